Background: an optimization exercise with open tools, aiming at small area and few clock cycles per item. Do not read the settings as production practice.
RTL that was checked went through simulation tests only; none was proved equivalent to the original.
Order is by start time. A run may have started before the one above it ended, and the first run may already hold edits.
Not every run is shown, and edits may drop behaviour that the tests do not exercise.
The RTL of runs 1 to 9, 11 to 16, 19 and 29 was laid out without a check of its function.
Power and IR drop assume default switching activity.

File: constraint.sdc
create_clock -name core_clock -period 8.5 [get_ports {clk}]
set_input_delay 1.7000 -clock core_clock [delete_from_list [all_inputs] [get_ports {clk}]]
set_output_delay 1.7000 -clock core_clock [all_outputs]
set_load 0.01 [all_outputs]
File: run.sh
#!/bin/bash
# synth_recipe.tcl (not shown) runs the flow's synth.tcl, then flattens the netlist and writes it again
# the make line also repeats each setting of config.mk as NAME=value (left out here)
make -C /OpenROAD-flow-scripts/flow DESIGN_CONFIG=/design/flow/config.mk WORK_HOME=/design/flow/orfs CLKGATE_MAP_FILE= SYNTH_SCRIPT=/design/flow/synth_recipe.tcl finish
File: design.v
`timescale 1ns / 1ps
`default_nettype none
module multi_slot_stopwatch (
	input  wire                 clk,
	input  wire                 arst_n,
	input  wire                 cmd_valid,
	output logic                cmd_stall,
	input  wire  [7:0]          cmd,
	output logic                rsp_valid,
	input  wire                 rsp_stall,
	output logic [70:0]         rsp
);
	localparam logic [3:0] OP_TICK       = 4'd0;
	localparam logic [3:0] OP_START      = 4'd1;
	localparam logic [3:0] OP_STOP       = 4'd2;
	localparam logic [3:0] OP_RESTART    = 4'd3;
	localparam logic [3:0] OP_CLAIM      = 4'd4;
	localparam logic [3:0] OP_CLAIM_FREE = 4'd5;
	localparam logic [3:0] OP_RELEASE    = 4'd6;
	localparam logic [3:0] OP_RESTAMP    = 4'd7;
	localparam logic [3:0] OP_QUERY      = 4'd8;
	localparam logic [10:0] MAX_H  = 11'd1193;
	localparam logic [5:0]  MAX_M  = 6'd2;
	localparam logic [5:0]  MAX_S  = 6'd47;
	localparam logic [9:0]  MAX_MS = 10'd295;
	wire [3:0] op = cmd[7:4];
	wire [3:0] sl = cmd[3:0];
	wire take = cmd_valid && !rsp_stall;
	assign cmd_stall = rsp_stall;
	assign rsp_valid = take;
	logic [9:0]  e_ms;
	logic [5:0]  e_s, e_m;
	logic [10:0] e_h;
	logic        running;
	logic [15:0] busy;
	logic [9:0]  st_ms [16];
	logic [5:0]  st_s  [16];
	logic [5:0]  st_m  [16];
	logic [10:0] st_h  [16];
	logic [15:0] free_oh;
	logic [3:0]  free_idx;
	logic        free_found;
	always_comb begin
		free_oh  = '0;
		free_idx = '0;
		for (int i = 15; i >= 0; i--) begin
			if (!busy[i]) begin
				free_oh     = '0;
				free_oh[i]  = 1'b1;
				free_idx    = 4'(i);
			end
		end
		free_found = !(&busy);
	end
	logic [15:0] sl_oh;
	always_comb begin
		sl_oh = '0;
		sl_oh[sl] = 1'b1;
	end
	wire is_claim   = op == OP_CLAIM;
	wire is_cfree   = op == OP_CLAIM_FREE;
	wire is_release = op == OP_RELEASE;
	wire is_restamp = op == OP_RESTAMP;
	wire is_query   = op == OP_QUERY;
	wire [15:0] we = {16{take}} &
		(({16{is_claim | is_release | is_restamp}} & sl_oh) | ({16{is_cfree}} & free_oh));
	wire e_zero = (e_ms == '0) && (e_s == '0) && (e_m == '0) && (e_h == '0);
	wire e_max  = (e_ms == MAX_MS) && (e_s == MAX_S) && (e_m == MAX_M) && (e_h == MAX_H);
	always_ff @(posedge clk or negedge arst_n) begin
		if (!arst_n) begin
			e_ms    <= '0;
			e_s     <= '0;
			e_m     <= '0;
			e_h     <= '0;
			running <= 1'b0;
			busy    <= '0;
		end else if (take) begin
			case (op)
				OP_TICK: begin
					if (running) begin
						if (e_max) begin
							e_ms <= '0;
							e_s  <= '0;
							e_m  <= '0;
							e_h  <= '0;
						end else if (e_ms != 10'd999) begin
							e_ms <= e_ms + 10'd1;
						end else begin
							e_ms <= '0;
							if (e_s != 6'd59) begin
								e_s <= e_s + 6'd1;
							end else begin
								e_s <= '0;
								if (e_m != 6'd59) begin
									e_m <= e_m + 6'd1;
								end else begin
									e_m <= '0;
									e_h <= e_h + 11'd1;
								end
							end
						end
					end
				end
				OP_START, OP_STOP: begin
					e_ms    <= '0;
					e_s     <= '0;
					e_m     <= '0;
					e_h     <= '0;
					running <= op == OP_START;
				end
				OP_RESTART: begin
					if (e_zero) begin
						running <= 1'b1;
					end
				end
				OP_CLAIM: busy[sl] <= 1'b1;
				OP_CLAIM_FREE: busy <= busy | free_oh;
				OP_RELEASE: busy[sl] <= 1'b0;
				default: begin
				end
			endcase
		end
	end
	always_ff @(posedge clk) begin
		for (int i = 0; i < 16; i++) begin
			if (we[i]) begin
				st_ms[i] <= e_ms;
				st_s[i]  <= e_s;
				st_m[i]  <= e_m;
				st_h[i]  <= e_h;
			end
		end
	end
	wire [15:0] qsel = {16{is_query}} & busy & sl_oh;
	wire        qb   = |qsel;
	logic [9:0]  s_ms;
	logic [5:0]  s_s, s_m;
	logic [10:0] s_h;
	always_comb begin
		s_ms = '0;
		s_s  = '0;
		s_m  = '0;
		s_h  = '0;
		for (int i = 0; i < 16; i++) begin
			s_ms = s_ms | ({10{qsel[i]}} & st_ms[i]);
			s_s  = s_s  | ({6{qsel[i]}}  & st_s[i]);
			s_m  = s_m  | ({6{qsel[i]}}  & st_m[i]);
			s_h  = s_h  | ({11{qsel[i]}} & st_h[i]);
		end
	end
	wire [9:0]  g_ms = {10{qb}} & e_ms;
	wire [5:0]  g_s  = {6{qb}}  & e_s;
	wire [5:0]  g_m  = {6{qb}}  & e_m;
	wire [10:0] g_h  = {11{qb}} & e_h;
	wire wrap = {g_h, g_m, g_s, g_ms} < {s_h, s_m, s_s, s_ms};
	wire signed [11:0] d_ms = $signed({2'b0, g_ms}) - $signed({2'b0, s_ms});
	wire signed [7:0]  d_s  = $signed({2'b0, g_s})  - $signed({2'b0, s_s});
	wire signed [7:0]  d_m  = $signed({2'b0, g_m})  - $signed({2'b0, s_m});
	wire signed [12:0] d_h  = $signed({2'b0, g_h})  - $signed({2'b0, s_h});
	logic signed [11:0] x0;
	logic signed [7:0]  x1, x2;
	logic signed [12:0] x3;
	logic [9:0]  o_ms;
	logic [5:0]  o_s, o_m;
	logic [10:0] o_h;
	always_comb begin
		x0 = d_ms + (wrap ? 12'sd296 : 12'sd0);
		if (x0 < 0) begin
			o_ms = 10'(x0 + 12'sd1000);
			x1   = d_s + (wrap ? 8'sd47 : 8'sd0) - 8'sd1;
		end else if (x0 >= 12'sd1000) begin
			o_ms = 10'(x0 - 12'sd1000);
			x1   = d_s + (wrap ? 8'sd47 : 8'sd0) + 8'sd1;
		end else begin
			o_ms = 10'(x0);
			x1   = d_s + (wrap ? 8'sd47 : 8'sd0);
		end
		if (x1 < 0) begin
			o_s = 6'(x1 + 8'sd60);
			x2  = d_m + (wrap ? 8'sd2 : 8'sd0) - 8'sd1;
		end else if (x1 >= 8'sd60) begin
			o_s = 6'(x1 - 8'sd60);
			x2  = d_m + (wrap ? 8'sd2 : 8'sd0) + 8'sd1;
		end else begin
			o_s = 6'(x1);
			x2  = d_m + (wrap ? 8'sd2 : 8'sd0);
		end
		if (x2 < 0) begin
			o_m = 6'(x2 + 8'sd60);
			x3  = d_h + (wrap ? 13'sd1193 : 13'sd0) - 13'sd1;
		end else if (x2 >= 8'sd60) begin
			o_m = 6'(x2 - 8'sd60);
			x3  = d_h + (wrap ? 13'sd1193 : 13'sd0) + 13'sd1;
		end else begin
			o_m = 6'(x2);
			x3  = d_h + (wrap ? 13'sd1193 : 13'sd0);
		end
		o_h = 11'(x3);
	end
	wire [31:0] a_w   = 32'(d_h);
	wire [31:0] a_hm  = (a_w << 6) - (a_w << 2) + 32'(d_m);
	wire [31:0] a_hms = (a_hm << 6) - (a_hm << 2) + 32'(d_s);
	wire [31:0] delta = (a_hms << 10) - (a_hms << 5) + (a_hms << 3) + 32'(d_ms);
	logic [3:0] slot_out;
	logic       status;
	logic       slot_busy;
	wire        busy_sl = |(busy & sl_oh);
	always_comb begin
		slot_out  = '0;
		status    = 1'b0;
		slot_busy = 1'b0;
		case (op)
			OP_CLAIM: begin
				slot_out  = sl;
				slot_busy = 1'b1;
			end
			OP_CLAIM_FREE: begin
				slot_out  = free_found ? free_idx : 4'd0;
				slot_busy = free_found;
				status    = !free_found;
			end
			OP_RELEASE: slot_out = sl;
			OP_RESTAMP, OP_QUERY: begin
				slot_out  = sl;
				slot_busy = busy_sl;
			end
			default: begin
			end
		endcase
	end
	assign rsp = {slot_out, status, slot_busy, delta, o_h, o_m, o_s, o_ms};
endmodule
`default_nettype wire
File: config.mk
export PLATFORM = sky130hd
export DESIGN_NAME = multi_slot_stopwatch
export DESIGN_NICKNAME = multi_slot_stopwatch
export VERILOG_FILES = /design/flow/design.v
export SDC_FILE = /design/flow/constraint.sdc
export NUM_CORES = 4
export LEC_CHECK = 0
export ABC_AREA = 1
export CAP_MARGIN = 20
export CORE_MARGIN = 2
export CORE_UTILIZATION = 40
export SLEW_MARGIN = 20
==> summary.md, run 1 <==
| Metric | Value |
|---|---|
| R2r endpoint | `e_h[6]` |
| Critical R2R Launch | `e_ms[5]` |
| Met1 usage | `0.3081` |
| Initial Util | `0.4020` |
| Clk Latency, worst-skew pair | `0.61 ns` |
| Hold Fails Final Rpt | `0` |
| R2R cell count | `15` |
| Fin crit share | `1.548` |
| Layout check failures | `setup timing` |
| Number of nets with antenna violations after routing | `0` |
| Hold wc startpoint | `running` |
| Post-synth cell types | `62` |
| Post-synth EDFFs | `528` |
| Share of layout cells above drive strength 1 | `0.3953` |
| Die ar. | `82840 um^2` |
| Total track usage | `0.2372` |
| Synth Area per Inst | `10.51 um^2` |
| GRT overflow | `0` |
| Largest net degree at the start of global routing | `51` |
| R2r setup slk | `3.99 ns` |
| CP arrival | `11.46 ns` |
| Crit path kind | `input port to primary output` |
| CP max FO | `6` |
| CTS Hold Bufs | `0` |
| Vias | `26680` |
| Number of setup violations in the final report | `57` |
| Total CTS buffers | `54` |
| Worst Hold Endpoint | `running` |
| DRT Pass-1 Iters | `6` |
| Post-synth ARST share | `0.08651` |
| Post-detail-place hpwl | `66850 um` |
| CP peak stage delay | `0.52 ns` |
| Post-synthesis sequential area ratio | `0.5309` |
| Final WS setup | `-4.660 ns` |
| Global-route wire length before repair | `150800 um` |
| Layer with the highest usage | `met2` |
| Layout area overhead | `43.73%` |
| Vias in the first global route | `26780` |
| Die X | `287.8 um` |
| Clock Pin Slew Worst Setup and Hold Paths | `0.06 ns` |
| H-tree levels | `2` |
| Yosys reg bits | `578` |
| DRC viols | `0` |
| HP Class | `register to register` |
| Tmin final | `13.16 ns` |
| Final wirelength | `99180 um` |
| Global routing usage on met2 | `0.4130` |
| Worst Max-Slew Pin Slew | `0.9692 ns` |
| Initial antenna violation count | `0` |
| Status | `complete, but fails checks` |
| GRT met3 Usage | `0.02805` |
| Slowest-stage cell, CP | `fa_1` |
| IO Pins | `85` |
| Startpoint types | `input port` |
| Final Max Tran Viols | `0` |
| Setup TNS | `-146.32 ns` |
| Die H | `287.8 um` |
| Slew HR | `0.3524` |
| Port buffer count | `84` |
| RSZ-0062 raised after global routing | `yes` |
| Util after Layout | `0.5778` |
| CTS tree | `built` |
| Mapped Cells | `3067` |
| Detailed router's first-iteration violation count | `2071` |
| CTS Sinks | `578` |
| Core ar. | `80160 um^2` |
| Fillers | `6598` |
| FP Rows | `104` |
| Worst EP required | `6.80 ns` |
| Highest Clock Rate | `0.07599 GHz` |
| CP dominant cell by count | `inv_2` |
| CTS Root Buffer Type | `clkbuf_16` |
| Nets | `4302` |
| Top FF cell, synth | `edfxtp_1` |
| Type of element capturing the critical path | `primary output` |
| Min-Delay Path Depth | `2` |
| CTS max path bufs | `3` |
| Yosys warns | `5` |
| Gpl congestion | `0.8847` |
| Maxcap violations | `0` |
| Post-Syn Area | `32220 um^2` |
| Fin Clk Skew | `0.01926 ns` |
| Avg WL per Cell | `19.31 um` |
| Vias per cell | `5.195` |
| Antenna cell count | `0` |
critical path, delay by kind of cell:
kind                     cells  cell delay, ns
AO/OA/AOI/OAI               16            2.02
XOR/XNOR                     3            0.66
adder cells (fa/ha/maj)     10            3.37
buffers and inverters       15            1.08
AND/OR/NAND/NOR             23            2.59
per-stage QoR:
step           worst slack, ns  cells  hold WS (ns)  area (um^2)
3_5_place_dp            -5.890   4872        0.4745        40750
5_1_grt                 -5.196   5135        0.5178        46310
4_1_cts                 -4.680   5117        0.4888        45530
2_1_floorplan           -4.088   3067        0.4521        33170
3_3_place_gp            -5.601   4872        0.4690        40750
6_report                -4.660   5135        0.4859        46310
kinds of logic after synthesis:
| kind of cell | after synthesis | share of synthesized area |
|---|---|---|
| and+or+nand+nor | 1075 | 0.1463 |
| DFF | 578 | 0.5309 |
| AOI/OAI and AO/OA | 515 | 0.1064 |
| buffers and inverters | 509 | 0.06085 |
| adders and majority gates | 257 | 0.1187 |
| xor gates and xnor gates | 133 | 0.03681 |
repair_timing:
item / CTS / global route
resized for setup: 686 / 151
gates cloned: 2 / 0
pin swaps: 223 / 110
setup buffers: 160 / 25
setup endpoints to repair: 60 / 60
cells in the mapped netlist (all sizes together) (4+ instances only):
cell	instances	area [um^2]
nand4	79	500.5
a31oi	6	37.54
ha	176	2202
clkinv	5	18.77
nor3	52	260.3
a21o	9	67.56
o21ai	110	554.3
o21a	5	37.54
or2	12	75.07
fa	81	1622
nand3b	7	52.55
edfxtp	528	15860
nor4	18	112.6
dfrtp	50	1251
a22oi	53	397.9
a22o	77	674.4
xnor2	23	201.4
a21oi	139	699.4
o31ai	4	30.03
nand2	562	2172
o21bai	10	86.33
nor3b	5	37.54
a2111oi	15	131.4
buf	22	132.6
o22ai	8	50.05
nor2	201	757.0
o211ai	5	37.54
a211oi	15	112.6
xor2	109	962.2
nand3	130	690.7
clkbuf	47	176.4
inv	435	1633
a221oi	43	376.6
worst max-delay path by stage:
| stage | startpoint | endpoint | depth (start not counted) |
|---|---|---|---|
| floorplan | cmd[1] | rsp[64] | 65 |
| global placement | cmd[1] | rsp[63] | 63 |
| detailed placement | cmd[0] | rsp[64] | 64 |
| CTS | cmd[0] | rsp[64] | 68 |
| global route | cmd[0] | rsp[63] | 67 |
| finish | cmd[1] | rsp[64] | 67 |
flip-flops by register name, summed over array words and instances, names as in the netlist, named ones only:
signal	cells
st_s	96
st_m	96
busy	1
e_m	6
st_ms	160
e_h	11
running	1
e_s	6
st_h	176
e_ms	10
area by class of cell:
| class | count | area [um^2] | area share |
|---|---|---|---|
| multi-input cells | 1980 | 16670 | 0.3599 |
| flip-flops and latches | 578 | 17110 | 0.3694 |
| inverters | 440 | 1732 | 0.03739 |
| repair buffers | 978 | 7764 | 0.1676 |
| clock buffers | 69 | 1471 | 0.03177 |
| well taps | 1060 | 1326 | 0.02864 |
| clock inverters | 29 | 235.2 | 0.005079 |
| repair inverters | 1 | 8.758 | 0.0001891 |
layout by cell type, fill, tap and decap left out, types with 60 or more instances in the layout:
cell,instances
buf_4,807
nand3_1,106
nand2_2,75
ha_4,71
nand2_1,469
ha_1,101
buf_6,73
edfxtp_1,528
inv_2,60
fa_1,74
o21ai_0,67
inv_1,363
nor2_1,153
nand4_1,78
a21oi_1,61
a22o_1,77
metal layers:
| metal | part of all wire | wire [um] | vias up |
|---|---|---|---|
| li1 | - | - | 12620 |
| met1 | 0.41 | 40340 | 12910 |
| met2 | 0.49 | 48760 | 956 |
| met3 | 0.068 | 6778 | 198 |
| met4 | 0.033 | 3298 | 0 |
| met5 | 0 | 0 | - |
Power of run 1 is left out: the tool's default activity adds up to more than one toggle a clock period on the data nets, which glitch-free logic cannot reach.
==> inputs of run 2 (changes only) <==
--- a/config.mk
+++ b/config.mk
@@ -5,7 +5,6 @@
 export SDC_FILE = /design/flow/constraint.sdc
 export NUM_CORES = 4
 export LEC_CHECK = 0
-export ABC_AREA = 1
 export CAP_MARGIN = 20
 export CORE_MARGIN = 2
 export CORE_UTILIZATION = 40
==> summary.md, run 2 <==
| Metric | Value |
|---|---|
| Status | `complete, but fails checks` |
| Layout check failures | `setup timing` |
| Post-Syn Area | `31330 um^2 (-2.8%)` |
| CTS Sinks | `578 (unchanged)` |
| Slowest-stage cell, CP | `fa_1` |
| CP dominant cell by count | `a21o_1` |
| Yosys warns | `5 (unchanged)` |
| Maxcap violations | `0 (unchanged)` |
| Global-route wire length before repair | `149100 um (-1.1%)` |
| Most common library cell in the layout ignoring fill and taps | `buf_4` |
| Gpl congestion | `0.8558 (-3.3%)` |
| Vias in the first global route | `25760 (-3.8%)` |
| Final WS setup | `-4.960 ns (-0.3003 ns)` |
| Fillers | `6340 (-3.9%)` |
| Die H | `283.9 um (-1.4%)` |
| Slew HR | `0.4491 (+0.09671)` |
| Biggest regs | `st_h (176), st_ms (160)` |
| Synth Area per Inst | `12.06 um^2 (+15%)` |
| Number of setup violations in the final report | `57 (unchanged)` |
| Synth top area share | `0.5060 (+0.01395)` |
| Final Max Tran Viols | `0 (unchanged)` |
| CTS Root Buffer Type | `clkbuf_16` |
| Tmin final | `13.46 ns (+0.3003 ns)` |
| Share of layout cells above drive strength 1 | `0.3806 (-0.01476)` |
| Die ar. | `80590 um^2 (-2.7%)` |
| Number of nets with antenna violations after routing | `0 (unchanged)` |
| Largest net degree at the start of global routing | `51 (unchanged)` |
| Worst Max-Slew Pin Slew | `0.8187 ns (-0.1505 ns)` |
| Max FFs per register | `176 (unchanged)` |
| Vias | `25050 (-6.1%)` |
| RSZ-0062 raised after global routing | `yes` |
| CTS tree | `built` |
| Die X | `283.9 um (-1.4%)` |
| Final hold slack | `0.5524 ns (+0.06648 ns)` |
| Top-count cell post-synth | `edfxtp_1` |
| Post-synth top cells | `528 x edfxtp_1, 219 x inv_1, 176 x ha_1, 162 x a22oi_1, 158 x nor2_1` |
| GRT overflow | `0 (unchanged)` |
| Most flops, register | `st_h` |
| Core ar. | `77470 um^2 (-3.4%)` |
| Post-synth ARST share | `0.08651 (unchanged)` |
| Avg WL per Cell | `21.84 um (+13%)` |
| Post-synth cell types | `80 (+29%)` |
| Fin crit share | `1.584 (+0.03532)` |
| Type of element capturing the critical path | `primary output` |
| Startpoint types | `input port` |
| Yosys reg bits | `578 (unchanged)` |
| Total CTS buffers | `55 (+1.9%)` |
| Initial Util | `0.4045 (+0.002491)` |
| CP max FO | `7 (+1)` |
| Antenna cell count | `0 (unchanged)` |
| CTS max path bufs | `3 (unchanged)` |
| CP arrival | `11.76 ns (+0.30 ns)` |
| Crit path kind | `input port to primary output` |
| Hold Fails Final Rpt | `0 (unchanged)` |
| Clock Pin Slew Worst Setup and Hold Paths | `0.06 ns (about the same)` |
| Final wirelength | `98070 um (-1.1%)` |
| Worst EP required | `6.80 ns (about the same)` |
| Fin Clk Skew | `0.01441 ns (-0.004857 ns)` |
| DRC viols | `0 (unchanged)` |
| Clk Latency, worst-skew pair | `0.61 ns (about the same)` |
| DRT Pass-1 Iters | `6 (unchanged)` |
| Layout area overhead | `39.00%` |
| Vias per cell | `5.578 (+7.4%)` |
| FP Rows | `102 (-1.9%)` |
| HP Class | `register to register` |
| Post-detail-place hpwl | `64030 um (-4.2%)` |
| Post-synthesis sequential area ratio | `0.5460 (+0.01505)` |
| Synth area leaders | `edfxtp_1 51%, ha_1 7.0%, fa_1 5.2%` |
| CP peak stage delay | `0.55 ns (+0.03 ns)` |
| Initial antenna violation count | `0 (unchanged)` |
| Mapped Cells | `2598 (-15%)` |
| Commonest non-fill, non-tap cells in the layout | `690 x buf_4, 528 x edfxtp_1, 185 x inv_1` |
| Detailed router's first-iteration violation count | `2640 (+27%)` |
| IO Pins | `85 (unchanged)` |
| Top FF cell, synth | `edfxtp_1` |
| Area leader, netlist | `edfxtp_1` |
| Post-synth EDFFs | `528 (unchanged)` |
| Highest Clock Rate | `0.07429 GHz (-2.2%)` |
| Setup TNS | `-188.32 ns (-42.00 ns)` |
| H-tree levels | `2 (unchanged)` |
| Nets | `3677 (-15%)` |
| Total track usage | `0.2375 (+0.0003033)` |
| Port buffer count | `84 (unchanged)` |
| CTS Hold Bufs | `0 (unchanged)` |
[run 2: per-stage QoR]
stage	cell area, um^2	setup WS, ns	util	instances
detailed placement	38770	-6.315	0.5005	4261
finish	43550	-4.960	0.5622	4490
CTS	42730	-4.795	0.5516	4462
floorplan	32170	-4.471	-	2598
global route	43550	-5.472	0.5622	4490
global placement	38770	-6.114	0.5004	4261
[run 2: path summary, 6_finish.rpt]
check / endpoint / cells after the start / slack, ns / startpoint
max: rsp[64] / 60 / -4.96 / cmd[1]
min: running / 2 / 0.55 / running
max reg2reg: e_h[9] / 12 / 3.89 / e_ms[6]
min reg2reg: running / 2 / 0.55 / running
max in group asynchronous: e_ms[0] / 1 / 6.78 / arst_n
min in group asynchronous: asynchronous set/reset pin / 1 / 1.19 / arst_n
[run 2: repair_timing]
action,CTS,global route
pin swaps,221,112
setup buffers,106,35
endpoints found under the setup margin,59,59
resized for setup,546,125
gates cloned,2,0
[run 2: layout make-up]
cell class                      count  area (um^2)  area share
Clock inverter                     30        322.8    0.007412
Tap cell                         1040         1301     0.02988
Inverter                          221        853.3     0.01959
Multi-Input combinational cell   1711        15690      0.3601
Timing Repair Buffer              841         6834      0.1569
Sequential cell                   578        17110      0.3928
Clock buffer                       69         1449     0.03327
[run 2: kinds of logic after synthesis]
kind of cell             synth area share
AO/OA/AOI/OAI                      0.1424
XOR/XNOR                          0.04465
adder cells (fa/ha/maj)            0.1220
buffers and inverters             0.03830
flip-flops                         0.5460
multiplexers                     0.001318
AND/OR/NAND/NOR                    0.1054
[run 2: worst max-delay path: cells and delay by family]
kind	cells	cell delay [ns]
AOI/OAI and AO/OA	22	3.61
xor gates and xnor gates	4	0.60
buffers and inverters	14	1.13
and+or+nand+nor	10	1.33
adders and majority gates	10	3.42
[run 2: metal layers]
metal,vias up,part of all wire,GRT usage
met2,1068,0.50,0.4105
met1,12410,0.40,0.3120
li1,11370,-,-
met5,-,0,0
met4,0,0.031,0.07434
met3,196,0.076,0.02765
Power of run 2 is left out for the same reason.
==> inputs of run 3 (changes only) <==
--- a/design.v
+++ b/design.v
@@ -25,9 +25,18 @@
 	localparam logic [9:0]  MAX_MS = 10'd295;
 	wire [3:0] op = cmd[7:4];
 	wire [3:0] sl = cmd[3:0];
-	wire take = cmd_valid && !rsp_stall;
-	assign cmd_stall = rsp_stall;
-	assign rsp_valid = take;
+	logic vld_q;
+	wire  hold = vld_q && rsp_stall;
+	wire  take = cmd_valid && !hold;
+	assign cmd_stall = hold;
+	assign rsp_valid = vld_q;
+	always_ff @(posedge clk or negedge arst_n) begin
+		if (!arst_n) begin
+			vld_q <= 1'b0;
+		end else if (!hold) begin
+			vld_q <= cmd_valid;
+		end
+	end
 	logic [9:0]  e_ms;
 	logic [5:0]  e_s, e_m;
 	logic [10:0] e_h;
@@ -197,10 +206,6 @@
 		end
 		o_h = 11'(x3);
 	end
-	wire [31:0] a_w   = 32'(d_h);
-	wire [31:0] a_hm  = (a_w << 6) - (a_w << 2) + 32'(d_m);
-	wire [31:0] a_hms = (a_hm << 6) - (a_hm << 2) + 32'(d_s);
-	wire [31:0] delta = (a_hms << 10) - (a_hms << 5) + (a_hms << 3) + 32'(d_ms);
 	logic [3:0] slot_out;
 	logic       status;
 	logic       slot_busy;
@@ -228,6 +233,27 @@
 			end
 		endcase
 	end
-	assign rsp = {slot_out, status, slot_busy, delta, o_h, o_m, o_s, o_ms};
+	logic [3:0]  r_slot;
+	logic        r_status;
+	logic        r_busy;
+	logic [9:0]  r_ms;
+	logic [5:0]  r_s, r_m;
+	logic [10:0] r_h;
+	always_ff @(posedge clk) begin
+		if (!hold) begin
+			r_slot   <= slot_out;
+			r_status <= status;
+			r_busy   <= slot_busy;
+			r_ms     <= o_ms;
+			r_s      <= o_s;
+			r_m      <= o_m;
+			r_h      <= o_h;
+		end
+	end
+	wire [16:0] t_hm  = {r_h, r_m} - {4'b0, r_h, 2'b0};
+	wire [22:0] t_hms = {t_hm, r_s} - {4'b0, t_hm, 2'b0};
+	wire [31:0] t_w   = 32'(t_hms);
+	wire [31:0] delta = {t_hms[21:0], r_ms} - (t_w << 5) + (t_w << 3);
+	assign rsp = {r_slot, r_status, r_busy, delta, r_h, r_m, r_s, r_ms};
 endmodule
 `default_nettype wire
==> summary.md, run 3 <==
| Metric | Value |
|---|---|
| Status | `complete, but fails checks` |
| Layout check failures | `setup timing` |
| Avg WL per Cell | `22.44 um (+2.7%)` |
| Initial antenna violation count | `3 (+3)` |
| Number of nets with antenna violations after routing | `0 (unchanged)` |
| FP Rows | `102 (unchanged)` |
| Fin Clk Skew | `0.03116 ns (+0.01676 ns)` |
| Final wirelength | `96340 um (-1.8%)` |
| Initial Util | `0.4032 (-0.001272)` |
| Global-route wire length before repair | `142800 um (-4.2%)` |
| Layout area overhead | `33.62%` |
| Layout Cells excl Fill | `4293 (-4.4%)` |
| Layer with the highest usage | `met2` |
| Type of element capturing the critical path | `register` |
| Largest net degree at the start of global routing | `52 (+2.0%)` |
| GRT overflow | `0 (unchanged)` |
| Biggest regs | `st_h (176), st_ms (160)` |
| DRC viols | `0 (unchanged)` |
| Die X | `283.0 um (-0.32%)` |
| Top-count cell post-synth | `edfxtp_1` |
| Port buffer count | `84 (unchanged)` |
| Kind of cell adding the most delay to the critical path | `simple AND/OR/NAND/NOR gates` |
| Area leader, netlist | `edfxtp_1` |
| Post-synth cell types | `92 (+15%)` |
| H-tree levels | `3 (+1)` |
| Post-synth ARST share | `0.08252 (-0.003981)` |
| Post-detail-place hpwl | `62970 um (-1.7%)` |
| Detailed router's first-iteration violation count | `2480 (-6.1%)` |
| Post-synth top cells | `567 x edfxtp_1, 165 x a22oi_1, 160 x nand2_1, 155 x inv_1, 154 x nor2_1` |
| Die H | `283.0 um (-0.32%)` |
| Final Max Tran Viols | `0 (unchanged)` |
| Synth Area per Inst | `12.28 um^2 (+1.8%)` |
| Post-Syn Area | `31130 um^2 (-0.64%)` |
| Nets | `3384 (-8.0%)` |
| Post-synth EDFFs | `567 (+7.4%)` |
| Worst Max-Slew Pin Slew | `0.9049 ns (+0.08612 ns)` |
| Startpoint types | `input port` |
| Synth area leaders | `edfxtp_1 55%, ha_1 5.7%, dfrtp_1 4.1%` |
| Clk Latency, worst-skew pair | `0.63 ns (+0.02 ns)` |
| CP arrival | `10.19 ns (-1.57 ns)` |
| CTS tree | `built` |
| Met1 usage | `0.2951 (-0.01695)` |
| Fin crit share | `1.158 (-0.4251)` |
| Gpl congestion | `0.9004 (+5.2%)` |
| Die ar. | `80070 um^2 (-0.63%)` |
| Crit path kind | `input port to register` |
| Vias per cell | `5.665 (+1.5%)` |
| Most common library cell in the layout ignoring fill and taps | `edfxtp_1` |
| CP peak stage delay | `0.55 ns (about the same)` |
| Worst EP required | `8.85 ns (+2.05 ns)` |
| Commonest non-fill, non-tap cells in the layout | `567 x edfxtp_1, 563 x buf_4, 165 x a22oi_1` |
| Number of setup violations in the final report | `17 (-70%)` |
| Mapped Cells | `2535 (-2.4%)` |
| Clock Pin Slew Worst Setup and Hold Paths | `0.06 ns (about the same)` |
| Crit path buf inv count | `8 (-6)` |
| Final WS setup | `-1.346 ns (+3.614 ns)` |
| CP max FO | `8 (+1)` |
| Most flops, register | `st_h` |
| Yosys reg bits | `618 (+6.9%)` |
| Share of layout cells above drive strength 1 | `0.2954 (-0.08516)` |
| Vias | `24320 (-2.9%)` |
| GRT met3 Usage | `0.05169 (+0.02404)` |
| Slowest-stage cell, CP | `or4b_4` |
| Highest Clock Rate | `0.1016 GHz (+37%)` |
| CTS max path bufs | `3 (unchanged)` |
| Slew HR | `0.3953 (-0.05381)` |
| Total track usage | `0.2333 (-0.004177)` |
| IO Pins | `85 (unchanged)` |
| Global routing usage on met2 | `0.3922 (-0.01830)` |
| Post-synthesis sequential area ratio | `0.5879 (+0.04196)` |
| Maxcap violations | `0 (unchanged)` |
| Synth top area share | `0.5469 (+0.04089)` |
| CTS Sinks | `618 (+6.9%)` |
| Total CTS buffers | `68 (+24%)` |
| CTS Root Buffer Type | `clkbuf_16` |
| Tmin final | `9.846 ns (-3.614 ns)` |
| DRT Pass-1 Iters | `6 (unchanged)` |
| Top FF cell, synth | `edfxtp_1` |
| Antenna cell count | `0 (unchanged)` |
| Max FFs per register | `176 (unchanged)` |
| Hold Fails Final Rpt | `0 (unchanged)` |
| RSZ-0062 raised after global routing | `yes` |
| Yosys warns | `5 (unchanged)` |
| Vias in the first global route | `24030 (-6.7%)` |
| HP Class | `register to register` |
| Placed instance count | `4111 (-3.5%)` |
| Core ar. | `77210 um^2 (-0.33%)` |
-- run 3: changes by cell type in the layout (fill, tap and decap cells not counted), moves of 35 or more --
cell / previous run / this run
inv_1: 185 / 148
buf_4: 690 / 563
fa_1: 76 / 27
edfxtp_1: 528 / 567
clkdlybuf4s50_1: 17 / 68
buf_6: 50 / 14
ha_4: 51 / 16
-- run 3: worst paths after layout --
path | from | end | slack [ns] | cells past startpoint
worst min register to register | e_h[3] | st_h[7][3] | 0.57 | 0
max in group asynchronous | arst_n | e_h[4] | 6.69 | 2
worst max-delay path | cmd[1] | r_h[9] | -1.35 | 52
worst max register to register | register | r_h[9] | 0.10 | 45
min in group asynchronous | arst_n | asynchronous set/reset pin | 1.27 | 2
worst min-delay path | e_h[3] | st_h[7][3] | 0.57 | 0
-- run 3: cell type report --
cell class	instances	area, um^2
clock buffer	82	1828
clock inverter	40	615.6
fill	6452	35610
inverter	157	594.3
multi-input combinational	1663	13110
sequential	618	18300
tap	1040	1301
timing repair buffer	693	5847
-- run 3: cells by family after synthesis --
logic type / count (synthesis) / synth area share
AND/OR/NAND/NOR: 712 / 0.1163
AO/OA/AOI/OAI: 635 / 0.1468
flip-flops: 618 / 0.5879
buffers and inverters: 255 / 0.03215
adder cells (fa/ha/maj): 172 / 0.07604
XOR/XNOR: 139 / 0.03911
multiplexers: 4 / 0.001728
-- run 3: through the flow --
step | setup TNS (ns) | hold WS (ns) | utilization | area (um^2) | setup slack (ns)
floorplan | -28.91 | 0.5056 | - | 31400 | -1.859
global placement | -42.91 | 0.5265 | 0.4894 | 37790 | -2.400
detailed placement | -49.67 | 0.5490 | 0.4894 | 37790 | -2.745
CTS | -21.36 | 0.5617 | 0.5288 | 40830 | -1.474
global route | -26.89 | 0.5647 | 0.5388 | 41600 | -1.689
finish | -18.97 | 0.5700 | 0.5388 | 41600 | -1.346
-- run 3: per-layer routing --
layer  part of all wire  routed length, um  vias to the layer above
li1                   -                  -                    11090
met1               0.39              37690                    11930
met2               0.49              46900                     1072
met3              0.089               8563                      219
met4              0.033               3138                        6
met5            0.00055                 53                        -
-- run 3: timing repair --
action	CTS	global route
pin swaps	79	91
setup buffers	27	33
endpoints found under the setup margin	32	34
gates cloned	1	0
hold buffers	0	0
resized for setup	112	120
Power of run 3 is left out for the same reason.
==> inputs of run 4 (changes only) <==
--- a/design.v
+++ b/design.v
@@ -142,70 +142,22 @@
 	end
 	wire [15:0] qsel = {16{is_query}} & busy & sl_oh;
 	wire        qb   = |qsel;
-	logic [9:0]  s_ms;
-	logic [5:0]  s_s, s_m;
-	logic [10:0] s_h;
-	always_comb begin
-		s_ms = '0;
-		s_s  = '0;
-		s_m  = '0;
-		s_h  = '0;
+	logic [32:0] s_cat;
+	always_comb begin
+		s_cat = {33{!qb}} & {e_h, e_m, e_s, e_ms};
 		for (int i = 0; i < 16; i++) begin
-			s_ms = s_ms | ({10{qsel[i]}} & st_ms[i]);
-			s_s  = s_s  | ({6{qsel[i]}}  & st_s[i]);
-			s_m  = s_m  | ({6{qsel[i]}}  & st_m[i]);
-			s_h  = s_h  | ({11{qsel[i]}} & st_h[i]);
-		end
-	end
-	wire [9:0]  g_ms = {10{qb}} & e_ms;
-	wire [5:0]  g_s  = {6{qb}}  & e_s;
-	wire [5:0]  g_m  = {6{qb}}  & e_m;
-	wire [10:0] g_h  = {11{qb}} & e_h;
-	wire wrap = {g_h, g_m, g_s, g_ms} < {s_h, s_m, s_s, s_ms};
-	wire signed [11:0] d_ms = $signed({2'b0, g_ms}) - $signed({2'b0, s_ms});
-	wire signed [7:0]  d_s  = $signed({2'b0, g_s})  - $signed({2'b0, s_s});
-	wire signed [7:0]  d_m  = $signed({2'b0, g_m})  - $signed({2'b0, s_m});
-	wire signed [12:0] d_h  = $signed({2'b0, g_h})  - $signed({2'b0, s_h});
-	logic signed [11:0] x0;
-	logic signed [7:0]  x1, x2;
-	logic signed [12:0] x3;
-	logic [9:0]  o_ms;
-	logic [5:0]  o_s, o_m;
-	logic [10:0] o_h;
-	always_comb begin
-		x0 = d_ms + (wrap ? 12'sd296 : 12'sd0);
-		if (x0 < 0) begin
-			o_ms = 10'(x0 + 12'sd1000);
-			x1   = d_s + (wrap ? 8'sd47 : 8'sd0) - 8'sd1;
-		end else if (x0 >= 12'sd1000) begin
-			o_ms = 10'(x0 - 12'sd1000);
-			x1   = d_s + (wrap ? 8'sd47 : 8'sd0) + 8'sd1;
-		end else begin
-			o_ms = 10'(x0);
-			x1   = d_s + (wrap ? 8'sd47 : 8'sd0);
-		end
-		if (x1 < 0) begin
-			o_s = 6'(x1 + 8'sd60);
-			x2  = d_m + (wrap ? 8'sd2 : 8'sd0) - 8'sd1;
-		end else if (x1 >= 8'sd60) begin
-			o_s = 6'(x1 - 8'sd60);
-			x2  = d_m + (wrap ? 8'sd2 : 8'sd0) + 8'sd1;
-		end else begin
-			o_s = 6'(x1);
-			x2  = d_m + (wrap ? 8'sd2 : 8'sd0);
-		end
-		if (x2 < 0) begin
-			o_m = 6'(x2 + 8'sd60);
-			x3  = d_h + (wrap ? 13'sd1193 : 13'sd0) - 13'sd1;
-		end else if (x2 >= 8'sd60) begin
-			o_m = 6'(x2 - 8'sd60);
-			x3  = d_h + (wrap ? 13'sd1193 : 13'sd0) + 13'sd1;
-		end else begin
-			o_m = 6'(x2);
-			x3  = d_h + (wrap ? 13'sd1193 : 13'sd0);
-		end
-		o_h = 11'(x3);
-	end
+			s_cat = s_cat | ({33{qsel[i]}} & {st_h[i], st_m[i], st_s[i], st_ms[i]});
+		end
+	end
+	wire [9:0]  s_ms = s_cat[9:0];
+	wire [5:0]  s_s  = s_cat[15:10];
+	wire [5:0]  s_m  = s_cat[21:16];
+	wire [10:0] s_h  = s_cat[32:22];
+	wire wrap = {e_h, e_m, e_s, e_ms} < s_cat;
+	wire signed [11:0] d_ms = $signed({2'b0, e_ms}) - $signed({2'b0, s_ms});
+	wire signed [7:0]  d_s  = $signed({2'b0, e_s})  - $signed({2'b0, s_s});
+	wire signed [7:0]  d_m  = $signed({2'b0, e_m})  - $signed({2'b0, s_m});
+	wire signed [12:0] d_h  = $signed({2'b0, e_h})  - $signed({2'b0, s_h});
 	logic [3:0] slot_out;
 	logic       status;
 	logic       slot_busy;
@@ -233,27 +185,69 @@
 			end
 		endcase
 	end
-	logic [3:0]  r_slot;
-	logic        r_status;
-	logic        r_busy;
-	logic [9:0]  r_ms;
-	logic [5:0]  r_s, r_m;
-	logic [10:0] r_h;
+	logic [3:0]         r_slot;
+	logic               r_status;
+	logic               r_busy;
+	logic               r_wrap;
+	logic signed [11:0] r_dms;
+	logic signed [7:0]  r_ds, r_dm;
+	logic signed [12:0] r_dh;
 	always_ff @(posedge clk) begin
 		if (!hold) begin
 			r_slot   <= slot_out;
 			r_status <= status;
 			r_busy   <= slot_busy;
-			r_ms     <= o_ms;
-			r_s      <= o_s;
-			r_m      <= o_m;
-			r_h      <= o_h;
-		end
-	end
-	wire [16:0] t_hm  = {r_h, r_m} - {4'b0, r_h, 2'b0};
-	wire [22:0] t_hms = {t_hm, r_s} - {4'b0, t_hm, 2'b0};
-	wire [31:0] t_w   = 32'(t_hms);
-	wire [31:0] delta = {t_hms[21:0], r_ms} - (t_w << 5) + (t_w << 3);
-	assign rsp = {r_slot, r_status, r_busy, delta, r_h, r_m, r_s, r_ms};
+			r_wrap   <= wrap;
+			r_dms    <= d_ms;
+			r_ds     <= d_s;
+			r_dm     <= d_m;
+			r_dh     <= d_h;
+		end
+	end
+	logic signed [11:0] x0;
+	logic signed [7:0]  x1, x2;
+	logic signed [12:0] x3;
+	logic [9:0]  o_ms;
+	logic [5:0]  o_s, o_m;
+	logic [10:0] o_h;
+	always_comb begin
+		x0 = r_dms + (r_wrap ? 12'sd296 : 12'sd0);
+		if (x0 < 0) begin
+			o_ms = 10'(x0 + 12'sd1000);
+			x1   = r_ds + (r_wrap ? 8'sd47 : 8'sd0) - 8'sd1;
+		end else if (x0 >= 12'sd1000) begin
+			o_ms = 10'(x0 - 12'sd1000);
+			x1   = r_ds + (r_wrap ? 8'sd47 : 8'sd0) + 8'sd1;
+		end else begin
+			o_ms = 10'(x0);
+			x1   = r_ds + (r_wrap ? 8'sd47 : 8'sd0);
+		end
+		if (x1 < 0) begin
+			o_s = 6'(x1 + 8'sd60);
+			x2  = r_dm + (r_wrap ? 8'sd2 : 8'sd0) - 8'sd1;
+		end else if (x1 >= 8'sd60) begin
+			o_s = 6'(x1 - 8'sd60);
+			x2  = r_dm + (r_wrap ? 8'sd2 : 8'sd0) + 8'sd1;
+		end else begin
+			o_s = 6'(x1);
+			x2  = r_dm + (r_wrap ? 8'sd2 : 8'sd0);
+		end
+		if (x2 < 0) begin
+			o_m = 6'(x2 + 8'sd60);
+			x3  = r_dh + (r_wrap ? 13'sd1193 : 13'sd0) - 13'sd1;
+		end else if (x2 >= 8'sd60) begin
+			o_m = 6'(x2 - 8'sd60);
+			x3  = r_dh + (r_wrap ? 13'sd1193 : 13'sd0) + 13'sd1;
+		end else begin
+			o_m = 6'(x2);
+			x3  = r_dh + (r_wrap ? 13'sd1193 : 13'sd0);
+		end
+		o_h = 11'(x3);
+	end
+	wire [17:0] a_hm  = 18'(r_dh) * 18'd60 + 18'(r_dm);
+	wire [23:0] a_hms = 24'(signed'(a_hm)) * 24'd60 + 24'(r_ds);
+	wire [31:0] a_w   = 32'(signed'(a_hms));
+	wire [31:0] delta = (a_w << 10) - (a_w << 5) + (a_w << 3) + 32'(r_dms);
+	assign rsp = {r_slot, r_status, r_busy, delta, o_h, o_m, o_s, o_ms};
 endmodule
 `default_nettype wire
==> summary.md, run 4 <==
| Metric | Value |
|---|---|
| Status | `complete, but fails checks` |
| Layout check failures | `setup timing` |
| Initial antenna violation count | `1 (-2)` |
| Fin Clk Skew | `0.01687 ns (-0.01429 ns)` |
| Area leader, netlist | `edfxtp_1` |
| Mapped Cells | `2868 (+13%)` |
| Synth Area per Inst | `12.02 um^2 (-2.1%)` |
| Final Max Tran Viols | `0 (unchanged)` |
| FP Rows | `107 (+4.9%)` |
| Tmin final | `12.52 ns (+2.677 ns)` |
| Placed instance count | `4381 (+6.6%)` |
| R2R cell count | `20 (-56%)` |
| Crit path kind | `register to primary output` |
| IO Pins | `85 (unchanged)` |
| Number of setup violations in the final report | `21 (+4)` |
| Crit path buf inv count | `13 (+5)` |
| Final hold slack | `0.5857 ns (+0.01574 ns)` |
| Highest Clock Rate | `0.07985 GHz (-21%)` |
| Post-detail-place hpwl | `63740 um (+1.2%)` |
| Share of layout cells above drive strength 1 | `0.2565 (-0.03895)` |
| Nets | `3669 (+8.4%)` |
| Post-synth EDFFs | `572 (+0.88%)` |
| Post-Syn Area | `34470 um^2 (+11%)` |
| Multiplexer share of the synthesized area | `0.002142 (+0.0004135)` |
| Total track usage | `0.2212 (-0.01211)` |
| Fin crit share | `1.473 (+0.3149)` |
| Largest net degree at the start of global routing | `52 (unchanged)` |
| Core ar. | `85280 um^2 (+10%)` |
| Kind of cell adding the most delay to the critical path | `adder cells` |
| Most flops, register | `st_h` |
| Die X | `297.5 um (+5.1%)` |
| Worst Max-Slew Pin Slew | `1.047 ns (+0.1422 ns)` |
| Post-synthesis simple-gate area fraction | `0.09652 (-0.01975)` |
| Top FF cell, synth | `edfxtp_1` |
| Detailed router's first-iteration violation count | `2756 (+11%)` |
| Type of element capturing the critical path | `primary output` |
| CP arrival | `10.82 ns (+0.63 ns)` |
| Total CTS buffers | `57 (-16%)` |
| Number of nets with antenna violations after routing | `0 (unchanged)` |
| Layout area overhead | `25.70%` |
| DRT Pass-1 Iters | `10 (+4)` |
| Final wirelength | `100900 um (+4.8%)` |
| Global-route wire length before repair | `152800 um (+7.0%)` |
| Clk Latency, worst-skew pair | `0.63 ns (about the same)` |
| R2r endpoint | `r_wrap` |
| CTS Root Buffer Type | `clkbuf_16` |
| Antenna cell count | `0 (unchanged)` |
| RSZ-0062 raised after global routing | `yes` |
| Fillers | `7311 (+13%)` |
| DRC viols | `0 (unchanged)` |
| Vias | `25840 (+6.3%)` |
| CTS Hold Bufs | `0 (unchanged)` |
| Post-synthesis sequential area ratio | `0.5354 (-0.05256)` |
| Post-synth top cells | `572 x edfxtp_1, 287 x inv_1, 206 x ha_1, 166 x a22oi_1, 157 x nor2_1` |
| Min-Delay Path Depth | `2 (+2)` |
| Worst EP required | `6.80 ns (-2.05 ns)` |
| R2r setup slk | `3.36 ns (+3.26 ns)` |
| GRT overflow | `0 (unchanged)` |
| CTS Sinks | `623 (+0.81%)` |
| Synth area leaders | `edfxtp_1 50%, ha_1 7.5%, fa_1 5.7%` |
| Gpl congestion | `0.8645 (-4.0%)` |
| Post-synth cell types | `87 (-5.4%)` |
| Slowest-stage cell, CP | `fa_1` |
| Port buffer count | `84 (unchanged)` |
| CP max FO | `4 (-4)` |
| Die ar. | `88530 um^2 (+11%)` |
| CTS tree | `built` |
| Largest family of logic cells by synthesized area | `compound AO/OA/AOI/OAI gates` |
| Startpoint types | `register` |
| Post-synthesis adder-cell area fraction | `0.1317 (+0.05566)` |
| Initial Util | `0.4042 (+0.0009803)` |
| Vias in the first global route | `25790 (+7.3%)` |
| DP Area | `39800 um^2 (+5.3%)` |
| Maxcap violations | `0 (unchanged)` |
| H-tree levels | `2 (-1)` |
| Yosys warns | `5 (unchanged)` |
| Most common library cell in the layout ignoring fill and taps | `edfxtp_1` |
| CP peak stage delay | `0.57 ns (+0.02 ns)` |
| Hold Fails Final Rpt | `0 (unchanged)` |
| Avg WL per Cell | `22.21 um (-1.0%)` |
| Biggest regs | `st_h (176), st_ms (160)` |
| Post-synth ARST share | `0.08186 (-0.0006623)` |
| Final Instance Area | `43330 um^2 (+4.2%)` |
| Slew HR | `0.3019 (-0.09339)` |
| Layout Cells excl Fill | `4544 (+5.8%)` |
| Xor/xnor share of the synthesized area | `0.04650 (+0.007395)` |
| HP Class | `register to register` |
| Post-synthesis compound-gate area fraction | `0.1448 (-0.001941)` |
| Yosys reg bits | `623 (+0.81%)` |
| Synth top area share | `0.4983 (-0.04859)` |
| Clock Pin Slew Worst Setup and Hold Paths | `0.06 ns (about the same)` |
| Commonest non-fill, non-tap cells in the layout | `572 x edfxtp_1, 411 x buf_4, 246 x inv_1` |
| Max FFs per register | `176 (unchanged)` |
| Die H | `297.5 um (+5.1%)` |
| Vias per cell | `5.687 (+0.40%)` |
| CTS max path bufs | `3 (unchanged)` |
| Final WS setup | `-4.023 ns (-2.677 ns)` |
| Top-count cell post-synth | `edfxtp_1` |
==> run 4: worst max-delay path by stage <==
stage            start  endpoint  slack, ns  cells after the start
2_1_floorplan  r_dh[2]   rsp[64]      -3.05                     49
3_3_place_gp   r_dh[1]   rsp[64]      -3.81                     47
3_5_place_dp   r_dh[1]   rsp[64]      -3.94                     43
4_1_cts        r_dh[1]   rsp[64]      -4.15                     53
5_1_grt        r_dh[1]   rsp[64]      -4.55                     51
6_report       r_dh[1]   rsp[63]      -4.02                     51
==> run 4: logic make-up (layout without fill, tap and decap cells) <==
| kind of cell | Yosys count | in the layout |
|---|---|---|
| XOR/XNOR | 183 | 183 |
| AND/OR/NAND/NOR | 670 | 670 |
| adder cells (fa/ha/maj) | 304 | 304 |
| flip-flops | 623 | 623 |
| AO/OA/AOI/OAI | 699 | 699 |
| multiplexers | 7 | 7 |
| buffers and inverters | 382 | 914 |
==> run 4: layer usage <==
metal	wire length, um	track usage	vias up	part of all wire
met2	51540	0.3961	987	0.51
met1	39950	0.2825	12930	0.40
met4	2900	0.06205	2	0.029
met5	12	0	-	0.00012
met3	6535	0.02425	184	0.065
li1	-	-	11740	-
==> run 4: stage by stage <==
stage	setup slack, ns	setup TNS, ns	utilization
3_3_place_gp	-3.813	-50.39	0.4667
2_1_floorplan	-3.054	-28.98	-
6_report	-4.023	-51.39	0.5081
4_1_cts	-4.150	-52.85	0.5008
3_5_place_dp	-3.943	-52.57	0.4667
5_1_grt	-4.551	-61.01	0.5081
==> run 4: layout make-up <==
class | count | area (um^2) | area share
clock buffers | 66 | 1491 | 0.03442
clock inverters | 40 | 395.4 | 0.009125
inverters | 288 | 1084 | 0.02501
multi-input cells | 1863 | 16350 | 0.3774
flip-flops and latches | 623 | 18450 | 0.4259
well taps | 1144 | 1431 | 0.03304
repair buffers | 520 | 4123 | 0.09515
==> run 4: tightest hold or removal path: cells and delay by family (launching register included) <==
| family | cells | cell delay, ns |
|---|---|---|
| flops | 1 | 0.43 |
| simple gates | 1 | 0.06 |
| compound gates | 1 | 0.05 |
==> run 4: what timing repair did <==
item / CTS / global route
endpoints found under the hold margin: 0 / 0
setup buffers: 40 / 17
gates cloned: 0 / 1
gates resized for setup: 262 / 111
pin swaps: 106 / 79
setup endpoints to repair: 38 / 39
Power of run 4 is left out for the same reason.
==> inputs of run 5 (changes only) <==
--- a/design.v
+++ b/design.v
@@ -154,10 +154,42 @@
 	wire [5:0]  s_m  = s_cat[21:16];
 	wire [10:0] s_h  = s_cat[32:22];
 	wire wrap = {e_h, e_m, e_s, e_ms} < s_cat;
-	wire signed [11:0] d_ms = $signed({2'b0, e_ms}) - $signed({2'b0, s_ms});
-	wire signed [7:0]  d_s  = $signed({2'b0, e_s})  - $signed({2'b0, s_s});
-	wire signed [7:0]  d_m  = $signed({2'b0, e_m})  - $signed({2'b0, s_m});
-	wire signed [12:0] d_h  = $signed({2'b0, e_h})  - $signed({2'b0, s_h});
+	wire signed [11:0] b0 = $signed({2'b0, e_ms}) - $signed({2'b0, s_ms}) + (wrap ? 12'sd296 : 18'sd0);
+	wire signed [7:0]  b1 = $signed({2'b0, e_s})  - $signed({2'b0, s_s})  + (wrap ? 8'sd47 : 8'sd0);
+	wire signed [7:0]  b2 = $signed({2'b0, e_m})  - $signed({2'b0, s_m})  + (wrap ? 8'sd2 : 8'sd0);
+	wire signed [12:0] b3 = $signed({2'b0, e_h})  - $signed({2'b0, s_h})  + (wrap ? 13'sd1193 : 13'sd0);
+	function automatic logic [7:0] norm60(input logic signed [7:0] b, input logic signed [7:0] cin);
+		logic signed [7:0] x;
+		begin
+			x = b + cin;
+			if (x < 0) begin
+				norm60 = {2'b10, 6'(x + 8'sd60)};
+			end else if (x >= 8'sd60) begin
+				norm60 = {2'b01, 6'(x - 8'sd60)};
+			end else begin
+				norm60 = {2'b00, 6'(x)};
+			end
+		end
+	endfunction
+	logic [9:0]  o_ms;
+	logic [5:0]  o_s, o_m;
+	logic [10:0] o_h;
+	logic        n0, p0, n1, p1, n2, p2;
+	logic [7:0]  s_dn, s_0, s_up, m_dn, m_0, m_up;
+	always_comb begin
+		n0 = b0 < 0;
+		p0 = b0 >= 12'sd1000;
+		o_ms = n0 ? 10'(b0 + 12'sd1000) : p0 ? 10'(b0 - 12'sd1000) : 10'(b0);
+		s_dn = norm60(b1, -8'sd1);
+		s_0  = norm60(b1, 8'sd0);
+		s_up = norm60(b1, 8'sd1);
+		m_dn = norm60(b2, -8'sd1);
+		m_0  = norm60(b2, 8'sd0);
+		m_up = norm60(b2, 8'sd1);
+		{n1, p1, o_s} = n0 ? s_dn : p0 ? s_up : s_0;
+		{n2, p2, o_m} = n1 ? m_dn : p1 ? m_up : m_0;
+		o_h = n2 ? 11'(b3 - 13'sd1) : p2 ? 11'(b3 + 13'sd1) : 11'(b3);
+	end
 	logic [3:0] slot_out;
 	logic       status;
 	logic       slot_busy;
@@ -185,69 +217,27 @@
 			end
 		endcase
 	end
-	logic [3:0]         r_slot;
-	logic               r_status;
-	logic               r_busy;
-	logic               r_wrap;
-	logic signed [11:0] r_dms;
-	logic signed [7:0]  r_ds, r_dm;
-	logic signed [12:0] r_dh;
+	logic [3:0]  r_slot;
+	logic        r_status;
+	logic        r_busy;
+	logic [9:0]  r_ms;
+	logic [5:0]  r_s, r_m;
+	logic [10:0] r_h;
 	always_ff @(posedge clk) begin
 		if (!hold) begin
 			r_slot   <= slot_out;
 			r_status <= status;
 			r_busy   <= slot_busy;
-			r_wrap   <= wrap;
-			r_dms    <= d_ms;
-			r_ds     <= d_s;
-			r_dm     <= d_m;
-			r_dh     <= d_h;
-		end
-	end
-	logic signed [11:0] x0;
-	logic signed [7:0]  x1, x2;
-	logic signed [12:0] x3;
-	logic [9:0]  o_ms;
-	logic [5:0]  o_s, o_m;
-	logic [10:0] o_h;
-	always_comb begin
-		x0 = r_dms + (r_wrap ? 12'sd296 : 12'sd0);
-		if (x0 < 0) begin
-			o_ms = 10'(x0 + 12'sd1000);
-			x1   = r_ds + (r_wrap ? 8'sd47 : 8'sd0) - 8'sd1;
-		end else if (x0 >= 12'sd1000) begin
-			o_ms = 10'(x0 - 12'sd1000);
-			x1   = r_ds + (r_wrap ? 8'sd47 : 8'sd0) + 8'sd1;
-		end else begin
-			o_ms = 10'(x0);
-			x1   = r_ds + (r_wrap ? 8'sd47 : 8'sd0);
-		end
-		if (x1 < 0) begin
-			o_s = 6'(x1 + 8'sd60);
-			x2  = r_dm + (r_wrap ? 8'sd2 : 8'sd0) - 8'sd1;
-		end else if (x1 >= 8'sd60) begin
-			o_s = 6'(x1 - 8'sd60);
-			x2  = r_dm + (r_wrap ? 8'sd2 : 8'sd0) + 8'sd1;
-		end else begin
-			o_s = 6'(x1);
-			x2  = r_dm + (r_wrap ? 8'sd2 : 8'sd0);
-		end
-		if (x2 < 0) begin
-			o_m = 6'(x2 + 8'sd60);
-			x3  = r_dh + (r_wrap ? 13'sd1193 : 13'sd0) - 13'sd1;
-		end else if (x2 >= 8'sd60) begin
-			o_m = 6'(x2 - 8'sd60);
-			x3  = r_dh + (r_wrap ? 13'sd1193 : 13'sd0) + 13'sd1;
-		end else begin
-			o_m = 6'(x2);
-			x3  = r_dh + (r_wrap ? 13'sd1193 : 13'sd0);
-		end
-		o_h = 11'(x3);
-	end
-	wire [17:0] a_hm  = 18'(r_dh) * 18'd60 + 18'(r_dm);
-	wire [23:0] a_hms = 24'(signed'(a_hm)) * 24'd60 + 24'(r_ds);
-	wire [31:0] a_w   = 32'(signed'(a_hms));
-	wire [31:0] delta = (a_w << 10) - (a_w << 5) + (a_w << 3) + 32'(r_dms);
-	assign rsp = {r_slot, r_status, r_busy, delta, o_h, o_m, o_s, o_ms};
+			r_ms     <= o_ms;
+			r_s      <= o_s;
+			r_m      <= o_m;
+			r_h      <= o_h;
+		end
+	end
+	wire [16:0] t_hm  = {r_h, r_m} - {4'b0, r_h, 2'b0};
+	wire [22:0] t_hms = {t_hm, r_s} - {4'b0, t_hm, 2'b0};
+	wire [31:0] t_w   = 32'(t_hms);
+	wire [31:0] delta = {t_hms[21:0], r_ms} - (t_w << 5) + (t_w << 3);
+	assign rsp = {r_slot, r_status, r_busy, delta, r_h, r_m, r_s, r_ms};
 endmodule
 `default_nettype wire
==> summary.md, run 5 <==
| Metric | Value |
|---|---|
| Status | `complete, but fails checks` |
| Layout check failures | `setup timing` |
| Number of setup violations in the final report | `21 (unchanged)` |
| CTS max path bufs | `3 (unchanged)` |
| Commonest non-fill, non-tap cells in the layout | `590 x buf_4, 567 x edfxtp_1, 161 x nand2_1` |
| Top FF cell, synth | `edfxtp_1` |
| Placed instance count | `4223 (-3.6%)` |
| RSZ-0062 raised after global routing | `yes` |
| Antenna cell count | `0 (unchanged)` |
| Most common library cell in the layout ignoring fill and taps | `buf_4` |
| Global-route wire length before repair | `155900 um (+2.0%)` |
| DRC viols | `0 (unchanged)` |
| Mapped Cells | `2644 (-7.8%)` |
| Synth Area per Inst | `12.20 um^2 (+1.5%)` |
| Top-count cell post-synth | `edfxtp_1` |
| FP Rows | `104 (-2.8%)` |
| Synth area leaders | `edfxtp_1 53%, ha_1 6.1%, dfrtp_1 4.0%` |
| Most flops, register | `st_h` |
| CP peak stage delay | `0.43 ns (-0.14 ns)` |
| Final hold slack | `0.6046 ns (+0.01884 ns)` |
| Max FFs per register | `176 (unchanged)` |
| CTS tree | `built` |
| Nets | `3528 (-3.8%)` |
| CTS Sinks | `618 (-0.80%)` |
| Post-synth EDFFs | `567 (-0.87%)` |
| Layout area overhead | `33.11%` |
| Hold Fails Final Rpt | `0 (unchanged)` |
| Biggest regs | `st_h (176), st_ms (160)` |
| Highest Clock Rate | `0.1126 GHz (+41%)` |
| Tmin final | `8.880 ns (-3.643 ns)` |
| Die ar. | `82910 um^2 (-6.4%)` |
| Total track usage | `0.2471 (+0.02588)` |
| HP Class | `register to register` |
| Final wirelength | `104600 um (+3.6%)` |
| Synth top area share | `0.5280 (+0.02964)` |
| Number of nets with antenna violations after routing | `0 (unchanged)` |
| Die H | `287.9 um (-3.2%)` |
| Post-Syn Area | `32250 um^2 (-6.4%)` |
| Fin Clk Skew | `0.04979 ns (+0.03292 ns)` |
| Clock Pin Slew Worst Setup and Hold Paths | `0.06 ns (about the same)` |
| Detailed router's first-iteration violation count | `2294 (-17%)` |
| Avg WL per Cell | `23.58 um (+6.1%)` |
| Area leader, netlist | `edfxtp_1` |
| Register area | `18300 um^2 (-0.81%)` |
| Fin crit share | `1.045 (-0.4286)` |
| Maxcap violations | `0 (unchanged)` |
| Multi-input logic area | `14590 um^2 (-11%)` |
| CP max FO | `7 (+3)` |
| Post-synth ARST share | `0.08252 (+0.0006623)` |
| Post-synthesis sequential area ratio | `0.5675 (+0.03219)` |
| Startpoint types | `input port` |
| H-tree levels | `2 (unchanged)` |
| Final Max Tran Viols | `0 (unchanged)` |
| Vias in the first global route | `25720 (-0.26%)` |
| Post-synth cell types | `101 (+16%)` |
| IO Pins | `85 (unchanged)` |
| Core ar. | `80160 um^2 (-6.0%)` |
| Clk Latency, worst-skew pair | `0.67 ns (+0.04 ns)` |
| Largest net degree at the start of global routing | `52 (unchanged)` |
| Crit path kind | `input port to register` |
| CP dominant cell by count | `buf_4` |
| DRT Pass-1 Iters | `10 (unchanged)` |
| Vias | `25770 (-0.29%)` |
| GRT overflow | `0 (unchanged)` |
| Post-synth top cells | `567 x edfxtp_1, 171 x nand2_1, 158 x ha_1, 156 x inv_1, 136 x nor2_1` |
| Worst EP required | `9.03 ns (+2.23 ns)` |
| Setup crit start | `cmd[7]` |
| Slowest-stage cell, CP | `clkdlybuf4s50_1` |
| CP arrival | `9.41 ns (-1.41 ns)` |
| Yosys reg bits | `618 (-0.80%)` |
| Share of layout cells above drive strength 1 | `0.3152 (+0.05870)` |
| Final WS setup | `-0.3803 ns (+3.643 ns)` |
| Worst Max-Slew Pin Slew | `0.9916 ns (-0.05544 ns)` |
| Fillers | `6875 (-6.0%)` |
| Total CTS buffers | `61 (+7.0%)` |
| Hold wc startpoint | `e_ms[9]` |
| Port buffer count | `84 (unchanged)` |
| CTS Root Buffer Type | `clkbuf_16` |
| Slew HR | `0.3389 (+0.03696)` |
| Type of element capturing the critical path | `register` |
| Layout Cells excl Fill | `4436 (-2.4%)` |
| Vias per cell | `5.809 (+2.1%)` |
| Initial Util | `0.4023 (-0.001856)` |
| CTS Hold Bufs | `0 (unchanged)` |
| Post-detail-place hpwl | `71280 um (+12%)` |
| Gpl congestion | `0.9135 (+5.7%)` |
| Yosys warns | `5 (unchanged)` |
| Initial antenna violation count | `1 (unchanged)` |
| Die X | `287.9 um (-3.2%)` |
[run 5: changes by cell type in the layout (fill, tap and decap cells not counted), moves of 18 or more]
| cell | before | now |
|---|---|---|
| clkdlybuf4s50_1 | 46 | 68 |
| a22oi_1 | 166 | 111 |
| ha_1 | 163 | 127 |
| fa_1 | 96 | 29 |
| buf_4 | 411 | 590 |
| a211oi_1 | 36 | 10 |
| o211ai_1 | 4 | 22 |
| nor2_2 | 26 | 7 |
| inv_2 | 41 | 15 |
| inv_1 | 246 | 141 |
| buf_12 | 1 | 22 |
| a221oi_1 | 1 | 22 |
[run 5: final cells by class]
class / count / area share
Clock buffer: 69 / 0.03649
Clock inverter: 44 / 0.01148
Timing Repair Buffer: 728 / 0.1410
Inverter: 158 / 0.01393
Sequential cell: 618 / 0.4264
Tap cell: 1060 / 0.03090
Multi-Input combinational cell: 1759 / 0.3399
[run 5: per-layer routing]
| metal | vias to the layer above | global-route usage | share of wire | wire (um) |
|---|---|---|---|---|
| met3 | 179 | 0.03510 | 0.062 | 6461 |
| met4 | 2 | 0.07241 | 0.029 | 3028 |
| met5 | - | 0 | 0.00012 | 13 |
| met2 | 928 | 0.4333 | 0.50 | 52570 |
| li1 | 11680 | - | - | - |
| met1 | 12980 | 0.3172 | 0.41 | 42510 |
[run 5: critical path: cells and delay by family]
family,cells,cell delay [ns]
XOR/XNOR,1,0.12
buffers and inverters,31,4.33
AND/OR/NAND/NOR,7,1.31
adder cells (fa/ha/maj),1,0.24
AO/OA/AOI/OAI,9,1.70
[run 5: path summary, 6_finish.rpt]
path                                         endpoint  slack (ns)  cells past startpoint
max                                           r_h[10]       -0.38                     49
min                                      st_ms[11][9]        0.60                      0
max reg2reg                                   r_h[10]        0.97                     47
min reg2reg                              st_ms[11][9]        0.60                      0
max in group asynchronous                      e_s[1]        6.75                      2
min in group asynchronous  asynchronous set/reset pin        1.20                      2
[run 5: timing repair]
item / CTS / global route
endpoints found under the setup margin: 39 / 39
gates cloned: 1 / 0
setup buffers: 81 / 31
resized for setup: 198 / 124
pin swaps: 90 / 119
[run 5: through the flow]
stage          TNS [ns]    util  cell area (um^2)  setup WS (ns)
6_report         -5.082  0.5355             42930        -0.3803
5_1_grt          -11.58  0.5355             42930        -0.6144
4_1_cts          -1.386  0.5266             42210        -0.2574
3_5_place_dp     -38.15  0.4836             38760         -1.552
3_3_place_gp     -33.59  0.4835             38750         -1.442
2_1_floorplan    -8.094       -             32660        -0.5739
[run 5: cells by family (layout without fill, tap and decap cells)]
| kind of cell | after synthesis | after routing | synth area share |
|---|---|---|---|
| AND/OR/NAND/NOR | 699 | 699 | 0.1106 |
| flip-flops | 618 | 618 | 0.5675 |
| AO/OA/AOI/OAI | 718 | 718 | 0.1647 |
| multiplexers | 2 | 2 | 0.0006596 |
| buffers and inverters | 267 | 999 | 0.03298 |
| adder cells (fa/ha/maj) | 190 | 190 | 0.08117 |
| XOR/XNOR | 150 | 150 | 0.04237 |
Power of run 5 is left out for the same reason.
==> inputs of run 6 (changes only) <==
--- a/design.v
+++ b/design.v
@@ -25,16 +25,23 @@
 	localparam logic [9:0]  MAX_MS = 10'd295;
 	wire [3:0] op = cmd[7:4];
 	wire [3:0] sl = cmd[3:0];
-	logic vld_q;
-	wire  hold = vld_q && rsp_stall;
-	wire  take = cmd_valid && !hold;
-	assign cmd_stall = hold;
+	logic vld1_q, vld_q;
+	wire  hold  = vld_q && rsp_stall;
+	wire  hold1 = vld1_q && hold;
+	wire  take  = cmd_valid && !hold1;
+	assign cmd_stall = hold1;
 	assign rsp_valid = vld_q;
 	always_ff @(posedge clk or negedge arst_n) begin
 		if (!arst_n) begin
-			vld_q <= 1'b0;
-		end else if (!hold) begin
-			vld_q <= cmd_valid;
+			vld1_q <= 1'b0;
+			vld_q  <= 1'b0;
+		end else begin
+			if (!hold1) begin
+				vld1_q <= cmd_valid;
+			end
+			if (!hold) begin
+				vld_q <= vld1_q;
+			end
 		end
 	end
 	logic [9:0]  e_ms;
@@ -144,20 +151,38 @@
 	wire        qb   = |qsel;
 	logic [32:0] s_cat;
 	always_comb begin
-		s_cat = {33{!qb}} & {e_h, e_m, e_s, e_ms};
+		s_cat = '0;
 		for (int i = 0; i < 16; i++) begin
 			s_cat = s_cat | ({33{qsel[i]}} & {st_h[i], st_m[i], st_s[i], st_ms[i]});
 		end
 	end
-	wire [9:0]  s_ms = s_cat[9:0];
-	wire [5:0]  s_s  = s_cat[15:10];
-	wire [5:0]  s_m  = s_cat[21:16];
-	wire [10:0] s_h  = s_cat[32:22];
-	wire wrap = {e_h, e_m, e_s, e_ms} < s_cat;
-	wire signed [11:0] b0 = $signed({2'b0, e_ms}) - $signed({2'b0, s_ms}) + (wrap ? 12'sd296 : 18'sd0);
-	wire signed [7:0]  b1 = $signed({2'b0, e_s})  - $signed({2'b0, s_s})  + (wrap ? 8'sd47 : 8'sd0);
-	wire signed [7:0]  b2 = $signed({2'b0, e_m})  - $signed({2'b0, s_m})  + (wrap ? 8'sd2 : 8'sd0);
-	wire signed [12:0] b3 = $signed({2'b0, e_h})  - $signed({2'b0, s_h})  + (wrap ? 13'sd1193 : 13'sd0);
+	logic [32:0] s_q;
+	logic        qb_q;
+	logic [3:0]  h_slot;
+	logic        h_status;
+	logic        h_busy;
+	always_ff @(posedge clk) begin
+		if (!hold1) begin
+			s_q      <= s_cat;
+			qb_q     <= qb;
+			h_slot   <= slot_out;
+			h_status <= status;
+			h_busy   <= slot_busy;
+		end
+	end
+	wire [9:0]  s_ms = s_q[9:0];
+	wire [5:0]  s_s  = s_q[15:10];
+	wire [5:0]  s_m  = s_q[21:16];
+	wire [10:0] s_h  = s_q[32:22];
+	wire [9:0]  g_ms = {10{qb_q}} & e_ms;
+	wire [5:0]  g_s  = {6{qb_q}}  & e_s;
+	wire [5:0]  g_m  = {6{qb_q}}  & e_m;
+	wire [10:0] g_h  = {11{qb_q}} & e_h;
+	wire wrap = {g_h, g_m, g_s, g_ms} < s_q;
+	wire signed [11:0] b0 = $signed({2'b0, g_ms}) - $signed({2'b0, s_ms}) + (wrap ? 12'sd296 : 12'sd0);
+	wire signed [7:0]  b1 = $signed({2'b0, g_s})  - $signed({2'b0, s_s})  + (wrap ? 8'sd47 : 8'sd0);
+	wire signed [7:0]  b2 = $signed({2'b0, g_m})  - $signed({2'b0, s_m})  + (wrap ? 8'sd2 : 8'sd0);
+	wire signed [12:0] b3 = $signed({2'b0, g_h})  - $signed({2'b0, s_h})  + (wrap ? 13'sd1193 : 13'sd0);
 	function automatic logic [7:0] norm60(input logic signed [7:0] b, input logic signed [7:0] cin);
 		logic signed [7:0] x;
 		begin
@@ -225,9 +250,9 @@
 	logic [10:0] r_h;
 	always_ff @(posedge clk) begin
 		if (!hold) begin
-			r_slot   <= slot_out;
-			r_status <= status;
-			r_busy   <= slot_busy;
+			r_slot   <= h_slot;
+			r_status <= h_status;
+			r_busy   <= h_busy;
 			r_ms     <= o_ms;
 			r_s      <= o_s;
 			r_m      <= o_m;
==> summary.md, run 6 <==
| Metric | Value |
|---|---|
| IO Pins | `85 (unchanged)` |
| Yosys reg bits | `659 (+6.6%)` |
| Number of nets with antenna violations after routing | `0 (unchanged)` |
| Post-synth EDFFs | `607 (+7.1%)` |
| Top FF cell, synth | `edfxtp_1` |
| Startpoint types | `register` |
| CTS max path bufs | `3 (unchanged)` |
| CTS tree | `built` |
| Antenna cell count | `0 (unchanged)` |
| Slowest-stage cell, CP | `fa_1` |
| Slew HR | `0.3285 (-0.01038)` |
| Highest Clock Rate | `0.1156 GHz (+2.7%)` |
| DP Area | `36370 um^2 (-6.2%)` |
| CP max FO | `4 (-3)` |
| Final WS setup | `-0.1487 ns (+0.2317 ns)` |
| Mapped Cells | `2647 (+0.11%)` |
| Avg WL per Cell | `24.08 um (+2.1%)` |
| Biggest regs | `st_h (176), st_ms (160)` |
| Die ar. | `84910 um^2 (+2.4%)` |
| Fin Clk Skew | `0.04141 ns (-0.008375 ns)` |
| Commonest non-fill, non-tap cells in the layout | `607 x edfxtp_1, 185 x nand2_1, 184 x inv_1` |
| Die H | `291.4 um (+1.2%)` |
| Total CTS buffers | `69 (+13%)` |
| Total track usage | `0.2246 (-0.02249)` |
| CP arrival | `6.95 ns (-2.46 ns)` |
| Layout check failures | `setup timing` |
| CTS Sinks | `659 (+6.6%)` |
| Layout area overhead | `18.50%` |
| Detailed router's first-iteration violation count | `2785 (+21%)` |
| Share of layout cells above drive strength 1 | `0.1453 (-0.1699)` |
| Initial antenna violation count | `0 (-1)` |
| Gpl congestion | `0.8941 (-2.1%)` |
| Port buffer count | `84 (unchanged)` |
| Final Instance Area | `39150 um^2 (-8.8%)` |
| H-tree levels | `3 (+1)` |
| Synth area leaders | `edfxtp_1 55%, ha_1 6.0%, dfrtp_1 3.9%` |
| Worst Max-Slew Pin Slew | `1.005 ns (+0.01318 ns)` |
| FP Rows | `105 (+0.96%)` |
| Crit path kind | `register to primary output` |
| Tmin final | `8.649 ns (-0.2317 ns)` |
| R2r setup slk | `0.66 ns (-0.31 ns)` |
| Vias | `23610 (-8.4%)` |
| Synth Area per Inst | `12.48 um^2 (+2.3%)` |
| Post-synth top cells | `607 x edfxtp_1, 188 x inv_1, 186 x nand2_1, 158 x ha_1, 142 x nor2_1` |
| Die X | `291.4 um (+1.2%)` |
| CP peak stage delay | `0.53 ns (+0.10 ns)` |
| Multi-input logic area | `13120 um^2 (-10%)` |
| Vias per cell | `5.868 (+1.0%)` |
| Critical R2R Launch | `qb_q` |
| Most flops, register | `st_h` |
| Nets | `3100 (-12%)` |
| Clock Pin Slew Worst Setup and Hold Paths | `0.06 ns (about the same)` |
| Maxcap violations | `0 (unchanged)` |
| Post-synth ARST share | `0.07891 (-0.003617)` |
| Top-count cell post-synth | `edfxtp_1` |
| Final wirelength | `96860 um (-7.4%)` |
| Most common library cell in the layout ignoring fill and taps | `edfxtp_1` |
| RSZ-0062 raised after global routing | `yes` |
| Setup TNS | `-0.2918 ns (+4.790 ns)` |
| Register area | `19530 um^2 (+6.7%)` |
| Core ar. | `81980 um^2 (+2.3%)` |
| HP Class | `register to register` |
| Max FFs per register | `176 (unchanged)` |
| Worst slack, placed | `-0.4044 ns (+1.148 ns)` |
| Initial Util | `0.4030 (+0.0006750)` |
| Number of setup violations in the final report | `3 (-86%)` |
| Worst EP required | `6.80 ns (-2.23 ns)` |
| GRT overflow | `0 (unchanged)` |
| Hold wc startpoint | `h_busy` |
| Type of element capturing the critical path | `primary output` |
| CTS Root Buffer Type | `clkbuf_16` |
| Fillers | `7212 (+4.9%)` |
| Yosys warns | `5 (unchanged)` |
| Post-Syn Area | `33040 um^2 (+2.4%)` |
| Largest net degree at the start of global routing | `53 (+1.9%)` |
| Vias in the first global route | `23460 (-8.8%)` |
| Post-detail-place hpwl | `59550 um (-16%)` |
| Status | `complete, but fails checks` |
| DRT Pass-1 Iters | `5 (-5)` |
| Hold Fails Final Rpt | `0 (unchanged)` |
| Final Max Tran Viols | `0 (unchanged)` |
| CP dominant cell by count | `a21oi_2` |
| Fin crit share | `1.017 (-0.02725)` |
| Clk Latency, worst-skew pair | `0.63 ns (-0.04 ns)` |
| Setup crit start | `r_m[2]` |
| Post-synthesis sequential area ratio | `0.5911 (+0.02357)` |
| Global-route wire length before repair | `144900 um (-7.0%)` |
| Synth top area share | `0.5517 (+0.02376)` |
| Area leader, netlist | `edfxtp_1` |
| Post-synth cell types | `90 (-11%)` |
| DRC viols | `0 (unchanged)` |
## run 6: cell types whose count changed after synthesis, sizes merged, moves of 16 or more
cell    change
nand3      -39
inv        +31
and2       +19
a222oi     -43
edfxtp     +40
o211ai     -17
a31oi      -19
clkbuf     -16
a221oi     +33
a22o       +35
## run 6: cell families after synthesis
group / share of synthesized area
xor gates and xnor gates: 0.04280
muxes: 0.002651
DFF: 0.5911
AOI/OAI and AO/OA: 0.1466
and+or+nand+nor: 0.1051
buffers and inverters: 0.03250
adders and majority gates: 0.07923
## run 6: timing repair
action	CTS	global route
hold buffers	0	0
setup endpoints to repair	10	14
gates resized for setup	62	57
cloned	0	0
pin swaps	36	38
setup buffers	8	6
## run 6: final timing paths
check / depth (start not counted) / end
max: 35 / rsp[64]
max reg2reg: 29 / r_h[7]
max in group asynchronous: 2 / e_s[5]
min: 0 / r_busy
min reg2reg: 0 / r_busy
min in group asynchronous: 2 / asynchronous set/reset pin
## run 6: metal layers
metal	share of wire	track usage	vias to the layer above
met2	0.49	0.3815	1004
met3	0.077	0.03703	153
met1	0.41	0.2998	11810
met4	0.022	0.05670	0
li1	-	-	10640
met5	0	0	-
## run 6: final cells by class
| type | count | area share |
|---|---|---|
| Clock inverter | 41 | 0.01128 |
| Clock buffer | 85 | 0.04698 |
| Tap cell | 1070 | 0.03420 |
| Timing Repair Buffer | 265 | 0.05558 |
| Multi-Input combinational cell | 1714 | 0.3350 |
| Sequential cell | 659 | 0.4988 |
| Inverter | 189 | 0.01812 |
## run 6: per-stage QoR
stage | hold slack, ns | instances | utilization
2_1_floorplan | 0.4003 | 2647 | -
3_3_place_gp | 0.4096 | 3882 | 0.4433
3_5_place_dp | 0.4056 | 3883 | 0.4437
4_1_cts | 0.4222 | 4017 | 0.4737
5_1_grt | 0.4421 | 4023 | 0.4776
6_report | 0.4257 | 4023 | 0.4776
## run 6: critical path: cells and delay by family (launching register included)
family | cells | cell delay, ns
buffers and inverters | 8 | 0.83
AND/OR/NAND/NOR | 2 | 0.42
XOR/XNOR | 4 | 0.54
adder cells (fa/ha/maj) | 5 | 1.42
flip-flops | 1 | 0.38
AO/OA/AOI/OAI | 16 | 2.76
Power of run 6 is left out for the same reason.
==> inputs of run 7 (changes only) <==
--- a/design.v
+++ b/design.v
@@ -25,23 +25,16 @@
 	localparam logic [9:0]  MAX_MS = 10'd295;
 	wire [3:0] op = cmd[7:4];
 	wire [3:0] sl = cmd[3:0];
-	logic vld1_q, vld_q;
-	wire  hold  = vld_q && rsp_stall;
-	wire  hold1 = vld1_q && hold;
-	wire  take  = cmd_valid && !hold1;
-	assign cmd_stall = hold1;
+	logic vld_q;
+	wire  hold = vld_q && rsp_stall;
+	wire  take = cmd_valid && !hold;
+	assign cmd_stall = hold;
 	assign rsp_valid = vld_q;
 	always_ff @(posedge clk or negedge arst_n) begin
 		if (!arst_n) begin
-			vld1_q <= 1'b0;
-			vld_q  <= 1'b0;
-		end else begin
-			if (!hold1) begin
-				vld1_q <= cmd_valid;
-			end
-			if (!hold) begin
-				vld_q <= vld1_q;
-			end
+			vld_q <= 1'b0;
+		end else if (!hold) begin
+			vld_q <= cmd_valid;
 		end
 	end
 	logic [9:0]  e_ms;
@@ -151,70 +144,18 @@
 	wire        qb   = |qsel;
 	logic [32:0] s_cat;
 	always_comb begin
-		s_cat = '0;
+		s_cat = {33{!qb}} & {e_h, e_m, e_s, e_ms};
 		for (int i = 0; i < 16; i++) begin
 			s_cat = s_cat | ({33{qsel[i]}} & {st_h[i], st_m[i], st_s[i], st_ms[i]});
 		end
 	end
-	logic [32:0] s_q;
-	logic        qb_q;
-	logic [3:0]  h_slot;
-	logic        h_status;
-	logic        h_busy;
-	always_ff @(posedge clk) begin
-		if (!hold1) begin
-			s_q      <= s_cat;
-			qb_q     <= qb;
-			h_slot   <= slot_out;
-			h_status <= status;
-			h_busy   <= slot_busy;
-		end
-	end
-	wire [9:0]  s_ms = s_q[9:0];
-	wire [5:0]  s_s  = s_q[15:10];
-	wire [5:0]  s_m  = s_q[21:16];
-	wire [10:0] s_h  = s_q[32:22];
-	wire [9:0]  g_ms = {10{qb_q}} & e_ms;
-	wire [5:0]  g_s  = {6{qb_q}}  & e_s;
-	wire [5:0]  g_m  = {6{qb_q}}  & e_m;
-	wire [10:0] g_h  = {11{qb_q}} & e_h;
-	wire wrap = {g_h, g_m, g_s, g_ms} < s_q;
-	wire signed [11:0] b0 = $signed({2'b0, g_ms}) - $signed({2'b0, s_ms}) + (wrap ? 12'sd296 : 12'sd0);
-	wire signed [7:0]  b1 = $signed({2'b0, g_s})  - $signed({2'b0, s_s})  + (wrap ? 8'sd47 : 8'sd0);
-	wire signed [7:0]  b2 = $signed({2'b0, g_m})  - $signed({2'b0, s_m})  + (wrap ? 8'sd2 : 8'sd0);
-	wire signed [12:0] b3 = $signed({2'b0, g_h})  - $signed({2'b0, s_h})  + (wrap ? 13'sd1193 : 13'sd0);
-	function automatic logic [7:0] norm60(input logic signed [7:0] b, input logic signed [7:0] cin);
-		logic signed [7:0] x;
-		begin
-			x = b + cin;
-			if (x < 0) begin
-				norm60 = {2'b10, 6'(x + 8'sd60)};
-			end else if (x >= 8'sd60) begin
-				norm60 = {2'b01, 6'(x - 8'sd60)};
-			end else begin
-				norm60 = {2'b00, 6'(x)};
-			end
-		end
-	endfunction
-	logic [9:0]  o_ms;
-	logic [5:0]  o_s, o_m;
-	logic [10:0] o_h;
-	logic        n0, p0, n1, p1, n2, p2;
-	logic [7:0]  s_dn, s_0, s_up, m_dn, m_0, m_up;
-	always_comb begin
-		n0 = b0 < 0;
-		p0 = b0 >= 12'sd1000;
-		o_ms = n0 ? 10'(b0 + 12'sd1000) : p0 ? 10'(b0 - 12'sd1000) : 10'(b0);
-		s_dn = norm60(b1, -8'sd1);
-		s_0  = norm60(b1, 8'sd0);
-		s_up = norm60(b1, 8'sd1);
-		m_dn = norm60(b2, -8'sd1);
-		m_0  = norm60(b2, 8'sd0);
-		m_up = norm60(b2, 8'sd1);
-		{n1, p1, o_s} = n0 ? s_dn : p0 ? s_up : s_0;
-		{n2, p2, o_m} = n1 ? m_dn : p1 ? m_up : m_0;
-		o_h = n2 ? 11'(b3 - 13'sd1) : p2 ? 11'(b3 + 13'sd1) : 11'(b3);
-	end
+	wire [9:0]  s_ms = s_cat[9:0];
+	wire [5:0]  s_s  = s_cat[15:10];
+	wire [5:0]  s_m  = s_cat[21:16];
+	wire [10:0] s_h  = s_cat[32:22];
+	wire [32:0] e_cat = {e_h, e_m, e_s, e_ms};
+	wire [33:0] dif   = {1'b0, e_cat} - {1'b0, s_cat};
+	wire [33:0] brw   = dif ^ {1'b0, e_cat} ^ {1'b0, s_cat};
 	logic [3:0] slot_out;
 	logic       status;
 	logic       slot_busy;
@@ -245,24 +186,45 @@
 	logic [3:0]  r_slot;
 	logic        r_status;
 	logic        r_busy;
-	logic [9:0]  r_ms;
-	logic [5:0]  r_s, r_m;
-	logic [10:0] r_h;
+	logic [32:0] r_dif;
+	logic        r_b_ms, r_b_s, r_b_m, r_wrap;
 	always_ff @(posedge clk) begin
 		if (!hold) begin
-			r_slot   <= h_slot;
-			r_status <= h_status;
-			r_busy   <= h_busy;
-			r_ms     <= o_ms;
-			r_s      <= o_s;
-			r_m      <= o_m;
-			r_h      <= o_h;
-		end
-	end
-	wire [16:0] t_hm  = {r_h, r_m} - {4'b0, r_h, 2'b0};
-	wire [22:0] t_hms = {t_hm, r_s} - {4'b0, t_hm, 2'b0};
-	wire [31:0] t_w   = 32'(t_hms);
-	wire [31:0] delta = {t_hms[21:0], r_ms} - (t_w << 5) + (t_w << 3);
-	assign rsp = {r_slot, r_status, r_busy, delta, r_h, r_m, r_s, r_ms};
+			r_slot   <= slot_out;
+			r_status <= status;
+			r_busy   <= slot_busy;
+			r_dif    <= dif[32:0];
+			r_b_ms   <= brw[10];
+			r_b_s    <= brw[16];
+			r_b_m    <= brw[22];
+			r_wrap   <= brw[33];
+		end
+	end
+	wire [9:0]  f_ms = r_dif[9:0];
+	wire [5:0]  f_s  = r_dif[15:10];
+	wire [5:0]  f_m  = r_dif[21:16];
+	wire [10:0] f_h  = r_dif[32:22];
+	wire [9:0]  d_ms = r_b_ms ? f_ms - 10'd24 : f_ms;
+	wire [5:0]  d_s  = r_b_s  ? f_s - 6'd4 : f_s;
+	wire [5:0]  d_m  = r_b_m  ? f_m - 6'd4 : f_m;
+	wire [10:0] x0   = {1'b0, d_ms} + (r_wrap ? 11'd296 : 11'd0);
+	wire        c0   = x0 >= 11'd1000;
+	wire [9:0]  o_ms = c0 ? 10'(x0 - 11'd1000) : x0[9:0];
+	wire [6:0]  x1   = {1'b0, d_s} + (r_wrap ? 7'd47 : 7'd0) + 7'(c0);
+	wire        c1   = x1 >= 7'd60;
+	wire [5:0]  o_s  = c1 ? 6'(x1 - 7'd60) : x1[5:0];
+	wire [6:0]  x2   = {1'b0, d_m} + (r_wrap ? 7'd2 : 7'd0) + 7'(c1);
+	wire        c2   = x2 >= 7'd60;
+	wire [5:0]  o_m  = c2 ? 6'(x2 - 7'd60) : x2[5:0];
+	wire [10:0] o_h  = f_h + (r_wrap ? 11'd1193 : 11'd0) + 11'(c2);
+	wire [31:0] k_fix = (r_b_m ? 32'd240000 : 32'd0) + (r_b_s ? 32'd4000 : 32'd0)
+		+ (r_b_ms ? 32'd24 : 32'd0) + (r_wrap ? 32'd3077832704 : 32'd0);
+	wire [31:0] w_h  = 32'(f_h);
+	wire [31:0] w_m  = 32'(f_m);
+	wire [31:0] w_s  = 32'(f_s);
+	wire [31:0] delta = (w_h << 22) - (w_h << 19) - (w_h << 16) - (w_h << 12) - (w_h << 9) + (w_h << 7)
+		+ (w_m << 16) - (w_m << 13) + (w_m << 11) + (w_m << 9) + (w_m << 7) - (w_m << 5)
+		+ (w_s << 10) - (w_s << 5) + (w_s << 3) + 32'(f_ms) - k_fix;
+	assign rsp = {r_slot, r_status, r_busy, delta, o_h, o_m, o_s, o_ms};
 endmodule
 `default_nettype wire
==> summary.md, run 7 <==
| Metric | Value |
|---|---|
| Core ar. | `81720 um^2 (-0.32%)` |
| Post-synth ARST share | `0.08199 (+0.003086)` |
| Detailed router's first-iteration violation count | `2319 (-17%)` |
| Final wirelength | `96310 um (-0.56%)` |
| Synth Area per Inst | `12.80 um^2 (+2.6%)` |
| Hold Fails Final Rpt | `0 (unchanged)` |
| Vias per cell | `5.788 (-1.4%)` |
| Slowest-stage cell, CP | `edfxtp_1` |
| FP Rows | `105 (unchanged)` |
| Status | `complete, but fails checks` |
| Total track usage | `0.2247 (about the same)` |
| Die ar. | `84590 um^2 (-0.38%)` |
| Max FFs per register | `176 (unchanged)` |
| Avg WL per Cell | `24.49 um (+1.7%)` |
| Worst Max-Slew Pin Slew | `1.093 ns (+0.08793 ns)` |
| CTS tree | `built` |
| CTS Sinks | `622 (-5.6%)` |
| Yosys reg bits | `622 (-5.6%)` |
| Share of layout cells above drive strength 1 | `0.1516 (+0.006366)` |
| Tmin final | `8.796 ns (+0.1472 ns)` |
| Setup TNS | `-1.198 ns (-0.9064 ns)` |
| Post-synth top cells | `571 x edfxtp_1, 229 x inv_1, 213 x ha_1, 181 x nand2_1, 132 x nor2_1` |
| Most flops, register | `st_h` |
| Number of setup violations in the final report | `5 (+2)` |
| CTS max path bufs | `3 (unchanged)` |
| Crit path kind | `register to primary output` |
| Post-detail-place hpwl | `62530 um (+5.0%)` |
| Area leader, netlist | `edfxtp_1` |
| Hold wc startpoint | `running` |
| Post-synthesis sequential area ratio | `0.5598 (-0.03134)` |
| R2r endpoint | `r_dif[27]` |
| Top-count cell post-synth | `edfxtp_1` |
| Clock Pin Slew Worst Setup and Hold Paths | `0.06 ns (about the same)` |
| Vias in the first global route | `22950 (-2.1%)` |
| Top FF cell, synth | `edfxtp_1` |
| Initial Util | `0.4027 (about the same)` |
| CP arrival | `7.10 ns (+0.15 ns)` |
| Util after Layout | `0.4757 (-0.001879)` |
| DRT Pass-1 Iters | `6 (+1)` |
| Startpoint types | `register` |
| CTS Hold Bufs | `0 (unchanged)` |
| RSZ-0062 raised after global routing | `yes` |
| Layout area overhead | `18.11%` |
| Synth area leaders | `edfxtp_1 52%, ha_1 8.1%, fa_1 6.8%` |
| IO Pins | `85 (unchanged)` |
| Yosys warns | `5 (unchanged)` |
| Fin Clk Skew | `0.03257 ns (-0.008847 ns)` |
| R2r setup slk | `2.65 ns (+1.99 ns)` |
| HP Class | `register to register` |
| CP max FO | `3 (-1)` |
| Worst EP required | `6.80 ns (about the same)` |
| Post-Syn Area | `32910 um^2 (-0.38%)` |
| Global-route wire length before repair | `144000 um (-0.62%)` |
| Fin crit share | `1.035 (+0.01731)` |
| Nets | `3149 (+1.6%)` |
| CP peak stage delay | `0.41 ns (-0.12 ns)` |
| Vias | `22760 (-3.6%)` |
| DRC viols | `0 (unchanged)` |
| GRT overflow | `0 (unchanged)` |
| Min-Delay Path Depth | `2 (+2)` |
| Initial antenna violation count | `0 (unchanged)` |
| Layout check failures | `setup timing` |
| Worst Hold Endpoint | `running` |
| Crit path buf inv count | `2 (-6)` |
| Kind of cell adding the most delay to the critical path | `adder cells` |
| Antenna cell count | `0 (unchanged)` |
| Commonest non-fill, non-tap cells in the layout | `571 x edfxtp_1, 227 x inv_1, 200 x ha_1` |
| Number of nets with antenna violations after routing | `0 (unchanged)` |
| Total CTS buffers | `66 (-4.3%)` |
| Synth top area share | `0.5210 (-0.03073)` |
| H-tree levels | `3 (unchanged)` |
| Clk Latency, worst-skew pair | `0.61 ns (-0.02 ns)` |
| Post-synth EDFFs | `571 (-5.9%)` |
| Final Max Tran Viols | `0 (unchanged)` |
| Biggest regs | `st_h (176), st_ms (160)` |
| Die X | `290.8 um (-0.19%)` |
| Mapped Cells | `2571 (-2.9%)` |
| Final WS setup | `-0.2958 ns (-0.1472 ns)` |
| Die H | `290.8 um (-0.19%)` |
| Largest net degree at the start of global routing | `52 (-1.9%)` |
| Layout Cells excl Fill | `3932 (-2.3%)` |
| Type of element capturing the critical path | `primary output` |
| Most common library cell in the layout ignoring fill and taps | `edfxtp_1` |
| Highest Clock Rate | `0.1137 GHz (-1.7%)` |
| Port buffer count | `84 (unchanged)` |
| Gpl congestion | `0.8749 (-2.1%)` |
| Post-synth cell types | `79 (-12%)` |
| R2R cell count | `22 (-24%)` |
| Slew HR | `0.2648 (-0.06375)` |
| Maxcap violations | `0 (unchanged)` |
| CTS Root Buffer Type | `clkbuf_16` |
| Placed instance count | `3797 (-2.2%)` |
run 7: changes by cell type after synthesis, sizes merged, moves of 23 or more:
cell | previous run | this run
fa | 32 | 112
ha | 158 | 213
xnor2 | 108 | 66
a22oi | 111 | 71
inv | 189 | 229
edfxtp | 607 | 571
and2 | 47 | 12
buf | 16 | 48
a211oi | 10 | 40
a21oi | 118 | 91
nor3 | 44 | 21
run 7: cell type report:
class	instances	area, um^2
flip-flops and latches	622	18420
clock inverters	34	399.1
inverters	229	859.6
well taps	1070	1339
clock buffers	84	1792
multi-input cells	1607	13660
fillers	7078	42840
repair buffers	286	2399
run 7: cells by family (layout without fill, tap and decap cells):
kind of cell             count (synthesis)  in the layout  share of synthesized area
multiplexers                            15             15                   0.004829
buffers and inverters                  342            633                    0.04254
XOR/XNOR                               117            117                    0.03114
AO/OA/AOI/OAI                          592            592                     0.1303
adder cells (fa/ha/maj)                325            325                     0.1491
AND/OR/NAND/NOR                        558            558                    0.08227
flip-flops                             622            622                     0.5598
run 7: worst reg2reg max path: cells and delay by family, from the launching register on:
kind,cells,cell delay [ns]
compound gates,9,2.71
fa+ha+maj,1,0.31
buf+inv,5,0.98
flops,1,0.54
mux,2,0.47
simple gates,5,0.70
run 7: routing by layer:
layer,routed length (um),track usage,vias to the layer above
met4,2097,0.05952,0
met3,7549,0.03067,135
met2,47550,0.3886,974
met1,39110,0.2972,11480
met5,0,0,-
li1,-,-,10170
run 7: worst max path at each step:
stage,slack (ns),startpoint,cells past startpoint,endpoint
after floorplan,0.05,r_wrap,31,rsp[32]
after global routing,-0.68,r_dif[4],35,rsp[31]
final,-0.30,r_dif[4],33,rsp[32]
after global placement,-0.46,r_dif[3],34,rsp[30]
after CTS,-0.56,r_dif[4],35,rsp[32]
after detailed placement,-0.75,r_dif[3],34,rsp[32]
run 7: repair_timing:
item	in CTS	in global routing
endpoints found under the setup margin	21	24
pin swaps	27	37
setup buffers	9	9
gates resized for setup	86	50
run 7: per-stage QoR:
stage / hold slack, ns / worst slack (ns) / instance area (um^2)
floorplan: 0.5121 / 0.04926 / 32950
global placement: 0.5420 / -0.4597 / 36180
detailed placement: 0.5565 / -0.7495 / 36200
CTS: 0.5709 / -0.5565 / 38620
global route: 0.6252 / -0.6845 / 38870
finish: 0.5693 / -0.2958 / 38870
Power of run 7 is left out for the same reason.
==> inputs of run 8 (changes only) <==
--- a/design.v
+++ b/design.v
@@ -217,14 +217,40 @@
 	wire        c2   = x2 >= 7'd60;
 	wire [5:0]  o_m  = c2 ? 6'(x2 - 7'd60) : x2[5:0];
 	wire [10:0] o_h  = f_h + (r_wrap ? 11'd1193 : 11'd0) + 11'(c2);
-	wire [31:0] k_fix = (r_b_m ? 32'd240000 : 32'd0) + (r_b_s ? 32'd4000 : 32'd0)
-		+ (r_b_ms ? 32'd24 : 32'd0) + (r_wrap ? 32'd3077832704 : 32'd0);
-	wire [31:0] w_h  = 32'(f_h);
-	wire [31:0] w_m  = 32'(f_m);
-	wire [31:0] w_s  = 32'(f_s);
-	wire [31:0] delta = (w_h << 22) - (w_h << 19) - (w_h << 16) - (w_h << 12) - (w_h << 9) + (w_h << 7)
-		+ (w_m << 16) - (w_m << 13) + (w_m << 11) + (w_m << 9) + (w_m << 7) - (w_m << 5)
-		+ (w_s << 10) - (w_s << 5) + (w_s << 3) + 32'(f_ms) - k_fix;
+	logic [31:0] k_c;
+	always_comb begin
+		case ({r_wrap, r_b_m, r_b_s, r_b_ms})
+			4'd0: k_c = 32'd3077644864;
+			4'd1: k_c = 32'd3077644840;
+			4'd2: k_c = 32'd3077640864;
+			4'd3: k_c = 32'd3077640840;
+			4'd4: k_c = 32'd3077404864;
+			4'd5: k_c = 32'd3077404840;
+			4'd6: k_c = 32'd3077400864;
+			4'd7: k_c = 32'd3077400840;
+			4'd8: k_c = 32'd4294779456;
+			4'd9: k_c = 32'd4294779432;
+			4'd10: k_c = 32'd4294775456;
+			4'd11: k_c = 32'd4294775432;
+			4'd12: k_c = 32'd4294539456;
+			4'd13: k_c = 32'd4294539432;
+			4'd14: k_c = 32'd4294535456;
+			4'd15: k_c = 32'd4294535432;
+			default: k_c = 32'd0;
+		endcase
+	end
+	wire [31:0] p_h  = 32'(f_h);
+	wire [31:0] p_m  = 32'(f_m);
+	wire [31:0] p_s  = 32'(f_s);
+	wire [10:0] c_h  = ~f_h;
+	wire [5:0]  c_m  = ~f_m;
+	wire [5:0]  c_s  = ~f_s;
+	wire [31:0] n_h  = 32'(c_h);
+	wire [31:0] n_m  = 32'(c_m);
+	wire [31:0] n_s  = 32'(c_s);
+	wire [31:0] delta = (p_h << 22) + (n_h << 19) + (n_h << 16) + (n_h << 12) + (n_h << 9) + (p_h << 7)
+		+ (p_m << 16) + (n_m << 13) + (p_m << 11) + (p_m << 9) + (p_m << 7) + (n_m << 5)
+		+ (p_s << 10) + (n_s << 5) + (p_s << 3) + 32'(f_ms) + k_c;
 	assign rsp = {r_slot, r_status, r_busy, delta, o_h, o_m, o_s, o_ms};
 endmodule
 `default_nettype wire
==> summary.md, run 8 <==
| Metric | Value |
|---|---|
| Maxcap violations | `0 (unchanged)` |
| Detailed router's first-iteration violation count | `2395 (+3.3%)` |
| Biggest regs | `st_h (176), st_ms (160)` |
| Setup TNS | `-5.966 ns (-4.768 ns)` |
| DRT Pass-1 Iters | `6 (unchanged)` |
| Highest Clock Rate | `0.1056 GHz (-7.1%)` |
| Share of layout cells above drive strength 1 | `0.1444 (-0.007249)` |
| CTS max path bufs | `3 (unchanged)` |
| Nets | `2795 (-11%)` |
| Post-synth EDFFs | `571 (unchanged)` |
| Post-synth ARST share | `0.08044 (-0.001552)` |
| Worst Max-Slew Pin Slew | `1.190 ns (+0.09741 ns)` |
| Vias | `21300 (-6.4%)` |
| CTS Sinks | `634 (+1.9%)` |
| Largest net degree at the start of global routing | `52 (unchanged)` |
| Clock Pin Slew Worst Setup and Hold Paths | `0.06 ns (about the same)` |
| Final WS setup | `-0.9657 ns (-0.6698 ns)` |
| CTS Root Buffer Type | `clkbuf_16` |
| Hold Fails Final Rpt | `0 (unchanged)` |
| Core ar. | `77340 um^2 (-5.4%)` |
| Synth area leaders | `edfxtp_1 55%, fa_1 5.8%, ha_1 5.7%` |
| H-tree levels | `3 (unchanged)` |
| FP Rows | `102 (-2.9%)` |
| Initial antenna violation count | `1 (+1)` |
| Mapped Cells | `2328 (-9.5%)` |
| Number of nets with antenna violations after routing | `0 (unchanged)` |
| Synth Area per Inst | `13.40 um^2 (+4.7%)` |
| HP Class | `register to register` |
| Vias per cell | `5.845 (+1.0%)` |
| CP arrival | `7.77 ns (+0.67 ns)` |
| Layout area overhead | `18.26%` |
| Register area | `18660 um^2 (+1.3%)` |
| Tmin final | `9.466 ns (+0.6698 ns)` |
| CTS tree | `built` |
| Final hold slack | `0.5431 ns (-0.02621 ns)` |
| Post-detail-place hpwl | `59190 um (-5.3%)` |
| Worst slack, placed | `-0.9452 ns (-0.1958 ns)` |
| Post-synth top cells | `571 x edfxtp_1, 152 x a22oi_1, 142 x ha_1, 133 x nand2_1, 132 x inv_1` |
| Max FFs per register | `176 (unchanged)` |
| Yosys warns | `5 (unchanged)` |
| Worst EP required | `6.80 ns (about the same)` |
| Yosys reg bits | `634 (+1.9%)` |
| Crit path kind | `register to primary output` |
| IO Pins | `85 (unchanged)` |
| Gpl congestion | `0.9087 (+3.9%)` |
| Area leader, netlist | `edfxtp_1` |
| Startpoint types | `register` |
| Slowest-stage cell, CP | `fa_2` |
| CP max FO | `3 (unchanged)` |
| Total track usage | `0.2281 (+0.003410)` |
| Post-synth cell types | `84 (+6.3%)` |
| Post-Syn Area | `31200 um^2 (-5.2%)` |
| Number of setup violations in the final report | `11 (+6)` |
| Clk Latency, worst-skew pair | `0.61 ns (about the same)` |
| Kind of cell adding the most delay to the critical path | `adder cells` |
| Top FF cell, synth | `edfxtp_1` |
| Type of element capturing the critical path | `primary output` |
| DP Area | `34550 um^2 (-4.6%)` |
| Commonest non-fill, non-tap cells in the layout | `571 x edfxtp_1, 162 x buf_4, 152 x a22oi_1` |
| GRT overflow | `0 (unchanged)` |
| Total CTS buffers | `68 (+3.0%)` |
| Status | `complete, but fails checks` |
| Port buffer count | `84 (unchanged)` |
| Vias in the first global route | `21480 (-6.4%)` |
| Avg WL per Cell | `25.37 um (+3.6%)` |
| DRC viols | `0 (unchanged)` |
| Slew HR | `0.2048 (-0.05999)` |
| Antenna cell count | `0 (unchanged)` |
| CP peak stage delay | `0.48 ns (+0.07 ns)` |
| Most common library cell in the layout ignoring fill and taps | `edfxtp_1` |
| Fin Clk Skew | `0.02275 ns (-0.009813 ns)` |
| Fin crit share | `1.114 (+0.07880)` |
| Fillers | `6759 (-4.5%)` |
| Die H | `283.3 um (-2.6%)` |
| Final Max Tran Viols | `0 (unchanged)` |
| Multi-input logic area | `12130 um^2 (-11%)` |
| RSZ-0062 raised after global routing | `yes` |
| Global-route wire length before repair | `138200 um (-4.1%)` |
| Most flops, register | `st_h` |
| Initial Util | `0.4034 (+0.0006275)` |
| Crit path buf inv count | `3 (+1)` |
| Top-count cell post-synth | `edfxtp_1` |
| Final Instance Area | `36890 um^2 (-5.1%)` |
| Synth top area share | `0.5496 (+0.02863)` |
| Die X | `283.3 um (-2.6%)` |
| Die ar. | `80240 um^2 (-5.1%)` |
| Post-synthesis sequential area ratio | `0.5982 (+0.03846)` |
| Final wirelength | `92460 um (-4.0%)` |
| Layout check failures | `setup timing` |
## run 8: path summary, 6_finish.rpt
check                               from                    endpoint  slack, ns  cells after the start
worst min-delay path               vld_q                       vld_q       0.54                      2
worst max register to register  register                     k_c[20]       2.64                     21
min in group asynchronous         arst_n  asynchronous set/reset pin       1.25                      2
max in group asynchronous         arst_n                      e_s[2]       6.68                      2
worst min register to register     vld_q                       vld_q       0.54                      2
worst max-delay path            r_dif[3]                     rsp[32]      -0.97                     34
## run 8: worst min-delay path, delay by kind of cell, from the launching register on
family	cells	cell delay (ns)
flip-flops	1	0.36
AND/OR/NAND/NOR	2	0.15
## run 8: through the flow
step | util | cells
after floorplan | - | 2328
after global placement | 0.4466 | 3507
after detailed placement | 0.4467 | 3507
after CTS | 0.4753 | 3639
after global routing | 0.4770 | 3644
final | 0.4770 | 3644
## run 8: cell families after synthesis
family,Yosys count,synth area share
AO/OA/AOI/OAI,600,0.1386
AND/OR/NAND/NOR,499,0.08202
flip-flops,634,0.5982
multiplexers,8,0.002807
adder cells (fa/ha/maj),233,0.1153
buffers and inverters,235,0.02960
XOR/XNOR,119,0.03341
## run 8: final cells by class
type                            instances  share of cell area
Sequential cell                       634              0.5059
Multi-Input combinational cell       1459              0.3288
Timing Repair Buffer                  255             0.05816
Clock buffer                           90             0.05063
Tap cell                             1040             0.03527
Inverter                              132             0.01353
Clock inverter                         34            0.007800
## run 8: per-layer routing
layer | share of wire | track usage | vias to the layer above
met5 | 0.00011 | 0 | -
met4 | 0.026 | 0.06944 | 2
met3 | 0.078 | 0.03140 | 150
met2 | 0.48 | 0.3755 | 905
met1 | 0.42 | 0.3146 | 10830
li1 | - | - | 9412
## run 8: timing repair
action                                  in CTS  in global routing
pin swaps                                   22                 13
hold buffers                                 0                  0
setup buffers                                8                  9
gates resized for setup                     62                 30
endpoints found under the setup margin      16                 19
Power of run 8 is left out for the same reason.
==> inputs of run 9 (changes only) <==
--- a/design.v
+++ b/design.v
@@ -207,38 +207,31 @@
 	wire [9:0]  d_ms = r_b_ms ? f_ms - 10'd24 : f_ms;
 	wire [5:0]  d_s  = r_b_s  ? f_s - 6'd4 : f_s;
 	wire [5:0]  d_m  = r_b_m  ? f_m - 6'd4 : f_m;
-	wire [10:0] x0   = {1'b0, d_ms} + (r_wrap ? 11'd296 : 11'd0);
-	wire        c0   = x0 >= 11'd1000;
-	wire [9:0]  o_ms = c0 ? 10'(x0 - 11'd1000) : x0[9:0];
-	wire [6:0]  x1   = {1'b0, d_s} + (r_wrap ? 7'd47 : 7'd0) + 7'(c0);
-	wire        c1   = x1 >= 7'd60;
-	wire [5:0]  o_s  = c1 ? 6'(x1 - 7'd60) : x1[5:0];
-	wire [6:0]  x2   = {1'b0, d_m} + (r_wrap ? 7'd2 : 7'd0) + 7'(c1);
-	wire        c2   = x2 >= 7'd60;
-	wire [5:0]  o_m  = c2 ? 6'(x2 - 7'd60) : x2[5:0];
-	wire [10:0] o_h  = f_h + (r_wrap ? 11'd1193 : 11'd0) + 11'(c2);
-	logic [31:0] k_c;
-	always_comb begin
-		case ({r_wrap, r_b_m, r_b_s, r_b_ms})
-			4'd0: k_c = 32'd3077644864;
-			4'd1: k_c = 32'd3077644840;
-			4'd2: k_c = 32'd3077640864;
-			4'd3: k_c = 32'd3077640840;
-			4'd4: k_c = 32'd3077404864;
-			4'd5: k_c = 32'd3077404840;
-			4'd6: k_c = 32'd3077400864;
-			4'd7: k_c = 32'd3077400840;
-			4'd8: k_c = 32'd4294779456;
-			4'd9: k_c = 32'd4294779432;
-			4'd10: k_c = 32'd4294775456;
-			4'd11: k_c = 32'd4294775432;
-			4'd12: k_c = 32'd4294539456;
-			4'd13: k_c = 32'd4294539432;
-			4'd14: k_c = 32'd4294535456;
-			4'd15: k_c = 32'd4294535432;
-			default: k_c = 32'd0;
-		endcase
-	end
+	wire        c0   = r_wrap && (d_ms >= 10'd704);
+	wire        c1   = r_wrap && ((d_s >= 6'd13) || (c0 && (d_s == 6'd12)));
+	wire        c2   = r_wrap && ((d_m >= 6'd58) || (c1 && (d_m == 6'd57)));
+	wire [9:0]  o_ms = !r_wrap ? d_ms : c0 ? d_ms - 10'd704 : d_ms + 10'd296;
+	wire [5:0]  o_s  = !r_wrap ? d_s : (c1 ? d_s - 6'd13 : d_s + 6'd47) + 6'(c0);
+	wire [5:0]  o_m  = !r_wrap ? d_m : (c2 ? d_m - 6'd58 : d_m + 6'd2) + 6'(c1);
+	wire [10:0] o_h  = f_h + (!r_wrap ? 11'd0 : c2 ? 11'd1194 : 11'd1193);
+	wire [3:0]  k_sel = {r_wrap, r_b_m, r_b_s, r_b_ms};
+	wire [31:0] k_c   = '0
+			| ({32{k_sel == 4'd0}} & 32'd3077644864)
+			| ({32{k_sel == 4'd1}} & 32'd3077644840)
+			| ({32{k_sel == 4'd2}} & 32'd3077640864)
+			| ({32{k_sel == 4'd3}} & 32'd3077640840)
+			| ({32{k_sel == 4'd4}} & 32'd3077404864)
+			| ({32{k_sel == 4'd5}} & 32'd3077404840)
+			| ({32{k_sel == 4'd6}} & 32'd3077400864)
+			| ({32{k_sel == 4'd7}} & 32'd3077400840)
+			| ({32{k_sel == 4'd8}} & 32'd4294779456)
+			| ({32{k_sel == 4'd9}} & 32'd4294779432)
+			| ({32{k_sel == 4'd10}} & 32'd4294775456)
+			| ({32{k_sel == 4'd11}} & 32'd4294775432)
+			| ({32{k_sel == 4'd12}} & 32'd4294539456)
+			| ({32{k_sel == 4'd13}} & 32'd4294539432)
+			| ({32{k_sel == 4'd14}} & 32'd4294535456)
+			| ({32{k_sel == 4'd15}} & 32'd4294535432);
 	wire [31:0] p_h  = 32'(f_h);
 	wire [31:0] p_m  = 32'(f_m);
 	wire [31:0] p_s  = 32'(f_s);
==> summary.md, run 9 <==
| Metric | Value |
|---|---|
| DRT Pass-1 Iters | `6 (unchanged)` |
| CP arrival | `6.55 ns (-1.22 ns)` |
| Final wirelength | `92490 um (about the same)` |
| Global-route wire length before repair | `136600 um (-1.1%)` |
| Clock Pin Slew Worst Setup and Hold Paths | `0.06 ns (about the same)` |
| Die H | `284.9 um (+0.59%)` |
| Worst EP required | `6.80 ns (about the same)` |
| Antenna cell count | `0 (unchanged)` |
| CP max FO | `10 (+7)` |
| Status | `timing/DRC/antenna clean` |
| Layout Cells excl Fill | `3627 (-0.47%)` |
| CP peak stage delay | `0.55 ns (+0.07 ns)` |
| Tmin final | `8.252 ns (-1.213 ns)` |
| Total track usage | `0.2253 (-0.002798)` |
| Share of layout cells above drive strength 1 | `0.09701 (-0.04738)` |
| Post-synth EDFFs | `571 (unchanged)` |
| Yosys warns | `5 (unchanged)` |
| Yosys reg bits | `622 (-1.9%)` |
| Vias per cell | `5.914 (+1.2%)` |
| Crit path kind | `register to primary output` |
| Post-synth ARST share | `0.08199 (+0.001552)` |
| Post-Syn Area | `31570 um^2 (+1.2%)` |
| Kind of cell adding the most delay to the critical path | `adder cells` |
| CP dominant cell by count | `fa_1` |
| GRT overflow | `0 (unchanged)` |
| Number of setup violations in the final report | `0 (-11)` |
| Vias in the first global route | `21270 (-0.96%)` |
| Most common library cell in the layout ignoring fill and taps | `edfxtp_1` |
| Layout area overhead | `14.64%` |
| Total CTS buffers | `68 (unchanged)` |
| Maxcap violations | `0 (unchanged)` |
| R2r setup slk | `3.21 ns (+0.57 ns)` |
| CTS tree | `built` |
| Highest Clock Rate | `0.1212 GHz (+15%)` |
| Slowest-stage cell, CP | `clkdlybuf4s50_1` |
| Worst slack, placed | `0.4451 ns (+1.390 ns)` |
| Top-count cell post-synth | `edfxtp_1` |
| Core ar. | `78610 um^2 (+1.6%)` |
| CTS Hold Bufs | `0 (unchanged)` |
| FP Rows | `103 (+0.98%)` |
| Initial antenna violation count | `2 (+1)` |
| Mapped Cells | `2403 (+3.2%)` |
| Final hold slack | `0.5932 ns (+0.05013 ns)` |
| Avg WL per Cell | `25.50 um (+0.50%)` |
| Worst Max-Slew Pin Slew | `1.077 ns (-0.1135 ns)` |
| Fin Clk Skew | `0.02143 ns (-0.001322 ns)` |
| Startpoint types | `register` |
| Synth Area per Inst | `13.14 um^2 (-2.0%)` |
| Number of nets with antenna violations after routing | `0 (unchanged)` |
| Port buffer count | `84 (unchanged)` |
| Clk Latency, worst-skew pair | `0.61 ns (about the same)` |
| CTS max path bufs | `3 (unchanged)` |
| Gpl congestion | `0.9061 (-0.29%)` |
| Synth area leaders | `edfxtp_1 54%, fa_1 6.1%, ha_1 5.4%` |
| Final Max Tran Viols | `0 (unchanged)` |
| DRC viols | `0 (unchanged)` |
| CTS Sinks | `622 (-1.9%)` |
| Post-synthesis sequential area ratio | `0.5835 (-0.01470)` |
| IO Pins | `85 (unchanged)` |
| Placed instance count | `3498 (-0.26%)` |
| Area leader, netlist | `edfxtp_1` |
| Most flops, register | `st_h` |
| Final WS setup | `0.2478 ns (+1.213 ns)` |
| Hold Fails Final Rpt | `0 (unchanged)` |
| Slew HR | `0.2805 (+0.07572)` |
| Type of element capturing the critical path | `primary output` |
| Die ar. | `81190 um^2 (+1.2%)` |
| Fin crit share | `0.9708 (-0.1428)` |
| Nets | `2766 (-1.0%)` |
| Setup TNS | `0 ns (+5.966 ns)` |
| Post-synth top cells | `571 x edfxtp_1, 171 x nand2_1, 169 x inv_1, 135 x ha_1, 99 x nor2_1` |
| Top FF cell, synth | `edfxtp_1` |
| Post-detail-place hpwl | `58330 um (-1.5%)` |
| Commonest non-fill, non-tap cells in the layout | `571 x edfxtp_1, 170 x nand2_1, 169 x inv_1` |
| Initial Util | `0.4016 (-0.001777)` |
| H-tree levels | `3 (unchanged)` |
| Largest net degree at the start of global routing | `52 (unchanged)` |
| Biggest regs | `st_h (176), st_ms (160)` |
| Post-synth cell types | `99 (+18%)` |
| Max FFs per register | `176 (unchanged)` |
| Detailed router's first-iteration violation count | `2460 (+2.7%)` |
| Crit path buf inv count | `5 (+2)` |
| Worst-path cell chain | `clkinv_1 > buf_4 > ha_1 > o31a_1 > fa_1 > inv_1 > fa_1 > fa_1 > inv_1 > ha_1 > ha_1 > fa_1 > a21oi_2 > o22a_1 > o221a_2 > o21a_1 > o21ai_1 > a21o_1 > a21oi_1 > xnor2_1 > clkdlybuf4s50_1` |
| Die X | `284.9 um (+0.59%)` |
| RSZ-0062 raised after global routing | `no` |
| HP Class | `register to register` |
| Synth top area share | `0.5431 (-0.006513)` |
| CTS Root Buffer Type | `clkbuf_16` |
| Vias | `21450 (+0.70%)` |
[run 9: what timing repair did]
item	4_1_cts	5_1_grt
setup endpoints to repair	4	6
pin swaps	0	1
resized for setup	1	8
setup buffers	4	1
[run 9: cell families (layout without fill, tap and decap cells)]
logic type      count (synthesis)  count (layout)  synth area share
flops                         622             622            0.5835
compound gates                596             596            0.1395
simple gates                  538             538           0.08802
buf+inv                       284             458           0.03725
fa+ha+maj                     231             231            0.1144
xor+xnor                      118             118           0.03274
mux                            14              14          0.004558
[run 9: final cells by class]
cell class | count | area, um^2
Multi-Input combinational cell | 1497 | 12150
Tap cell | 1050 | 1314
Fill cell | 6950 | 42420
Clock inverter | 36 | 302.8
Clock buffer | 88 | 1819
Sequential cell | 622 | 18420
Inverter | 172 | 645.6
Timing Repair Buffer | 162 | 1540
[run 9: worst paths after layout]
check | start | endpoint | cells past startpoint
worst max-delay path | r_wrap | rsp[62] | 21
min in group asynchronous | arst_n | busy[0] | 2
worst min-delay path | running | running | 2
max in group asynchronous | arst_n | e_m[4] | 2
worst min register to register | running | running | 2
worst max register to register | register | r_dif[32] | 18
[run 9: layer usage]
| layer | global-route usage | share of wire | up-vias |
|---|---|---|---|
| li1 | - | - | 9413 |
| met1 | 0.3013 | 0.41 | 10820 |
| met2 | 0.3701 | 0.47 | 1041 |
| met3 | 0.04288 | 0.089 | 174 |
| met4 | 0.07539 | 0.030 | 0 |
| met5 | 0 | 0 | - |
[run 9: worst reg2reg max path: cells and delay by family (launching register included)]
| family | cells | cell delay, ns |
|---|---|---|
| compound gates | 10 | 2.61 |
| fa+ha+maj | 1 | 0.42 |
| simple gates | 5 | 1.13 |
| flops | 1 | 0.43 |
| xor+xnor | 1 | 0.12 |
| buf+inv | 1 | 0.30 |
[run 9: per-stage QoR]
stage                     utilization  area [um^2]
after floorplan                     -        31570
after global placement         0.4325        34000
after detailed placement       0.4325        34000
after CTS                      0.4599        36160
after global routing           0.4604        36190
final                          0.4604        36190
Power of run 9 is left out for the same reason.
==> inputs of run 10 (changes only) <==
--- a/design.v
+++ b/design.v
@@ -214,24 +214,28 @@
 	wire [5:0]  o_s  = !r_wrap ? d_s : (c1 ? d_s - 6'd13 : d_s + 6'd47) + 6'(c0);
 	wire [5:0]  o_m  = !r_wrap ? d_m : (c2 ? d_m - 6'd58 : d_m + 6'd2) + 6'(c1);
 	wire [10:0] o_h  = f_h + (!r_wrap ? 11'd0 : c2 ? 11'd1194 : 11'd1193);
-	wire [3:0]  k_sel = {r_wrap, r_b_m, r_b_s, r_b_ms};
-	wire [31:0] k_c   = '0
-			| ({32{k_sel == 4'd0}} & 32'd3077644864)
-			| ({32{k_sel == 4'd1}} & 32'd3077644840)
-			| ({32{k_sel == 4'd2}} & 32'd3077640864)
-			| ({32{k_sel == 4'd3}} & 32'd3077640840)
-			| ({32{k_sel == 4'd4}} & 32'd3077404864)
-			| ({32{k_sel == 4'd5}} & 32'd3077404840)
-			| ({32{k_sel == 4'd6}} & 32'd3077400864)
-			| ({32{k_sel == 4'd7}} & 32'd3077400840)
-			| ({32{k_sel == 4'd8}} & 32'd4294779456)
-			| ({32{k_sel == 4'd9}} & 32'd4294779432)
-			| ({32{k_sel == 4'd10}} & 32'd4294775456)
-			| ({32{k_sel == 4'd11}} & 32'd4294775432)
-			| ({32{k_sel == 4'd12}} & 32'd4294539456)
-			| ({32{k_sel == 4'd13}} & 32'd4294539432)
-			| ({32{k_sel == 4'd14}} & 32'd4294535456)
-			| ({32{k_sel == 4'd15}} & 32'd4294535432);
+	logic [31:0] k_c;
+	always_comb begin
+		case ({r_wrap, r_b_m, r_b_s, r_b_ms})
+			4'd0: k_c = 32'd3077644864;
+			4'd1: k_c = 32'd3077644840;
+			4'd2: k_c = 32'd3077640864;
+			4'd3: k_c = 32'd3077640840;
+			4'd4: k_c = 32'd3077404864;
+			4'd5: k_c = 32'd3077404840;
+			4'd6: k_c = 32'd3077400864;
+			4'd7: k_c = 32'd3077400840;
+			4'd8: k_c = 32'd4294779456;
+			4'd9: k_c = 32'd4294779432;
+			4'd10: k_c = 32'd4294775456;
+			4'd11: k_c = 32'd4294775432;
+			4'd12: k_c = 32'd4294539456;
+			4'd13: k_c = 32'd4294539432;
+			4'd14: k_c = 32'd4294535456;
+			4'd15: k_c = 32'd4294535432;
+			default: k_c = 32'd0;
+		endcase
+	end
 	wire [31:0] p_h  = 32'(f_h);
 	wire [31:0] p_m  = 32'(f_m);
 	wire [31:0] p_s  = 32'(f_s);
==> summary.md, run 10 <==
| Metric | Value |
|---|---|
| Status | `timing/DRC/antenna clean` |
| Worst Max-Slew Pin Slew | `1.159 ns (+0.08207 ns)` |
| Die H | `284.7 um (about the same)` |
| Final hold slack | `0.5792 ns (-0.01404 ns)` |
| Slowest-stage cell, CP | `clkdlybuf4s50_1` |
| RSZ-0062 raised after global routing | `yes` |
| Post-synth ARST share | `0.08044 (-0.001552)` |
| Final Max Tran Viols | `0 (unchanged)` |
| Max FFs per register | `176 (unchanged)` |
| Type of element capturing the critical path | `primary output` |
| Post-synth top cells | `571 x edfxtp_1, 188 x inv_1, 147 x nand2_1, 140 x ha_1, 110 x nor2_1` |
| Port buffer count | `84 (unchanged)` |
| CP max FO | `4 (-6)` |
| Avg WL per Cell | `25.91 um (+1.6%)` |
| Highest Clock Rate | `0.1222 GHz (+0.84%)` |
| Post-detail-place hpwl | `57650 um (-1.2%)` |
| Layout area overhead | `14.31%` |
| Biggest regs | `st_h (176), st_ms (160)` |
| Crit path kind | `register to primary output` |
| Die ar. | `81060 um^2 (-0.15%)` |
| Startpoint types | `register` |
| GRT overflow | `0 (unchanged)` |
| Final wirelength | `93540 um (+1.1%)` |
| Nets | `2761 (-0.18%)` |
| DRC viols | `0 (unchanged)` |
| Global-route wire length before repair | `137200 um (+0.44%)` |
| Synth top area share | `0.5440 (+0.0008624)` |
| R2r endpoint | `e_h[10]` |
| CTS Sinks | `634 (+1.9%)` |
| Commonest non-fill, non-tap cells in the layout | `571 x edfxtp_1, 187 x inv_1, 146 x nand2_1` |
| IO Pins | `85 (unchanged)` |
| Initial antenna violation count | `2 (unchanged)` |
| Gpl congestion | `0.8881 (-2.0%)` |
| Register area | `18660 um^2 (+1.3%)` |
| CP arrival | `6.48 ns (-0.07 ns)` |
| H-tree levels | `2 (-1)` |
| Worst EP required | `6.80 ns (about the same)` |
| Final Instance Area | `36030 um^2 (-0.45%)` |
| Synth Area per Inst | `13.06 um^2 (-0.61%)` |
| Vias per cell | `5.967 (+0.89%)` |
| Total CTS buffers | `61 (-10%)` |
| Yosys reg bits | `634 (+1.9%)` |
| Min-Delay Path Depth | `2 (unchanged)` |
| CP peak stage delay | `0.57 ns (+0.02 ns)` |
| Number of setup violations in the final report | `0 (unchanged)` |
| Number of nets with antenna violations after routing | `0 (unchanged)` |
| Slew HR | `0.2258 (-0.05473)` |
| Fin Clk Skew | `0.02291 ns (+0.001478 ns)` |
| CP dominant cell by count | `fa_1` |
| Maxcap violations | `0 (unchanged)` |
| Top-count cell post-synth | `edfxtp_1` |
| CTS max path bufs | `3 (unchanged)` |
| Worst-path cell chain | `inv_1 > fa_1 > fa_1 > fa_1 > inv_1 > fa_1 > fa_1 > a211oi_1 > o21bai_1 > a21boi_0 > o31ai_1 > o211ai_1 > a21o_1 > nand2_1 > a21oi_1 > xnor2_1 > clkdlybuf4s50_1` |
| HP Class | `register to register` |
| Core ar. | `77720 um^2 (-1.1%)` |
| Die X | `284.7 um (about the same)` |
| CTS Root Buffer Type | `clkbuf_16` |
| Most common library cell in the layout ignoring fill and taps | `edfxtp_1` |
| Post-synth cell types | `86 (-13%)` |
| Vias | `21540 (+0.42%)` |
| Initial Util | `0.4056 (+0.003959)` |
| Share of layout cells above drive strength 1 | `0.08716 (-0.009852)` |
| Hold Fails Final Rpt | `0 (unchanged)` |
| Synth area leaders | `edfxtp_1 54%, fa_1 5.6%, ha_1 5.6%` |
| Clock Pin Slew Worst Setup and Hold Paths | `0.06 ns (about the same)` |
| Antenna cell count | `0 (unchanged)` |
| Tmin final | `8.184 ns (-0.06846 ns)` |
| Critical R2R Launch | `e_m[0]` |
| Post-Syn Area | `31520 um^2 (-0.16%)` |
| Clk Latency, worst-skew pair | `0.64 ns (+0.03 ns)` |
| Area leader, netlist | `edfxtp_1` |
| Yosys warns | `5 (unchanged)` |
| CTS tree | `built` |
| Total track usage | `0.2262 (+0.0008534)` |
| Util after Layout | `0.4636 (+0.003184)` |
| Post-synthesis sequential area ratio | `0.5921 (+0.008548)` |
| Fillers | `6757 (-2.8%)` |
| Vias in the first global route | `21100 (-0.82%)` |
| FP Rows | `102 (-0.97%)` |
| Multi-input logic area | `11950 um^2 (-1.7%)` |
| Hold wc startpoint | `e_h[9]` |
| Most flops, register | `st_h` |
| Mapped Cells | `2414 (+0.46%)` |
| Largest net degree at the start of global routing | `52 (unchanged)` |
| R2r setup slk | `3.10 ns (-0.11 ns)` |
| DRT Pass-1 Iters | `6 (unchanged)` |
| Detailed router's first-iteration violation count | `2667 (+8.4%)` |
| Post-synth EDFFs | `571 (unchanged)` |
| DP Area | `34120 um^2 (+0.36%)` |
| R2R cell count | `11 (-7)` |
| Fin crit share | `0.9628 (-0.008054)` |
| Worst Hold Endpoint | `e_h[10]` |
| Top FF cell, synth | `edfxtp_1` |
run 10: changes by cell type after synthesis, moves of 10 or more:
| cell | delta |
|---|---|
| a21oi_2 | -10 |
| a22oi_1 | +22 |
| a222oi_1 | +42 |
| dfxtp_1 | +12 |
| a221oi_1 | -33 |
| o21ai_1 | +10 |
| nor2_1 | +11 |
| nand2_1 | -24 |
| a211oi_1 | +24 |
| a22o_1 | -33 |
| nand4_1 | +13 |
| inv_1 | +19 |
run 10: repair_timing:
action | CTS | global route
setup buffers | 0 | 3
gates resized for setup | 1 | 1
cloned | 0 | 0
endpoints found under the setup margin | 1 | 4
hold buffers | 0 | 0
run 10: cell families after synthesis:
kind of cell,count (synthesis),share of synthesized area
AO/OA/AOI/OAI,604,0.1405
multiplexers,15,0.005081
AND/OR/NAND/NOR,535,0.08523
XOR/XNOR,101,0.02850
buffers and inverters,297,0.03715
adder cells (fa/ha/maj),228,0.1115
flip-flops,634,0.5921
run 10: how the worst max path moves through the flow:
stage	cells past startpoint	start	endpoint
after floorplan	21	cmd[1]	k_c[19]
after global placement	20	cmd[0]	k_c[19]
after detailed placement	21	cmd[0]	k_c[19]
after CTS	17	r_dif[23]	rsp[64]
after global routing	17	r_dif[23]	rsp[61]
final	17	r_dif[23]	rsp[64]
run 10: layout make-up:
| cell class | instances | share of cell area |
|---|---|---|
| sequential | 634 | 0.5180 |
| multi-input combinational | 1483 | 0.3315 |
| clock buffer | 72 | 0.04438 |
| inverter | 189 | 0.01969 |
| clock inverter | 40 | 0.007709 |
| timing repair buffer | 152 | 0.04258 |
| tap | 1040 | 0.03612 |
run 10: metrics by stage:
step	instances	worst slack, ns	setup TNS, ns
after detailed placement	3495	0.3918	0
after global routing	3610	-0.01396	-0.01396
final	3610	0.3163	0
after global placement	3495	0.4843	0
after floorplan	2414	1.691	0
after CTS	3607	0.1287	0
run 10: critical path: cells and delay by family (launching register included):
family	cells	cell delay (ns)
XOR/XNOR	1	0.15
flip-flops	1	0.49
AO/OA/AOI/OAI	7	1.74
adder cells (fa/ha/maj)	5	2.46
AND/OR/NAND/NOR	1	0.05
buffers and inverters	3	0.96
run 10: per-layer routing:
layer	share of wire	track usage	vias up
met5	0	0	-
met4	0.029	0.06711	0
met3	0.084	0.04125	165
met2	0.48	0.3754	1017
met1	0.41	0.3029	10860
li1	-	-	9497
Testbench counts for the RTL of run 10, summed over its fixed seeds: cycles 24,016, items 24,000.
Power of run 10 is left out for the same reason.
==> inputs of run 11 (changes only) <==
--- a/design.v
+++ b/design.v
@@ -214,28 +214,24 @@
 	wire [5:0]  o_s  = !r_wrap ? d_s : (c1 ? d_s - 6'd13 : d_s + 6'd47) + 6'(c0);
 	wire [5:0]  o_m  = !r_wrap ? d_m : (c2 ? d_m - 6'd58 : d_m + 6'd2) + 6'(c1);
 	wire [10:0] o_h  = f_h + (!r_wrap ? 11'd0 : c2 ? 11'd1194 : 11'd1193);
-	logic [31:0] k_c;
-	always_comb begin
-		case ({r_wrap, r_b_m, r_b_s, r_b_ms})
-			4'd0: k_c = 32'd3077644864;
-			4'd1: k_c = 32'd3077644840;
-			4'd2: k_c = 32'd3077640864;
-			4'd3: k_c = 32'd3077640840;
-			4'd4: k_c = 32'd3077404864;
-			4'd5: k_c = 32'd3077404840;
-			4'd6: k_c = 32'd3077400864;
-			4'd7: k_c = 32'd3077400840;
-			4'd8: k_c = 32'd4294779456;
-			4'd9: k_c = 32'd4294779432;
-			4'd10: k_c = 32'd4294775456;
-			4'd11: k_c = 32'd4294775432;
-			4'd12: k_c = 32'd4294539456;
-			4'd13: k_c = 32'd4294539432;
-			4'd14: k_c = 32'd4294535456;
-			4'd15: k_c = 32'd4294535432;
-			default: k_c = 32'd0;
-		endcase
-	end
+	wire [3:0]  k_sel = {r_wrap, r_b_m, r_b_s, r_b_ms};
+	wire [31:0] k_c   = '0
+			| ({32{k_sel == 4'd0}} & 32'd3077644864)
+			| ({32{k_sel == 4'd1}} & 32'd3077644840)
+			| ({32{k_sel == 4'd2}} & 32'd3077640864)
+			| ({32{k_sel == 4'd3}} & 32'd3077640840)
+			| ({32{k_sel == 4'd4}} & 32'd3077404864)
+			| ({32{k_sel == 4'd5}} & 32'd3077404840)
+			| ({32{k_sel == 4'd6}} & 32'd3077400864)
+			| ({32{k_sel == 4'd7}} & 32'd3077400840)
+			| ({32{k_sel == 4'd8}} & 32'd4294779456)
+			| ({32{k_sel == 4'd9}} & 32'd4294779432)
+			| ({32{k_sel == 4'd10}} & 32'd4294775456)
+			| ({32{k_sel == 4'd11}} & 32'd4294775432)
+			| ({32{k_sel == 4'd12}} & 32'd4294539456)
+			| ({32{k_sel == 4'd13}} & 32'd4294539432)
+			| ({32{k_sel == 4'd14}} & 32'd4294535456)
+			| ({32{k_sel == 4'd15}} & 32'd4294535432);
 	wire [31:0] p_h  = 32'(f_h);
 	wire [31:0] p_m  = 32'(f_m);
 	wire [31:0] p_s  = 32'(f_s);
--- a/config.mk
+++ b/config.mk
@@ -8,4 +8,5 @@
 export CAP_MARGIN = 20
 export CORE_MARGIN = 2
 export CORE_UTILIZATION = 40
+export CTS_BUF_LIST = sky130_fd_sc_hd__clkbuf_4
 export SLEW_MARGIN = 20
==> summary.md, run 11 <==
| Metric | Value |
|---|---|
| Port buffer count | `84 (unchanged)` |
| HP Class | `register to register` |
| Layout Cells excl Fill | `3777 (+4.6%)` |
| Vias in the first global route | `21990 (+4.2%)` |
| Kind of cell adding the most delay to the critical path | `adder cells` |
| Total CTS buffers | `160 (+160%)` |
| Worst-path cell chain | `clkinv_1 > buf_4 > ha_2 > o31a_1 > fa_1 > inv_1 > fa_1 > fa_1 > inv_1 > fa_1 > ha_1 > a21o_1 > a21oi_2 > o21bai_1 > nor3_2 > o31ai_1 > a21o_1 > a21oi_1 > xnor2_1 > clkdlybuf4s50_1` |
| CTS Root Buffer Type | `clkbuf_4` |
| Maxcap violations | `0 (unchanged)` |
| H-tree levels | `4 (+2)` |
| Die ar. | `81190 um^2 (+0.15%)` |
| Global-route wire length before repair | `138200 um (+0.75%)` |
| Number of nets with antenna violations after routing | `0 (unchanged)` |
| Final wirelength | `93580 um (about the same)` |
| DRC viols | `0 (unchanged)` |
| Worst Max-Slew Pin Slew | `1.093 ns (-0.06597 ns)` |
| Total track usage | `0.2281 (+0.001872)` |
| Final Max Tran Viols | `0 (unchanged)` |
| DRT Pass-1 Iters | `7 (+1)` |
| CP arrival | `6.48 ns (about the same)` |
| Type of element capturing the critical path | `primary output` |
| Initial Util | `0.4016 (-0.003959)` |
| Crit path kind | `register to primary output` |
| Slowest-stage cell, CP | `clkdlybuf4s50_1` |
| Startpoint types | `register` |
| Mapped Cells | `2403 (-0.46%)` |
| Die H | `284.9 um (about the same)` |
| Setup TNS | `0 ns (unchanged)` |
| Avg WL per Cell | `24.78 um (-4.4%)` |
| Clk Latency, worst-skew pair | `0.99 ns (+0.35 ns)` |
| Post-detail-place hpwl | `58330 um (+1.2%)` |
| Post-synthesis sequential area ratio | `0.5835 (-0.008548)` |
| CP dominant cell by count | `fa_1` |
| CTS max path bufs | `3 (unchanged)` |
| Top-count cell post-synth | `edfxtp_1` |
| Max FFs per register | `176 (unchanged)` |
| Crit path buf inv count | `5 (+2)` |
| Placed instance count | `3498 (+0.086%)` |
| GRT overflow | `0 (unchanged)` |
| Vias per cell | `5.815 (-2.5%)` |
| Post-Syn Area | `31570 um^2 (+0.16%)` |
| Area leader, netlist | `edfxtp_1` |
| Fin Clk Skew | `0.05654 ns (+0.03363 ns)` |
| CTS Hold Bufs | `0 (unchanged)` |
| IO Pins | `85 (unchanged)` |
| Worst EP required | `6.80 ns (about the same)` |
| Synth area leaders | `edfxtp_1 54%, fa_1 6.1%, ha_1 5.4%` |
| Status | `timing/DRC/antenna clean` |
| Vias | `21960 (+2.0%)` |
| Most common library cell in the layout ignoring fill and taps | `edfxtp_1` |
| Min-Delay Path Depth | `2 (unchanged)` |
| Synth Area per Inst | `13.14 um^2 (+0.62%)` |
| Post-synth EDFFs | `571 (unchanged)` |
| Fin crit share | `0.9620 (about the same)` |
| Post-synth cell types | `99 (+15%)` |
| R2R cell count | `18 (+7)` |
| Post-synth top cells | `571 x edfxtp_1, 171 x nand2_1, 169 x inv_1, 135 x ha_1, 99 x nor2_1` |
| Highest Clock Rate | `0.1223 GHz (about the same)` |
| Commonest non-fill, non-tap cells in the layout | `571 x edfxtp_1, 230 x clkbuf_4, 170 x nand2_1` |
| Core ar. | `78610 um^2 (+1.1%)` |
| Detailed router's first-iteration violation count | `2503 (-6.1%)` |
| Number of setup violations in the final report | `0 (unchanged)` |
| Tmin final | `8.177 ns (-0.006508 ns)` |
| Yosys warns | `5 (unchanged)` |
| CP Depth | `20 (+3)` |
| CP max FO | `10 (+6)` |
| Top FF cell, synth | `edfxtp_1` |
| Die X | `284.9 um (about the same)` |
| Synth top area share | `0.5431 (-0.0008624)` |
| Gpl congestion | `0.9061 (+2.0%)` |
| Hold Fails Final Rpt | `0 (unchanged)` |
| FP Rows | `103 (+0.98%)` |
| Biggest regs | `st_h (176), st_ms (160)` |
| Layout area overhead | `14.34% (about the same)` |
| CTS Sinks | `622 (-1.9%)` |
| Slew HR | `0.2697 (+0.04397)` |
| Most flops, register | `st_h` |
| Post-synth ARST share | `0.08199 (+0.001552)` |
| Share of layout cells above drive strength 1 | `0.1536 (+0.06646)` |
| Yosys reg bits | `622 (-1.9%)` |
| Largest net degree at the start of global routing | `52 (unchanged)` |
| CP peak stage delay | `0.56 ns (about the same)` |
| Initial antenna violation count | `2 (unchanged)` |
| CTS tree | `built` |
| Clock Pin Slew Worst Setup and Hold Paths | `0.06 ns (about the same)` |
| Nets | `2860 (+3.6%)` |
[run 11: changes by cell type in the layout (fill, tap and decap cells not counted), sizes merged, moves of 13 or more]
cell / delta
a211oi: -25
a21oi: +13
a221oi: +32
a222oi: -42
a22o: +33
a22oi: -22
clkbuf: +159
inv: -14
nand2: +25
nand4: -13
[run 11: area by class of cell]
cell class	count	area (um^2)
Fill cell	7060	42520
Sequential cell	622	18420
Multi-Input combinational cell	1497	12210
Clock buffer	230	1727
Timing Repair Buffer	164	1556
Tap cell	1050	1314
Inverter	172	645.6
Clock inverter	36	205.2
Antenna cell	6	15.01
[run 11: logic make-up after synthesis]
kind of cell	synth area share
buf+inv	0.03725
compound gates	0.1395
simple gates	0.08802
fa+ha+maj	0.1144
xor+xnor	0.03274
flops	0.5835
mux	0.004558
[run 11: stage by stage]
stage               area [um^2]    util  setup WS [ns]  hold slack, ns
floorplan                 31570       -          1.147          0.5188
global placement          34000  0.4325         0.5538          0.5412
detailed placement        34000  0.4325         0.4451          0.5788
CTS                       36010  0.4580       0.001935          0.5957
global route              36100  0.4592       -0.02204          0.6096
finish                    36100  0.4592         0.3228          0.5862
[run 11: worst min-delay path, delay by kind of cell, from the launching register on]
kind | cells | cell delay (ns)
DFF | 1 | 0.37
AOI/OAI and AO/OA | 2 | 0.17
[run 11: per-layer routing]
layer  track usage  part of all wire  up-vias
li1              -                 -     9702
met1        0.3017              0.41    11020
met2        0.3742              0.48     1103
met3       0.05088             0.091      134
met4       0.07304             0.022        0
met5             0                 0        -
[run 11: worst paths after layout]
kind | start | endpoint | slack, ns
max in group asynchronous | arst_n | e_m[4] | 7.06
min in group asynchronous | arst_n | asynchronous set/reset pin | 0.89
min | running | running | 0.59
min reg2reg | running | running | 0.59
max | r_wrap | rsp[51] | 0.32
max reg2reg | register | r_dif[32] | 3.23
[run 11: repair_timing]
item,4_1_cts,5_1_grt
setup endpoints to repair,13,11
resized for setup,15,20
pin swaps,5,2
setup buffers,6,1
Power of run 11 is left out for the same reason.
==> inputs of run 12 (changes only) <==
--- a/config.mk
+++ b/config.mk
@@ -8,5 +8,6 @@
 export CAP_MARGIN = 20
 export CORE_MARGIN = 2
 export CORE_UTILIZATION = 40
-export CTS_BUF_LIST = sky130_fd_sc_hd__clkbuf_4
+export CTS_BUF_LIST = sky130_fd_sc_hd__clkbuf_8
+export CTS_CLUSTER_SIZE = 20
 export SLEW_MARGIN = 20
==> summary.md, run 12 <==
| Metric | Value |
|---|---|
| Status | `timing/DRC/antenna clean` |
| Total CTS buffers | `101 (-37%)` |
| Post-synthesis sequential area ratio | `0.5835 (unchanged)` |
| Synth Area per Inst | `13.14 um^2 (unchanged)` |
| Post-Syn Area | `31570 um^2 (unchanged)` |
| Nets | `2800 (-2.1%)` |
| R2r setup slk | `3.18 ns (-0.05 ns)` |
| Kind of cell adding the most delay to the critical path | `adder cells` |
| CP dominant cell by count | `fa_1` |
| Largest net degree at the start of global routing | `52 (unchanged)` |
| Biggest regs | `st_h (176), st_ms (160)` |
| Crit path kind | `register to primary output` |
| Vias in the first global route | `21590 (-1.8%)` |
| Post-synth cell types | `99 (unchanged)` |
| RSZ-0062 raised after global routing | `yes` |
| CP arrival | `6.47 ns (about the same)` |
| Maxcap violations | `0 (unchanged)` |
| Number of nets with antenna violations after routing | `0 (unchanged)` |
| Core ar. | `78610 um^2 (unchanged)` |
| Post-synth EDFFs | `571 (unchanged)` |
| Hold Fails Final Rpt | `0 (unchanged)` |
| CTS Hold Bufs | `0 (unchanged)` |
| Top-count cell post-synth | `edfxtp_1` |
| FP Rows | `103 (unchanged)` |
| Synth top area share | `0.5431 (unchanged)` |
| CTS max path bufs | `3 (unchanged)` |
| Post-synth ARST share | `0.08199 (unchanged)` |
| Avg WL per Cell | `25.16 um (+1.6%)` |
| IO Pins | `85 (unchanged)` |
| Post-synth top cells | `571 x edfxtp_1, 171 x nand2_1, 169 x inv_1, 135 x ha_1, 99 x nor2_1` |
| Die X | `284.9 um (unchanged)` |
| Worst EP required | `6.80 ns (about the same)` |
| CTS tree | `built` |
| Initial antenna violation count | `3 (+1)` |
| Yosys warns | `5 (unchanged)` |
| GRT overflow | `0 (unchanged)` |
| Final Max Tran Viols | `0 (unchanged)` |
| Top FF cell, synth | `edfxtp_1` |
| CTS Root Buffer Type | `clkbuf_8` |
| Detailed router's first-iteration violation count | `2423 (-3.2%)` |
| HP Class | `register to register` |
| DRC viols | `0 (unchanged)` |
| Util after Layout | `0.4582 (-0.0009390)` |
| Vias per cell | `5.831 (+0.28%)` |
| Yosys reg bits | `622 (unchanged)` |
| Clk Latency, worst-skew pair | `0.71 ns (-0.28 ns)` |
| H-tree levels | `3 (-1)` |
| Final wirelength | `92820 um (-0.81%)` |
| R2R cell count | `18 (unchanged)` |
| Global-route wire length before repair | `136700 um (-1.1%)` |
| Die H | `284.9 um (unchanged)` |
| Max FFs per register | `176 (unchanged)` |
| Crit path to | `rsp[61]` |
| DRT Pass-1 Iters | `6 (-1)` |
| Final Instance Area | `36020 um^2 (-0.20%)` |
| Share of layout cells above drive strength 1 | `0.1096 (-0.04407)` |
| Commonest non-fill, non-tap cells in the layout | `571 x edfxtp_1, 207 x inv_1, 170 x nand2_1` |
| CP peak stage delay | `0.55 ns (about the same)` |
| Port buffer count | `84 (unchanged)` |
| Post-detail-place hpwl | `58330 um (unchanged)` |
| Layout area overhead | `14.10%` |
| Vias | `21510 (-2.1%)` |
| Die ar. | `81190 um^2 (unchanged)` |
| Hold wc startpoint | `running` |
| Fin Clk Skew | `0.06289 ns (+0.006352 ns)` |
| Slowest-stage cell, CP | `clkdlybuf4s50_1` |
| Synth area leaders | `edfxtp_1 54%, fa_1 6.1%, ha_1 5.4%` |
| Final hold slack | `0.5891 ns (+0.002915 ns)` |
| Startpoint types | `register` |
| DP Area | `34000 um^2 (unchanged)` |
| Initial Util | `0.4016 (unchanged)` |
| Area leader, netlist | `edfxtp_1` |
| CP max FO | `10 (unchanged)` |
| Setup crit start | `r_wrap` |
| Type of element capturing the critical path | `primary output` |
| Slew HR | `0.2661 (-0.003669)` |
| Total track usage | `0.2251 (-0.003005)` |
| Tmin final | `8.166 ns (-0.01151 ns)` |
| R2r endpoint | `r_dif[32]` |
| Most common library cell in the layout ignoring fill and taps | `edfxtp_1` |
| Number of setup violations in the final report | `0 (unchanged)` |
| Mapped Cells | `2403 (unchanged)` |
| Gpl congestion | `0.9061 (unchanged)` |
| Highest Clock Rate | `0.1225 GHz (+0.14%)` |
| Clock Pin Slew Worst Setup and Hold Paths | `0.06 ns (about the same)` |
| Fin crit share | `0.9607 (-0.001354)` |
| Worst Max-Slew Pin Slew | `1.098 ns (+0.005491 ns)` |
| CP Depth | `20 (unchanged)` |
| Most flops, register | `st_h` |
| Crit path buf inv count | `4 (-1)` |
| CTS Sinks | `622 (unchanged)` |
| Worst-path cell chain | `clkinv_1 > buf_4 > ha_1 > nor2_1 > fa_1 > fa_1 > fa_1 > inv_1 > fa_1 > ha_1 > o21a_1 > o21ai_0 > nor3_1 > a21oi_2 > a31oi_2 > a21oi_2 > nand2b_1 > a21oi_1 > xnor2_1 > clkdlybuf4s50_1` |
==> run 12: cell counts after synthesis <==
No cell type changed its count.
==> run 12: through the flow <==
stage / instances / setup WS, ns / setup TNS (ns)
after floorplan: 2403 / 1.147 / 0
after global placement: 3498 / 0.5538 / 0
after detailed placement: 3498 / 0.4451 / 0
after CTS: 3686 / 0.004201 / 0
after global routing: 3689 / -0.01856 / -0.01856
final: 3689 / 0.3343 / 0
==> run 12: worst min path at each step <==
stage / end / slack (ns) / cells after the start
2_1_floorplan: running / 0.52 / 2
6_report: running / 0.59 / 2
3_3_place_gp: running / 0.54 / 2
3_5_place_dp: register / 0.58 / 2
5_1_grt: running / 0.63 / 2
4_1_cts: register / 0.60 / 2
==> run 12: worst min-delay path, cell delays in order (launching register included) <==
cell	delay [ns]
dfrtp_1	0.38
a41oi_1	0.06
a21oi_1	0.11
==> run 12: metal layers <==
layer  vias to the layer above  global-route usage  routed length, um
li1                       9489                   -                  -
met5                         -                   0                  0
met4                         0             0.07160               2608
met3                       175             0.05184               8758
met2                      1020              0.3695              43830
met1                     10830              0.2966              37620
==> run 12: cell type report <==
cell class / count / area [um^2]
Inverter: 172 / 645.6
Tap cell: 1050 / 1314
Sequential cell: 622 / 18420
Clock buffer: 106 / 1459
Clock inverter: 78 / 465.4
Fill cell: 7031 / 42590
Antenna cell: 1 / 2.502
Multi-Input combinational cell: 1497 / 12160
Timing Repair Buffer: 163 / 1553
==> run 12: repair_timing <==
| action | CTS | global route |
|---|---|---|
| resized for setup | 2 | 11 |
| setup endpoints to repair | 6 | 7 |
| pin swaps | 0 | 2 |
| cloned | 0 | 0 |
| setup buffers | 4 | 2 |
==> run 12: logic make-up (layout without fill, tap and decap cells) <==
| group | Yosys count | count (layout) | synth area share |
|---|---|---|---|
| compound gates | 596 | 596 | 0.1395 |
| buf+inv | 284 | 519 | 0.03725 |
| other cells | 0 | 1 | 0 |
| mux | 14 | 14 | 0.004558 |
| fa+ha+maj | 231 | 231 | 0.1144 |
| flops | 622 | 622 | 0.5835 |
| xor+xnor | 118 | 118 | 0.03274 |
| simple gates | 538 | 538 | 0.08802 |
Power of run 12 is left out for the same reason.
==> inputs of run 13 (changes only) <==
--- a/config.mk
+++ b/config.mk
@@ -8,6 +8,6 @@
 export CAP_MARGIN = 20
 export CORE_MARGIN = 2
 export CORE_UTILIZATION = 40
-export CTS_BUF_LIST = sky130_fd_sc_hd__clkbuf_8
-export CTS_CLUSTER_SIZE = 20
+export CTS_CLUSTER_DIAMETER = 100
+export CTS_CLUSTER_SIZE = 30
 export SLEW_MARGIN = 20
==> summary.md, run 13 <==
| Metric | Value |
|---|---|
| Total track usage | `0.2203 (-0.004776)` |
| Slowest-stage cell, CP | `clkdlybuf4s50_1` |
| Kind of cell adding the most delay to the critical path | `adder cells` |
| Multi-input logic area | `12150 um^2 (-0.10%)` |
| Yosys warns | `5 (unchanged)` |
| Synth top area share | `0.5431 (unchanged)` |
| Vias | `21070 (-2.0%)` |
| Setup TNS | `0 ns (unchanged)` |
| Commonest non-fill, non-tap cells in the layout | `571 x edfxtp_1, 170 x nand2_1, 169 x inv_1` |
| Post-Syn Area | `31570 um^2 (unchanged)` |
| CP peak stage delay | `0.55 ns (about the same)` |
| Most flops, register | `st_h` |
| Initial antenna violation count | `2 (-1)` |
| Port buffer count | `84 (unchanged)` |
| Synth Area per Inst | `13.14 um^2 (unchanged)` |
| Initial Util | `0.4016 (unchanged)` |
| Clock Pin Slew Worst Setup and Hold Paths | `0.11 ns (+0.05 ns)` |
| Worst EP required | `6.80 ns (about the same)` |
| Mapped Cells | `2403 (unchanged)` |
| CTS Sinks | `622 (unchanged)` |
| Largest net degree at the start of global routing | `52 (unchanged)` |
| Die H | `284.9 um (unchanged)` |
| Status | `timing/DRC/antenna clean` |
| Crit path kind | `register to primary output` |
| Crit path to | `rsp[62]` |
| R2r endpoint | `r_dif[32]` |
| Number of setup violations in the final report | `0 (unchanged)` |
| Register area | `18420 um^2 (unchanged)` |
| Slew HR | `0.2815 (+0.01537)` |
| Number of nets with antenna violations after routing | `0 (unchanged)` |
| Maxcap violations | `0 (unchanged)` |
| Vias in the first global route | `20770 (-3.8%)` |
| Antenna cell count | `0 (-1)` |
| Layout area overhead | `10.51%` |
| Met1 usage | `0.2982 (+0.001599)` |
| DRT Pass-1 Iters | `6 (unchanged)` |
| GRT met3 Usage | `0.03936 (-0.01248)` |
| Post-detail-place hpwl | `58330 um (unchanged)` |
| Post-synth EDFFs | `571 (unchanged)` |
| Post-synth top cells | `571 x edfxtp_1, 171 x nand2_1, 169 x inv_1, 135 x ha_1, 99 x nor2_1` |
| Highest Clock Rate | `0.1209 GHz (-1.2%)` |
| Top-count cell post-synth | `edfxtp_1` |
| Clk Latency, worst-skew pair | `0.62 ns (-0.09 ns)` |
| Post-synthesis sequential area ratio | `0.5835 (unchanged)` |
| Type of element capturing the critical path | `primary output` |
| CP Depth | `21 (+5.0%)` |
| CTS tree | `built` |
| CTS Root Buffer Type | `clkbuf_16` |
| Hold Fails Final Rpt | `0 (unchanged)` |
| Worst-path cell chain | `clkinv_1 > buf_4 > ha_1 > o31a_1 > fa_1 > inv_1 > fa_1 > fa_1 > inv_1 > ha_1 > ha_1 > fa_1 > a21oi_2 > o22a_1 > o221a_2 > o21a_1 > o21ai_1 > a21o_1 > a21oi_1 > xnor2_1 > clkdlybuf4s50_1` |
| CP dominant cell by count | `fa_1` |
| R2R cell count | `18 (unchanged)` |
| Core ar. | `78610 um^2 (unchanged)` |
| Post-synth cell types | `99 (unchanged)` |
| Gpl congestion | `0.9061 (unchanged)` |
| Fin Clk Skew | `0.04968 ns (-0.01321 ns)` |
| CTS Hold Bufs | `0 (unchanged)` |
| Tmin final | `8.268 ns (+0.1028 ns)` |
| Nets | `2724 (-2.7%)` |
| Share of layout cells above drive strength 1 | `0.07677 (-0.03278)` |
| IO Pins | `85 (unchanged)` |
| HP Class | `register to register` |
| Area leader, netlist | `edfxtp_1` |
| Fin crit share | `0.9728 (+0.01209)` |
| Vias per cell | `5.934 (+1.8%)` |
| Layer with the highest usage | `met2` |
| Detailed router's first-iteration violation count | `2271 (-6.3%)` |
| Final hold slack | `0.6006 ns (+0.01145 ns)` |
| Die X | `284.9 um (unchanged)` |
| R2r setup slk | `3.18 ns (about the same)` |
| Final Max Tran Viols | `0 (unchanged)` |
| Total CTS buffers | `26 (-74%)` |
| H-tree levels | `1 (-2)` |
| Worst Max-Slew Pin Slew | `1.075 ns (-0.02300 ns)` |
| Global routing usage on met2 | `0.3663 (-0.003224)` |
| Avg WL per Cell | `25.76 um (+2.4%)` |
| Setup crit start | `r_wrap` |
| Final wirelength | `91470 um (-1.5%)` |
| Startpoint types | `register` |
| Global-route wire length before repair | `134600 um (-1.5%)` |
| CP max FO | `10 (unchanged)` |
| Max FFs per register | `176 (unchanged)` |
| FP Rows | `103 (unchanged)` |
| Crit path buf inv count | `5 (+1)` |
| GRT overflow | `0 (unchanged)` |
| Top FF cell, synth | `edfxtp_1` |
| Post-synth ARST share | `0.08199 (unchanged)` |
| Biggest regs | `st_h (176), st_ms (160)` |
| CP arrival | `6.57 ns (+0.10 ns)` |
| Most common library cell in the layout ignoring fill and taps | `edfxtp_1` |
| DRC viols | `0 (unchanged)` |
| Die ar. | `81190 um^2 (unchanged)` |
| CTS max path bufs | `3 (unchanged)` |
| Fillers | `7088 (+0.81%)` |
| Yosys reg bits | `622 (unchanged)` |
| Synth area leaders | `edfxtp_1 54%, fa_1 6.1%, ha_1 5.4%` |
[run 13: cell families (layout without fill, tap and decap cells)]
family | Yosys count | after routing | synth area share
flip-flops | 622 | 622 | 0.5835
multiplexers | 14 | 14 | 0.004558
AND/OR/NAND/NOR | 538 | 538 | 0.08802
buffers and inverters | 284 | 382 | 0.03725
XOR/XNOR | 118 | 118 | 0.03274
AO/OA/AOI/OAI | 596 | 596 | 0.1395
adder cells (fa/ha/maj) | 231 | 231 | 0.1144
[run 13: tightest hold or removal path, stage by stage, from the launching register on]
cell and delay (ns):
dfrtp_1 0.39, a41oi_1 0.06, a21oi_1 0.11
[run 13: how the worst min path moves through the flow]
stage	start	end	slack [ns]	cells after the start
finish	running	running	0.60	2
global route	running	running	0.62	2
CTS	running	running	0.61	2
detailed placement	register	register	0.58	2
global placement	running	running	0.54	2
floorplan	running	running	0.52	2
[run 13: timing repair]
item | 4_1_cts | 5_1_grt
pin swaps | 0 | 2
setup buffers | 4 | 1
resized for setup | 1 | 8
gates cloned | 0 | 0
setup endpoints to repair | 5 | 6
[run 13: stage by stage]
| step | util | setup slack, ns | area (um^2) | cells |
|---|---|---|---|---|
| 5_1_grt | 0.4438 | -0.02699 | 34890 | 3551 |
| 3_3_place_gp | 0.4325 | 0.5538 | 34000 | 3498 |
| 3_5_place_dp | 0.4325 | 0.4451 | 34000 | 3498 |
| 2_1_floorplan | - | 1.147 | 31570 | 2403 |
| 6_report | 0.4438 | 0.2315 | 34890 | 3551 |
| 4_1_cts | 0.4434 | 0.03404 | 34850 | 3550 |
[run 13: routing by layer]
layer	wire [um]	vias up
met5	0	-
met3	7704	155
li1	-	9281
met4	2492	0
met2	43160	888
met1	38110	10750
[run 13: layout make-up]
cell class,instances,share of cell area
clock buffer,40,0.02076
clock inverter,8,0.002690
inverter,172,0.01851
multi-input combinational,1497,0.3482
sequential,622,0.5280
tap,1050,0.03766
timing repair buffer,162,0.04415
Power of run 13 is left out for the same reason.
==> inputs of run 14 (changes only) <==
--- a/config.mk
+++ b/config.mk
@@ -8,6 +8,6 @@
 export CAP_MARGIN = 20
 export CORE_MARGIN = 2
 export CORE_UTILIZATION = 40
-export CTS_CLUSTER_DIAMETER = 100
-export CTS_CLUSTER_SIZE = 30
+export CTS_CLUSTER_DIAMETER = 80
+export CTS_CLUSTER_SIZE = 24
 export SLEW_MARGIN = 20
==> summary.md, run 14 <==
| Metric | Value |
|---|---|
| Status | `timing/DRC/antenna clean` |
| Yosys reg bits | `622 (unchanged)` |
| CTS Sinks | `622 (unchanged)` |
| Nets | `2733 (+0.33%)` |
| Vias per cell | `5.918 (-0.27%)` |
| Post-Syn Area | `31570 um^2 (unchanged)` |
| Crit path kind | `register to primary output` |
| Slew HR | `0.2701 (-0.01130)` |
| Most common library cell in the layout ignoring fill and taps | `edfxtp_1` |
| Core ar. | `78610 um^2 (unchanged)` |
| Setup crit start | `r_wrap` |
| Gpl congestion | `0.9061 (unchanged)` |
| Fin crit share | `0.9700 (-0.002791)` |
| Number of setup violations in the final report | `0 (unchanged)` |
| DRC viols | `0 (unchanged)` |
| Highest Clock Rate | `0.1213 GHz (+0.29%)` |
| Max FFs per register | `176 (unchanged)` |
| Synth area leaders | `edfxtp_1 54%, fa_1 6.1%, ha_1 5.4%` |
| Die H | `284.9 um (unchanged)` |
| Vias | `21100 (+0.15%)` |
| Number of nets with antenna violations after routing | `0 (unchanged)` |
| Layout area overhead | `11.53%` |
| H-tree levels | `2 (+1)` |
| Final Max Tran Viols | `0 (unchanged)` |
| Post-detail-place hpwl | `58330 um (unchanged)` |
| Crit path to | `rsp[62]` |
| Initial antenna violation count | `2 (unchanged)` |
| Type of element capturing the critical path | `primary output` |
| Startpoint types | `register` |
| CTS Root Buffer Type | `clkbuf_16` |
| DRT Pass-1 Iters | `8 (+2)` |
| Total CTS buffers | `35 (+35%)` |
| Hold Fails Final Rpt | `0 (unchanged)` |
| CP arrival | `6.54 ns (-0.03 ns)` |
| Final wirelength | `91850 um (+0.41%)` |
| Fillers | `7051 (-0.52%)` |
| Avg WL per Cell | `25.76 um (about the same)` |
| Setup TNS | `0 ns (unchanged)` |
| Area leader, netlist | `edfxtp_1` |
| DP Area | `34000 um^2 (unchanged)` |
| Synth Area per Inst | `13.14 um^2 (unchanged)` |
| GRT overflow | `0 (unchanged)` |
| Vias in the first global route | `20850 (+0.37%)` |
| HP Class | `register to register` |
| Post-synth cell types | `99 (unchanged)` |
| Share of layout cells above drive strength 1 | `0.08148 (+0.004709)` |
| Clock Pin Slew Worst Setup and Hold Paths | `0.09 ns (-0.02 ns)` |
| Mapped Cells | `2403 (unchanged)` |
| Port buffer count | `84 (unchanged)` |
| IO Pins | `85 (unchanged)` |
| Detailed router's first-iteration violation count | `2397 (+5.5%)` |
| Fin Clk Skew | `0.03342 ns (-0.01626 ns)` |
| Global-route wire length before repair | `135400 um (+0.63%)` |
| Largest net degree at the start of global routing | `52 (unchanged)` |
| R2R cell count | `18 (unchanged)` |
| Most flops, register | `st_h` |
| Commonest non-fill, non-tap cells in the layout | `571 x edfxtp_1, 170 x nand2_1, 169 x inv_1` |
| Maxcap violations | `0 (unchanged)` |
| Antenna cell count | `0 (unchanged)` |
| Top FF cell, synth | `edfxtp_1` |
| R2r setup slk | `3.26 ns (+0.08 ns)` |
| Post-synthesis sequential area ratio | `0.5835 (unchanged)` |
| Die X | `284.9 um (unchanged)` |
| Total track usage | `0.2228 (+0.002483)` |
| Post-synth EDFFs | `571 (unchanged)` |
| Worst EP required | `6.80 ns (about the same)` |
| Final hold slack | `0.6003 ns (-0.0002420 ns)` |
| Clk Latency, worst-skew pair | `0.59 ns (-0.03 ns)` |
| Tmin final | `8.245 ns (-0.02372 ns)` |
| CTS max path bufs | `3 (unchanged)` |
| Worst Max-Slew Pin Slew | `1.092 ns (+0.01691 ns)` |
| Post-synth ARST share | `0.08199 (unchanged)` |
| Post-synth top cells | `571 x edfxtp_1, 171 x nand2_1, 169 x inv_1, 135 x ha_1, 99 x nor2_1` |
| Final Instance Area | `35210 um^2 (+0.92%)` |
| Biggest regs | `st_h (176), st_ms (160)` |
| Synth top area share | `0.5431 (unchanged)` |
| Yosys warns | `5 (unchanged)` |
| Top-count cell post-synth | `edfxtp_1` |
| Hold wc startpoint | `running` |
| Die ar. | `81190 um^2 (unchanged)` |
| Initial Util | `0.4016 (unchanged)` |
| FP Rows | `103 (unchanged)` |
| CTS tree | `built` |
| R2r endpoint | `r_dif[32]` |
| CP max FO | `10 (unchanged)` |
-- run 14: cell counts after synthesis --
Identical to the previous run, type by type.
-- run 14: per-layer routing --
metal	part of all wire	global-route usage
met1	0.41	0.3027
met2	0.47	0.3672
met3	0.091	0.03984
met4	0.028	0.06401
met5	0	0
-- run 14: cell type report --
type                    count  area [um^2]  share of cell area
inverters                 172        645.6             0.01834
well taps                1050         1314             0.03731
flip-flops and latches    622        18420              0.5232
repair buffers            162         1540             0.04374
clock buffers              53        996.0             0.02829
clock inverters            10        143.9            0.004087
multi-input cells        1497        12150              0.3450
-- run 14: cells by family (layout without fill, tap and decap cells) --
kind of cell | count (synthesis) | in the layout | share of synthesized area
xor gates and xnor gates | 118 | 118 | 0.03274
DFF | 622 | 622 | 0.5835
and+or+nand+nor | 538 | 538 | 0.08802
AOI/OAI and AO/OA | 596 | 596 | 0.1395
muxes | 14 | 14 | 0.004558
buffers and inverters | 284 | 397 | 0.03725
adders and majority gates | 231 | 231 | 0.1144
-- run 14: stage by stage --
step                setup WS, ns  utilization  std cells
CTS                      0.05979       0.4474       3565
detailed placement        0.4451       0.4325       3498
floorplan                  1.147            -       2403
global placement          0.5538       0.4325       3498
global route           -0.006152       0.4479       3566
finish                    0.2552       0.4479       3566
-- run 14: what timing repair did --
action,in CTS,in global routing
setup endpoints to repair,4,6
setup buffers,4,1
resized for setup,1,8
hold buffers,0,0
pin swaps,0,1
-- run 14: critical path, stage by stage (launching register included) --
cell             delay [ns]
edfxtp_1               0.43
clkinv_1               0.11
buf_4                  0.21
ha_1                   0.26
o31a_1                 0.30
fa_1                   0.52
inv_1                  0.07
fa_1                   0.49
fa_1                   0.49
inv_1                  0.04
ha_1                   0.27
ha_1                   0.23
fa_1                   0.48
a21oi_2                0.22
o22a_1                 0.21
o221a_2                0.22
o21a_1                 0.16
o21ai_1                0.16
a21o_1                 0.21
a21oi_1                0.19
xnor2_1                0.14
clkdlybuf4s50_1        0.55
-- run 14: worst min path at each step --
stage	to	slack (ns)	depth (start not counted)
6_report	running	0.60	2
3_3_place_gp	running	0.54	2
3_5_place_dp	register	0.58	2
5_1_grt	running	0.62	2
2_1_floorplan	running	0.52	2
4_1_cts	running	0.60	2
Power of run 14 is left out for the same reason.
==> inputs of run 15 (changes only) <==
--- a/design.v
+++ b/design.v
@@ -204,15 +204,17 @@
 	wire [5:0]  f_s  = r_dif[15:10];
 	wire [5:0]  f_m  = r_dif[21:16];
 	wire [10:0] f_h  = r_dif[32:22];
-	wire [9:0]  d_ms = r_b_ms ? f_ms - 10'd24 : f_ms;
-	wire [5:0]  d_s  = r_b_s  ? f_s - 6'd4 : f_s;
-	wire [5:0]  d_m  = r_b_m  ? f_m - 6'd4 : f_m;
-	wire        c0   = r_wrap && (d_ms >= 10'd704);
-	wire        c1   = r_wrap && ((d_s >= 6'd13) || (c0 && (d_s == 6'd12)));
-	wire        c2   = r_wrap && ((d_m >= 6'd58) || (c1 && (d_m == 6'd57)));
-	wire [9:0]  o_ms = !r_wrap ? d_ms : c0 ? d_ms - 10'd704 : d_ms + 10'd296;
-	wire [5:0]  o_s  = !r_wrap ? d_s : (c1 ? d_s - 6'd13 : d_s + 6'd47) + 6'(c0);
-	wire [5:0]  o_m  = !r_wrap ? d_m : (c2 ? d_m - 6'd58 : d_m + 6'd2) + 6'(c1);
+	wire        c0   = r_wrap && (r_b_ms ? (f_ms >= 10'd728) : (f_ms >= 10'd704));
+	wire        c1   = r_wrap && (r_b_s ? (f_s >= 6'd17) || (c0 && (f_s == 6'd16))
+	                                    : (f_s >= 6'd13) || (c0 && (f_s == 6'd12)));
+	wire        c2   = r_wrap && (r_b_m ? (f_m >= 6'd62) || (c1 && (f_m == 6'd61))
+	                                    : (f_m >= 6'd58) || (c1 && (f_m == 6'd57)));
+	wire [9:0]  k_ms = (r_b_ms ? 10'd1000 : 10'd0) + (!r_wrap ? 10'd0 : c0 ? 10'd320 : 10'd296);
+	wire [5:0]  k_s  = (r_b_s ? 6'd60 : 6'd0) + (!r_wrap ? 6'd0 : c1 ? 6'd51 : 6'd47) + 6'(c0);
+	wire [5:0]  k_m  = (r_b_m ? 6'd60 : 6'd0) + (!r_wrap ? 6'd0 : c2 ? 6'd6 : 6'd2) + 6'(c1);
+	wire [9:0]  o_ms = f_ms + k_ms;
+	wire [5:0]  o_s  = f_s + k_s;
+	wire [5:0]  o_m  = f_m + k_m;
 	wire [10:0] o_h  = f_h + (!r_wrap ? 11'd0 : c2 ? 11'd1194 : 11'd1193);
 	wire [3:0]  k_sel = {r_wrap, r_b_m, r_b_s, r_b_ms};
 	wire [31:0] k_c   = '0
--- a/config.mk
+++ b/config.mk
@@ -8,6 +8,6 @@
 export CAP_MARGIN = 20
 export CORE_MARGIN = 2
 export CORE_UTILIZATION = 40
-export CTS_CLUSTER_DIAMETER = 80
-export CTS_CLUSTER_SIZE = 24
+export CTS_CLUSTER_DIAMETER = 100
+export CTS_CLUSTER_SIZE = 30
 export SLEW_MARGIN = 20
==> summary.md, run 15 <==
| Metric | Value |
|---|---|
| Status | `timing/DRC/antenna clean` |
| Total CTS buffers | `27 (-23%)` |
| Synth Area per Inst | `13.12 um^2 (-0.16%)` |
| Post-synth top cells | `571 x edfxtp_1, 189 x inv_1, 144 x nand2_1, 136 x ha_1` |
| Slew HR | `0.2934 (+0.02329)` |
| Most flops, register | `st_h` |
| Tmin final | `8.126 ns (-0.1185 ns)` |
| Post-Syn Area | `31290 um^2 (-0.90%)` |
| Post-synth ARST share | `0.08199 (unchanged)` |
| Post-synth cell types | `85 (-14%)` |
| R2r endpoint | `r_dif[30]` |
| RSZ-0062 raised after global routing | `no` |
| GRT overflow | `0 (unchanged)` |
| Post-synth EDFFs | `571 (unchanged)` |
| Worst Max-Slew Pin Slew | `1.049 ns (-0.04343 ns)` |
| Hold Fails Final Rpt | `0 (unchanged)` |
| IO Pins | `85 (unchanged)` |
| Global-route wire length before repair | `137700 um (+1.7%)` |
| Die X | `283.7 um (-0.45%)` |
| Mapped Cells | `2385 (-0.75%)` |
| Synth top area share | `0.5481 (+0.004952)` |
| Detailed router's first-iteration violation count | `2572 (+7.3%)` |
| Crit path to | `rsp[64]` |
| Vias per cell | `5.962 (+0.75%)` |
| Biggest regs | `st_h (176), st_ms (160)` |
| Maxcap violations | `0 (unchanged)` |
| Met3 Wirelength | `7085 um (-15%)` |
| Synth area leaders | `edfxtp_1 55%, fa_1 6.8%, ha_1 5.4%` |
| CTS Sinks | `622 (unchanged)` |
| Core ar. | `77470 um^2 (-1.5%)` |
| Yosys warns | `5 (unchanged)` |
| FP Rows | `102 (-0.97%)` |
| Metal-1 WL | `40110 um (+7.4%)` |
| Vias | `21160 (+0.27%)` |
| Commonest non-fill, non-tap cells in the layout | `571 x edfxtp_1, 189 x inv_1, 143 x nand2_1` |
| Die H | `283.7 um (-0.45%)` |
| Clock Pin Slew Worst Setup and Hold Paths | `0.11 ns (+0.02 ns)` |
| Most common library cell in the layout ignoring fill and taps | `edfxtp_1` |
| Port buffer count | `84 (unchanged)` |
| Worst slack, placed | `0.5929 ns (+0.1479 ns)` |
| Met2 WL | `43350 um (-0.45%)` |
| Die ar. | `80470 um^2 (-0.89%)` |
| Fin Clk Skew | `0.03637 ns (+0.002950 ns)` |
| R2R cell count | `17 (-1)` |
| CP arrival | `6.43 ns (-0.11 ns)` |
| Max Used Layer | `met4` |
| Setup crit start | `r_dif[26]` |
| Clk Latency, worst-skew pair | `0.63 ns (+0.04 ns)` |
| Antenna cell count | `0 (unchanged)` |
| Number of nets with antenna violations after routing | `0 (unchanged)` |
| Fillers | `6953 (-1.4%)` |
| Top FF cell, synth | `edfxtp_1` |
| Total track usage | `0.2266 (+0.003825)` |
| Startpoint types | `register` |
| Setup TNS | `0 ns (unchanged)` |
| Layout area overhead | `11.54% (about the same)` |
| CP max FO | `4 (-6)` |
| Type of element capturing the critical path | `primary output` |
| Avg WL per Cell | `26.15 um (+1.5%)` |
| DRC viols | `0 (unchanged)` |
| Worst EP required | `6.80 ns (about the same)` |
| Final hold slack | `0.5829 ns (-0.01740 ns)` |
| Top-count cell post-synth | `edfxtp_1` |
| Vias in the first global route | `20720 (-0.61%)` |
| Layout Cells excl Fill | `3549 (-0.48%)` |
| Yosys reg bits | `622 (unchanged)` |
| HP Class | `register to register` |
| H-tree levels | `1 (-1)` |
| DRT Pass-1 Iters | `6 (-2)` |
| CTS Root Buffer Type | `clkbuf_16` |
| Area leader, netlist | `edfxtp_1` |
| Final WS setup | `0.3738 ns (+0.1185 ns)` |
| Post-synthesis sequential area ratio | `0.5889 (+0.005321)` |
| CTS tree | `built` |
| Number of setup violations in the final report | `0 (unchanged)` |
| Final Max Tran Viols | `0 (unchanged)` |
| Gpl congestion | `0.9154 (+1.0%)` |
| Crit path kind | `register to primary output` |
| Initial antenna violation count | `0 (-2)` |
| Largest net degree at the start of global routing | `52 (unchanged)` |
| R2r setup slk | `3.03 ns (-0.23 ns)` |
| Post-detail-place hpwl | `60000 um (+2.9%)` |
| Max FFs per register | `176 (unchanged)` |
| Initial Util | `0.4039 (+0.002259)` |
| Final wirelength | `92810 um (+1.0%)` |
| Share of layout cells above drive strength 1 | `0.07931 (-0.002164)` |
| Nets | `2744 (+0.40%)` |
| Fin crit share | `0.9560 (-0.01395)` |
| CTS Hold Bufs | `0 (unchanged)` |
| Placed instance count | `3481 (-0.49%)` |
| CTS max path bufs | `3 (unchanged)` |
| Highest Clock Rate | `0.1231 GHz (+1.5%)` |
==> run 15: cell count changes after synthesis, moves of 9 or more <==
cell / change
a221oi_1: -15
nand2_1: -27
xor2_1: -13
a22oi_1: +19
xnor2_1: -9
fa_1: +11
a21oi_1: +15
nand4_1: +11
a22o_1: -14
inv_1: +20
==> run 15: kinds of logic (layout without fill, tap and decap cells) <==
| family | count (synthesis) | count (layout) | synth area share |
|---|---|---|---|
| compound gates | 588 | 588 | 0.1362 |
| flops | 622 | 622 | 0.5889 |
| simple gates | 524 | 524 | 0.08467 |
| mux | 5 | 5 | 0.001680 |
| buf+inv | 306 | 423 | 0.03875 |
| other cells | 1 | 8 | 0.0001199 |
| xor+xnor | 96 | 96 | 0.02688 |
| fa+ha+maj | 243 | 243 | 0.1229 |
==> run 15: worst min path at each step <==
| stage | start | endpoint | cells after the start |
|---|---|---|---|
| detailed placement | running | running | 2 |
| floorplan | register | register | 2 |
| global placement | running | running | 2 |
| global route | running | running | 2 |
| CTS | running | running | 2 |
| finish | running | running | 2 |
==> run 15: what timing repair did <==
item	in CTS	in global routing
setup endpoints to repair	1	5
setup buffers	1	18
hold endpoints to repair	0	0
gates resized for setup	1	1
==> run 15: layer usage <==
layer | GRT usage | up-vias
met5 | 0 | -
met3 | 0.02958 | 142
met4 | 0.05331 | 0
li1 | - | 9249
met2 | 0.3689 | 952
met1 | 0.3232 | 10820
==> run 15: cell type report <==
type	count	area, um^2	area share
Clock buffer	41	749.5	0.02148
Clock inverter	8	116.4	0.003335
Inverter	189	709.4	0.02033
Multi-Input combinational cell	1464	11900	0.3411
Sequential cell	622	18420	0.5280
Tap cell	1040	1301	0.03729
Timing Repair Buffer	185	1692	0.04848
==> run 15: critical path, cell delays in order (launching register included) <==
cell and delay [ns]:
edfxtp_1 0.58, inv_1 0.14, fa_1 0.52, fa_1 0.51
fa_1 0.51, inv_1 0.05, fa_1 0.43, ha_1 0.37
o21ai_0 0.15, o21ai_0 0.22, or4b_2 0.69, a31oi_2 0.32
o21ai_0 0.22, a21oi_2 0.22, a21o_1 0.14, a21oi_1 0.07
xnor2_1 0.13, clkdlybuf4s50_1 0.56
==> run 15: through the flow <==
step	util	instance area (um^2)
2_1_floorplan	-	31310
3_3_place_gp	0.4373	33870
3_5_place_dp	0.4373	33870
4_1_cts	0.4486	34750
5_1_grt	0.4504	34890
6_report	0.4504	34890
Power of run 15 is left out for the same reason.
==> inputs of run 16 (changes only) <==
--- a/config.mk
+++ b/config.mk
@@ -8,6 +8,6 @@
 export CAP_MARGIN = 20
 export CORE_MARGIN = 2
 export CORE_UTILIZATION = 40
-export CTS_CLUSTER_DIAMETER = 100
-export CTS_CLUSTER_SIZE = 30
+export CTS_CLUSTER_DIAMETER = 80
+export CTS_CLUSTER_SIZE = 24
 export SLEW_MARGIN = 20
==> summary.md, run 16 <==
| Metric | Value |
|---|---|
| Setup TNS | `0 ns (unchanged)` |
| Synth Area per Inst | `13.12 um^2 (unchanged)` |
| Fin crit share | `0.9540 (-0.001988)` |
| Crit path kind | `register to primary output` |
| Final Max Tran Viols | `0 (unchanged)` |
| GRT overflow | `0 (unchanged)` |
| Fin Clk Skew | `0.03591 ns (-0.0004620 ns)` |
| Worst-path cell chain | `inv_1 > fa_1 > inv_1 > fa_1 > fa_1 > inv_1 > fa_1 > ha_1 > o21ai_0 > o21ai_0 > or4b_2 > a31oi_2 > o21ai_0 > a21oi_2 > a21o_1 > a21oi_1 > xnor2_1 > clkdlybuf4s50_1` |
| Gpl congestion | `0.9154 (unchanged)` |
| Worst Max-Slew Pin Slew | `1.035 ns (-0.01384 ns)` |
| Port buffer count | `84 (unchanged)` |
| CTS Root Buffer Type | `clkbuf_16` |
| Top-count cell post-synth | `edfxtp_1` |
| Synth top area share | `0.5481 (unchanged)` |
| Status | `timing/DRC/antenna clean` |
| FP Rows | `102 (unchanged)` |
| Type of element capturing the critical path | `primary output` |
| Final wirelength | `93490 um (+0.73%)` |
| Die X | `283.7 um (unchanged)` |
| Mapped Cells | `2385 (unchanged)` |
| Tmin final | `8.109 ns (-0.01690 ns)` |
| Post-Syn Area | `31290 um^2 (unchanged)` |
| Nets | `2757 (+0.47%)` |
| CTS Sinks | `622 (unchanged)` |
| CP peak stage delay | `0.69 ns (about the same)` |
| Post-synth ARST share | `0.08199 (unchanged)` |
| Post-synth EDFFs | `571 (unchanged)` |
| Avg WL per Cell | `26.20 um (+0.17%)` |
| Die ar. | `80470 um^2 (unchanged)` |
| Startpoint types | `register` |
| Hold Fails Final Rpt | `0 (unchanged)` |
| Vias per cell | `5.924 (-0.64%)` |
| Max FFs per register | `176 (unchanged)` |
| DRT Pass-1 Iters | `6 (unchanged)` |
| Number of setup violations in the final report | `0 (unchanged)` |
| Global-route wire length before repair | `138600 um (+0.65%)` |
| Highest Clock Rate | `0.1233 GHz (+0.21%)` |
| RSZ-0062 raised after global routing | `no` |
| Yosys warns | `5 (unchanged)` |
| Vias | `21140 (-0.085%)` |
| Post-synthesis sequential area ratio | `0.5889 (unchanged)` |
| Total track usage | `0.2295 (+0.002907)` |
| IO Pins | `85 (unchanged)` |
| Biggest regs | `st_h (176), st_ms (160)` |
| Most common library cell in the layout ignoring fill and taps | `edfxtp_1` |
| Synth area leaders | `edfxtp_1 55%, fa_1 6.8%, ha_1 5.4%` |
| Layout area overhead | `12.67%` |
| Top FF cell, synth | `edfxtp_1` |
| Maxcap violations | `0 (unchanged)` |
| Clock Pin Slew Worst Setup and Hold Paths | `0.08 ns (-0.03 ns)` |
| Area leader, netlist | `edfxtp_1` |
| DRC viols | `0 (unchanged)` |
| Yosys reg bits | `622 (unchanged)` |
| Detailed router's first-iteration violation count | `2588 (+0.62%)` |
| Largest net degree at the start of global routing | `52 (unchanged)` |
| Clk Latency, worst-skew pair | `0.61 ns (-0.02 ns)` |
| Post-synth top cells | `571 x edfxtp_1, 189 x inv_1, 144 x nand2_1, 136 x ha_1` |
| CTS tree | `built` |
| Slew HR | `0.3028 (+0.009325)` |
| Most flops, register | `st_h` |
| CP dominant cell by count | `fa_1` |
| Slowest-stage cell, CP | `or4b_2` |
| Initial Util | `0.4039 (unchanged)` |
| Share of layout cells above drive strength 1 | `0.08699 (+0.007676)` |
| Worst EP required | `6.80 ns (about the same)` |
| Total CTS buffers | `36 (+33%)` |
| HP Class | `register to register` |
| Core ar. | `77470 um^2 (unchanged)` |
| Crit path buf inv count | `4 (+1)` |
| Initial antenna violation count | `0 (unchanged)` |
| CP max FO | `6 (+2)` |
| Post-detail-place hpwl | `60000 um (unchanged)` |
| Kind of cell adding the most delay to the critical path | `adder cells` |
| Vias in the first global route | `20900 (+0.87%)` |
| Antenna cell count | `0 (unchanged)` |
| CTS max path bufs | `3 (unchanged)` |
| Commonest non-fill, non-tap cells in the layout | `571 x edfxtp_1, 189 x inv_1, 143 x nand2_1` |
| CP arrival | `6.41 ns (-0.02 ns)` |
| Number of nets with antenna violations after routing | `0 (unchanged)` |
| Post-synth cell types | `85 (unchanged)` |
| H-tree levels | `2 (+1)` |
| Die H | `283.7 um (unchanged)` |
## run 16: cell counts after synthesis
No cell type changed its count.
## run 16: layout make-up
class / count / area, um^2
multi-input cells: 1464 / 11900
flip-flops and latches: 622 / 18420
inverters: 189 / 709.4
fillers: 6943 / 42220
repair buffers: 189 / 1722
clock inverters: 15 / 192.7
clock buffers: 50 / 996.0
well taps: 1040 / 1301
## run 16: cells by family after synthesis
kind of cell             Yosys count  share of synthesized area
XOR/XNOR                          96                    0.02688
AO/OA/AOI/OAI                    588                     0.1362
flip-flops                       622                     0.5889
adder cells (fa/ha/maj)          243                     0.1229
multiplexers                       5                   0.001680
buffers and inverters            306                    0.03875
other                              1                  0.0001199
AND/OR/NAND/NOR                  524                    0.08467
## run 16: timing repair
| action | CTS | global route |
|---|---|---|
| endpoints found under the setup margin | 1 | 4 |
| setup buffers | 0 | 23 |
| gates resized for setup | 1 | 1 |
| hold buffers | 0 | 0 |
## run 16: worst reg2reg max path: stages (launching register included)
cell and delay (ns):
dfrtp_1 0.48, a22o_1 0.29, a222oi_1 0.39, o32a_1 0.20, nand4b_1 0.24, o31ai_4 0.65
buf_12 0.31, a211oi_1 0.18, ha_1 0.46, a21o_1 0.21, a211o_1 0.30, a21oi_1 0.17
o21ai_0 0.16, or3_1 0.39, o211ai_1 0.26, nand2_1 0.13, a31oi_1 0.24, xnor2_1 0.15
## run 16: routing by layer
layer | vias to the layer above | track usage | part of all wire
li1 | 9283 | - | -
met1 | 10800 | 0.3201 | 0.42
met2 | 923 | 0.3729 | 0.47
met3 | 135 | 0.03762 | 0.081
met4 | 0 | 0.06111 | 0.025
met5 | - | 0 | 0
## run 16: worst paths after layout
| kind | slack [ns] | start | end | depth (start not counted) |
|---|---|---|---|---|
| setup / recovery | 0.39 | r_dif[21] | rsp[64] | 18 |
| hold / removal | 0.59 | running | running | 2 |
| setup reg to reg | 2.99 | register | r_dif[29] | 17 |
| hold reg to reg | 0.59 | running | running | 2 |
| max in group asynchronous | 6.71 | arst_n | e_m[5] | 2 |
| min in group asynchronous | 1.24 | arst_n | vld_q | 2 |
## run 16: metrics by stage
stage	area, um^2	cells	util	setup slack, ns	hold WS, ns
final	35250	3569	0.4550	0.3907	0.5851
after detailed placement	33870	3481	0.4373	0.5929	0.5677
after floorplan	31310	2392	-	1.617	0.5180
after global routing	35250	3569	0.4550	0.04841	0.6407
after CTS	35070	3546	0.4527	0.1057	0.5872
after global placement	33870	3481	0.4373	0.6044	0.5480
Power of run 16 is left out for the same reason.
==> inputs of run 17 (changes only) <==
--- a/design.v
+++ b/design.v
@@ -144,7 +144,7 @@
 	wire        qb   = |qsel;
 	logic [32:0] s_cat;
 	always_comb begin
-		s_cat = {33{!qb}} & {e_h, e_m, e_s, e_ms};
+		s_cat = '0;
 		for (int i = 0; i < 16; i++) begin
 			s_cat = s_cat | ({33{qsel[i]}} & {st_h[i], st_m[i], st_s[i], st_ms[i]});
 		end
@@ -193,11 +193,11 @@
 			r_slot   <= slot_out;
 			r_status <= status;
 			r_busy   <= slot_busy;
-			r_dif    <= dif[32:0];
-			r_b_ms   <= brw[10];
-			r_b_s    <= brw[16];
-			r_b_m    <= brw[22];
-			r_wrap   <= brw[33];
+			r_dif    <= {33{qb}} & dif[32:0];
+			r_b_ms   <= qb && brw[10];
+			r_b_s    <= qb && brw[16];
+			r_b_m    <= qb && brw[22];
+			r_wrap   <= qb && brw[33];
 		end
 	end
 	wire [9:0]  f_ms = r_dif[9:0];
==> config.mk (replaced) <==
export PLATFORM = sky130hd
export DESIGN_NAME = multi_slot_stopwatch
export DESIGN_NICKNAME = multi_slot_stopwatch
export VERILOG_FILES = /design/flow/design.v
export SDC_FILE = /design/flow/constraint.sdc
export NUM_CORES = 4
export LEC_CHECK = 0
export CAP_MARGIN = 0
export CORE_MARGIN = 2
export CORE_UTILIZATION = 40
export CTS_CLUSTER_DIAMETER = 100
export CTS_CLUSTER_SIZE = 30
export SLEW_MARGIN = 0
==> summary.md, run 17 <==
| Metric | Value |
|---|---|
| Status | `timing/DRC/antenna clean` |
| Number of setup violations in the final report | `0 (unchanged)` |
| Avg WL per Cell | `24.18 um (-7.7%)` |
| Slew HR | `0.1466 (-0.1562)` |
| CTS Sinks | `622 (unchanged)` |
| Share of layout cells above drive strength 1 | `0.07592 (-0.01107)` |
| Worst Max-Slew Pin Slew | `1.269 ns (+0.2344 ns)` |
| Top FF cell, synth | `edfxtp_1` |
| Yosys warns | `5 (unchanged)` |
| Commonest non-fill, non-tap cells in the layout | `571 x edfxtp_1, 172 x inv_1, 136 x ha_1` |
| Tmin final | `8.145 ns (+0.03532 ns)` |
| Yosys reg bits | `622 (unchanged)` |
| Area leader, netlist | `edfxtp_1` |
| Total track usage | `0.2076 (-0.02191)` |
| Highest Clock Rate | `0.1228 GHz (-0.43%)` |
| Synth Area per Inst | `13.63 um^2 (+3.9%)` |
| DP Area | `33350 um^2 (-1.6%)` |
| Layout Cells excl Fill | `3414 (-4.3%)` |
| Total CTS buffers | `25 (-31%)` |
| Post-synthesis sequential area ratio | `0.5979 (+0.009039)` |
| Gpl congestion | `0.9023 (-1.4%)` |
| Crit path buf inv count | `4 (unchanged)` |
| Leakage | `12.47 nW` |
| Largest net degree at the start of global routing | `52 (unchanged)` |
| Biggest regs | `st_h (176), st_ms (160)` |
| Initial antenna violation count | `1 (+1)` |
| Die X | `281.5 um (-0.75%)` |
| Nets | `2621 (-4.9%)` |
| Clk Latency, worst-skew pair | `0.60 ns (about the same)` |
| Most flops, register | `st_h` |
| Hold Fails Final Rpt | `0 (unchanged)` |
| Fin crit share | `0.9582 (+0.004156)` |
| Startpoint types | `register` |
| CTS Root Buffer Type | `clkbuf_16` |
| Final Max Tran Viols | `0 (unchanged)` |
| CTS max path bufs | `3 (unchanged)` |
| GRT overflow | `0 (unchanged)` |
| CP peak stage delay | `0.66 ns (-0.03 ns)` |
| Number of nets with antenna violations after routing | `0 (unchanged)` |
| CP arrival | `6.44 ns (+0.03 ns)` |
| DRT Pass-1 Iters | `9 (+3)` |
| Die H | `281.5 um (-0.75%)` |
| Crit path kind | `register to primary output` |
| Post-Syn Area | `30810 um^2 (-1.5%)` |
| Max VDD drop | `0.0002365 V` |
| Placed instance count | `3356 (-3.6%)` |
| Post-synth cell types | `87 (+2.4%)` |
| Fin Clk Skew | `0.02773 ns (-0.008182 ns)` |
| FP Rows | `101 (-0.98%)` |
| CTS tree | `built` |
| Slowest-stage cell, CP | `fa_1` |
| Final wirelength | `82540 um (-12%)` |
| Synth top area share | `0.5565 (+0.008413)` |
| Kind of cell adding the most delay to the critical path | `adder cells` |
| Antenna cell count | `0 (unchanged)` |
| Final hold slack | `0.5868 ns (+0.001714 ns)` |
| PD cells | `265.8 nW/um^2` |
| Worst-path cell chain | `inv_1 > fa_1 > inv_1 > fa_1 > fa_1 > fa_1 > inv_1 > ha_1 > a21oi_1 > nor2_1 > a311oi_1 > o21ai_1 > a21o_1 > a21o_1 > a21o_1 > a21oi_1 > xnor2_1 > clkdlybuf4s50_1` |
| Synth area leaders | `edfxtp_1 56%, fa_1 7.0%, ha_1 5.5%` |
| HP Class | `register to register` |
| CP dominant cell by count | `fa_1` |
| Post-synth ARST share | `0.08199 (unchanged)` |
| Clock Pin Slew Worst Setup and Hold Paths | `0.12 ns (+0.04 ns)` |
| Vias per cell | `5.780 (-2.4%)` |
| Worst EP required | `6.80 ns (about the same)` |
| Final Instance Area | `34200 um^2 (-3.0%)` |
| Detailed router's first-iteration violation count | `2185 (-16%)` |
| Post-detail-place hpwl | `56180 um (-6.4%)` |
| Global-route wire length before repair | `124400 um (-10%)` |
| H-tree levels | `1 (-1)` |
| Maxcap violations | `0 (unchanged)` |
| Mapped Cells | `2260 (-5.2%)` |
| RSZ-0062 raised after global routing | `no` |
| Vias in the first global route | `19670 (-5.9%)` |
| Most common library cell in the layout ignoring fill and taps | `edfxtp_1` |
| IO Pins | `85 (unchanged)` |
| Max FFs per register | `176 (unchanged)` |
| Top-count cell post-synth | `edfxtp_1` |
| Type of element capturing the critical path | `primary output` |
| Layout area overhead | `10.98%` |
| Vias | `19730 (-6.7%)` |
| Core ar. | `76080 um^2 (-1.8%)` |
| Die ar. | `79270 um^2 (-1.5%)` |
| Initial Util | `0.4050 (+0.001169)` |
| Pwr Total | `9.089 mW` |
| CP max FO | `5 (-1)` |
| DRC viols | `0 (unchanged)` |
| Post-synth EDFFs | `571 (unchanged)` |
| Post-synth top cells | `571 x edfxtp_1, 172 x inv_1, 136 x ha_1, 116 x nor2_1, 107 x fa_1` |
| Port buffer count | `84 (unchanged)` |
| Setup TNS | `0 ns (unchanged)` |
[run 17: cell count changes in the layout (fill, tap and decap cells not counted), moves of 17 or more]
cell,delta
a22oi_1,-19
nand4_1,-45
inv_1,-17
a221oi_1,+32
nand2_1,-53
a21oi_1,-29
a211oi_1,-17
and3_1,+26
[run 17: stage by stage]
stage,worst slack (ns),utilization
finish,0.3553,0.4495
global route,0.03323,0.4495
CTS,0.003731,0.4483
detailed placement,0.5690,0.4383
global placement,0.6264,0.4383
floorplan,1.895,-
[run 17: worst register-to-register path, cell delays in order (launching register included)]
cell      delay, ns
dfrtp_1        0.52
and3_1         0.25
and2_1         0.29
a22oi_1        0.21
nand3_1        0.25
a221oi_1       0.33
nand4_1        0.15
ha_1           0.24
fa_1           0.40
nand2b_1       0.18
a21oi_1        0.23
o41a_1         0.28
a41oi_1        0.29
o211ai_1       0.30
a31oi_1        0.12
buf_4          0.16
o41ai_1        0.43
xnor2_1        0.16
nor2_1         0.05
[run 17: metal layers]
metal	routed length, um	global-route usage
met4	1793	0.05019
met2	39920	0.3504
met5	0	0
met1	35670	0.2914
met3	5153	0.01782
[run 17: logic make-up after synthesis]
family          after synthesis  share of synthesized area
flops                       622                     0.5979
compound gates              544                     0.1325
simple gates                461                    0.07634
buf+inv                     280                    0.03647
fa+ha+maj                   243                     0.1247
xor+xnor                    104                    0.03005
mux                           4                   0.001706
other cells                   2                  0.0002437
[run 17: final cells by class]
type                       instances  area, um^2
timing repair buffer             181        1602
clock inverter                     5       46.29
tap                             1030        1289
inverter                         172       645.6
multi-input combinational       1364       11490
clock buffer                      40       703.2
fill                            6868       41880
sequential                       622       18420
[run 17: repair_timing]
action                                  4_1_cts  5_1_grt
gates cloned                                  0        0
setup buffers                                 1       12
resized for setup                             0        2
endpoints found under the setup margin        3        8
hold buffers                                  0        0
[run 17: worst paths after layout]
| path | cells after the start | slack (ns) | endpoint | startpoint |
|---|---|---|---|---|
| worst min register to register | 2 | 0.59 | running | running |
| worst min-delay path | 2 | 0.59 | running | running |
| worst max register to register | 18 | 3.40 | r_dif[32] | register |
| worst max-delay path | 18 | 0.36 | rsp[53] | r_dif[22] |
| max in group asynchronous | 2 | 6.71 | e_h[6] | arst_n |
| min in group asynchronous | 2 | 1.23 | vld_q | arst_n |
[run 17: where the power goes]
part           internal (mW)  switching (mW)  total [mW]
sequential              3.45           0.139        3.59
combinational           2.00            2.02        4.01
clock                  0.587           0.901        1.49
total                   6.03            3.06        9.09
Testbench counts for the RTL of run 17, summed over its fixed seeds: cycles 24,016, items 24,000.
==> inputs of run 18 (changes only) <==
--- a/config.mk
+++ b/config.mk
@@ -5,9 +5,9 @@
 export SDC_FILE = /design/flow/constraint.sdc
 export NUM_CORES = 4
 export LEC_CHECK = 0
-export CAP_MARGIN = 0
+export CAP_MARGIN = 20
 export CORE_MARGIN = 2
 export CORE_UTILIZATION = 40
 export CTS_CLUSTER_DIAMETER = 100
 export CTS_CLUSTER_SIZE = 30
-export SLEW_MARGIN = 0
+export SLEW_MARGIN = 20
==> summary.md, run 18 <==
| Metric | Value |
|---|---|
| Status | `timing/DRC/antenna clean` |
| Die ar. | `79270 um^2 (unchanged)` |
| R2R cell count | `18 (unchanged)` |
| Gpl congestion | `0.9023 (unchanged)` |
| Die X | `281.5 um (unchanged)` |
| Commonest non-fill, non-tap cells in the layout | `571 x edfxtp_1, 172 x inv_1, 136 x ha_1` |
| Crit path kind | `register to primary output` |
| Most flops, register | `st_h` |
| CTS Root Buffer Type | `clkbuf_16` |
| Initial Util | `0.4050 (unchanged)` |
| Most common library cell in the layout ignoring fill and taps | `edfxtp_1` |
| Final wirelength | `82450 um (-0.11%)` |
| CTS Hold Bufs | `0 (unchanged)` |
| GRT overflow | `0 (unchanged)` |
| Tmin final | `8.152 ns (+0.006879 ns)` |
| Multi-input logic area | `11490 um^2 (about the same)` |
| Worst-path cell chain | `inv_1 > fa_1 > inv_1 > fa_1 > fa_1 > fa_1 > inv_1 > ha_1 > a21oi_1 > nor2_1 > a311oi_1 > o21ai_1 > a21o_1 > a21o_1 > a21o_1 > a21oi_1 > xnor2_1 > clkdlybuf4s50_1` |
| Initial antenna violation count | `2 (+1)` |
| Slowest-stage cell, CP | `fa_1` |
| Post-synthesis sequential area ratio | `0.5979 (unchanged)` |
| Port buffer count | `84 (unchanged)` |
| Number of setup violations in the final report | `0 (unchanged)` |
| Worst Max-Slew Pin Slew | `0.8949 ns (-0.3744 ns)` |
| Fin crit share | `0.9590 (about the same)` |
| Final Max Tran Viols | `0 (unchanged)` |
| Max FFs per register | `176 (unchanged)` |
| H-tree levels | `1 (unchanged)` |
| Yosys warns | `5 (unchanged)` |
| DRC viols | `0 (unchanged)` |
| Global-route wire length before repair | `124200 um (-0.19%)` |
| CP max FO | `5 (unchanged)` |
| Fin Clk Skew | `0.03265 ns (+0.004920 ns)` |
| Post-detail-place hpwl | `56150 um (about the same)` |
| Min-Delay Path Depth | `2 (unchanged)` |
| Synth area leaders | `edfxtp_1 56%, fa_1 7.0%, ha_1 5.5%` |
| Vias in the first global route | `19690 (+0.14%)` |
| Final Instance Area | `34250 um^2 (+0.15%)` |
| Post-synth top cells | `571 x edfxtp_1, 172 x inv_1, 136 x ha_1, 116 x nor2_1, 107 x fa_1` |
| Fillers | `6832 (-0.52%)` |
| Die H | `281.5 um (unchanged)` |
| Top-count cell post-synth | `edfxtp_1` |
| HP Class | `register to register` |
| Vias | `19650 (-0.41%)` |
| CTS tree | `built` |
| Post-synth cell types | `87 (unchanged)` |
| Yosys reg bits | `622 (unchanged)` |
| CTS max path bufs | `3 (unchanged)` |
| Antenna cell count | `0 (unchanged)` |
| Register area | `18420 um^2 (unchanged)` |
| Top FF cell, synth | `edfxtp_1` |
| Type of element capturing the critical path | `primary output` |
| IO Pins | `85 (unchanged)` |
| Biggest regs | `st_h (176), st_ms (160)` |
| Slew HR | `0.4034 (+0.2568)` |
| Total track usage | `0.2081 (+0.0004685)` |
| Highest Clock Rate | `0.1227 GHz (about the same)` |
| Largest net degree at the start of global routing | `52 (unchanged)` |
| FP Rows | `101 (unchanged)` |
| Avg WL per Cell | `24.12 um (-0.25%)` |
| PD cells | `265.7 nW/um^2 (about the same)` |
| Vias per cell | `5.748 (-0.55%)` |
| Hold Fails Final Rpt | `0 (unchanged)` |
| DRT Pass-1 Iters | `6 (-3)` |
| Share of layout cells above drive strength 1 | `0.07828 (+0.002353)` |
| Final hold slack | `0.5847 ns (-0.002169 ns)` |
| CTS Sinks | `622 (unchanged)` |
| Worst EP required | `6.80 ns (about the same)` |
| Startpoint types | `register` |
| Post-synth EDFFs | `571 (unchanged)` |
| CP arrival | `6.45 ns (about the same)` |
| Total CTS buffers | `25 (unchanged)` |
| Clock Pin Slew Worst Setup and Hold Paths | `0.12 ns (about the same)` |
| DP Area | `33350 um^2 (about the same)` |
| Mapped Cells | `2260 (unchanged)` |
| Number of nets with antenna violations after routing | `0 (unchanged)` |
| Synth Area per Inst | `13.63 um^2 (unchanged)` |
| Area leader, netlist | `edfxtp_1` |
| Leakage | `12.51 nW (+0.30%)` |
| Clk Latency, worst-skew pair | `0.60 ns (about the same)` |
| Maxcap violations | `0 (unchanged)` |
| Max VDD drop | `0.0002509 V (+6.1%)` |
| Post-synth ARST share | `0.08199 (unchanged)` |
| Layout area overhead | `11.15%` |
| CP peak stage delay | `0.68 ns (+0.02 ns)` |
| Detailed router's first-iteration violation count | `2165 (-0.92%)` |
| Nets | `2626 (+0.19%)` |
| Synth top area share | `0.5565 (unchanged)` |
| Core ar. | `76080 um^2 (unchanged)` |
| CP dominant cell by count | `fa_1` |
| Post-Syn Area | `30810 um^2 (unchanged)` |
-- run 18: logic make-up (layout without fill, tap and decap cells) --
family,Yosys count,count (layout),synth area share
AOI/OAI and AO/OA,544,544,0.1325
buffers and inverters,280,403,0.03647
DFF,622,622,0.5979
and+or+nand+nor,461,461,0.07634
muxes,4,4,0.001706
other,2,8,0.0002437
xor gates and xnor gates,104,104,0.03005
adders and majority gates,243,243,0.1247
-- run 18: final timing paths --
check | end | slack [ns] | startpoint
max in group asynchronous | e_h[6] | 6.73 | arst_n
hold reg to reg | running | 0.58 | running
min in group asynchronous | vld_q | 1.23 | arst_n
setup / recovery | rsp[53] | 0.35 | r_dif[22]
setup reg to reg | r_dif[32] | 3.37 | register
hold / removal | running | 0.58 | running
-- run 18: what timing repair did --
| action | 4_1_cts | 5_1_grt |
|---|---|---|
| setup buffers | 1 | 17 |
| gates cloned | 0 | 0 |
| endpoints found under the setup margin | 4 | 6 |
| pin swaps | 0 | 0 |
| resized for setup | 1 | 0 |
-- run 18: per-stage QoR --
| step | power [mW] | TNS [ns] | std cells | util | setup WS [ns] |
|---|---|---|---|---|---|
| final | 9.100 | 0 | 3419 | 0.4502 | 0.3485 |
| after floorplan | 6.063 | 0 | 2266 | - | 1.895 |
| after detailed placement | 7.694 | 0 | 3356 | 0.4384 | 0.6180 |
| after CTS | 9.172 | 0 | 3402 | 0.4485 | 0.04819 |
| after global routing | 9.699 | -0.007337 | 3419 | 0.4502 | -0.007337 |
| after global placement | 7.637 | 0 | 3356 | 0.4383 | 0.6264 |
-- run 18: power by group --
group,switching (mW),internal [mW]
clock,0.898,0.594
sequential,0.139,3.45
combinational,2.02,2.00
total,3.06,6.04
-- run 18: worst max-delay path: cells and delay by family, from the launching register on --
family	cells	cell delay [ns]
fa+ha+maj	5	2.45
compound gates	7	1.78
buf+inv	4	0.93
flops	1	0.51
xor+xnor	1	0.14
simple gates	1	0.05
-- run 18: per-layer routing --
layer / track usage / part of all wire / up-vias
met5: 0 / 0 / -
met2: 0.3574 / 0.49 / 729
li1: - / - / 8850
met3: 0.02444 / 0.065 / 86
met1: 0.2855 / 0.43 / 9988
met4: 0.04242 / 0.018 / 0
-- run 18: area by class of cell --
cell class | count | area share
inverters | 172 | 0.01885
well taps | 1030 | 0.03763
clock buffers | 41 | 0.02090
clock inverters | 4 | 0.001352
repair buffers | 186 | 0.04786
multi-input cells | 1364 | 0.3355
flip-flops and latches | 622 | 0.5379
==> inputs of run 19 (changes only) <==
--- a/design.v
+++ b/design.v
@@ -154,8 +154,30 @@
 	wire [5:0]  s_m  = s_cat[21:16];
 	wire [10:0] s_h  = s_cat[32:22];
 	wire [32:0] e_cat = {e_h, e_m, e_s, e_ms};
-	wire [33:0] dif   = {1'b0, e_cat} - {1'b0, s_cat};
-	wire [33:0] brw   = dif ^ {1'b0, e_cat} ^ {1'b0, s_cat};
+	logic [32:0] pg_g, pg_p, gg, pp;
+	logic [33:0] cry;
+	always_comb begin
+		pg_g = e_cat & ~s_cat;
+		pg_p = e_cat ^ ~s_cat;
+		gg = pg_g;
+		pp = pg_p;
+		gg[0] = pg_g[0] | pg_p[0];
+		for (int l = 0; l < 6; l++) begin
+			for (int j = (2 << l) - 1; j < 33; j += (2 << l)) begin
+				gg[j] = gg[j] | (pp[j] & gg[j - (1 << l)]);
+				pp[j] = pp[j] & pp[j - (1 << l)];
+			end
+		end
+		for (int l = 4; l >= 0; l--) begin
+			for (int j = (3 << l) - 1; j < 33; j += (2 << l)) begin
+				gg[j] = gg[j] | (pp[j] & gg[j - (1 << l)]);
+				pp[j] = pp[j] & pp[j - (1 << l)];
+			end
+		end
+		cry = {gg, 1'b1};
+	end
+	wire [33:0] dif = {1'b0, pg_p ^ cry[32:0]};
+	wire [33:0] brw = ~cry;
 	logic [3:0] slot_out;
 	logic       status;
 	logic       slot_busy;
@@ -234,18 +256,252 @@
 			| ({32{k_sel == 4'd13}} & 32'd4294539432)
 			| ({32{k_sel == 4'd14}} & 32'd4294535456)
 			| ({32{k_sel == 4'd15}} & 32'd4294535432);
-	wire [31:0] p_h  = 32'(f_h);
-	wire [31:0] p_m  = 32'(f_m);
-	wire [31:0] p_s  = 32'(f_s);
-	wire [10:0] c_h  = ~f_h;
-	wire [5:0]  c_m  = ~f_m;
-	wire [5:0]  c_s  = ~f_s;
-	wire [31:0] n_h  = 32'(c_h);
-	wire [31:0] n_m  = 32'(c_m);
-	wire [31:0] n_s  = 32'(c_s);
-	wire [31:0] delta = (p_h << 22) + (n_h << 19) + (n_h << 16) + (n_h << 12) + (n_h << 9) + (p_h << 7)
-		+ (p_m << 16) + (n_m << 13) + (p_m << 11) + (p_m << 9) + (p_m << 7) + (n_m << 5)
-		+ (p_s << 10) + (n_s << 5) + (p_s << 3) + 32'(f_ms) + k_c;
+	wire t_s1 = f_h[0] ^ f_m[0];
+	wire t_c2 = f_h[0] & f_m[0];
+	wire t_s3 = f_h[1] ^ f_m[1] ^ ~f_m[3];
+	wire t_c4 = (f_h[1] & f_m[1]) | (~f_m[3] & (f_h[1] ^ f_m[1]));
+	wire t_s5 = ~f_h[0] ^ f_h[2] ^ f_m[0];
+	wire t_c6 = (~f_h[0] & f_h[2]) | (f_m[0] & (~f_h[0] ^ f_h[2]));
+	wire t_s7 = f_m[2] ^ ~f_m[4];
+	wire t_c8 = f_m[2] & ~f_m[4];
+	wire t_s9 = ~f_h[1] ^ f_h[3] ^ f_m[1];
+	wire t_c10 = (~f_h[1] & f_h[3]) | (f_m[1] & (~f_h[1] ^ f_h[3]));
+	wire t_s11 = f_m[3] ^ ~f_m[5];
+	wire t_c12 = f_m[3] & ~f_m[5];
+	wire t_s13 = ~f_h[2] ^ f_h[4] ^ f_m[0];
+	wire t_c14 = (~f_h[2] & f_h[4]) | (f_m[0] & (~f_h[2] ^ f_h[4]));
+	wire t_s15 = f_m[2] ^ f_m[4];
+	wire t_c16 = f_m[2] & f_m[4];
+	wire t_s17 = ~f_h[0] ^ ~f_h[3] ^ f_h[5];
+	wire t_c18 = (~f_h[0] & ~f_h[3]) | (f_h[5] & (~f_h[0] ^ ~f_h[3]));
+	wire t_s19 = f_m[1] ^ f_m[3] ^ f_m[5];
+	wire t_c20 = (f_m[1] & f_m[3]) | (f_m[5] & (f_m[1] ^ f_m[3]));
+	wire t_s21 = ~f_h[1] ^ ~f_h[4] ^ f_h[6];
+	wire t_c22 = (~f_h[1] & ~f_h[4]) | (f_h[6] & (~f_h[1] ^ ~f_h[4]));
+	wire t_s23 = ~f_m[0] ^ f_m[2] ^ f_m[4];
+	wire t_c24 = (~f_m[0] & f_m[2]) | (f_m[4] & (~f_m[0] ^ f_m[2]));
+	wire t_s25 = ~f_h[2] ^ ~f_h[5] ^ f_h[7];
+	wire t_c26 = (~f_h[2] & ~f_h[5]) | (f_h[7] & (~f_h[2] ^ ~f_h[5]));
+	wire t_s27 = ~f_m[1] ^ f_m[3] ^ f_m[5];
+	wire t_c28 = (~f_m[1] & f_m[3]) | (f_m[5] & (~f_m[1] ^ f_m[3]));
+	wire t_s29 = ~f_h[3] ^ ~f_h[6] ^ f_h[8];
+	wire t_c30 = (~f_h[3] & ~f_h[6]) | (f_h[8] & (~f_h[3] ^ ~f_h[6]));
+	wire t_s31 = ~f_h[0] ^ ~f_h[4] ^ ~f_h[7];
+	wire t_c32 = (~f_h[0] & ~f_h[4]) | (~f_h[7] & (~f_h[0] ^ ~f_h[4]));
+	wire t_s33 = f_h[9] ^ f_m[0];
+	wire t_c34 = f_h[9] & f_m[0];
+	wire t_s35 = ~f_h[1] ^ ~f_h[5] ^ ~f_h[8];
+	wire t_c36 = (~f_h[1] & ~f_h[5]) | (~f_h[8] & (~f_h[1] ^ ~f_h[5]));
+	wire t_s37 = ~f_h[2] ^ ~f_h[6];
+	wire t_c38 = ~f_h[2] & ~f_h[6];
+	wire t_s39 = ~f_h[0] ^ ~f_h[3];
+	wire t_c40 = ~f_h[0] & ~f_h[3];
+	wire t_s41 = ~f_m[0] ^ ~f_s[0];
+	wire t_c42 = ~f_m[0] & ~f_s[0];
+	wire t_s43 = ~f_m[1] ^ ~f_s[1] ^ f_s[3];
+	wire t_c44 = (~f_m[1] & ~f_s[1]) | (f_s[3] & (~f_m[1] ^ ~f_s[1]));
+	wire t_s45 = ~f_m[2] ^ ~f_s[2] ^ f_s[4];
+	wire t_c46 = (~f_m[2] & ~f_s[2]) | (f_s[4] & (~f_m[2] ^ ~f_s[2]));
+	wire t_s47 = f_ms[7] ^ k_c[7];
+	wire t_c48 = f_ms[7] & k_c[7];
+	wire t_s49 = ~f_s[3] ^ f_s[5] ^ f_ms[8];
+	wire t_c50 = (~f_s[3] & f_s[5]) | (f_ms[8] & (~f_s[3] ^ f_s[5]));
+	wire t_s51 = k_c[8] ^ t_c2 ^ t_s3;
+	wire t_c52 = (k_c[8] & t_c2) | (t_s3 & (k_c[8] ^ t_c2));
+	wire t_s53 = ~f_s[4] ^ f_ms[9] ^ k_c[9];
+	wire t_c54 = (~f_s[4] & f_ms[9]) | (k_c[9] & (~f_s[4] ^ f_ms[9]));
+	wire t_s55 = t_c4 ^ t_s5 ^ t_s7;
+	wire t_c56 = (t_c4 & t_s5) | (t_s7 & (t_c4 ^ t_s5));
+	wire t_s57 = f_s[0] ^ ~f_s[5] ^ t_c6;
+	wire t_c58 = (f_s[0] & ~f_s[5]) | (t_c6 & (f_s[0] ^ ~f_s[5]));
+	wire t_s59 = t_c8 ^ t_s9 ^ t_s11;
+	wire t_c60 = (t_c8 & t_s9) | (t_s11 & (t_c8 ^ t_s9));
+	wire t_s61 = f_s[1] ^ k_c[11] ^ t_c10;
+	wire t_c62 = (f_s[1] & k_c[11]) | (t_c10 & (f_s[1] ^ k_c[11]));
+	wire t_s63 = t_c12 ^ t_s13 ^ t_s15;
+	wire t_c64 = (t_c12 & t_s13) | (t_s15 & (t_c12 ^ t_s13));
+	wire t_s65 = f_s[2] ^ k_c[12] ^ t_c14;
+	wire t_c66 = (f_s[2] & k_c[12]) | (t_c14 & (f_s[2] ^ k_c[12]));
+	wire t_s67 = t_c16 ^ t_s17 ^ t_s19;
+	wire t_c68 = (t_c16 & t_s17) | (t_s19 & (t_c16 ^ t_s17));
+	wire t_s69 = f_s[3] ^ k_c[13] ^ t_c18;
+	wire t_c70 = (f_s[3] & k_c[13]) | (t_c18 & (f_s[3] ^ k_c[13]));
+	wire t_s71 = t_c20 ^ t_s21 ^ t_s23;
+	wire t_c72 = (t_c20 & t_s21) | (t_s23 & (t_c20 ^ t_s21));
+	wire t_s73 = f_s[4] ^ k_c[14] ^ t_c22;
+	wire t_c74 = (f_s[4] & k_c[14]) | (t_c22 & (f_s[4] ^ k_c[14]));
+	wire t_s75 = t_c24 ^ t_s25 ^ t_s27;
+	wire t_c76 = (t_c24 & t_s25) | (t_s27 & (t_c24 ^ t_s25));
+	wire t_s77 = ~f_m[2] ^ f_m[4] ^ f_s[5];
+	wire t_c78 = (~f_m[2] & f_m[4]) | (f_s[5] & (~f_m[2] ^ f_m[4]));
+	wire t_s79 = t_c26 ^ t_c28 ^ t_s29;
+	wire t_c80 = (t_c26 & t_c28) | (t_s29 & (t_c26 ^ t_c28));
+	wire t_s81 = ~f_m[3] ^ f_m[5] ^ 1'b1;
+	wire t_c82 = (~f_m[3] & f_m[5]) | (1'b1 & (~f_m[3] ^ f_m[5]));
+	wire t_s83 = t_c30 ^ t_s31 ^ t_s33;
+	wire t_c84 = (t_c30 & t_s31) | (t_s33 & (t_c30 ^ t_s31));
+	wire t_s85 = f_h[10] ^ f_m[1] ^ ~f_m[4];
+	wire t_c86 = (f_h[10] & f_m[1]) | (~f_m[4] & (f_h[10] ^ f_m[1]));
+	wire t_s87 = t_c32 ^ t_c34 ^ t_s35;
+	wire t_c88 = (t_c32 & t_c34) | (t_s35 & (t_c32 ^ t_c34));
+	wire t_s89 = ~f_h[9] ^ f_m[2] ^ ~f_m[5];
+	wire t_c90 = (~f_h[9] & f_m[2]) | (~f_m[5] & (~f_h[9] ^ f_m[2]));
+	wire t_s91 = k_c[18] ^ t_c36 ^ t_s37;
+	wire t_c92 = (k_c[18] & t_c36) | (t_s37 & (k_c[18] ^ t_c36));
+	wire t_s93 = ~f_h[7] ^ ~f_h[10] ^ f_m[3];
+	wire t_c94 = (~f_h[7] & ~f_h[10]) | (f_m[3] & (~f_h[7] ^ ~f_h[10]));
+	wire t_s95 = k_c[19] ^ t_c38 ^ t_s39;
+	wire t_c96 = (k_c[19] & t_c38) | (t_s39 & (k_c[19] ^ t_c38));
+	wire t_s97 = ~f_h[1] ^ ~f_h[4] ^ ~f_h[8];
+	wire t_c98 = (~f_h[1] & ~f_h[4]) | (~f_h[8] & (~f_h[1] ^ ~f_h[4]));
+	wire t_s99 = f_m[4] ^ k_c[20] ^ t_c40;
+	wire t_c100 = (f_m[4] & k_c[20]) | (t_c40 & (f_m[4] ^ k_c[20]));
+	wire t_s101 = ~f_h[2] ^ ~f_h[5] ^ ~f_h[9];
+	wire t_c102 = (~f_h[2] & ~f_h[5]) | (~f_h[9] & (~f_h[2] ^ ~f_h[5]));
+	wire t_s103 = f_m[5] ^ 1'b1;
+	wire t_c104 = f_m[5] & 1'b1;
+	wire t_s105 = f_h[0] ^ ~f_h[3] ^ ~f_h[6];
+	wire t_c106 = (f_h[0] & ~f_h[3]) | (~f_h[6] & (f_h[0] ^ ~f_h[3]));
+	wire t_s107 = ~f_h[10] ^ 1'b1;
+	wire t_c108 = ~f_h[10] & 1'b1;
+	wire t_s109 = f_h[1] ^ ~f_h[4] ^ ~f_h[7];
+	wire t_c110 = (f_h[1] & ~f_h[4]) | (~f_h[7] & (f_h[1] ^ ~f_h[4]));
+	wire t_s111 = f_h[2] ^ ~f_h[5];
+	wire t_c112 = f_h[2] & ~f_h[5];
+	wire t_s113 = f_h[3] ^ ~f_h[6];
+	wire t_c114 = f_h[3] & ~f_h[6];
+	wire t_s115 = f_h[4] ^ ~f_h[7];
+	wire t_c116 = f_h[4] & ~f_h[7];
+	wire t_s117 = f_s[2] ^ f_ms[5];
+	wire t_c118 = f_s[2] & f_ms[5];
+	wire t_s119 = f_ms[6] ^ k_c[6] ^ t_c42;
+	wire t_c120 = (f_ms[6] & k_c[6]) | (t_c42 & (f_ms[6] ^ k_c[6]));
+	wire t_s121 = t_s1 ^ t_c44 ^ t_s45;
+	wire t_c122 = (t_s1 & t_c44) | (t_s45 & (t_s1 ^ t_c44));
+	wire t_s123 = t_c46 ^ t_c48 ^ t_s49;
+	wire t_c124 = (t_c46 & t_c48) | (t_s49 & (t_c46 ^ t_c48));
+	wire t_s125 = t_c50 ^ t_c52 ^ t_s53;
+	wire t_c126 = (t_c50 & t_c52) | (t_s53 & (t_c50 ^ t_c52));
+	wire t_s127 = t_c54 ^ t_c56 ^ t_s57;
+	wire t_c128 = (t_c54 & t_c56) | (t_s57 & (t_c54 ^ t_c56));
+	wire t_s129 = t_c58 ^ t_c60 ^ t_s61;
+	wire t_c130 = (t_c58 & t_c60) | (t_s61 & (t_c58 ^ t_c60));
+	wire t_s131 = t_c62 ^ t_c64 ^ t_s65;
+	wire t_c132 = (t_c62 & t_c64) | (t_s65 & (t_c62 ^ t_c64));
+	wire t_s133 = t_c66 ^ t_c68 ^ t_s69;
+	wire t_c134 = (t_c66 & t_c68) | (t_s69 & (t_c66 ^ t_c68));
+	wire t_s135 = t_c70 ^ t_c72 ^ t_s73;
+	wire t_c136 = (t_c70 & t_c72) | (t_s73 & (t_c70 ^ t_c72));
+	wire t_s137 = t_c74 ^ t_c76 ^ t_s77;
+	wire t_c138 = (t_c74 & t_c76) | (t_s77 & (t_c74 ^ t_c76));
+	wire t_s139 = t_c78 ^ t_c80 ^ t_s81;
+	wire t_c140 = (t_c78 & t_c80) | (t_s81 & (t_c78 ^ t_c80));
+	wire t_s141 = t_c82 ^ t_c84 ^ t_s85;
+	wire t_c142 = (t_c82 & t_c84) | (t_s85 & (t_c82 ^ t_c84));
+	wire t_s143 = t_c86 ^ t_c88 ^ t_s89;
+	wire t_c144 = (t_c86 & t_c88) | (t_s89 & (t_c86 ^ t_c88));
+	wire t_s145 = t_c90 ^ t_c92 ^ t_s93;
+	wire t_c146 = (t_c90 & t_c92) | (t_s93 & (t_c90 ^ t_c92));
+	wire t_s147 = t_c94 ^ t_c96 ^ t_s97;
+	wire t_c148 = (t_c94 & t_c96) | (t_s97 & (t_c94 ^ t_c96));
+	wire t_s149 = t_c98 ^ t_c100 ^ t_s101;
+	wire t_c150 = (t_c98 & t_c100) | (t_s101 & (t_c98 ^ t_c100));
+	wire t_s151 = t_c102 ^ t_c104 ^ t_s105;
+	wire t_c152 = (t_c102 & t_c104) | (t_s105 & (t_c102 ^ t_c104));
+	wire t_s153 = k_c[23] ^ t_c106 ^ t_c108;
+	wire t_c154 = (k_c[23] & t_c106) | (t_c108 & (k_c[23] ^ t_c106));
+	wire t_s155 = ~f_h[8] ^ 1'b1 ^ t_c110;
+	wire t_c156 = (~f_h[8] & 1'b1) | (t_c110 & (~f_h[8] ^ 1'b1));
+	wire t_s157 = ~f_h[9] ^ 1'b1 ^ t_c112;
+	wire t_c158 = (~f_h[9] & 1'b1) | (t_c112 & (~f_h[9] ^ 1'b1));
+	wire t_s159 = ~f_h[10] ^ 1'b1 ^ t_c114;
+	wire t_c160 = (~f_h[10] & 1'b1) | (t_c114 & (~f_h[10] ^ 1'b1));
+	wire t_s161 = f_h[5] ^ ~f_h[8] ^ k_c[27];
+	wire t_c162 = (f_h[5] & ~f_h[8]) | (k_c[27] & (f_h[5] ^ ~f_h[8]));
+	wire t_s163 = f_h[6] ^ ~f_h[9];
+	wire t_c164 = f_h[6] & ~f_h[9];
+	wire t_s165 = f_h[7] ^ ~f_h[10];
+	wire t_c166 = f_h[7] & ~f_h[10];
+	wire t_s167 = f_s[0] ^ f_ms[3];
+	wire t_c168 = f_s[0] & f_ms[3];
+	wire t_s169 = f_s[1] ^ f_ms[4];
+	wire t_c170 = f_s[1] & f_ms[4];
+	wire t_s171 = k_c[5] ^ t_s41 ^ t_s117;
+	wire t_c172 = (k_c[5] & t_s41) | (t_s117 & (k_c[5] ^ t_s41));
+	wire t_s173 = t_s43 ^ t_c118 ^ t_s119;
+	wire t_c174 = (t_s43 & t_c118) | (t_s119 & (t_s43 ^ t_c118));
+	wire t_s175 = t_s47 ^ t_c120 ^ t_s121;
+	wire t_c176 = (t_s47 & t_c120) | (t_s121 & (t_s47 ^ t_c120));
+	wire t_s177 = t_s51 ^ t_c122 ^ t_s123;
+	wire t_c178 = (t_s51 & t_c122) | (t_s123 & (t_s51 ^ t_c122));
+	wire t_s179 = t_s55 ^ t_c124 ^ t_s125;
+	wire t_c180 = (t_s55 & t_c124) | (t_s125 & (t_s55 ^ t_c124));
+	wire t_s181 = t_s59 ^ t_c126 ^ t_s127;
+	wire t_c182 = (t_s59 & t_c126) | (t_s127 & (t_s59 ^ t_c126));
+	wire t_s183 = t_s63 ^ t_c128 ^ t_s129;
+	wire t_c184 = (t_s63 & t_c128) | (t_s129 & (t_s63 ^ t_c128));
+	wire t_s185 = t_s67 ^ t_c130 ^ t_s131;
+	wire t_c186 = (t_s67 & t_c130) | (t_s131 & (t_s67 ^ t_c130));
+	wire t_s187 = t_s71 ^ t_c132 ^ t_s133;
+	wire t_c188 = (t_s71 & t_c132) | (t_s133 & (t_s71 ^ t_c132));
+	wire t_s189 = t_s75 ^ t_c134 ^ t_s135;
+	wire t_c190 = (t_s75 & t_c134) | (t_s135 & (t_s75 ^ t_c134));
+	wire t_s191 = t_s79 ^ t_c136 ^ t_s137;
+	wire t_c192 = (t_s79 & t_c136) | (t_s137 & (t_s79 ^ t_c136));
+	wire t_s193 = t_s83 ^ t_c138 ^ t_s139;
+	wire t_c194 = (t_s83 & t_c138) | (t_s139 & (t_s83 ^ t_c138));
+	wire t_s195 = t_s87 ^ t_c140 ^ t_s141;
+	wire t_c196 = (t_s87 & t_c140) | (t_s141 & (t_s87 ^ t_c140));
+	wire t_s197 = t_s91 ^ t_c142 ^ t_s143;
+	wire t_c198 = (t_s91 & t_c142) | (t_s143 & (t_s91 ^ t_c142));
+	wire t_s199 = t_s95 ^ t_c144 ^ t_s145;
+	wire t_c200 = (t_s95 & t_c144) | (t_s145 & (t_s95 ^ t_c144));
+	wire t_s201 = t_s99 ^ t_c146 ^ t_s147;
+	wire t_c202 = (t_s99 & t_c146) | (t_s147 & (t_s99 ^ t_c146));
+	wire t_s203 = t_s103 ^ t_c148 ^ t_s149;
+	wire t_c204 = (t_s103 & t_c148) | (t_s149 & (t_s103 ^ t_c148));
+	wire t_s205 = t_s107 ^ t_c150 ^ t_s151;
+	wire t_c206 = (t_s107 & t_c150) | (t_s151 & (t_s107 ^ t_c150));
+	wire t_s207 = t_s109 ^ t_c152 ^ t_s153;
+	wire t_c208 = (t_s109 & t_c152) | (t_s153 & (t_s109 ^ t_c152));
+	wire t_s209 = t_s111 ^ t_c154 ^ t_s155;
+	wire t_c210 = (t_s111 & t_c154) | (t_s155 & (t_s111 ^ t_c154));
+	wire t_s211 = t_s113 ^ t_c156 ^ t_s157;
+	wire t_c212 = (t_s113 & t_c156) | (t_s157 & (t_s113 ^ t_c156));
+	wire t_s213 = t_s115 ^ t_c158 ^ t_s159;
+	wire t_c214 = (t_s115 & t_c158) | (t_s159 & (t_s115 ^ t_c158));
+	wire t_s215 = t_c116 ^ t_c160 ^ t_s161;
+	wire t_c216 = (t_c116 & t_c160) | (t_s161 & (t_c116 ^ t_c160));
+	wire t_s217 = 1'b1 ^ t_c162 ^ t_s163;
+	wire t_c218 = (1'b1 & t_c162) | (t_s163 & (1'b1 ^ t_c162));
+	wire t_s219 = 1'b1 ^ t_c164 ^ t_s165;
+	wire t_c220 = (1'b1 & t_c164) | (t_s165 & (1'b1 ^ t_c164));
+	wire t_s221 = f_h[8] ^ k_c[30] ^ t_c166;
+	wire t_c222 = (f_h[8] & k_c[30]) | (t_c166 & (f_h[8] ^ k_c[30]));
+	wire t_s223 = f_h[9] ^ 1'b1;
+	wire t_c224 = f_h[9] & 1'b1;
+	wire [31:0] sum_a = {t_c222, t_c220, t_c218, t_c216, t_c214, t_c212, t_c210, t_c208, t_c206, t_c204, t_c202, t_c200, t_c198, t_c196, t_c194, t_c192, t_c190, t_c188, t_c186, t_c184, t_c182, t_c180, t_c178, t_c176, t_c174, t_c172, t_c170, t_c168, k_c[3], f_ms[2], f_ms[1], f_ms[0]};
+	wire [31:0] sum_b = {t_s223, t_s221, t_s219, t_s217, t_s215, t_s213, t_s211, t_s209, t_s207, t_s205, t_s203, t_s201, t_s199, t_s197, t_s195, t_s193, t_s191, t_s189, t_s187, t_s185, t_s183, t_s181, t_s179, t_s177, t_s175, t_s173, t_s171, t_s169, t_s167, 1'b0, 1'b0, 1'b0};
+	logic [31:0] cv_g, cv_p, cv_gg, cv_pp;
+	always_comb begin
+		cv_g  = sum_a & sum_b;
+		cv_p  = sum_a ^ sum_b;
+		cv_gg = cv_g;
+		cv_pp = cv_p;
+		for (int l = 0; l < 5; l++) begin
+			for (int j = (2 << l) - 1; j < 32; j += (2 << l)) begin
+				cv_gg[j] = cv_gg[j] | (cv_pp[j] & cv_gg[j - (1 << l)]);
+				cv_pp[j] = cv_pp[j] & cv_pp[j - (1 << l)];
+			end
+		end
+		for (int l = 3; l >= 0; l--) begin
+			for (int j = (3 << l) - 1; j < 32; j += (2 << l)) begin
+				cv_gg[j] = cv_gg[j] | (cv_pp[j] & cv_gg[j - (1 << l)]);
+				cv_pp[j] = cv_pp[j] & cv_pp[j - (1 << l)];
+			end
+		end
+	end
+	wire [31:0] delta = cv_p ^ {cv_gg[30:0], 1'b0};
 	assign rsp = {r_slot, r_status, r_busy, delta, o_h, o_m, o_s, o_ms};
 endmodule
 `default_nettype wire
==> summary.md, run 19 <==
| Metric | Value |
|---|---|
| CTS tree | `built` |
| Global-route wire length before repair | `129500 um (+4.3%)` |
| Post-synth EDFFs | `571 (unchanged)` |
| CTS Hold Bufs | `0 (unchanged)` |
| CTS max path bufs | `3 (unchanged)` |
| Number of nets with antenna violations after routing | `0 (unchanged)` |
| Fin Clk Skew | `0.02480 ns (-0.007847 ns)` |
| Startpoint types | `register` |
| Type of element capturing the critical path | `primary output` |
| Clk Latency, worst-skew pair | `0.60 ns (about the same)` |
| Total track usage | `0.2234 (+0.01529)` |
| Synth top area share | `0.5683 (+0.01179)` |
| Final Max Tran Viols | `0 (unchanged)` |
| Fillers | `6608 (-3.3%)` |
| GRT overflow | `0 (unchanged)` |
| HP Class | `register to register` |
| Tmin final | `8.237 ns (+0.08561 ns)` |
| Post-synthesis sequential area ratio | `0.6106 (+0.01267)` |
| Antenna cell count | `0 (unchanged)` |
| Core ar. | `74570 um^2 (-2.0%)` |
| Slew HR | `0.3246 (-0.07879)` |
| Die X | `278.7 um (-1.0%)` |
| Mapped Cells | `2167 (-4.1%)` |
| Vias in the first global route | `19590 (-0.51%)` |
| Register area | `18420 um^2 (unchanged)` |
| Most flops, register | `st_h` |
| CTS Sinks | `622 (unchanged)` |
| Nets | `2568 (-2.2%)` |
| Vias per cell | `5.930 (+3.2%)` |
| Layout area overhead | `11.66%` |
| Post-detail-place hpwl | `59140 um (+5.3%)` |
| Detailed router's first-iteration violation count | `2499 (+15%)` |
| Post-synth cell types | `78 (-10%)` |
| Vias | `19520 (-0.67%)` |
| CP arrival | `6.54 ns (+0.09 ns)` |
| Worst Max-Slew Pin Slew | `0.9875 ns (+0.09265 ns)` |
| Port buffer count | `84 (unchanged)` |
| Top-count cell post-synth | `edfxtp_1` |
| Layout Cells excl Fill | `3292 (-3.7%)` |
| Setup TNS | `0 ns (unchanged)` |
| DP Area | `32810 um^2 (-1.6%)` |
| Crit path kind | `register to primary output` |
| PD cells | `227.8 nW/um^2 (-14%)` |
| Area leader, netlist | `edfxtp_1` |
| Maxcap violations | `0 (unchanged)` |
| Hold Fails Final Rpt | `0 (unchanged)` |
| Share of layout cells above drive strength 1 | `0.09686 (+0.01858)` |
| Worst EP required | `6.80 ns (about the same)` |
| R2R cell count | `18 (unchanged)` |
| Status | `timing/DRC/antenna clean` |
| Largest net degree at the start of global routing | `52 (unchanged)` |
| Max VDD drop | `0.0001387 V (-45%)` |
| Avg WL per Cell | `26.61 um (+10%)` |
| CTS Root Buffer Type | `clkbuf_16` |
| Number of setup violations in the final report | `0 (unchanged)` |
| Yosys warns | `5 (unchanged)` |
| IO Pins | `85 (unchanged)` |
| Initial antenna violation count | `0 (-2)` |
| Yosys reg bits | `622 (unchanged)` |
| Multi-input logic area | `10890 um^2 (-5.2%)` |
| Post-synth ARST share | `0.08199 (unchanged)` |
| CP max FO | `4 (-1)` |
| CP peak stage delay | `0.56 ns (-0.12 ns)` |
| Synth Area per Inst | `13.92 um^2 (+2.1%)` |
| Top FF cell, synth | `edfxtp_1` |
| Gpl congestion | `0.9196 (+1.9%)` |
| Min-Delay Path Depth | `2 (unchanged)` |
| Final Instance Area | `33690 um^2 (-1.6%)` |
| DRT Pass-1 Iters | `9 (+3)` |
| Post-Syn Area | `30170 um^2 (-2.1%)` |
| Biggest regs | `st_h (176), st_ms (160)` |
| FP Rows | `100 (-0.99%)` |
| Most common library cell in the layout ignoring fill and taps | `edfxtp_1` |
| Placed instance count | `3231 (-3.7%)` |
| DRC viols | `0 (unchanged)` |
| Leakage | `12.59 nW (+0.62%)` |
| Die ar. | `77650 um^2 (-2.0%)` |
| Max FFs per register | `176 (unchanged)` |
| Final wirelength | `87590 um (+6.2%)` |
| Clock Pin Slew Worst Setup and Hold Paths | `0.12 ns (about the same)` |
| CP dominant cell by count | `fa_1` |
| Worst-path cell chain | `buf_4 > fa_1 > fa_1 > inv_1 > fa_1 > fa_1 > ha_1 > a21oi_2 > o21ai_1 > a2111oi_2 > nor2_1 > o41a_1 > nand4_1 > a31oi_2 > a31o_2 > fa_1 > clkdlybuf4s50_1` |
| Initial Util | `0.4046 (-0.0004055)` |
| Commonest non-fill, non-tap cells in the layout | `571 x edfxtp_1, 168 x a22oi_1, 167 x inv_1` |
| Post-synth top cells | `571 x edfxtp_1, 171 x inv_1, 168 x a22oi_1, 138 x nand2_1, 129 x fa_1` |
| Slowest-stage cell, CP | `fa_1` |
| Total CTS buffers | `24 (-4.0%)` |
| H-tree levels | `1 (unchanged)` |
| Synth area leaders | `edfxtp_1 57%, fa_1 8.6%, ha_1 5.1%` |
| Die H | `278.7 um (-1.0%)` |
| Highest Clock Rate | `0.1214 GHz (-1.0%)` |
| Fin crit share | `0.9691 (+0.01007)` |
-- run 19: cell types whose count changed in the layout (fill, tap and decap cells not counted), moves of 17 or more --
| cell | before | now |
|---|---|---|
| a22oi_1 | 75 | 168 |
| nand4_1 | 16 | 34 |
| a2111oi_0 | 1 | 21 |
| o21ai_0 | 67 | 50 |
| nand2_1 | 90 | 137 |
| buf_4 | 99 | 120 |
| and3_1 | 43 | 15 |
| a21oi_1 | 73 | 52 |
| a22o_1 | 32 | 14 |
| fa_1 | 107 | 129 |
| a221oi_1 | 61 | 4 |
| a222oi_1 | 65 | 30 |
| xnor2_1 | 63 | 34 |
-- run 19: critical path: cells and delay by family, from the launching register on --
| family | cells | cell delay (ns) |
|---|---|---|
| and+or+nand+nor | 2 | 0.27 |
| buffers and inverters | 3 | 0.77 |
| DFF | 1 | 0.46 |
| AOI/OAI and AO/OA | 6 | 1.55 |
| adders and majority gates | 6 | 2.89 |
-- run 19: cells by family (layout without fill, tap and decap cells) --
kind of cell	count (synthesis)	in the layout	share of synthesized area
buffers and inverters	267	423	0.03662
DFF	622	622	0.6106
AOI/OAI and AO/OA	498	498	0.1234
and+or+nand+nor	458	458	0.07249
xor gates and xnor gates	69	69	0.02003
adders and majority gates	252	252	0.1365
muxes	1	1	0.0003732
-- run 19: stage by stage --
stage	setup slack (ns)	util	hold WS [ns]	total power, mW
after floorplan	1.496	-	0.5154	5.133
final	0.2628	0.4518	0.5993	7.674
after global routing	-0.06520	0.4518	0.6318	8.088
after global placement	0.3150	0.4400	0.5457	6.231
after CTS	0.1500	0.4504	0.5860	7.714
after detailed placement	0.3626	0.4400	0.5572	6.283
-- run 19: cell type report --
type | count | area share
Clock buffer | 42 | 0.02046
Clock inverter | 2 | 0.0003714
Inverter | 171 | 0.01916
Multi-Input combinational cell | 1278 | 0.3233
Sequential cell | 622 | 0.5468
Tap cell | 969 | 0.03598
Timing Repair Buffer | 208 | 0.05388
-- run 19: power breakdown --
group          internal, mW  leakage, nW  total, mW  switching (mW)
Sequential             3.48         6.23       3.66           0.185
Combinational          1.24         6.03       2.56            1.32
Clock                 0.564        0.334       1.46           0.892
-- run 19: layer usage --
metal | vias to the layer above | share of wire | global-route usage
met1 | 10100 | 0.42 | 0.3044
li1 | 8448 | - | -
met5 | - | 0 | 0
met4 | 0 | 0.025 | 0.05914
met3 | 134 | 0.065 | 0.02184
met2 | 840 | 0.49 | 0.3837
-- run 19: final timing paths --
| check | startpoint | to | slack [ns] |
|---|---|---|---|
| worst max-delay path | r_dif[25] | rsp[63] | 0.26 |
| worst min-delay path | running | running | 0.60 |
| worst max register to register | register | r_dif[32] | 2.90 |
| worst min register to register | running | running | 0.60 |
| max in group asynchronous | arst_n | e_h[9] | 6.71 |
| min in group asynchronous | arst_n | asynchronous set/reset pin | 1.23 |
-- run 19: timing repair --
action	in CTS	in global routing
endpoints found under the hold margin	0	0
gates resized for setup	9	6
pin swaps	0	1
endpoints found under the setup margin	2	2
gates cloned	0	0
setup buffers	7	10
==> inputs of run 20 (changes only) <==
--- a/design.v
+++ b/design.v
@@ -37,6 +37,26 @@
 			vld_q <= cmd_valid;
 		end
 	end
+	function automatic logic [10:0] radd11(input logic [10:0] a, input logic [10:0] b);
+		logic c;
+		begin
+			c = 1'b0;
+			for (int i = 0; i < 11; i++) begin
+				radd11[i] = a[i] ^ b[i] ^ c;
+				c = (a[i] & b[i]) | (c & (a[i] ^ b[i]));
+			end
+		end
+	endfunction
+	function automatic logic [10:0] rinc11(input logic [10:0] a);
+		logic c;
+		begin
+			c = 1'b1;
+			for (int i = 0; i < 11; i++) begin
+				rinc11[i] = a[i] ^ c;
+				c = a[i] & c;
+			end
+		end
+	endfunction
 	logic [9:0]  e_ms;
 	logic [5:0]  e_s, e_m;
 	logic [10:0] e_h;
@@ -93,18 +113,18 @@
 							e_m  <= '0;
 							e_h  <= '0;
 						end else if (e_ms != 10'd999) begin
-							e_ms <= e_ms + 10'd1;
+							e_ms <= 10'(rinc11(11'(e_ms)));
 						end else begin
 							e_ms <= '0;
 							if (e_s != 6'd59) begin
-								e_s <= e_s + 6'd1;
+								e_s <= 6'(rinc11(11'(e_s)));
 							end else begin
 								e_s <= '0;
 								if (e_m != 6'd59) begin
-									e_m <= e_m + 6'd1;
+									e_m <= 6'(rinc11(11'(e_m)));
 								end else begin
 									e_m <= '0;
-									e_h <= e_h + 11'd1;
+									e_h <= rinc11(e_h);
 								end
 							end
 						end
@@ -234,10 +254,10 @@
 	wire [9:0]  k_ms = (r_b_ms ? 10'd1000 : 10'd0) + (!r_wrap ? 10'd0 : c0 ? 10'd320 : 10'd296);
 	wire [5:0]  k_s  = (r_b_s ? 6'd60 : 6'd0) + (!r_wrap ? 6'd0 : c1 ? 6'd51 : 6'd47) + 6'(c0);
 	wire [5:0]  k_m  = (r_b_m ? 6'd60 : 6'd0) + (!r_wrap ? 6'd0 : c2 ? 6'd6 : 6'd2) + 6'(c1);
-	wire [9:0]  o_ms = f_ms + k_ms;
-	wire [5:0]  o_s  = f_s + k_s;
-	wire [5:0]  o_m  = f_m + k_m;
-	wire [10:0] o_h  = f_h + (!r_wrap ? 11'd0 : c2 ? 11'd1194 : 11'd1193);
+	wire [9:0]  o_ms = 10'(radd11(11'(f_ms), 11'(k_ms)));
+	wire [5:0]  o_s  = 6'(radd11(11'(f_s), 11'(k_s)));
+	wire [5:0]  o_m  = 6'(radd11(11'(f_m), 11'(k_m)));
+	wire [10:0] o_h  = radd11(f_h, !r_wrap ? 11'd0 : c2 ? 11'd1194 : 11'd1193);
 	wire [3:0]  k_sel = {r_wrap, r_b_m, r_b_s, r_b_ms};
 	wire [31:0] k_c   = '0
 			| ({32{k_sel == 4'd0}} & 32'd3077644864)
==> summary.md, run 20 <==
| Metric | Value |
|---|---|
| Status | `timing/DRC/antenna clean` |
| Setup TNS | `0 ns (unchanged)` |
| CP max FO | `4 (unchanged)` |
| CTS Hold Bufs | `0 (unchanged)` |
| Final Max Tran Viols | `0 (unchanged)` |
| Total CTS buffers | `26 (+8.3%)` |
| Global routing usage on met2 | `0.3696 (-0.01410)` |
| Post-synth top cells | `571 x edfxtp_1, 193 x inv_1, 161 x nand2_1, 149 x a22oi_1, 135 x fa_1` |
| Most common library cell in the layout ignoring fill and taps | `edfxtp_1` |
| Worst EP required | `6.80 ns (about the same)` |
| Synth area leaders | `edfxtp_1 57%, fa_1 9.0%, ha_1 5.5%` |
| Worst slack, placed | `0.3270 ns (-0.03560 ns)` |
| Top-count cell post-synth | `edfxtp_1` |
| Tmin final | `8.026 ns (-0.2114 ns)` |
| Fin Clk Skew | `0.02422 ns (-0.0005787 ns)` |
| Clk Latency, worst-skew pair | `0.61 ns (about the same)` |
| Post-synth ARST share | `0.08199 (unchanged)` |
| GRT met3 Usage | `0.01922 (-0.002615)` |
| Synth top area share | `0.5707 (+0.002414)` |
| Detailed router's first-iteration violation count | `2178 (-13%)` |
| Number of nets with antenna violations after routing | `0 (unchanged)` |
| Leakage | `12.61 nW (+0.15%)` |
| H-tree levels | `1 (unchanged)` |
| Post-Syn Area | `30050 um^2 (-0.42%)` |
| HP Class | `register to register` |
| CTS Sinks | `622 (unchanged)` |
| Initial antenna violation count | `1 (+1)` |
| CTS Root Buffer Type | `clkbuf_16` |
| Maxcap violations | `0 (unchanged)` |
| DRC viols | `0 (unchanged)` |
| Avg WL per Cell | `26.37 um (-0.90%)` |
| Gpl congestion | `0.8934 (-2.8%)` |
| Worst Max-Slew Pin Slew | `1.070 ns (+0.08235 ns)` |
| Area leader, netlist | `edfxtp_1` |
| Number of setup violations in the final report | `0 (unchanged)` |
| Global-route wire length before repair | `128300 um (-0.91%)` |
| Crit path buf inv count | `4 (+1)` |
| Slew HR | `0.2867 (-0.03788)` |
| Synth Area per Inst | `13.95 um^2 (+0.22%)` |
| Post-detail-place hpwl | `57080 um (-3.5%)` |
| Vias per cell | `5.780 (-2.5%)` |
| CP arrival | `6.33 ns (-0.21 ns)` |
| Layout area overhead | `12.19%` |
| Mapped Cells | `2153 (-0.65%)` |
| Clock Pin Slew Worst Setup and Hold Paths | `0.11 ns (about the same)` |
| Yosys reg bits | `622 (unchanged)` |
| R2r setup slk | `3.14 ns (+0.24 ns)` |
| Top FF cell, synth | `edfxtp_1` |
| Met1 usage | `0.3152 (+0.01079)` |
| CTS tree | `built` |
| Die ar. | `77320 um^2 (-0.42%)` |
| Hold Fails Final Rpt | `0 (unchanged)` |
| Commonest non-fill, non-tap cells in the layout | `571 x edfxtp_1, 185 x inv_1, 159 x nand2_1` |
| Fin crit share | `0.9442 (-0.02487)` |
| RSZ-0062 raised after global routing | `no` |
| Startpoint types | `register` |
| Worst-path cell chain | `buf_4 > fa_1 > inv_1 > fa_1 > inv_1 > fa_1 > fa_1 > ha_1 > o21ai_0 > o2bb2ai_1 > a311oi_2 > nand4_1 > o221ai_2 > o221ai_2 > a211oi_2 > a31o_2 > fa_1 > clkdlybuf4s50_1` |
| Antenna cell count | `0 (unchanged)` |
| PD cells | `230.9 nW/um^2 (+1.4%)` |
| Vias | `18920 (-3.1%)` |
| FP Rows | `100 (unchanged)` |
| Yosys warns | `5 (unchanged)` |
| Crit path kind | `register to primary output` |
| Die H | `278.1 um (-0.21%)` |
| Fillers | `6524 (-1.3%)` |
| Nets | `2563 (-0.19%)` |
| CP dominant cell by count | `fa_1` |
| Biggest regs | `st_h (176), st_ms (160)` |
| Largest net degree at the start of global routing | `52 (unchanged)` |
| Kind of cell adding the most delay to the critical path | `adder cells` |
| Slowest-stage cell, CP | `fa_1` |
| Share of layout cells above drive strength 1 | `0.1002 (+0.003359)` |
| Max VDD drop | `0.0001361 V (-1.9%)` |
| Final wirelength | `86330 um (-1.4%)` |
| Multi-input logic area | `10700 um^2 (-1.8%)` |
| Post-synthesis sequential area ratio | `0.6132 (+0.002594)` |
| Initial Util | `0.4036 (-0.001034)` |
| Highest Clock Rate | `0.1246 GHz (+2.6%)` |
| Final WS setup | `0.4742 ns (+0.2114 ns)` |
| Core ar. | `74450 um^2 (-0.17%)` |
| Most flops, register | `st_h` |
| Layer with the highest usage | `met2` |
| CTS max path bufs | `3 (unchanged)` |
| Post-synth EDFFs | `571 (unchanged)` |
| GRT overflow | `0 (unchanged)` |
| Type of element capturing the critical path | `primary output` |
| Vias in the first global route | `19070 (-2.7%)` |
| Total track usage | `0.2223 (-0.001010)` |
| Die X | `278.1 um (-0.21%)` |
| CP peak stage delay | `0.54 ns (-0.02 ns)` |
| Register area | `18420 um^2 (unchanged)` |
| DRT Pass-1 Iters | `5 (-4)` |
| IO Pins | `85 (unchanged)` |
| Max FFs per register | `176 (unchanged)` |
| Post-synth cell types | `77 (-1.3%)` |
| Port buffer count | `84 (unchanged)` |
run 20: logic make-up after synthesis:
| group | synth area share |
|---|---|
| buffers and inverters | 0.04002 |
| multiplexers | 0.0007495 |
| AND/OR/NAND/NOR | 0.07796 |
| adder cells (fa/ha/maj) | 0.1445 |
| flip-flops | 0.6132 |
| XOR/XNOR | 0.01370 |
| AO/OA/AOI/OAI | 0.1099 |
run 20: tightest hold or removal path, cell delays in order, from the launching register on:
cell	delay (ns)
dfrtp_1	0.47
nand2_1	0.07
o21ai_0	0.06
run 20: final cells by class:
cell class / count / area share
well taps: 969 / 0.03597
inverters: 193 / 0.02227
clock inverters: 9 / 0.003229
flip-flops and latches: 622 / 0.5465
repair buffers: 198 / 0.05256
clock buffers: 39 / 0.02197
multi-input cells: 1244 / 0.3175
run 20: per-stage QoR:
stage / power, mW / std cells / instance area (um^2) / hold slack [ns] / utilization
2_1_floorplan: 5.122 / 2153 / 30050 / 0.5147 / -
3_3_place_gp: 6.166 / 3194 / 32510 / 0.5871 / 0.4367
3_5_place_dp: 6.234 / 3194 / 32510 / 0.5873 / 0.4367
4_1_cts: 7.808 / 3248 / 33430 / 0.6143 / 0.4490
5_1_grt: 8.208 / 3274 / 33710 / 0.6518 / 0.4528
6_report: 7.782 / 3274 / 33710 / 0.6224 / 0.4528
run 20: what timing repair did:
action | 4_1_cts | 5_1_grt
setup buffers | 6 | 26
resized for setup | 6 | 16
pin swaps | 0 | 5
endpoints found under the hold margin | 0 | 0
endpoints found under the setup margin | 3 | 5
run 20: per-layer routing:
metal  part of all wire  vias to the layer above  wire length [um]
li1                   -                     8284                 -
met1               0.43                     9632             36990
met2               0.47                      857             40800
met3              0.067                      150              5824
met4              0.031                        0              2718
met5                  0                        -                 0
run 20: path summary, 6_finish.rpt:
kind | start | endpoint | cells past startpoint
worst max-delay path | r_dif[17] | rsp[63] | 18
worst min-delay path | register | register | 2
worst max register to register | register | r_dif[32] | 17
worst min register to register | register | register | 2
max in group asynchronous | arst_n | e_m[0] | 2
min in group asynchronous | arst_n | e_ms[9] | 2
run 20: where the power goes:
part,switching (mW),internal [mW]
clock network,0.940,0.658
registers,0.158,3.47
logic,1.31,1.25
total,2.41,5.37
Testbench counts for the RTL of run 20, summed over its fixed seeds: cycles 24,016, items 24,000.
==> inputs of run 21 (changes only) <==
--- a/config.mk
+++ b/config.mk
@@ -8,6 +8,6 @@
 export CAP_MARGIN = 20
 export CORE_MARGIN = 2
 export CORE_UTILIZATION = 40
-export CTS_CLUSTER_DIAMETER = 100
-export CTS_CLUSTER_SIZE = 30
+export CTS_CLUSTER_DIAMETER = 90
+export CTS_CLUSTER_SIZE = 26
 export SLEW_MARGIN = 20
==> summary.md, run 21 <==
| Metric | Value |
|---|---|
| Worst slack, placed | `0.3270 ns (unchanged)` |
| Antenna cell count | `0 (unchanged)` |
| Worst Max-Slew Pin Slew | `1.066 ns (-0.003446 ns)` |
| Switch share | `0.3131 (+0.003442)` |
| Pwr Total | `7.925 mW (+1.8%)` |
| Post-synthesis sequential area ratio | `0.6132 (unchanged)` |
| Share of layout cells above drive strength 1 | `0.1015 (+0.001295)` |
| Synth area leaders | `edfxtp_1 57%, fa_1 9.0%, ha_1 5.5%` |
| Initial Util | `0.4036 (unchanged)` |
| CTS Root Buffer Type | `clkbuf_16` |
| Top-count cell post-synth | `edfxtp_1` |
| Post-synth ARST share | `0.08199 (unchanged)` |
| Initial antenna violation count | `0 (-1)` |
| Biggest regs | `st_h (176), st_ms (160)` |
| Final hold slack | `0.6123 ns (-0.01011 ns)` |
| H-tree levels | `1 (unchanged)` |
| Final wirelength | `86570 um (+0.28%)` |
| Post-synth EDFFs | `571 (unchanged)` |
| Number of nets with antenna violations after routing | `0 (unchanged)` |
| Commonest non-fill, non-tap cells in the layout | `571 x edfxtp_1, 185 x inv_1, 159 x nand2_1` |
| Seq pwr share | `0.457 (-0.009)` |
| Startpoint types | `register` |
| Slowest-stage cell, CP | `fa_1` |
| Synth Area per Inst | `13.95 um^2 (unchanged)` |
| Layout area overhead | `12.67%` |
| Vias | `19040 (+0.60%)` |
| Die X | `278.1 um (unchanged)` |
| Worst-path cell chain | `buf_4 > fa_1 > inv_1 > fa_1 > inv_1 > fa_1 > fa_1 > ha_1 > o21ai_0 > o2bb2ai_1 > a311oi_2 > nand4_1 > o221ai_2 > o221ai_2 > a211oi_2 > a31o_2 > fa_1 > clkdlybuf4s50_1` |
| RSZ-0062 raised after global routing | `no` |
| Clock power share | `0.219 (+0.014)` |
| Clk Latency, worst-skew pair | `0.65 ns (+0.04 ns)` |
| Global-route wire length before repair | `128800 um (+0.41%)` |
| Port buffer count | `84 (unchanged)` |
| Post-synth cell types | `77 (unchanged)` |
| CP max FO | `4 (unchanged)` |
| Number of setup violations in the final report | `0 (unchanged)` |
| Gpl congestion | `0.8934 (unchanged)` |
| Max FFs per register | `176 (unchanged)` |
| Fillers | `6527 (+0.046%)` |
| Total track usage | `0.2232 (+0.0008861)` |
| Detailed router's first-iteration violation count | `2033 (-6.7%)` |
| Final Max Tran Viols | `0 (unchanged)` |
| Setup TNS | `0 ns (unchanged)` |
| GRT overflow | `0 (unchanged)` |
| Top FF cell, synth | `edfxtp_1` |
| DRT Pass-1 Iters | `7 (+2)` |
| IO Pins | `85 (unchanged)` |
| R2r setup slk | `3.20 ns (+0.06 ns)` |
| Largest net degree at the start of global routing | `52 (unchanged)` |
| DP Area | `32510 um^2 (unchanged)` |
| Hold Fails Final Rpt | `0 (unchanged)` |
| Max VDD drop | `0.0001713 V (+26%)` |
| Yosys warns | `5 (unchanged)` |
| Min-Delay Path Depth | `2 (unchanged)` |
| Area leader, netlist | `edfxtp_1` |
| PD cells | `234.1 nW/um^2 (+1.4%)` |
| R2r endpoint | `r_dif[32]` |
| Worst EP required | `6.80 ns (about the same)` |
| CP arrival | `6.36 ns (+0.03 ns)` |
| Type of element capturing the critical path | `primary output` |
| Most flops, register | `st_h` |
| Fin crit share | `0.9481 (+0.003869)` |
| CTS tree | `built` |
| Post-Syn Area | `30050 um^2 (unchanged)` |
| Cell-internal power | `5.443 mW (+1.3%)` |
| Tmin final | `8.059 ns (+0.03289 ns)` |
| Status | `timing/DRC/antenna clean` |
| Leakage | `12.68 nW (+0.59%)` |
| Nets | `2568 (+0.20%)` |
| Util after Layout | `0.4547 (+0.001933)` |
| Maxcap violations | `0 (unchanged)` |
| Vias per cell | `5.797 (+0.30%)` |
| Avg WL per Cell | `26.36 um (about the same)` |
| Clock Pin Slew Worst Setup and Hold Paths | `0.10 ns (about the same)` |
| Total CTS buffers | `31 (+19%)` |
| Slew HR | `0.2890 (+0.002298)` |
| Highest Clock Rate | `0.1241 GHz (-0.41%)` |
| Mapped Cells | `2153 (unchanged)` |
| FP Rows | `100 (unchanged)` |
| Vias in the first global route | `19180 (+0.59%)` |
| Psw | `2.481 mW (+3.0%)` |
| Post-detail-place hpwl | `57080 um (unchanged)` |
| Final WS setup | `0.4413 ns (-0.03289 ns)` |
| DRC viols | `0 (unchanged)` |
| Post-synth top cells | `571 x edfxtp_1, 193 x inv_1, 161 x nand2_1, 149 x a22oi_1, 135 x fa_1` |
| Placed instance count | `3194 (unchanged)` |
| CTS Sinks | `622 (unchanged)` |
| CTS max path bufs | `3 (unchanged)` |
| Synth top area share | `0.5707 (unchanged)` |
| Fin Clk Skew | `0.03382 ns (+0.009597 ns)` |
| CP peak stage delay | `0.54 ns (about the same)` |
| Die H | `278.1 um (unchanged)` |
| Die ar. | `77320 um^2 (unchanged)` |
| Yosys reg bits | `622 (unchanged)` |
| Core ar. | `74450 um^2 (unchanged)` |
| Layout Cells excl Fill | `3284 (+0.31%)` |
| Combinational Power Share | `0.323 (-0.006)` |
| Final Instance Area | `33850 um^2 (+0.43%)` |
| HP Class | `register to register` |
| R2R cell count | `18 (+1)` |
| Crit path kind | `register to primary output` |
| CP dominant cell by count | `fa_1` |
| Most common library cell in the layout ignoring fill and taps | `edfxtp_1` |
[run 21: cell count changes in the layout (fill, tap and decap cells not counted), moves of 2 or more]
| cell | delta |
|---|---|
| clkbuf_1 | +5 |
| clkbuf_16 | +4 |
| clkinvlp_4 | -2 |
| inv_12 | +2 |
| inv_16 | +3 |
| inv_6 | -2 |
[run 21: cell families after synthesis]
logic type,count (synthesis),share of synthesized area
DFF,622,0.6132
and+or+nand+nor,487,0.07796
AOI/OAI and AO/OA,442,0.1099
buffers and inverters,287,0.04002
adders and majority gates,266,0.1445
xor gates and xnor gates,47,0.01370
muxes,2,0.0007495
[run 21: worst max path at each step]
| stage | from | end | slack, ns | cells after the start |
|---|---|---|---|---|
| 2_1_floorplan | r_dif[17] | rsp[64] | 1.81 | 18 |
| 3_3_place_gp | cmd[1] | r_dif[30] | 0.42 | 23 |
| 3_5_place_dp | cmd[1] | r_dif[32] | 0.33 | 23 |
| 4_1_cts | r_dif[24] | rsp[64] | 0.006 | 19 |
| 5_1_grt | r_dif[17] | rsp[63] | 0.13 | 18 |
| 6_report | r_dif[17] | rsp[63] | 0.44 | 18 |
[run 21: power by group through the flow]
| stage | Sequential, mW | Clock [mW] | Combinational [mW] |
|---|---|---|---|
| floorplan | 3.63 | 0 | 1.49 |
| global placement | 3.69 | 0 | 2.48 |
| detailed placement | 3.70 | 0 | 2.54 |
| CTS | 3.62 | 1.77 | 2.56 |
| global route | 3.64 | 1.88 | 2.84 |
| finish | 3.62 | 1.74 | 2.56 |
[run 21: cell type report]
class / count / area, um^2 / area share
timing repair buffer: 198 / 1772 / 0.05234
multi-input combinational: 1244 / 10700 / 0.3161
sequential: 622 / 18420 / 0.5442
clock buffer: 47 / 845.8 / 0.02499
clock inverter: 11 / 147.6 / 0.004361
inverter: 193 / 750.7 / 0.02218
tap: 969 / 1212 / 0.03581
[run 21: what timing repair did]
item | CTS | global route
pin swaps | 0 | 5
hold buffers | 0 | 0
resized for setup | 8 | 14
setup buffers | 6 | 26
setup endpoints to repair | 3 | 3
[run 21: per-layer routing]
layer	part of all wire	global-route usage
met5	0	0
met2	0.47	0.3709
met4	0.030	0.06001
met3	0.068	0.02460
met1	0.43	0.3128
[run 21: worst max-delay path: cells and delay by family, from the launching register on]
| kind | cells | cell delay (ns) |
|---|---|---|
| flops | 1 | 0.47 |
| buf+inv | 4 | 0.84 |
| fa+ha+maj | 6 | 2.54 |
| simple gates | 1 | 0.26 |
| compound gates | 7 | 1.62 |
==> inputs of run 22 (changes only) <==
==> flow/run.sh (new file) <==
#!/bin/bash
# The standard layout (standard.sh, standard synthesis included), with
# the input and output port buffers made from the smallest buffer cell.
set -euo pipefail
export BUFFER_PORTS_ARGS="-buffer_cell sky130_fd_sc_hd__buf_1"
bash standard.sh > standard.log 2>&1
==> standard.sh (new file) <==
#!/bin/bash
# synth_recipe.tcl (not shown) runs the flow's synth.tcl, then flattens the netlist and writes it again
# the make line also repeats each setting of config.mk as NAME=value (left out here)
make -C /OpenROAD-flow-scripts/flow DESIGN_CONFIG=/design/flow/config.mk WORK_HOME=/design/flow/orfs CLKGATE_MAP_FILE= SYNTH_SCRIPT=/design/flow/synth_recipe.tcl "${@:-finish}"
removed: run.sh
==> summary.md, run 22 <==
| Metric | Value |
|---|---|
| Status | `timing/DRC/antenna clean` |
| R2r endpoint | `r_dif[30]` |
| Cell-internal power | `5.052 mW (-7.2%)` |
| Area leader, netlist | `edfxtp_1` |
| Antenna cell count | `0 (unchanged)` |
| Vias per cell | `5.826 (+0.50%)` |
| Number of nets with antenna violations after routing | `0 (unchanged)` |
| Post-synth cell types | `77 (unchanged)` |
| Most common library cell in the layout ignoring fill and taps | `edfxtp_1` |
| DRC viols | `0 (unchanged)` |
| CTS Sinks | `622 (unchanged)` |
| R2R cell count | `18 (unchanged)` |
| Synth Area per Inst | `13.95 um^2 (unchanged)` |
| Clock power share | `0.231 (+0.012)` |
| Max VDD drop | `0.0001491 V (-13%)` |
| CP dominant cell by count | `inv_1` |
| Psw | `2.432 mW (-2.0%)` |
| Nets | `2527 (-1.6%)` |
| Kind of cell adding the most delay to the critical path | `adder cells` |
| Final WS setup | `0.3586 ns (-0.08271 ns)` |
| Seq pwr share | `0.485 (+0.028)` |
| CTS Hold Bufs | `0 (unchanged)` |
| Min-Delay Path Depth | `2 (unchanged)` |
| CP max FO | `8 (+4)` |
| Util after Layout | `0.4424 (-0.01234)` |
| Final Max Tran Viols | `0 (unchanged)` |
| Fin Clk Skew | `0.03638 ns (+0.002566 ns)` |
| CP arrival | `6.44 ns (+0.08 ns)` |
| DRT Pass-1 Iters | `6 (-1)` |
| Post-synthesis sequential area ratio | `0.6132 (unchanged)` |
| Xor/xnor share of the synthesized area | `0.01370 (unchanged)` |
| Startpoint types | `register` |
| Post-synth ARST share | `0.08199 (unchanged)` |
| GRT overflow | `0 (unchanged)` |
| Multiplexer share of the synthesized area | `0.0007496 (unchanged)` |
| Number of setup violations in the final report | `0 (unchanged)` |
| Commonest non-fill, non-tap cells in the layout | `571 x edfxtp_1, 193 x inv_1, 160 x nand2_1` |
| Post-synthesis simple-gate area fraction | `0.07796 (unchanged)` |
| Port buffer count | `84 (unchanged)` |
| Worst slack, placed | `0.5927 ns (+0.2658 ns)` |
| Switch share | `0.3249 (+0.01180)` |
| Crit path kind | `register to primary output` |
| Final Instance Area | `32930 um^2 (-2.7%)` |
| Post-synth top cells | `571 x edfxtp_1, 193 x inv_1, 161 x nand2_1, 149 x a22oi_1, 135 x fa_1` |
| CTS max path bufs | `3 (unchanged)` |
| Maxcap violations | `0 (unchanged)` |
| Crit path buf inv count | `8 (+4)` |
| Max FFs per register | `176 (unchanged)` |
| Final hold slack | `0.6203 ns (+0.007934 ns)` |
| H-tree levels | `1 (unchanged)` |
| Largest net degree at the start of global routing | `52 (unchanged)` |
| Global-route wire length before repair | `126300 um (-1.9%)` |
| Yosys reg bits | `622 (unchanged)` |
| Die ar. | `77320 um^2 (unchanged)` |
| Synth area leaders | `edfxtp_1 57%, fa_1 9.0%, ha_1 5.5%` |
| Vias in the first global route | `18940 (-1.3%)` |
| Hold Fails Final Rpt | `0 (unchanged)` |
| Initial antenna violation count | `0 (unchanged)` |
| Type of element capturing the critical path | `primary output` |
| Die H | `278.1 um (unchanged)` |
| PD cells | `227.2 nW/um^2 (-2.9%)` |
| Core ar. | `74450 um^2 (unchanged)` |
| Yosys warns | `5 (unchanged)` |
| Total CTS buffers | `31 (unchanged)` |
| Post-synthesis adder-cell area fraction | `0.1445 (unchanged)` |
| Highest Clock Rate | `0.1228 GHz (-1.0%)` |
| Top-count cell post-synth | `edfxtp_1` |
| Fin crit share | `0.9578 (+0.009731)` |
| Post-Syn Area | `30050 um^2 (unchanged)` |
| Share of layout cells above drive strength 1 | `0.07655 (-0.02496)` |
| Worst EP required | `6.80 ns (about the same)` |
| CTS tree | `built` |
| Most flops, register | `st_h` |
| CP peak stage delay | `0.55 ns (about the same)` |
| Vias | `18890 (-0.79%)` |
| CTS Root Buffer Type | `clkbuf_16` |
| Slew HR | `0.3311 (+0.04202)` |
| Combinational Power Share | `0.283 (-0.040)` |
| DP Area | `31880 um^2 (-1.9%)` |
| Mapped Cells | `2153 (unchanged)` |
| Tmin final | `8.141 ns (+0.08271 ns)` |
| Synth top area share | `0.5707 (unchanged)` |
| Clk Latency, worst-skew pair | `0.64 ns (about the same)` |
| Top FF cell, synth | `edfxtp_1` |
| Die X | `278.1 um (unchanged)` |
| Largest family of logic cells by synthesized area | `adder cells` |
| Setup TNS | `0 ns (unchanged)` |
| HP Class | `register to register` |
| IO Pins | `85 (unchanged)` |
| Detailed router's first-iteration violation count | `2358 (+16%)` |
| FP Rows | `100 (unchanged)` |
| RSZ-0062 raised after global routing | `no` |
| Final wirelength | `85550 um (-1.2%)` |
| Leakage | `12.24 nW (-3.5%)` |
| Worst Max-Slew Pin Slew | `1.003 ns (-0.06304 ns)` |
| Layout area overhead | `9.616%` |
| Post-synthesis compound-gate area fraction | `0.1099 (unchanged)` |
| Gpl congestion | `0.9018 (+0.94%)` |
| Total track usage | `0.2195 (-0.003715)` |
| Post-detail-place hpwl | `54650 um (-4.3%)` |
| R2r setup slk | `3.20 ns (about the same)` |
| Post-synth EDFFs | `571 (unchanged)` |
| Slowest-stage cell, CP | `edfxtp_1` |
| Avg WL per Cell | `26.39 um (about the same)` |
| Initial Util | `0.4036 (unchanged)` |
| Biggest regs | `st_h (176), st_ms (160)` |
| Clock Pin Slew Worst Setup and Hold Paths | `0.10 ns (about the same)` |
-- run 22: worst max path at each step --
stage	from	end	slack, ns	depth (start not counted)
final	r_b_ms	rsp[32]	0.36	26
after global routing	r_b_ms	rsp[32]	0.03	26
after CTS	r_dif[16]	rsp[64]	0.14	19
after detailed placement	cmd[1]	r_dif[31]	0.59	22
after global placement	cmd[1]	r_dif[31]	0.71	22
after floorplan	r_dif[17]	rsp[64]	1.81	18
-- run 22: power groups by stage --
stage	combinational (mW)	sequential (mW)	clock (mW)
after floorplan	1.49	3.63	0
after global placement	2.09	3.69	0
after detailed placement	2.14	3.70	0
after CTS	2.15	3.63	1.76
after global routing	2.40	3.65	1.86
final	2.12	3.63	1.73
-- run 22: layout make-up --
cell class              instances  area [um^2]
flip-flops and latches        622        18420
repair buffers                157        927.1
fillers                      6597        41510
clock inverters                 7        132.6
inverters                     193        724.4
multi-input cells            1244        10650
clock buffers                  50        867.1
well taps                     969         1212
-- run 22: routing by layer --
layer	wire length [um]	GRT usage	vias up
met1	36060	0.3104	9661
met3	6902	0.03039	121
li1	-	-	8211
met4	2055	0.05239	0
met5	0	0	-
met2	40530	0.3599	894
-- run 22: kinds of logic after synthesis --
| kind of cell | Yosys count |
|---|---|
| buffers and inverters | 287 |
| AND/OR/NAND/NOR | 487 |
| XOR/XNOR | 47 |
| AO/OA/AOI/OAI | 442 |
| adder cells (fa/ha/maj) | 266 |
| flip-flops | 622 |
| multiplexers | 2 |
-- run 22: worst min-delay path: cells and delay by family, from the launching register on --
family	cells	cell delay, ns
and+or+nand+nor	1	0.07
AOI/OAI and AO/OA	1	0.06
DFF	1	0.46
-- run 22: what timing repair did --
action                                  in CTS  in global routing
setup buffers                                0                  5
endpoints found under the setup margin       0                  2
resized for setup                            0                  3
endpoints found under the hold margin        0                  0
-- run 22: metrics by stage --
stage,power [mW],cells
after detailed placement,5.834,3180
after global routing,7.914,3242
after CTS,7.538,3237
final,7.484,3242
after global placement,5.782,3180
after floorplan,5.122,2153
==> inputs of run 23 (changes only) <==
--- a/config.mk
+++ b/config.mk
@@ -5,9 +5,10 @@
 export SDC_FILE = /design/flow/constraint.sdc
 export NUM_CORES = 4
 export LEC_CHECK = 0
-export CAP_MARGIN = 20
+export CAP_MARGIN = 0
 export CORE_MARGIN = 2
-export CORE_UTILIZATION = 40
+export CORE_UTILIZATION = 75
 export CTS_CLUSTER_DIAMETER = 90
 export CTS_CLUSTER_SIZE = 26
-export SLEW_MARGIN = 20
+export PLACE_DENSITY = 0.8
+export SLEW_MARGIN = 0
==> summary.md, run 23 <==
| Metric | Value |
|---|---|
| Initial Util | `0.7579 (+0.3544)` |
| Leakage | `12.16 nW (-0.70%)` |
| Antenna cell count | `0 (unchanged)` |
| Worst slack, placed | `0.5770 ns (-0.01572 ns)` |
| Post-synth EDFFs | `571 (unchanged)` |
| CP dominant cell by count | `fa_1` |
| Clock Pin Slew Worst Setup and Hold Paths | `0.10 ns (about the same)` |
| Maxcap violations | `0 (unchanged)` |
| Biggest regs | `st_h (176), st_ms (160)` |
| Post-synth cell types | `77 (unchanged)` |
| FP Rows | `73 (-27%)` |
| Number of setup violations in the final report | `0 (unchanged)` |
| Die ar. | `41680 um^2 (-46%)` |
| Nets | `2522 (-0.20%)` |
| Mapped Cells | `2153 (unchanged)` |
| Core ar. | `39640 um^2 (-47%)` |
| Util after Layout | `0.8116 (+0.3692)` |
| Post-synth top cells | `571 x edfxtp_1, 193 x inv_1, 161 x nand2_1, 149 x a22oi_1, 135 x fa_1` |
| Vias per cell | `7.075 (+21%)` |
| CTS Sinks | `622 (unchanged)` |
| Die X | `204.2 um (-27%)` |
| RSZ-0062 raised after global routing | `no` |
| Post-detail-place hpwl | `50750 um (-7.1%)` |
| Yosys reg bits | `622 (unchanged)` |
| Status | `timing/DRC/antenna clean` |
| DRT Pass-1 Iters | `6 (unchanged)` |
| Initial antenna violation count | `0 (unchanged)` |
| Detailed router's first-iteration violation count | `3016 (+28%)` |
| Largest net degree at the start of global routing | `52 (unchanged)` |
| Worst EP required | `6.80 ns (about the same)` |
| Setup TNS | `0 ns (unchanged)` |
| DRC viols | `0 (unchanged)` |
| R2r setup slk | `2.78 ns (-0.42 ns)` |
| Post-Syn Area | `30050 um^2 (unchanged)` |
| Fillers | `2180 (-67%)` |
| Number of nets with antenna violations after routing | `0 (unchanged)` |
| Slew HR | `0.2314 (-0.09970)` |
| Commonest non-fill, non-tap cells in the layout | `571 x edfxtp_1, 193 x inv_1, 160 x nand2_1` |
| Yosys warns | `5 (unchanged)` |
| R2R cell count | `18 (unchanged)` |
| Fin Clk Skew | `0.02505 ns (-0.01133 ns)` |
| IO Pins | `85 (unchanged)` |
| Pwr Total | `7.287 mW (-2.6%)` |
| CP max FO | `6 (-2)` |
| Port buffer count | `84 (unchanged)` |
| Global-route wire length before repair | `118400 um (-6.3%)` |
| Post-synth ARST share | `0.08199 (unchanged)` |
| Synth top area share | `0.5707 (unchanged)` |
| GRT overflow | `0 (unchanged)` |
| Crit path kind | `register to primary output` |
| PD cells | `226.5 nW/um^2 (-0.32%)` |
| Max FFs per register | `176 (unchanged)` |
| Gpl congestion | `0.9360 (+3.8%)` |
| Highest Clock Rate | `0.1217 GHz (-0.88%)` |
| Tmin final | `8.214 ns (+0.07230 ns)` |
| Worst Hold Endpoint | `e_ms[8]` |
| Total track usage | `0.3895 (+0.1700)` |
| Post-synthesis sequential area ratio | `0.6132 (unchanged)` |
| Final hold slack | `0.5569 ns (-0.06337 ns)` |
| Startpoint types | `register` |
| Slowest-stage cell, CP | `edfxtp_1` |
| Die H | `204.2 um (-27%)` |
| Most common library cell in the layout ignoring fill and taps | `edfxtp_1` |
| Final wirelength | `79500 um (-7.1%)` |
| Max VDD drop | `0.0002309 V (+55%)` |
| Type of element capturing the critical path | `primary output` |
| Most flops, register | `st_h` |
| Vias in the first global route | `19850 (+4.8%)` |
| Top-count cell post-synth | `edfxtp_1` |
| Post CTS Setup Buffer Count | `0 (unchanged)` |
| Synth area leaders | `edfxtp_1 57%, fa_1 9.0%, ha_1 5.5%` |
| Hold wc startpoint | `e_ms[8]` |
| Vias | `19750 (+4.5%)` |
| CTS Root Buffer Type | `clkbuf_16` |
| Top FF cell, synth | `edfxtp_1` |
| R2r endpoint | `r_dif[30]` |
| Min-Delay Path Depth | `1 (-1)` |
| Fin crit share | `0.9663 (+0.008505)` |
| CTS max path bufs | `3 (unchanged)` |
| Share of layout cells above drive strength 1 | `0.07193 (-0.004618)` |
| Avg WL per Cell | `28.48 um (+8.0%)` |
| CP peak stage delay | `0.63 ns (+0.08 ns)` |
| HP Class | `register to register` |
| CP arrival | `6.51 ns (+0.07 ns)` |
| Area leader, netlist | `edfxtp_1` |
| Final Max Tran Viols | `0 (unchanged)` |
| Hold Fails Final Rpt | `0 (unchanged)` |
| Worst Max-Slew Pin Slew | `1.153 ns (+0.1495 ns)` |
| Final WS setup | `0.2863 ns (-0.07230 ns)` |
| Total CTS buffers | `29 (-6.5%)` |
| Worst-path cell chain | `inv_1 > fa_1 > inv_1 > fa_1 > fa_1 > fa_1 > ha_1 > or4_1 > a21oi_1 > a311oi_1 > nand4_1 > o221ai_1 > o221ai_1 > a211oi_1 > a31o_2 > fa_1 > xnor2_1 > xnor2_1 > buf_1` |
| CTS tree | `built` |
| H-tree levels | `1 (unchanged)` |
| Layout area overhead | `7.075%` |
| Synth Area per Inst | `13.95 um^2 (unchanged)` |
| Clk Latency, worst-skew pair | `0.62 ns (-0.02 ns)` |
## run 23: worst max-delay path by stage
stage               slack (ns)   endpoint       from
global route              0.01    rsp[32]     r_b_ms
global placement          0.82  r_dif[31]     cmd[5]
CTS                       0.32    rsp[64]  r_dif[16]
floorplan                 1.81    rsp[64]  r_dif[17]
detailed placement        0.58  r_dif[31]     cmd[1]
finish                    0.29    rsp[64]  r_dif[16]
## run 23: area by class of cell
type	instances	area (um^2)	share of cell area
Clock buffer	47	793.3	0.02466
Sequential cell	622	18420	0.5727
Inverter	193	724.4	0.02252
Multi-Input combinational cell	1244	10640	0.3306
Timing Repair Buffer	154	867.1	0.02695
Clock inverter	6	70.07	0.002178
Tap cell	525	656.9	0.02042
## run 23: worst max-delay path: cells and delay by family (launching register included)
kind	cells	cell delay, ns
compound gates	6	1.37
xor+xnor	2	0.33
fa+ha+maj	6	2.60
buf+inv	3	0.40
flops	1	0.63
simple gates	2	0.57
## run 23: metrics by stage
step / instances / area, um^2
after floorplan: 2153 / 30050
after global placement: 2738 / 31310
after detailed placement: 2738 / 31310
after CTS: 2791 / 32170
after global routing: 2791 / 32170
final: 2791 / 32170
## run 23: cell families after synthesis
logic type / count (synthesis) / share of synthesized area
compound gates: 442 / 0.1099
simple gates: 487 / 0.07796
fa+ha+maj: 266 / 0.1445
xor+xnor: 47 / 0.01370
mux: 2 / 0.0007495
buf+inv: 287 / 0.04002
flops: 622 / 0.6132
## run 23: per-layer routing
metal / vias up / routed length, um / GRT usage
li1: 8188 / - / -
met1: 9604 / 27810 / 0.5450
met2: 1630 / 35980 / 0.5925
met3: 323 / 11650 / 0.08594
met4: 0 / 4059 / 0.1889
met5: - / 0 / 0
## run 23: report_power, final
| part | switching (mW) | internal (mW) |
|---|---|---|
| logic | 1.23 | 0.848 |
| registers | 0.154 | 3.47 |
| clock network | 0.927 | 0.658 |
## run 23: repair_timing
item,4_1_cts,5_1_grt
hold buffers,0,0
endpoints found under the hold margin,0,0
gates resized for setup,0,1
endpoints found under the setup margin,0,1
==> inputs of run 24 (changes only) <==
--- a/config.mk
+++ b/config.mk
@@ -7,8 +7,8 @@
 export LEC_CHECK = 0
 export CAP_MARGIN = 0
 export CORE_MARGIN = 2
-export CORE_UTILIZATION = 75
+export CORE_UTILIZATION = 65
 export CTS_CLUSTER_DIAMETER = 90
 export CTS_CLUSTER_SIZE = 26
-export PLACE_DENSITY = 0.8
+export GPL_TIMING_DRIVEN = 0
 export SLEW_MARGIN = 0
==> summary.md, run 24 <==
| Metric | Value |
|---|---|
| Fillers | `3071 (+41%)` |
| Vias per cell | `6.701 (-5.3%)` |
| CP peak stage delay | `0.60 ns (-0.03 ns)` |
| Initial Util | `0.6606 (-0.09730)` |
| Post-synthesis adder-cell area fraction | `0.1445 (unchanged)` |
| Final wirelength | `83820 um (+5.4%)` |
| GRT met3 Usage | `0.04768 (-0.03826)` |
| Mapped Cells | `2153 (unchanged)` |
| Layout area overhead | `8.466%` |
| DRC viols | `0 (unchanged)` |
| Vias in the first global route | `18750 (-5.6%)` |
| Most flops, register | `st_h` |
| FP Rows | `78 (+6.8%)` |
| Post CTS Setup Buffer Count | `0 (unchanged)` |
| Post-synth cell types | `77 (unchanged)` |
| PD cells | `226.5 nW/um^2 (about the same)` |
| Gpl congestion | `0.9491 (+1.4%)` |
| Slew HR | `0.1741 (-0.05722)` |
| Hold Fails Final Rpt | `0 (unchanged)` |
| CP max FO | `6 (unchanged)` |
| IO Pins | `85 (unchanged)` |
| Final Max Tran Viols | `0 (unchanged)` |
| Die H | `219.0 um (+7.3%)` |
| CP dominant cell by count | `fa_1` |
| Crit path kind | `register to primary output` |
| HP Class | `register to register` |
| Post-synthesis compound-gate area fraction | `0.1099 (unchanged)` |
| Post-synth ARST share | `0.08199 (unchanged)` |
| Share of layout cells above drive strength 1 | `0.07539 (+0.003457)` |
| Yosys reg bits | `622 (unchanged)` |
| Largest family of logic cells by synthesized area | `adder cells` |
| Number of nets with antenna violations after routing | `0 (unchanged)` |
| Number of setup violations in the final report | `0 (unchanged)` |
| DP Area | `31670 um^2 (+1.1%)` |
| Crit path buf inv count | `3 (unchanged)` |
| Core ar. | `45480 um^2 (+15%)` |
| Post-synth EDFFs | `571 (unchanged)` |
| Max VDD drop | `0.0002943 V (+27%)` |
| Type of element capturing the critical path | `primary output` |
| Most common library cell in the layout ignoring fill and taps | `edfxtp_1` |
| Nets | `2563 (+1.6%)` |
| Synth top area share | `0.5707 (unchanged)` |
| Initial antenna violation count | `0 (unchanged)` |
| CTS Root Buffer Type | `clkbuf_16` |
| GRT overflow | `0 (unchanged)` |
| Layout Cells excl Fill | `2908 (+4.2%)` |
| CTS Sinks | `622 (unchanged)` |
| Post-detail-place hpwl | `58570 um (+15%)` |
| Die X | `219.0 um (+7.3%)` |
| Antenna cell count | `0 (unchanged)` |
| Biggest regs | `st_h (176), st_ms (160)` |
| Max FFs per register | `176 (unchanged)` |
| Pwr Total | `7.381 mW (+1.3%)` |
| Global-route wire length before repair | `121400 um (+2.5%)` |
| Total CTS buffers | `29 (unchanged)` |
| Vias | `19490 (-1.3%)` |
| Worst EP required | `6.80 ns (about the same)` |
| Status | `timing/DRC/antenna clean` |
| CTS tree | `built` |
| Port buffer count | `81 (-3.6%)` |
| DRT Pass-1 Iters | `7 (+1)` |
| Startpoint types | `register` |
| CP arrival | `6.52 ns (about the same)` |
| Post-synth top cells | `571 x edfxtp_1, 193 x inv_1, 161 x nand2_1, 149 x a22oi_1, 135 x fa_1` |
| Global routing usage on met2 | `0.5562 (-0.03627)` |
| Area leader, netlist | `edfxtp_1` |
| Xor/xnor share of the synthesized area | `0.01370 (unchanged)` |
| Synth area leaders | `edfxtp_1 57%, fa_1 9.0%, ha_1 5.5%` |
| Avg WL per Cell | `28.82 um (+1.2%)` |
| Setup TNS | `0 ns (unchanged)` |
| Die ar. | `47960 um^2 (+15%)` |
| Util after Layout | `0.7166 (-0.09499)` |
| Top FF cell, synth | `edfxtp_1` |
| Yosys warns | `5 (unchanged)` |
| Multiplexer share of the synthesized area | `0.0007496 (unchanged)` |
| Detailed router's first-iteration violation count | `2856 (-5.3%)` |
| Worst-path cell chain | `inv_1 > fa_1 > inv_1 > fa_1 > fa_1 > fa_1 > ha_1 > or4_1 > a21oi_1 > a311oi_1 > nand4_1 > o221ai_1 > o221ai_1 > a211oi_1 > a31o_2 > fa_1 > xnor2_1 > xnor2_1 > buf_1` |
| Final Instance Area | `32590 um^2 (+1.3%)` |
| Final WS setup | `0.2845 ns (-0.001770 ns)` |
| Largest net degree at the start of global routing | `40 (-23%)` |
| Kind of cell adding the most delay to the critical path | `adder cells` |
| Slowest-stage cell, CP | `edfxtp_1` |
| Synth Area per Inst | `13.95 um^2 (unchanged)` |
| Top-count cell post-synth | `edfxtp_1` |
| Tmin final | `8.215 ns (+0.001770 ns)` |
| Fin crit share | `0.9665 (about the same)` |
| Worst Max-Slew Pin Slew | `1.239 ns (+0.08583 ns)` |
| Commonest non-fill, non-tap cells in the layout | `571 x edfxtp_1, 193 x inv_1, 160 x nand2_1` |
| Worst slack, placed | `-0.8597 ns (-1.437 ns)` |
| Clock Pin Slew Worst Setup and Hold Paths | `0.10 ns (about the same)` |
| Placed instance count | `2854 (+4.2%)` |
| Final hold slack | `0.6136 ns (+0.05668 ns)` |
| Post-synthesis simple-gate area fraction | `0.07796 (unchanged)` |
| CTS max path bufs | `3 (unchanged)` |
| Clk Latency, worst-skew pair | `0.63 ns (about the same)` |
| Met1 usage | `0.5186 (-0.02634)` |
| Total track usage | `0.3550 (-0.03453)` |
| RSZ-0062 raised after global routing | `yes` |
| Leakage | `12.35 nW (+1.6%)` |
| Layer with the highest usage | `met2` |
| H-tree levels | `1 (unchanged)` |
| Maxcap violations | `0 (unchanged)` |
| Post-synthesis sequential area ratio | `0.6132 (unchanged)` |
| Highest Clock Rate | `0.1217 GHz (about the same)` |
| Post-Syn Area | `30050 um^2 (unchanged)` |
| Fin Clk Skew | `0.03910 ns (+0.01404 ns)` |
run 24: logic make-up after synthesis:
logic type      count (synthesis)
simple gates                  487
fa+ha+maj                     266
compound gates                442
xor+xnor                       47
flops                         622
mux                             2
buf+inv                       287
run 24: routing by layer:
layer / wire, um / vias up
li1: - / 8274
met1: 31950 / 9694
met3: 9716 / 201
met4: 3363 / 0
met2: 38790 / 1317
met5: 0 / -
run 24: worst paths after layout:
path                            from                          to  slack, ns  depth (start not counted)
max                        r_dif[16]                     rsp[64]       0.28                         19
max reg2reg                 register                   r_dif[31]       2.27                         20
max in group asynchronous     arst_n                      e_h[4]       6.82                          2
min                         register                    register       0.61                          2
min in group asynchronous     arst_n  asynchronous set/reset pin       1.06                          1
min reg2reg                 register                    register       0.61                          2
run 24: repair_timing:
| action | in CTS | in global routing |
|---|---|---|
| endpoints found under the setup margin | 4 | 6 |
| hold endpoints to repair | 0 | 0 |
| hold buffers | 0 | 0 |
| cloned | 0 | 0 |
| gates resized for setup | 1 | 14 |
run 24: power breakdown:
part,switching [mW],internal (mW),total [mW]
clock,0.935,0.670,1.60
sequential,0.178,3.47,3.64
combinational,1.26,0.868,2.13
total,2.38,5.00,7.38
run 24: area by class of cell:
class | instances | area, um^2 | share of cell area
flip-flops and latches | 622 | 18420 | 0.5653
multi-input cells | 1244 | 10590 | 0.3249
clock buffers | 48 | 807.0 | 0.02476
well taps | 600 | 750.7 | 0.02304
repair buffers | 101 | 743.2 | 0.02281
inverters | 193 | 724.4 | 0.02223
plain buffers | 94 | 480.5 | 0.01474
clock inverters | 6 | 72.57 | 0.002227
run 24: worst reg2reg max path, stage by stage (launching register included):
cell and delay (ns):
dfrtp_1 0.43, o211ai_1 0.24, nor2_2 0.37, buf_2 0.47, buf_2 0.39, buf_2 0.43
a221oi_1 0.17, nand4_1 0.13, ha_1 0.17, fa_1 0.23, nor2b_1 0.06, o21ai_0 0.21
a21boi_0 0.17, o21ai_1 0.36, o31ai_2 0.20, a2111oi_1 0.50, o311ai_0 0.29, or2_2 0.35
fa_1 0.42, xnor2_1 0.30, nor2_1 0.08
==> inputs of run 25 (changes only) <==
--- a/config.mk
+++ b/config.mk
@@ -10,5 +10,4 @@
 export CORE_UTILIZATION = 65
 export CTS_CLUSTER_DIAMETER = 90
 export CTS_CLUSTER_SIZE = 26
-export GPL_TIMING_DRIVEN = 0
 export SLEW_MARGIN = 0
==> summary.md, run 25 <==
| Metric | Value |
|---|---|
| Status | `timing/DRC/antenna clean` |
| Synth top area share | `0.5707 (unchanged)` |
| Total track usage | `0.3427 (-0.01224)` |
| RSZ-0062 raised after global routing | `no` |
| Initial Util | `0.6606 (unchanged)` |
| Vias per cell | `6.667 (-0.50%)` |
| Post-synth top cells | `571 x edfxtp_1, 193 x inv_1, 161 x nand2_1, 149 x a22oi_1, 135 x fa_1` |
| Highest Clock Rate | `0.1222 GHz (+0.37%)` |
| Type of element capturing the critical path | `primary output` |
| Biggest regs | `st_h (176), st_ms (160)` |
| Min-Delay Path Depth | `2 (unchanged)` |
| Top FF cell, synth | `edfxtp_1` |
| Hold Fails Final Rpt | `0 (unchanged)` |
| CP arrival | `6.49 ns (-0.03 ns)` |
| Post-synthesis sequential area ratio | `0.6132 (unchanged)` |
| Share of layout cells above drive strength 1 | `0.07322 (-0.002165)` |
| Synth Area per Inst | `13.95 um^2 (unchanged)` |
| Xor/xnor share of the synthesized area | `0.01370 (unchanged)` |
| Most flops, register | `st_h` |
| Number of setup violations in the final report | `0 (unchanged)` |
| Area leader, netlist | `edfxtp_1` |
| Fin crit share | `0.9630 (-0.003522)` |
| Setup TNS | `0 ns (unchanged)` |
| Core ar. | `45480 um^2 (unchanged)` |
| HP Class | `register to register` |
| CP max FO | `6 (unchanged)` |
| Leakage | `12.17 nW (-1.4%)` |
| Nets | `2524 (-1.5%)` |
| CTS Hold Bufs | `0 (unchanged)` |
| Post-synth EDFFs | `571 (unchanged)` |
| Commonest non-fill, non-tap cells in the layout | `571 x edfxtp_1, 193 x inv_1, 160 x nand2_1` |
| Post-detail-place hpwl | `51760 um (-12%)` |
| Yosys warns | `5 (unchanged)` |
| Worst Max-Slew Pin Slew | `1.030 ns (-0.2086 ns)` |
| Avg WL per Cell | `27.95 um (-3.0%)` |
| Total CTS buffers | `29 (unchanged)` |
| Max VDD drop | `0.0003597 V (+22%)` |
| Slew HR | `0.3132 (+0.1391)` |
| Top-count cell post-synth | `edfxtp_1` |
| CP peak stage delay | `0.60 ns (about the same)` |
| Startpoint types | `register` |
| Slowest-stage cell, CP | `edfxtp_1` |
| Yosys reg bits | `622 (unchanged)` |
| Post-synth cell types | `77 (unchanged)` |
| Global-route wire length before repair | `119300 um (-1.7%)` |
| Die X | `219.0 um (unchanged)` |
| Initial antenna violation count | `1 (+1)` |
| Number of nets with antenna violations after routing | `0 (unchanged)` |
| Clock Pin Slew Worst Setup and Hold Paths | `0.10 ns (about the same)` |
| Post-synthesis compound-gate area fraction | `0.1099 (unchanged)` |
| PD cells | `226.9 nW/um^2 (+0.16%)` |
| Synth area leaders | `edfxtp_1 57%, fa_1 9.0%, ha_1 5.5%` |
| Largest family of logic cells by synthesized area | `adder cells` |
| Worst EP required | `6.80 ns (about the same)` |
| Post-Syn Area | `30050 um^2 (unchanged)` |
| Crit path kind | `register to primary output` |
| R2r setup slk | `3.11 ns (+0.84 ns)` |
| Worst-path cell chain | `inv_1 > fa_1 > inv_1 > fa_1 > fa_1 > fa_1 > ha_1 > or4_1 > a21oi_1 > a311oi_1 > nand4_1 > o221ai_1 > o221ai_1 > a211oi_1 > a31o_2 > fa_1 > xnor2_1 > xnor2_1 > buf_1` |
| DRC viols | `0 (unchanged)` |
| Largest net degree at the start of global routing | `52 (+30%)` |
| CTS tree | `built` |
| GRT overflow | `0 (unchanged)` |
| Detailed router's first-iteration violation count | `2736 (-4.2%)` |
| IO Pins | `85 (unchanged)` |
| Vias in the first global route | `18910 (+0.84%)` |
| Max FFs per register | `176 (unchanged)` |
| Vias | `19120 (-1.9%)` |
| Final wirelength | `80170 um (-4.4%)` |
| CTS Sinks | `622 (unchanged)` |
| CTS max path bufs | `3 (unchanged)` |
| Post-synthesis simple-gate area fraction | `0.07796 (unchanged)` |
| CP dominant cell by count | `fa_1` |
| Tmin final | `8.186 ns (-0.02994 ns)` |
| Final Max Tran Viols | `0 (unchanged)` |
| Post-synthesis adder-cell area fraction | `0.1445 (unchanged)` |
| FP Rows | `78 (unchanged)` |
| Gpl congestion | `0.9937 (+4.7%)` |
| Mapped Cells | `2153 (unchanged)` |
| Clk Latency, worst-skew pair | `0.61 ns (-0.02 ns)` |
| Layout area overhead | `7.488%` |
| R2R cell count | `18 (-10%)` |
| Final hold slack | `0.6097 ns (-0.003836 ns)` |
| Die ar. | `47960 um^2 (unchanged)` |
| Die H | `219.0 um (unchanged)` |
| R2r endpoint | `r_dif[31]` |
| DRT Pass-1 Iters | `6 (-1)` |
| Most common library cell in the layout ignoring fill and taps | `edfxtp_1` |
| CTS Root Buffer Type | `clkbuf_16` |
| Port buffer count | `84 (+3.7%)` |
| Maxcap violations | `0 (unchanged)` |
| Post-synth ARST share | `0.08199 (unchanged)` |
| Fin Clk Skew | `0.02676 ns (-0.01234 ns)` |
| Multiplexer share of the synthesized area | `0.0007496 (unchanged)` |
| H-tree levels | `1 (unchanged)` |
-- run 25: cell counts after synthesis --
Identical to the previous run, type by type.
-- run 25: metal layers --
metal | track usage | wire length [um] | vias to the layer above
met5 | 0 | 0 | -
met4 | 0.1137 | 2747 | 0
met3 | 0.04962 | 8662 | 176
met2 | 0.5448 | 37400 | 1227
met1 | 0.4949 | 31350 | 9537
li1 | - | - | 8182
-- run 25: repair_timing --
action,in CTS,in global routing
resized for setup,0,1
setup endpoints to repair,0,1
setup buffers,0,0
-- run 25: critical path: cells and delay by family (launching register included) --
family | cells | cell delay, ns
simple gates | 2 | 0.59
fa+ha+maj | 6 | 2.62
xor+xnor | 2 | 0.34
flops | 1 | 0.60
compound gates | 6 | 1.30
buf+inv | 3 | 0.41
-- run 25: logic make-up (layout without fill, tap and decap cells) --
family                   after synthesis  in the layout
buffers and inverters                287            401
AND/OR/NAND/NOR                      487            487
other                                  0              1
adder cells (fa/ha/maj)              266            266
multiplexers                           2              2
XOR/XNOR                              47             47
AO/OA/AOI/OAI                        442            442
flip-flops                           622            622
-- run 25: final cells by class --
| class | count | area [um^2] |
|---|---|---|
| Timing Repair Buffer | 156 | 882.1 |
| Fill cell | 3083 | 13180 |
| Multi-Input combinational cell | 1244 | 10640 |
| Sequential cell | 622 | 18420 |
| Inverter | 193 | 724.4 |
| Tap cell | 600 | 750.7 |
| Clock inverter | 5 | 61.31 |
| Antenna cell | 1 | 2.502 |
| Clock buffer | 47 | 814.5 |
-- run 25: worst max-delay path by stage --
| stage | startpoint | to | slack, ns | cells after the start |
|---|---|---|---|---|
| finish | r_dif[16] | rsp[64] | 0.31 | 19 |
| global route | r_b_ms | rsp[32] | 0.03 | 26 |
| CTS | r_dif[16] | rsp[64] | 0.28 | 19 |
| detailed placement | cmd[1] | r_dif[31] | 0.57 | 22 |
| global placement | cmd[1] | r_dif[31] | 0.82 | 22 |
| floorplan | r_dif[17] | rsp[64] | 1.81 | 18 |
-- run 25: power breakdown --
part           internal [mW]  leakage [nW]  switching, mW  total [mW]
logic                  0.854          5.54           1.26        2.11
registers               3.47          6.22          0.150        3.62
clock network          0.674         0.418          0.922        1.60
total                   5.00          12.2           2.33        7.33
-- run 25: metrics by stage --
stage / setup slack (ns) / util / power [mW] / std cells / area (um^2)
finish: 0.3145 / 0.7101 / 7.326 / 2868 / 32290
global route: 0.03494 / 0.7101 / 7.733 / 2867 / 32290
CTS: 0.2795 / 0.7100 / 7.335 / 2867 / 32290
detailed placement: 0.5720 / 0.6908 / 5.790 / 2815 / 31420
global placement: 0.8175 / 0.6908 / 5.707 / 2815 / 31420
floorplan: 1.806 / - / 5.122 / 2153 / 30050
==> inputs of run 26 (changes only) <==
--- a/config.mk
+++ b/config.mk
@@ -8,6 +8,6 @@
 export CAP_MARGIN = 0
 export CORE_MARGIN = 2
 export CORE_UTILIZATION = 65
-export CTS_CLUSTER_DIAMETER = 90
-export CTS_CLUSTER_SIZE = 26
+export CTS_CLUSTER_DIAMETER = 80
+export CTS_CLUSTER_SIZE = 32
 export SLEW_MARGIN = 0
==> summary.md, run 26 <==
| Metric | Value |
|---|---|
| Detailed router's first-iteration violation count | `2982 (+9.0%)` |
| Synth area leaders | `edfxtp_1 57%, fa_1 9.0%, ha_1 5.5%` |
| Core ar. | `45480 um^2 (unchanged)` |
| Worst slack, placed | `0.5720 ns (unchanged)` |
| Layout area overhead | `7.658%` |
| Die X | `219.0 um (unchanged)` |
| Largest net degree at the start of global routing | `52 (unchanged)` |
| Top-count cell post-synth | `edfxtp_1` |
| Yosys warns | `5 (unchanged)` |
| Number of setup violations in the final report | `0 (unchanged)` |
| Highest Clock Rate | `0.1226 GHz (+0.32%)` |
| Crit path buf inv count | `3 (unchanged)` |
| Mapped Cells | `2153 (unchanged)` |
| CP dominant cell by count | `fa_1` |
| Die H | `219.0 um (unchanged)` |
| Util after Layout | `0.7112 (+0.001128)` |
| Tmin final | `8.159 ns (-0.02651 ns)` |
| Post-synth ARST share | `0.08199 (unchanged)` |
| Worst-path cell chain | `inv_1 > fa_1 > inv_1 > fa_1 > fa_1 > fa_1 > ha_1 > or4_1 > a21oi_1 > a311oi_1 > nand4_1 > o221ai_1 > o221ai_1 > a211oi_1 > a31o_2 > fa_1 > xnor2_1 > xnor2_1 > buf_1` |
| Post-Syn Area | `30050 um^2 (unchanged)` |
| Hold Fails Final Rpt | `0 (unchanged)` |
| DRC viols | `0 (unchanged)` |
| Die ar. | `47960 um^2 (unchanged)` |
| Most flops, register | `st_h` |
| Post-cts gate resize count | `0 (unchanged)` |
| Initial antenna violation count | `1 (unchanged)` |
| Setup crit start | `r_dif[16]` |
| R2R cell count | `18 (unchanged)` |
| DRT Pass-1 Iters | `6 (unchanged)` |
| Final WS setup | `0.3410 ns (+0.02651 ns)` |
| Biggest regs | `st_h (176), st_ms (160)` |
| Top FF cell, synth | `edfxtp_1` |
| Type of element capturing the critical path | `primary output` |
| Post-synthesis sequential area ratio | `0.6132 (unchanged)` |
| DP Area | `31420 um^2 (unchanged)` |
| Synth Area per Inst | `13.95 um^2 (unchanged)` |
| Global-route wire length before repair | `119500 um (+0.19%)` |
| GRT overflow | `0 (unchanged)` |
| Most common library cell in the layout ignoring fill and taps | `edfxtp_1` |
| Gpl congestion | `0.9937 (unchanged)` |
| Placed instance count | `2815 (unchanged)` |
| Vias | `19080 (-0.25%)` |
| CTS max path bufs | `3 (unchanged)` |
| Final Instance Area | `32350 um^2 (+0.16%)` |
| Total CTS buffers | `28 (-3.4%)` |
| Crit path to | `rsp[64]` |
| Port buffer count | `84 (unchanged)` |
| Total track usage | `0.3433 (+0.0005495)` |
| CTS tree | `built` |
| Pwr Total | `7.357 mW (+0.41%)` |
| CP arrival | `6.46 ns (-0.03 ns)` |
| Clk Latency, worst-skew pair | `0.66 ns (+0.05 ns)` |
| Final wirelength | `79970 um (-0.24%)` |
| Slowest-stage cell, CP | `edfxtp_1` |
| Vias per cell | `6.653 (-0.21%)` |
| Area leader, netlist | `edfxtp_1` |
| Fin Clk Skew | `0.08601 ns (+0.05925 ns)` |
| FP Rows | `78 (unchanged)` |
| Setup TNS | `0 ns (unchanged)` |
| Maxcap violations | `0 (unchanged)` |
| Post-synth cell types | `77 (unchanged)` |
| Initial Util | `0.6606 (unchanged)` |
| HP Class | `register to register` |
| R2r setup slk | `3.08 ns (-0.03 ns)` |
| CTS Root Buffer Type | `clkbuf_16` |
| CP max FO | `6 (unchanged)` |
| Worst EP required | `6.80 ns (about the same)` |
| Post-synth top cells | `571 x edfxtp_1, 193 x inv_1, 161 x nand2_1, 149 x a22oi_1, 135 x fa_1` |
| Share of layout cells above drive strength 1 | `0.07590 (+0.002680)` |
| Post-synth EDFFs | `571 (unchanged)` |
| Avg WL per Cell | `27.89 um (-0.21%)` |
| R2r endpoint | `r_dif[31]` |
| Number of nets with antenna violations after routing | `0 (unchanged)` |
| Clock Pin Slew Worst Setup and Hold Paths | `0.10 ns (about the same)` |
| IO Pins | `85 (unchanged)` |
| H-tree levels | `1 (unchanged)` |
| CP peak stage delay | `0.61 ns (about the same)` |
| CTS Sinks | `622 (unchanged)` |
| Max FFs per register | `176 (unchanged)` |
| Commonest non-fill, non-tap cells in the layout | `571 x edfxtp_1, 193 x inv_1, 160 x nand2_1` |
| Worst Max-Slew Pin Slew | `1.021 ns (-0.009045 ns)` |
| Final Max Tran Viols | `0 (unchanged)` |
| CP Depth | `19 (unchanged)` |
| Layout Cells excl Fill | `2867 (-0.035%)` |
| Final hold slack | `0.6062 ns (-0.003486 ns)` |
| Kind of cell adding the most delay to the critical path | `adder cells` |
| CTS Hold Bufs | `0 (unchanged)` |
| Status | `timing/DRC/antenna clean` |
| Fin crit share | `0.9599 (-0.003119)` |
| PD cells | `227.4 nW/um^2 (+0.25%)` |
| Slew HR | `0.3140 (+0.0007930)` |
| Vias in the first global route | `18980 (+0.36%)` |
| Synth top area share | `0.5707 (unchanged)` |
| Post-detail-place hpwl | `51760 um (unchanged)` |
| Startpoint types | `register` |
| RSZ-0062 raised after global routing | `no` |
| Post CTS Setup Buffer Count | `0 (unchanged)` |
| Leakage | `12.19 nW (+0.14%)` |
| Crit path kind | `register to primary output` |
| Max VDD drop | `0.0003624 V (+0.74%)` |
| Nets | `2523 (-0.040%)` |
| Yosys reg bits | `622 (unchanged)` |
## run 26: area by class of cell
cell class | instances | area [um^2]
Antenna cell | 1 | 2.502
Clock buffer | 37 | 754.5
Clock inverter | 14 | 172.7
Fill cell | 3080 | 13130
Inverter | 193 | 724.4
Multi-Input combinational cell | 1244 | 10640
Sequential cell | 622 | 18420
Tap cell | 600 | 750.7
Timing Repair Buffer | 156 | 882.1
## run 26: tightest hold or removal path, delay by kind of cell, from the launching register on
family,cells,cell delay [ns]
simple gates,1,0.06
compound gates,1,0.06
flops,1,0.45
## run 26: cells by family after synthesis
group | share of synthesized area
buffers and inverters | 0.04002
adders and majority gates | 0.1445
muxes | 0.0007495
xor gates and xnor gates | 0.01370
AOI/OAI and AO/OA | 0.1099
and+or+nand+nor | 0.07796
DFF | 0.6132
## run 26: power breakdown
group	switching, mW	internal (mW)
logic	1.26	0.854
clock network	0.965	0.664
registers	0.147	3.47
## run 26: worst min-delay path by stage
stage	endpoint	depth (start not counted)
after floorplan	running	2
after global placement	register	2
after detailed placement	register	2
after CTS	register	2
after global routing	register	2
final	register	2
## run 26: layer usage
metal	wire [um]	vias up	global-route usage
met3	7760	170	0.04740
met5	0	-	0
met4	2904	0	0.1176
li1	-	8191	-
met2	37580	1082	0.5462
met1	31720	9632	0.4954
==> inputs of run 27 (changes only) <==
--- a/design.v
+++ b/design.v
@@ -169,11 +169,7 @@
 			s_cat = s_cat | ({33{qsel[i]}} & {st_h[i], st_m[i], st_s[i], st_ms[i]});
 		end
 	end
-	wire [9:0]  s_ms = s_cat[9:0];
-	wire [5:0]  s_s  = s_cat[15:10];
-	wire [5:0]  s_m  = s_cat[21:16];
-	wire [10:0] s_h  = s_cat[32:22];
-	wire [32:0] e_cat = {e_h, e_m, e_s, e_ms};
+	wire [32:0] e_cat = {33{qb}} & {e_h, e_m, e_s, e_ms};
 	logic [32:0] pg_g, pg_p, gg, pp;
 	logic [33:0] cry;
 	always_comb begin
@@ -235,11 +231,11 @@
 			r_slot   <= slot_out;
 			r_status <= status;
 			r_busy   <= slot_busy;
-			r_dif    <= {33{qb}} & dif[32:0];
-			r_b_ms   <= qb && brw[10];
-			r_b_s    <= qb && brw[16];
-			r_b_m    <= qb && brw[22];
-			r_wrap   <= qb && brw[33];
+			r_dif    <= dif[32:0];
+			r_b_ms   <= brw[10];
+			r_b_s    <= brw[16];
+			r_b_m    <= brw[22];
+			r_wrap   <= brw[33];
 		end
 	end
 	wire [9:0]  f_ms = r_dif[9:0];
--- a/config.mk
+++ b/config.mk
@@ -8,6 +8,6 @@
 export CAP_MARGIN = 0
 export CORE_MARGIN = 2
 export CORE_UTILIZATION = 65
-export CTS_CLUSTER_DIAMETER = 80
-export CTS_CLUSTER_SIZE = 32
+export CTS_CLUSTER_DIAMETER = 90
+export CTS_CLUSTER_SIZE = 26
 export SLEW_MARGIN = 0
==> summary.md, run 27 <==
| Metric | Value |
|---|---|
| Setup TNS | `0 ns (unchanged)` |
| Detailed router's first-iteration violation count | `2476 (-17%)` |
| Tmin final | `7.994 ns (-0.1652 ns)` |
| Crit path kind | `register to primary output` |
| Yosys reg bits | `622 (unchanged)` |
| HP Class | `register to register` |
| Total track usage | `0.3291 (-0.01413)` |
| Layout area overhead | `7.422%` |
| Fin crit share | `0.9404 (-0.01943)` |
| Share of layout cells above drive strength 1 | `0.07472 (-0.001189)` |
| FP Rows | `78 (unchanged)` |
| Die ar. | `47850 um^2 (-0.24%)` |
| GRT overflow | `0 (unchanged)` |
| Final Max Tran Viols | `0 (unchanged)` |
| Hold Fails Final Rpt | `0 (unchanged)` |
| Yosys warns | `5 (unchanged)` |
| Post-Syn Area | `29970 um^2 (-0.24%)` |
| Antenna cell count | `0 (-1)` |
| Clk Latency, worst-skew pair | `0.61 ns (-0.05 ns)` |
| Leakage | `12.01 nW (-1.5%)` |
| Mapped Cells | `2082 (-3.3%)` |
| Initial Util | `0.6590 (-0.001596)` |
| Initial antenna violation count | `2 (+1)` |
| Port buffer count | `84 (unchanged)` |
| Top-count cell post-synth | `edfxtp_1` |
| Synth top area share | `0.5721 (+0.001382)` |
| Pwr Total | `10.38 mW (+41%)` |
| Worst EP required | `6.80 ns (about the same)` |
| Most flops, register | `st_h` |
| Placed instance count | `2733 (-2.9%)` |
| Util after Layout | `0.7080 (-0.003274)` |
| Max VDD drop | `0.002049 V (+470%)` |
| Synth Area per Inst | `14.40 um^2 (+3.2%)` |
| Largest net degree at the start of global routing | `52 (unchanged)` |
| Slew HR | `0.2597 (-0.05431)` |
| Startpoint types | `register` |
| Highest Clock Rate | `0.1251 GHz (+2.1%)` |
| RSZ-0062 raised after global routing | `no` |
| Worst slack, placed | `0.8969 ns (+0.3249 ns)` |
| Worst Max-Slew Pin Slew | `1.104 ns (+0.08330 ns)` |
| DRC viols | `0 (unchanged)` |
| Seq pwr share | `0.355 (-0.136)` |
| Vias | `18520 (-2.9%)` |
| CTS Hold Bufs | `0 (unchanged)` |
| CTS Sinks | `622 (unchanged)` |
| Psw | `4.128 mW (+74%)` |
| Clock power share | `0.155 (-0.066)` |
| Vias in the first global route | `18150 (-4.4%)` |
| Synth area leaders | `edfxtp_1 57%, fa_1 9.0%, ha_1 5.5%` |
| Most common library cell in the layout ignoring fill and taps | `edfxtp_1` |
| Maxcap violations | `0 (unchanged)` |
| Core ar. | `45480 um^2 (unchanged)` |
| Max FFs per register | `176 (unchanged)` |
| Number of nets with antenna violations after routing | `0 (unchanged)` |
| Biggest regs | `st_h (176), st_ms (160)` |
| Vias per cell | `6.627 (-0.40%)` |
| Total CTS buffers | `29 (+3.6%)` |
| CTS Root Buffer Type | `clkbuf_16` |
| Post-synth EDFFs | `571 (unchanged)` |
| Layout Cells excl Fill | `2795 (-2.5%)` |
| Post-synth ARST share | `0.08199 (unchanged)` |
| Status | `timing/DRC/antenna clean` |
| Final hold slack | `0.6024 ns (-0.003821 ns)` |
| CTS max path bufs | `3 (unchanged)` |
| Type of element capturing the critical path | `primary output` |
| Gpl congestion | `0.9283 (-6.6%)` |
| Commonest non-fill, non-tap cells in the layout | `571 x edfxtp_1, 185 x inv_1, 135 x fa_1` |
| Post-synth top cells | `571 x edfxtp_1, 189 x inv_1, 135 x fa_1, 131 x ha_1, 126 x nand2_1` |
| CTS tree | `built` |
| DP Area | `31220 um^2 (-0.62%)` |
| Nets | `2451 (-2.9%)` |
| Avg WL per Cell | `27.68 um (-0.76%)` |
| Fin Clk Skew | `0.03648 ns (-0.04953 ns)` |
| CP max FO | `6 (unchanged)` |
| Cell-internal power | `6.247 mW (+25%)` |
| Area leader, netlist | `edfxtp_1` |
| Die H | `218.7 um (-0.12%)` |
| Final Instance Area | `32200 um^2 (-0.46%)` |
| Final WS setup | `0.5062 ns (+0.1652 ns)` |
| Die X | `218.7 um (-0.12%)` |
| Combinational Power Share | `0.490 (+0.203)` |
| IO Pins | `85 (unchanged)` |
| DRT Pass-1 Iters | `8 (+2)` |
| Post-synth cell types | `75 (-2.6%)` |
| Final wirelength | `77370 um (-3.2%)` |
| Switch share | `0.3979 (+0.07554)` |
| Clock Pin Slew Worst Setup and Hold Paths | `0.10 ns (about the same)` |
| Post-synthesis sequential area ratio | `0.6147 (+0.001485)` |
| CP arrival | `6.29 ns (-0.17 ns)` |
| Global-route wire length before repair | `114500 um (-4.3%)` |
| PD cells | `322.3 nW/um^2 (+42%)` |
| Post-detail-place hpwl | `50710 um (-2.0%)` |
| Number of setup violations in the final report | `0 (unchanged)` |
| Top FF cell, synth | `edfxtp_1` |
| H-tree levels | `1 (unchanged)` |
run 27: changes by cell type in the layout (fill, tap and decap cells not counted), moves of 8 or more:
cell      before  now
a221oi_1      16   54
nand4_1       32   12
and2_1        11   30
inv_1        193  185
nand2_1      160  125
clkbuf_1       7   19
a22o_1        50   42
a222oi_1      14   63
nor3_1        26   17
nand3_1       58   66
a22oi_1      149   86
and3_1        11   35
nor2_1        84   38
a221o_1       18    1
run 27: final timing paths:
kind	startpoint	endpoint	slack [ns]	cells past startpoint
max in group asynchronous	arst_n	asynchronous set/reset pin	6.74	2
hold / removal	register	register	0.60	2
min in group asynchronous	arst_n	e_ms[7]	1.24	2
setup / recovery	r_dif[18]	rsp[64]	0.51	21
setup reg to reg	register	r_dif[22]	3.25	21
hold reg to reg	register	register	0.60	2
run 27: cells by family (layout without fill, tap and decap cells):
group,after synthesis,count (layout),synth area share
compound gates,429,429,0.1100
fa+ha+maj,266,266,0.1449
xor+xnor,47,47,0.01373
mux,3,3,0.001085
flops,622,622,0.6147
simple gates,423,423,0.07326
buf+inv,292,405,0.04237
run 27: power groups by stage:
stage | clock, mW | combinational, mW | sequential, mW
6_report | 1.61 | 5.08 | 3.69
5_1_grt | 1.72 | 5.71 | 3.71
4_1_cts | 1.62 | 5.10 | 3.68
3_5_place_dp | 0 | 5.09 | 3.75
3_3_place_gp | 0 | 4.96 | 3.75
2_1_floorplan | 0 | 3.66 | 3.68
run 27: per-layer routing:
layer,track usage,vias to the layer above,routed length (um),part of all wire
met5,0,-,0,0
met4,0.1020,0,2576,0.033
met3,0.03953,148,6716,0.087
met2,0.5295,965,36680,0.47
met1,0.4782,9354,31400,0.41
li1,-,8055,-,-
run 27: worst max-delay path, stage by stage, from the launching register on:
cell      delay (ns)
edfxtp_1        0.50
inv_1           0.24
fa_1            0.56
inv_1           0.06
fa_1            0.35
inv_1           0.08
fa_1            0.42
inv_1           0.08
fa_1            0.45
ha_1            0.32
o21ai_0         0.25
o21ai_0         0.12
a211oi_1        0.22
o31ai_1         0.15
a31o_2          0.32
a221oi_2        0.26
a21oi_1         0.16
a31o_2          0.28
fa_1            0.37
xnor2_1         0.19
xnor2_1         0.13
buf_1           0.17
run 27: final cells by class:
type                    count  area (um^2)
repair buffers            162        952.2
fillers                  3103        13280
well taps                 600        750.7
multi-input cells        1168        10460
inverters                 190        724.4
clock buffers              48        797.0
flip-flops and latches    622        18420
clock inverters             5        92.59
run 27: timing repair:
action | 4_1_cts | 5_1_grt
resized for setup | 0 | 6
setup buffers | 0 | 9
setup endpoints to repair | 0 | 2
Testbench counts for the RTL of run 27, summed over its fixed seeds: cycles 24,016, items 24,000.
==> inputs of run 28 (changes only) <==
==> flow/run.sh (replaced) <==
#!/bin/bash
# The standard layout (standard.sh, standard synthesis included). After
# synthesis, the port buffers are made from the smallest buffer cell and the
# resizer may only use the smaller buffers.
set -euo pipefail
bash standard.sh synth > standard_synth.log 2>&1
export BUFFER_PORTS_ARGS="-buffer_cell sky130_fd_sc_hd__buf_1"
export DONT_USE_CELLS="sky130_fd_sc_hd__buf_4 sky130_fd_sc_hd__buf_6 sky130_fd_sc_hd__buf_8 sky130_fd_sc_hd__buf_12 sky130_fd_sc_hd__buf_16"
bash standard.sh > standard.log 2>&1
==> summary.md, run 28 <==
| Metric | Value |
|---|---|
| Total CTS buffers | `29 (unchanged)` |
| Util after Layout | `0.7080 (unchanged)` |
| Die ar. | `47850 um^2 (unchanged)` |
| Worst Max-Slew Pin Slew | `1.104 ns (unchanged)` |
| Tmin final | `7.994 ns (unchanged)` |
| Final Max Tran Viols | `0 (unchanged)` |
| Combinational Power Share | `0.490 (about the same)` |
| Worst slack, placed | `0.8969 ns (unchanged)` |
| Post-synth ARST share | `0.08199 (unchanged)` |
| Vias in the first global route | `18150 (unchanged)` |
| Total track usage | `0.3291 (unchanged)` |
| Maxcap violations | `0 (unchanged)` |
| Port buffer count | `84 (unchanged)` |
| Register area | `18420 um^2 (unchanged)` |
| Initial antenna violation count | `2 (unchanged)` |
| Startpoint types | `register` |
| Synth Area per Inst | `14.40 um^2 (unchanged)` |
| Post-synth EDFFs | `571 (unchanged)` |
| Number of setup violations in the final report | `0 (unchanged)` |
| Top-count cell post-synth | `edfxtp_1` |
| Type of element capturing the critical path | `primary output` |
| Most common library cell in the layout ignoring fill and taps | `edfxtp_1` |
| Post-Syn Area | `29970 um^2 (unchanged)` |
| Post-synthesis adder-cell area fraction | `0.1449 (unchanged)` |
| Post-synthesis sequential area ratio | `0.6147 (unchanged)` |
| H-tree levels | `1 (unchanged)` |
| Hold Fails Final Rpt | `0 (unchanged)` |
| Max VDD drop | `0.002049 V (unchanged)` |
| DRT Pass-1 Iters | `8 (unchanged)` |
| DP Area | `31220 um^2 (unchanged)` |
| Psw | `4.128 mW (unchanged)` |
| Share of layout cells above drive strength 1 | `0.07472 (unchanged)` |
| Yosys warns | `5 (unchanged)` |
| Vias | `18520 (unchanged)` |
| Post-synthesis simple-gate area fraction | `0.07326 (unchanged)` |
| Vias per cell | `6.627 (unchanged)` |
| Top FF cell, synth | `edfxtp_1` |
| Worst EP required | `6.80 ns (about the same)` |
| Detailed router's first-iteration violation count | `2476 (unchanged)` |
| Post-synthesis compound-gate area fraction | `0.1100 (unchanged)` |
| Fillers | `3103 (unchanged)` |
| Placed instance count | `2733 (unchanged)` |
| Multi-input logic area | `10460 um^2 (unchanged)` |
| Die X | `218.7 um (unchanged)` |
| Cell-internal power | `6.247 mW (unchanged)` |
| IO Pins | `85 (unchanged)` |
| Highest Clock Rate | `0.1251 GHz (unchanged)` |
| CTS Hold Bufs | `0 (unchanged)` |
| Final Instance Area | `32200 um^2 (unchanged)` |
| Yosys reg bits | `622 (unchanged)` |
| Layout area overhead | `7.422% (unchanged)` |
| Commonest non-fill, non-tap cells in the layout | `571 x edfxtp_1, 185 x inv_1, 135 x fa_1` |
| Final wirelength | `77370 um (unchanged)` |
| Post-synth top cells | `571 x edfxtp_1, 189 x inv_1, 135 x fa_1, 131 x ha_1, 126 x nand2_1` |
| CTS max path bufs | `3 (unchanged)` |
| Max FFs per register | `176 (unchanged)` |
| CTS Root Buffer Type | `clkbuf_16` |
| Final hold slack | `0.6024 ns (unchanged)` |
| Pwr Total | `10.38 mW (unchanged)` |
| DRC viols | `0 (unchanged)` |
| Gpl congestion | `0.9283 (unchanged)` |
| Final WS setup | `0.5062 ns (unchanged)` |
| Biggest regs | `st_h (176), st_ms (160)` |
| Multiplexer share of the synthesized area | `0.001085 (unchanged)` |
| Setup TNS | `0 ns (unchanged)` |
| Area leader, netlist | `edfxtp_1` |
| FP Rows | `78 (unchanged)` |
| CTS Sinks | `622 (unchanged)` |
| Clock Pin Slew Worst Setup and Hold Paths | `0.10 ns (about the same)` |
| Xor/xnor share of the synthesized area | `0.01373 (unchanged)` |
| Seq pwr share | `0.355 (about the same)` |
| Fin crit share | `0.9404 (unchanged)` |
| HP Class | `register to register` |
| Largest net degree at the start of global routing | `52 (unchanged)` |
| Post-detail-place hpwl | `50710 um (unchanged)` |
| CP arrival | `6.29 ns (about the same)` |
| Antenna cell count | `0 (unchanged)` |
| Leakage | `12.01 nW (unchanged)` |
| CP max FO | `6 (unchanged)` |
| PD cells | `322.3 nW/um^2 (unchanged)` |
| Clock power share | `0.155 (about the same)` |
| Most flops, register | `st_h` |
| Crit path kind | `register to primary output` |
| Core ar. | `45480 um^2 (unchanged)` |
| Largest family of logic cells by synthesized area | `adder cells` |
| Nets | `2451 (unchanged)` |
| Synth top area share | `0.5721 (unchanged)` |
| GRT overflow | `0 (unchanged)` |
| Die H | `218.7 um (unchanged)` |
| Global-route wire length before repair | `114500 um (unchanged)` |
| RSZ-0062 raised after global routing | `no` |
| Mapped Cells | `2082 (unchanged)` |
| CTS tree | `built` |
| Synth area leaders | `edfxtp_1 57%, fa_1 9.0%, ha_1 5.5%` |
| Layout Cells excl Fill | `2795 (unchanged)` |
| Switch share | `0.3979 (unchanged)` |
| Slew HR | `0.2597 (unchanged)` |
| Fin Clk Skew | `0.03648 ns (unchanged)` |
| Clk Latency, worst-skew pair | `0.61 ns (about the same)` |
| Initial Util | `0.6590 (unchanged)` |
| Avg WL per Cell | `27.68 um (unchanged)` |
| Post-synth cell types | `75 (unchanged)` |
| Number of nets with antenna violations after routing | `0 (unchanged)` |
| Status | `timing/DRC/antenna clean` |
run 28: cell counts after synthesis:
Identical to the previous run, type by type.
run 28: cell type report:
| cell class | count | area share |
|---|---|---|
| Tap cell | 600 | 0.02332 |
| Timing Repair Buffer | 162 | 0.02957 |
| Clock buffer | 48 | 0.02475 |
| Inverter | 190 | 0.02250 |
| Sequential cell | 622 | 0.5722 |
| Multi-Input combinational cell | 1168 | 0.3248 |
| Clock inverter | 5 | 0.002876 |
run 28: kinds of logic (layout without fill, tap and decap cells):
family | Yosys count | after routing
flops | 622 | 622
compound gates | 429 | 429
simple gates | 423 | 423
buf+inv | 292 | 405
fa+ha+maj | 266 | 266
xor+xnor | 47 | 47
mux | 3 | 3
run 28: path summary, 6_finish.rpt:
path | depth (start not counted) | from | slack (ns) | end
worst max-delay path | 21 | r_dif[18] | 0.51 | rsp[64]
worst min-delay path | 2 | register | 0.60 | register
worst max register to register | 21 | register | 3.25 | r_dif[22]
worst min register to register | 2 | register | 0.60 | register
max in group asynchronous | 2 | arst_n | 6.74 | asynchronous set/reset pin
min in group asynchronous | 2 | arst_n | 1.24 | e_ms[7]
run 28: layer usage:
| layer | vias to the layer above | global-route usage | routed length, um |
|---|---|---|---|
| li1 | 8055 | - | - |
| met1 | 9354 | 0.4782 | 31400 |
| met2 | 965 | 0.5295 | 36680 |
| met3 | 148 | 0.03953 | 6716 |
| met4 | 0 | 0.1020 | 2576 |
| met5 | - | 0 | 0 |
run 28: worst max-delay path: stages, from the launching register on:
cell and delay [ns]:
edfxtp_1 0.50, inv_1 0.24, fa_1 0.56, inv_1 0.06, fa_1 0.35, inv_1 0.08
fa_1 0.42, inv_1 0.08, fa_1 0.45, ha_1 0.32, o21ai_0 0.25, o21ai_0 0.12
a211oi_1 0.22, o31ai_1 0.15, a31o_2 0.32, a221oi_2 0.26, a21oi_1 0.16, a31o_2 0.28
fa_1 0.37, xnor2_1 0.19, xnor2_1 0.13, buf_1 0.17
run 28: power groups by stage:
stage / clock network, mW / logic (mW) / registers [mW]
2_1_floorplan: 0 / 3.66 / 3.68
3_3_place_gp: 0 / 4.96 / 3.75
3_5_place_dp: 0 / 5.09 / 3.75
4_1_cts: 1.62 / 5.10 / 3.68
5_1_grt: 1.72 / 5.71 / 3.71
6_report: 1.61 / 5.08 / 3.69
run 28: timing repair:
action	CTS	global route
setup endpoints to repair	0	2
setup buffers	0	9
resized for setup	0	6
==> inputs of run 29 (changes only) <==
==> design.v (replaced) <==
`timescale 1ns / 1ps
`default_nettype none
module multi_slot_stopwatch (
	input  wire                 clk,
	input  wire                 arst_n,
	input  wire                 cmd_valid,
	output logic                cmd_stall,
	input  wire  [7:0]          cmd,
	output logic                rsp_valid,
	input  wire                 rsp_stall,
	output logic [70:0]         rsp
);
	localparam logic [3:0] OP_TICK       = 4'd0;
	localparam logic [3:0] OP_START      = 4'd1;
	localparam logic [3:0] OP_STOP       = 4'd2;
	localparam logic [3:0] OP_RESTART    = 4'd3;
	localparam logic [3:0] OP_CLAIM      = 4'd4;
	localparam logic [3:0] OP_CLAIM_FREE = 4'd5;
	localparam logic [3:0] OP_RELEASE    = 4'd6;
	localparam logic [3:0] OP_RESTAMP    = 4'd7;
	localparam logic [3:0] OP_QUERY      = 4'd8;
	localparam logic [10:0] MAX_H  = 11'd1193;
	localparam logic [5:0]  MAX_M  = 6'd2;
	localparam logic [5:0]  MAX_S  = 6'd47;
	localparam logic [9:0]  MAX_MS = 10'd295;
	wire [3:0] op = cmd[7:4];
	wire [3:0] sl = cmd[3:0];
	logic vld_q;
	wire  hold = vld_q && rsp_stall;
	wire  take = cmd_valid && !hold;
	assign cmd_stall = hold;
	assign rsp_valid = vld_q;
	always_ff @(posedge clk or negedge arst_n) begin
		if (!arst_n) begin
			vld_q <= 1'b0;
		end else if (!hold) begin
			vld_q <= cmd_valid;
		end
	end
	function automatic logic [10:0] radd11(input logic [10:0] a, input logic [10:0] b);
		logic c;
		begin
			c = 1'b0;
			for (int i = 0; i < 11; i++) begin
				radd11[i] = a[i] ^ b[i] ^ c;
				c = (a[i] & b[i]) | (c & (a[i] ^ b[i]));
			end
		end
	endfunction
	function automatic logic [10:0] rinc11(input logic [10:0] a);
		logic c;
		begin
			c = 1'b1;
			for (int i = 0; i < 11; i++) begin
				rinc11[i] = a[i] ^ c;
				c = a[i] & c;
			end
		end
	endfunction
	logic [9:0]  e_ms;
	logic [5:0]  e_s, e_m;
	logic [10:0] e_h;
	logic        running;
	logic [15:0] busy;
	logic [9:0]  st_ms [16];
	logic [5:0]  st_s  [16];
	logic [5:0]  st_m  [16];
	logic [10:0] st_h  [16];
	logic [15:0] free_oh;
	logic [3:0]  free_idx;
	logic        free_found;
	always_comb begin
		free_oh  = '0;
		free_idx = '0;
		for (int i = 15; i >= 0; i--) begin
			if (!busy[i]) begin
				free_oh     = '0;
				free_oh[i]  = 1'b1;
				free_idx    = 4'(i);
			end
		end
		free_found = !(&busy);
	end
	logic [15:0] sl_oh;
	always_comb begin
		sl_oh = '0;
		sl_oh[sl] = 1'b1;
	end
	wire is_claim   = op == OP_CLAIM;
	wire is_cfree   = op == OP_CLAIM_FREE;
	wire is_release = op == OP_RELEASE;
	wire is_restamp = op == OP_RESTAMP;
	wire is_query   = op == OP_QUERY;
	wire [15:0] we = {16{take}} &
		(({16{is_claim | is_release | is_restamp}} & sl_oh) | ({16{is_cfree}} & free_oh));
	wire e_zero = (e_ms == '0) && (e_s == '0) && (e_m == '0) && (e_h == '0);
	wire e_max  = (e_ms == MAX_MS) && (e_s == MAX_S) && (e_m == MAX_M) && (e_h == MAX_H);
	always_ff @(posedge clk or negedge arst_n) begin
		if (!arst_n) begin
			e_ms    <= '0;
			e_s     <= '0;
			e_m     <= '0;
			e_h     <= '0;
			running <= 1'b0;
			busy    <= '0;
		end else if (take) begin
			case (op)
				OP_TICK: begin
					if (running) begin
						if (e_max) begin
							e_ms <= '0;
							e_s  <= '0;
							e_m  <= '0;
							e_h  <= '0;
						end else if (e_ms != 10'd999) begin
							e_ms <= 10'(rinc11(11'(e_ms)));
						end else begin
							e_ms <= '0;
							if (e_s != 6'd59) begin
								e_s <= 6'(rinc11(11'(e_s)));
							end else begin
								e_s <= '0;
								if (e_m != 6'd59) begin
									e_m <= 6'(rinc11(11'(e_m)));
								end else begin
									e_m <= '0;
									e_h <= rinc11(e_h);
								end
							end
						end
					end
				end
				OP_START, OP_STOP: begin
					e_ms    <= '0;
					e_s     <= '0;
					e_m     <= '0;
					e_h     <= '0;
					running <= op == OP_START;
				end
				OP_RESTART: begin
					if (e_zero) begin
						running <= 1'b1;
					end
				end
				OP_CLAIM: busy[sl] <= 1'b1;
				OP_CLAIM_FREE: busy <= busy | free_oh;
				OP_RELEASE: busy[sl] <= 1'b0;
				default: begin
				end
			endcase
		end
	end
	always_ff @(posedge clk) begin
		for (int i = 0; i < 16; i++) begin
			if (we[i]) begin
				st_ms[i] <= e_ms;
				st_s[i]  <= e_s;
				st_m[i]  <= e_m;
				st_h[i]  <= e_h;
			end
		end
	end
	wire [15:0] qsel = {16{is_query}} & busy & sl_oh;
	wire        qb   = |qsel;
	logic [32:0] s_cat;
	always_comb begin
		s_cat = '0;
		for (int i = 0; i < 16; i++) begin
			s_cat = s_cat | ({33{qsel[i]}} & {st_h[i], st_m[i], st_s[i], st_ms[i]});
		end
	end
	wire [32:0] e_cat = {33{qb}} & {e_h, e_m, e_s, e_ms};
	logic [32:0] pg_g, pg_p, gg, pp;
	logic [33:0] cry;
	always_comb begin
		pg_g = e_cat & ~s_cat;
		pg_p = e_cat ^ ~s_cat;
		gg = pg_g;
		pp = pg_p;
		gg[0] = pg_g[0] | pg_p[0];
		for (int l = 0; l < 6; l++) begin
			for (int j = (2 << l) - 1; j < 33; j += (2 << l)) begin
				gg[j] = gg[j] | (pp[j] & gg[j - (1 << l)]);
				pp[j] = pp[j] & pp[j - (1 << l)];
			end
		end
		for (int l = 4; l >= 0; l--) begin
			for (int j = (3 << l) - 1; j < 33; j += (2 << l)) begin
				gg[j] = gg[j] | (pp[j] & gg[j - (1 << l)]);
				pp[j] = pp[j] & pp[j - (1 << l)];
			end
		end
		cry = {gg, 1'b1};
	end
	wire [33:0] dif = {1'b0, pg_p ^ cry[32:0]};
	wire [33:0] brw = ~cry;
	logic [3:0] slot_out;
	logic       status;
	logic       slot_busy;
	wire        busy_sl = |(busy & sl_oh);
	always_comb begin
		slot_out  = '0;
		status    = 1'b0;
		slot_busy = 1'b0;
		case (op)
			OP_CLAIM: begin
				slot_out  = sl;
				slot_busy = 1'b1;
			end
			OP_CLAIM_FREE: begin
				slot_out  = free_found ? free_idx : 4'd0;
				slot_busy = free_found;
				status    = !free_found;
			end
			OP_RELEASE: slot_out = sl;
			OP_RESTAMP, OP_QUERY: begin
				slot_out  = sl;
				slot_busy = busy_sl;
			end
			default: begin
			end
		endcase
	end
	wire [9:0]  f_ms = dif[9:0];
	wire [5:0]  f_s  = dif[15:10];
	wire [5:0]  f_m  = dif[21:16];
	wire [10:0] f_h  = dif[32:22];
	wire        b_ms = brw[10];
	wire        b_s  = brw[16];
	wire        b_m  = brw[22];
	wire        wrap = brw[33];
	wire        c0   = wrap && (b_ms ? (f_ms >= 10'd728) : (f_ms >= 10'd704));
	wire        c1   = wrap && (b_s ? (f_s >= 6'd17) || (c0 && (f_s == 6'd16))
	                                    : (f_s >= 6'd13) || (c0 && (f_s == 6'd12)));
	wire        c2   = wrap && (b_m ? (f_m >= 6'd62) || (c1 && (f_m == 6'd61))
	                                    : (f_m >= 6'd58) || (c1 && (f_m == 6'd57)));
	wire [9:0]  k_ms = (b_ms ? 10'd1000 : 10'd0) + (!wrap ? 10'd0 : c0 ? 10'd320 : 10'd296);
	wire [5:0]  k_s  = (b_s ? 6'd60 : 6'd0) + (!wrap ? 6'd0 : c1 ? 6'd51 : 6'd47) + 6'(c0);
	wire [5:0]  k_m  = (b_m ? 6'd60 : 6'd0) + (!wrap ? 6'd0 : c2 ? 6'd6 : 6'd2) + 6'(c1);
	wire [9:0]  o_ms = f_ms + k_ms;
	wire [5:0]  o_s  = f_s + k_s;
	wire [5:0]  o_m  = f_m + k_m;
	wire [10:0] o_h  = f_h + (!wrap ? 11'd0 : c2 ? 11'd1194 : 11'd1193);
	logic [3:0]  r_slot;
	logic        r_status;
	logic        r_busy;
	logic [9:0]  r_ms;
	logic [5:0]  r_s, r_m;
	logic [10:0] r_h;
	always_ff @(posedge clk) begin
		if (!hold) begin
			r_slot   <= slot_out;
			r_status <= status;
			r_busy   <= slot_busy;
			r_ms     <= o_ms;
			r_s      <= o_s;
			r_m      <= o_m;
			r_h      <= o_h;
		end
	end
	wire t_s1 = ~r_h[0] ^ r_h[2] ^ r_m[0];
	wire t_c2 = (~r_h[0] & r_h[2]) | (r_m[0] & (~r_h[0] ^ r_h[2]));
	wire t_s3 = ~r_h[1] ^ r_h[3] ^ r_m[1];
	wire t_c4 = (~r_h[1] & r_h[3]) | (r_m[1] & (~r_h[1] ^ r_h[3]));
	wire t_s5 = ~r_h[2] ^ r_h[4];
	wire t_c6 = ~r_h[2] & r_h[4];
	wire t_s7 = ~r_h[0] ^ ~r_h[3] ^ r_h[5];
	wire t_c8 = (~r_h[0] & ~r_h[3]) | (r_h[5] & (~r_h[0] ^ ~r_h[3]));
	wire t_s9 = ~r_h[1] ^ ~r_h[4] ^ r_h[6];
	wire t_c10 = (~r_h[1] & ~r_h[4]) | (r_h[6] & (~r_h[1] ^ ~r_h[4]));
	wire t_s11 = ~r_m[0] ^ r_m[2];
	wire t_c12 = ~r_m[0] & r_m[2];
	wire t_s13 = ~r_h[2] ^ ~r_h[5] ^ r_h[7];
	wire t_c14 = (~r_h[2] & ~r_h[5]) | (r_h[7] & (~r_h[2] ^ ~r_h[5]));
	wire t_s15 = ~r_m[1] ^ r_m[3];
	wire t_c16 = ~r_m[1] & r_m[3];
	wire t_s17 = ~r_h[3] ^ ~r_h[6] ^ r_h[8];
	wire t_c18 = (~r_h[3] & ~r_h[6]) | (r_h[8] & (~r_h[3] ^ ~r_h[6]));
	wire t_s19 = ~r_h[0] ^ ~r_h[4] ^ ~r_h[7];
	wire t_c20 = (~r_h[0] & ~r_h[4]) | (~r_h[7] & (~r_h[0] ^ ~r_h[4]));
	wire t_s21 = r_h[9] ^ r_m[0];
	wire t_c22 = r_h[9] & r_m[0];
	wire t_s23 = ~r_h[1] ^ ~r_h[5] ^ ~r_h[8];
	wire t_c24 = (~r_h[1] & ~r_h[5]) | (~r_h[8] & (~r_h[1] ^ ~r_h[5]));
	wire t_s25 = ~r_m[1] ^ ~r_s[1];
	wire t_c26 = ~r_m[1] & ~r_s[1];
	wire t_s27 = r_h[0] ^ r_m[0] ^ ~r_m[2];
	wire t_c28 = (r_h[0] & r_m[0]) | (~r_m[2] & (r_h[0] ^ r_m[0]));
	wire t_s29 = ~r_s[2] ^ r_s[4];
	wire t_c30 = ~r_s[2] & r_s[4];
	wire t_s31 = r_h[1] ^ r_m[1] ^ ~r_m[3];
	wire t_c32 = (r_h[1] & r_m[1]) | (~r_m[3] & (r_h[1] ^ r_m[1]));
	wire t_s33 = ~r_s[3] ^ r_s[5] ^ r_ms[8];
	wire t_c34 = (~r_s[3] & r_s[5]) | (r_ms[8] & (~r_s[3] ^ r_s[5]));
	wire t_s35 = r_m[2] ^ ~r_m[4] ^ ~r_s[4];
	wire t_c36 = (r_m[2] & ~r_m[4]) | (~r_s[4] & (r_m[2] ^ ~r_m[4]));
	wire t_s37 = r_ms[9] ^ 1'b1 ^ t_s1;
	wire t_c38 = (r_ms[9] & 1'b1) | (t_s1 & (r_ms[9] ^ 1'b1));
	wire t_s39 = r_m[3] ^ ~r_m[5] ^ r_s[0];
	wire t_c40 = (r_m[3] & ~r_m[5]) | (r_s[0] & (r_m[3] ^ ~r_m[5]));
	wire t_s41 = ~r_s[5] ^ t_c2 ^ t_s3;
	wire t_c42 = (~r_s[5] & t_c2) | (t_s3 & (~r_s[5] ^ t_c2));
	wire t_s43 = r_m[0] ^ r_m[2] ^ r_m[4];
	wire t_c44 = (r_m[0] & r_m[2]) | (r_m[4] & (r_m[0] ^ r_m[2]));
	wire t_s45 = r_s[1] ^ t_c4 ^ t_s5;
	wire t_c46 = (r_s[1] & t_c4) | (t_s5 & (r_s[1] ^ t_c4));
	wire t_s47 = r_m[1] ^ r_m[3] ^ r_m[5];
	wire t_c48 = (r_m[1] & r_m[3]) | (r_m[5] & (r_m[1] ^ r_m[3]));
	wire t_s49 = r_s[2] ^ t_c6 ^ t_s7;
	wire t_c50 = (r_s[2] & t_c6) | (t_s7 & (r_s[2] ^ t_c6));
	wire t_s51 = r_m[4] ^ r_s[3] ^ 1'b1;
	wire t_c52 = (r_m[4] & r_s[3]) | (1'b1 & (r_m[4] ^ r_s[3]));
	wire t_s53 = t_c8 ^ t_s9 ^ t_s11;
	wire t_c54 = (t_c8 & t_s9) | (t_s11 & (t_c8 ^ t_s9));
	wire t_s55 = r_m[5] ^ r_s[4] ^ t_c10;
	wire t_c56 = (r_m[5] & r_s[4]) | (t_c10 & (r_m[5] ^ r_s[4]));
	wire t_s57 = t_c12 ^ t_s13 ^ t_s15;
	wire t_c58 = (t_c12 & t_s13) | (t_s15 & (t_c12 ^ t_s13));
	wire t_s59 = ~r_m[2] ^ r_m[4] ^ r_s[5];
	wire t_c60 = (~r_m[2] & r_m[4]) | (r_s[5] & (~r_m[2] ^ r_m[4]));
	wire t_s61 = t_c14 ^ t_c16 ^ t_s17;
	wire t_c62 = (t_c14 & t_c16) | (t_s17 & (t_c14 ^ t_c16));
	wire t_s63 = ~r_m[3] ^ r_m[5] ^ 1'b1;
	wire t_c64 = (~r_m[3] & r_m[5]) | (1'b1 & (~r_m[3] ^ r_m[5]));
	wire t_s65 = t_c18 ^ t_s19 ^ t_s21;
	wire t_c66 = (t_c18 & t_s19) | (t_s21 & (t_c18 ^ t_s19));
	wire t_s67 = r_h[10] ^ r_m[1] ^ ~r_m[4];
	wire t_c68 = (r_h[10] & r_m[1]) | (~r_m[4] & (r_h[10] ^ r_m[1]));
	wire t_s69 = t_c20 ^ t_c22 ^ t_s23;
	wire t_c70 = (t_c20 & t_c22) | (t_s23 & (t_c20 ^ t_c22));
	wire t_s71 = ~r_h[2] ^ ~r_h[6] ^ ~r_h[9];
	wire t_c72 = (~r_h[2] & ~r_h[6]) | (~r_h[9] & (~r_h[2] ^ ~r_h[6]));
	wire t_s73 = r_m[2] ^ ~r_m[5] ^ t_c24;
	wire t_c74 = (r_m[2] & ~r_m[5]) | (t_c24 & (r_m[2] ^ ~r_m[5]));
	wire t_s75 = ~r_h[0] ^ ~r_h[3] ^ ~r_h[7];
	wire t_c76 = (~r_h[0] & ~r_h[3]) | (~r_h[7] & (~r_h[0] ^ ~r_h[3]));
	wire t_s77 = ~r_h[10] ^ r_m[3];
	wire t_c78 = ~r_h[10] & r_m[3];
	wire t_s79 = ~r_h[1] ^ ~r_h[4] ^ ~r_h[8];
	wire t_c80 = (~r_h[1] & ~r_h[4]) | (~r_h[8] & (~r_h[1] ^ ~r_h[4]));
	wire t_s81 = r_m[4] ^ 1'b1;
	wire t_c82 = r_m[4] & 1'b1;
	wire t_s83 = ~r_h[2] ^ ~r_h[5] ^ ~r_h[9];
	wire t_c84 = (~r_h[2] & ~r_h[5]) | (~r_h[9] & (~r_h[2] ^ ~r_h[5]));
	wire t_s85 = r_m[5] ^ 1'b1;
	wire t_c86 = r_m[5] & 1'b1;
	wire t_s87 = r_h[0] ^ ~r_h[3] ^ ~r_h[6];
	wire t_c88 = (r_h[0] & ~r_h[3]) | (~r_h[6] & (r_h[0] ^ ~r_h[3]));
	wire t_s89 = ~r_h[10] ^ 1'b1;
	wire t_c90 = ~r_h[10] & 1'b1;
	wire t_s91 = r_h[1] ^ ~r_h[4];
	wire t_c92 = r_h[1] & ~r_h[4];
	wire t_s93 = r_h[2] ^ ~r_h[5];
	wire t_c94 = r_h[2] & ~r_h[5];
	wire t_s95 = r_h[3] ^ ~r_h[6];
	wire t_c96 = r_h[3] & ~r_h[6];
	wire t_s97 = r_h[4] ^ ~r_h[7];
	wire t_c98 = r_h[4] & ~r_h[7];
	wire t_s99 = ~r_m[0] ^ ~r_s[0];
	wire t_c100 = ~r_m[0] & ~r_s[0];
	wire t_s101 = r_s[3] ^ r_ms[6] ^ 1'b1;
	wire t_c102 = (r_s[3] & r_ms[6]) | (1'b1 & (r_s[3] ^ r_ms[6]));
	wire t_s103 = r_ms[7] ^ t_c26 ^ t_s27;
	wire t_c104 = (r_ms[7] & t_c26) | (t_s27 & (r_ms[7] ^ t_c26));
	wire t_s105 = t_c28 ^ t_c30 ^ t_s31;
	wire t_c106 = (t_c28 & t_c30) | (t_s31 & (t_c28 ^ t_c30));
	wire t_s107 = t_c32 ^ t_c34 ^ t_s35;
	wire t_c108 = (t_c32 & t_c34) | (t_s35 & (t_c32 ^ t_c34));
	wire t_s109 = t_c36 ^ t_c38 ^ t_s39;
	wire t_c110 = (t_c36 & t_c38) | (t_s39 & (t_c36 ^ t_c38));
	wire t_s111 = t_c40 ^ t_c42 ^ t_s43;
	wire t_c112 = (t_c40 & t_c42) | (t_s43 & (t_c40 ^ t_c42));
	wire t_s113 = t_c44 ^ t_c46 ^ t_s47;
	wire t_c114 = (t_c44 & t_c46) | (t_s47 & (t_c44 ^ t_c46));
	wire t_s115 = t_c48 ^ t_c50 ^ t_s51;
	wire t_c116 = (t_c48 & t_c50) | (t_s51 & (t_c48 ^ t_c50));
	wire t_s117 = t_c52 ^ t_c54 ^ t_s55;
	wire t_c118 = (t_c52 & t_c54) | (t_s55 & (t_c52 ^ t_c54));
	wire t_s119 = t_c56 ^ t_c58 ^ t_s59;
	wire t_c120 = (t_c56 & t_c58) | (t_s59 & (t_c56 ^ t_c58));
	wire t_s121 = t_c60 ^ t_c62 ^ t_s63;
	wire t_c122 = (t_c60 & t_c62) | (t_s63 & (t_c60 ^ t_c62));
	wire t_s123 = t_c64 ^ t_c66 ^ t_s67;
	wire t_c124 = (t_c64 & t_c66) | (t_s67 & (t_c64 ^ t_c66));
	wire t_s125 = t_c68 ^ t_c70 ^ t_s71;
	wire t_c126 = (t_c68 & t_c70) | (t_s71 & (t_c68 ^ t_c70));
	wire t_s127 = t_c72 ^ t_c74 ^ t_s75;
	wire t_c128 = (t_c72 & t_c74) | (t_s75 & (t_c72 ^ t_c74));
	wire t_s129 = t_c76 ^ t_c78 ^ t_s79;
	wire t_c130 = (t_c76 & t_c78) | (t_s79 & (t_c76 ^ t_c78));
	wire t_s131 = t_c80 ^ t_c82 ^ t_s83;
	wire t_c132 = (t_c80 & t_c82) | (t_s83 & (t_c80 ^ t_c82));
	wire t_s133 = t_c84 ^ t_c86 ^ t_s87;
	wire t_c134 = (t_c84 & t_c86) | (t_s87 & (t_c84 ^ t_c86));
	wire t_s135 = ~r_h[7] ^ t_c88 ^ t_c90;
	wire t_c136 = (~r_h[7] & t_c88) | (t_c90 & (~r_h[7] ^ t_c88));
	wire t_s137 = ~r_h[8] ^ 1'b1 ^ t_c92;
	wire t_c138 = (~r_h[8] & 1'b1) | (t_c92 & (~r_h[8] ^ 1'b1));
	wire t_s139 = ~r_h[9] ^ 1'b1 ^ t_c94;
	wire t_c140 = (~r_h[9] & 1'b1) | (t_c94 & (~r_h[9] ^ 1'b1));
	wire t_s141 = ~r_h[10] ^ 1'b1 ^ t_c96;
	wire t_c142 = (~r_h[10] & 1'b1) | (t_c96 & (~r_h[10] ^ 1'b1));
	wire t_s143 = r_h[5] ^ ~r_h[8];
	wire t_c144 = r_h[5] & ~r_h[8];
	wire t_s145 = r_h[6] ^ ~r_h[9];
	wire t_c146 = r_h[6] & ~r_h[9];
	wire t_s147 = r_h[7] ^ ~r_h[10];
	wire t_c148 = r_h[7] & ~r_h[10];
	wire t_s149 = r_s[2] ^ r_ms[5];
	wire t_c150 = r_s[2] & r_ms[5];
	wire t_s151 = t_s25 ^ t_c100 ^ t_s101;
	wire t_c152 = (t_s25 & t_c100) | (t_s101 & (t_s25 ^ t_c100));
	wire t_s153 = t_s29 ^ t_c102 ^ t_s103;
	wire t_c154 = (t_s29 & t_c102) | (t_s103 & (t_s29 ^ t_c102));
	wire t_s155 = t_s33 ^ t_c104 ^ t_s105;
	wire t_c156 = (t_s33 & t_c104) | (t_s105 & (t_s33 ^ t_c104));
	wire t_s157 = t_s37 ^ t_c106 ^ t_s107;
	wire t_c158 = (t_s37 & t_c106) | (t_s107 & (t_s37 ^ t_c106));
	wire t_s159 = t_s41 ^ t_c108 ^ t_s109;
	wire t_c160 = (t_s41 & t_c108) | (t_s109 & (t_s41 ^ t_c108));
	wire t_s161 = t_s45 ^ t_c110 ^ t_s111;
	wire t_c162 = (t_s45 & t_c110) | (t_s111 & (t_s45 ^ t_c110));
	wire t_s163 = t_s49 ^ t_c112 ^ t_s113;
	wire t_c164 = (t_s49 & t_c112) | (t_s113 & (t_s49 ^ t_c112));
	wire t_s165 = t_s53 ^ t_c114 ^ t_s115;
	wire t_c166 = (t_s53 & t_c114) | (t_s115 & (t_s53 ^ t_c114));
	wire t_s167 = t_s57 ^ t_c116 ^ t_s117;
	wire t_c168 = (t_s57 & t_c116) | (t_s117 & (t_s57 ^ t_c116));
	wire t_s169 = t_s61 ^ t_c118 ^ t_s119;
	wire t_c170 = (t_s61 & t_c118) | (t_s119 & (t_s61 ^ t_c118));
	wire t_s171 = t_s65 ^ t_c120 ^ t_s121;
	wire t_c172 = (t_s65 & t_c120) | (t_s121 & (t_s65 ^ t_c120));
	wire t_s173 = t_s69 ^ t_c122 ^ t_s123;
	wire t_c174 = (t_s69 & t_c122) | (t_s123 & (t_s69 ^ t_c122));
	wire t_s175 = t_s73 ^ t_c124 ^ t_s125;
	wire t_c176 = (t_s73 & t_c124) | (t_s125 & (t_s73 ^ t_c124));
	wire t_s177 = t_s77 ^ t_c126 ^ t_s127;
	wire t_c178 = (t_s77 & t_c126) | (t_s127 & (t_s77 ^ t_c126));
	wire t_s179 = t_s81 ^ t_c128 ^ t_s129;
	wire t_c180 = (t_s81 & t_c128) | (t_s129 & (t_s81 ^ t_c128));
	wire t_s181 = t_s85 ^ t_c130 ^ t_s131;
	wire t_c182 = (t_s85 & t_c130) | (t_s131 & (t_s85 ^ t_c130));
	wire t_s183 = t_s89 ^ t_c132 ^ t_s133;
	wire t_c184 = (t_s89 & t_c132) | (t_s133 & (t_s89 ^ t_c132));
	wire t_s185 = t_s91 ^ t_c134 ^ t_s135;
	wire t_c186 = (t_s91 & t_c134) | (t_s135 & (t_s91 ^ t_c134));
	wire t_s187 = t_s93 ^ t_c136 ^ t_s137;
	wire t_c188 = (t_s93 & t_c136) | (t_s137 & (t_s93 ^ t_c136));
	wire t_s189 = t_s95 ^ t_c138 ^ t_s139;
	wire t_c190 = (t_s95 & t_c138) | (t_s139 & (t_s95 ^ t_c138));
	wire t_s191 = t_s97 ^ t_c140 ^ t_s141;
	wire t_c192 = (t_s97 & t_c140) | (t_s141 & (t_s97 ^ t_c140));
	wire t_s193 = t_c98 ^ t_c142 ^ t_s143;
	wire t_c194 = (t_c98 & t_c142) | (t_s143 & (t_c98 ^ t_c142));
	wire t_s195 = 1'b1 ^ t_c144 ^ t_s145;
	wire t_c196 = (1'b1 & t_c144) | (t_s145 & (1'b1 ^ t_c144));
	wire t_s197 = 1'b1 ^ t_c146 ^ t_s147;
	wire t_c198 = (1'b1 & t_c146) | (t_s147 & (1'b1 ^ t_c146));
	wire t_s199 = r_h[8] ^ t_c148;
	wire t_c200 = r_h[8] & t_c148;
	wire t_s201 = r_h[9] ^ 1'b1;
	wire t_c202 = r_h[9] & 1'b1;
	wire [31:0] sum_a = {t_c200, t_c198, t_c196, t_c194, t_c192, t_c190, t_c188, t_c186, t_c184, t_c182, t_c180, t_c178, t_c176, t_c174, t_c172, t_c170, t_c168, t_c166, t_c164, t_c162, t_c160, t_c158, t_c156, t_c154, t_c152, t_c150, t_s99, r_s[1], r_s[0], r_ms[2], r_ms[1], r_ms[0]};
	wire [31:0] sum_b = {t_s201, t_s199, t_s197, t_s195, t_s193, t_s191, t_s189, t_s187, t_s185, t_s183, t_s181, t_s179, t_s177, t_s175, t_s173, t_s171, t_s169, t_s167, t_s165, t_s163, t_s161, t_s159, t_s157, t_s155, t_s153, t_s151, t_s149, r_ms[4], r_ms[3], 1'b0, 1'b0, 1'b0};
	logic [31:0] cv_g, cv_p, cv_gg, cv_pp;
	always_comb begin
		cv_g  = sum_a & sum_b;
		cv_p  = sum_a ^ sum_b;
		cv_gg = cv_g;
		cv_pp = cv_p;
		for (int l = 0; l < 5; l++) begin
			for (int j = (2 << l) - 1; j < 32; j += (2 << l)) begin
				cv_gg[j] = cv_gg[j] | (cv_pp[j] & cv_gg[j - (1 << l)]);
				cv_pp[j] = cv_pp[j] & cv_pp[j - (1 << l)];
			end
		end
		for (int l = 3; l >= 0; l--) begin
			for (int j = (3 << l) - 1; j < 32; j += (2 << l)) begin
				cv_gg[j] = cv_gg[j] | (cv_pp[j] & cv_gg[j - (1 << l)]);
				cv_pp[j] = cv_pp[j] & cv_pp[j - (1 << l)];
			end
		end
	end
	wire [31:0] delta = cv_p ^ {cv_gg[30:0], 1'b0};
	assign rsp = {r_slot, r_status, r_busy, delta, r_h, r_m, r_s, r_ms};
endmodule
`default_nettype wire
==> flow/run.sh (replaced) <==
#!/bin/bash
# The standard layout (standard.sh, standard synthesis included), with
# the input and output port buffers made from the smallest buffer cell.
set -euo pipefail
export BUFFER_PORTS_ARGS="-buffer_cell sky130_fd_sc_hd__buf_1"
bash standard.sh > standard.log 2>&1
==> summary.md, run 29 <==
| Metric | Value |
|---|---|
| Number of nets with antenna violations after routing | `0 (unchanged)` |
| Mapped Cells | `2114 (+1.5%)` |
| IO Pins | `85 (unchanged)` |
| Initial Util | `0.6564 (-0.002680)` |
| CP arrival | `8.72 ns (+2.43 ns)` |
| CTS tree | `built` |
| Highest Clock Rate | `0.1197 GHz (-4.3%)` |
| Vias per cell | `6.623 (about the same)` |
| Commonest non-fill, non-tap cells in the layout | `567 x edfxtp_1, 262 x buf_4, 167 x inv_1` |
| Status | `timing/DRC/antenna clean` |
| CP peak stage delay | `0.47 ns (-0.09 ns)` |
| DRT Pass-1 Iters | `9 (+1)` |
| Avg WL per Cell | `27.74 um (+0.20%)` |
| Top FF cell, synth | `edfxtp_1` |
| Synth top area share | `0.5741 (+0.002008)` |
| Share of layout cells above drive strength 1 | `0.1864 (+0.1117)` |
| R2r endpoint | `r_m[5]` |
| Nets | `2701 (+10%)` |
| Clk Latency, worst-skew pair | `0.64 ns (+0.03 ns)` |
| Post-synth ARST share | `0.08252 (+0.0005307)` |
| Yosys warns | `5 (unchanged)` |
| GRT overflow | `0 (unchanged)` |
| Final WS setup | `0.1435 ns (-0.3627 ns)` |
| Slowest-stage cell, CP | `a222oi_1` |
| Hold Fails Final Rpt | `0 (unchanged)` |
| Layout Cells excl Fill | `3052 (+9.2%)` |
| CP max FO | `8 (+2)` |
| CTS Sinks | `618 (-0.64%)` |
| Fin crit share | `0.9831 (+0.04267)` |
| Clock Pin Slew Worst Setup and Hold Paths | `0.09 ns (about the same)` |
| RSZ-0062 raised after global routing | `yes` |
| Post-detail-place hpwl | `58290 um (+15%)` |
| Synth area leaders | `edfxtp_1 57%, fa_1 7.7%, ha_1 6.2%` |
| Final hold slack | `0.5642 ns (-0.03826 ns)` |
| FP Rows | `78 (unchanged)` |
| Post-Syn Area | `29660 um^2 (-1.0%)` |
| Min-Delay Path Depth | `2 (unchanged)` |
| Largest net degree at the start of global routing | `52 (unchanged)` |
| HP Class | `register to register` |
| Post-synth cell types | `67 (-11%)` |
| Maxcap violations | `0 (unchanged)` |
| H-tree levels | `1 (unchanged)` |
| Die ar. | `47350 um^2 (-1.0%)` |
| Port buffer count | `84 (unchanged)` |
| Layout area overhead | `16.27%` |
| Vias in the first global route | `20070 (+11%)` |
| Type of element capturing the critical path | `register` |
| Slew HR | `0.1630 (-0.09667)` |
| R2R cell count | `32 (+52%)` |
| Vias | `20210 (+9.1%)` |
| Startpoint types | `input port` |
| Worst Max-Slew Pin Slew | `1.252 ns (+0.1481 ns)` |
| Hold wc startpoint | `running` |
| Initial antenna violation count | `0 (-2)` |
| Yosys reg bits | `618 (-0.64%)` |
| Most flops, register | `st_h` |
| Area leader, netlist | `edfxtp_1` |
| Total track usage | `0.3598 (+0.03065)` |
| Final wirelength | `84660 um (+9.4%)` |
| Top-count cell post-synth | `edfxtp_1` |
| Post-synth EDFFs | `567 (-0.70%)` |
| CTS Root Buffer Type | `clkbuf_16` |
| DRC viols | `0 (unchanged)` |
| Total CTS buffers | `30 (+3.4%)` |
| Gpl congestion | `0.9630 (+3.7%)` |
| Core ar. | `45190 um^2 (-0.64%)` |
| Post-synth top cells | `567 x edfxtp_1, 169 x inv_1, 158 x a22oi_1, 146 x ha_1, 114 x fa_1` |
| Die H | `217.6 um (-0.52%)` |
| Biggest regs | `st_h (176), st_ms (160)` |
| Placed instance count | `2986 (+9.3%)` |
| Post-synthesis sequential area ratio | `0.6171 (+0.002459)` |
| Tmin final | `8.356 ns (+0.3627 ns)` |
| Worst Hold Endpoint | `running` |
| Global-route wire length before repair | `125200 um (+9.4%)` |
| Worst EP required | `8.86 ns (+2.06 ns)` |
| Max FFs per register | `176 (unchanged)` |
| Fin Clk Skew | `0.04863 ns (+0.01215 ns)` |
| Most common library cell in the layout ignoring fill and taps | `edfxtp_1` |
| Setup TNS | `0 ns (unchanged)` |
| Synth Area per Inst | `14.03 um^2 (-2.5%)` |
| R2r setup slk | `1.57 ns (-1.68 ns)` |
| Detailed router's first-iteration violation count | `2942 (+19%)` |
| Number of setup violations in the final report | `0 (unchanged)` |
| Die X | `217.6 um (-0.52%)` |
| CTS max path bufs | `3 (unchanged)` |
| Final Max Tran Viols | `0 (unchanged)` |
| Antenna cell count | `0 (unchanged)` |
| Worst slack, placed | `-0.5284 ns (-1.425 ns)` |
| Crit path kind | `input port to register` |
run 29: changes by cell type after synthesis, sizes merged, moves of 20 or more:
cell    change
and3       -20
fa         -21
a22oi      +72
nor2       +30
buf        -22
a221oi     -50
nand4      +30
a22o       -24
inv        -21
run 29: per-layer routing:
metal	GRT usage	share of wire	routed length [um]	vias to the layer above
li1	-	-	-	8659
met4	0.1135	0.030	2515	0
met3	0.05844	0.11	9254	156
met2	0.5790	0.48	40350	1310
met5	0	0	0	-
met1	0.5106	0.38	32540	10090
run 29: what timing repair did:
item                                   4_1_cts  5_1_grt
endpoints found under the hold margin        0        0
setup buffers                                0       11
setup endpoints to repair                    0        9
hold buffers                                 0        0
resized for setup                            0       60
run 29: worst max path at each step:
stage                 from  endpoint
finish              cmd[0]    r_h[8]
CTS                 cmd[0]    r_m[5]
global placement    cmd[0]    r_m[5]
global route        cmd[0]    r_h[9]
detailed placement  cmd[0]    r_m[5]
floorplan           cmd[0]    r_h[9]
run 29: layout make-up:
| cell class | count | area (um^2) |
|---|---|---|
| flip-flops and latches | 618 | 18300 |
| clock buffers | 49 | 832.0 |
| multi-input cells | 1231 | 10920 |
| well taps | 600 | 750.7 |
| repair buffers | 379 | 2938 |
| clock inverters | 6 | 105.1 |
| fillers | 2789 | 10700 |
| inverters | 169 | 634.4 |
run 29: cell families after synthesis:
logic type               share of synthesized area
AND/OR/NAND/NOR                            0.07573
flip-flops                                  0.6171
AO/OA/AOI/OAI                               0.1141
multiplexers                              0.001097
adder cells (fa/ha/maj)                     0.1389
buffers and inverters                      0.03565
XOR/XNOR                                   0.01742
run 29: worst max-delay path: cells and delay by family:
family,cells,cell delay (ns)
simple gates,12,1.90
xor+xnor,1,0.11
compound gates,14,2.85
buf+inv,4,0.47
fa+ha+maj,6,1.66
run 29: metrics by stage:
step | utilization | area [um^2]
4_1_cts | 0.7560 | 34160
3_3_place_gp | 0.7353 | 33220
5_1_grt | 0.7631 | 34480
2_1_floorplan | - | 29920
3_5_place_dp | 0.7353 | 33220
6_report | 0.7631 | 34480
Power of run 29 is not shown: the default activity estimate is doubtful for this run.
==> inputs of run 30 (changes only) <==
==> design.v: back to that of run 27 <==
--- a/config.mk
+++ b/config.mk
@@ -8,6 +8,7 @@
 export CAP_MARGIN = 0
 export CORE_MARGIN = 2
 export CORE_UTILIZATION = 65
+export CTS_BUF_LIST = sky130_fd_sc_hd__clkbuf_16 sky130_fd_sc_hd__clkbuf_8 sky130_fd_sc_hd__clkbuf_4
 export CTS_CLUSTER_DIAMETER = 90
 export CTS_CLUSTER_SIZE = 26
 export SLEW_MARGIN = 0
==> summary.md, run 30 <==
| Metric | Value |
|---|---|
| Slowest-stage cell, CP | `fa_1` |
| GRT overflow | `0 (unchanged)` |
| H-tree levels | `1 (unchanged)` |
| CTS max path bufs | `3 (unchanged)` |
| Core ar. | `45480 um^2 (+0.65%)` |
| Total track usage | `0.3292 (-0.03053)` |
| Nets | `2451 (-9.3%)` |
| Initial Util | `0.6590 (+0.002680)` |
| Crit path buf inv count | `5 (+1)` |
| Kind of cell adding the most delay to the critical path | `adder cells` |
| Hold Fails Final Rpt | `0 (unchanged)` |
| Post-synth top cells | `571 x edfxtp_1, 189 x inv_1, 135 x fa_1, 131 x ha_1, 126 x nand2_1` |
| Die X | `218.7 um (+0.52%)` |
| CP dominant cell by count | `fa_1` |
| Top FF cell, synth | `edfxtp_1` |
| Util after Layout | `0.7095 (-0.05361)` |
| Number of nets with antenna violations after routing | `0 (unchanged)` |
| GRT met3 Usage | `0.04092 (-0.01752)` |
| Type of element capturing the critical path | `primary output` |
| Max VDD drop | `0.002049 V` |
| Post-Syn Area | `29970 um^2 (+1.1%)` |
| RSZ-0062 raised after global routing | `no` |
| Most flops, register | `st_h` |
| Number of setup violations in the final report | `0 (unchanged)` |
| Yosys reg bits | `622 (+0.65%)` |
| Post-synth EDFFs | `571 (+0.71%)` |
| CP peak stage delay | `0.56 ns (+0.09 ns)` |
| Crit path kind | `register to primary output` |
| Vias per cell | `6.623 (about the same)` |
| CTS Root Buffer Type | `clkbuf_16` |
| HP Class | `register to register` |
| Area leader, netlist | `edfxtp_1` |
| Post-synth ARST share | `0.08199 (-0.0005307)` |
| Worst EP required | `6.80 ns (-2.06 ns)` |
| Biggest regs | `st_h (176), st_ms (160)` |
| CP max FO | `6 (-2)` |
| Die H | `218.7 um (+0.52%)` |
| Die ar. | `47850 um^2 (+1.0%)` |
| DRT Pass-1 Iters | `8 (-1)` |
| CP arrival | `6.29 ns (-2.43 ns)` |
| Most common library cell in the layout ignoring fill and taps | `edfxtp_1` |
| Final Max Tran Viols | `0 (unchanged)` |
| Avg WL per Cell | `27.74 um (about the same)` |
| Status | `timing/DRC/antenna clean` |
| Tmin final | `7.993 ns (-0.3637 ns)` |
| Yosys warns | `5 (unchanged)` |
| PD cells | `323.3 nW/um^2` |
| Antenna cell count | `0 (unchanged)` |
| Post-detail-place hpwl | `50710 um (-13%)` |
| Final wirelength | `77530 um (-8.4%)` |
| Share of layout cells above drive strength 1 | `0.08337 (-0.1030)` |
| Global-route wire length before repair | `114600 um (-8.4%)` |
| Leakage | `12.08 nW` |
| Clock Pin Slew Worst Setup and Hold Paths | `0.10 ns (about the same)` |
| FP Rows | `78 (unchanged)` |
| Synth top area share | `0.5721 (-0.002008)` |
| DRC viols | `0 (unchanged)` |
| Largest net degree at the start of global routing | `52 (unchanged)` |
| Port buffer count | `84 (unchanged)` |
| Total CTS buffers | `29 (-3.3%)` |
| Max FFs per register | `176 (unchanged)` |
| CTS Sinks | `622 (+0.65%)` |
| Post-synthesis sequential area ratio | `0.6147 (-0.002459)` |
| Maxcap violations | `0 (unchanged)` |
| Fin Clk Skew | `0.03529 ns (-0.01334 ns)` |
| Top-count cell post-synth | `edfxtp_1` |
| Vias in the first global route | `18190 (-9.4%)` |
| CTS tree | `built` |
| Met1 usage | `0.4775 (-0.03304)` |
| Clk Latency, worst-skew pair | `0.61 ns (-0.03 ns)` |
| Post-synth cell types | `75 (+12%)` |
| Gpl congestion | `0.9283 (-3.6%)` |
| CTS Hold Bufs | `0 (unchanged)` |
| Initial antenna violation count | `2 (+2)` |
| Mapped Cells | `2082 (-1.5%)` |
| Detailed router's first-iteration violation count | `2340 (-20%)` |
| Vias | `18510 (-8.4%)` |
| Synth area leaders | `edfxtp_1 57%, fa_1 9.0%, ha_1 5.5%` |
| Global routing usage on met2 | `0.5300 (-0.04902)` |
| Highest Clock Rate | `0.1251 GHz (+4.6%)` |
| Setup TNS | `0 ns (unchanged)` |
| Fin crit share | `0.9403 (-0.04279)` |
| IO Pins | `85 (unchanged)` |
| Layout area overhead | `7.660%` |
| Commonest non-fill, non-tap cells in the layout | `571 x edfxtp_1, 185 x inv_1, 135 x fa_1` |
| Worst Max-Slew Pin Slew | `1.175 ns (-0.07747 ns)` |
| Synth Area per Inst | `14.40 um^2 (+2.6%)` |
| Startpoint types | `register` |
| Layer with the highest usage | `met2` |
| Slew HR | `0.2124 (+0.04936)` |
| Worst-path cell chain | `inv_1 > fa_1 > inv_1 > fa_1 > inv_1 > fa_1 > inv_1 > fa_1 > ha_1 > o21ai_0 > o21ai_0 > a211oi_1 > o31ai_1 > a31o_2 > a221oi_2 > a21oi_1 > a31o_2 > fa_1 > xnor2_1 > xnor2_1 > buf_1` |
run 30: cell families (layout without fill, tap and decap cells):
group,Yosys count,count (layout),share of synthesized area
flip-flops,622,622,0.6147
AO/OA/AOI/OAI,429,429,0.1100
AND/OR/NAND/NOR,423,423,0.07326
buffers and inverters,292,405,0.04237
adder cells (fa/ha/maj),266,266,0.1449
XOR/XNOR,47,47,0.01373
multiplexers,3,3,0.001085
run 30: path summary, 6_finish.rpt:
kind | start | end | slack [ns] | cells past startpoint
setup reg to reg | register | r_dif[22] | 3.20 | 21
min in group asynchronous | arst_n | e_ms[7] | 1.22 | 2
hold / removal | register | register | 0.61 | 1
max in group asynchronous | arst_n | asynchronous set/reset pin | 6.74 | 2
setup / recovery | r_dif[18] | rsp[64] | 0.51 | 21
hold reg to reg | register | register | 0.61 | 1
run 30: layer usage:
| metal | vias to the layer above | share of wire |
|---|---|---|
| li1 | 8043 | - |
| met1 | 9402 | 0.40 |
| met2 | 935 | 0.47 |
| met3 | 132 | 0.091 |
| met4 | 0 | 0.032 |
| met5 | - | 0 |
run 30: repair_timing:
action / 4_1_cts / 5_1_grt
setup endpoints to repair: 0 / 2
setup buffers: 0 / 9
resized for setup: 0 / 6
run 30: metrics by stage:
stage | cell area, um^2 | setup WS (ns) | std cells | total power [mW] | hold WS, ns
6_report | 32270 | 0.5072 | 2795 | 10.43 | 0.6057
5_1_grt | 32270 | 0.1338 | 2795 | 11.20 | 0.6464
4_1_cts | 32180 | 0.2544 | 2786 | 10.47 | 0.5929
3_5_place_dp | 31220 | 0.8969 | 2733 | 8.844 | 0.5688
3_3_place_gp | 31220 | 1.108 | 2733 | 8.701 | 0.5647
2_1_floorplan | 29970 | 1.545 | 2082 | 7.335 | 0.5135
run 30: cell type report:
type,count,area [um^2]
multi-input combinational,1168,10460
clock buffer,48,868.3
sequential,622,18420
fill,3080,13210
tap,600,750.7
timing repair buffer,162,952.2
inverter,190,724.4
clock inverter,5,92.59
run 30: report_power, final:
group / switching (mW) / internal [mW] / total [mW]
clock network: 0.916 / 0.750 / 1.67
logic: 3.01 / 2.06 / 5.08
registers: 0.193 / 3.49 / 3.69
total: 4.12 / 6.31 / 10.4
Testbench counts for the RTL of run 30, summed over its fixed seeds: cycles 24,016, items 24,000.

## re-timing with driven ports
Ports are ideal in the flow. The routed layouts listed here were re-timed in OpenROAD.
Step 1 (the two cells are an assumption about what drives the block):
set clk [get_ports {clk}]
set_driving_cell -lib_cell sky130_fd_sc_hd__clkbuf_16 $clk
set_driving_cell -lib_cell sky130_fd_sc_hd__buf_2 [delete_from_list [all_inputs] $clk]
Step 2 adds t to the input delays and takes it off the output delays; t is the mean of the earliest and latest rising clock arrival at the registers after step 1. Input paths then give back, and output paths get back, about the clock's delay inside the block.
Slacks: ideal / step 1 / step 2; pairs: ideal / step 1.
run	shift t [ns]	setup WS [ns]	pins driven straight from the clock port
run 1	0.661	-4.660 / -4.724 / -4.724	1
run 2	0.661	-4.960 / -5.033 / -5.033	1
run 3	0.679	-1.346 / -1.320 / -2.000	1
run 4	0.686	-4.023 / -4.088 / -3.402	1
run 5	0.705	-0.380 / -0.343 / -1.048	1
run 6	0.666	-0.149 / -0.212 / 0.455	1
run 7	0.659	-0.296 / -0.362 / 0.090	1
run 8	0.669	-0.966 / -1.035 / -0.366	1
run 9	0.666	0.248 / 0.184 / 0.420	1
run 10	0.690	0.316 / 0.257 / 0.329	1
run 11	1.026	0.323 / 0.260 / 0.418	1
run 12	0.736	0.334 / 0.274 / 0.401	1
run 13	0.662	0.232 / 0.169 / 0.395	1
run 14	0.637	0.255 / 0.191 / 0.470	1
run 15	0.675	0.374 / 0.310 / 0.457	1
run 16	0.655	0.391 / 0.326 / 0.493	1
run 17	0.648	0.355 / 0.294 / 0.412	1
run 18	0.650	0.348 / 0.287 / 0.619	1
run 19	0.653	0.263 / 0.199 / 0.211	1
run 20	0.659	0.474 / 0.412 / 0.205	1
run 21	0.694	0.441 / 0.380 / 0.264	1
run 22	0.678	0.359 / 0.294 / 0.448	1
run 23	0.674	0.286 / 0.223 / 0.164	1
run 24	0.674	0.285 / 0.224 / -0.271	1
run 25	0.658	0.314 / 0.257 / 0.440	1
run 26	0.678	0.341 / 0.282 / 0.416	1
run 27	0.647	0.506 / 0.449 / 0.900	1
run 28	0.647	0.506 / 0.449 / 0.900	1
run 29	0.674	0.144 / 0.181 / -0.494	1
run 30	0.649	0.507 / 0.447 / 0.843	1
Met with ideal ports but missed after step 2: setup timing in run 24 and run 29. The setup slack of run 5, which loses most, moves by +0.037 ns with the drivers and by -0.668 ns with both steps.
